Source: an optimization exercise on an open RTL-to-GDS flow (aim: small area). Production flows keep margins and buffers that such runs may drop. At most, simulation tests tie the RTL to the original design; equivalence was not proved. Runs are listed by start time; runs that overlapped did not see each other's results, and the first one shown may already differ from the original design. The series may have gaps, and a smaller design here may also do less where the tests do not look. Only the layout flow was run in run 19; the RTL was not checked for function there. Power figures rest on the tool's default switching activity, not on a simulated workload.

<file path="flow/design.v">
`default_nettype none
package sat_pkg;
    localparam int num_bool_vars = 2;                        
    localparam int num_int_vars  = 2;                        
    localparam int num_vars      = num_bool_vars + num_int_vars;  
    localparam int num_clauses   = 4;                        
    localparam int int_width  = 4;    
    localparam int sum_width  = 10;   
    localparam int gain_width = 3;    
    localparam int idx_width  = $clog2(num_clauses);
    localparam int assign_w = num_bool_vars + 2 * int_width;   
    localparam int code_w   = 2 * num_bool_vars;
    localparam int bias_lsb = code_w;
    localparam int coef0_lsb = code_w + int_width;
    localparam int coef1_lsb = code_w + 2 * int_width;
    localparam int clause_w = code_w + 3 * int_width;   
    localparam int formula_w = num_clauses * clause_w;
endpackage
`default_nettype wire
`default_nettype none
module clause_store
(
    input  logic                                     clk,
    input  logic                                     rst_n,
    input  logic                                     clause_write,   
    input  logic [sat_pkg::idx_width-1:0]            clause_index,   
    input  logic [sat_pkg::clause_w-1:0]             clause_data,    
    output logic [sat_pkg::formula_w-1:0]            formula         
);
    for (genvar k = 0; k < sat_pkg::num_clauses; k++)
    begin : g_clause
        always_ff @(posedge clk or negedge rst_n)
        begin
            if (!rst_n)
                formula[k*sat_pkg::clause_w +: sat_pkg::clause_w] <= '0;   
            else if (clause_write && (clause_index == k))
                formula[k*sat_pkg::clause_w +: sat_pkg::clause_w] <= clause_data;   
        end
    end
endmodule
`default_nettype wire
`default_nettype none
module clause_eval
(
    input  logic [sat_pkg::formula_w-1:0]   formula,         
    input  logic [sat_pkg::num_clauses-1:0] clause_enable,   
    input  logic [sat_pkg::assign_w-1:0]    assignment,      
    output logic [sat_pkg::gain_width-1:0]  sat_count        
);
    localparam int iw = sat_pkg::int_width;
    localparam int sw = sat_pkg::sum_width;
    localparam int cw = sat_pkg::clause_w;
    localparam int nb = sat_pkg::num_bool_vars;
    logic [sat_pkg::num_clauses-1:0] sat_vec;   
    wire signed [sw-1:0] v0 = {{(sw-iw){assignment[iw-1]}}, assignment[iw-1:0]};
    wire signed [sw-1:0] v1 = {{(sw-iw){assignment[2*iw-1]}}, assignment[2*iw-1:iw]};
    wire [nb-1:0]        bv = assignment[sat_pkg::assign_w-1:2*iw];
    for (genvar k = 0; k < sat_pkg::num_clauses; k++)
    begin : g_clause
        wire [cw-1:0]        c  = formula[k*cw +: cw];
        wire signed [sw-1:0] c0 = {{(sw-iw){c[sat_pkg::coef0_lsb+iw-1]}}, c[sat_pkg::coef0_lsb +: iw]};
        wire signed [sw-1:0] c1 = {{(sw-iw){c[sat_pkg::coef1_lsb+iw-1]}}, c[sat_pkg::coef1_lsb +: iw]};
        wire signed [sw-1:0] b  = {{(sw-iw){c[sat_pkg::bias_lsb+iw-1]}}, c[sat_pkg::bias_lsb +: iw]};
        wire signed [sw-1:0] sum = (c0 * v0) + (c1 * v1) + b;   
        logic bool_hit;
        always_comb
        begin
            bool_hit = 1'b0;
            for (int j = 0; j < nb; j++)
            begin
                if (c[2*j+1] && (bv[j] == c[2*j]))
                    bool_hit = 1'b1;
            end
        end
        assign sat_vec[k] = bool_hit || (sum >= 0);   
    end
    always_comb
    begin
        sat_count = '0;
        for (int k = 0; k < sat_pkg::num_clauses; k++)
        begin
            sat_count = sat_count + {{(sat_pkg::gain_width-1){1'b0}}, sat_vec[k] & clause_enable[k]};
        end
    end
endmodule
`default_nettype wire
`default_nettype none
module move_proposer
(
    input  logic [sat_pkg::assign_w-1:0]               current,               
    input  logic [sat_pkg::num_bool_vars-1:0]          bool_propose_enable,   
    input  logic [sat_pkg::num_int_vars-1:0]           int_propose_enable,    
    output logic [sat_pkg::num_vars*sat_pkg::assign_w-1:0] cand_assign,       
    output logic [sat_pkg::num_vars-1:0]               cand_valid             
);
    localparam int aw       = sat_pkg::assign_w;
    localparam int iw       = sat_pkg::int_width;
    localparam int nb       = sat_pkg::num_bool_vars;
    localparam int int0_idx = nb;       
    localparam int int1_idx = nb + 1;   
    for (genvar i = 0; i < nb; i++)
    begin : g_bool
        assign cand_assign[i*aw +: aw] = current ^ (aw'(1) << (2*iw + i));   
        assign cand_valid[i]           = bool_propose_enable[i];
    end
    assign cand_assign[int0_idx*aw +: aw] = {current[aw-1:iw], current[iw-1:0] + iw'(1)};
    assign cand_valid[int0_idx]           = int_propose_enable[0];
    assign cand_assign[int1_idx*aw +: aw] = {current[aw-1:2*iw], current[2*iw-1:iw] + iw'(1), current[iw-1:0]};
    assign cand_valid[int1_idx]           = int_propose_enable[1];
endmodule
`default_nettype wire
`default_nettype none
module best_move_select
(
    input  logic                                            clk,
    input  logic                                            rst_n,
    input  logic                                            start,          
    input  logic [sat_pkg::assign_w-1:0]                    current,        
    input  logic [sat_pkg::gain_width-1:0]                  current_gain,   
    input  logic [sat_pkg::num_vars*sat_pkg::assign_w-1:0] cand_assign,    
    input  logic [sat_pkg::num_vars-1:0]                    cand_valid,     
    input  logic [sat_pkg::num_vars*sat_pkg::gain_width-1:0] cand_gains,    
    output logic [sat_pkg::num_vars*sat_pkg::gain_width-1:0] gains,         
    output logic [sat_pkg::gain_width-1:0]                  best_gain,
    output logic [sat_pkg::assign_w-1:0]                    best_assignment,
    output logic                                            done            
);
    localparam int aw = sat_pkg::assign_w;
    localparam int gw = sat_pkg::gain_width;
    localparam int nv = sat_pkg::num_vars;
    logic [nv*gw-1:0] masked_gains;   
    logic             s1_valid;       
    logic [aw-1:0]    s1_current;
    logic [gw-1:0]    s1_cur_gain;
    logic [nv*aw-1:0] s1_assign;
    logic [nv-1:0]    s1_valid_vec;
    logic [nv*gw-1:0] s1_gains;
    for (genvar i = 0; i < nv; i++)
    begin : g_mask
        assign masked_gains[i*gw +: gw] = cand_valid[i] ? cand_gains[i*gw +: gw] : '0;
    end
    always_ff @(posedge clk or negedge rst_n)
    begin
        if (!rst_n)
            s1_valid <= 1'b0;
        else
            s1_valid <= start;
    end
    always_ff @(posedge clk)
    begin
        if (start)
        begin
            s1_current   <= current;
            s1_cur_gain  <= current_gain;
            s1_assign    <= cand_assign;
            s1_valid_vec <= cand_valid;
            s1_gains     <= masked_gains;
        end
    end
    logic [gw-1:0] sel_gain;
    logic [aw-1:0] sel_assign;
    logic          found;      
    always_comb
    begin
        sel_gain   = s1_cur_gain;   
        sel_assign = s1_current;
        found      = 1'b0;
        for (int i = 0; i < nv; i++)
        begin
            if (s1_valid_vec[i] && (!found || (s1_gains[i*gw +: gw] > sel_gain)))
            begin
                sel_gain   = s1_gains[i*gw +: gw];   
                sel_assign = s1_assign[i*aw +: aw];
                found      = 1'b1;
            end
        end
    end
    always_ff @(posedge clk or negedge rst_n)
    begin
        if (!rst_n)
        begin
            gains           <= '0;
            best_gain       <= '0;
            best_assignment <= '0;
            done            <= 1'b0;
        end
        else
        begin
            done <= s1_valid;   
            if (s1_valid)
            begin
                gains           <= s1_gains;     
                best_gain       <= sel_gain;
                best_assignment <= sel_assign;
            end
        end
    end
endmodule
`default_nettype wire
`default_nettype none
module local_move
(
    input  logic                                       clk,
    input  logic                                       rst_n,
    input  logic                                       clause_write,          
    input  logic [sat_pkg::idx_width-1:0]              clause_index,
    input  logic [sat_pkg::clause_w-1:0]               clause_data,
    input  logic [sat_pkg::num_clauses-1:0]            clause_enable,         
    input  logic [sat_pkg::assign_w-1:0]               current,               
    input  logic [sat_pkg::num_bool_vars-1:0]          bool_propose_enable,   
    input  logic [sat_pkg::num_int_vars-1:0]           int_propose_enable,    
    input  logic                                       start,                 
    output logic [sat_pkg::num_vars*sat_pkg::gain_width-1:0] gains,
    output logic [sat_pkg::gain_width-1:0]             best_gain,
    output logic [sat_pkg::assign_w-1:0]               best_assignment,
    output logic                                       done                   
);
    localparam int aw = sat_pkg::assign_w;
    localparam int gw = sat_pkg::gain_width;
    localparam int nv = sat_pkg::num_vars;
    logic [sat_pkg::formula_w-1:0] formula;        
    logic [nv*aw-1:0]              cand_assign;    
    logic [nv-1:0]                 cand_valid;
    logic [gw-1:0]                 current_gain;   
    logic [nv*gw-1:0]              cand_gains;     
    clause_store u_clause_store (
        .clk          (clk),
        .rst_n        (rst_n),
        .clause_write (clause_write),
        .clause_index (clause_index),
        .clause_data  (clause_data),
        .formula      (formula)
    );
    move_proposer u_move_proposer (
        .current             (current),
        .bool_propose_enable (bool_propose_enable),
        .int_propose_enable  (int_propose_enable),
        .cand_assign         (cand_assign),
        .cand_valid          (cand_valid)
    );
    clause_eval u_eval_current (
        .formula       (formula),
        .clause_enable (clause_enable),
        .assignment    (current),
        .sat_count     (current_gain)
    );
    for (genvar i = 0; i < nv; i++)
    begin : g_eval_cand
        clause_eval u_eval_cand (
            .formula       (formula),
            .clause_enable (clause_enable),
            .assignment    (cand_assign[i*aw +: aw]),
            .sat_count     (cand_gains[i*gw +: gw])
        );
    end
    best_move_select u_best_move_select (
        .clk             (clk),
        .rst_n           (rst_n),
        .start           (start),
        .current         (current),
        .current_gain    (current_gain),
        .cand_assign     (cand_assign),
        .cand_valid      (cand_valid),
        .cand_gains      (cand_gains),
        .gains           (gains),
        .best_gain       (best_gain),
        .best_assignment (best_assignment),
        .done            (done)
    );
endmodule
`default_nettype wire
</file>
<file path="flow/run.sh">
#!/bin/bash
# synth_recipe.tcl (not shown) runs the flow's synth.tcl, then flattens the netlist and writes it again
# the make line also repeats each setting of config.mk as NAME=value (left out here)
make -C /OpenROAD-flow-scripts/flow DESIGN_CONFIG=/design/flow/config.mk WORK_HOME=/design/flow/orfs CLKGATE_MAP_FILE= SYNTH_SCRIPT=/design/flow/synth_recipe.tcl finish
</file>
<file path="flow/config.mk">
export PLATFORM = sky130hd
export DESIGN_NAME = local_move
export DESIGN_NICKNAME = local_move
export VERILOG_FILES = /design/flow/design.v
export SDC_FILE = /design/flow/constraint.sdc
export NUM_CORES = 4
export LEC_CHECK = 0
export CAP_MARGIN = 20
export CORE_MARGIN = 2
export CORE_UTILIZATION = 40
export SLEW_MARGIN = 20
</file>
<file path="flow/constraint.sdc">
create_clock -name core_clock -period 12.0 [get_ports {clk}]
set_input_delay 2.4000 -clock core_clock [delete_from_list [all_inputs] [get_ports {clk}]]
set_output_delay 2.4000 -clock core_clock [all_outputs]
set_load 0.01 [all_outputs]
</file>
==> key figures, run 1 <==
Run status
  – Status: no timing/DRC/antenna violations

CTS
  – Setup repair bufs after CTS: 0
  – Root buffer cell: clkbuf_16
  – CTS Sinks: 130
  – Skew-Pair Late Insertion Delay: 440 ps
  – Post-CTS Hold Fix Bufs: 0
  – CTS tree: done
  – Reg clk slew, reported paths: 70 ps
  – Max Root-Sink Buffers: 2
  – CTS resizes: 0
  – Num CTS Buffers: 17
  – Htree depth: 4

STA
  – Worst Tran Pin Value: 1015 ps
  – Clock skew: 10.61 ps
  – RSZ-0062 raised after global routing: false
  – Setup TNS: 0 ps
  – Hold Vio Cnt, Final: 0
  – Number of setup violations in the final report: 0
  – Final period util: 0.8909
  – Tmin final: 10690 ps
  – Setup ws final: 1310 ps
  – Hold slack: 504.7 ps
  – Final Slew Violations: 0
  – Peak Freq: 93.54 MHz
  – Slew headroom: 0.3212

Min path
  – Hold crit path type: register to register

Yosys
  – Post-synthesis cell type count: 59
  – Synth Area per Inst: 10.08 µm²
  – Top cell type's share of synthesized area: 0.2360
  – Yosys reg bits: 130
  – Register area share after synthesis: 0.1745
  – Post-synth top flop: dfrtp_1
  – Asr flop ratio synth: 0.7000
  – YS warnings: 3
  – Syn Std Cell Area: 19760 µm²
  – Synth Instances: 1961
  – Post-synth top area cell: fa_1
  – Post-synth EDFFs: 39
  – Area contributors post-synth: fa_1, ha_1, dfrtp_1

Layout
  – N_diodes: 0
  – Ratio of cells with drive above 1 in the final layout: 0.07564
  – # fillers: 4695
  – Final #Nets: 2645
  – Synth-to-Final Area Change: 10.42%

Critical path
  – Critical Path RT: 12200 ps
  – CP arrival: 10890 ps
  – R2r setup slk: 3810 ps
  – CP most frequent cell: fa_1
  – CP Capture Type: register
  – Worst-path maximum fanout: 19
  – CP Class: primary input to register
  – Slowest-stage cell, CP: clkdlybuf4s50_1
  – Slowest stage delay, CP: 1050 ps
  – Startpoint class of the critical path: primary input

Place
  – Gpl congestion: 0.8756
  – Number of I/O port buffers: 65
  – Post-DP HPWL: 39.40 mm
  – Pre-CTS WS: 831.4 ps

Route
  – WL per Instance: 17.68 µm
  – Via/cell ratio: 4.992
  – Initial DRC count: 438
  – Vias post-DR: 13480
  – # DRC: 0
  – TritonRoute pass-1 iters: 5
  – Antenna Violating Nets Remaining: 0
  – Final Routed Wirelength: 47.74 mm

GRT
  – Gr usage total: 0.1999
  – First-pass GRT wire length: 78.64 mm
  – GR Overflow Total: 0
  – Number of global-route vias before repair: 14640
  – Initial antenna violation count: 0
  – Largest net degree at the start of global routing: 56

Die
  – Die footprint: 51200 µm²
  – Die Wd: 226.3 µm
  – Cell Rows: 81
  – # IOs: 66
  – Core ar.: 48850 µm²
  – Initial core utilization: 0.4045
  – Die Y: 226.3 µm

Run
  – Max_cap viols: 0
==> cell type report <==
class,instances,area [µm²],area share
clock buffer,19,454.2,0.02082
clock inverter,13,110.1,0.005046
inverter,326,1224,0.05608
multi-input combinational,1458,14920,0.6837
sequential,130,3448,0.1580
tap,664,830.8,0.03808
timing repair buffer,90,834.6,0.03825
==> worst max-delay path: cells and delay by family <==
family	cells	cell delay (ps)
xor gates and xnor gates	2	380
adders and majority gates	13	5040
and+or+nand+nor	4	660
AOI/OAI and AO/OA	6	1090
buffers and inverters	5	1290
==> cell usage in the layout, fill, tap and decap left out, types with 26 or more instances in the layout <==
| cell | count |
|---|---|
| a21o_1 | 39 |
| a21oi_1 | 90 |
| and2_1 | 102 |
| clkdlybuf4s50_1 | 63 |
| dfrtp_1 | 91 |
| edfxtp_1 | 39 |
| fa_1 | 233 |
| ha_1 | 349 |
| inv_1 | 324 |
| mux2_2 | 77 |
| nand2_1 | 109 |
| nand2b_1 | 44 |
| nor2_1 | 65 |
| nor2b_1 | 40 |
| o21ai_0 | 43 |
| xnor2_1 | 110 |
| xor2_1 | 26 |
==> path summary, 6_finish.rpt <==
kind                                                   from                               to  depth (start not counted)
worst min register to register  u_best_move_select.gains[0]      u_best_move_select.gains[0]                          1
worst max-delay path                             current[6]   u_best_move_select.s1_gains[7]                         30
worst min-delay path            u_best_move_select.gains[0]      u_best_move_select.gains[0]                          1
min in group asynchronous                             rst_n  u_best_move_select.best_gain[1]                          1
max in group asynchronous                             rst_n        u_clause_store.formula[5]                          2
worst max register to register   u_clause_store.formula[25]  u_best_move_select.s1_gains[10]                         30
==> flip-flops by register name, indices dropped and copies added (netlist names) <==
| name | cells |
|---|---|
| u_best_move_select.done | 1 |
| u_best_move_select.s1_valid_vec | 4 |
| u_best_move_select.s1_current | 9 |
| u_best_move_select.best_gain | 3 |
| u_best_move_select.gains | 12 |
| u_clause_store.formula | 64 |
| u_best_move_select.s1_assign | 11 |
| u_best_move_select.s1_valid | 1 |
| u_best_move_select.s1_cur_gain | 3 |
| u_best_move_select.best_assignment | 10 |
| u_best_move_select.s1_gains | 12 |
==> through the flow <==
step / std cells / utilization / area, µm²
6_report: 2700 / 0.4467 / 21820
5_1_grt: 2700 / 0.4467 / 21820
4_1_cts: 2699 / 0.4464 / 21810
3_5_place_dp: 2667 / 0.4349 / 21240
3_3_place_gp: 2667 / 0.4349 / 21240
2_1_floorplan: 1961 / - / 19760
==> cells in the mapped netlist (3+ instances only) <==
library cell / instances
xnor2_1: 112
nand2_1: 109
a31oi_1: 4
a21oi_1: 90
or2_2: 7
mux2_2: 77
a21o_1: 39
xor2_1: 26
nand3b_1: 3
nor2_1: 65
nand2b_1: 44
o21ai_0: 43
ha_1: 349
o311a_1: 4
a211oi_1: 10
fa_1: 233
clkbuf_1: 43
inv_1: 324
nor4_1: 4
a221oi_1: 4
a22oi_1: 9
edfxtp_1: 39
and2_1: 102
dfrtp_1: 91
nor3_1: 8
nor2b_1: 40
nand3_1: 8
a41oi_1: 4
o21bai_1: 12
or3_1: 4
mux2i_1: 10
nand4b_1: 6
==> metal layers <==
| layer | share of wire | global-route usage | wire length, µm |
|---|---|---|---|
| met1 | 0.46 | 0.2654 | 22180 |
| met2 | 0.46 | 0.3300 | 22110 |
| met3 | 0.050 | 0.04134 | 2374 |
| met4 | 0.022 | 0.05666 | 1073 |
| met5 | 0 | 0 | 0 |
==> cell families after synthesis <==
kind of cell | count (synthesis) | synth area share
AO/OA/AOI/OAI | 244 | 0.07971
AND/OR/NAND/NOR | 407 | 0.1073
XOR/XNOR | 138 | 0.06116
adder cells (fa/ha/maj) | 582 | 0.4570
buffers and inverters | 373 | 0.07136
multiplexers | 87 | 0.04894
flip-flops | 130 | 0.1745
Power of run 1 is left out: the tool's default activity adds up to more than one toggle a clock period on the data nets, which glitch-free logic cannot reach.
==> inputs of run 2 (changes only) <==
==> flow/design.v (replaced) <==
`default_nettype none
package sat_pkg;
    localparam int num_bool_vars = 2;                        
    localparam int num_int_vars  = 2;                        
    localparam int num_vars      = num_bool_vars + num_int_vars;  
    localparam int num_clauses   = 4;                        
    localparam int int_width  = 4;    
    localparam int sum_width  = 10;   
    localparam int gain_width = 3;    
    localparam int idx_width  = $clog2(num_clauses);
    localparam int assign_w = num_bool_vars + 2 * int_width;   
    localparam int code_w   = 2 * num_bool_vars;
    localparam int bias_lsb = code_w;
    localparam int coef0_lsb = code_w + int_width;
    localparam int coef1_lsb = code_w + 2 * int_width;
    localparam int clause_w = code_w + 3 * int_width;   
    localparam int formula_w = num_clauses * clause_w;
endpackage
`default_nettype wire
`default_nettype none
module local_move
(
    input  logic        clk,
    input  logic        rst_n,
    input  logic        clause_write,
    input  logic [1:0]  clause_index,
    input  logic [15:0] clause_data,
    input  logic [3:0]  clause_enable,
    input  logic [9:0]  current,
    input  logic [1:0]  bool_propose_enable,
    input  logic [1:0]  int_propose_enable,
    input  logic        start,
    output logic [11:0] gains,
    output logic [2:0]  best_gain,
    output logic [9:0]  best_assignment,
    output logic        done
);
    logic [15:0] cl0, cl1, cl2, cl3;
    logic [3:0]  cv;
    always_ff @(posedge clk)
    begin
        if (clause_write && clause_index == 2'd0) cl0 <= clause_data;
        if (clause_write && clause_index == 2'd1) cl1 <= clause_data;
        if (clause_write && clause_index == 2'd2) cl2 <= clause_data;
        if (clause_write && clause_index == 2'd3) cl3 <= clause_data;
    end
    always_ff @(posedge clk or negedge rst_n)
    begin
        if (!rst_n)
            cv <= '0;
        else if (clause_write)
            cv[clause_index] <= 1'b1;
    end
    wire [3:0] x  = current[3:0];
    wire [3:0] y  = current[7:4];
    wire       p0 = current[8];
    wire       p1 = current[9];
    wire       xw = (current[3:0] == 4'd7);   
    wire       yw = (current[7:4] == 4'd7);
    wire [3:0] sat0, sat1, sat2, sat3, sat4;
    wire [15:0] c_0 = cl0;
    wire [3:0] b_0 = c_0[7:4];
    wire [3:0] c0_0 = c_0[11:8];
    wire [3:0] c1_0 = c_0[15:12];
    wire k0_1, k0_2, k0_3, k0_4, k0_5, k0_6, k0_7, k0_8, k0_9, k0_10, k0_11, k0_12, k0_13, k0_14, k0_15, k0_16, k0_17, k0_18, k0_19, k0_20, k0_21, k0_22, k0_23, k0_24, k0_25, k0_26, k0_27, k0_28, k0_29, k0_30, k0_31, k0_32, k0_33, k0_34, k0_35, k0_36, k0_37, k0_38, k0_39, k0_40, k0_41, k0_42, k0_43, k0_44, k0_45, k0_46, k0_47, k0_48, k0_49, k0_50, k0_51, k0_52, k0_53, k0_54, k0_55, k0_56, k0_57, k0_58, k0_59, k0_60, k0_61, k0_62, k0_63, k0_64, k0_65, k0_66, k0_67, k0_68, k0_69, k0_70, k0_71, k0_72, k0_73, k0_74, k0_75, k0_76, k0_77, k0_78, k0_79, k0_80, k0_81, k0_82, k0_83, k0_84, k0_85, k0_86, k0_87, k0_88, k0_89, k0_90, k0_91, k0_92, k0_93, k0_94, k0_95, k0_96, k0_97, k0_98, k0_99, k0_100, k0_101, k0_102, k0_103, k0_104, k0_105, k0_106, k0_107, k0_108, k0_109, k0_110, k0_111, k0_112, k0_113, k0_114, k0_115, k0_116, k0_117, k0_118, k0_119, k0_120, k0_121;
    assign k0_1 = (c1_0[0] & y[0]) ^ b_0[0];
    assign k0_2 = (c1_0[0] & y[0]) & b_0[0];
    assign k0_3 = (c1_0[0] & y[1]) ^ (c1_0[1] & y[0]) ^ b_0[1];
    assign k0_4 = ((c1_0[0] & y[1]) & (c1_0[1] & y[0])) | ((c1_0[0] & y[1]) & b_0[1]) | ((c1_0[1] & y[0]) & b_0[1]);
    assign k0_5 = k0_2 ^ k0_3;
    assign k0_6 = k0_2 & k0_3;
    assign k0_7 = (c1_0[0] & y[2]) ^ (c1_0[1] & y[1]) ^ (c1_0[2] & y[0]);
    assign k0_8 = ((c1_0[0] & y[2]) & (c1_0[1] & y[1])) | ((c1_0[0] & y[2]) & (c1_0[2] & y[0])) | ((c1_0[1] & y[1]) & (c1_0[2] & y[0]));
    assign k0_9 = b_0[2] ^ k0_4 ^ k0_6;
    assign k0_10 = (b_0[2] & k0_4) | (b_0[2] & k0_6) | (k0_4 & k0_6);
    assign k0_11 = k0_7 ^ k0_9;
    assign k0_12 = k0_7 & k0_9;
    assign k0_13 = ~(c1_0[0] & y[3]) ^ (c1_0[1] & y[2]) ^ (c1_0[2] & y[1]);
    assign k0_14 = (~(c1_0[0] & y[3]) & (c1_0[1] & y[2])) | (~(c1_0[0] & y[3]) & (c1_0[2] & y[1])) | ((c1_0[1] & y[2]) & (c1_0[2] & y[1]));
    assign k0_15 = ~(c1_0[3] & y[0]) ^ ~b_0[3] ^ 1'b1;
    assign k0_16 = (~(c1_0[3] & y[0]) & ~b_0[3]) | (~(c1_0[3] & y[0]) & 1'b1) | (~b_0[3] & 1'b1);
    assign k0_17 = k0_8 ^ k0_10 ^ k0_12;
    assign k0_18 = (k0_8 & k0_10) | (k0_8 & k0_12) | (k0_10 & k0_12);
    assign k0_19 = k0_13 ^ k0_15 ^ k0_17;
    assign k0_20 = (k0_13 & k0_15) | (k0_13 & k0_17) | (k0_15 & k0_17);
    assign k0_21 = ~(c1_0[1] & y[3]) ^ (c1_0[2] & y[2]) ^ ~(c1_0[3] & y[1]);
    assign k0_22 = (~(c1_0[1] & y[3]) & (c1_0[2] & y[2])) | (~(c1_0[1] & y[3]) & ~(c1_0[3] & y[1])) | ((c1_0[2] & y[2]) & ~(c1_0[3] & y[1]));
    assign k0_23 = k0_14 ^ k0_16 ^ k0_18;
    assign k0_24 = (k0_14 & k0_16) | (k0_14 & k0_18) | (k0_16 & k0_18);
    assign k0_25 = k0_20 ^ k0_21 ^ k0_23;
    assign k0_26 = (k0_20 & k0_21) | (k0_20 & k0_23) | (k0_21 & k0_23);
    assign k0_27 = ~(c1_0[2] & y[3]) ^ ~(c1_0[3] & y[2]) ^ k0_22;
    assign k0_28 = (~(c1_0[2] & y[3]) & ~(c1_0[3] & y[2])) | (~(c1_0[2] & y[3]) & k0_22) | (~(c1_0[3] & y[2]) & k0_22);
    assign k0_29 = k0_24 ^ k0_26 ^ k0_27;
    assign k0_30 = (k0_24 & k0_26) | (k0_24 & k0_27) | (k0_26 & k0_27);
    assign k0_31 = (c1_0[3] & y[3]) ^ k0_28 ^ k0_30;
    assign k0_32 = ((c1_0[3] & y[3]) & k0_28) | ((c1_0[3] & y[3]) & k0_30) | (k0_28 & k0_30);
    assign k0_33 = 1'b1 ^ k0_32;
    assign k0_34 = 1'b1 & k0_32;
    assign k0_35 = 1'b1 ^ k0_34;
    assign k0_36 = k0_1 ^ (c0_0[0] & x[0]);
    assign k0_37 = k0_1 & (c0_0[0] & x[0]);
    assign k0_38 = k0_5 ^ (c0_0[0] & x[1]) ^ (c0_0[1] & x[0]);
    assign k0_39 = (k0_5 & (c0_0[0] & x[1])) | (k0_5 & (c0_0[1] & x[0])) | ((c0_0[0] & x[1]) & (c0_0[1] & x[0]));
    assign k0_40 = k0_37 ^ k0_38;
    assign k0_41 = k0_37 & k0_38;
    assign k0_42 = k0_11 ^ (c0_0[0] & x[2]) ^ (c0_0[1] & x[1]);
    assign k0_43 = (k0_11 & (c0_0[0] & x[2])) | (k0_11 & (c0_0[1] & x[1])) | ((c0_0[0] & x[2]) & (c0_0[1] & x[1]));
    assign k0_44 = (c0_0[2] & x[0]) ^ k0_39 ^ k0_41;
    assign k0_45 = ((c0_0[2] & x[0]) & k0_39) | ((c0_0[2] & x[0]) & k0_41) | (k0_39 & k0_41);
    assign k0_46 = k0_42 ^ k0_44;
    assign k0_47 = k0_42 & k0_44;
    assign k0_48 = k0_19 ^ ~(c0_0[0] & x[3]) ^ (c0_0[1] & x[2]);
    assign k0_49 = (k0_19 & ~(c0_0[0] & x[3])) | (k0_19 & (c0_0[1] & x[2])) | (~(c0_0[0] & x[3]) & (c0_0[1] & x[2]));
    assign k0_50 = (c0_0[2] & x[1]) ^ ~(c0_0[3] & x[0]) ^ k0_43;
    assign k0_51 = ((c0_0[2] & x[1]) & ~(c0_0[3] & x[0])) | ((c0_0[2] & x[1]) & k0_43) | (~(c0_0[3] & x[0]) & k0_43);
    assign k0_52 = k0_45 ^ k0_47 ^ k0_48;
    assign k0_53 = (k0_45 & k0_47) | (k0_45 & k0_48) | (k0_47 & k0_48);
    assign k0_54 = k0_50 ^ k0_52;
    assign k0_55 = k0_50 & k0_52;
    assign k0_56 = k0_25 ^ ~(c0_0[1] & x[3]) ^ (c0_0[2] & x[2]);
    assign k0_57 = (k0_25 & ~(c0_0[1] & x[3])) | (k0_25 & (c0_0[2] & x[2])) | (~(c0_0[1] & x[3]) & (c0_0[2] & x[2]));
    assign k0_58 = ~(c0_0[3] & x[1]) ^ 1'b1 ^ k0_49;
    assign k0_59 = (~(c0_0[3] & x[1]) & 1'b1) | (~(c0_0[3] & x[1]) & k0_49) | (1'b1 & k0_49);
    assign k0_60 = k0_51 ^ k0_53 ^ k0_55;
    assign k0_61 = (k0_51 & k0_53) | (k0_51 & k0_55) | (k0_53 & k0_55);
    assign k0_62 = k0_56 ^ k0_58 ^ k0_60;
    assign k0_63 = (k0_56 & k0_58) | (k0_56 & k0_60) | (k0_58 & k0_60);
    assign k0_64 = k0_29 ^ ~(c0_0[2] & x[3]) ^ ~(c0_0[3] & x[2]);
    assign k0_65 = (k0_29 & ~(c0_0[2] & x[3])) | (k0_29 & ~(c0_0[3] & x[2])) | (~(c0_0[2] & x[3]) & ~(c0_0[3] & x[2]));
    assign k0_66 = k0_57 ^ k0_59 ^ k0_61;
    assign k0_67 = (k0_57 & k0_59) | (k0_57 & k0_61) | (k0_59 & k0_61);
    assign k0_68 = k0_63 ^ k0_64 ^ k0_66;
    assign k0_69 = (k0_63 & k0_64) | (k0_63 & k0_66) | (k0_64 & k0_66);
    assign k0_70 = k0_31 ^ (c0_0[3] & x[3]) ^ k0_65;
    assign k0_71 = (k0_31 & (c0_0[3] & x[3])) | (k0_31 & k0_65) | ((c0_0[3] & x[3]) & k0_65);
    assign k0_72 = k0_67 ^ k0_69 ^ k0_70;
    assign k0_73 = (k0_67 & k0_69) | (k0_67 & k0_70) | (k0_69 & k0_70);
    assign k0_74 = k0_33 ^ 1'b1 ^ k0_71;
    assign k0_75 = (k0_33 & 1'b1) | (k0_33 & k0_71) | (1'b1 & k0_71);
    assign k0_76 = k0_73 ^ k0_74;
    assign k0_77 = k0_73 & k0_74;
    assign k0_78 = k0_35 ^ 1'b1;
    assign k0_79 = k0_75 ^ k0_77;
    assign k0_80 = k0_78 ^ k0_79;
    assign k0_81 = ~k0_80;
    assign k0_82 = k0_36 & c0_0[0];
    assign k0_83 = (k0_40 & c0_0[1]) | (k0_40 & k0_82) | (c0_0[1] & k0_82);
    assign k0_84 = (k0_46 & c0_0[2]) | (k0_46 & k0_83) | (c0_0[2] & k0_83);
    assign k0_85 = (k0_54 & c0_0[3]) | (k0_54 & k0_84) | (c0_0[3] & k0_84);
    assign k0_86 = (k0_62 & c0_0[3]) | (k0_62 & k0_85) | (c0_0[3] & k0_85);
    assign k0_87 = (k0_68 & c0_0[3]) | (k0_68 & k0_86) | (c0_0[3] & k0_86);
    assign k0_88 = (k0_72 & c0_0[3]) | (k0_72 & k0_87) | (c0_0[3] & k0_87);
    assign k0_89 = (k0_76 & c0_0[3]) | (k0_76 & k0_88) | (c0_0[3] & k0_88);
    assign k0_90 = ~(k0_80 ^ c0_0[3] ^ k0_89);
    assign k0_91 = k0_19 | ~c0_0[0];
    assign k0_92 = (k0_25 & ~c0_0[1]) | (k0_25 & k0_91) | (~c0_0[1] & k0_91);
    assign k0_93 = (k0_29 & ~c0_0[2]) | (k0_29 & k0_92) | (~c0_0[2] & k0_92);
    assign k0_94 = (k0_31 & ~c0_0[3]) | (k0_31 & k0_93) | (~c0_0[3] & k0_93);
    assign k0_95 = (k0_33 & ~c0_0[3]) | (k0_33 & k0_94) | (~c0_0[3] & k0_94);
    assign k0_96 = ~(k0_35 ^ ~c0_0[3] ^ k0_95);
    assign k0_97 = xw ? k0_96 : k0_90;
    assign k0_98 = k0_36 ^ c1_0[0];
    assign k0_99 = k0_36 & c1_0[0];
    assign k0_100 = k0_40 ^ c1_0[1] ^ k0_99;
    assign k0_101 = (k0_40 & c1_0[1]) | (k0_40 & k0_99) | (c1_0[1] & k0_99);
    assign k0_102 = k0_46 ^ c1_0[2] ^ k0_101;
    assign k0_103 = (k0_46 & c1_0[2]) | (k0_46 & k0_101) | (c1_0[2] & k0_101);
    assign k0_104 = k0_54 ^ c1_0[3] ^ k0_103;
    assign k0_105 = (k0_54 & c1_0[3]) | (k0_54 & k0_103) | (c1_0[3] & k0_103);
    assign k0_106 = k0_62 ^ c1_0[3] ^ k0_105;
    assign k0_107 = (k0_62 & c1_0[3]) | (k0_62 & k0_105) | (c1_0[3] & k0_105);
    assign k0_108 = k0_68 ^ c1_0[3] ^ k0_107;
    assign k0_109 = (k0_68 & c1_0[3]) | (k0_68 & k0_107) | (c1_0[3] & k0_107);
    assign k0_110 = k0_72 ^ c1_0[3] ^ k0_109;
    assign k0_111 = (k0_72 & c1_0[3]) | (k0_72 & k0_109) | (c1_0[3] & k0_109);
    assign k0_112 = k0_76 ^ c1_0[3] ^ k0_111;
    assign k0_113 = (k0_76 & c1_0[3]) | (k0_76 & k0_111) | (c1_0[3] & k0_111);
    assign k0_114 = k0_80 ^ c1_0[3] ^ k0_113;
    assign k0_115 = ~k0_114;
    assign k0_116 = k0_106 | ~c1_0[0];
    assign k0_117 = (k0_108 & ~c1_0[1]) | (k0_108 & k0_116) | (~c1_0[1] & k0_116);
    assign k0_118 = (k0_110 & ~c1_0[2]) | (k0_110 & k0_117) | (~c1_0[2] & k0_117);
    assign k0_119 = (k0_112 & ~c1_0[3]) | (k0_112 & k0_118) | (~c1_0[3] & k0_118);
    assign k0_120 = ~(k0_114 ^ ~c1_0[3] ^ k0_119);
    assign k0_121 = yw ? k0_120 : k0_115;
    wire h0_0  = c_0[1] & (p0 == c_0[0]);
    wire h0f_0 = c_0[1] & (p0 != c_0[0]);
    wire h1_0  = c_0[3] & (p1 == c_0[2]);
    wire h1f_0 = c_0[3] & (p1 != c_0[2]);
    wire z_0 = ~cv[0];
    wire en_0 = clause_enable[0];
    assign sat0[0] = en_0 & (z_0 | h0_0  | h1_0  | k0_81);
    assign sat1[0] = en_0 & (z_0 | h0f_0 | h1_0  | k0_81);
    assign sat2[0] = en_0 & (z_0 | h0_0  | h1f_0 | k0_81);
    assign sat3[0] = en_0 & (z_0 | h0_0  | h1_0  | k0_97);
    assign sat4[0] = en_0 & (z_0 | h0_0  | h1_0  | k0_121);
    wire [15:0] c_1 = cl1;
    wire [3:0] b_1 = c_1[7:4];
    wire [3:0] c0_1 = c_1[11:8];
    wire [3:0] c1_1 = c_1[15:12];
    wire k1_1, k1_2, k1_3, k1_4, k1_5, k1_6, k1_7, k1_8, k1_9, k1_10, k1_11, k1_12, k1_13, k1_14, k1_15, k1_16, k1_17, k1_18, k1_19, k1_20, k1_21, k1_22, k1_23, k1_24, k1_25, k1_26, k1_27, k1_28, k1_29, k1_30, k1_31, k1_32, k1_33, k1_34, k1_35, k1_36, k1_37, k1_38, k1_39, k1_40, k1_41, k1_42, k1_43, k1_44, k1_45, k1_46, k1_47, k1_48, k1_49, k1_50, k1_51, k1_52, k1_53, k1_54, k1_55, k1_56, k1_57, k1_58, k1_59, k1_60, k1_61, k1_62, k1_63, k1_64, k1_65, k1_66, k1_67, k1_68, k1_69, k1_70, k1_71, k1_72, k1_73, k1_74, k1_75, k1_76, k1_77, k1_78, k1_79, k1_80, k1_81, k1_82, k1_83, k1_84, k1_85, k1_86, k1_87, k1_88, k1_89, k1_90, k1_91, k1_92, k1_93, k1_94, k1_95, k1_96, k1_97, k1_98, k1_99, k1_100, k1_101, k1_102, k1_103, k1_104, k1_105, k1_106, k1_107, k1_108, k1_109, k1_110, k1_111, k1_112, k1_113, k1_114, k1_115, k1_116, k1_117, k1_118, k1_119, k1_120, k1_121;
    assign k1_1 = (c1_1[0] & y[0]) ^ b_1[0];
    assign k1_2 = (c1_1[0] & y[0]) & b_1[0];
    assign k1_3 = (c1_1[0] & y[1]) ^ (c1_1[1] & y[0]) ^ b_1[1];
    assign k1_4 = ((c1_1[0] & y[1]) & (c1_1[1] & y[0])) | ((c1_1[0] & y[1]) & b_1[1]) | ((c1_1[1] & y[0]) & b_1[1]);
    assign k1_5 = k1_2 ^ k1_3;
    assign k1_6 = k1_2 & k1_3;
    assign k1_7 = (c1_1[0] & y[2]) ^ (c1_1[1] & y[1]) ^ (c1_1[2] & y[0]);
    assign k1_8 = ((c1_1[0] & y[2]) & (c1_1[1] & y[1])) | ((c1_1[0] & y[2]) & (c1_1[2] & y[0])) | ((c1_1[1] & y[1]) & (c1_1[2] & y[0]));
    assign k1_9 = b_1[2] ^ k1_4 ^ k1_6;
    assign k1_10 = (b_1[2] & k1_4) | (b_1[2] & k1_6) | (k1_4 & k1_6);
    assign k1_11 = k1_7 ^ k1_9;
    assign k1_12 = k1_7 & k1_9;
    assign k1_13 = ~(c1_1[0] & y[3]) ^ (c1_1[1] & y[2]) ^ (c1_1[2] & y[1]);
    assign k1_14 = (~(c1_1[0] & y[3]) & (c1_1[1] & y[2])) | (~(c1_1[0] & y[3]) & (c1_1[2] & y[1])) | ((c1_1[1] & y[2]) & (c1_1[2] & y[1]));
    assign k1_15 = ~(c1_1[3] & y[0]) ^ ~b_1[3] ^ 1'b1;
    assign k1_16 = (~(c1_1[3] & y[0]) & ~b_1[3]) | (~(c1_1[3] & y[0]) & 1'b1) | (~b_1[3] & 1'b1);
    assign k1_17 = k1_8 ^ k1_10 ^ k1_12;
    assign k1_18 = (k1_8 & k1_10) | (k1_8 & k1_12) | (k1_10 & k1_12);
    assign k1_19 = k1_13 ^ k1_15 ^ k1_17;
    assign k1_20 = (k1_13 & k1_15) | (k1_13 & k1_17) | (k1_15 & k1_17);
    assign k1_21 = ~(c1_1[1] & y[3]) ^ (c1_1[2] & y[2]) ^ ~(c1_1[3] & y[1]);
    assign k1_22 = (~(c1_1[1] & y[3]) & (c1_1[2] & y[2])) | (~(c1_1[1] & y[3]) & ~(c1_1[3] & y[1])) | ((c1_1[2] & y[2]) & ~(c1_1[3] & y[1]));
    assign k1_23 = k1_14 ^ k1_16 ^ k1_18;
    assign k1_24 = (k1_14 & k1_16) | (k1_14 & k1_18) | (k1_16 & k1_18);
    assign k1_25 = k1_20 ^ k1_21 ^ k1_23;
    assign k1_26 = (k1_20 & k1_21) | (k1_20 & k1_23) | (k1_21 & k1_23);
    assign k1_27 = ~(c1_1[2] & y[3]) ^ ~(c1_1[3] & y[2]) ^ k1_22;
    assign k1_28 = (~(c1_1[2] & y[3]) & ~(c1_1[3] & y[2])) | (~(c1_1[2] & y[3]) & k1_22) | (~(c1_1[3] & y[2]) & k1_22);
    assign k1_29 = k1_24 ^ k1_26 ^ k1_27;
    assign k1_30 = (k1_24 & k1_26) | (k1_24 & k1_27) | (k1_26 & k1_27);
    assign k1_31 = (c1_1[3] & y[3]) ^ k1_28 ^ k1_30;
    assign k1_32 = ((c1_1[3] & y[3]) & k1_28) | ((c1_1[3] & y[3]) & k1_30) | (k1_28 & k1_30);
    assign k1_33 = 1'b1 ^ k1_32;
    assign k1_34 = 1'b1 & k1_32;
    assign k1_35 = 1'b1 ^ k1_34;
    assign k1_36 = k1_1 ^ (c0_1[0] & x[0]);
    assign k1_37 = k1_1 & (c0_1[0] & x[0]);
    assign k1_38 = k1_5 ^ (c0_1[0] & x[1]) ^ (c0_1[1] & x[0]);
    assign k1_39 = (k1_5 & (c0_1[0] & x[1])) | (k1_5 & (c0_1[1] & x[0])) | ((c0_1[0] & x[1]) & (c0_1[1] & x[0]));
    assign k1_40 = k1_37 ^ k1_38;
    assign k1_41 = k1_37 & k1_38;
    assign k1_42 = k1_11 ^ (c0_1[0] & x[2]) ^ (c0_1[1] & x[1]);
    assign k1_43 = (k1_11 & (c0_1[0] & x[2])) | (k1_11 & (c0_1[1] & x[1])) | ((c0_1[0] & x[2]) & (c0_1[1] & x[1]));
    assign k1_44 = (c0_1[2] & x[0]) ^ k1_39 ^ k1_41;
    assign k1_45 = ((c0_1[2] & x[0]) & k1_39) | ((c0_1[2] & x[0]) & k1_41) | (k1_39 & k1_41);
    assign k1_46 = k1_42 ^ k1_44;
    assign k1_47 = k1_42 & k1_44;
    assign k1_48 = k1_19 ^ ~(c0_1[0] & x[3]) ^ (c0_1[1] & x[2]);
    assign k1_49 = (k1_19 & ~(c0_1[0] & x[3])) | (k1_19 & (c0_1[1] & x[2])) | (~(c0_1[0] & x[3]) & (c0_1[1] & x[2]));
    assign k1_50 = (c0_1[2] & x[1]) ^ ~(c0_1[3] & x[0]) ^ k1_43;
    assign k1_51 = ((c0_1[2] & x[1]) & ~(c0_1[3] & x[0])) | ((c0_1[2] & x[1]) & k1_43) | (~(c0_1[3] & x[0]) & k1_43);
    assign k1_52 = k1_45 ^ k1_47 ^ k1_48;
    assign k1_53 = (k1_45 & k1_47) | (k1_45 & k1_48) | (k1_47 & k1_48);
    assign k1_54 = k1_50 ^ k1_52;
    assign k1_55 = k1_50 & k1_52;
    assign k1_56 = k1_25 ^ ~(c0_1[1] & x[3]) ^ (c0_1[2] & x[2]);
    assign k1_57 = (k1_25 & ~(c0_1[1] & x[3])) | (k1_25 & (c0_1[2] & x[2])) | (~(c0_1[1] & x[3]) & (c0_1[2] & x[2]));
    assign k1_58 = ~(c0_1[3] & x[1]) ^ 1'b1 ^ k1_49;
    assign k1_59 = (~(c0_1[3] & x[1]) & 1'b1) | (~(c0_1[3] & x[1]) & k1_49) | (1'b1 & k1_49);
    assign k1_60 = k1_51 ^ k1_53 ^ k1_55;
    assign k1_61 = (k1_51 & k1_53) | (k1_51 & k1_55) | (k1_53 & k1_55);
    assign k1_62 = k1_56 ^ k1_58 ^ k1_60;
    assign k1_63 = (k1_56 & k1_58) | (k1_56 & k1_60) | (k1_58 & k1_60);
    assign k1_64 = k1_29 ^ ~(c0_1[2] & x[3]) ^ ~(c0_1[3] & x[2]);
    assign k1_65 = (k1_29 & ~(c0_1[2] & x[3])) | (k1_29 & ~(c0_1[3] & x[2])) | (~(c0_1[2] & x[3]) & ~(c0_1[3] & x[2]));
    assign k1_66 = k1_57 ^ k1_59 ^ k1_61;
    assign k1_67 = (k1_57 & k1_59) | (k1_57 & k1_61) | (k1_59 & k1_61);
    assign k1_68 = k1_63 ^ k1_64 ^ k1_66;
    assign k1_69 = (k1_63 & k1_64) | (k1_63 & k1_66) | (k1_64 & k1_66);
    assign k1_70 = k1_31 ^ (c0_1[3] & x[3]) ^ k1_65;
    assign k1_71 = (k1_31 & (c0_1[3] & x[3])) | (k1_31 & k1_65) | ((c0_1[3] & x[3]) & k1_65);
    assign k1_72 = k1_67 ^ k1_69 ^ k1_70;
    assign k1_73 = (k1_67 & k1_69) | (k1_67 & k1_70) | (k1_69 & k1_70);
    assign k1_74 = k1_33 ^ 1'b1 ^ k1_71;
    assign k1_75 = (k1_33 & 1'b1) | (k1_33 & k1_71) | (1'b1 & k1_71);
    assign k1_76 = k1_73 ^ k1_74;
    assign k1_77 = k1_73 & k1_74;
    assign k1_78 = k1_35 ^ 1'b1;
    assign k1_79 = k1_75 ^ k1_77;
    assign k1_80 = k1_78 ^ k1_79;
    assign k1_81 = ~k1_80;
    assign k1_82 = k1_36 & c0_1[0];
    assign k1_83 = (k1_40 & c0_1[1]) | (k1_40 & k1_82) | (c0_1[1] & k1_82);
    assign k1_84 = (k1_46 & c0_1[2]) | (k1_46 & k1_83) | (c0_1[2] & k1_83);
    assign k1_85 = (k1_54 & c0_1[3]) | (k1_54 & k1_84) | (c0_1[3] & k1_84);
    assign k1_86 = (k1_62 & c0_1[3]) | (k1_62 & k1_85) | (c0_1[3] & k1_85);
    assign k1_87 = (k1_68 & c0_1[3]) | (k1_68 & k1_86) | (c0_1[3] & k1_86);
    assign k1_88 = (k1_72 & c0_1[3]) | (k1_72 & k1_87) | (c0_1[3] & k1_87);
    assign k1_89 = (k1_76 & c0_1[3]) | (k1_76 & k1_88) | (c0_1[3] & k1_88);
    assign k1_90 = ~(k1_80 ^ c0_1[3] ^ k1_89);
    assign k1_91 = k1_19 | ~c0_1[0];
    assign k1_92 = (k1_25 & ~c0_1[1]) | (k1_25 & k1_91) | (~c0_1[1] & k1_91);
    assign k1_93 = (k1_29 & ~c0_1[2]) | (k1_29 & k1_92) | (~c0_1[2] & k1_92);
    assign k1_94 = (k1_31 & ~c0_1[3]) | (k1_31 & k1_93) | (~c0_1[3] & k1_93);
    assign k1_95 = (k1_33 & ~c0_1[3]) | (k1_33 & k1_94) | (~c0_1[3] & k1_94);
    assign k1_96 = ~(k1_35 ^ ~c0_1[3] ^ k1_95);
    assign k1_97 = xw ? k1_96 : k1_90;
    assign k1_98 = k1_36 ^ c1_1[0];
    assign k1_99 = k1_36 & c1_1[0];
    assign k1_100 = k1_40 ^ c1_1[1] ^ k1_99;
    assign k1_101 = (k1_40 & c1_1[1]) | (k1_40 & k1_99) | (c1_1[1] & k1_99);
    assign k1_102 = k1_46 ^ c1_1[2] ^ k1_101;
    assign k1_103 = (k1_46 & c1_1[2]) | (k1_46 & k1_101) | (c1_1[2] & k1_101);
    assign k1_104 = k1_54 ^ c1_1[3] ^ k1_103;
    assign k1_105 = (k1_54 & c1_1[3]) | (k1_54 & k1_103) | (c1_1[3] & k1_103);
    assign k1_106 = k1_62 ^ c1_1[3] ^ k1_105;
    assign k1_107 = (k1_62 & c1_1[3]) | (k1_62 & k1_105) | (c1_1[3] & k1_105);
    assign k1_108 = k1_68 ^ c1_1[3] ^ k1_107;
    assign k1_109 = (k1_68 & c1_1[3]) | (k1_68 & k1_107) | (c1_1[3] & k1_107);
    assign k1_110 = k1_72 ^ c1_1[3] ^ k1_109;
    assign k1_111 = (k1_72 & c1_1[3]) | (k1_72 & k1_109) | (c1_1[3] & k1_109);
    assign k1_112 = k1_76 ^ c1_1[3] ^ k1_111;
    assign k1_113 = (k1_76 & c1_1[3]) | (k1_76 & k1_111) | (c1_1[3] & k1_111);
    assign k1_114 = k1_80 ^ c1_1[3] ^ k1_113;
    assign k1_115 = ~k1_114;
    assign k1_116 = k1_106 | ~c1_1[0];
    assign k1_117 = (k1_108 & ~c1_1[1]) | (k1_108 & k1_116) | (~c1_1[1] & k1_116);
    assign k1_118 = (k1_110 & ~c1_1[2]) | (k1_110 & k1_117) | (~c1_1[2] & k1_117);
    assign k1_119 = (k1_112 & ~c1_1[3]) | (k1_112 & k1_118) | (~c1_1[3] & k1_118);
    assign k1_120 = ~(k1_114 ^ ~c1_1[3] ^ k1_119);
    assign k1_121 = yw ? k1_120 : k1_115;
    wire h0_1  = c_1[1] & (p0 == c_1[0]);
    wire h0f_1 = c_1[1] & (p0 != c_1[0]);
    wire h1_1  = c_1[3] & (p1 == c_1[2]);
    wire h1f_1 = c_1[3] & (p1 != c_1[2]);
    wire z_1 = ~cv[1];
    wire en_1 = clause_enable[1];
    assign sat0[1] = en_1 & (z_1 | h0_1  | h1_1  | k1_81);
    assign sat1[1] = en_1 & (z_1 | h0f_1 | h1_1  | k1_81);
    assign sat2[1] = en_1 & (z_1 | h0_1  | h1f_1 | k1_81);
    assign sat3[1] = en_1 & (z_1 | h0_1  | h1_1  | k1_97);
    assign sat4[1] = en_1 & (z_1 | h0_1  | h1_1  | k1_121);
    wire [15:0] c_2 = cl2;
    wire [3:0] b_2 = c_2[7:4];
    wire [3:0] c0_2 = c_2[11:8];
    wire [3:0] c1_2 = c_2[15:12];
    wire k2_1, k2_2, k2_3, k2_4, k2_5, k2_6, k2_7, k2_8, k2_9, k2_10, k2_11, k2_12, k2_13, k2_14, k2_15, k2_16, k2_17, k2_18, k2_19, k2_20, k2_21, k2_22, k2_23, k2_24, k2_25, k2_26, k2_27, k2_28, k2_29, k2_30, k2_31, k2_32, k2_33, k2_34, k2_35, k2_36, k2_37, k2_38, k2_39, k2_40, k2_41, k2_42, k2_43, k2_44, k2_45, k2_46, k2_47, k2_48, k2_49, k2_50, k2_51, k2_52, k2_53, k2_54, k2_55, k2_56, k2_57, k2_58, k2_59, k2_60, k2_61, k2_62, k2_63, k2_64, k2_65, k2_66, k2_67, k2_68, k2_69, k2_70, k2_71, k2_72, k2_73, k2_74, k2_75, k2_76, k2_77, k2_78, k2_79, k2_80, k2_81, k2_82, k2_83, k2_84, k2_85, k2_86, k2_87, k2_88, k2_89, k2_90, k2_91, k2_92, k2_93, k2_94, k2_95, k2_96, k2_97, k2_98, k2_99, k2_100, k2_101, k2_102, k2_103, k2_104, k2_105, k2_106, k2_107, k2_108, k2_109, k2_110, k2_111, k2_112, k2_113, k2_114, k2_115, k2_116, k2_117, k2_118, k2_119, k2_120, k2_121;
    assign k2_1 = (c1_2[0] & y[0]) ^ b_2[0];
    assign k2_2 = (c1_2[0] & y[0]) & b_2[0];
    assign k2_3 = (c1_2[0] & y[1]) ^ (c1_2[1] & y[0]) ^ b_2[1];
    assign k2_4 = ((c1_2[0] & y[1]) & (c1_2[1] & y[0])) | ((c1_2[0] & y[1]) & b_2[1]) | ((c1_2[1] & y[0]) & b_2[1]);
    assign k2_5 = k2_2 ^ k2_3;
    assign k2_6 = k2_2 & k2_3;
    assign k2_7 = (c1_2[0] & y[2]) ^ (c1_2[1] & y[1]) ^ (c1_2[2] & y[0]);
    assign k2_8 = ((c1_2[0] & y[2]) & (c1_2[1] & y[1])) | ((c1_2[0] & y[2]) & (c1_2[2] & y[0])) | ((c1_2[1] & y[1]) & (c1_2[2] & y[0]));
    assign k2_9 = b_2[2] ^ k2_4 ^ k2_6;
    assign k2_10 = (b_2[2] & k2_4) | (b_2[2] & k2_6) | (k2_4 & k2_6);
    assign k2_11 = k2_7 ^ k2_9;
    assign k2_12 = k2_7 & k2_9;
    assign k2_13 = ~(c1_2[0] & y[3]) ^ (c1_2[1] & y[2]) ^ (c1_2[2] & y[1]);
    assign k2_14 = (~(c1_2[0] & y[3]) & (c1_2[1] & y[2])) | (~(c1_2[0] & y[3]) & (c1_2[2] & y[1])) | ((c1_2[1] & y[2]) & (c1_2[2] & y[1]));
    assign k2_15 = ~(c1_2[3] & y[0]) ^ ~b_2[3] ^ 1'b1;
    assign k2_16 = (~(c1_2[3] & y[0]) & ~b_2[3]) | (~(c1_2[3] & y[0]) & 1'b1) | (~b_2[3] & 1'b1);
    assign k2_17 = k2_8 ^ k2_10 ^ k2_12;
    assign k2_18 = (k2_8 & k2_10) | (k2_8 & k2_12) | (k2_10 & k2_12);
    assign k2_19 = k2_13 ^ k2_15 ^ k2_17;
    assign k2_20 = (k2_13 & k2_15) | (k2_13 & k2_17) | (k2_15 & k2_17);
    assign k2_21 = ~(c1_2[1] & y[3]) ^ (c1_2[2] & y[2]) ^ ~(c1_2[3] & y[1]);
    assign k2_22 = (~(c1_2[1] & y[3]) & (c1_2[2] & y[2])) | (~(c1_2[1] & y[3]) & ~(c1_2[3] & y[1])) | ((c1_2[2] & y[2]) & ~(c1_2[3] & y[1]));
    assign k2_23 = k2_14 ^ k2_16 ^ k2_18;
    assign k2_24 = (k2_14 & k2_16) | (k2_14 & k2_18) | (k2_16 & k2_18);
    assign k2_25 = k2_20 ^ k2_21 ^ k2_23;
    assign k2_26 = (k2_20 & k2_21) | (k2_20 & k2_23) | (k2_21 & k2_23);
    assign k2_27 = ~(c1_2[2] & y[3]) ^ ~(c1_2[3] & y[2]) ^ k2_22;
    assign k2_28 = (~(c1_2[2] & y[3]) & ~(c1_2[3] & y[2])) | (~(c1_2[2] & y[3]) & k2_22) | (~(c1_2[3] & y[2]) & k2_22);
    assign k2_29 = k2_24 ^ k2_26 ^ k2_27;
    assign k2_30 = (k2_24 & k2_26) | (k2_24 & k2_27) | (k2_26 & k2_27);
    assign k2_31 = (c1_2[3] & y[3]) ^ k2_28 ^ k2_30;
    assign k2_32 = ((c1_2[3] & y[3]) & k2_28) | ((c1_2[3] & y[3]) & k2_30) | (k2_28 & k2_30);
    assign k2_33 = 1'b1 ^ k2_32;
    assign k2_34 = 1'b1 & k2_32;
    assign k2_35 = 1'b1 ^ k2_34;
    assign k2_36 = k2_1 ^ (c0_2[0] & x[0]);
    assign k2_37 = k2_1 & (c0_2[0] & x[0]);
    assign k2_38 = k2_5 ^ (c0_2[0] & x[1]) ^ (c0_2[1] & x[0]);
    assign k2_39 = (k2_5 & (c0_2[0] & x[1])) | (k2_5 & (c0_2[1] & x[0])) | ((c0_2[0] & x[1]) & (c0_2[1] & x[0]));
    assign k2_40 = k2_37 ^ k2_38;
    assign k2_41 = k2_37 & k2_38;
    assign k2_42 = k2_11 ^ (c0_2[0] & x[2]) ^ (c0_2[1] & x[1]);
    assign k2_43 = (k2_11 & (c0_2[0] & x[2])) | (k2_11 & (c0_2[1] & x[1])) | ((c0_2[0] & x[2]) & (c0_2[1] & x[1]));
    assign k2_44 = (c0_2[2] & x[0]) ^ k2_39 ^ k2_41;
    assign k2_45 = ((c0_2[2] & x[0]) & k2_39) | ((c0_2[2] & x[0]) & k2_41) | (k2_39 & k2_41);
    assign k2_46 = k2_42 ^ k2_44;
    assign k2_47 = k2_42 & k2_44;
    assign k2_48 = k2_19 ^ ~(c0_2[0] & x[3]) ^ (c0_2[1] & x[2]);
    assign k2_49 = (k2_19 & ~(c0_2[0] & x[3])) | (k2_19 & (c0_2[1] & x[2])) | (~(c0_2[0] & x[3]) & (c0_2[1] & x[2]));
    assign k2_50 = (c0_2[2] & x[1]) ^ ~(c0_2[3] & x[0]) ^ k2_43;
    assign k2_51 = ((c0_2[2] & x[1]) & ~(c0_2[3] & x[0])) | ((c0_2[2] & x[1]) & k2_43) | (~(c0_2[3] & x[0]) & k2_43);
    assign k2_52 = k2_45 ^ k2_47 ^ k2_48;
    assign k2_53 = (k2_45 & k2_47) | (k2_45 & k2_48) | (k2_47 & k2_48);
    assign k2_54 = k2_50 ^ k2_52;
    assign k2_55 = k2_50 & k2_52;
    assign k2_56 = k2_25 ^ ~(c0_2[1] & x[3]) ^ (c0_2[2] & x[2]);
    assign k2_57 = (k2_25 & ~(c0_2[1] & x[3])) | (k2_25 & (c0_2[2] & x[2])) | (~(c0_2[1] & x[3]) & (c0_2[2] & x[2]));
    assign k2_58 = ~(c0_2[3] & x[1]) ^ 1'b1 ^ k2_49;
    assign k2_59 = (~(c0_2[3] & x[1]) & 1'b1) | (~(c0_2[3] & x[1]) & k2_49) | (1'b1 & k2_49);
    assign k2_60 = k2_51 ^ k2_53 ^ k2_55;
    assign k2_61 = (k2_51 & k2_53) | (k2_51 & k2_55) | (k2_53 & k2_55);
    assign k2_62 = k2_56 ^ k2_58 ^ k2_60;
    assign k2_63 = (k2_56 & k2_58) | (k2_56 & k2_60) | (k2_58 & k2_60);
    assign k2_64 = k2_29 ^ ~(c0_2[2] & x[3]) ^ ~(c0_2[3] & x[2]);
    assign k2_65 = (k2_29 & ~(c0_2[2] & x[3])) | (k2_29 & ~(c0_2[3] & x[2])) | (~(c0_2[2] & x[3]) & ~(c0_2[3] & x[2]));
    assign k2_66 = k2_57 ^ k2_59 ^ k2_61;
    assign k2_67 = (k2_57 & k2_59) | (k2_57 & k2_61) | (k2_59 & k2_61);
    assign k2_68 = k2_63 ^ k2_64 ^ k2_66;
    assign k2_69 = (k2_63 & k2_64) | (k2_63 & k2_66) | (k2_64 & k2_66);
    assign k2_70 = k2_31 ^ (c0_2[3] & x[3]) ^ k2_65;
    assign k2_71 = (k2_31 & (c0_2[3] & x[3])) | (k2_31 & k2_65) | ((c0_2[3] & x[3]) & k2_65);
    assign k2_72 = k2_67 ^ k2_69 ^ k2_70;
    assign k2_73 = (k2_67 & k2_69) | (k2_67 & k2_70) | (k2_69 & k2_70);
    assign k2_74 = k2_33 ^ 1'b1 ^ k2_71;
    assign k2_75 = (k2_33 & 1'b1) | (k2_33 & k2_71) | (1'b1 & k2_71);
    assign k2_76 = k2_73 ^ k2_74;
    assign k2_77 = k2_73 & k2_74;
    assign k2_78 = k2_35 ^ 1'b1;
    assign k2_79 = k2_75 ^ k2_77;
    assign k2_80 = k2_78 ^ k2_79;
    assign k2_81 = ~k2_80;
    assign k2_82 = k2_36 & c0_2[0];
    assign k2_83 = (k2_40 & c0_2[1]) | (k2_40 & k2_82) | (c0_2[1] & k2_82);
    assign k2_84 = (k2_46 & c0_2[2]) | (k2_46 & k2_83) | (c0_2[2] & k2_83);
    assign k2_85 = (k2_54 & c0_2[3]) | (k2_54 & k2_84) | (c0_2[3] & k2_84);
    assign k2_86 = (k2_62 & c0_2[3]) | (k2_62 & k2_85) | (c0_2[3] & k2_85);
    assign k2_87 = (k2_68 & c0_2[3]) | (k2_68 & k2_86) | (c0_2[3] & k2_86);
    assign k2_88 = (k2_72 & c0_2[3]) | (k2_72 & k2_87) | (c0_2[3] & k2_87);
    assign k2_89 = (k2_76 & c0_2[3]) | (k2_76 & k2_88) | (c0_2[3] & k2_88);
    assign k2_90 = ~(k2_80 ^ c0_2[3] ^ k2_89);
    assign k2_91 = k2_19 | ~c0_2[0];
    assign k2_92 = (k2_25 & ~c0_2[1]) | (k2_25 & k2_91) | (~c0_2[1] & k2_91);
    assign k2_93 = (k2_29 & ~c0_2[2]) | (k2_29 & k2_92) | (~c0_2[2] & k2_92);
    assign k2_94 = (k2_31 & ~c0_2[3]) | (k2_31 & k2_93) | (~c0_2[3] & k2_93);
    assign k2_95 = (k2_33 & ~c0_2[3]) | (k2_33 & k2_94) | (~c0_2[3] & k2_94);
    assign k2_96 = ~(k2_35 ^ ~c0_2[3] ^ k2_95);
    assign k2_97 = xw ? k2_96 : k2_90;
    assign k2_98 = k2_36 ^ c1_2[0];
    assign k2_99 = k2_36 & c1_2[0];
    assign k2_100 = k2_40 ^ c1_2[1] ^ k2_99;
    assign k2_101 = (k2_40 & c1_2[1]) | (k2_40 & k2_99) | (c1_2[1] & k2_99);
    assign k2_102 = k2_46 ^ c1_2[2] ^ k2_101;
    assign k2_103 = (k2_46 & c1_2[2]) | (k2_46 & k2_101) | (c1_2[2] & k2_101);
    assign k2_104 = k2_54 ^ c1_2[3] ^ k2_103;
    assign k2_105 = (k2_54 & c1_2[3]) | (k2_54 & k2_103) | (c1_2[3] & k2_103);
    assign k2_106 = k2_62 ^ c1_2[3] ^ k2_105;
    assign k2_107 = (k2_62 & c1_2[3]) | (k2_62 & k2_105) | (c1_2[3] & k2_105);
    assign k2_108 = k2_68 ^ c1_2[3] ^ k2_107;
    assign k2_109 = (k2_68 & c1_2[3]) | (k2_68 & k2_107) | (c1_2[3] & k2_107);
    assign k2_110 = k2_72 ^ c1_2[3] ^ k2_109;
    assign k2_111 = (k2_72 & c1_2[3]) | (k2_72 & k2_109) | (c1_2[3] & k2_109);
    assign k2_112 = k2_76 ^ c1_2[3] ^ k2_111;
    assign k2_113 = (k2_76 & c1_2[3]) | (k2_76 & k2_111) | (c1_2[3] & k2_111);
    assign k2_114 = k2_80 ^ c1_2[3] ^ k2_113;
    assign k2_115 = ~k2_114;
    assign k2_116 = k2_106 | ~c1_2[0];
    assign k2_117 = (k2_108 & ~c1_2[1]) | (k2_108 & k2_116) | (~c1_2[1] & k2_116);
    assign k2_118 = (k2_110 & ~c1_2[2]) | (k2_110 & k2_117) | (~c1_2[2] & k2_117);
    assign k2_119 = (k2_112 & ~c1_2[3]) | (k2_112 & k2_118) | (~c1_2[3] & k2_118);
    assign k2_120 = ~(k2_114 ^ ~c1_2[3] ^ k2_119);
    assign k2_121 = yw ? k2_120 : k2_115;
    wire h0_2  = c_2[1] & (p0 == c_2[0]);
    wire h0f_2 = c_2[1] & (p0 != c_2[0]);
    wire h1_2  = c_2[3] & (p1 == c_2[2]);
    wire h1f_2 = c_2[3] & (p1 != c_2[2]);
    wire z_2 = ~cv[2];
    wire en_2 = clause_enable[2];
    assign sat0[2] = en_2 & (z_2 | h0_2  | h1_2  | k2_81);
    assign sat1[2] = en_2 & (z_2 | h0f_2 | h1_2  | k2_81);
    assign sat2[2] = en_2 & (z_2 | h0_2  | h1f_2 | k2_81);
    assign sat3[2] = en_2 & (z_2 | h0_2  | h1_2  | k2_97);
    assign sat4[2] = en_2 & (z_2 | h0_2  | h1_2  | k2_121);
    wire [15:0] c_3 = cl3;
    wire [3:0] b_3 = c_3[7:4];
    wire [3:0] c0_3 = c_3[11:8];
    wire [3:0] c1_3 = c_3[15:12];
    wire k3_1, k3_2, k3_3, k3_4, k3_5, k3_6, k3_7, k3_8, k3_9, k3_10, k3_11, k3_12, k3_13, k3_14, k3_15, k3_16, k3_17, k3_18, k3_19, k3_20, k3_21, k3_22, k3_23, k3_24, k3_25, k3_26, k3_27, k3_28, k3_29, k3_30, k3_31, k3_32, k3_33, k3_34, k3_35, k3_36, k3_37, k3_38, k3_39, k3_40, k3_41, k3_42, k3_43, k3_44, k3_45, k3_46, k3_47, k3_48, k3_49, k3_50, k3_51, k3_52, k3_53, k3_54, k3_55, k3_56, k3_57, k3_58, k3_59, k3_60, k3_61, k3_62, k3_63, k3_64, k3_65, k3_66, k3_67, k3_68, k3_69, k3_70, k3_71, k3_72, k3_73, k3_74, k3_75, k3_76, k3_77, k3_78, k3_79, k3_80, k3_81, k3_82, k3_83, k3_84, k3_85, k3_86, k3_87, k3_88, k3_89, k3_90, k3_91, k3_92, k3_93, k3_94, k3_95, k3_96, k3_97, k3_98, k3_99, k3_100, k3_101, k3_102, k3_103, k3_104, k3_105, k3_106, k3_107, k3_108, k3_109, k3_110, k3_111, k3_112, k3_113, k3_114, k3_115, k3_116, k3_117, k3_118, k3_119, k3_120, k3_121;
    assign k3_1 = (c1_3[0] & y[0]) ^ b_3[0];
    assign k3_2 = (c1_3[0] & y[0]) & b_3[0];
    assign k3_3 = (c1_3[0] & y[1]) ^ (c1_3[1] & y[0]) ^ b_3[1];
    assign k3_4 = ((c1_3[0] & y[1]) & (c1_3[1] & y[0])) | ((c1_3[0] & y[1]) & b_3[1]) | ((c1_3[1] & y[0]) & b_3[1]);
    assign k3_5 = k3_2 ^ k3_3;
    assign k3_6 = k3_2 & k3_3;
    assign k3_7 = (c1_3[0] & y[2]) ^ (c1_3[1] & y[1]) ^ (c1_3[2] & y[0]);
    assign k3_8 = ((c1_3[0] & y[2]) & (c1_3[1] & y[1])) | ((c1_3[0] & y[2]) & (c1_3[2] & y[0])) | ((c1_3[1] & y[1]) & (c1_3[2] & y[0]));
    assign k3_9 = b_3[2] ^ k3_4 ^ k3_6;
    assign k3_10 = (b_3[2] & k3_4) | (b_3[2] & k3_6) | (k3_4 & k3_6);
    assign k3_11 = k3_7 ^ k3_9;
    assign k3_12 = k3_7 & k3_9;
    assign k3_13 = ~(c1_3[0] & y[3]) ^ (c1_3[1] & y[2]) ^ (c1_3[2] & y[1]);
    assign k3_14 = (~(c1_3[0] & y[3]) & (c1_3[1] & y[2])) | (~(c1_3[0] & y[3]) & (c1_3[2] & y[1])) | ((c1_3[1] & y[2]) & (c1_3[2] & y[1]));
    assign k3_15 = ~(c1_3[3] & y[0]) ^ ~b_3[3] ^ 1'b1;
    assign k3_16 = (~(c1_3[3] & y[0]) & ~b_3[3]) | (~(c1_3[3] & y[0]) & 1'b1) | (~b_3[3] & 1'b1);
    assign k3_17 = k3_8 ^ k3_10 ^ k3_12;
    assign k3_18 = (k3_8 & k3_10) | (k3_8 & k3_12) | (k3_10 & k3_12);
    assign k3_19 = k3_13 ^ k3_15 ^ k3_17;
    assign k3_20 = (k3_13 & k3_15) | (k3_13 & k3_17) | (k3_15 & k3_17);
    assign k3_21 = ~(c1_3[1] & y[3]) ^ (c1_3[2] & y[2]) ^ ~(c1_3[3] & y[1]);
    assign k3_22 = (~(c1_3[1] & y[3]) & (c1_3[2] & y[2])) | (~(c1_3[1] & y[3]) & ~(c1_3[3] & y[1])) | ((c1_3[2] & y[2]) & ~(c1_3[3] & y[1]));
    assign k3_23 = k3_14 ^ k3_16 ^ k3_18;
    assign k3_24 = (k3_14 & k3_16) | (k3_14 & k3_18) | (k3_16 & k3_18);
    assign k3_25 = k3_20 ^ k3_21 ^ k3_23;
    assign k3_26 = (k3_20 & k3_21) | (k3_20 & k3_23) | (k3_21 & k3_23);
    assign k3_27 = ~(c1_3[2] & y[3]) ^ ~(c1_3[3] & y[2]) ^ k3_22;
    assign k3_28 = (~(c1_3[2] & y[3]) & ~(c1_3[3] & y[2])) | (~(c1_3[2] & y[3]) & k3_22) | (~(c1_3[3] & y[2]) & k3_22);
    assign k3_29 = k3_24 ^ k3_26 ^ k3_27;
    assign k3_30 = (k3_24 & k3_26) | (k3_24 & k3_27) | (k3_26 & k3_27);
    assign k3_31 = (c1_3[3] & y[3]) ^ k3_28 ^ k3_30;
    assign k3_32 = ((c1_3[3] & y[3]) & k3_28) | ((c1_3[3] & y[3]) & k3_30) | (k3_28 & k3_30);
    assign k3_33 = 1'b1 ^ k3_32;
    assign k3_34 = 1'b1 & k3_32;
    assign k3_35 = 1'b1 ^ k3_34;
    assign k3_36 = k3_1 ^ (c0_3[0] & x[0]);
    assign k3_37 = k3_1 & (c0_3[0] & x[0]);
    assign k3_38 = k3_5 ^ (c0_3[0] & x[1]) ^ (c0_3[1] & x[0]);
    assign k3_39 = (k3_5 & (c0_3[0] & x[1])) | (k3_5 & (c0_3[1] & x[0])) | ((c0_3[0] & x[1]) & (c0_3[1] & x[0]));
    assign k3_40 = k3_37 ^ k3_38;
    assign k3_41 = k3_37 & k3_38;
    assign k3_42 = k3_11 ^ (c0_3[0] & x[2]) ^ (c0_3[1] & x[1]);
    assign k3_43 = (k3_11 & (c0_3[0] & x[2])) | (k3_11 & (c0_3[1] & x[1])) | ((c0_3[0] & x[2]) & (c0_3[1] & x[1]));
    assign k3_44 = (c0_3[2] & x[0]) ^ k3_39 ^ k3_41;
    assign k3_45 = ((c0_3[2] & x[0]) & k3_39) | ((c0_3[2] & x[0]) & k3_41) | (k3_39 & k3_41);
    assign k3_46 = k3_42 ^ k3_44;
    assign k3_47 = k3_42 & k3_44;
    assign k3_48 = k3_19 ^ ~(c0_3[0] & x[3]) ^ (c0_3[1] & x[2]);
    assign k3_49 = (k3_19 & ~(c0_3[0] & x[3])) | (k3_19 & (c0_3[1] & x[2])) | (~(c0_3[0] & x[3]) & (c0_3[1] & x[2]));
    assign k3_50 = (c0_3[2] & x[1]) ^ ~(c0_3[3] & x[0]) ^ k3_43;
    assign k3_51 = ((c0_3[2] & x[1]) & ~(c0_3[3] & x[0])) | ((c0_3[2] & x[1]) & k3_43) | (~(c0_3[3] & x[0]) & k3_43);
    assign k3_52 = k3_45 ^ k3_47 ^ k3_48;
    assign k3_53 = (k3_45 & k3_47) | (k3_45 & k3_48) | (k3_47 & k3_48);
    assign k3_54 = k3_50 ^ k3_52;
    assign k3_55 = k3_50 & k3_52;
    assign k3_56 = k3_25 ^ ~(c0_3[1] & x[3]) ^ (c0_3[2] & x[2]);
    assign k3_57 = (k3_25 & ~(c0_3[1] & x[3])) | (k3_25 & (c0_3[2] & x[2])) | (~(c0_3[1] & x[3]) & (c0_3[2] & x[2]));
    assign k3_58 = ~(c0_3[3] & x[1]) ^ 1'b1 ^ k3_49;
    assign k3_59 = (~(c0_3[3] & x[1]) & 1'b1) | (~(c0_3[3] & x[1]) & k3_49) | (1'b1 & k3_49);
    assign k3_60 = k3_51 ^ k3_53 ^ k3_55;
    assign k3_61 = (k3_51 & k3_53) | (k3_51 & k3_55) | (k3_53 & k3_55);
    assign k3_62 = k3_56 ^ k3_58 ^ k3_60;
    assign k3_63 = (k3_56 & k3_58) | (k3_56 & k3_60) | (k3_58 & k3_60);
    assign k3_64 = k3_29 ^ ~(c0_3[2] & x[3]) ^ ~(c0_3[3] & x[2]);
    assign k3_65 = (k3_29 & ~(c0_3[2] & x[3])) | (k3_29 & ~(c0_3[3] & x[2])) | (~(c0_3[2] & x[3]) & ~(c0_3[3] & x[2]));
    assign k3_66 = k3_57 ^ k3_59 ^ k3_61;
    assign k3_67 = (k3_57 & k3_59) | (k3_57 & k3_61) | (k3_59 & k3_61);
    assign k3_68 = k3_63 ^ k3_64 ^ k3_66;
    assign k3_69 = (k3_63 & k3_64) | (k3_63 & k3_66) | (k3_64 & k3_66);
    assign k3_70 = k3_31 ^ (c0_3[3] & x[3]) ^ k3_65;
    assign k3_71 = (k3_31 & (c0_3[3] & x[3])) | (k3_31 & k3_65) | ((c0_3[3] & x[3]) & k3_65);
    assign k3_72 = k3_67 ^ k3_69 ^ k3_70;
    assign k3_73 = (k3_67 & k3_69) | (k3_67 & k3_70) | (k3_69 & k3_70);
    assign k3_74 = k3_33 ^ 1'b1 ^ k3_71;
    assign k3_75 = (k3_33 & 1'b1) | (k3_33 & k3_71) | (1'b1 & k3_71);
    assign k3_76 = k3_73 ^ k3_74;
    assign k3_77 = k3_73 & k3_74;
    assign k3_78 = k3_35 ^ 1'b1;
    assign k3_79 = k3_75 ^ k3_77;
    assign k3_80 = k3_78 ^ k3_79;
    assign k3_81 = ~k3_80;
    assign k3_82 = k3_36 & c0_3[0];
    assign k3_83 = (k3_40 & c0_3[1]) | (k3_40 & k3_82) | (c0_3[1] & k3_82);
    assign k3_84 = (k3_46 & c0_3[2]) | (k3_46 & k3_83) | (c0_3[2] & k3_83);
    assign k3_85 = (k3_54 & c0_3[3]) | (k3_54 & k3_84) | (c0_3[3] & k3_84);
    assign k3_86 = (k3_62 & c0_3[3]) | (k3_62 & k3_85) | (c0_3[3] & k3_85);
    assign k3_87 = (k3_68 & c0_3[3]) | (k3_68 & k3_86) | (c0_3[3] & k3_86);
    assign k3_88 = (k3_72 & c0_3[3]) | (k3_72 & k3_87) | (c0_3[3] & k3_87);
    assign k3_89 = (k3_76 & c0_3[3]) | (k3_76 & k3_88) | (c0_3[3] & k3_88);
    assign k3_90 = ~(k3_80 ^ c0_3[3] ^ k3_89);
    assign k3_91 = k3_19 | ~c0_3[0];
    assign k3_92 = (k3_25 & ~c0_3[1]) | (k3_25 & k3_91) | (~c0_3[1] & k3_91);
    assign k3_93 = (k3_29 & ~c0_3[2]) | (k3_29 & k3_92) | (~c0_3[2] & k3_92);
    assign k3_94 = (k3_31 & ~c0_3[3]) | (k3_31 & k3_93) | (~c0_3[3] & k3_93);
    assign k3_95 = (k3_33 & ~c0_3[3]) | (k3_33 & k3_94) | (~c0_3[3] & k3_94);
    assign k3_96 = ~(k3_35 ^ ~c0_3[3] ^ k3_95);
    assign k3_97 = xw ? k3_96 : k3_90;
    assign k3_98 = k3_36 ^ c1_3[0];
    assign k3_99 = k3_36 & c1_3[0];
    assign k3_100 = k3_40 ^ c1_3[1] ^ k3_99;
    assign k3_101 = (k3_40 & c1_3[1]) | (k3_40 & k3_99) | (c1_3[1] & k3_99);
    assign k3_102 = k3_46 ^ c1_3[2] ^ k3_101;
    assign k3_103 = (k3_46 & c1_3[2]) | (k3_46 & k3_101) | (c1_3[2] & k3_101);
    assign k3_104 = k3_54 ^ c1_3[3] ^ k3_103;
    assign k3_105 = (k3_54 & c1_3[3]) | (k3_54 & k3_103) | (c1_3[3] & k3_103);
    assign k3_106 = k3_62 ^ c1_3[3] ^ k3_105;
    assign k3_107 = (k3_62 & c1_3[3]) | (k3_62 & k3_105) | (c1_3[3] & k3_105);
    assign k3_108 = k3_68 ^ c1_3[3] ^ k3_107;
    assign k3_109 = (k3_68 & c1_3[3]) | (k3_68 & k3_107) | (c1_3[3] & k3_107);
    assign k3_110 = k3_72 ^ c1_3[3] ^ k3_109;
    assign k3_111 = (k3_72 & c1_3[3]) | (k3_72 & k3_109) | (c1_3[3] & k3_109);
    assign k3_112 = k3_76 ^ c1_3[3] ^ k3_111;
    assign k3_113 = (k3_76 & c1_3[3]) | (k3_76 & k3_111) | (c1_3[3] & k3_111);
    assign k3_114 = k3_80 ^ c1_3[3] ^ k3_113;
    assign k3_115 = ~k3_114;
    assign k3_116 = k3_106 | ~c1_3[0];
    assign k3_117 = (k3_108 & ~c1_3[1]) | (k3_108 & k3_116) | (~c1_3[1] & k3_116);
    assign k3_118 = (k3_110 & ~c1_3[2]) | (k3_110 & k3_117) | (~c1_3[2] & k3_117);
    assign k3_119 = (k3_112 & ~c1_3[3]) | (k3_112 & k3_118) | (~c1_3[3] & k3_118);
    assign k3_120 = ~(k3_114 ^ ~c1_3[3] ^ k3_119);
    assign k3_121 = yw ? k3_120 : k3_115;
    wire h0_3  = c_3[1] & (p0 == c_3[0]);
    wire h0f_3 = c_3[1] & (p0 != c_3[0]);
    wire h1_3  = c_3[3] & (p1 == c_3[2]);
    wire h1f_3 = c_3[3] & (p1 != c_3[2]);
    wire z_3 = ~cv[3];
    wire en_3 = clause_enable[3];
    assign sat0[3] = en_3 & (z_3 | h0_3  | h1_3  | k3_81);
    assign sat1[3] = en_3 & (z_3 | h0f_3 | h1_3  | k3_81);
    assign sat2[3] = en_3 & (z_3 | h0_3  | h1f_3 | k3_81);
    assign sat3[3] = en_3 & (z_3 | h0_3  | h1_3  | k3_97);
    assign sat4[3] = en_3 & (z_3 | h0_3  | h1_3  | k3_121);
    function automatic logic [2:0] pop4(input logic [3:0] v);
        logic s0, c0;
        s0 = v[0] ^ v[1] ^ v[2];
        c0 = (v[0] & v[1]) | (v[0] & v[2]) | (v[1] & v[2]);
        pop4 = {c0 & s0 & v[3], c0 ^ (s0 & v[3]), s0 ^ v[3]};
    endfunction
    wire [2:0] cnt0 = pop4(sat0);
    wire [2:0] cnt1 = pop4(sat1);
    wire [2:0] cnt2 = pop4(sat2);
    wire [2:0] cnt3 = pop4(sat3);
    wire [2:0] cnt4 = pop4(sat4);
    wire [3:0] pe = {int_propose_enable, bool_propose_enable};
    wire [2:0] cnt [4];
    assign cnt[0] = cnt1;
    assign cnt[1] = cnt2;
    assign cnt[2] = cnt3;
    assign cnt[3] = cnt4;
    logic [11:0] r_gains;
    logic [2:0]  r_best;
    logic [3:0]  win;     
    logic        found;
    always_comb
    begin
        r_best = cnt0;
        win    = '0;
        found  = 1'b0;
        for (int i = 0; i < 4; i++)
        begin
            r_gains[3*i +: 3] = pe[i] ? cnt[i] : 3'd0;
            if (pe[i] && (!found || (cnt[i] > r_best)))
            begin
                r_best = cnt[i];
                win    = 4'(1) << i;
                found  = 1'b1;
            end
        end
    end
    wire [3:0] xi = {current[3] ^ (&current[2:0]), current[2] ^ (&current[1:0]), current[1] ^ current[0], ~current[0]};
    wire [3:0] yi = {current[7] ^ (&current[6:4]), current[6] ^ (&current[5:4]), current[5] ^ current[4], ~current[4]};
    wire [9:0] r_assign = {current[9] ^ win[1], current[8] ^ win[0],
                           win[3] ? yi : current[7:4],
                           win[2] ? xi : current[3:0]};
    logic [24:0] s1;
    logic        v1;
    always_ff @(posedge clk)
        s1 <= {r_gains, r_best, r_assign};
    always_ff @(posedge clk or negedge rst_n)
    begin
        if (!rst_n)
            v1 <= 1'b0;
        else
            v1 <= start;
    end
    always_ff @(posedge clk or negedge rst_n)
    begin
        if (!rst_n)
        begin
            gains           <= '0;
            best_gain       <= '0;
            best_assignment <= '0;
            done            <= 1'b0;
        end
        else
        begin
            done <= v1;
            if (v1)
                {gains, best_gain, best_assignment} <= s1;
        end
    end
endmodule
`default_nettype wire
==> run 2 against run 1 <==
Net effect: clock-buffer cell count is 1 lower; area after synthesis is 48% lower; sequential cell count is 10 lower; core utilization is 6.4 points higher; worst hold slack worse by 42 ps; cell count is 46% lower; register-to-register slack worse by 3100 ps; first-iteration DRC count is 25% lower; via count is 47% lower; die area is 48% lower; the layout now fails its checks (setup timing); clock skew is 2.4 ps higher; fmax is 17% lower.
==> key figures, run 2 <==
STA
  – Worst Tran Pin Value: 1050 ps (was 1015 ps)
  – Tmin final: 12810 ps (was 10690 ps)
  – Number of setup violations in the final report: 13 (was 0)
  – Slew headroom: 0.3000 (was 0.3212)
  – Final period util: 1.067 (was 0.8909)
  – Hold Vio Cnt, Final: 0 (unchanged)
  – Clock skew: 12.98 ps (was 10.61 ps)
  – Setup ws final: -805.7 ps (was 1310 ps)
  – Final Slew Violations: 0 (unchanged)
  – Peak Freq: 78.09 MHz (was 93.54 MHz)
  – RSZ-0062 raised after global routing: true (was false)

Run
  – Max_cap viols: 0 (unchanged)

Yosys
  – Asr flop ratio synth: 0.2583 (was 0.7000)
  – Post-synth top cells: inv_1, fa_1, nand2_1 (was ha_1, inv_1, fa_1)
  – Top cell type's share of synthesized area: 0.2528 (was 0.2360)
  – Area contributors post-synth: fa_1, edfxtp_1, dfrtp_1 (was fa_1, ha_1, dfrtp_1)
  – Synth Area per Inst: 10.58 µm² (was 10.08 µm²)
  – Synth Instances: 966 (was 1961)
  – YS warnings: 1 (was 3)
  – Post-synth EDFFs: 64 (was 39)
  – Post-synthesis cell type count: 74 (was 59)
  – Post-synth top flop: edfxtp_1 (was dfrtp_1)
  – Register area share after synthesis: 0.3130 (was 0.1745)
  – Yosys reg bits: 120 (was 130)
  – Syn Std Cell Area: 10220 µm² (was 19760 µm²)
  – Count leader, synth: inv_1 (was ha_1)
  – Post-synth top area cell: fa_1 (unchanged)

Critical path
  – CP Class: primary input to register (unchanged)
  – Slowest-stage cell, CP: fa_1 (was clkdlybuf4s50_1)
  – Critical Path RT: 12310 ps (was 12200 ps)
  – Worst-path maximum fanout: 6 (was 19)
  – Slowest stage delay, CP: 590 ps (was 1050 ps)
  – CP Capture Type: register (unchanged)
  – CP arrival: 13120 ps (was 10890 ps)
  – Startpoint class of the critical path: primary input (unchanged)

CTS
  – Htree depth: 4 (unchanged)
  – Num CTS Buffers: 17 (unchanged)
  – Root buffer cell: clkbuf_16 (unchanged)
  – CTS tree: done (unchanged)
  – CTS Sinks: 120 (was 130)
  – Skew-Pair Late Insertion Delay: 430 ps (was 440 ps)
  – Max Root-Sink Buffers: 2 (unchanged)
  – Reg clk slew, reported paths: 60 ps (was 70 ps)
  – Post-CTS Hold Fix Bufs: 0 (unchanged)

Place
  – Pre-CTS WS: -1857 ps (was 831.4 ps)
  – Gpl congestion: 0.8297 (was 0.8756)
  – Number of I/O port buffers: 65 (unchanged)
  – Post-DP HPWL: 18.81 mm (was 39.40 mm)

Layout
  – Most flops, register: s1 (was u_clause_store.formula)
  – Most frequent cells in the layout: inv_1, fa_1, nand2_1 (was ha_1, inv_1, fa_1)
  – Number of flip-flops in the largest register: 25 (was 64)
  – Fin util: 0.5105 (was 0.4467)
  – Ratio of cells with drive above 1 in the final layout: 0.2192 (was 0.07564)
  – Most common cell after layout, fill and taps aside: inv_1 (was ha_1)
  – Final #Nets: 1350 (was 2645)
  – Synth-to-Final Area Change: 25.47% (was 10.42%)
  – N_diodes: 0 (unchanged)

Route
  – Final Routed Wirelength: 24.19 mm (was 47.74 mm)
  – # DRC: 0 (unchanged)
  – TritonRoute pass-1 iters: 5 (unchanged)
  – Antenna Violating Nets Remaining: 0 (unchanged)
  – Initial DRC count: 328 (was 438)
  – Via/cell ratio: 4.918 (was 4.992)
  – Vias post-DR: 7210 (was 13480)
  – WL per Instance: 16.50 µm (was 17.68 µm)

Die
  – # IOs: 66 (unchanged)
  – Cell Rows: 58 (was 81)
  – Die footprint: 26830 µm² (was 51200 µm²)
  – Die Wd: 163.8 µm (was 226.3 µm)
  – Initial core utilization: 0.4069 (was 0.4045)
  – Die Y: 163.8 µm (was 226.3 µm)
  – Core ar.: 25110 µm² (was 48850 µm²)

Run status
  – Failed Checks: setup timing
  – Status: failed layout checks (was no timing/DRC/antenna violations)

GRT
  – Number of global-route vias before repair: 7394 (was 14640)
  – Largest net degree at the start of global routing: 32 (was 56)
  – Initial antenna violation count: 0 (unchanged)
  – Gr usage total: 0.1955 (was 0.1999)
  – GR Overflow Total: 0 (unchanged)
  – First-pass GRT wire length: 39.96 mm (was 78.64 mm)

Min path
  – Hold crit path type: register to register (unchanged)
-- run 2: changes by cell type after synthesis, moves of 30 or more --
| cell | before | now |
|---|---|---|
| dfrtp_1 | 91 | 31 |
| ha_1 | 349 | 58 |
| a21o_1 | 39 | 2 |
| xnor2_1 | 112 | 21 |
| mux2_2 | 77 | 29 |
| fa_1 | 233 | 129 |
| nand2b_1 | 44 | 4 |
| and2_1 | 102 | 70 |
| clkbuf_1 | 43 | 13 |
| nor2_1 | 65 | 22 |
| a21oi_1 | 90 | 15 |
| inv_1 | 324 | 186 |
-- run 2: metrics by stage --
step           setup TNS, ps  hold slack (ps)  cells  area (µm²)
2_1_floorplan          -9146            351.9    966       10330
4_1_cts                -9488            463.2   1461       12620
3_5_place_dp          -23390            447.1   1423       11930
6_report               -9324            462.5   1466       12820
5_1_grt               -14850            481.0   1466       12820
3_3_place_gp          -20720            441.7   1423       11930
-- run 2: area by class of cell --
cell class,count,area (µm²)
multi-input combinational,638,6513
inverter,186,703.2
clock inverter,14,137.6
timing repair buffer,160,1425
sequential,120,3198
clock buffer,18,429.2
fill,2311,12290
tap,330,412.9
-- run 2: worst max-delay path: cells and delay by family --
kind | cells | cell delay, ps
and+or+nand+nor | 9 | 1110
muxes | 2 | 620
buffers and inverters | 12 | 880
adders and majority gates | 19 | 6380
AOI/OAI and AO/OA | 9 | 1600
xor gates and xnor gates | 1 | 140
-- run 2: cell families after synthesis --
family | synth area share
AND/OR/NAND/NOR | 0.1404
buffers and inverters | 0.07753
adder cells (fa/ha/maj) | 0.3323
flip-flops | 0.3130
AO/OA/AOI/OAI | 0.06993
XOR/XNOR | 0.02976
multiplexers | 0.03711
-- run 2: final timing paths --
kind                       depth (start not counted)  slack (ps)            endpoint       start
max in group asynchronous                          2        9310               cv[1]       rst_n
min in group asynchronous                          2        2370  best_assignment[8]       rst_n
max reg2reg                                       50         750               s1[1]     cl2[12]
min                                                1         460            gains[1]      s1[14]
min reg2reg                                        1         460            gains[1]      s1[14]
max                                               52        -810               s1[1]  current[5]
-- run 2: routing by layer --
layer | global-route usage | up-vias | share of wire
li1 | - | 3432 | -
met1 | 0.2884 | 3612 | 0.48
met2 | 0.3019 | 140 | 0.47
met3 | 0.03056 | 26 | 0.036
met4 | 0.04944 | 0 | 0.015
met5 | 0 | - | 0
-- run 2: what timing repair did --
item                                    in CTS  in global routing
endpoints found under the setup margin      13                 13
pin swaps                                   14                 10
endpoints found under the hold margin        0                  0
gates resized for setup                     42                 34
setup buffers                                6                  5
Power of run 2 is not shown: the default activity estimate is doubtful for this run.
--- run 3: outline of the changes from run 2 ---
flow/design.v: 679 -> 804 lines; modules unchanged: 0
  local_move: edited, 658 -> 783 lines, shown in part
==> module local_move as of run 3, first 44 of 783 lines <==
module local_move
(
    input  logic        clk,
    input  logic        rst_n,
    input  logic        clause_write,
    input  logic [1:0]  clause_index,
    input  logic [15:0] clause_data,
    input  logic [3:0]  clause_enable,
    input  logic [9:0]  current,
    input  logic [1:0]  bool_propose_enable,
    input  logic [1:0]  int_propose_enable,
    input  logic        start,
    output logic [11:0] gains,
    output logic [2:0]  best_gain,
    output logic [9:0]  best_assignment,
    output logic        done
);
    logic [15:0] cl0, cl1, cl2, cl3;
    logic [3:0]  cv;
    always_ff @(posedge clk)
    begin
        if (clause_write && clause_index == 2'd0) cl0 <= clause_data;
        if (clause_write && clause_index == 2'd1) cl1 <= clause_data;
        if (clause_write && clause_index == 2'd2) cl2 <= clause_data;
        if (clause_write && clause_index == 2'd3) cl3 <= clause_data;
    end
    always_ff @(posedge clk or negedge rst_n)
    begin
        if (!rst_n)
            cv <= '0;
        else if (clause_write)
            cv[clause_index] <= 1'b1;
    end
    wire [3:0] x  = current[3:0];
    wire [3:0] y  = current[7:4];
    wire       p0 = current[8];
    wire       p1 = current[9];
    wire       xw = (current[3:0] == 4'd7);   
    wire       yw = (current[7:4] == 4'd7);
    wire [3:0] sat0, sat1, sat2, sat3, sat4;
    wire [15:0] c_0 = cl0;
    wire [3:0] b_0 = c_0[7:4];
    wire [3:0] c0_0 = c_0[11:8];
    wire [3:0] c1_0 = c_0[15:12];
==> run 3 against run 2 <==
Net effect: the run now finishes clean; first-iteration DRC count up 12%; clock skew about the same; core utilization down 3.8 points; area after synthesis down 0.15%; register-to-register slack better by 2200 ps; clock-buffer cell count down 1.
==> key figures, run 3 <==
GRT
  – Gr usage total: 0.1891 (was 0.1955)
  – First-pass GRT wire length: 38.68 mm (was 39.96 mm)
  – GR Util met2: 0.3209 (was 0.3019)
  – Largest net degree at the start of global routing: 54 (was 32)
  – Number of global-route vias before repair: 7311 (was 7394)
  – Busiest grt layer: met2 (unchanged)
  – GR Util met3: 0.02879 (was 0.03056)
  – GR Util met1: 0.2497 (was 0.2884)
  – Initial antenna violation count: 0 (unchanged)
  – GR Overflow Total: 0 (unchanged)

Yosys
  – Post-synth top flop: edfxtp_1 (unchanged)
  – Top cell type's share of synthesized area: 0.2473 (was 0.2528)
  – Post-synth top area cell: fa_1 (unchanged)
  – Synth Area per Inst: 10.49 µm² (was 10.58 µm²)
  – Register area share after synthesis: 0.3214 (was 0.3130)
  – Asr flop ratio synth: 0.2500 (was 0.2583)
  – Yosys reg bits: 124 (was 120)
  – Syn Std Cell Area: 10200 µm² (was 10220 µm²)
  – Synth Instances: 972 (was 966)
  – Count leader, synth: inv_1 (unchanged)
  – YS warnings: 1 (unchanged)
  – Post-synth top cells: inv_1, fa_1, and2_1 (was inv_1, fa_1, nand2_1)
  – Post-synthesis cell type count: 63 (was 74)
  – Area contributors post-synth: fa_1, edfxtp_1, dfrtp_1 (unchanged)
  – Post-synth EDFFs: 64 (unchanged)

Layout
  – Ratio of cells with drive above 1 in the final layout: 0.06913 (was 0.2192)
  – Reg area: 3278 µm² (was 3198 µm²)
  – Most common cell after layout, fill and taps aside: inv_1 (unchanged)
  – Synth-to-Final Area Change: 16.29% (was 25.47%)
  – N_diodes: 0 (unchanged)
  – Non-filler cells, final: 1386 (was 1466)
  – Most frequent cells in the layout: inv_1, fa_1, and2_1 (was inv_1, fa_1, nand2_1)
  – # fillers: 2378 (was 2311)
  – Multi-input gate area: 6173 µm² (was 6513 µm²)
  – Final #Nets: 1270 (was 1350)

STA
  – Final Slew Violations: 0 (unchanged)
  – Clock skew: 13.29 ps (was 12.98 ps)
  – Tmin final: 11200 ps (was 12810 ps)
  – Slew headroom: 0.3081 (was 0.3000)
  – Setup TNS: 0 ps (was -9324 ps)
  – RSZ-0062 raised after global routing: false (was true)
  – Setup ws final: 800.3 ps (was -805.7 ps)
  – Peak Freq: 89.29 MHz (was 78.09 MHz)
  – Hold Vio Cnt, Final: 0 (unchanged)
  – Worst Tran Pin Value: 1038 ps (was 1050 ps)
  – Final period util: 0.9333 (was 1.067)
  – Number of setup violations in the final report: 0 (was 13)

CTS
  – Skew-Pair Late Insertion Delay: 430 ps (about the same)
  – Root buffer cell: clkbuf_16 (unchanged)
  – CTS tree: done (unchanged)
  – Num CTS Buffers: 17 (unchanged)
  – Setup repair bufs after CTS: 0 (was 6)
  – Reg clk slew, reported paths: 60 ps (about the same)
  – Post-CTS Hold Fix Bufs: 0 (unchanged)
  – Max Root-Sink Buffers: 2 (unchanged)
  – CTS Sinks: 124 (was 120)
  – CTS resizes: 0 (was 42)
  – Htree depth: 4 (unchanged)

Route
  – Via/cell ratio: 5.064 (was 4.918)
  – Final Routed Wirelength: 23.59 mm (was 24.19 mm)
  – Initial DRC count: 368 (was 328)
  – Vias post-DR: 7019 (was 7210)
  – # DRC: 0 (unchanged)
  – WL per Instance: 17.02 µm (was 16.50 µm)
  – Antenna Violating Nets Remaining: 0 (unchanged)
  – TritonRoute pass-1 iters: 5 (unchanged)

Critical path
  – Slowest stage delay, CP: 740 ps (was 590 ps)
  – CP Class: primary input to register (unchanged)
  – CP Capture Type: register (unchanged)
  – CP arrival: 11510 ps (was 13120 ps)
  – R2r setup slk: 2980 ps (was 750 ps)
  – Critical Path RT: 12310 ps (about the same)
  – Startpoint class of the critical path: primary input (unchanged)
  – CP most frequent cell: fa_1
  – Slowest-stage cell, CP: clkdlybuf4s50_1 (was fa_1)
  – Worst-path maximum fanout: 12 (was 6)

Power and ir drop
  – VDD IR max: 0.0001166 V
  – Leakage power: 5.136 nW
  – Clk pwr share: 0.175
  – Cell area power density: 250.1 nW/µm²
  – Switching power: 1.293 mW
  – Comb power frac: 0.635
  – Pint: 1.674 mW
  – Overall Power: 2.967 mW
  – Sequential power share: 0.189
  – Sw Ratio: 0.4357

Die
  – Cell Rows: 58 (unchanged)
  – Die footprint: 26800 µm² (was 26830 µm²)
  – # IOs: 66 (unchanged)
  – Core ar.: 25110 µm² (unchanged)
  – Die Y: 163.7 µm (was 163.8 µm)
  – Die Wd: 163.7 µm (was 163.8 µm)
  – Initial core utilization: 0.4063 (was 0.4069)

Place
  – Number of I/O port buffers: 65 (unchanged)
  – DP Cell Count: 1354 (was 1423)
  – Post-DP HPWL: 18.50 mm (was 18.81 mm)
  – Pre-CTS WS: 342.9 ps (was -1857 ps)
  – Gpl congestion: 0.8415 (was 0.8297)

Min path
  – Hold crit path type: register to register (unchanged)

Run status
  – Status: no timing/DRC/antenna violations (was failed layout checks)

Run
  – Max_cap viols: 0 (unchanged)
==> run 3: cell types whose count changed after synthesis, sizes merged, moves of 11 or more <==
cell and delta:
o21ai +18, nor2b -11, nand3 +11, a21oi +13, mux2 -22, and2 +15
nand2 -48, nor2 +11, clkbuf +12, inv -14
==> run 3: cell families after synthesis <==
kind of cell	Yosys count	synth area share
adder cells (fa/ha/maj)	190	0.3250
AO/OA/AOI/OAI	140	0.08991
multiplexers	20	0.02048
XOR/XNOR	33	0.02833
flip-flops	124	0.3214
AND/OR/NAND/NOR	266	0.1409
buffers and inverters	199	0.07396
==> run 3: worst max-delay path, delay by kind of cell <==
family          cells  cell delay, ps
xor+xnor            1             120
simple gates        3             730
fa+ha+maj          17            6930
buf+inv             8            1090
compound gates      2             220
==> run 3: worst paths after layout <==
check / from / end / cells after the start
min in group asynchronous: rst_n / gains[6] / 2
max in group asynchronous: rst_n / best_assignment[6] / 2
min reg2reg: s1_cnt[4] / gains[1] / 2
max: current[4] / s1_cnt[13] / 31
min: s1_cnt[4] / gains[1] / 2
max reg2reg: cl0[12] / s1_cnt[13] / 30
==> run 3: cell type report <==
type,instances,area share
Clock buffer,17,0.03586
Clock inverter,15,0.01445
Inverter,172,0.05442
Timing Repair Buffer,79,0.06371
Sequential cell,124,0.2763
Multi-Input combinational cell,649,0.5204
Tap cell,330,0.03481
==> run 3: per-stage QoR <==
step                hold WS (ps)  cell area [µm²]  utilization
global route               509.2            11860       0.4724
finish                     485.4            11860       0.4724
detailed placement         483.6            11270       0.4487
global placement           477.8            11270       0.4487
CTS                        490.0            11860       0.4724
floorplan                  351.9            10200            -
==> run 3: routing by layer <==
metal | wire length, µm | part of all wire
met1 | 10670 | 0.45
met2 | 11520 | 0.49
met3 | 854 | 0.036
met4 | 544 | 0.023
met5 | 0 | 0
==> run 3: power by group through the flow <==
stage | clock (mW) | sequential [mW] | combinational [mW]
6_report | 0.520 | 0.562 | 1.88
5_1_grt | 0.553 | 0.571 | 2.17
4_1_cts | 0.532 | 0.563 | 1.90
3_5_place_dp | 0 | 0.571 | 1.89
3_3_place_gp | 0 | 0.571 | 1.84
2_1_floorplan | 0 | 0.566 | 1.44
==> inputs of run 4 (changes only) <==
==> flow/design.v (replaced) <==
`default_nettype none
package sat_pkg;
    localparam int num_bool_vars = 2;                        
    localparam int num_int_vars  = 2;                        
    localparam int num_vars      = num_bool_vars + num_int_vars;  
    localparam int num_clauses   = 4;                        
    localparam int int_width  = 4;    
    localparam int sum_width  = 10;   
    localparam int gain_width = 3;    
    localparam int idx_width  = $clog2(num_clauses);
    localparam int assign_w = num_bool_vars + 2 * int_width;   
    localparam int code_w   = 2 * num_bool_vars;
    localparam int bias_lsb = code_w;
    localparam int coef0_lsb = code_w + int_width;
    localparam int coef1_lsb = code_w + 2 * int_width;
    localparam int clause_w = code_w + 3 * int_width;   
    localparam int formula_w = num_clauses * clause_w;
endpackage
`default_nettype wire
`default_nettype none
module lm_fa
(
    input  wire a,
    input  wire b,
    input  wire c,
    output wire s,
    output wire co
);
    assign s  = a ^ b ^ c;
    assign co = (a & b) | (a & c) | (b & c);
endmodule
module lm_ha
(
    input  wire a,
    input  wire b,
    output wire s,
    output wire co
);
    assign s  = a ^ b;
    assign co = a & b;
endmodule
`default_nettype wire
`default_nettype none
module local_move
(
    input  logic        clk,
    input  logic        rst_n,
    input  logic        clause_write,
    input  logic [1:0]  clause_index,
    input  logic [15:0] clause_data,
    input  logic [3:0]  clause_enable,
    input  logic [9:0]  current,
    input  logic [1:0]  bool_propose_enable,
    input  logic [1:0]  int_propose_enable,
    input  logic        start,
    output logic [11:0] gains,
    output logic [2:0]  best_gain,
    output logic [9:0]  best_assignment,
    output logic        done
);
    logic [15:0] cl0, cl1, cl2, cl3;
    logic [3:0]  cv;
    always_ff @(posedge clk)
    begin
        if (clause_write && clause_index == 2'd0) cl0 <= clause_data;
        if (clause_write && clause_index == 2'd1) cl1 <= clause_data;
        if (clause_write && clause_index == 2'd2) cl2 <= clause_data;
        if (clause_write && clause_index == 2'd3) cl3 <= clause_data;
    end
    always_ff @(posedge clk or negedge rst_n)
    begin
        if (!rst_n)
            cv <= '0;
        else if (clause_write)
            cv[clause_index] <= 1'b1;
    end
    wire [3:0] x  = current[3:0];
    wire [3:0] y  = current[7:4];
    wire       p0 = current[8];
    wire       p1 = current[9];
    wire       xw = (current[3:0] == 4'd7);   
    wire       yw = (current[7:4] == 4'd7);
    wire [3:0] sat0, sat1, sat2, sat3, sat4;
    wire [15:0] c_0 = cl0;
    wire [3:0] b_0 = c_0[7:4];
    wire [3:0] c0_0 = c_0[11:8];
    wire [3:0] c1_0 = c_0[15:12];
    wire k0_1, k0_2, k0_3, k0_4, k0_5, k0_6, k0_7, k0_8, k0_9, k0_10, k0_11, k0_12, k0_13, k0_14, k0_15, k0_16, k0_17, k0_18, k0_19, k0_20, k0_21, k0_22, k0_23, k0_24, k0_25, k0_26, k0_27, k0_28, k0_29, k0_30, k0_31, k0_32, k0_33, k0_34, k0_35, k0_36, k0_37, k0_38, k0_39, k0_40, k0_41, k0_42, k0_43, k0_44, k0_45, k0_46, k0_47, k0_48, k0_49, k0_50, k0_51, k0_52, k0_53, k0_54, k0_55, k0_56, k0_57, k0_58, k0_59, k0_60, k0_61, k0_62, k0_63, k0_64, k0_65, k0_66, k0_67, k0_68, k0_69, k0_70, k0_71, k0_72, k0_73, k0_74, k0_75, k0_76, k0_77, k0_78, k0_79, k0_80, k0_81, k0_82, k0_83, k0_84, k0_85, k0_86, k0_87, k0_88, k0_89, k0_90, k0_91, k0_92, k0_93, k0_94, k0_95, k0_96, k0_97, k0_98, k0_99, k0_100, k0_101, k0_102, k0_103, k0_104, k0_105, k0_106, k0_107, k0_108, k0_109, k0_110, k0_111, k0_112, k0_113, k0_114, k0_115, k0_116, k0_117, k0_118, k0_119, k0_120, k0_121;
    lm_ha u_k0_1 (.a((c1_0[0] & y[0])), .b(b_0[0]), .s(k0_1), .co(k0_2));
    lm_fa u_k0_3 (.a((c1_0[0] & y[1])), .b((c1_0[1] & y[0])), .c(b_0[1]), .s(k0_3), .co(k0_4));
    lm_ha u_k0_5 (.a(k0_2), .b(k0_3), .s(k0_5), .co(k0_6));
    lm_fa u_k0_7 (.a((c1_0[0] & y[2])), .b((c1_0[1] & y[1])), .c((c1_0[2] & y[0])), .s(k0_7), .co(k0_8));
    lm_fa u_k0_9 (.a(b_0[2]), .b(k0_4), .c(k0_6), .s(k0_9), .co(k0_10));
    lm_ha u_k0_11 (.a(k0_7), .b(k0_9), .s(k0_11), .co(k0_12));
    lm_fa u_k0_13 (.a((~c1_0[0] | ~y[3])), .b((c1_0[1] & y[2])), .c((c1_0[2] & y[1])), .s(k0_13), .co(k0_14));
    lm_fa u_k0_15 (.a((~c1_0[3] | ~y[0])), .b(~b_0[3]), .c(1'b1), .s(k0_15), .co(k0_16));
    lm_fa u_k0_17 (.a(k0_8), .b(k0_10), .c(k0_12), .s(k0_17), .co(k0_18));
    lm_fa u_k0_19 (.a(k0_13), .b(k0_15), .c(k0_17), .s(k0_19), .co(k0_20));
    lm_fa u_k0_21 (.a((~c1_0[1] | ~y[3])), .b((c1_0[2] & y[2])), .c((~c1_0[3] | ~y[1])), .s(k0_21), .co(k0_22));
    lm_fa u_k0_23 (.a(k0_14), .b(k0_16), .c(k0_18), .s(k0_23), .co(k0_24));
    lm_fa u_k0_25 (.a(k0_20), .b(k0_21), .c(k0_23), .s(k0_25), .co(k0_26));
    lm_fa u_k0_27 (.a((~c1_0[2] | ~y[3])), .b((~c1_0[3] | ~y[2])), .c(k0_22), .s(k0_27), .co(k0_28));
    lm_fa u_k0_29 (.a(k0_24), .b(k0_26), .c(k0_27), .s(k0_29), .co(k0_30));
    lm_fa u_k0_31 (.a((c1_0[3] & y[3])), .b(k0_28), .c(k0_30), .s(k0_31), .co(k0_32));
    lm_ha u_k0_33 (.a(1'b1), .b(k0_32), .s(k0_33), .co(k0_34));
    assign k0_35 = 1'b1 ^ k0_34;
    lm_ha u_k0_36 (.a(k0_1), .b((c0_0[0] & x[0])), .s(k0_36), .co(k0_37));
    lm_fa u_k0_38 (.a(k0_5), .b((c0_0[0] & x[1])), .c((c0_0[1] & x[0])), .s(k0_38), .co(k0_39));
    lm_ha u_k0_40 (.a(k0_37), .b(k0_38), .s(k0_40), .co(k0_41));
    lm_fa u_k0_42 (.a(k0_11), .b((c0_0[0] & x[2])), .c((c0_0[1] & x[1])), .s(k0_42), .co(k0_43));
    lm_fa u_k0_44 (.a((c0_0[2] & x[0])), .b(k0_39), .c(k0_41), .s(k0_44), .co(k0_45));
    lm_ha u_k0_46 (.a(k0_42), .b(k0_44), .s(k0_46), .co(k0_47));
    lm_fa u_k0_48 (.a(k0_19), .b((~c0_0[0] | ~x[3])), .c((c0_0[1] & x[2])), .s(k0_48), .co(k0_49));
    lm_fa u_k0_50 (.a((c0_0[2] & x[1])), .b((~c0_0[3] | ~x[0])), .c(k0_43), .s(k0_50), .co(k0_51));
    lm_fa u_k0_52 (.a(k0_45), .b(k0_47), .c(k0_48), .s(k0_52), .co(k0_53));
    lm_ha u_k0_54 (.a(k0_50), .b(k0_52), .s(k0_54), .co(k0_55));
    lm_fa u_k0_56 (.a(k0_25), .b((~c0_0[1] | ~x[3])), .c((c0_0[2] & x[2])), .s(k0_56), .co(k0_57));
    lm_fa u_k0_58 (.a((~c0_0[3] | ~x[1])), .b(1'b1), .c(k0_49), .s(k0_58), .co(k0_59));
    lm_fa u_k0_60 (.a(k0_51), .b(k0_53), .c(k0_55), .s(k0_60), .co(k0_61));
    lm_fa u_k0_62 (.a(k0_56), .b(k0_58), .c(k0_60), .s(k0_62), .co(k0_63));
    lm_fa u_k0_64 (.a(k0_29), .b((~c0_0[2] | ~x[3])), .c((~c0_0[3] | ~x[2])), .s(k0_64), .co(k0_65));
    lm_fa u_k0_66 (.a(k0_57), .b(k0_59), .c(k0_61), .s(k0_66), .co(k0_67));
    lm_fa u_k0_68 (.a(k0_63), .b(k0_64), .c(k0_66), .s(k0_68), .co(k0_69));
    lm_fa u_k0_70 (.a(k0_31), .b((c0_0[3] & x[3])), .c(k0_65), .s(k0_70), .co(k0_71));
    lm_fa u_k0_72 (.a(k0_67), .b(k0_69), .c(k0_70), .s(k0_72), .co(k0_73));
    lm_fa u_k0_74 (.a(k0_33), .b(1'b1), .c(k0_71), .s(k0_74), .co(k0_75));
    lm_ha u_k0_76 (.a(k0_73), .b(k0_74), .s(k0_76), .co(k0_77));
    assign k0_78 = k0_35 ^ 1'b1;
    assign k0_79 = k0_75 ^ k0_77;
    assign k0_80 = k0_78 ^ k0_79;
    assign k0_81 = ~k0_80;
    assign k0_82 = k0_36 & c0_0[0];
    assign k0_83 = (k0_40 & c0_0[1]) | (k0_40 & k0_82) | (c0_0[1] & k0_82);
    assign k0_84 = (k0_46 & c0_0[2]) | (k0_46 & k0_83) | (c0_0[2] & k0_83);
    assign k0_85 = (k0_54 & c0_0[3]) | (k0_54 & k0_84) | (c0_0[3] & k0_84);
    assign k0_86 = (k0_62 & c0_0[3]) | (k0_62 & k0_85) | (c0_0[3] & k0_85);
    assign k0_87 = (k0_68 & c0_0[3]) | (k0_68 & k0_86) | (c0_0[3] & k0_86);
    assign k0_88 = (k0_72 & c0_0[3]) | (k0_72 & k0_87) | (c0_0[3] & k0_87);
    assign k0_89 = (k0_76 & c0_0[3]) | (k0_76 & k0_88) | (c0_0[3] & k0_88);
    assign k0_90 = ~(k0_80 ^ c0_0[3] ^ k0_89);
    assign k0_91 = k0_19 | ~c0_0[0];
    assign k0_92 = (k0_25 & ~c0_0[1]) | (k0_25 & k0_91) | (~c0_0[1] & k0_91);
    assign k0_93 = (k0_29 & ~c0_0[2]) | (k0_29 & k0_92) | (~c0_0[2] & k0_92);
    assign k0_94 = (k0_31 & ~c0_0[3]) | (k0_31 & k0_93) | (~c0_0[3] & k0_93);
    assign k0_95 = (k0_33 & ~c0_0[3]) | (k0_33 & k0_94) | (~c0_0[3] & k0_94);
    assign k0_96 = ~(k0_35 ^ ~c0_0[3] ^ k0_95);
    assign k0_97 = xw ? k0_96 : k0_90;
    assign k0_98 = k0_36 ^ c1_0[0];
    assign k0_99 = k0_36 & c1_0[0];
    assign k0_100 = k0_40 ^ c1_0[1] ^ k0_99;
    assign k0_101 = (k0_40 & c1_0[1]) | (k0_40 & k0_99) | (c1_0[1] & k0_99);
    assign k0_102 = k0_46 ^ c1_0[2] ^ k0_101;
    assign k0_103 = (k0_46 & c1_0[2]) | (k0_46 & k0_101) | (c1_0[2] & k0_101);
    assign k0_104 = k0_54 ^ c1_0[3] ^ k0_103;
    assign k0_105 = (k0_54 & c1_0[3]) | (k0_54 & k0_103) | (c1_0[3] & k0_103);
    assign k0_106 = k0_62 ^ c1_0[3] ^ k0_105;
    assign k0_107 = (k0_62 & c1_0[3]) | (k0_62 & k0_105) | (c1_0[3] & k0_105);
    assign k0_108 = k0_68 ^ c1_0[3] ^ k0_107;
    assign k0_109 = (k0_68 & c1_0[3]) | (k0_68 & k0_107) | (c1_0[3] & k0_107);
    assign k0_110 = k0_72 ^ c1_0[3] ^ k0_109;
    assign k0_111 = (k0_72 & c1_0[3]) | (k0_72 & k0_109) | (c1_0[3] & k0_109);
    assign k0_112 = k0_76 ^ c1_0[3] ^ k0_111;
    assign k0_113 = (k0_76 & c1_0[3]) | (k0_76 & k0_111) | (c1_0[3] & k0_111);
    assign k0_114 = k0_80 ^ c1_0[3] ^ k0_113;
    assign k0_115 = ~k0_114;
    assign k0_116 = k0_106 | ~c1_0[0];
    assign k0_117 = (k0_108 & ~c1_0[1]) | (k0_108 & k0_116) | (~c1_0[1] & k0_116);
    assign k0_118 = (k0_110 & ~c1_0[2]) | (k0_110 & k0_117) | (~c1_0[2] & k0_117);
    assign k0_119 = (k0_112 & ~c1_0[3]) | (k0_112 & k0_118) | (~c1_0[3] & k0_118);
    assign k0_120 = ~(k0_114 ^ ~c1_0[3] ^ k0_119);
    assign k0_121 = yw ? k0_120 : k0_115;
    wire h0_0  = c_0[1] & (p0 == c_0[0]);
    wire h0f_0 = c_0[1] & (p0 != c_0[0]);
    wire h1_0  = c_0[3] & (p1 == c_0[2]);
    wire h1f_0 = c_0[3] & (p1 != c_0[2]);
    wire z_0 = ~cv[0];
    wire en_0 = clause_enable[0];
    assign sat0[0] = en_0 & (z_0 | h0_0  | h1_0  | k0_81);
    assign sat1[0] = en_0 & (z_0 | h0f_0 | h1_0  | k0_81);
    assign sat2[0] = en_0 & (z_0 | h0_0  | h1f_0 | k0_81);
    assign sat3[0] = en_0 & (z_0 | h0_0  | h1_0  | k0_97);
    assign sat4[0] = en_0 & (z_0 | h0_0  | h1_0  | k0_121);
    wire [15:0] c_1 = cl1;
    wire [3:0] b_1 = c_1[7:4];
    wire [3:0] c0_1 = c_1[11:8];
    wire [3:0] c1_1 = c_1[15:12];
    wire k1_1, k1_2, k1_3, k1_4, k1_5, k1_6, k1_7, k1_8, k1_9, k1_10, k1_11, k1_12, k1_13, k1_14, k1_15, k1_16, k1_17, k1_18, k1_19, k1_20, k1_21, k1_22, k1_23, k1_24, k1_25, k1_26, k1_27, k1_28, k1_29, k1_30, k1_31, k1_32, k1_33, k1_34, k1_35, k1_36, k1_37, k1_38, k1_39, k1_40, k1_41, k1_42, k1_43, k1_44, k1_45, k1_46, k1_47, k1_48, k1_49, k1_50, k1_51, k1_52, k1_53, k1_54, k1_55, k1_56, k1_57, k1_58, k1_59, k1_60, k1_61, k1_62, k1_63, k1_64, k1_65, k1_66, k1_67, k1_68, k1_69, k1_70, k1_71, k1_72, k1_73, k1_74, k1_75, k1_76, k1_77, k1_78, k1_79, k1_80, k1_81, k1_82, k1_83, k1_84, k1_85, k1_86, k1_87, k1_88, k1_89, k1_90, k1_91, k1_92, k1_93, k1_94, k1_95, k1_96, k1_97, k1_98, k1_99, k1_100, k1_101, k1_102, k1_103, k1_104, k1_105, k1_106, k1_107, k1_108, k1_109, k1_110, k1_111, k1_112, k1_113, k1_114, k1_115, k1_116, k1_117, k1_118, k1_119, k1_120, k1_121;
    lm_ha u_k1_1 (.a((c1_1[0] & y[0])), .b(b_1[0]), .s(k1_1), .co(k1_2));
    lm_fa u_k1_3 (.a((c1_1[0] & y[1])), .b((c1_1[1] & y[0])), .c(b_1[1]), .s(k1_3), .co(k1_4));
    lm_ha u_k1_5 (.a(k1_2), .b(k1_3), .s(k1_5), .co(k1_6));
    lm_fa u_k1_7 (.a((c1_1[0] & y[2])), .b((c1_1[1] & y[1])), .c((c1_1[2] & y[0])), .s(k1_7), .co(k1_8));
    lm_fa u_k1_9 (.a(b_1[2]), .b(k1_4), .c(k1_6), .s(k1_9), .co(k1_10));
    lm_ha u_k1_11 (.a(k1_7), .b(k1_9), .s(k1_11), .co(k1_12));
    lm_fa u_k1_13 (.a((~c1_1[0] | ~y[3])), .b((c1_1[1] & y[2])), .c((c1_1[2] & y[1])), .s(k1_13), .co(k1_14));
    lm_fa u_k1_15 (.a((~c1_1[3] | ~y[0])), .b(~b_1[3]), .c(1'b1), .s(k1_15), .co(k1_16));
    lm_fa u_k1_17 (.a(k1_8), .b(k1_10), .c(k1_12), .s(k1_17), .co(k1_18));
    lm_fa u_k1_19 (.a(k1_13), .b(k1_15), .c(k1_17), .s(k1_19), .co(k1_20));
    lm_fa u_k1_21 (.a((~c1_1[1] | ~y[3])), .b((c1_1[2] & y[2])), .c((~c1_1[3] | ~y[1])), .s(k1_21), .co(k1_22));
    lm_fa u_k1_23 (.a(k1_14), .b(k1_16), .c(k1_18), .s(k1_23), .co(k1_24));
    lm_fa u_k1_25 (.a(k1_20), .b(k1_21), .c(k1_23), .s(k1_25), .co(k1_26));
    lm_fa u_k1_27 (.a((~c1_1[2] | ~y[3])), .b((~c1_1[3] | ~y[2])), .c(k1_22), .s(k1_27), .co(k1_28));
    lm_fa u_k1_29 (.a(k1_24), .b(k1_26), .c(k1_27), .s(k1_29), .co(k1_30));
    lm_fa u_k1_31 (.a((c1_1[3] & y[3])), .b(k1_28), .c(k1_30), .s(k1_31), .co(k1_32));
    lm_ha u_k1_33 (.a(1'b1), .b(k1_32), .s(k1_33), .co(k1_34));
    assign k1_35 = 1'b1 ^ k1_34;
    lm_ha u_k1_36 (.a(k1_1), .b((c0_1[0] & x[0])), .s(k1_36), .co(k1_37));
    lm_fa u_k1_38 (.a(k1_5), .b((c0_1[0] & x[1])), .c((c0_1[1] & x[0])), .s(k1_38), .co(k1_39));
    lm_ha u_k1_40 (.a(k1_37), .b(k1_38), .s(k1_40), .co(k1_41));
    lm_fa u_k1_42 (.a(k1_11), .b((c0_1[0] & x[2])), .c((c0_1[1] & x[1])), .s(k1_42), .co(k1_43));
    lm_fa u_k1_44 (.a((c0_1[2] & x[0])), .b(k1_39), .c(k1_41), .s(k1_44), .co(k1_45));
    lm_ha u_k1_46 (.a(k1_42), .b(k1_44), .s(k1_46), .co(k1_47));
    lm_fa u_k1_48 (.a(k1_19), .b((~c0_1[0] | ~x[3])), .c((c0_1[1] & x[2])), .s(k1_48), .co(k1_49));
    lm_fa u_k1_50 (.a((c0_1[2] & x[1])), .b((~c0_1[3] | ~x[0])), .c(k1_43), .s(k1_50), .co(k1_51));
    lm_fa u_k1_52 (.a(k1_45), .b(k1_47), .c(k1_48), .s(k1_52), .co(k1_53));
    lm_ha u_k1_54 (.a(k1_50), .b(k1_52), .s(k1_54), .co(k1_55));
    lm_fa u_k1_56 (.a(k1_25), .b((~c0_1[1] | ~x[3])), .c((c0_1[2] & x[2])), .s(k1_56), .co(k1_57));
    lm_fa u_k1_58 (.a((~c0_1[3] | ~x[1])), .b(1'b1), .c(k1_49), .s(k1_58), .co(k1_59));
    lm_fa u_k1_60 (.a(k1_51), .b(k1_53), .c(k1_55), .s(k1_60), .co(k1_61));
    lm_fa u_k1_62 (.a(k1_56), .b(k1_58), .c(k1_60), .s(k1_62), .co(k1_63));
    lm_fa u_k1_64 (.a(k1_29), .b((~c0_1[2] | ~x[3])), .c((~c0_1[3] | ~x[2])), .s(k1_64), .co(k1_65));
    lm_fa u_k1_66 (.a(k1_57), .b(k1_59), .c(k1_61), .s(k1_66), .co(k1_67));
    lm_fa u_k1_68 (.a(k1_63), .b(k1_64), .c(k1_66), .s(k1_68), .co(k1_69));
    lm_fa u_k1_70 (.a(k1_31), .b((c0_1[3] & x[3])), .c(k1_65), .s(k1_70), .co(k1_71));
    lm_fa u_k1_72 (.a(k1_67), .b(k1_69), .c(k1_70), .s(k1_72), .co(k1_73));
    lm_fa u_k1_74 (.a(k1_33), .b(1'b1), .c(k1_71), .s(k1_74), .co(k1_75));
    lm_ha u_k1_76 (.a(k1_73), .b(k1_74), .s(k1_76), .co(k1_77));
    assign k1_78 = k1_35 ^ 1'b1;
    assign k1_79 = k1_75 ^ k1_77;
    assign k1_80 = k1_78 ^ k1_79;
    assign k1_81 = ~k1_80;
    assign k1_82 = k1_36 & c0_1[0];
    assign k1_83 = (k1_40 & c0_1[1]) | (k1_40 & k1_82) | (c0_1[1] & k1_82);
    assign k1_84 = (k1_46 & c0_1[2]) | (k1_46 & k1_83) | (c0_1[2] & k1_83);
    assign k1_85 = (k1_54 & c0_1[3]) | (k1_54 & k1_84) | (c0_1[3] & k1_84);
    assign k1_86 = (k1_62 & c0_1[3]) | (k1_62 & k1_85) | (c0_1[3] & k1_85);
    assign k1_87 = (k1_68 & c0_1[3]) | (k1_68 & k1_86) | (c0_1[3] & k1_86);
    assign k1_88 = (k1_72 & c0_1[3]) | (k1_72 & k1_87) | (c0_1[3] & k1_87);
    assign k1_89 = (k1_76 & c0_1[3]) | (k1_76 & k1_88) | (c0_1[3] & k1_88);
    assign k1_90 = ~(k1_80 ^ c0_1[3] ^ k1_89);
    assign k1_91 = k1_19 | ~c0_1[0];
    assign k1_92 = (k1_25 & ~c0_1[1]) | (k1_25 & k1_91) | (~c0_1[1] & k1_91);
    assign k1_93 = (k1_29 & ~c0_1[2]) | (k1_29 & k1_92) | (~c0_1[2] & k1_92);
    assign k1_94 = (k1_31 & ~c0_1[3]) | (k1_31 & k1_93) | (~c0_1[3] & k1_93);
    assign k1_95 = (k1_33 & ~c0_1[3]) | (k1_33 & k1_94) | (~c0_1[3] & k1_94);
    assign k1_96 = ~(k1_35 ^ ~c0_1[3] ^ k1_95);
    assign k1_97 = xw ? k1_96 : k1_90;
    assign k1_98 = k1_36 ^ c1_1[0];
    assign k1_99 = k1_36 & c1_1[0];
    assign k1_100 = k1_40 ^ c1_1[1] ^ k1_99;
    assign k1_101 = (k1_40 & c1_1[1]) | (k1_40 & k1_99) | (c1_1[1] & k1_99);
    assign k1_102 = k1_46 ^ c1_1[2] ^ k1_101;
    assign k1_103 = (k1_46 & c1_1[2]) | (k1_46 & k1_101) | (c1_1[2] & k1_101);
    assign k1_104 = k1_54 ^ c1_1[3] ^ k1_103;
    assign k1_105 = (k1_54 & c1_1[3]) | (k1_54 & k1_103) | (c1_1[3] & k1_103);
    assign k1_106 = k1_62 ^ c1_1[3] ^ k1_105;
    assign k1_107 = (k1_62 & c1_1[3]) | (k1_62 & k1_105) | (c1_1[3] & k1_105);
    assign k1_108 = k1_68 ^ c1_1[3] ^ k1_107;
    assign k1_109 = (k1_68 & c1_1[3]) | (k1_68 & k1_107) | (c1_1[3] & k1_107);
    assign k1_110 = k1_72 ^ c1_1[3] ^ k1_109;
    assign k1_111 = (k1_72 & c1_1[3]) | (k1_72 & k1_109) | (c1_1[3] & k1_109);
    assign k1_112 = k1_76 ^ c1_1[3] ^ k1_111;
    assign k1_113 = (k1_76 & c1_1[3]) | (k1_76 & k1_111) | (c1_1[3] & k1_111);
    assign k1_114 = k1_80 ^ c1_1[3] ^ k1_113;
    assign k1_115 = ~k1_114;
    assign k1_116 = k1_106 | ~c1_1[0];
    assign k1_117 = (k1_108 & ~c1_1[1]) | (k1_108 & k1_116) | (~c1_1[1] & k1_116);
    assign k1_118 = (k1_110 & ~c1_1[2]) | (k1_110 & k1_117) | (~c1_1[2] & k1_117);
    assign k1_119 = (k1_112 & ~c1_1[3]) | (k1_112 & k1_118) | (~c1_1[3] & k1_118);
    assign k1_120 = ~(k1_114 ^ ~c1_1[3] ^ k1_119);
    assign k1_121 = yw ? k1_120 : k1_115;
    wire h0_1  = c_1[1] & (p0 == c_1[0]);
    wire h0f_1 = c_1[1] & (p0 != c_1[0]);
    wire h1_1  = c_1[3] & (p1 == c_1[2]);
    wire h1f_1 = c_1[3] & (p1 != c_1[2]);
    wire z_1 = ~cv[1];
    wire en_1 = clause_enable[1];
    assign sat0[1] = en_1 & (z_1 | h0_1  | h1_1  | k1_81);
    assign sat1[1] = en_1 & (z_1 | h0f_1 | h1_1  | k1_81);
    assign sat2[1] = en_1 & (z_1 | h0_1  | h1f_1 | k1_81);
    assign sat3[1] = en_1 & (z_1 | h0_1  | h1_1  | k1_97);
    assign sat4[1] = en_1 & (z_1 | h0_1  | h1_1  | k1_121);
    wire [15:0] c_2 = cl2;
    wire [3:0] b_2 = c_2[7:4];
    wire [3:0] c0_2 = c_2[11:8];
    wire [3:0] c1_2 = c_2[15:12];
    wire k2_1, k2_2, k2_3, k2_4, k2_5, k2_6, k2_7, k2_8, k2_9, k2_10, k2_11, k2_12, k2_13, k2_14, k2_15, k2_16, k2_17, k2_18, k2_19, k2_20, k2_21, k2_22, k2_23, k2_24, k2_25, k2_26, k2_27, k2_28, k2_29, k2_30, k2_31, k2_32, k2_33, k2_34, k2_35, k2_36, k2_37, k2_38, k2_39, k2_40, k2_41, k2_42, k2_43, k2_44, k2_45, k2_46, k2_47, k2_48, k2_49, k2_50, k2_51, k2_52, k2_53, k2_54, k2_55, k2_56, k2_57, k2_58, k2_59, k2_60, k2_61, k2_62, k2_63, k2_64, k2_65, k2_66, k2_67, k2_68, k2_69, k2_70, k2_71, k2_72, k2_73, k2_74, k2_75, k2_76, k2_77, k2_78, k2_79, k2_80, k2_81, k2_82, k2_83, k2_84, k2_85, k2_86, k2_87, k2_88, k2_89, k2_90, k2_91, k2_92, k2_93, k2_94, k2_95, k2_96, k2_97, k2_98, k2_99, k2_100, k2_101, k2_102, k2_103, k2_104, k2_105, k2_106, k2_107, k2_108, k2_109, k2_110, k2_111, k2_112, k2_113, k2_114, k2_115, k2_116, k2_117, k2_118, k2_119, k2_120, k2_121;
    lm_ha u_k2_1 (.a((c1_2[0] & y[0])), .b(b_2[0]), .s(k2_1), .co(k2_2));
    lm_fa u_k2_3 (.a((c1_2[0] & y[1])), .b((c1_2[1] & y[0])), .c(b_2[1]), .s(k2_3), .co(k2_4));
    lm_ha u_k2_5 (.a(k2_2), .b(k2_3), .s(k2_5), .co(k2_6));
    lm_fa u_k2_7 (.a((c1_2[0] & y[2])), .b((c1_2[1] & y[1])), .c((c1_2[2] & y[0])), .s(k2_7), .co(k2_8));
    lm_fa u_k2_9 (.a(b_2[2]), .b(k2_4), .c(k2_6), .s(k2_9), .co(k2_10));
    lm_ha u_k2_11 (.a(k2_7), .b(k2_9), .s(k2_11), .co(k2_12));
    lm_fa u_k2_13 (.a((~c1_2[0] | ~y[3])), .b((c1_2[1] & y[2])), .c((c1_2[2] & y[1])), .s(k2_13), .co(k2_14));
    lm_fa u_k2_15 (.a((~c1_2[3] | ~y[0])), .b(~b_2[3]), .c(1'b1), .s(k2_15), .co(k2_16));
    lm_fa u_k2_17 (.a(k2_8), .b(k2_10), .c(k2_12), .s(k2_17), .co(k2_18));
    lm_fa u_k2_19 (.a(k2_13), .b(k2_15), .c(k2_17), .s(k2_19), .co(k2_20));
    lm_fa u_k2_21 (.a((~c1_2[1] | ~y[3])), .b((c1_2[2] & y[2])), .c((~c1_2[3] | ~y[1])), .s(k2_21), .co(k2_22));
    lm_fa u_k2_23 (.a(k2_14), .b(k2_16), .c(k2_18), .s(k2_23), .co(k2_24));
    lm_fa u_k2_25 (.a(k2_20), .b(k2_21), .c(k2_23), .s(k2_25), .co(k2_26));
    lm_fa u_k2_27 (.a((~c1_2[2] | ~y[3])), .b((~c1_2[3] | ~y[2])), .c(k2_22), .s(k2_27), .co(k2_28));
    lm_fa u_k2_29 (.a(k2_24), .b(k2_26), .c(k2_27), .s(k2_29), .co(k2_30));
    lm_fa u_k2_31 (.a((c1_2[3] & y[3])), .b(k2_28), .c(k2_30), .s(k2_31), .co(k2_32));
    lm_ha u_k2_33 (.a(1'b1), .b(k2_32), .s(k2_33), .co(k2_34));
    assign k2_35 = 1'b1 ^ k2_34;
    lm_ha u_k2_36 (.a(k2_1), .b((c0_2[0] & x[0])), .s(k2_36), .co(k2_37));
    lm_fa u_k2_38 (.a(k2_5), .b((c0_2[0] & x[1])), .c((c0_2[1] & x[0])), .s(k2_38), .co(k2_39));
    lm_ha u_k2_40 (.a(k2_37), .b(k2_38), .s(k2_40), .co(k2_41));
    lm_fa u_k2_42 (.a(k2_11), .b((c0_2[0] & x[2])), .c((c0_2[1] & x[1])), .s(k2_42), .co(k2_43));
    lm_fa u_k2_44 (.a((c0_2[2] & x[0])), .b(k2_39), .c(k2_41), .s(k2_44), .co(k2_45));
    lm_ha u_k2_46 (.a(k2_42), .b(k2_44), .s(k2_46), .co(k2_47));
    lm_fa u_k2_48 (.a(k2_19), .b((~c0_2[0] | ~x[3])), .c((c0_2[1] & x[2])), .s(k2_48), .co(k2_49));
    lm_fa u_k2_50 (.a((c0_2[2] & x[1])), .b((~c0_2[3] | ~x[0])), .c(k2_43), .s(k2_50), .co(k2_51));
    lm_fa u_k2_52 (.a(k2_45), .b(k2_47), .c(k2_48), .s(k2_52), .co(k2_53));
    lm_ha u_k2_54 (.a(k2_50), .b(k2_52), .s(k2_54), .co(k2_55));
    lm_fa u_k2_56 (.a(k2_25), .b((~c0_2[1] | ~x[3])), .c((c0_2[2] & x[2])), .s(k2_56), .co(k2_57));
    lm_fa u_k2_58 (.a((~c0_2[3] | ~x[1])), .b(1'b1), .c(k2_49), .s(k2_58), .co(k2_59));
    lm_fa u_k2_60 (.a(k2_51), .b(k2_53), .c(k2_55), .s(k2_60), .co(k2_61));
    lm_fa u_k2_62 (.a(k2_56), .b(k2_58), .c(k2_60), .s(k2_62), .co(k2_63));
    lm_fa u_k2_64 (.a(k2_29), .b((~c0_2[2] | ~x[3])), .c((~c0_2[3] | ~x[2])), .s(k2_64), .co(k2_65));
    lm_fa u_k2_66 (.a(k2_57), .b(k2_59), .c(k2_61), .s(k2_66), .co(k2_67));
    lm_fa u_k2_68 (.a(k2_63), .b(k2_64), .c(k2_66), .s(k2_68), .co(k2_69));
    lm_fa u_k2_70 (.a(k2_31), .b((c0_2[3] & x[3])), .c(k2_65), .s(k2_70), .co(k2_71));
    lm_fa u_k2_72 (.a(k2_67), .b(k2_69), .c(k2_70), .s(k2_72), .co(k2_73));
    lm_fa u_k2_74 (.a(k2_33), .b(1'b1), .c(k2_71), .s(k2_74), .co(k2_75));
    lm_ha u_k2_76 (.a(k2_73), .b(k2_74), .s(k2_76), .co(k2_77));
    assign k2_78 = k2_35 ^ 1'b1;
    assign k2_79 = k2_75 ^ k2_77;
    assign k2_80 = k2_78 ^ k2_79;
    assign k2_81 = ~k2_80;
    assign k2_82 = k2_36 & c0_2[0];
    assign k2_83 = (k2_40 & c0_2[1]) | (k2_40 & k2_82) | (c0_2[1] & k2_82);
    assign k2_84 = (k2_46 & c0_2[2]) | (k2_46 & k2_83) | (c0_2[2] & k2_83);
    assign k2_85 = (k2_54 & c0_2[3]) | (k2_54 & k2_84) | (c0_2[3] & k2_84);
    assign k2_86 = (k2_62 & c0_2[3]) | (k2_62 & k2_85) | (c0_2[3] & k2_85);
    assign k2_87 = (k2_68 & c0_2[3]) | (k2_68 & k2_86) | (c0_2[3] & k2_86);
    assign k2_88 = (k2_72 & c0_2[3]) | (k2_72 & k2_87) | (c0_2[3] & k2_87);
    assign k2_89 = (k2_76 & c0_2[3]) | (k2_76 & k2_88) | (c0_2[3] & k2_88);
    assign k2_90 = ~(k2_80 ^ c0_2[3] ^ k2_89);
    assign k2_91 = k2_19 | ~c0_2[0];
    assign k2_92 = (k2_25 & ~c0_2[1]) | (k2_25 & k2_91) | (~c0_2[1] & k2_91);
    assign k2_93 = (k2_29 & ~c0_2[2]) | (k2_29 & k2_92) | (~c0_2[2] & k2_92);
    assign k2_94 = (k2_31 & ~c0_2[3]) | (k2_31 & k2_93) | (~c0_2[3] & k2_93);
    assign k2_95 = (k2_33 & ~c0_2[3]) | (k2_33 & k2_94) | (~c0_2[3] & k2_94);
    assign k2_96 = ~(k2_35 ^ ~c0_2[3] ^ k2_95);
    assign k2_97 = xw ? k2_96 : k2_90;
    assign k2_98 = k2_36 ^ c1_2[0];
    assign k2_99 = k2_36 & c1_2[0];
    assign k2_100 = k2_40 ^ c1_2[1] ^ k2_99;
    assign k2_101 = (k2_40 & c1_2[1]) | (k2_40 & k2_99) | (c1_2[1] & k2_99);
    assign k2_102 = k2_46 ^ c1_2[2] ^ k2_101;
    assign k2_103 = (k2_46 & c1_2[2]) | (k2_46 & k2_101) | (c1_2[2] & k2_101);
    assign k2_104 = k2_54 ^ c1_2[3] ^ k2_103;
    assign k2_105 = (k2_54 & c1_2[3]) | (k2_54 & k2_103) | (c1_2[3] & k2_103);
    assign k2_106 = k2_62 ^ c1_2[3] ^ k2_105;
    assign k2_107 = (k2_62 & c1_2[3]) | (k2_62 & k2_105) | (c1_2[3] & k2_105);
    assign k2_108 = k2_68 ^ c1_2[3] ^ k2_107;
    assign k2_109 = (k2_68 & c1_2[3]) | (k2_68 & k2_107) | (c1_2[3] & k2_107);
    assign k2_110 = k2_72 ^ c1_2[3] ^ k2_109;
    assign k2_111 = (k2_72 & c1_2[3]) | (k2_72 & k2_109) | (c1_2[3] & k2_109);
    assign k2_112 = k2_76 ^ c1_2[3] ^ k2_111;
    assign k2_113 = (k2_76 & c1_2[3]) | (k2_76 & k2_111) | (c1_2[3] & k2_111);
    assign k2_114 = k2_80 ^ c1_2[3] ^ k2_113;
    assign k2_115 = ~k2_114;
    assign k2_116 = k2_106 | ~c1_2[0];
    assign k2_117 = (k2_108 & ~c1_2[1]) | (k2_108 & k2_116) | (~c1_2[1] & k2_116);
    assign k2_118 = (k2_110 & ~c1_2[2]) | (k2_110 & k2_117) | (~c1_2[2] & k2_117);
    assign k2_119 = (k2_112 & ~c1_2[3]) | (k2_112 & k2_118) | (~c1_2[3] & k2_118);
    assign k2_120 = ~(k2_114 ^ ~c1_2[3] ^ k2_119);
    assign k2_121 = yw ? k2_120 : k2_115;
    wire h0_2  = c_2[1] & (p0 == c_2[0]);
    wire h0f_2 = c_2[1] & (p0 != c_2[0]);
    wire h1_2  = c_2[3] & (p1 == c_2[2]);
    wire h1f_2 = c_2[3] & (p1 != c_2[2]);
    wire z_2 = ~cv[2];
    wire en_2 = clause_enable[2];
    assign sat0[2] = en_2 & (z_2 | h0_2  | h1_2  | k2_81);
    assign sat1[2] = en_2 & (z_2 | h0f_2 | h1_2  | k2_81);
    assign sat2[2] = en_2 & (z_2 | h0_2  | h1f_2 | k2_81);
    assign sat3[2] = en_2 & (z_2 | h0_2  | h1_2  | k2_97);
    assign sat4[2] = en_2 & (z_2 | h0_2  | h1_2  | k2_121);
    wire [15:0] c_3 = cl3;
    wire [3:0] b_3 = c_3[7:4];
    wire [3:0] c0_3 = c_3[11:8];
    wire [3:0] c1_3 = c_3[15:12];
    wire k3_1, k3_2, k3_3, k3_4, k3_5, k3_6, k3_7, k3_8, k3_9, k3_10, k3_11, k3_12, k3_13, k3_14, k3_15, k3_16, k3_17, k3_18, k3_19, k3_20, k3_21, k3_22, k3_23, k3_24, k3_25, k3_26, k3_27, k3_28, k3_29, k3_30, k3_31, k3_32, k3_33, k3_34, k3_35, k3_36, k3_37, k3_38, k3_39, k3_40, k3_41, k3_42, k3_43, k3_44, k3_45, k3_46, k3_47, k3_48, k3_49, k3_50, k3_51, k3_52, k3_53, k3_54, k3_55, k3_56, k3_57, k3_58, k3_59, k3_60, k3_61, k3_62, k3_63, k3_64, k3_65, k3_66, k3_67, k3_68, k3_69, k3_70, k3_71, k3_72, k3_73, k3_74, k3_75, k3_76, k3_77, k3_78, k3_79, k3_80, k3_81, k3_82, k3_83, k3_84, k3_85, k3_86, k3_87, k3_88, k3_89, k3_90, k3_91, k3_92, k3_93, k3_94, k3_95, k3_96, k3_97, k3_98, k3_99, k3_100, k3_101, k3_102, k3_103, k3_104, k3_105, k3_106, k3_107, k3_108, k3_109, k3_110, k3_111, k3_112, k3_113, k3_114, k3_115, k3_116, k3_117, k3_118, k3_119, k3_120, k3_121;
    lm_ha u_k3_1 (.a((c1_3[0] & y[0])), .b(b_3[0]), .s(k3_1), .co(k3_2));
    lm_fa u_k3_3 (.a((c1_3[0] & y[1])), .b((c1_3[1] & y[0])), .c(b_3[1]), .s(k3_3), .co(k3_4));
    lm_ha u_k3_5 (.a(k3_2), .b(k3_3), .s(k3_5), .co(k3_6));
    lm_fa u_k3_7 (.a((c1_3[0] & y[2])), .b((c1_3[1] & y[1])), .c((c1_3[2] & y[0])), .s(k3_7), .co(k3_8));
    lm_fa u_k3_9 (.a(b_3[2]), .b(k3_4), .c(k3_6), .s(k3_9), .co(k3_10));
    lm_ha u_k3_11 (.a(k3_7), .b(k3_9), .s(k3_11), .co(k3_12));
    lm_fa u_k3_13 (.a((~c1_3[0] | ~y[3])), .b((c1_3[1] & y[2])), .c((c1_3[2] & y[1])), .s(k3_13), .co(k3_14));
    lm_fa u_k3_15 (.a((~c1_3[3] | ~y[0])), .b(~b_3[3]), .c(1'b1), .s(k3_15), .co(k3_16));
    lm_fa u_k3_17 (.a(k3_8), .b(k3_10), .c(k3_12), .s(k3_17), .co(k3_18));
    lm_fa u_k3_19 (.a(k3_13), .b(k3_15), .c(k3_17), .s(k3_19), .co(k3_20));
    lm_fa u_k3_21 (.a((~c1_3[1] | ~y[3])), .b((c1_3[2] & y[2])), .c((~c1_3[3] | ~y[1])), .s(k3_21), .co(k3_22));
    lm_fa u_k3_23 (.a(k3_14), .b(k3_16), .c(k3_18), .s(k3_23), .co(k3_24));
    lm_fa u_k3_25 (.a(k3_20), .b(k3_21), .c(k3_23), .s(k3_25), .co(k3_26));
    lm_fa u_k3_27 (.a((~c1_3[2] | ~y[3])), .b((~c1_3[3] | ~y[2])), .c(k3_22), .s(k3_27), .co(k3_28));
    lm_fa u_k3_29 (.a(k3_24), .b(k3_26), .c(k3_27), .s(k3_29), .co(k3_30));
    lm_fa u_k3_31 (.a((c1_3[3] & y[3])), .b(k3_28), .c(k3_30), .s(k3_31), .co(k3_32));
    lm_ha u_k3_33 (.a(1'b1), .b(k3_32), .s(k3_33), .co(k3_34));
    assign k3_35 = 1'b1 ^ k3_34;
    lm_ha u_k3_36 (.a(k3_1), .b((c0_3[0] & x[0])), .s(k3_36), .co(k3_37));
    lm_fa u_k3_38 (.a(k3_5), .b((c0_3[0] & x[1])), .c((c0_3[1] & x[0])), .s(k3_38), .co(k3_39));
    lm_ha u_k3_40 (.a(k3_37), .b(k3_38), .s(k3_40), .co(k3_41));
    lm_fa u_k3_42 (.a(k3_11), .b((c0_3[0] & x[2])), .c((c0_3[1] & x[1])), .s(k3_42), .co(k3_43));
    lm_fa u_k3_44 (.a((c0_3[2] & x[0])), .b(k3_39), .c(k3_41), .s(k3_44), .co(k3_45));
    lm_ha u_k3_46 (.a(k3_42), .b(k3_44), .s(k3_46), .co(k3_47));
    lm_fa u_k3_48 (.a(k3_19), .b((~c0_3[0] | ~x[3])), .c((c0_3[1] & x[2])), .s(k3_48), .co(k3_49));
    lm_fa u_k3_50 (.a((c0_3[2] & x[1])), .b((~c0_3[3] | ~x[0])), .c(k3_43), .s(k3_50), .co(k3_51));
    lm_fa u_k3_52 (.a(k3_45), .b(k3_47), .c(k3_48), .s(k3_52), .co(k3_53));
    lm_ha u_k3_54 (.a(k3_50), .b(k3_52), .s(k3_54), .co(k3_55));
    lm_fa u_k3_56 (.a(k3_25), .b((~c0_3[1] | ~x[3])), .c((c0_3[2] & x[2])), .s(k3_56), .co(k3_57));
    lm_fa u_k3_58 (.a((~c0_3[3] | ~x[1])), .b(1'b1), .c(k3_49), .s(k3_58), .co(k3_59));
    lm_fa u_k3_60 (.a(k3_51), .b(k3_53), .c(k3_55), .s(k3_60), .co(k3_61));
    lm_fa u_k3_62 (.a(k3_56), .b(k3_58), .c(k3_60), .s(k3_62), .co(k3_63));
    lm_fa u_k3_64 (.a(k3_29), .b((~c0_3[2] | ~x[3])), .c((~c0_3[3] | ~x[2])), .s(k3_64), .co(k3_65));
    lm_fa u_k3_66 (.a(k3_57), .b(k3_59), .c(k3_61), .s(k3_66), .co(k3_67));
    lm_fa u_k3_68 (.a(k3_63), .b(k3_64), .c(k3_66), .s(k3_68), .co(k3_69));
    lm_fa u_k3_70 (.a(k3_31), .b((c0_3[3] & x[3])), .c(k3_65), .s(k3_70), .co(k3_71));
    lm_fa u_k3_72 (.a(k3_67), .b(k3_69), .c(k3_70), .s(k3_72), .co(k3_73));
    lm_fa u_k3_74 (.a(k3_33), .b(1'b1), .c(k3_71), .s(k3_74), .co(k3_75));
    lm_ha u_k3_76 (.a(k3_73), .b(k3_74), .s(k3_76), .co(k3_77));
    assign k3_78 = k3_35 ^ 1'b1;
    assign k3_79 = k3_75 ^ k3_77;
    assign k3_80 = k3_78 ^ k3_79;
    assign k3_81 = ~k3_80;
    assign k3_82 = k3_36 & c0_3[0];
    assign k3_83 = (k3_40 & c0_3[1]) | (k3_40 & k3_82) | (c0_3[1] & k3_82);
    assign k3_84 = (k3_46 & c0_3[2]) | (k3_46 & k3_83) | (c0_3[2] & k3_83);
    assign k3_85 = (k3_54 & c0_3[3]) | (k3_54 & k3_84) | (c0_3[3] & k3_84);
    assign k3_86 = (k3_62 & c0_3[3]) | (k3_62 & k3_85) | (c0_3[3] & k3_85);
    assign k3_87 = (k3_68 & c0_3[3]) | (k3_68 & k3_86) | (c0_3[3] & k3_86);
    assign k3_88 = (k3_72 & c0_3[3]) | (k3_72 & k3_87) | (c0_3[3] & k3_87);
    assign k3_89 = (k3_76 & c0_3[3]) | (k3_76 & k3_88) | (c0_3[3] & k3_88);
    assign k3_90 = ~(k3_80 ^ c0_3[3] ^ k3_89);
    assign k3_91 = k3_19 | ~c0_3[0];
    assign k3_92 = (k3_25 & ~c0_3[1]) | (k3_25 & k3_91) | (~c0_3[1] & k3_91);
    assign k3_93 = (k3_29 & ~c0_3[2]) | (k3_29 & k3_92) | (~c0_3[2] & k3_92);
    assign k3_94 = (k3_31 & ~c0_3[3]) | (k3_31 & k3_93) | (~c0_3[3] & k3_93);
    assign k3_95 = (k3_33 & ~c0_3[3]) | (k3_33 & k3_94) | (~c0_3[3] & k3_94);
    assign k3_96 = ~(k3_35 ^ ~c0_3[3] ^ k3_95);
    assign k3_97 = xw ? k3_96 : k3_90;
    assign k3_98 = k3_36 ^ c1_3[0];
    assign k3_99 = k3_36 & c1_3[0];
    assign k3_100 = k3_40 ^ c1_3[1] ^ k3_99;
    assign k3_101 = (k3_40 & c1_3[1]) | (k3_40 & k3_99) | (c1_3[1] & k3_99);
    assign k3_102 = k3_46 ^ c1_3[2] ^ k3_101;
    assign k3_103 = (k3_46 & c1_3[2]) | (k3_46 & k3_101) | (c1_3[2] & k3_101);
    assign k3_104 = k3_54 ^ c1_3[3] ^ k3_103;
    assign k3_105 = (k3_54 & c1_3[3]) | (k3_54 & k3_103) | (c1_3[3] & k3_103);
    assign k3_106 = k3_62 ^ c1_3[3] ^ k3_105;
    assign k3_107 = (k3_62 & c1_3[3]) | (k3_62 & k3_105) | (c1_3[3] & k3_105);
    assign k3_108 = k3_68 ^ c1_3[3] ^ k3_107;
    assign k3_109 = (k3_68 & c1_3[3]) | (k3_68 & k3_107) | (c1_3[3] & k3_107);
    assign k3_110 = k3_72 ^ c1_3[3] ^ k3_109;
    assign k3_111 = (k3_72 & c1_3[3]) | (k3_72 & k3_109) | (c1_3[3] & k3_109);
    assign k3_112 = k3_76 ^ c1_3[3] ^ k3_111;
    assign k3_113 = (k3_76 & c1_3[3]) | (k3_76 & k3_111) | (c1_3[3] & k3_111);
    assign k3_114 = k3_80 ^ c1_3[3] ^ k3_113;
    assign k3_115 = ~k3_114;
    assign k3_116 = k3_106 | ~c1_3[0];
    assign k3_117 = (k3_108 & ~c1_3[1]) | (k3_108 & k3_116) | (~c1_3[1] & k3_116);
    assign k3_118 = (k3_110 & ~c1_3[2]) | (k3_110 & k3_117) | (~c1_3[2] & k3_117);
    assign k3_119 = (k3_112 & ~c1_3[3]) | (k3_112 & k3_118) | (~c1_3[3] & k3_118);
    assign k3_120 = ~(k3_114 ^ ~c1_3[3] ^ k3_119);
    assign k3_121 = yw ? k3_120 : k3_115;
    wire h0_3  = c_3[1] & (p0 == c_3[0]);
    wire h0f_3 = c_3[1] & (p0 != c_3[0]);
    wire h1_3  = c_3[3] & (p1 == c_3[2]);
    wire h1f_3 = c_3[3] & (p1 != c_3[2]);
    wire z_3 = ~cv[3];
    wire en_3 = clause_enable[3];
    assign sat0[3] = en_3 & (z_3 | h0_3  | h1_3  | k3_81);
    assign sat1[3] = en_3 & (z_3 | h0f_3 | h1_3  | k3_81);
    assign sat2[3] = en_3 & (z_3 | h0_3  | h1f_3 | k3_81);
    assign sat3[3] = en_3 & (z_3 | h0_3  | h1_3  | k3_97);
    assign sat4[3] = en_3 & (z_3 | h0_3  | h1_3  | k3_121);
    function automatic logic [2:0] pop4(input logic [3:0] v);
        logic s0, c0;
        s0 = v[0] ^ v[1] ^ v[2];
        c0 = (v[0] & v[1]) | (v[0] & v[2]) | (v[1] & v[2]);
        pop4 = {c0 & s0 & v[3], c0 ^ (s0 & v[3]), s0 ^ v[3]};
    endfunction
    wire [2:0] cnt0 = pop4(sat0);
    wire [2:0] cnt1 = pop4(sat1);
    wire [2:0] cnt2 = pop4(sat2);
    wire [2:0] cnt3 = pop4(sat3);
    wire [2:0] cnt4 = pop4(sat4);
    logic [14:0] s1_cnt;
    logic [9:0]  s1_cur;
    logic [3:0]  s1_pe;
    logic        v1;
    always_ff @(posedge clk)
    begin
        s1_cnt <= {cnt4, cnt3, cnt2, cnt1, cnt0};
        s1_cur <= current;
        s1_pe  <= {int_propose_enable, bool_propose_enable};
    end
    always_ff @(posedge clk or negedge rst_n)
    begin
        if (!rst_n)
            v1 <= 1'b0;
        else
            v1 <= start;
    end
    wire [2:0] cnt [5];
    for (genvar j = 0; j < 5; j++)
    begin : g_cnt
        assign cnt[j] = s1_cnt[3*j +: 3];
    end
    logic [11:0] r_gains;
    logic [2:0]  r_best;
    logic [3:0]  win;     
    logic        found;
    always_comb
    begin
        r_best = cnt[0];
        win    = '0;
        found  = 1'b0;
        for (int i = 0; i < 4; i++)
        begin
            r_gains[3*i +: 3] = s1_pe[i] ? cnt[i+1] : 3'd0;
            if (s1_pe[i] && (!found || (cnt[i+1] > r_best)))
            begin
                r_best = cnt[i+1];
                win    = 4'(1) << i;
                found  = 1'b1;
            end
        end
    end
    wire [3:0] xi = {s1_cur[3] ^ (&s1_cur[2:0]), s1_cur[2] ^ (&s1_cur[1:0]), s1_cur[1] ^ s1_cur[0], ~s1_cur[0]};
    wire [3:0] yi = {s1_cur[7] ^ (&s1_cur[6:4]), s1_cur[6] ^ (&s1_cur[5:4]), s1_cur[5] ^ s1_cur[4], ~s1_cur[4]};
    wire [9:0] r_assign = {s1_cur[9] ^ win[1], s1_cur[8] ^ win[0],
                           win[3] ? yi : s1_cur[7:4],
                           win[2] ? xi : s1_cur[3:0]};
    always_ff @(posedge clk or negedge rst_n)
    begin
        if (!rst_n)
        begin
            gains           <= '0;
            best_gain       <= '0;
            best_assignment <= '0;
            done            <= 1'b0;
        end
        else
        begin
            done <= v1;
            if (v1)
            begin
                gains           <= r_gains;
                best_gain       <= r_best;
                best_assignment <= r_assign;
            end
        end
    end
endmodule
`default_nettype wire
--- a/flow/config.mk
+++ b/flow/config.mk
@@ -10,2 +10,3 @@
 export CORE_UTILIZATION = 40
 export SLEW_MARGIN = 20
+export SYNTH_HIERARCHICAL = 1
==> run 4 against run 3 <==
Net effect: worst hold slack got worse by 7.0 ps; still clean; sequential power rose by 2%; critical path depth fell by 5; setup slack improved by 200 ps; clock-buffer cell count did not move; sequential cell count did not move; largest cell class unchanged; final area fell by 1.6%; critical path type unchanged; fmax rose by 1.9%; via count fell by 6.6%; core utilization rose by 0.75 points; highest routed layer unchanged; routed wire length fell by 5.5%.
==> key figures, run 4 <==
Critical path
  – Worst r2r dst: s1_cnt[13] (unchanged)
  – Crit path max-delay family: adder cells (unchanged)
  – CP Capture Type: register (unchanged)
  – Critical Path RT: 12310 ps (about the same)
  – CP most frequent cell: fa_1 (unchanged)
  – CP arrival: 11300 ps (was 11510 ps)
  – Worst-path maximum fanout: 13 (was 12)
  – R2r setup slk: 3240 ps (was 2980 ps)
  – Depth of the most critical reg-to-reg path: 25 (was 30)
  – CP Class: primary input to register (unchanged)
  – Worst r2r src: cl2[12] (was cl0[12])
  – Startpoint class of the critical path: primary input (unchanged)
  – Slowest-stage cell, CP: clkdlybuf4s50_1 (unchanged)
  – Slowest stage delay, CP: 680 ps (was 740 ps)
  – Crit path buffers/inverters: 3 (was 8)

GRT
  – Largest net degree at the start of global routing: 51 (was 54)
  – Initial antenna violation count: 0 (unchanged)
  – Gr usage total: 0.1850 (was 0.1891)
  – First-pass GRT wire length: 37.23 mm (was 38.68 mm)
  – GR Overflow Total: 0 (unchanged)
  – Number of global-route vias before repair: 7000 (was 7311)

Layout
  – Final #Nets: 1179 (was 1270)
  – Ratio of cells with drive above 1 in the final layout: 0.07908 (was 0.06913)
  – N_diodes: 0 (unchanged)
  – # fillers: 2221 (was 2378)
  – Most common cell after layout, fill and taps aside: fa_1 (was inv_1)
  – Synth-to-Final Area Change: 17.70% (was 16.29%)
  – Final Cell Area: 11670 µm² (was 11860 µm²)
  – Most frequent cells in the layout: fa_1, and2_1, nand2_1 (was inv_1, fa_1, and2_1)

STA
  – Final period util: 0.9163 (was 0.9333)
  – Worst Tran Pin Value: 839.7 ps (was 1038 ps)
  – RSZ-0062 raised after global routing: false (unchanged)
  – Clock skew: 13.22 ps (was 13.29 ps)
  – Final Slew Violations: 0 (unchanged)
  – Hold Vio Cnt, Final: 0 (unchanged)
  – Number of setup violations in the final report: 0 (unchanged)
  – Setup TNS: 0 ps (unchanged)
  – Tmin final: 11000 ps (was 11200 ps)
  – Slew headroom: 0.4402 (was 0.3081)
  – Peak Freq: 90.95 MHz (was 89.29 MHz)

Min path
  – Endpoint of the worst hold path: cv[3] (was gains[1])
  – Hold crit path type: register to register (unchanged)
  – Hold wc startpoint: cv[3] (was s1_cnt[4])
  – WHS Path Cells: 1 (was 2)

Yosys
  – Post-synth top area cell: fa_1 (unchanged)
  – Post-synthesis mux area share: 0.02044 (was 0.02048)
  – Area contributors post-synth: fa_1, edfxtp_1, dfrtp_1 (unchanged)
  – Top cell type's share of synthesized area: 0.2766 (was 0.2473)
  – Area share of and/or/nand/nor cells after synthesis: 0.1499 (was 0.1409)
  – Count leader, synth: fa_1 (was inv_1)
  – Synth Instances: 853 (was 972)
  – Post-synthesis compound-gate area fraction: 0.07078 (was 0.08991)
  – Fraction of synthesized cell area in xor and xnor cells: 0.03356 (was 0.02833)
  – YS warnings: 7 (was 1)
  – Synth Area per Inst: 11.63 µm² (was 10.49 µm²)
  – Post-synth EDFFs: 64 (unchanged)
  – Post-synth top flop: edfxtp_1 (unchanged)
  – Asr flop ratio synth: 0.2500 (unchanged)
  – Largest family of logic cells by synthesized area: adder cells (unchanged)
  – Post-synthesis adder-cell area fraction: 0.3661 (was 0.3250)
  – Post-synthesis cell type count: 62 (was 63)
  – Syn Std Cell Area: 9917 µm² (was 10200 µm²)
  – Post-synth top cells: fa_1, and2_1, nand2_1 (was inv_1, fa_1, and2_1)
  – Register area share after synthesis: 0.3306 (was 0.3214)
  – Yosys reg bits: 124 (unchanged)

Route
  – Via/cell ratio: 5.104 (was 5.064)
  – Initial DRC count: 381 (was 368)
  – WL per Instance: 17.35 µm (was 17.02 µm)
  – Final Routed Wirelength: 22.29 mm (was 23.59 mm)
  – # DRC: 0 (unchanged)
  – TritonRoute pass-1 iters: 5 (unchanged)
  – Antenna Violating Nets Remaining: 0 (unchanged)
  – Vias post-DR: 6559 (was 7019)

Die
  – Die Wd: 161.5 µm (was 163.7 µm)
  – Core ar.: 24320 µm² (was 25110 µm²)
  – Initial core utilization: 0.4078 (was 0.4063)
  – Die footprint: 26070 µm² (was 26800 µm²)
  – Cell Rows: 57 (was 58)
  – Die Y: 161.5 µm (was 163.7 µm)
  – # IOs: 66 (unchanged)

Run status
  – Status: no timing/DRC/antenna violations (unchanged)

CTS
  – Htree depth: 4 (unchanged)
  – Num CTS Buffers: 17 (unchanged)
  – CTS tree: done (unchanged)
  – Root buffer cell: clkbuf_16 (unchanged)
  – Post-CTS Hold Fix Bufs: 0 (unchanged)
  – CTS resizes: 0 (unchanged)
  – Max Root-Sink Buffers: 2 (unchanged)
  – Reg clk slew, reported paths: 60 ps (about the same)
  – Setup repair bufs after CTS: 0 (unchanged)
  – CTS Sinks: 124 (unchanged)
  – Skew-Pair Late Insertion Delay: 420 ps (was 430 ps)

Run
  – Max_cap viols: 0 (unchanged)

Power and ir drop
  – Cell area power density: 273.5 nW/µm² (was 250.1 nW/µm²)
  – VDD IR max: 0.0001230 V (was 0.0001166 V)
  – Leakage power: 4.769 nW (was 5.136 nW)

Place
  – Post-DP HPWL: 17.47 mm (was 18.50 mm)
  – Gpl congestion: 0.8377 (was 0.8415)
  – Placed Instance Area: 11070 µm² (was 11270 µm²)
  – Number of I/O port buffers: 65 (unchanged)
## run 4: final cells by class
class	count	area, µm²	area share
clock buffer	17	425.4	0.03645
clock inverter	15	173.9	0.01490
inverter	55	206.4	0.01769
multi-input combinational	670	6420	0.5500
sequential	124	3278	0.2808
tap	324	405.4	0.03473
timing repair buffer	80	763.2	0.06539
## run 4: metrics by stage
step / util / std cells / hold slack (ps) / setup WS, ps / total power, mW
6_report: 0.4800 / 1285 / 478.4 / 1004 / 3.193
5_1_grt: 0.4800 / 1285 / 496.2 / 574.2 / 3.548
4_1_cts: 0.4800 / 1285 / 483.7 / 967.2 / 3.238
3_5_place_dp: 0.4553 / 1253 / 461.3 / 578.7 / 2.698
3_3_place_gp: 0.4553 / 1253 / 459.2 / 685.8 / 2.654
2_1_floorplan: - / 868 / 406.3 / 1689 / 2.197
## run 4: routing by layer
layer	wire length, µm	vias up	share of wire	track usage
met4	428	0	0.019	0.05519
li1	-	3093	-	-
met3	980	24	0.044	0.03159
met1	9999	3296	0.45	0.2454
met2	10880	146	0.49	0.3122
met5	0	-	0	0
## run 4: kinds of logic (layout without fill, tap and decap cells)
| kind of cell | Yosys count | after routing |
|---|---|---|
| and+or+nand+nor | 277 | 277 |
| other | 1 | 16 |
| muxes | 20 | 20 |
| buffers and inverters | 74 | 167 |
| AOI/OAI and AO/OA | 108 | 108 |
| DFF | 124 | 124 |
| xor gates and xnor gates | 38 | 38 |
| adders and majority gates | 211 | 211 |
## run 4: Yosys stat by module, one instance, submodules excluded
module,area (µm²),copies in the design,cells,flops+latches
lm_fa,20.02,116,1,0
lm_ha,12.51,36,1,0
local_move,7144,1,701,124
## run 4: how the worst max path moves through the flow
stage | start | slack (ps) | cells after the start | endpoint
after global placement | current[4] | 690 | 26 | s1_cnt[13]
after CTS | current[5] | 970 | 26 | s1_cnt[13]
after global routing | current[5] | 570 | 26 | s1_cnt[13]
after detailed placement | current[5] | 580 | 26 | s1_cnt[13]
after floorplan | current[4] | 1690 | 26 | s1_cnt[13]
final | current[5] | 1000 | 26 | s1_cnt[13]
## run 4: where the power goes
| group | switching [mW] | internal [mW] |
|---|---|---|
| Clock | 0.222 | 0.297 |
| Combinational | 1.09 | 1.01 |
| Sequential | 0.0519 | 0.521 |
==> inputs of run 5 (changes only) <==
==> flow/flow/run.sh (new file) <==
#!/bin/bash
# Standard ORFS layout; the only change is the cell used to buffer the ports
# (the smallest plain buffer instead of the flow's default pick).
set -euo pipefail
export BUFFER_PORTS_ARGS="-buffer_cell sky130_fd_sc_hd__buf_1"
bash standard.sh > standard.log 2>&1
==> flow/standard.sh (new file) <==
#!/bin/bash
# synth_recipe.tcl (not shown) runs the flow's synth.tcl, then flattens the netlist and writes it again
# the make line also repeats each setting of config.mk as NAME=value (left out here)
make -C /OpenROAD-flow-scripts/flow DESIGN_CONFIG=/design/flow/config.mk WORK_HOME=/design/flow/orfs CLKGATE_MAP_FILE= SYNTH_SCRIPT=/design/flow/synth_recipe.tcl "${@:-finish}"
removed: flow/run.sh
==> run 5 against run 4 <==
Net effect: still clean on timing, DRC and antenna; first-iteration DRC count is 2.1% lower; sequential power hardly changed; clock power hardly changed; non-clock buffer count is 2 lower; area after synthesis stayed put.
==> key figures, run 5 <==
Place
  – Placed Instance Area: 10650 µm² (was 11070 µm²)
  – Post-DP HPWL: 17.02 mm (was 17.47 mm)
  – Pre-CTS WS: 1058 ps (was 578.7 ps)
  – Gpl congestion: 0.8284 (was 0.8377)
  – Number of I/O port buffers: 65 (unchanged)

Die
  – # IOs: 66 (unchanged)
  – Core ar.: 24320 µm² (unchanged)
  – Die footprint: 26070 µm² (unchanged)
  – Cell Rows: 57 (unchanged)
  – Die Y: 161.5 µm (unchanged)
  – Initial core utilization: 0.4078 (unchanged)
  – Die Wd: 161.5 µm (unchanged)

STA
  – Number of setup violations in the final report: 0 (unchanged)
  – Setup TNS: 0 ps (unchanged)
  – Worst Tran Pin Value: 847.3 ps (was 839.7 ps)
  – Setup ws final: 1503 ps (was 1004 ps)
  – Final period util: 0.8748 (was 0.9163)
  – Hold Vio Cnt, Final: 0 (unchanged)
  – Peak Freq: 95.26 MHz (was 90.95 MHz)
  – Tmin final: 10500 ps (was 11000 ps)
  – RSZ-0062 raised after global routing: false (unchanged)
  – Clock skew: 7.618 ps (was 13.22 ps)
  – Slew headroom: 0.4351 (was 0.4402)
  – Hold slack: 481.1 ps (was 478.4 ps)
  – Final Slew Violations: 0 (unchanged)

Layout
  – Most common cell after layout, fill and taps aside: fa_1 (unchanged)
  – # fillers: 2265 (was 2221)
  – Ratio of cells with drive above 1 in the final layout: 0.07821 (was 0.07908)
  – N_diodes: 0 (unchanged)
  – Most frequent cells in the layout: fa_1, and2_1, nand2_1 (unchanged)
  – Final Cell Area: 11250 µm² (was 11670 µm²)
  – Synth-to-Final Area Change: 13.44% (was 17.70%)
  – Fin util: 0.4626 (was 0.4800)
  – Final #Nets: 1177 (was 1179)

Critical path
  – R2r setup slk: 3240 ps (about the same)
  – CP Capture Type: register (unchanged)
  – Startpoint class of the critical path: primary input (unchanged)
  – CP arrival: 10810 ps (was 11300 ps)
  – Critical Path RT: 12310 ps (about the same)
  – Crit path from: current[5] (unchanged)
  – Critical Path Sink: s1_cnt[13] (unchanged)
  – Worst r2r src: cl0[12] (was cl2[12])
  – Worst-path maximum fanout: 6 (was 13)
  – CP Class: primary input to register (unchanged)
  – Worst r2r dst: s1_cnt[13] (unchanged)
  – Depth of the most critical reg-to-reg path: 25 (unchanged)

Power and ir drop
  – Leakage power: 4.587 nW (was 4.769 nW)
  – Cell area power density: 278.6 nW/µm² (was 273.5 nW/µm²)
  – VDD IR max: 0.0001304 V (was 0.0001230 V)

Yosys
  – Post-synthesis adder-cell area fraction: 0.3661 (unchanged)
  – Largest family of logic cells by synthesized area: adder cells (unchanged)
  – Yosys reg bits: 124 (unchanged)
  – Post-synthesis cell type count: 62 (unchanged)
  – Register area share after synthesis: 0.3306 (unchanged)
  – Area share of and/or/nand/nor cells after synthesis: 0.1499 (unchanged)
  – Post-synth top flop: edfxtp_1 (unchanged)
  – Top cell type's share of synthesized area: 0.2766 (unchanged)
  – Asr flop ratio synth: 0.2500 (unchanged)
  – Synth Area per Inst: 11.63 µm² (unchanged)
  – Count leader, synth: fa_1 (unchanged)
  – Post-synthesis mux area share: 0.02044 (unchanged)
  – Post-synth top area cell: fa_1 (unchanged)
  – Fraction of synthesized cell area in xor and xnor cells: 0.03356 (unchanged)
  – YS warnings: 7 (unchanged)
  – Syn Std Cell Area: 9917 µm² (unchanged)
  – Post-synthesis compound-gate area fraction: 0.07078 (unchanged)
  – Area contributors post-synth: fa_1, edfxtp_1, dfrtp_1 (unchanged)
  – Post-synth top cells: fa_1, and2_1, nand2_1 (unchanged)
  – Synth Instances: 853 (unchanged)
  – Post-synth EDFFs: 64 (unchanged)

Route
  – Via/cell ratio: 5.037 (was 5.104)
  – Initial DRC count: 373 (was 381)
  – Antenna Violating Nets Remaining: 0 (unchanged)
  – # DRC: 0 (unchanged)
  – Final Routed Wirelength: 22.04 mm (was 22.29 mm)
  – TritonRoute pass-1 iters: 6 (was 5)
  – WL per Instance: 17.18 µm (was 17.35 µm)
  – Vias post-DR: 6463 (was 6559)

GRT
  – Number of global-route vias before repair: 7117 (was 7000)
  – Initial antenna violation count: 0 (unchanged)
  – Largest net degree at the start of global routing: 51 (unchanged)
  – First-pass GRT wire length: 37.03 mm (was 37.23 mm)
  – GR Overflow Total: 0 (unchanged)
  – Gr usage total: 0.1841 (was 0.1850)

Run
  – Max_cap viols: 0 (unchanged)

CTS
  – CTS resizes: 0 (unchanged)
  – Htree depth: 4 (unchanged)
  – Root buffer cell: clkbuf_16 (unchanged)
  – CTS Sinks: 124 (unchanged)
  – Skew-Pair Late Insertion Delay: 430 ps (was 420 ps)
  – Reg clk slew, reported paths: 60 ps (about the same)
  – Max Root-Sink Buffers: 2 (unchanged)
  – Post-CTS Hold Fix Bufs: 0 (unchanged)
  – CTS tree: done (unchanged)
  – Num CTS Buffers: 17 (unchanged)
  – Setup repair bufs after CTS: 0 (unchanged)

Run status
  – Status: no timing/DRC/antenna violations (unchanged)

Min path
  – Hold crit path type: register to register (unchanged)
-- run 5: metrics by stage --
stage	total power, mW	cells
after floorplan	2.197	868
after global placement	2.596	1251
after detailed placement	2.641	1251
after CTS	3.177	1283
after global routing	3.518	1283
final	3.134	1283
-- run 5: how the worst min path moves through the flow --
stage / to / cells after the start / startpoint
finish: cv[3] / 1 / cv[3]
global route: cv[0] / 1 / cv[0]
CTS: cv[3] / 1 / cv[3]
detailed placement: cv[3] / 1 / cv[3]
global placement: cv[3] / 1 / cv[3]
floorplan: done / 0 / v1
-- run 5: metal layers --
metal | GRT usage | vias to the layer above | share of wire
met2 | 0.3160 | 115 | 0.49
li1 | - | 3090 | -
met5 | 0 | - | 0
met3 | 0.03493 | 16 | 0.038
met4 | 0.04221 | 0 | 0.010
met1 | 0.2426 | 3242 | 0.46
-- run 5: worst max-delay path, stage by stage --
cell	delay (ps)
buf_1	340
and2_1	230
fa_1	390
ha_1	200
fa_1	440
ha_1	200
fa_1	500
fa_1	460
fa_1	570
fa_1	410
ha_1	200
fa_1	450
fa_1	400
fa_1	470
fa_1	530
fa_1	430
fa_1	520
nor2_1	50
o221ai_1	170
nand2_1	90
xnor2_1	220
o21ai_0	150
fa_1	590
inv_1	50
ha_1	200
xnor2_1	120
-- run 5: cell type report --
| class | instances | area (µm²) | share of cell area |
|---|---|---|---|
| Clock buffer | 17 | 425.4 | 0.03782 |
| Clock inverter | 15 | 171.4 | 0.01524 |
| Inverter | 55 | 206.4 | 0.01835 |
| Multi-Input combinational cell | 670 | 6420 | 0.5707 |
| Sequential cell | 124 | 3278 | 0.2914 |
| Tap cell | 324 | 405.4 | 0.03604 |
| Timing Repair Buffer | 78 | 342.8 | 0.03048 |
-- run 5: logic make-up after synthesis --
| logic type | count (synthesis) |
|---|---|
| compound gates | 108 |
| flops | 124 |
| simple gates | 277 |
| fa+ha+maj | 211 |
| other cells | 1 |
| xor+xnor | 38 |
| buf+inv | 74 |
| mux | 20 |
-- run 5: Yosys stat by module (local to each module, per instance) --
module	flops+latches	cell area [µm²]	cells inside
local_move	124	7144	701
lm_ha	0	12.51	1
lm_fa	0	20.02	1
-- run 5: power by group --
part	internal (mW)	total, mW	switching (mW)
sequential	0.521	0.572	0.0507
combinational	0.955	2.04	1.09
clock	0.297	0.519	0.222
==> inputs of run 6 (changes only) <==
==> flow/run.sh (new file) <==
#!/bin/bash
# synth_recipe.tcl (not shown) runs the flow's synth.tcl, then flattens the netlist and writes it again
# the make line also repeats each setting of config.mk as NAME=value (left out here)
make -C /OpenROAD-flow-scripts/flow DESIGN_CONFIG=/design/flow/config.mk WORK_HOME=/design/flow/orfs CLKGATE_MAP_FILE= SYNTH_SCRIPT=/design/flow/synth_recipe.tcl finish
--- a/flow/config.mk
+++ b/flow/config.mk
@@ -8,5 +8,6 @@
 export CAP_MARGIN = 20
 export CORE_MARGIN = 2
-export CORE_UTILIZATION = 40
+export CORE_UTILIZATION = 65
+export CTS_BUF_LIST = sky130_fd_sc_hd__clkbuf_4 sky130_fd_sc_hd__clkbuf_8
 export SLEW_MARGIN = 20
 export SYNTH_HIERARCHICAL = 1
removed: flow/flow/run.sh
removed: flow/standard.sh
==> run 6 against run 5 <==
Net effect: still clean on timing, DRC and antenna; sequential share of layout area about the same; register-to-register slack got worse by 60 ps; fmax down 4.4%; critical path depth is 2 lower; core utilization up 29 points; clock power is 29% lower; combinational power increased by 5%; critical endpoint is now s1_cnt[14].
==> key figures, run 6 <==
Critical path
  – Critical Path RT: 12310 ps (about the same)
  – CP arrival: 11300 ps (was 10810 ps)
  – CP most frequent cell: fa_1 (unchanged)
  – Crit path cell chain: clkdlybuf4s50_1 -> and2_1 -> fa_1 -> ha_1 -> fa_1 -> ha_1 -> fa_1 -> fa_1 -> fa_1 -> fa_1 -> ha_1 -> fa_1 -> fa_1 -> fa_1 -> fa_1 -> fa_1 -> fa_1 -> inv_1 -> o21ai_0 -> a21oi_1 -> xnor2_1 -> o21ai_1 -> fa_1 -> a2111oi_2
  – R2r setup slk: 3180 ps (was 3240 ps)
  – Slowest-stage cell, CP: clkdlybuf4s50_1 (was fa_1)
  – CP Class: primary input to register (unchanged)
  – Crit path max-delay family: adder cells (unchanged)
  – Worst-path maximum fanout: 13 (was 6)
  – CP Capture Type: register (unchanged)
  – Slowest stage delay, CP: 780 ps (was 590 ps)
  – Crit path buffers/inverters: 2 (unchanged)
  – Startpoint class of the critical path: primary input (unchanged)

Power and ir drop
  – Clk pwr share: 0.119 (was 0.166)
  – Overall Power: 3.089 mW (was 3.134 mW)
  – Sw Ratio: 0.4466 (was 0.4343)
  – Cell area power density: 274.4 nW/µm² (was 278.6 nW/µm²)
  – Sequential power share: 0.186 (was 0.182)
  – Switching power: 1.380 mW (was 1.361 mW)
  – VDD IR max: 0.0002095 V (was 0.0001304 V)
  – Pint: 1.710 mW (was 1.773 mW)
  – Comb power frac: 0.695 (was 0.652)
  – Leakage power: 4.660 nW (was 4.587 nW)

Die
  – Die Y: 127.5 µm (was 161.5 µm)
  – # IOs: 66 (unchanged)
  – Cell Rows: 45 (was 57)
  – Core ar.: 15030 µm² (was 24320 µm²)
  – Initial core utilization: 0.6597 (was 0.4078)
  – Die Wd: 127.5 µm (was 161.5 µm)
  – Die footprint: 16260 µm² (was 26070 µm²)

Yosys
  – Post-synth top area cell: fa_1 (unchanged)
  – Post-synthesis cell type count: 62 (unchanged)
  – Yosys reg bits: 124 (unchanged)
  – Post-synth top cells: fa_1, and2_1, nand2_1 (unchanged)
  – Register area share after synthesis: 0.3306 (unchanged)
  – Syn Std Cell Area: 9917 µm² (unchanged)
  – Count leader, synth: fa_1 (unchanged)
  – Post-synth top flop: edfxtp_1 (unchanged)
  – YS warnings: 7 (unchanged)
  – Top cell type's share of synthesized area: 0.2766 (unchanged)
  – Synth Instances: 853 (unchanged)
  – Synth Area per Inst: 11.63 µm² (unchanged)
  – Area contributors post-synth: fa_1, edfxtp_1, dfrtp_1 (unchanged)
  – Asr flop ratio synth: 0.2500 (unchanged)
  – Post-synth EDFFs: 64 (unchanged)

Layout
  – Synth-to-Final Area Change: 13.54% (was 13.44%)
  – Most common cell after layout, fill and taps aside: fa_1 (unchanged)
  – Most frequent cells in the layout: fa_1, and2_1, nand2_1 (unchanged)
  – Ratio of cells with drive above 1 in the final layout: 0.07524 (was 0.07821)
  – Final Cell Area: 11260 µm² (was 11250 µm²)
  – Final #Nets: 1175 (was 1177)
  – N_diodes: 0 (unchanged)

STA
  – Number of setup violations in the final report: 0 (unchanged)
  – Worst Tran Pin Value: 910.8 ps (was 847.3 ps)
  – Peak Freq: 91.03 MHz (was 95.26 MHz)
  – Tmin final: 10980 ps (was 10500 ps)
  – Slew headroom: 0.3909 (was 0.4351)
  – RSZ-0062 raised after global routing: false (unchanged)
  – Hold Vio Cnt, Final: 0 (unchanged)
  – Hold slack: 481.8 ps (was 481.1 ps)
  – Clock skew: 19.59 ps (was 7.618 ps)
  – Final period util: 0.9154 (was 0.8748)
  – Setup TNS: 0 ps (unchanged)
  – Final Slew Violations: 0 (unchanged)

GRT
  – Largest net degree at the start of global routing: 51 (unchanged)
  – Number of global-route vias before repair: 7095 (was 7117)
  – First-pass GRT wire length: 36.36 mm (was 37.03 mm)
  – GR Overflow Total: 0 (unchanged)
  – Initial antenna violation count: 0 (unchanged)
  – Gr usage total: 0.2949 (was 0.1841)

Route
  – WL per Instance: 19.23 µm (was 17.18 µm)
  – Antenna Violating Nets Remaining: 0 (unchanged)
  – Initial DRC count: 417 (was 373)
  – Final Routed Wirelength: 22.01 mm (was 22.04 mm)
  – Vias post-DR: 6740 (was 6463)
  – # DRC: 0 (unchanged)
  – Via/cell ratio: 5.886 (was 5.037)
  – TritonRoute pass-1 iters: 5 (was 6)

Min path
  – Hold crit path type: register to register (unchanged)

CTS
  – Skew-Pair Late Insertion Delay: 460 ps (was 430 ps)
  – Max Root-Sink Buffers: 2 (unchanged)
  – CTS Sinks: 124 (unchanged)
  – Root buffer cell: clkbuf_8 (was clkbuf_16)
  – CTS resizes: 0 (unchanged)
  – Post-CTS Hold Fix Bufs: 0 (unchanged)
  – CTS tree: done (unchanged)
  – Num CTS Buffers: 17 (unchanged)
  – Setup repair bufs after CTS: 0 (unchanged)
  – Htree depth: 4 (unchanged)
  – Reg clk slew, reported paths: 80 ps (was 60 ps)

Place
  – Gpl congestion: 0.8797 (was 0.8284)
  – Post-DP HPWL: 17.28 mm (was 17.02 mm)
  – Placed Instance Area: 10870 µm² (was 10650 µm²)
  – Number of I/O port buffers: 65 (unchanged)

Run status
  – Status: no timing/DRC/antenna violations (unchanged)

Run
  – Max_cap viols: 0 (unchanged)
[run 6: worst reg2reg max path: cells and delay by family (launching register included)]
family	cells	cell delay [ps]
adders and majority gates	16	6860
AOI/OAI and AO/OA	4	890
DFF	1	530
and+or+nand+nor	1	240
xor gates and xnor gates	1	150
buffers and inverters	1	40
[run 6: modules after synthesis (local to each module, per instance)]
module / area (µm²) / flops+latches / times used
lm_fa: 20.02 / 0 / 116
local_move: 7144 / 124 / 1
lm_ha: 12.51 / 0 / 36
[run 6: power by group through the flow]
stage          registers (mW)  logic (mW)  clock network (mW)
3_3_place_gp            0.580        2.02                   0
6_report                0.575        2.15               0.368
4_1_cts                 0.574        2.15               0.374
3_5_place_dp            0.583        2.14                   0
5_1_grt                 0.583        2.42               0.392
2_1_floorplan           0.577        1.62                   0
[run 6: kinds of logic (layout without fill, tap and decap cells)]
kind of cell | count (synthesis) | in the layout | synth area share
xor gates and xnor gates | 38 | 38 | 0.03356
other | 1 | 16 | 0.0003781
and+or+nand+nor | 277 | 277 | 0.1499
AOI/OAI and AO/OA | 108 | 108 | 0.07078
adders and majority gates | 211 | 211 | 0.3661
buffers and inverters | 74 | 163 | 0.02826
DFF | 124 | 124 | 0.3306
muxes | 20 | 20 | 0.02044
[run 6: worst paths after layout]
| path | from | end | cells after the start |
|---|---|---|---|
| min reg2reg | cv[3] | cv[3] | 1 |
| min | cv[3] | cv[3] | 1 |
| max in group asynchronous | rst_n | gains[0] | 2 |
| max reg2reg | cl2[13] | s1_cnt[14] | 23 |
| min in group asynchronous | rst_n | best_assignment[7] | 2 |
| max | current[4] | s1_cnt[14] | 24 |
[run 6: final cells by class]
type | instances | area [µm²]
Tap cell | 188 | 235.2
Timing Repair Buffer | 76 | 733.2
Sequential cell | 124 | 3278
Clock buffer | 17 | 234.0
Inverter | 55 | 206.4
Clock inverter | 15 | 152.6
Fill cell | 1026 | 3774
Multi-Input combinational cell | 670 | 6420
[run 6: stage by stage]
| stage | setup slack (ps) | cells | utilization |
|---|---|---|---|
| after global placement | 745.3 | 1113 | 0.7233 |
| after floorplan | 1689 | 868 | - |
| after detailed placement | 552.9 | 1113 | 0.7233 |
| after CTS | 1077 | 1145 | 0.7490 |
| final | 1015 | 1145 | 0.7490 |
| after global routing | 719.6 | 1145 | 0.7490 |
[run 6: routing by layer]
metal / share of wire / wire [µm] / track usage / up-vias
met4: 0.018 / 389 / 0.08662 / 0
met5: 0 / 0 / 0 / -
met3: 0.053 / 1164 / 0.05235 / 31
met1: 0.42 / 9225 / 0.3884 / 3404
li1: - / - / - / 3081
met2: 0.51 / 11230 / 0.5071 / 224
==> inputs of run 7 (changes only) <==
==> flow/flow/run.sh (new file) <==
#!/bin/bash
# Standard ORFS layout; the only change is the cell used to buffer the ports
# (the smallest plain buffer instead of the flow's default pick).
set -euo pipefail
export BUFFER_PORTS_ARGS="-buffer_cell sky130_fd_sc_hd__buf_1"
bash standard.sh > standard.log 2>&1
==> flow/standard.sh (new file) <==
#!/bin/bash
# synth_recipe.tcl (not shown) runs the flow's synth.tcl, then flattens the netlist and writes it again
# the make line also repeats each setting of config.mk as NAME=value (left out here)
make -C /OpenROAD-flow-scripts/flow DESIGN_CONFIG=/design/flow/config.mk WORK_HOME=/design/flow/orfs CLKGATE_MAP_FILE= SYNTH_SCRIPT=/design/flow/synth_recipe.tcl "${@:-finish}"
--- a/flow/config.mk
+++ b/flow/config.mk
@@ -9,5 +9,7 @@
 export CORE_MARGIN = 2
 export CORE_UTILIZATION = 65
-export CTS_BUF_LIST = sky130_fd_sc_hd__clkbuf_4 sky130_fd_sc_hd__clkbuf_8
+export CTS_BUF_LIST = sky130_fd_sc_hd__clkbuf_8
+export CTS_CLUSTER_DIAMETER = 60
+export CTS_CLUSTER_SIZE = 40
 export SLEW_MARGIN = 20
 export SYNTH_HIERARCHICAL = 1
removed: flow/run.sh
==> run 7 against run 6 <==
Net effect: still clean on timing, DRC and antenna; clock power grew 4%; die area is the same; sequential power is essentially flat; setup slack gained 390 ps; fmax grew 3.7%; sequential share of layout area grew 1.0 points; non-clock buffer count is the same; area after synthesis is the same; sequential cell count is the same; global-route usage grew 0.52 points; combinational power shrank 3%; register-to-register slack gained 40 ps; critical path type unchanged; largest power group unchanged.
==> key figures, run 7 <==
CTS
  – Root buffer cell: clkbuf_8 (unchanged)
  – CTS Sinks: 124 (unchanged)
  – CTS tree: done (unchanged)
  – Reg clk slew, reported paths: 80 ps (about the same)
  – Num CTS Buffers: 17 (unchanged)
  – Htree depth: 4 (unchanged)
  – CTS resizes: 0 (unchanged)
  – Skew-Pair Late Insertion Delay: 450 ps (was 460 ps)
  – Setup repair bufs after CTS: 0 (unchanged)
  – Max Root-Sink Buffers: 2 (unchanged)
  – Post-CTS Hold Fix Bufs: 0 (unchanged)

STA
  – Hold Vio Cnt, Final: 0 (unchanged)
  – Hold slack: 474.6 ps (was 481.8 ps)
  – Slew headroom: 0.3294 (was 0.3909)
  – Worst Tran Pin Value: 1006 ps (was 910.8 ps)
  – Final Slew Violations: 0 (unchanged)
  – Number of setup violations in the final report: 0 (unchanged)
  – Tmin final: 10590 ps (was 10980 ps)
  – Peak Freq: 94.39 MHz (was 91.03 MHz)
  – Final period util: 0.8829 (was 0.9154)
  – RSZ-0062 raised after global routing: false (unchanged)
  – Setup ws final: 1405 ps (was 1015 ps)
  – Clock skew: 13.53 ps (was 19.59 ps)
  – Setup TNS: 0 ps (unchanged)

GRT
  – Gr usage total: 0.3001 (was 0.2949)
  – Number of global-route vias before repair: 7288 (was 7095)
  – Largest net degree at the start of global routing: 51 (unchanged)
  – GR Overflow Total: 0 (unchanged)
  – First-pass GRT wire length: 37.03 mm (was 36.36 mm)
  – Initial antenna violation count: 0 (unchanged)

Yosys
  – Register area share after synthesis: 0.3306 (unchanged)
  – Area contributors post-synth: fa_1, edfxtp_1, dfrtp_1 (unchanged)
  – Post-synth top area cell: fa_1 (unchanged)
  – Post-synthesis cell type count: 62 (unchanged)
  – YS warnings: 7 (unchanged)
  – Post-synth top cells: fa_1, and2_1, nand2_1 (unchanged)
  – Synth Area per Inst: 11.63 µm² (unchanged)
  – Synth Instances: 853 (unchanged)
  – Post-synth EDFFs: 64 (unchanged)
  – Count leader, synth: fa_1 (unchanged)
  – Yosys reg bits: 124 (unchanged)
  – Syn Std Cell Area: 9917 µm² (unchanged)
  – Asr flop ratio synth: 0.2500 (unchanged)
  – Top cell type's share of synthesized area: 0.2766 (unchanged)
  – Post-synth top flop: edfxtp_1 (unchanged)

Critical path
  – Slowest-stage cell, CP: fa_1 (was clkdlybuf4s50_1)
  – Worst-path maximum fanout: 11 (was 13)
  – CP Class: primary input to register (unchanged)
  – Startpoint class of the critical path: primary input (unchanged)
  – Slowest stage delay, CP: 600 ps (was 780 ps)
  – Crit path buffers/inverters: 3 (was 2)
  – Crit path max-delay family: adder cells (unchanged)
  – CP Capture Type: register (unchanged)
  – CP most frequent cell: fa_1 (unchanged)
  – Critical Path RT: 12340 ps (was 12310 ps)
  – CP arrival: 10940 ps (was 11300 ps)

Layout
  – Final #Nets: 1175 (unchanged)
  – Fin util: 0.7236 (was 0.7490)
  – Most common cell after layout, fill and taps aside: fa_1 (unchanged)
  – Synth-to-Final Area Change: 9.689% (was 13.54%)
  – Ratio of cells with drive above 1 in the final layout: 0.07524 (unchanged)
  – Most frequent cells in the layout: fa_1, and2_1, nand2_1 (unchanged)
  – # fillers: 1081 (was 1026)
  – N_diodes: 0 (unchanged)

Route
  – Final Routed Wirelength: 22.37 mm (was 22.01 mm)
  – Initial DRC count: 458 (was 417)
  – Vias post-DR: 6750 (was 6740)
  – WL per Instance: 19.53 µm (was 19.23 µm)
  – # DRC: 0 (unchanged)
  – Antenna Violating Nets Remaining: 0 (unchanged)
  – TritonRoute pass-1 iters: 6 (was 5)
  – Via/cell ratio: 5.895 (was 5.886)

Place
  – Post-DP HPWL: 17.34 mm (was 17.28 mm)
  – Gpl congestion: 0.8495 (was 0.8797)
  – Pre-CTS WS: 959.4 ps (was 552.9 ps)
  – Number of I/O port buffers: 65 (unchanged)

Power and ir drop
  – Cell area power density: 278.7 nW/µm² (was 274.4 nW/µm²)
  – Leakage power: 4.495 nW (was 4.660 nW)
  – Overall Power: 3.032 mW (was 3.089 mW)
  – VDD IR max: 0.0002151 V (was 0.0002095 V)

Run
  – Max_cap viols: 0 (unchanged)

Run status
  – Status: no timing/DRC/antenna violations (unchanged)

Die
  – Die Y: 127.5 µm (unchanged)
  – Cell Rows: 45 (unchanged)
  – # IOs: 66 (unchanged)
  – Die Wd: 127.5 µm (unchanged)
  – Initial core utilization: 0.6597 (unchanged)
  – Core ar.: 15030 µm² (unchanged)
  – Die footprint: 16260 µm² (unchanged)

Min path
  – Hold crit path type: register to register (unchanged)
-- run 7: kinds of logic (layout without fill, tap and decap cells) --
| family | Yosys count | in the layout | synth area share |
|---|---|---|---|
| AO/OA/AOI/OAI | 108 | 108 | 0.07078 |
| AND/OR/NAND/NOR | 277 | 277 | 0.1499 |
| buffers and inverters | 74 | 163 | 0.02826 |
| multiplexers | 20 | 20 | 0.02044 |
| adder cells (fa/ha/maj) | 211 | 211 | 0.3661 |
| flip-flops | 124 | 124 | 0.3306 |
| XOR/XNOR | 38 | 38 | 0.03356 |
| other | 1 | 16 | 0.0003781 |
-- run 7: final cells by class --
type	count	area (µm²)	share of cell area
Multi-Input combinational cell	670	6420	0.5902
Sequential cell	124	3278	0.3014
Timing Repair Buffer	76	327.8	0.03014
Clock buffer	20	275.3	0.02530
Tap cell	188	235.2	0.02162
Inverter	55	206.4	0.01898
Clock inverter	12	135.1	0.01242
-- run 7: path summary, 6_finish.rpt --
kind | start | to | slack, ps | depth (start not counted)
worst max-delay path | current[4] | s1_cnt[13] | 1410 | 27
worst min-delay path | cv[3] | cv[3] | 470 | 1
worst max register to register | cl2[12] | s1_cnt[11] | 3220 | 23
worst min register to register | cv[3] | cv[3] | 470 | 1
max in group asynchronous | rst_n | cv[3] | 9480 | 1
min in group asynchronous | rst_n | best_assignment[1] | 2020 | 1
-- run 7: per-module statistics from Yosys, one instance, submodules excluded --
module	cell area (µm²)	cells inside	flip-flops and latches
lm_ha	12.51	1	0
local_move	7144	701	124
lm_fa	20.02	1	0
-- run 7: stage by stage --
step           area, µm²  cells
2_1_floorplan       9973    868
3_3_place_gp       10470   1113
3_5_place_dp       10470   1113
4_1_cts            10880   1145
5_1_grt            10880   1145
6_report           10880   1145
-- run 7: worst register-to-register path: stages (launching register included) --
cell and delay [ps]:
edfxtp_1 490, and2_1 230, fa_1 490, ha_1 210, fa_1 450, ha_1 200
fa_1 520, fa_1 490, fa_1 580, fa_1 440, ha_1 210, fa_1 450
fa_1 400, fa_1 460, fa_1 420, ha_1 360, or4_1 540, nor3b_1 240
mux2i_1 160, mux2i_1 180, o311ai_1 160, fa_1 510, or3_1 350, nor3_1 160
-- run 7: layer usage --
layer | vias up | share of wire | global-route usage
met5 | - | 0 | 0
met4 | 0 | 0.026 | 0.1086
met1 | 3437 | 0.42 | 0.3941
met2 | 186 | 0.51 | 0.5071
li1 | 3079 | - | -
met3 | 48 | 0.044 | 0.05276
-- run 7: where the power goes --
part / internal [mW] / leakage [nW] / total [mW] / switching, mW
Sequential: 0.521 / 1.20 / 0.573 / 0.0528
Combinational: 0.963 / 3.09 / 2.08 / 1.11
Clock: 0.203 / 0.208 / 0.382 / 0.179
Total: 1.69 / 4.49 / 3.03 / 1.35
==> inputs of run 8 (changes only) <==
--- a/flow/config.mk
+++ b/flow/config.mk
@@ -10,6 +10,4 @@
 export CORE_UTILIZATION = 65
 export CTS_BUF_LIST = sky130_fd_sc_hd__clkbuf_8
-export CTS_CLUSTER_DIAMETER = 60
-export CTS_CLUSTER_SIZE = 40
 export SLEW_MARGIN = 20
 export SYNTH_HIERARCHICAL = 1
==> run 8 against run 7 <==
Net effect: clock skew unchanged; sequential share of layout area unchanged; fmax stayed put; clock power hardly changed; critical path type unchanged; critical endpoint unchanged; largest power group unchanged; highest routed layer unchanged.
==> key figures, run 8 <==
Place
  – Post-DP HPWL: 17.34 mm (unchanged)
  – Gpl congestion: 0.8495 (unchanged)
  – DP Cell Count: 1113 (unchanged)
  – Number of I/O port buffers: 65 (unchanged)
  – Placed Instance Area: 10470 µm² (unchanged)
  – Pre-CTS WS: 959.4 ps (unchanged)

Route
  – Initial DRC count: 458 (unchanged)
  – Via/cell ratio: 5.895 (unchanged)
  – Antenna Violating Nets Remaining: 0 (unchanged)
  – # DRC: 0 (unchanged)
  – WL per Instance: 19.53 µm (unchanged)
  – Vias post-DR: 6750 (unchanged)
  – Final Routed Wirelength: 22.37 mm (unchanged)
  – TritonRoute pass-1 iters: 6 (unchanged)

Power and ir drop
  – Cell area power density: 278.7 nW/µm² (unchanged)
  – Sequential power share: 0.189 (about the same)
  – VDD IR max: 0.0002151 V (unchanged)
  – Comb power frac: 0.685 (about the same)
  – Switching power: 1.346 mW (unchanged)
  – Sw Ratio: 0.4438 (unchanged)
  – Clk pwr share: 0.126 (about the same)
  – Pint: 1.686 mW (unchanged)
  – Leakage power: 4.495 nW (unchanged)

Critical path
  – Slowest-stage cell, CP: fa_1 (unchanged)
  – Critical Path RT: 12340 ps (about the same)
  – Worst r2r src: cl2[12] (unchanged)
  – Crit path max-delay family: adder cells (unchanged)
  – CP arrival: 10940 ps (about the same)
  – Depth of the most critical reg-to-reg path: 23 (unchanged)
  – Crit path buffers/inverters: 3 (unchanged)
  – CP Class: primary input to register (unchanged)
  – R2r setup slk: 3220 ps (about the same)
  – CP Capture Type: register (unchanged)
  – Worst-path maximum fanout: 11 (unchanged)
  – Worst r2r dst: s1_cnt[11] (unchanged)
  – Startpoint class of the critical path: primary input (unchanged)
  – Slowest stage delay, CP: 600 ps (about the same)
  – CP most frequent cell: fa_1 (unchanged)

STA
  – Worst Tran Pin Value: 1006 ps (unchanged)
  – Peak Freq: 94.39 MHz (unchanged)
  – Setup ws final: 1405 ps (unchanged)
  – RSZ-0062 raised after global routing: false (unchanged)
  – Number of setup violations in the final report: 0 (unchanged)
  – Setup TNS: 0 ps (unchanged)
  – Final Slew Violations: 0 (unchanged)
  – Slew headroom: 0.3294 (unchanged)
  – Final period util: 0.8829 (unchanged)
  – Clock skew: 13.53 ps (unchanged)
  – Hold slack: 474.6 ps (unchanged)
  – Hold Vio Cnt, Final: 0 (unchanged)
  – Tmin final: 10590 ps (unchanged)

CTS
  – Num CTS Buffers: 17 (unchanged)
  – CTS tree: done (unchanged)
  – Htree depth: 4 (unchanged)
  – CTS resizes: 0 (unchanged)
  – Max Root-Sink Buffers: 2 (unchanged)
  – Setup repair bufs after CTS: 0 (unchanged)
  – Root buffer cell: clkbuf_8 (unchanged)
  – Skew-Pair Late Insertion Delay: 450 ps (about the same)
  – Post-CTS Hold Fix Bufs: 0 (unchanged)
  – Reg clk slew, reported paths: 80 ps (about the same)
  – CTS Sinks: 124 (unchanged)

Min path
  – Endpoint of the worst hold path: cv[3] (unchanged)
  – WHS Path Cells: 1 (unchanged)
  – Hold wc startpoint: cv[3] (unchanged)
  – Hold crit path type: register to register (unchanged)

Layout
  – Final Cell Area: 10880 µm² (unchanged)
  – # fillers: 1081 (unchanged)
  – Ratio of cells with drive above 1 in the final layout: 0.07524 (unchanged)
  – Multi-input gate area: 6420 µm² (unchanged)
  – Reg area: 3278 µm² (unchanged)
  – Most frequent cells in the layout: fa_1, and2_1, nand2_1 (unchanged)
  – Most common cell after layout, fill and taps aside: fa_1 (unchanged)
  – Synth-to-Final Area Change: 9.689% (unchanged)
  – Final #Nets: 1175 (unchanged)
  – Non-filler cells, final: 1145 (unchanged)
  – N_diodes: 0 (unchanged)

Yosys
  – Count leader, synth: fa_1 (unchanged)
  – Yosys reg bits: 124 (unchanged)
  – Synth Area per Inst: 11.63 µm² (unchanged)
  – Top cell type's share of synthesized area: 0.2766 (unchanged)
  – Synth Instances: 853 (unchanged)
  – Asr flop ratio synth: 0.2500 (unchanged)
  – Post-synthesis mux area share: 0.02044 (unchanged)
  – Post-synth EDFFs: 64 (unchanged)
  – Post-synth top cells: fa_1, and2_1, nand2_1 (unchanged)
  – Syn Std Cell Area: 9917 µm² (unchanged)
  – Post-synthesis adder-cell area fraction: 0.3661 (unchanged)
  – Area share of and/or/nand/nor cells after synthesis: 0.1499 (unchanged)
  – Fraction of synthesized cell area in xor and xnor cells: 0.03356 (unchanged)
  – Post-synthesis cell type count: 62 (unchanged)
  – Post-synth top area cell: fa_1 (unchanged)
  – Register area share after synthesis: 0.3306 (unchanged)
  – Area contributors post-synth: fa_1, edfxtp_1, dfrtp_1 (unchanged)
  – Post-synthesis compound-gate area fraction: 0.07078 (unchanged)
  – YS warnings: 7 (unchanged)
  – Post-synth top flop: edfxtp_1 (unchanged)
  – Largest family of logic cells by synthesized area: adder cells (unchanged)

Die
  – Die Wd: 127.5 µm (unchanged)
  – Cell Rows: 45 (unchanged)
  – Core ar.: 15030 µm² (unchanged)
  – # IOs: 66 (unchanged)
  – Die footprint: 16260 µm² (unchanged)
  – Die Y: 127.5 µm (unchanged)
  – Initial core utilization: 0.6597 (unchanged)

Run
  – Max_cap viols: 0 (unchanged)

GRT
  – Largest net degree at the start of global routing: 51 (unchanged)
  – GR Overflow Total: 0 (unchanged)
  – First-pass GRT wire length: 37.03 mm (unchanged)
  – Number of global-route vias before repair: 7288 (unchanged)
  – Initial antenna violation count: 0 (unchanged)
  – Gr usage total: 0.3001 (unchanged)

Run status
  – Status: no timing/DRC/antenna violations (unchanged)
run 8: cells by family after synthesis:
group	after synthesis
AO/OA/AOI/OAI	108
AND/OR/NAND/NOR	277
adder cells (fa/ha/maj)	211
multiplexers	20
XOR/XNOR	38
flip-flops	124
other	1
buffers and inverters	74
run 8: area by class of cell:
type,count,share of cell area
inverter,55,0.01898
clock inverter,12,0.01242
sequential,124,0.3014
clock buffer,20,0.02530
multi-input combinational,670,0.5902
timing repair buffer,76,0.03014
tap,188,0.02162
run 8: per-layer routing:
layer	wire, µm	track usage	up-vias
met5	0	0	-
met4	573	0.1086	0
met3	982	0.05276	48
met2	11370	0.5071	186
met1	9443	0.3941	3437
li1	-	-	3079
run 8: worst max path at each step:
stage / from / end / slack [ps] / cells past startpoint
after floorplan: current[4] / s1_cnt[13] / 1690 / 26
after global placement: current[4] / s1_cnt[13] / 1150 / 27
after detailed placement: current[4] / s1_cnt[13] / 960 / 27
after CTS: current[4] / s1_cnt[13] / 1460 / 27
after global routing: current[4] / s1_cnt[13] / 1020 / 27
final: current[4] / s1_cnt[13] / 1410 / 27
run 8: Yosys stat by module (local to each module, per instance):
| module | cells | times used |
|---|---|---|
| lm_ha | 1 | 36 |
| local_move | 701 | 1 |
| lm_fa | 1 | 116 |
run 8: stage by stage:
stage          utilization  total power, mW
2_1_floorplan            -            2.197
3_3_place_gp        0.6963            2.541
3_5_place_dp        0.6963            2.645
4_1_cts             0.7236            3.040
5_1_grt             0.7236            3.354
6_report            0.7236            3.032
run 8: worst reg2reg max path: cells and delay by family, from the launching register on:
family,cells,cell delay (ps)
simple gates,5,1520
mux,2,340
flops,1,490
compound gates,1,160
fa+ha+maj,15,6190
run 8: power by group through the flow:
stage	logic, mW	clock network, mW	registers [mW]
after global placement	1.96	0	0.579
after floorplan	1.62	0	0.577
after global routing	2.37	0.406	0.581
after detailed placement	2.06	0	0.581
after CTS	2.08	0.388	0.572
final	2.08	0.382	0.573
==> inputs of run 9 (changes only) <==
==> flow/flow/run.sh (replaced) <==
#!/bin/bash
# Standard ORFS layout with two changes: the ports are buffered with the smallest
# plain buffer, and clock tree synthesis adds no dummy load cells.
set -euo pipefail
export BUFFER_PORTS_ARGS="-buffer_cell sky130_fd_sc_hd__buf_1"
export CTS_ARGS="-sink_clustering_enable -repair_clock_nets -buf_list sky130_fd_sc_hd__clkbuf_8 -dont_use_dummy_load"
bash standard.sh > standard.log 2>&1
==> run 9 against run 8 <==
Net effect: still clean; critical path depth stayed put; synthesized cell count is the same; fmax barely moved; combinational power about the same; core utilization is 1.2 points lower; sequential power barely moved; clock-buffer cell count decreased by 3; largest power group unchanged.
==> key figures, run 9 <==
Layout
  – Most common cell after layout, fill and taps aside: fa_1 (unchanged)
  – Synth-to-Final Area Change: 7.911% (was 9.689%)
  – Most frequent cells in the layout: fa_1, and2_1, nand2_1 (unchanged)
  – # fillers: 1099 (was 1081)
  – Final #Nets: 1175 (unchanged)
  – Final Cell Area: 10700 µm² (was 10880 µm²)
  – Non-filler cells, final: 1130 (was 1145)
  – Ratio of cells with drive above 1 in the final layout: 0.06157 (was 0.07524)
  – N_diodes: 0 (unchanged)

Yosys
  – Yosys reg bits: 124 (unchanged)
  – Post-synth top cells: fa_1, and2_1, nand2_1 (unchanged)
  – Post-synth top flop: edfxtp_1 (unchanged)
  – Register area share after synthesis: 0.3306 (unchanged)
  – Count leader, synth: fa_1 (unchanged)
  – Asr flop ratio synth: 0.2500 (unchanged)
  – Post-synth EDFFs: 64 (unchanged)
  – Post-synth top area cell: fa_1 (unchanged)
  – Area contributors post-synth: fa_1, edfxtp_1, dfrtp_1 (unchanged)
  – Synth Area per Inst: 11.63 µm² (unchanged)
  – Synth Instances: 853 (unchanged)
  – Top cell type's share of synthesized area: 0.2766 (unchanged)
  – Syn Std Cell Area: 9917 µm² (unchanged)
  – Post-synthesis cell type count: 62 (unchanged)
  – YS warnings: 7 (unchanged)

Critical path
  – CP arrival: 10910 ps (was 10940 ps)
  – Worst-path maximum fanout: 11 (unchanged)
  – Crit path max-delay family: adder cells (unchanged)
  – Critical Path RT: 12330 ps (was 12340 ps)
  – Worst r2r src: cl2[12] (unchanged)
  – Startpoint class of the critical path: primary input (unchanged)
  – Slowest stage delay, CP: 600 ps (about the same)
  – CP most frequent cell: fa_1 (unchanged)
  – Crit path from: current[4] (unchanged)
  – CP Class: primary input to register (unchanged)
  – CP Capture Type: register (unchanged)
  – Crit path buffers/inverters: 3 (unchanged)
  – Slowest-stage cell, CP: fa_1 (unchanged)

Run status
  – Status: no timing/DRC/antenna violations (unchanged)

Die
  – Initial core utilization: 0.6597 (unchanged)
  – Core ar.: 15030 µm² (unchanged)
  – Cell Rows: 45 (unchanged)
  – Die Wd: 127.5 µm (unchanged)
  – Die Y: 127.5 µm (unchanged)
  – # IOs: 66 (unchanged)
  – Die footprint: 16260 µm² (unchanged)

CTS
  – Root buffer cell: clkbuf_8 (unchanged)
  – Reg clk slew, reported paths: 70 ps (was 80 ps)
  – Num CTS Buffers: 17 (unchanged)
  – Skew-Pair Late Insertion Delay: 440 ps (was 450 ps)
  – Setup repair bufs after CTS: 0 (unchanged)
  – CTS Sinks: 124 (unchanged)
  – CTS resizes: 0 (unchanged)
  – Post-CTS Hold Fix Bufs: 0 (unchanged)
  – Max Root-Sink Buffers: 2 (unchanged)
  – Htree depth: 4 (unchanged)
  – CTS tree: done (unchanged)

Route
  – # DRC: 0 (unchanged)
  – Initial DRC count: 399 (was 458)
  – WL per Instance: 19.69 µm (was 19.53 µm)
  – Antenna Violating Nets Remaining: 0 (unchanged)
  – Final Routed Wirelength: 22.26 mm (was 22.37 mm)
  – Vias post-DR: 6702 (was 6750)
  – TritonRoute pass-1 iters: 5 (was 6)
  – Via/cell ratio: 5.931 (was 5.895)

STA
  – Peak Freq: 94.48 MHz (was 94.39 MHz)
  – Worst Tran Pin Value: 1004 ps (was 1006 ps)
  – RSZ-0062 raised after global routing: false (unchanged)
  – Final Slew Violations: 0 (unchanged)
  – Setup TNS: 0 ps (unchanged)
  – Clock skew: 27.37 ps (was 13.53 ps)
  – Number of setup violations in the final report: 0 (unchanged)
  – Final period util: 0.8820 (was 0.8829)
  – Slew headroom: 0.3304 (was 0.3294)
  – Tmin final: 10580 ps (was 10590 ps)
  – Hold Vio Cnt, Final: 0 (unchanged)

Power and ir drop
  – VDD IR max: 0.0002131 V (was 0.0002151 V)
  – Cell area power density: 272.6 nW/µm² (was 278.7 nW/µm²)
  – Overall Power: 2.918 mW (was 3.032 mW)
  – Leakage power: 4.409 nW (was 4.495 nW)

Min path
  – Hold crit path type: register to register (unchanged)
  – Hold wc startpoint: cv[3] (unchanged)

Place
  – Number of I/O port buffers: 65 (unchanged)
  – Placed Instance Area: 10470 µm² (unchanged)
  – Post-DP HPWL: 17.34 mm (unchanged)
  – DP Cell Count: 1113 (unchanged)
  – Gpl congestion: 0.8495 (unchanged)

GRT
  – Gr usage total: 0.2978 (was 0.3001)
  – GR Overflow Total: 0 (unchanged)
  – Number of global-route vias before repair: 7285 (was 7288)
  – Initial antenna violation count: 0 (unchanged)
  – First-pass GRT wire length: 36.82 mm (was 37.03 mm)
  – Largest net degree at the start of global routing: 51 (unchanged)

Run
  – Max_cap viols: 0 (unchanged)
-- run 9: kinds of logic after synthesis --
| family | synth area share |
|---|---|
| DFF | 0.3306 |
| adders and majority gates | 0.3661 |
| xor gates and xnor gates | 0.03356 |
| other | 0.0003781 |
| buffers and inverters | 0.02826 |
| muxes | 0.02044 |
| and+or+nand+nor | 0.1499 |
| AOI/OAI and AO/OA | 0.07078 |
-- run 9: cell type report --
cell class	instances	area (µm²)	share of cell area
Multi-Input combinational cell	670	6420	0.5999
Sequential cell	124	3278	0.3063
Timing Repair Buffer	76	327.8	0.03063
Tap cell	188	235.2	0.02198
Clock buffer	17	234.0	0.02186
Inverter	55	206.4	0.01929
-- run 9: worst paths after layout --
check	slack, ps	cells past startpoint	endpoint
max in group asynchronous	9460	1	gains[0]
min in group asynchronous	2030	1	best_gain[2]
setup / recovery	1420	27	s1_cnt[13]
setup reg to reg	3220	23	s1_cnt[11]
hold / removal	470	1	cv[3]
hold reg to reg	470	1	cv[3]
-- run 9: Yosys stat by module, one instance, submodules excluded --
| module | area, µm² | times used | flip-flops and latches | cells |
|---|---|---|---|---|
| local_move | 7144 | 1 | 124 | 701 |
| lm_ha | 12.51 | 36 | 0 | 1 |
| lm_fa | 20.02 | 116 | 0 | 1 |
-- run 9: stage by stage --
stage / worst slack [ps] / util / hold slack, ps
2_1_floorplan: 1689 / - / 406.3
6_report: 1415 / 0.7119 / 474.4
5_1_grt: 1016 / 0.7119 / 487.7
4_1_cts: 1450 / 0.7119 / 475.4
3_5_place_dp: 959.4 / 0.6963 / 458.2
3_3_place_gp: 1146 / 0.6963 / 453.2
-- run 9: report_power, final --
| group | internal, mW | total [mW] | switching (mW) |
|---|---|---|---|
| Combinational | 0.963 | 2.08 | 1.12 |
| Sequential | 0.521 | 0.574 | 0.0523 |
| Clock | 0.124 | 0.266 | 0.142 |
-- run 9: per-layer routing --
metal	GRT usage	vias up	share of wire
met1	0.3895	3410	0.42
li1	-	3063	-
met2	0.5074	186	0.51
met4	0.1041	0	0.024
met5	0	-	0
met3	0.05109	43	0.046
==> inputs of run 10 (changes only) <==
==> flow/flow/run.sh (replaced) <==
#!/bin/bash
# Standard ORFS layout with two changes: the ports are buffered with the smallest
# plain buffer, and clock tree synthesis adds no dummy load cells.
set -euo pipefail
export BUFFER_PORTS_ARGS="-buffer_cell sky130_fd_sc_hd__buf_1"
export CTS_ARGS="-sink_clustering_enable -repair_clock_nets -buf_list sky130_fd_sc_hd__clkbuf_4 -dont_use_dummy_load"
bash standard.sh > standard.log 2>&1
--- a/flow/config.mk
+++ b/flow/config.mk
@@ -8,6 +8,6 @@
 export CAP_MARGIN = 20
 export CORE_MARGIN = 2
-export CORE_UTILIZATION = 65
-export CTS_BUF_LIST = sky130_fd_sc_hd__clkbuf_8
+export CORE_UTILIZATION = 75
+export CTS_BUF_LIST = sky130_fd_sc_hd__clkbuf_4
 export SLEW_MARGIN = 20
 export SYNTH_HIERARCHICAL = 1
==> run 10 against run 9 <==
Net effect: register-to-register slack got worse by 180 ps; core utilization rose by 9.6 points; synthesized cell count did not move; clock skew rose by 17 ps; fmax fell by 1.4%; global-route usage rose by 4.9 points; routed wire length rose by 0.79%; clock-buffer cell count did not move; final area fell by 1.2%; worst hold slack improved by 18 ps; cell count fell by 1.2%; non-clock buffer count fell by 1; critical path type unchanged; largest cell class unchanged.
==> key figures, run 10 <==
STA
  – Setup TNS: 0 ps (unchanged)
  – Number of setup violations in the final report: 0 (unchanged)
  – Hold Vio Cnt, Final: 0 (unchanged)
  – Worst Tran Pin Value: 1101 ps (was 1004 ps)
  – Slew headroom: 0.2663 (was 0.3304)
  – RSZ-0062 raised after global routing: false (unchanged)
  – Tmin final: 10730 ps (was 10580 ps)
  – Final Slew Violations: 0 (unchanged)
  – Final period util: 0.8944 (was 0.8820)
  – Clock skew: 44.44 ps (was 27.37 ps)
  – Peak Freq: 93.18 MHz (was 94.48 MHz)

GRT
  – First-pass GRT wire length: 37.27 mm (was 36.82 mm)
  – Gr usage total: 0.3465 (was 0.2978)
  – Initial antenna violation count: 0 (unchanged)
  – Largest net degree at the start of global routing: 51 (unchanged)
  – GR Overflow Total: 0 (unchanged)
  – Number of global-route vias before repair: 7433 (was 7285)

Run
  – Max_cap viols: 0 (unchanged)

Layout
  – Most common cell after layout, fill and taps aside: fa_1 (unchanged)
  – # fillers: 813 (was 1099)
  – Most frequent cells in the layout: fa_1, and2_1, nand2_1 (unchanged)
  – Final #Nets: 1174 (was 1175)
  – Synth-to-Final Area Change: 6.611% (was 7.911%)
  – N_diodes: 0 (unchanged)
  – Ratio of cells with drive above 1 in the final layout: 0.06057 (was 0.06157)

Route
  – Initial DRC count: 560 (was 399)
  – Final Routed Wirelength: 22.43 mm (was 22.26 mm)
  – WL per Instance: 20.08 µm (was 19.69 µm)
  – # DRC: 0 (unchanged)
  – Antenna Violating Nets Remaining: 0 (unchanged)
  – Via/cell ratio: 6.154 (was 5.931)
  – TritonRoute pass-1 iters: 5 (unchanged)
  – Vias post-DR: 6874 (was 6702)

Place
  – Gpl congestion: 0.9014 (was 0.8495)
  – Post-DP HPWL: 17.66 mm (was 17.34 mm)
  – Number of I/O port buffers: 65 (unchanged)

Critical path
  – Startpoint class of the critical path: primary input (unchanged)
  – CP Capture Type: register (unchanged)
  – CP most frequent cell: fa_1 (unchanged)
  – Slowest-stage cell, CP: fa_1 (unchanged)
  – CP Class: primary input to register (unchanged)
  – Slowest stage delay, CP: 610 ps (was 600 ps)
  – Critical Path RT: 12410 ps (was 12330 ps)
  – Worst-path maximum fanout: 14 (was 11)
  – CP arrival: 11150 ps (was 10910 ps)

Yosys
  – Post-synthesis mux area share: 0.02044 (unchanged)
  – Count leader, synth: fa_1 (unchanged)
  – Area contributors post-synth: fa_1, edfxtp_1, dfrtp_1 (unchanged)
  – Post-synthesis adder-cell area fraction: 0.3661 (unchanged)
  – Post-synth EDFFs: 64 (unchanged)
  – Fraction of synthesized cell area in xor and xnor cells: 0.03356 (unchanged)
  – Post-synthesis cell type count: 62 (unchanged)
  – Largest family of logic cells by synthesized area: adder cells (unchanged)
  – Syn Std Cell Area: 9917 µm² (unchanged)
  – Post-synth top flop: edfxtp_1 (unchanged)
  – Top cell type's share of synthesized area: 0.2766 (unchanged)
  – Synth Instances: 853 (unchanged)
  – YS warnings: 7 (unchanged)
  – Register area share after synthesis: 0.3306 (unchanged)
  – Post-synthesis compound-gate area fraction: 0.07078 (unchanged)
  – Synth Area per Inst: 11.63 µm² (unchanged)
  – Area share of and/or/nand/nor cells after synthesis: 0.1499 (unchanged)
  – Asr flop ratio synth: 0.2500 (unchanged)
  – Yosys reg bits: 124 (unchanged)
  – Post-synth top area cell: fa_1 (unchanged)
  – Post-synth top cells: fa_1, and2_1, nand2_1 (unchanged)

Min path
  – Hold crit path type: register to register (unchanged)

CTS
  – CTS resizes: 0 (unchanged)
  – Post-CTS Hold Fix Bufs: 0 (unchanged)
  – Reg clk slew, reported paths: 100 ps (was 70 ps)
  – Root buffer cell: clkbuf_4 (was clkbuf_8)
  – Htree depth: 4 (unchanged)
  – CTS Sinks: 124 (unchanged)
  – Max Root-Sink Buffers: 2 (unchanged)
  – Skew-Pair Late Insertion Delay: 540 ps (was 440 ps)
  – Setup repair bufs after CTS: 0 (unchanged)
  – CTS tree: done (unchanged)
  – Num CTS Buffers: 17 (unchanged)

Die
  – # IOs: 66 (unchanged)
  – Die footprint: 14160 µm² (was 16260 µm²)
  – Core ar.: 13090 µm² (was 15030 µm²)
  – Initial core utilization: 0.7579 (was 0.6597)
  – Die Y: 119.0 µm (was 127.5 µm)
  – Cell Rows: 42 (was 45)
  – Die Wd: 119.0 µm (was 127.5 µm)

Run status
  – Status: no timing/DRC/antenna violations (unchanged)
## run 10: cell counts after synthesis
Identical to the previous run, type by type.
## run 10: worst max-delay path, delay by kind of cell
kind            cells  cell delay (ps)
buf+inv             2              540
simple gates        3              390
compound gates      2              340
xor+xnor            2              350
fa+ha+maj          17             7110
## run 10: final timing paths
kind | start | endpoint | slack [ps] | cells after the start
max | current[5] | s1_cnt[13] | 1270 | 26
min | cv[0] | cv[0] | 490 | 1
max reg2reg | cl0[13] | s1_cnt[13] | 3040 | 25
min reg2reg | cv[0] | cv[0] | 490 | 1
max in group asynchronous | rst_n | best_assignment[5] | 9530 | 1
min in group asynchronous | rst_n | gains[11] | 1930 | 1
## run 10: logic make-up after synthesis
family | after synthesis
AND/OR/NAND/NOR | 277
adder cells (fa/ha/maj) | 211
flip-flops | 124
AO/OA/AOI/OAI | 108
buffers and inverters | 74
XOR/XNOR | 38
multiplexers | 20
other | 1
## run 10: cell type report
class                   count  area (µm²)  share of cell area
clock buffers              17       127.6             0.01207
multi-input cells         670        6420              0.6072
repair buffers             75       320.3             0.03030
inverters                  55       206.4             0.01953
well taps                 176       220.2             0.02083
flip-flops and latches    124        3278              0.3101
## run 10: modules after synthesis, one instance, submodules excluded
module,cells inside,cell area [µm²],copies in the design,flops+latches
lm_fa,1,20.02,116,0
lm_ha,1,12.51,36,0
local_move,701,7144,1,124
## run 10: routing by layer
layer / up-vias / track usage / part of all wire
met2: 268 / 0.5930 / 0.52
met3: 61 / 0.06801 / 0.060
met4: 0 / 0.1324 / 0.029
li1: 3064 / - / -
met1: 3481 / 0.4408 / 0.39
met5: - / 0 / 0
## run 10: metrics by stage
step / hold slack, ps / setup slack (ps) / cell area (µm²) / instances / util
finish: 492.7 / 1268 / 10570 / 1117 / 0.8080
floorplan: 406.3 / 1689 / 9973 / 868 / -
global placement: 453.4 / 1069 / 10450 / 1100 / 0.7982
CTS: 488.7 / 1312 / 10570 / 1117 / 0.8080
detailed placement: 457.6 / 767.4 / 10450 / 1100 / 0.7982
global route: 513.9 / 977.6 / 10570 / 1117 / 0.8080
Power of run 10 is not shown: the default activity estimate is doubtful for this run.
==> inputs of run 11 (changes only) <==
==> flow/design.v (replaced) <==
`default_nettype none
package sat_pkg;
    localparam int num_bool_vars = 2;                        
    localparam int num_int_vars  = 2;                        
    localparam int num_vars      = num_bool_vars + num_int_vars;  
    localparam int num_clauses   = 4;                        
    localparam int int_width  = 4;    
    localparam int sum_width  = 10;   
    localparam int gain_width = 3;    
    localparam int idx_width  = $clog2(num_clauses);
    localparam int assign_w = num_bool_vars + 2 * int_width;   
    localparam int code_w   = 2 * num_bool_vars;
    localparam int bias_lsb = code_w;
    localparam int coef0_lsb = code_w + int_width;
    localparam int coef1_lsb = code_w + 2 * int_width;
    localparam int clause_w = code_w + 3 * int_width;   
    localparam int formula_w = num_clauses * clause_w;
endpackage
`default_nettype wire
`default_nettype none
module lm_fa
(
    input  wire a,
    input  wire b,
    input  wire c,
    output wire s,
    output wire co
);
    assign s  = a ^ b ^ c;
    assign co = (a & b) | (a & c) | (b & c);
endmodule
module lm_ha
(
    input  wire a,
    input  wire b,
    output wire s,
    output wire co
);
    assign s  = a ^ b;
    assign co = a & b;
endmodule
`default_nettype wire
`default_nettype none
module local_move
(
    input  logic        clk,
    input  logic        rst_n,
    input  logic        clause_write,
    input  logic [1:0]  clause_index,
    input  logic [15:0] clause_data,
    input  logic [3:0]  clause_enable,
    input  logic [9:0]  current,
    input  logic [1:0]  bool_propose_enable,
    input  logic [1:0]  int_propose_enable,
    input  logic        start,
    output logic [11:0] gains,
    output logic [2:0]  best_gain,
    output logic [9:0]  best_assignment,
    output logic        done
);
    logic [15:0] cl0, cl1, cl2, cl3;
    logic [3:0]  cv;
    always_ff @(posedge clk)
    begin
        if (clause_write && clause_index == 2'd0) cl0 <= clause_data;
        if (clause_write && clause_index == 2'd1) cl1 <= clause_data;
        if (clause_write && clause_index == 2'd2) cl2 <= clause_data;
        if (clause_write && clause_index == 2'd3) cl3 <= clause_data;
    end
    always_ff @(posedge clk or negedge rst_n)
    begin
        if (!rst_n)
            cv <= '0;
        else if (clause_write)
            cv[clause_index] <= 1'b1;
    end
    wire [3:0] x  = current[3:0];
    wire [3:0] y  = current[7:4];
    wire       p0 = current[8];
    wire       p1 = current[9];
    wire       xw = (current[3:0] == 4'd7);   
    wire       yw = (current[7:4] == 4'd7);
    wire [3:0] sat0, sat1, sat2, sat3, sat4;
    wire [15:0] c_0 = cl0;
    wire [3:0] b_0 = c_0[7:4];
    wire [3:0] c0_0 = c_0[11:8];
    wire [3:0] c1_0 = c_0[15:12];
    wire k0_1, k0_2, k0_3, k0_4, k0_5, k0_6, k0_7, k0_8, k0_9, k0_10, k0_11, k0_12, k0_13, k0_14, k0_15, k0_16, k0_17, k0_18, k0_19, k0_20, k0_21, k0_22, k0_23, k0_24, k0_25, k0_26, k0_27, k0_28, k0_29, k0_30, k0_31, k0_32, k0_33, k0_34, k0_35, k0_36, k0_37, k0_38, k0_39, k0_40, k0_41, k0_42, k0_43, k0_44, k0_45, k0_46, k0_47, k0_48, k0_49, k0_50, k0_51, k0_52, k0_53, k0_54, k0_55, k0_56, k0_57, k0_58, k0_59, k0_60, k0_61, k0_62, k0_63, k0_64, k0_65, k0_66, k0_67, k0_68, k0_69, k0_70, k0_71, k0_72, k0_73, k0_74, k0_75, k0_76, k0_77, k0_78, k0_79, k0_80, k0_81, k0_82, k0_83, k0_84, k0_85, k0_86, k0_87, k0_88, k0_89, k0_90, k0_91, k0_92, k0_93, k0_94, k0_95, k0_96, k0_97, k0_98, k0_99, k0_100, k0_101, k0_102, k0_103, k0_104, k0_105, k0_106, k0_107, k0_108, k0_109, k0_110, k0_111, k0_112, k0_113, k0_114, k0_115, k0_116, k0_117, k0_118, k0_119, k0_120;
    lm_ha u_k0_1 (.a((c1_0[0] & y[0])), .b(b_0[0]), .s(k0_1), .co(k0_2));
    lm_fa u_k0_3 (.a((c1_0[0] & y[1])), .b((c1_0[1] & y[0])), .c(b_0[1]), .s(k0_3), .co(k0_4));
    lm_ha u_k0_5 (.a(k0_2), .b(k0_3), .s(k0_5), .co(k0_6));
    lm_fa u_k0_7 (.a((c1_0[0] & y[2])), .b((c1_0[1] & y[1])), .c((c1_0[2] & y[0])), .s(k0_7), .co(k0_8));
    lm_fa u_k0_9 (.a(b_0[2]), .b(k0_4), .c(k0_6), .s(k0_9), .co(k0_10));
    lm_ha u_k0_11 (.a(k0_7), .b(k0_9), .s(k0_11), .co(k0_12));
    lm_fa u_k0_13 (.a((~c1_0[0] | ~y[3])), .b((c1_0[1] & y[2])), .c((c1_0[2] & y[1])), .s(k0_13), .co(k0_14));
    lm_fa u_k0_15 (.a((~c1_0[3] | ~y[0])), .b(~b_0[3]), .c(1'b1), .s(k0_15), .co(k0_16));
    lm_fa u_k0_17 (.a(k0_8), .b(k0_10), .c(k0_12), .s(k0_17), .co(k0_18));
    lm_fa u_k0_19 (.a(k0_13), .b(k0_15), .c(k0_17), .s(k0_19), .co(k0_20));
    lm_fa u_k0_21 (.a((~c1_0[1] | ~y[3])), .b((c1_0[2] & y[2])), .c((~c1_0[3] | ~y[1])), .s(k0_21), .co(k0_22));
    lm_fa u_k0_23 (.a(k0_14), .b(k0_16), .c(k0_18), .s(k0_23), .co(k0_24));
    lm_fa u_k0_25 (.a(k0_20), .b(k0_21), .c(k0_23), .s(k0_25), .co(k0_26));
    lm_fa u_k0_27 (.a((~c1_0[2] | ~y[3])), .b((~c1_0[3] | ~y[2])), .c(k0_22), .s(k0_27), .co(k0_28));
    lm_fa u_k0_29 (.a(k0_24), .b(k0_26), .c(k0_27), .s(k0_29), .co(k0_30));
    lm_fa u_k0_31 (.a((c1_0[3] & y[3])), .b(k0_28), .c(k0_30), .s(k0_31), .co(k0_32));
    assign k0_33 = ~k0_32;
    assign k0_34 = 1'b1 ^ k0_32;
    lm_ha u_k0_35 (.a(k0_1), .b((c0_0[0] & x[0])), .s(k0_35), .co(k0_36));
    lm_fa u_k0_37 (.a(k0_5), .b((c0_0[0] & x[1])), .c((c0_0[1] & x[0])), .s(k0_37), .co(k0_38));
    lm_ha u_k0_39 (.a(k0_36), .b(k0_37), .s(k0_39), .co(k0_40));
    lm_fa u_k0_41 (.a(k0_11), .b((c0_0[0] & x[2])), .c((c0_0[1] & x[1])), .s(k0_41), .co(k0_42));
    lm_fa u_k0_43 (.a((c0_0[2] & x[0])), .b(k0_38), .c(k0_40), .s(k0_43), .co(k0_44));
    lm_ha u_k0_45 (.a(k0_41), .b(k0_43), .s(k0_45), .co(k0_46));
    lm_fa u_k0_47 (.a(k0_19), .b((~c0_0[0] | ~x[3])), .c((c0_0[1] & x[2])), .s(k0_47), .co(k0_48));
    lm_fa u_k0_49 (.a((c0_0[2] & x[1])), .b((~c0_0[3] | ~x[0])), .c(k0_42), .s(k0_49), .co(k0_50));
    lm_fa u_k0_51 (.a(k0_44), .b(k0_46), .c(k0_47), .s(k0_51), .co(k0_52));
    lm_ha u_k0_53 (.a(k0_49), .b(k0_51), .s(k0_53), .co(k0_54));
    lm_fa u_k0_55 (.a(k0_25), .b((~c0_0[1] | ~x[3])), .c((c0_0[2] & x[2])), .s(k0_55), .co(k0_56));
    lm_fa u_k0_57 (.a((~c0_0[3] | ~x[1])), .b(1'b1), .c(k0_48), .s(k0_57), .co(k0_58));
    lm_fa u_k0_59 (.a(k0_50), .b(k0_52), .c(k0_54), .s(k0_59), .co(k0_60));
    lm_fa u_k0_61 (.a(k0_55), .b(k0_57), .c(k0_59), .s(k0_61), .co(k0_62));
    lm_fa u_k0_63 (.a(k0_29), .b((~c0_0[2] | ~x[3])), .c((~c0_0[3] | ~x[2])), .s(k0_63), .co(k0_64));
    lm_fa u_k0_65 (.a(k0_56), .b(k0_58), .c(k0_60), .s(k0_65), .co(k0_66));
    lm_fa u_k0_67 (.a(k0_62), .b(k0_63), .c(k0_65), .s(k0_67), .co(k0_68));
    lm_fa u_k0_69 (.a(k0_31), .b((c0_0[3] & x[3])), .c(k0_64), .s(k0_69), .co(k0_70));
    lm_fa u_k0_71 (.a(k0_66), .b(k0_68), .c(k0_69), .s(k0_71), .co(k0_72));
    lm_fa u_k0_73 (.a(k0_33), .b(1'b1), .c(k0_70), .s(k0_73), .co(k0_74));
    lm_ha u_k0_75 (.a(k0_72), .b(k0_73), .s(k0_75), .co(k0_76));
    assign k0_77 = k0_34 ^ 1'b1;
    assign k0_78 = k0_74 ^ k0_76;
    assign k0_79 = k0_77 ^ k0_78;
    assign k0_80 = ~k0_79;
    assign k0_81 = k0_35 & c0_0[0];
    assign k0_82 = (k0_39 & c0_0[1]) | (k0_39 & k0_81) | (c0_0[1] & k0_81);
    assign k0_83 = (k0_45 & c0_0[2]) | (k0_45 & k0_82) | (c0_0[2] & k0_82);
    assign k0_84 = (k0_53 & c0_0[3]) | (k0_53 & k0_83) | (c0_0[3] & k0_83);
    assign k0_85 = (k0_61 & c0_0[3]) | (k0_61 & k0_84) | (c0_0[3] & k0_84);
    assign k0_86 = (k0_67 & c0_0[3]) | (k0_67 & k0_85) | (c0_0[3] & k0_85);
    assign k0_87 = (k0_71 & c0_0[3]) | (k0_71 & k0_86) | (c0_0[3] & k0_86);
    assign k0_88 = (k0_75 & c0_0[3]) | (k0_75 & k0_87) | (c0_0[3] & k0_87);
    assign k0_89 = ~(k0_79 ^ c0_0[3] ^ k0_88);
    assign k0_90 = k0_19 | ~c0_0[0];
    assign k0_91 = (k0_25 & ~c0_0[1]) | (k0_25 & k0_90) | (~c0_0[1] & k0_90);
    assign k0_92 = (k0_29 & ~c0_0[2]) | (k0_29 & k0_91) | (~c0_0[2] & k0_91);
    assign k0_93 = (k0_31 & ~c0_0[3]) | (k0_31 & k0_92) | (~c0_0[3] & k0_92);
    assign k0_94 = (k0_33 & ~c0_0[3]) | (k0_33 & k0_93) | (~c0_0[3] & k0_93);
    assign k0_95 = ~(k0_34 ^ ~c0_0[3] ^ k0_94);
    assign k0_96 = xw ? k0_95 : k0_89;
    assign k0_97 = k0_35 ^ c1_0[0];
    assign k0_98 = k0_35 & c1_0[0];
    assign k0_99 = k0_39 ^ c1_0[1] ^ k0_98;
    assign k0_100 = (k0_39 & c1_0[1]) | (k0_39 & k0_98) | (c1_0[1] & k0_98);
    assign k0_101 = k0_45 ^ c1_0[2] ^ k0_100;
    assign k0_102 = (k0_45 & c1_0[2]) | (k0_45 & k0_100) | (c1_0[2] & k0_100);
    assign k0_103 = k0_53 ^ c1_0[3] ^ k0_102;
    assign k0_104 = (k0_53 & c1_0[3]) | (k0_53 & k0_102) | (c1_0[3] & k0_102);
    assign k0_105 = k0_61 ^ c1_0[3] ^ k0_104;
    assign k0_106 = (k0_61 & c1_0[3]) | (k0_61 & k0_104) | (c1_0[3] & k0_104);
    assign k0_107 = k0_67 ^ c1_0[3] ^ k0_106;
    assign k0_108 = (k0_67 & c1_0[3]) | (k0_67 & k0_106) | (c1_0[3] & k0_106);
    assign k0_109 = k0_71 ^ c1_0[3] ^ k0_108;
    assign k0_110 = (k0_71 & c1_0[3]) | (k0_71 & k0_108) | (c1_0[3] & k0_108);
    assign k0_111 = k0_75 ^ c1_0[3] ^ k0_110;
    assign k0_112 = (k0_75 & c1_0[3]) | (k0_75 & k0_110) | (c1_0[3] & k0_110);
    assign k0_113 = k0_79 ^ c1_0[3] ^ k0_112;
    assign k0_114 = ~k0_113;
    assign k0_115 = k0_105 | ~c1_0[0];
    assign k0_116 = (k0_107 & ~c1_0[1]) | (k0_107 & k0_115) | (~c1_0[1] & k0_115);
    assign k0_117 = (k0_109 & ~c1_0[2]) | (k0_109 & k0_116) | (~c1_0[2] & k0_116);
    assign k0_118 = (k0_111 & ~c1_0[3]) | (k0_111 & k0_117) | (~c1_0[3] & k0_117);
    assign k0_119 = ~(k0_113 ^ ~c1_0[3] ^ k0_118);
    assign k0_120 = yw ? k0_119 : k0_114;
    wire h0_0  = c_0[1] & (p0 == c_0[0]);
    wire h0f_0 = c_0[1] & (p0 != c_0[0]);
    wire h1_0  = c_0[3] & (p1 == c_0[2]);
    wire h1f_0 = c_0[3] & (p1 != c_0[2]);
    wire z_0 = ~cv[0];
    wire en_0 = clause_enable[0];
    assign sat0[0] = en_0 & (z_0 | h0_0  | h1_0  | k0_80);
    assign sat1[0] = en_0 & (z_0 | h0f_0 | h1_0  | k0_80);
    assign sat2[0] = en_0 & (z_0 | h0_0  | h1f_0 | k0_80);
    assign sat3[0] = en_0 & (z_0 | h0_0  | h1_0  | k0_96);
    assign sat4[0] = en_0 & (z_0 | h0_0  | h1_0  | k0_120);
    wire [15:0] c_1 = cl1;
    wire [3:0] b_1 = c_1[7:4];
    wire [3:0] c0_1 = c_1[11:8];
    wire [3:0] c1_1 = c_1[15:12];
    wire k1_1, k1_2, k1_3, k1_4, k1_5, k1_6, k1_7, k1_8, k1_9, k1_10, k1_11, k1_12, k1_13, k1_14, k1_15, k1_16, k1_17, k1_18, k1_19, k1_20, k1_21, k1_22, k1_23, k1_24, k1_25, k1_26, k1_27, k1_28, k1_29, k1_30, k1_31, k1_32, k1_33, k1_34, k1_35, k1_36, k1_37, k1_38, k1_39, k1_40, k1_41, k1_42, k1_43, k1_44, k1_45, k1_46, k1_47, k1_48, k1_49, k1_50, k1_51, k1_52, k1_53, k1_54, k1_55, k1_56, k1_57, k1_58, k1_59, k1_60, k1_61, k1_62, k1_63, k1_64, k1_65, k1_66, k1_67, k1_68, k1_69, k1_70, k1_71, k1_72, k1_73, k1_74, k1_75, k1_76, k1_77, k1_78, k1_79, k1_80, k1_81, k1_82, k1_83, k1_84, k1_85, k1_86, k1_87, k1_88, k1_89, k1_90, k1_91, k1_92, k1_93, k1_94, k1_95, k1_96, k1_97, k1_98, k1_99, k1_100, k1_101, k1_102, k1_103, k1_104, k1_105, k1_106, k1_107, k1_108, k1_109, k1_110, k1_111, k1_112, k1_113, k1_114, k1_115, k1_116, k1_117, k1_118, k1_119, k1_120;
    lm_ha u_k1_1 (.a((c1_1[0] & y[0])), .b(b_1[0]), .s(k1_1), .co(k1_2));
    lm_fa u_k1_3 (.a((c1_1[0] & y[1])), .b((c1_1[1] & y[0])), .c(b_1[1]), .s(k1_3), .co(k1_4));
    lm_ha u_k1_5 (.a(k1_2), .b(k1_3), .s(k1_5), .co(k1_6));
    lm_fa u_k1_7 (.a((c1_1[0] & y[2])), .b((c1_1[1] & y[1])), .c((c1_1[2] & y[0])), .s(k1_7), .co(k1_8));
    lm_fa u_k1_9 (.a(b_1[2]), .b(k1_4), .c(k1_6), .s(k1_9), .co(k1_10));
    lm_ha u_k1_11 (.a(k1_7), .b(k1_9), .s(k1_11), .co(k1_12));
    lm_fa u_k1_13 (.a((~c1_1[0] | ~y[3])), .b((c1_1[1] & y[2])), .c((c1_1[2] & y[1])), .s(k1_13), .co(k1_14));
    lm_fa u_k1_15 (.a((~c1_1[3] | ~y[0])), .b(~b_1[3]), .c(1'b1), .s(k1_15), .co(k1_16));
    lm_fa u_k1_17 (.a(k1_8), .b(k1_10), .c(k1_12), .s(k1_17), .co(k1_18));
    lm_fa u_k1_19 (.a(k1_13), .b(k1_15), .c(k1_17), .s(k1_19), .co(k1_20));
    lm_fa u_k1_21 (.a((~c1_1[1] | ~y[3])), .b((c1_1[2] & y[2])), .c((~c1_1[3] | ~y[1])), .s(k1_21), .co(k1_22));
    lm_fa u_k1_23 (.a(k1_14), .b(k1_16), .c(k1_18), .s(k1_23), .co(k1_24));
    lm_fa u_k1_25 (.a(k1_20), .b(k1_21), .c(k1_23), .s(k1_25), .co(k1_26));
    lm_fa u_k1_27 (.a((~c1_1[2] | ~y[3])), .b((~c1_1[3] | ~y[2])), .c(k1_22), .s(k1_27), .co(k1_28));
    lm_fa u_k1_29 (.a(k1_24), .b(k1_26), .c(k1_27), .s(k1_29), .co(k1_30));
    lm_fa u_k1_31 (.a((c1_1[3] & y[3])), .b(k1_28), .c(k1_30), .s(k1_31), .co(k1_32));
    assign k1_33 = ~k1_32;
    assign k1_34 = 1'b1 ^ k1_32;
    lm_ha u_k1_35 (.a(k1_1), .b((c0_1[0] & x[0])), .s(k1_35), .co(k1_36));
    lm_fa u_k1_37 (.a(k1_5), .b((c0_1[0] & x[1])), .c((c0_1[1] & x[0])), .s(k1_37), .co(k1_38));
    lm_ha u_k1_39 (.a(k1_36), .b(k1_37), .s(k1_39), .co(k1_40));
    lm_fa u_k1_41 (.a(k1_11), .b((c0_1[0] & x[2])), .c((c0_1[1] & x[1])), .s(k1_41), .co(k1_42));
    lm_fa u_k1_43 (.a((c0_1[2] & x[0])), .b(k1_38), .c(k1_40), .s(k1_43), .co(k1_44));
    lm_ha u_k1_45 (.a(k1_41), .b(k1_43), .s(k1_45), .co(k1_46));
    lm_fa u_k1_47 (.a(k1_19), .b((~c0_1[0] | ~x[3])), .c((c0_1[1] & x[2])), .s(k1_47), .co(k1_48));
    lm_fa u_k1_49 (.a((c0_1[2] & x[1])), .b((~c0_1[3] | ~x[0])), .c(k1_42), .s(k1_49), .co(k1_50));
    lm_fa u_k1_51 (.a(k1_44), .b(k1_46), .c(k1_47), .s(k1_51), .co(k1_52));
    lm_ha u_k1_53 (.a(k1_49), .b(k1_51), .s(k1_53), .co(k1_54));
    lm_fa u_k1_55 (.a(k1_25), .b((~c0_1[1] | ~x[3])), .c((c0_1[2] & x[2])), .s(k1_55), .co(k1_56));
    lm_fa u_k1_57 (.a((~c0_1[3] | ~x[1])), .b(1'b1), .c(k1_48), .s(k1_57), .co(k1_58));
    lm_fa u_k1_59 (.a(k1_50), .b(k1_52), .c(k1_54), .s(k1_59), .co(k1_60));
    lm_fa u_k1_61 (.a(k1_55), .b(k1_57), .c(k1_59), .s(k1_61), .co(k1_62));
    lm_fa u_k1_63 (.a(k1_29), .b((~c0_1[2] | ~x[3])), .c((~c0_1[3] | ~x[2])), .s(k1_63), .co(k1_64));
    lm_fa u_k1_65 (.a(k1_56), .b(k1_58), .c(k1_60), .s(k1_65), .co(k1_66));
    lm_fa u_k1_67 (.a(k1_62), .b(k1_63), .c(k1_65), .s(k1_67), .co(k1_68));
    lm_fa u_k1_69 (.a(k1_31), .b((c0_1[3] & x[3])), .c(k1_64), .s(k1_69), .co(k1_70));
    lm_fa u_k1_71 (.a(k1_66), .b(k1_68), .c(k1_69), .s(k1_71), .co(k1_72));
    lm_fa u_k1_73 (.a(k1_33), .b(1'b1), .c(k1_70), .s(k1_73), .co(k1_74));
    lm_ha u_k1_75 (.a(k1_72), .b(k1_73), .s(k1_75), .co(k1_76));
    assign k1_77 = k1_34 ^ 1'b1;
    assign k1_78 = k1_74 ^ k1_76;
    assign k1_79 = k1_77 ^ k1_78;
    assign k1_80 = ~k1_79;
    assign k1_81 = k1_35 & c0_1[0];
    assign k1_82 = (k1_39 & c0_1[1]) | (k1_39 & k1_81) | (c0_1[1] & k1_81);
    assign k1_83 = (k1_45 & c0_1[2]) | (k1_45 & k1_82) | (c0_1[2] & k1_82);
    assign k1_84 = (k1_53 & c0_1[3]) | (k1_53 & k1_83) | (c0_1[3] & k1_83);
    assign k1_85 = (k1_61 & c0_1[3]) | (k1_61 & k1_84) | (c0_1[3] & k1_84);
    assign k1_86 = (k1_67 & c0_1[3]) | (k1_67 & k1_85) | (c0_1[3] & k1_85);
    assign k1_87 = (k1_71 & c0_1[3]) | (k1_71 & k1_86) | (c0_1[3] & k1_86);
    assign k1_88 = (k1_75 & c0_1[3]) | (k1_75 & k1_87) | (c0_1[3] & k1_87);
    assign k1_89 = ~(k1_79 ^ c0_1[3] ^ k1_88);
    assign k1_90 = k1_19 | ~c0_1[0];
    assign k1_91 = (k1_25 & ~c0_1[1]) | (k1_25 & k1_90) | (~c0_1[1] & k1_90);
    assign k1_92 = (k1_29 & ~c0_1[2]) | (k1_29 & k1_91) | (~c0_1[2] & k1_91);
    assign k1_93 = (k1_31 & ~c0_1[3]) | (k1_31 & k1_92) | (~c0_1[3] & k1_92);
    assign k1_94 = (k1_33 & ~c0_1[3]) | (k1_33 & k1_93) | (~c0_1[3] & k1_93);
    assign k1_95 = ~(k1_34 ^ ~c0_1[3] ^ k1_94);
    assign k1_96 = xw ? k1_95 : k1_89;
    assign k1_97 = k1_35 ^ c1_1[0];
    assign k1_98 = k1_35 & c1_1[0];
    assign k1_99 = k1_39 ^ c1_1[1] ^ k1_98;
    assign k1_100 = (k1_39 & c1_1[1]) | (k1_39 & k1_98) | (c1_1[1] & k1_98);
    assign k1_101 = k1_45 ^ c1_1[2] ^ k1_100;
    assign k1_102 = (k1_45 & c1_1[2]) | (k1_45 & k1_100) | (c1_1[2] & k1_100);
    assign k1_103 = k1_53 ^ c1_1[3] ^ k1_102;
    assign k1_104 = (k1_53 & c1_1[3]) | (k1_53 & k1_102) | (c1_1[3] & k1_102);
    assign k1_105 = k1_61 ^ c1_1[3] ^ k1_104;
    assign k1_106 = (k1_61 & c1_1[3]) | (k1_61 & k1_104) | (c1_1[3] & k1_104);
    assign k1_107 = k1_67 ^ c1_1[3] ^ k1_106;
    assign k1_108 = (k1_67 & c1_1[3]) | (k1_67 & k1_106) | (c1_1[3] & k1_106);
    assign k1_109 = k1_71 ^ c1_1[3] ^ k1_108;
    assign k1_110 = (k1_71 & c1_1[3]) | (k1_71 & k1_108) | (c1_1[3] & k1_108);
    assign k1_111 = k1_75 ^ c1_1[3] ^ k1_110;
    assign k1_112 = (k1_75 & c1_1[3]) | (k1_75 & k1_110) | (c1_1[3] & k1_110);
    assign k1_113 = k1_79 ^ c1_1[3] ^ k1_112;
    assign k1_114 = ~k1_113;
    assign k1_115 = k1_105 | ~c1_1[0];
    assign k1_116 = (k1_107 & ~c1_1[1]) | (k1_107 & k1_115) | (~c1_1[1] & k1_115);
    assign k1_117 = (k1_109 & ~c1_1[2]) | (k1_109 & k1_116) | (~c1_1[2] & k1_116);
    assign k1_118 = (k1_111 & ~c1_1[3]) | (k1_111 & k1_117) | (~c1_1[3] & k1_117);
    assign k1_119 = ~(k1_113 ^ ~c1_1[3] ^ k1_118);
    assign k1_120 = yw ? k1_119 : k1_114;
    wire h0_1  = c_1[1] & (p0 == c_1[0]);
    wire h0f_1 = c_1[1] & (p0 != c_1[0]);
    wire h1_1  = c_1[3] & (p1 == c_1[2]);
    wire h1f_1 = c_1[3] & (p1 != c_1[2]);
    wire z_1 = ~cv[1];
    wire en_1 = clause_enable[1];
    assign sat0[1] = en_1 & (z_1 | h0_1  | h1_1  | k1_80);
    assign sat1[1] = en_1 & (z_1 | h0f_1 | h1_1  | k1_80);
    assign sat2[1] = en_1 & (z_1 | h0_1  | h1f_1 | k1_80);
    assign sat3[1] = en_1 & (z_1 | h0_1  | h1_1  | k1_96);
    assign sat4[1] = en_1 & (z_1 | h0_1  | h1_1  | k1_120);
    wire [15:0] c_2 = cl2;
    wire [3:0] b_2 = c_2[7:4];
    wire [3:0] c0_2 = c_2[11:8];
    wire [3:0] c1_2 = c_2[15:12];
    wire k2_1, k2_2, k2_3, k2_4, k2_5, k2_6, k2_7, k2_8, k2_9, k2_10, k2_11, k2_12, k2_13, k2_14, k2_15, k2_16, k2_17, k2_18, k2_19, k2_20, k2_21, k2_22, k2_23, k2_24, k2_25, k2_26, k2_27, k2_28, k2_29, k2_30, k2_31, k2_32, k2_33, k2_34, k2_35, k2_36, k2_37, k2_38, k2_39, k2_40, k2_41, k2_42, k2_43, k2_44, k2_45, k2_46, k2_47, k2_48, k2_49, k2_50, k2_51, k2_52, k2_53, k2_54, k2_55, k2_56, k2_57, k2_58, k2_59, k2_60, k2_61, k2_62, k2_63, k2_64, k2_65, k2_66, k2_67, k2_68, k2_69, k2_70, k2_71, k2_72, k2_73, k2_74, k2_75, k2_76, k2_77, k2_78, k2_79, k2_80, k2_81, k2_82, k2_83, k2_84, k2_85, k2_86, k2_87, k2_88, k2_89, k2_90, k2_91, k2_92, k2_93, k2_94, k2_95, k2_96, k2_97, k2_98, k2_99, k2_100, k2_101, k2_102, k2_103, k2_104, k2_105, k2_106, k2_107, k2_108, k2_109, k2_110, k2_111, k2_112, k2_113, k2_114, k2_115, k2_116, k2_117, k2_118, k2_119, k2_120;
    lm_ha u_k2_1 (.a((c1_2[0] & y[0])), .b(b_2[0]), .s(k2_1), .co(k2_2));
    lm_fa u_k2_3 (.a((c1_2[0] & y[1])), .b((c1_2[1] & y[0])), .c(b_2[1]), .s(k2_3), .co(k2_4));
    lm_ha u_k2_5 (.a(k2_2), .b(k2_3), .s(k2_5), .co(k2_6));
    lm_fa u_k2_7 (.a((c1_2[0] & y[2])), .b((c1_2[1] & y[1])), .c((c1_2[2] & y[0])), .s(k2_7), .co(k2_8));
    lm_fa u_k2_9 (.a(b_2[2]), .b(k2_4), .c(k2_6), .s(k2_9), .co(k2_10));
    lm_ha u_k2_11 (.a(k2_7), .b(k2_9), .s(k2_11), .co(k2_12));
    lm_fa u_k2_13 (.a((~c1_2[0] | ~y[3])), .b((c1_2[1] & y[2])), .c((c1_2[2] & y[1])), .s(k2_13), .co(k2_14));
    lm_fa u_k2_15 (.a((~c1_2[3] | ~y[0])), .b(~b_2[3]), .c(1'b1), .s(k2_15), .co(k2_16));
    lm_fa u_k2_17 (.a(k2_8), .b(k2_10), .c(k2_12), .s(k2_17), .co(k2_18));
    lm_fa u_k2_19 (.a(k2_13), .b(k2_15), .c(k2_17), .s(k2_19), .co(k2_20));
    lm_fa u_k2_21 (.a((~c1_2[1] | ~y[3])), .b((c1_2[2] & y[2])), .c((~c1_2[3] | ~y[1])), .s(k2_21), .co(k2_22));
    lm_fa u_k2_23 (.a(k2_14), .b(k2_16), .c(k2_18), .s(k2_23), .co(k2_24));
    lm_fa u_k2_25 (.a(k2_20), .b(k2_21), .c(k2_23), .s(k2_25), .co(k2_26));
    lm_fa u_k2_27 (.a((~c1_2[2] | ~y[3])), .b((~c1_2[3] | ~y[2])), .c(k2_22), .s(k2_27), .co(k2_28));
    lm_fa u_k2_29 (.a(k2_24), .b(k2_26), .c(k2_27), .s(k2_29), .co(k2_30));
    lm_fa u_k2_31 (.a((c1_2[3] & y[3])), .b(k2_28), .c(k2_30), .s(k2_31), .co(k2_32));
    assign k2_33 = ~k2_32;
    assign k2_34 = 1'b1 ^ k2_32;
    lm_ha u_k2_35 (.a(k2_1), .b((c0_2[0] & x[0])), .s(k2_35), .co(k2_36));
    lm_fa u_k2_37 (.a(k2_5), .b((c0_2[0] & x[1])), .c((c0_2[1] & x[0])), .s(k2_37), .co(k2_38));
    lm_ha u_k2_39 (.a(k2_36), .b(k2_37), .s(k2_39), .co(k2_40));
    lm_fa u_k2_41 (.a(k2_11), .b((c0_2[0] & x[2])), .c((c0_2[1] & x[1])), .s(k2_41), .co(k2_42));
    lm_fa u_k2_43 (.a((c0_2[2] & x[0])), .b(k2_38), .c(k2_40), .s(k2_43), .co(k2_44));
    lm_ha u_k2_45 (.a(k2_41), .b(k2_43), .s(k2_45), .co(k2_46));
    lm_fa u_k2_47 (.a(k2_19), .b((~c0_2[0] | ~x[3])), .c((c0_2[1] & x[2])), .s(k2_47), .co(k2_48));
    lm_fa u_k2_49 (.a((c0_2[2] & x[1])), .b((~c0_2[3] | ~x[0])), .c(k2_42), .s(k2_49), .co(k2_50));
    lm_fa u_k2_51 (.a(k2_44), .b(k2_46), .c(k2_47), .s(k2_51), .co(k2_52));
    lm_ha u_k2_53 (.a(k2_49), .b(k2_51), .s(k2_53), .co(k2_54));
    lm_fa u_k2_55 (.a(k2_25), .b((~c0_2[1] | ~x[3])), .c((c0_2[2] & x[2])), .s(k2_55), .co(k2_56));
    lm_fa u_k2_57 (.a((~c0_2[3] | ~x[1])), .b(1'b1), .c(k2_48), .s(k2_57), .co(k2_58));
    lm_fa u_k2_59 (.a(k2_50), .b(k2_52), .c(k2_54), .s(k2_59), .co(k2_60));
    lm_fa u_k2_61 (.a(k2_55), .b(k2_57), .c(k2_59), .s(k2_61), .co(k2_62));
    lm_fa u_k2_63 (.a(k2_29), .b((~c0_2[2] | ~x[3])), .c((~c0_2[3] | ~x[2])), .s(k2_63), .co(k2_64));
    lm_fa u_k2_65 (.a(k2_56), .b(k2_58), .c(k2_60), .s(k2_65), .co(k2_66));
    lm_fa u_k2_67 (.a(k2_62), .b(k2_63), .c(k2_65), .s(k2_67), .co(k2_68));
    lm_fa u_k2_69 (.a(k2_31), .b((c0_2[3] & x[3])), .c(k2_64), .s(k2_69), .co(k2_70));
    lm_fa u_k2_71 (.a(k2_66), .b(k2_68), .c(k2_69), .s(k2_71), .co(k2_72));
    lm_fa u_k2_73 (.a(k2_33), .b(1'b1), .c(k2_70), .s(k2_73), .co(k2_74));
    lm_ha u_k2_75 (.a(k2_72), .b(k2_73), .s(k2_75), .co(k2_76));
    assign k2_77 = k2_34 ^ 1'b1;
    assign k2_78 = k2_74 ^ k2_76;
    assign k2_79 = k2_77 ^ k2_78;
    assign k2_80 = ~k2_79;
    assign k2_81 = k2_35 & c0_2[0];
    assign k2_82 = (k2_39 & c0_2[1]) | (k2_39 & k2_81) | (c0_2[1] & k2_81);
    assign k2_83 = (k2_45 & c0_2[2]) | (k2_45 & k2_82) | (c0_2[2] & k2_82);
    assign k2_84 = (k2_53 & c0_2[3]) | (k2_53 & k2_83) | (c0_2[3] & k2_83);
    assign k2_85 = (k2_61 & c0_2[3]) | (k2_61 & k2_84) | (c0_2[3] & k2_84);
    assign k2_86 = (k2_67 & c0_2[3]) | (k2_67 & k2_85) | (c0_2[3] & k2_85);
    assign k2_87 = (k2_71 & c0_2[3]) | (k2_71 & k2_86) | (c0_2[3] & k2_86);
    assign k2_88 = (k2_75 & c0_2[3]) | (k2_75 & k2_87) | (c0_2[3] & k2_87);
    assign k2_89 = ~(k2_79 ^ c0_2[3] ^ k2_88);
    assign k2_90 = k2_19 | ~c0_2[0];
    assign k2_91 = (k2_25 & ~c0_2[1]) | (k2_25 & k2_90) | (~c0_2[1] & k2_90);
    assign k2_92 = (k2_29 & ~c0_2[2]) | (k2_29 & k2_91) | (~c0_2[2] & k2_91);
    assign k2_93 = (k2_31 & ~c0_2[3]) | (k2_31 & k2_92) | (~c0_2[3] & k2_92);
    assign k2_94 = (k2_33 & ~c0_2[3]) | (k2_33 & k2_93) | (~c0_2[3] & k2_93);
    assign k2_95 = ~(k2_34 ^ ~c0_2[3] ^ k2_94);
    assign k2_96 = xw ? k2_95 : k2_89;
    assign k2_97 = k2_35 ^ c1_2[0];
    assign k2_98 = k2_35 & c1_2[0];
    assign k2_99 = k2_39 ^ c1_2[1] ^ k2_98;
    assign k2_100 = (k2_39 & c1_2[1]) | (k2_39 & k2_98) | (c1_2[1] & k2_98);
    assign k2_101 = k2_45 ^ c1_2[2] ^ k2_100;
    assign k2_102 = (k2_45 & c1_2[2]) | (k2_45 & k2_100) | (c1_2[2] & k2_100);
    assign k2_103 = k2_53 ^ c1_2[3] ^ k2_102;
    assign k2_104 = (k2_53 & c1_2[3]) | (k2_53 & k2_102) | (c1_2[3] & k2_102);
    assign k2_105 = k2_61 ^ c1_2[3] ^ k2_104;
    assign k2_106 = (k2_61 & c1_2[3]) | (k2_61 & k2_104) | (c1_2[3] & k2_104);
    assign k2_107 = k2_67 ^ c1_2[3] ^ k2_106;
    assign k2_108 = (k2_67 & c1_2[3]) | (k2_67 & k2_106) | (c1_2[3] & k2_106);
    assign k2_109 = k2_71 ^ c1_2[3] ^ k2_108;
    assign k2_110 = (k2_71 & c1_2[3]) | (k2_71 & k2_108) | (c1_2[3] & k2_108);
    assign k2_111 = k2_75 ^ c1_2[3] ^ k2_110;
    assign k2_112 = (k2_75 & c1_2[3]) | (k2_75 & k2_110) | (c1_2[3] & k2_110);
    assign k2_113 = k2_79 ^ c1_2[3] ^ k2_112;
    assign k2_114 = ~k2_113;
    assign k2_115 = k2_105 | ~c1_2[0];
    assign k2_116 = (k2_107 & ~c1_2[1]) | (k2_107 & k2_115) | (~c1_2[1] & k2_115);
    assign k2_117 = (k2_109 & ~c1_2[2]) | (k2_109 & k2_116) | (~c1_2[2] & k2_116);
    assign k2_118 = (k2_111 & ~c1_2[3]) | (k2_111 & k2_117) | (~c1_2[3] & k2_117);
    assign k2_119 = ~(k2_113 ^ ~c1_2[3] ^ k2_118);
    assign k2_120 = yw ? k2_119 : k2_114;
    wire h0_2  = c_2[1] & (p0 == c_2[0]);
    wire h0f_2 = c_2[1] & (p0 != c_2[0]);
    wire h1_2  = c_2[3] & (p1 == c_2[2]);
    wire h1f_2 = c_2[3] & (p1 != c_2[2]);
    wire z_2 = ~cv[2];
    wire en_2 = clause_enable[2];
    assign sat0[2] = en_2 & (z_2 | h0_2  | h1_2  | k2_80);
    assign sat1[2] = en_2 & (z_2 | h0f_2 | h1_2  | k2_80);
    assign sat2[2] = en_2 & (z_2 | h0_2  | h1f_2 | k2_80);
    assign sat3[2] = en_2 & (z_2 | h0_2  | h1_2  | k2_96);
    assign sat4[2] = en_2 & (z_2 | h0_2  | h1_2  | k2_120);
    wire [15:0] c_3 = cl3;
    wire [3:0] b_3 = c_3[7:4];
    wire [3:0] c0_3 = c_3[11:8];
    wire [3:0] c1_3 = c_3[15:12];
    wire k3_1, k3_2, k3_3, k3_4, k3_5, k3_6, k3_7, k3_8, k3_9, k3_10, k3_11, k3_12, k3_13, k3_14, k3_15, k3_16, k3_17, k3_18, k3_19, k3_20, k3_21, k3_22, k3_23, k3_24, k3_25, k3_26, k3_27, k3_28, k3_29, k3_30, k3_31, k3_32, k3_33, k3_34, k3_35, k3_36, k3_37, k3_38, k3_39, k3_40, k3_41, k3_42, k3_43, k3_44, k3_45, k3_46, k3_47, k3_48, k3_49, k3_50, k3_51, k3_52, k3_53, k3_54, k3_55, k3_56, k3_57, k3_58, k3_59, k3_60, k3_61, k3_62, k3_63, k3_64, k3_65, k3_66, k3_67, k3_68, k3_69, k3_70, k3_71, k3_72, k3_73, k3_74, k3_75, k3_76, k3_77, k3_78, k3_79, k3_80, k3_81, k3_82, k3_83, k3_84, k3_85, k3_86, k3_87, k3_88, k3_89, k3_90, k3_91, k3_92, k3_93, k3_94, k3_95, k3_96, k3_97, k3_98, k3_99, k3_100, k3_101, k3_102, k3_103, k3_104, k3_105, k3_106, k3_107, k3_108, k3_109, k3_110, k3_111, k3_112, k3_113, k3_114, k3_115, k3_116, k3_117, k3_118, k3_119, k3_120;
    lm_ha u_k3_1 (.a((c1_3[0] & y[0])), .b(b_3[0]), .s(k3_1), .co(k3_2));
    lm_fa u_k3_3 (.a((c1_3[0] & y[1])), .b((c1_3[1] & y[0])), .c(b_3[1]), .s(k3_3), .co(k3_4));
    lm_ha u_k3_5 (.a(k3_2), .b(k3_3), .s(k3_5), .co(k3_6));
    lm_fa u_k3_7 (.a((c1_3[0] & y[2])), .b((c1_3[1] & y[1])), .c((c1_3[2] & y[0])), .s(k3_7), .co(k3_8));
    lm_fa u_k3_9 (.a(b_3[2]), .b(k3_4), .c(k3_6), .s(k3_9), .co(k3_10));
    lm_ha u_k3_11 (.a(k3_7), .b(k3_9), .s(k3_11), .co(k3_12));
    lm_fa u_k3_13 (.a((~c1_3[0] | ~y[3])), .b((c1_3[1] & y[2])), .c((c1_3[2] & y[1])), .s(k3_13), .co(k3_14));
    lm_fa u_k3_15 (.a((~c1_3[3] | ~y[0])), .b(~b_3[3]), .c(1'b1), .s(k3_15), .co(k3_16));
    lm_fa u_k3_17 (.a(k3_8), .b(k3_10), .c(k3_12), .s(k3_17), .co(k3_18));
    lm_fa u_k3_19 (.a(k3_13), .b(k3_15), .c(k3_17), .s(k3_19), .co(k3_20));
    lm_fa u_k3_21 (.a((~c1_3[1] | ~y[3])), .b((c1_3[2] & y[2])), .c((~c1_3[3] | ~y[1])), .s(k3_21), .co(k3_22));
    lm_fa u_k3_23 (.a(k3_14), .b(k3_16), .c(k3_18), .s(k3_23), .co(k3_24));
    lm_fa u_k3_25 (.a(k3_20), .b(k3_21), .c(k3_23), .s(k3_25), .co(k3_26));
    lm_fa u_k3_27 (.a((~c1_3[2] | ~y[3])), .b((~c1_3[3] | ~y[2])), .c(k3_22), .s(k3_27), .co(k3_28));
    lm_fa u_k3_29 (.a(k3_24), .b(k3_26), .c(k3_27), .s(k3_29), .co(k3_30));
    lm_fa u_k3_31 (.a((c1_3[3] & y[3])), .b(k3_28), .c(k3_30), .s(k3_31), .co(k3_32));
    assign k3_33 = ~k3_32;
    assign k3_34 = 1'b1 ^ k3_32;
    lm_ha u_k3_35 (.a(k3_1), .b((c0_3[0] & x[0])), .s(k3_35), .co(k3_36));
    lm_fa u_k3_37 (.a(k3_5), .b((c0_3[0] & x[1])), .c((c0_3[1] & x[0])), .s(k3_37), .co(k3_38));
    lm_ha u_k3_39 (.a(k3_36), .b(k3_37), .s(k3_39), .co(k3_40));
    lm_fa u_k3_41 (.a(k3_11), .b((c0_3[0] & x[2])), .c((c0_3[1] & x[1])), .s(k3_41), .co(k3_42));
    lm_fa u_k3_43 (.a((c0_3[2] & x[0])), .b(k3_38), .c(k3_40), .s(k3_43), .co(k3_44));
    lm_ha u_k3_45 (.a(k3_41), .b(k3_43), .s(k3_45), .co(k3_46));
    lm_fa u_k3_47 (.a(k3_19), .b((~c0_3[0] | ~x[3])), .c((c0_3[1] & x[2])), .s(k3_47), .co(k3_48));
    lm_fa u_k3_49 (.a((c0_3[2] & x[1])), .b((~c0_3[3] | ~x[0])), .c(k3_42), .s(k3_49), .co(k3_50));
    lm_fa u_k3_51 (.a(k3_44), .b(k3_46), .c(k3_47), .s(k3_51), .co(k3_52));
    lm_ha u_k3_53 (.a(k3_49), .b(k3_51), .s(k3_53), .co(k3_54));
    lm_fa u_k3_55 (.a(k3_25), .b((~c0_3[1] | ~x[3])), .c((c0_3[2] & x[2])), .s(k3_55), .co(k3_56));
    lm_fa u_k3_57 (.a((~c0_3[3] | ~x[1])), .b(1'b1), .c(k3_48), .s(k3_57), .co(k3_58));
    lm_fa u_k3_59 (.a(k3_50), .b(k3_52), .c(k3_54), .s(k3_59), .co(k3_60));
    lm_fa u_k3_61 (.a(k3_55), .b(k3_57), .c(k3_59), .s(k3_61), .co(k3_62));
    lm_fa u_k3_63 (.a(k3_29), .b((~c0_3[2] | ~x[3])), .c((~c0_3[3] | ~x[2])), .s(k3_63), .co(k3_64));
    lm_fa u_k3_65 (.a(k3_56), .b(k3_58), .c(k3_60), .s(k3_65), .co(k3_66));
    lm_fa u_k3_67 (.a(k3_62), .b(k3_63), .c(k3_65), .s(k3_67), .co(k3_68));
    lm_fa u_k3_69 (.a(k3_31), .b((c0_3[3] & x[3])), .c(k3_64), .s(k3_69), .co(k3_70));
    lm_fa u_k3_71 (.a(k3_66), .b(k3_68), .c(k3_69), .s(k3_71), .co(k3_72));
    lm_fa u_k3_73 (.a(k3_33), .b(1'b1), .c(k3_70), .s(k3_73), .co(k3_74));
    lm_ha u_k3_75 (.a(k3_72), .b(k3_73), .s(k3_75), .co(k3_76));
    assign k3_77 = k3_34 ^ 1'b1;
    assign k3_78 = k3_74 ^ k3_76;
    assign k3_79 = k3_77 ^ k3_78;
    assign k3_80 = ~k3_79;
    assign k3_81 = k3_35 & c0_3[0];
    assign k3_82 = (k3_39 & c0_3[1]) | (k3_39 & k3_81) | (c0_3[1] & k3_81);
    assign k3_83 = (k3_45 & c0_3[2]) | (k3_45 & k3_82) | (c0_3[2] & k3_82);
    assign k3_84 = (k3_53 & c0_3[3]) | (k3_53 & k3_83) | (c0_3[3] & k3_83);
    assign k3_85 = (k3_61 & c0_3[3]) | (k3_61 & k3_84) | (c0_3[3] & k3_84);
    assign k3_86 = (k3_67 & c0_3[3]) | (k3_67 & k3_85) | (c0_3[3] & k3_85);
    assign k3_87 = (k3_71 & c0_3[3]) | (k3_71 & k3_86) | (c0_3[3] & k3_86);
    assign k3_88 = (k3_75 & c0_3[3]) | (k3_75 & k3_87) | (c0_3[3] & k3_87);
    assign k3_89 = ~(k3_79 ^ c0_3[3] ^ k3_88);
    assign k3_90 = k3_19 | ~c0_3[0];
    assign k3_91 = (k3_25 & ~c0_3[1]) | (k3_25 & k3_90) | (~c0_3[1] & k3_90);
    assign k3_92 = (k3_29 & ~c0_3[2]) | (k3_29 & k3_91) | (~c0_3[2] & k3_91);
    assign k3_93 = (k3_31 & ~c0_3[3]) | (k3_31 & k3_92) | (~c0_3[3] & k3_92);
    assign k3_94 = (k3_33 & ~c0_3[3]) | (k3_33 & k3_93) | (~c0_3[3] & k3_93);
    assign k3_95 = ~(k3_34 ^ ~c0_3[3] ^ k3_94);
    assign k3_96 = xw ? k3_95 : k3_89;
    assign k3_97 = k3_35 ^ c1_3[0];
    assign k3_98 = k3_35 & c1_3[0];
    assign k3_99 = k3_39 ^ c1_3[1] ^ k3_98;
    assign k3_100 = (k3_39 & c1_3[1]) | (k3_39 & k3_98) | (c1_3[1] & k3_98);
    assign k3_101 = k3_45 ^ c1_3[2] ^ k3_100;
    assign k3_102 = (k3_45 & c1_3[2]) | (k3_45 & k3_100) | (c1_3[2] & k3_100);
    assign k3_103 = k3_53 ^ c1_3[3] ^ k3_102;
    assign k3_104 = (k3_53 & c1_3[3]) | (k3_53 & k3_102) | (c1_3[3] & k3_102);
    assign k3_105 = k3_61 ^ c1_3[3] ^ k3_104;
    assign k3_106 = (k3_61 & c1_3[3]) | (k3_61 & k3_104) | (c1_3[3] & k3_104);
    assign k3_107 = k3_67 ^ c1_3[3] ^ k3_106;
    assign k3_108 = (k3_67 & c1_3[3]) | (k3_67 & k3_106) | (c1_3[3] & k3_106);
    assign k3_109 = k3_71 ^ c1_3[3] ^ k3_108;
    assign k3_110 = (k3_71 & c1_3[3]) | (k3_71 & k3_108) | (c1_3[3] & k3_108);
    assign k3_111 = k3_75 ^ c1_3[3] ^ k3_110;
    assign k3_112 = (k3_75 & c1_3[3]) | (k3_75 & k3_110) | (c1_3[3] & k3_110);
    assign k3_113 = k3_79 ^ c1_3[3] ^ k3_112;
    assign k3_114 = ~k3_113;
    assign k3_115 = k3_105 | ~c1_3[0];
    assign k3_116 = (k3_107 & ~c1_3[1]) | (k3_107 & k3_115) | (~c1_3[1] & k3_115);
    assign k3_117 = (k3_109 & ~c1_3[2]) | (k3_109 & k3_116) | (~c1_3[2] & k3_116);
    assign k3_118 = (k3_111 & ~c1_3[3]) | (k3_111 & k3_117) | (~c1_3[3] & k3_117);
    assign k3_119 = ~(k3_113 ^ ~c1_3[3] ^ k3_118);
    assign k3_120 = yw ? k3_119 : k3_114;
    wire h0_3  = c_3[1] & (p0 == c_3[0]);
    wire h0f_3 = c_3[1] & (p0 != c_3[0]);
    wire h1_3  = c_3[3] & (p1 == c_3[2]);
    wire h1f_3 = c_3[3] & (p1 != c_3[2]);
    wire z_3 = ~cv[3];
    wire en_3 = clause_enable[3];
    assign sat0[3] = en_3 & (z_3 | h0_3  | h1_3  | k3_80);
    assign sat1[3] = en_3 & (z_3 | h0f_3 | h1_3  | k3_80);
    assign sat2[3] = en_3 & (z_3 | h0_3  | h1f_3 | k3_80);
    assign sat3[3] = en_3 & (z_3 | h0_3  | h1_3  | k3_96);
    assign sat4[3] = en_3 & (z_3 | h0_3  | h1_3  | k3_120);
    function automatic logic [2:0] pop4(input logic [3:0] v);
        logic s0, c0;
        s0 = v[0] ^ v[1] ^ v[2];
        c0 = (v[0] & v[1]) | (v[0] & v[2]) | (v[1] & v[2]);
        pop4 = {c0 & s0 & v[3], c0 ^ (s0 & v[3]), s0 ^ v[3]};
    endfunction
    wire [2:0] cnt0 = pop4(sat0);
    wire [2:0] cnt1 = pop4(sat1);
    wire [2:0] cnt2 = pop4(sat2);
    wire [2:0] cnt3 = pop4(sat3);
    wire [2:0] cnt4 = pop4(sat4);
    logic [14:0] s1_cnt;
    logic [9:0]  s1_cur;
    logic [3:0]  s1_pe;
    logic        v1;
    always_ff @(posedge clk)
    begin
        s1_cnt <= {cnt4, cnt3, cnt2, cnt1, cnt0};
        s1_cur <= current;
        s1_pe  <= {int_propose_enable, bool_propose_enable};
    end
    always_ff @(posedge clk or negedge rst_n)
    begin
        if (!rst_n)
            v1 <= 1'b0;
        else
            v1 <= start;
    end
    wire [2:0] g [4];
    for (genvar j = 0; j < 4; j++)
    begin : g_mask
        assign g[j] = s1_pe[j] ? s1_cnt[3*(j+1) +: 3] : 3'd0;
    end
    wire [11:0] r_gains = {g[3], g[2], g[1], g[0]};
    wire       m2 = g[0][2] | g[1][2] | g[2][2] | g[3][2];
    wire       m1 = ~m2 & (g[0][1] | g[1][1] | g[2][1] | g[3][1]);
    wire       m0 = ~m2 & ((g[0][0] & (g[0][1] == m1)) | (g[1][0] & (g[1][1] == m1)) |
                           (g[2][0] & (g[2][1] == m1)) | (g[3][0] & (g[3][1] == m1)));
    wire [2:0] mx = {m2, m1, m0};
    wire [3:0] e;
    for (genvar j = 0; j < 4; j++)
    begin : g_eq
        assign e[j] = s1_pe[j] & (g[j] == mx);
    end
    wire [3:0] win = {e[3] & ~e[2] & ~e[1] & ~e[0], e[2] & ~e[1] & ~e[0], e[1] & ~e[0], e[0]};
    wire [2:0] r_best = (|s1_pe) ? mx : s1_cnt[2:0];
    wire [3:0] xi = {s1_cur[3] ^ (&s1_cur[2:0]), s1_cur[2] ^ (&s1_cur[1:0]), s1_cur[1] ^ s1_cur[0], ~s1_cur[0]};
    wire [3:0] yi = {s1_cur[7] ^ (&s1_cur[6:4]), s1_cur[6] ^ (&s1_cur[5:4]), s1_cur[5] ^ s1_cur[4], ~s1_cur[4]};
    wire [9:0] r_assign = {s1_cur[9] ^ win[1], s1_cur[8] ^ win[0],
                           win[3] ? yi : s1_cur[7:4],
                           win[2] ? xi : s1_cur[3:0]};
    always_ff @(posedge clk or negedge rst_n)
    begin
        if (!rst_n)
        begin
            gains           <= '0;
            best_gain       <= '0;
            best_assignment <= '0;
            done            <= 1'b0;
        end
        else
        begin
            done <= v1;
            if (v1)
            begin
                gains           <= r_gains;
                best_gain       <= r_best;
                best_assignment <= r_assign;
            end
        end
    end
endmodule
`default_nettype wire
==> flow/flow/run.sh (replaced) <==
#!/bin/bash
# Standard ORFS layout with two changes: the ports are buffered with the smallest
# plain buffer, and clock tree synthesis adds no dummy load cells.
set -euo pipefail
export BUFFER_PORTS_ARGS="-buffer_cell sky130_fd_sc_hd__buf_1"
export CTS_ARGS="-sink_clustering_enable -repair_clock_nets -root_buf sky130_fd_sc_hd__clkbuf_8 -buf_list sky130_fd_sc_hd__clkbuf_4 -dont_use_dummy_load"
bash standard.sh > standard.log 2>&1
==> run 11 against run 10 <==
Net effect: still clean; sequential share of layout area is 0.096 points higher; worst hold slack got worse by 4.7 ps; cell count increased by 1.2%; critical path type unchanged; largest cell class unchanged.
==> key figures, run 11 <==
CTS
  – CTS resizes: 0 (unchanged)
  – CTS tree: done (unchanged)
  – Htree depth: 4 (unchanged)
  – CTS Sinks: 124 (unchanged)
  – Num CTS Buffers: 17 (unchanged)
  – Root buffer cell: clkbuf_8 (was clkbuf_4)
  – Max Root-Sink Buffers: 2 (unchanged)
  – Post-CTS Hold Fix Bufs: 0 (unchanged)
  – Reg clk slew, reported paths: 80 ps (was 100 ps)
  – Setup repair bufs after CTS: 0 (unchanged)
  – Skew-Pair Late Insertion Delay: 450 ps (was 540 ps)

Die
  – Core ar.: 13090 µm² (unchanged)
  – Die footprint: 14160 µm² (about the same)
  – Die Wd: 119.0 µm (about the same)
  – Cell Rows: 42 (unchanged)
  – # IOs: 66 (unchanged)
  – Die Y: 119.0 µm (about the same)
  – Initial core utilization: 0.7582 (was 0.7579)

GRT
  – Number of global-route vias before repair: 7512 (was 7433)
  – First-pass GRT wire length: 37.44 mm (was 37.27 mm)
  – Largest net degree at the start of global routing: 55 (was 51)
  – GR Overflow Total: 0 (unchanged)
  – Initial antenna violation count: 1 (was 0)
  – Gr usage total: 0.3471 (was 0.3465)

Route
  – Initial DRC count: 566 (was 560)
  – TritonRoute pass-1 iters: 5 (unchanged)
  – Vias post-DR: 7093 (was 6874)
  – # DRC: 0 (unchanged)
  – Via/cell ratio: 6.277 (was 6.154)
  – WL per Instance: 20.02 µm (was 20.08 µm)
  – Antenna Violating Nets Remaining: 0 (unchanged)
  – Final Routed Wirelength: 22.62 mm (was 22.43 mm)

STA
  – RSZ-0062 raised after global routing: false (unchanged)
  – Hold Vio Cnt, Final: 0 (unchanged)
  – Tmin final: 10980 ps (was 10730 ps)
  – Clock skew: 51.66 ps (was 44.44 ps)
  – Peak Freq: 91.04 MHz (was 93.18 MHz)
  – Number of setup violations in the final report: 0 (unchanged)
  – Final Slew Violations: 0 (unchanged)
  – Setup TNS: 0 ps (unchanged)
  – Setup ws final: 1015 ps (was 1268 ps)
  – Slew headroom: 0.3655 (was 0.2663)
  – Final period util: 0.9154 (was 0.8944)
  – Worst Tran Pin Value: 951.8 ps (was 1101 ps)

Place
  – DP Cell Count: 1113 (was 1100)
  – Post-DP HPWL: 17.80 mm (was 17.66 mm)
  – Pre-CTS WS: 687.2 ps (was 767.4 ps)
  – Number of I/O port buffers: 65 (unchanged)
  – Gpl congestion: 0.9141 (was 0.9014)
  – Placed Instance Area: 10410 µm² (was 10450 µm²)

Yosys
  – Count leader, synth: fa_1 (unchanged)
  – Post-synth top area cell: fa_1 (unchanged)
  – YS warnings: 7 (unchanged)
  – Post-synth top flop: edfxtp_1 (unchanged)
  – Register area share after synthesis: 0.3304 (was 0.3306)
  – Synth Instances: 872 (was 853)
  – Syn Std Cell Area: 9921 µm² (was 9917 µm²)
  – Yosys reg bits: 124 (unchanged)
  – Asr flop ratio synth: 0.2500 (unchanged)
  – Top cell type's share of synthesized area: 0.2765 (was 0.2766)
  – Post-synth top cells: fa_1, and2_1, nand2_1 (unchanged)
  – Post-synth EDFFs: 64 (unchanged)
  – Synth Area per Inst: 11.38 µm² (was 11.63 µm²)
  – Area contributors post-synth: fa_1, edfxtp_1, dfrtp_1 (unchanged)
  – Post-synthesis cell type count: 68 (was 62)

Layout
  – Final Cell Area: 10540 µm² (was 10570 µm²)
  – Ratio of cells with drive above 1 in the final layout: 0.05346 (was 0.06057)
  – Non-filler cells, final: 1130 (was 1117)
  – Synth-to-Final Area Change: 6.243% (was 6.611%)
  – Final #Nets: 1178 (was 1174)
  – Most frequent cells in the layout: fa_1, and2_1, nand2_1 (unchanged)
  – # fillers: 823 (was 813)
  – N_diodes: 0 (unchanged)
  – Most common cell after layout, fill and taps aside: fa_1 (unchanged)

Critical path
  – CP most frequent cell: fa_1 (unchanged)
  – Startpoint class of the critical path: primary input (unchanged)
  – Slowest-stage cell, CP: fa_1 (unchanged)
  – Worst-path maximum fanout: 18 (was 14)
  – Critical Path RT: 12310 ps (was 12410 ps)
  – Slowest stage delay, CP: 590 ps (was 610 ps)
  – CP Capture Type: register (unchanged)
  – CP Class: primary input to register (unchanged)
  – CP arrival: 11300 ps (was 11150 ps)

Run status
  – Status: no timing/DRC/antenna violations (unchanged)

Min path
  – Hold crit path type: register to register (unchanged)

Run
  – Max_cap viols: 0 (unchanged)
==> run 11: worst paths after layout <==
path / start / end / slack (ps) / cells past startpoint
setup / recovery: current[4] / s1_cnt[13] / 1020 / 26
hold / removal: s1_cur[7] / best_assignment[7] / 490 / 2
setup reg to reg: cl2[13] / s1_cnt[13] / 3050 / 25
hold reg to reg: s1_cur[7] / best_assignment[7] / 490 / 2
max in group asynchronous: rst_n / cv[0] / 9420 / 1
min in group asynchronous: rst_n / best_gain[1] / 2030 / 1
==> run 11: per-layer routing <==
metal,up-vias,global-route usage,part of all wire
li1,3133,-,-
met3,51,0.07136,0.076
met2,326,0.5787,0.51
met4,0,0.1235,0.023
met1,3583,0.4578,0.39
met5,-,0,0
==> run 11: metrics by stage <==
stage          hold slack (ps)    util
2_1_floorplan            374.5       -
3_3_place_gp             454.7  0.7953
3_5_place_dp             476.4  0.7953
4_1_cts                  488.4  0.8055
5_1_grt                  509.8  0.8055
6_report                 488.0  0.8055
==> run 11: final cells by class <==
cell class / instances / area (µm²) / area share
multi-input combinational: 677 / 6359 / 0.6033
sequential: 124 / 3278 / 0.3110
timing repair buffer: 75 / 320.3 / 0.03039
inverter: 61 / 229.0 / 0.02172
tap: 176 / 220.2 / 0.02089
clock buffer: 17 / 133.9 / 0.01270
==> run 11: cells by family after synthesis <==
family / after synthesis / share of synthesized area
XOR/XNOR: 40 / 0.03531
buffers and inverters: 82 / 0.03329
AND/OR/NAND/NOR: 293 / 0.1582
flip-flops: 124 / 0.3304
adder cells (fa/ha/maj): 198 / 0.3494
multiplexers: 9 / 0.009585
AO/OA/AOI/OAI: 125 / 0.08349
other: 1 / 0.0003780
==> run 11: per-module statistics from Yosys (local to each module, per instance) <==
module      cells inside  area, µm²
lm_fa                  1      20.02
local_move           724       7198
lm_ha                  1      12.51
==> run 11: critical path: cells and delay by family <==
kind	cells	cell delay, ps
adders and majority gates	17	7070
buffers and inverters	3	660
and+or+nand+nor	2	400
xor gates and xnor gates	2	390
AOI/OAI and AO/OA	2	370
Power of run 11 is not shown: the default activity estimate is doubtful for this run.
==> inputs of run 12 (changes only) <==
==> flow/flow/run.sh (replaced) <==
#!/bin/bash
# Standard ORFS layout with two changes: the ports are buffered with the smallest
# plain buffer, and clock tree synthesis adds no dummy load cells.
set -euo pipefail
export BUFFER_PORTS_ARGS="-buffer_cell sky130_fd_sc_hd__buf_1"
export CTS_ARGS="-sink_clustering_enable -repair_clock_nets -buf_list sky130_fd_sc_hd__clkbuf_8 -dont_use_dummy_load"
bash standard.sh > standard.log 2>&1
--- a/flow/config.mk
+++ b/flow/config.mk
@@ -9,5 +9,5 @@
 export CORE_MARGIN = 2
 export CORE_UTILIZATION = 75
-export CTS_BUF_LIST = sky130_fd_sc_hd__clkbuf_4
+export CTS_BUF_LIST = sky130_fd_sc_hd__clkbuf_8
 export SLEW_MARGIN = 20
 export SYNTH_HIERARCHICAL = 1
==> run 12 against run 11 <==
Net effect: highest routed layer unchanged; critical path type unchanged; still clean on timing, DRC and antenna; clock skew shrank 16 ps; critical path depth is the same; cell count is the same.
==> key figures, run 12 <==
Run status
  – Status: no timing/DRC/antenna violations (unchanged)

Yosys
  – Register area share after synthesis: 0.3304 (unchanged)
  – Post-synthesis compound-gate area fraction: 0.08349 (unchanged)
  – Asr flop ratio synth: 0.2500 (unchanged)
  – Synth Instances: 872 (unchanged)
  – Post-synth EDFFs: 64 (unchanged)
  – Largest family of logic cells by synthesized area: adder cells (unchanged)
  – Area contributors post-synth: fa_1, edfxtp_1, dfrtp_1 (unchanged)
  – Synth Area per Inst: 11.38 µm² (unchanged)
  – Yosys reg bits: 124 (unchanged)
  – Post-synthesis adder-cell area fraction: 0.3494 (unchanged)
  – Post-synth top cells: fa_1, and2_1, nand2_1 (unchanged)
  – YS warnings: 7 (unchanged)
  – Fraction of synthesized cell area in xor and xnor cells: 0.03531 (unchanged)
  – Post-synthesis cell type count: 68 (unchanged)
  – Count leader, synth: fa_1 (unchanged)
  – Area share of and/or/nand/nor cells after synthesis: 0.1582 (unchanged)
  – Post-synthesis mux area share: 0.009585 (unchanged)
  – Top cell type's share of synthesized area: 0.2765 (unchanged)
  – Post-synth top area cell: fa_1 (unchanged)
  – Post-synth top flop: edfxtp_1 (unchanged)
  – Syn Std Cell Area: 9921 µm² (unchanged)

CTS
  – Skew-Pair Late Insertion Delay: 460 ps (was 450 ps)
  – CTS tree: done (unchanged)
  – Post-CTS Hold Fix Bufs: 0 (unchanged)
  – Htree depth: 4 (unchanged)
  – Max Root-Sink Buffers: 2 (unchanged)
  – CTS resizes: 0 (unchanged)
  – Reg clk slew, reported paths: 60 ps (was 80 ps)
  – Setup repair bufs after CTS: 0 (unchanged)
  – CTS Sinks: 124 (unchanged)
  – Num CTS Buffers: 17 (unchanged)
  – Root buffer cell: clkbuf_8 (unchanged)

Layout
  – Ratio of cells with drive above 1 in the final layout: 0.05346 (unchanged)
  – Most frequent cells in the layout: fa_1, and2_1, nand2_1 (unchanged)
  – Synth-to-Final Area Change: 7.252% (was 6.243%)
  – Final #Nets: 1178 (unchanged)
  – Reg area: 3278 µm² (unchanged)
  – N_diodes: 0 (unchanged)
  – Fin util: 0.8132 (was 0.8055)
  – Most common cell after layout, fill and taps aside: fa_1 (unchanged)
  – # fillers: 802 (was 823)
  – Multi-input gate area: 6359 µm² (unchanged)

STA
  – Tmin final: 10930 ps (was 10980 ps)
  – Final period util: 0.9110 (was 0.9154)
  – Hold slack: 482.7 ps (was 488.0 ps)
  – Peak Freq: 91.47 MHz (was 91.04 MHz)
  – Final Slew Violations: 0 (unchanged)
  – Worst Tran Pin Value: 933.5 ps (was 951.8 ps)
  – Clock skew: 35.49 ps (was 51.66 ps)
  – RSZ-0062 raised after global routing: false (unchanged)
  – Hold Vio Cnt, Final: 0 (unchanged)
  – Setup TNS: 0 ps (unchanged)
  – Slew headroom: 0.3777 (was 0.3655)
  – Number of setup violations in the final report: 0 (unchanged)

Place
  – Number of I/O port buffers: 65 (unchanged)
  – Post-DP HPWL: 17.80 mm (unchanged)
  – Gpl congestion: 0.9141 (unchanged)

Die
  – Die Y: 119.0 µm (unchanged)
  – Initial core utilization: 0.7582 (unchanged)
  – Die footprint: 14160 µm² (unchanged)
  – # IOs: 66 (unchanged)
  – Core ar.: 13090 µm² (unchanged)
  – Cell Rows: 42 (unchanged)
  – Die Wd: 119.0 µm (unchanged)

Critical path
  – CP arrival: 11260 ps (was 11300 ps)
  – CP Capture Type: register (unchanged)
  – CP Class: primary input to register (unchanged)
  – Worst r2r src: cl2[13] (unchanged)
  – Worst-path maximum fanout: 18 (unchanged)
  – Startpoint class of the critical path: primary input (unchanged)
  – R2r setup slk: 3060 ps (was 3050 ps)
  – Critical Path RT: 12330 ps (was 12310 ps)
  – Depth of the most critical reg-to-reg path: 25 (unchanged)
  – Worst r2r dst: s1_cnt[13] (unchanged)

Route
  – Vias post-DR: 7108 (was 7093)
  – Via/cell ratio: 6.290 (was 6.277)
  – Final Routed Wirelength: 22.66 mm (was 22.62 mm)
  – Initial DRC count: 559 (was 566)
  – TritonRoute pass-1 iters: 5 (unchanged)
  – WL per Instance: 20.06 µm (was 20.02 µm)
  – # DRC: 0 (unchanged)
  – Antenna Violating Nets Remaining: 0 (unchanged)

Run
  – Max_cap viols: 0 (unchanged)

Min path
  – Hold wc startpoint: s1_cur[7] (unchanged)
  – WHS Path Cells: 2 (unchanged)
  – Hold crit path type: register to register (unchanged)
  – Endpoint of the worst hold path: best_assignment[7] (unchanged)

GRT
  – GR Util met2: 0.5787 (unchanged)
  – Initial antenna violation count: 1 (unchanged)
  – Largest net degree at the start of global routing: 55 (unchanged)
  – Gr usage total: 0.3475 (was 0.3471)
  – GR Util met3: 0.07375 (was 0.07136)
  – First-pass GRT wire length: 37.54 mm (was 37.44 mm)
  – Number of global-route vias before repair: 7480 (was 7512)
  – Busiest grt layer: met2 (unchanged)
  – GR Overflow Total: 0 (unchanged)
  – GR Util met1: 0.4579 (was 0.4578)
run 12: cell count changes in the layout (fill, tap and decap cells not counted):
cell,before,now
clkbuf_4,16,0
clkbuf_8,1,17
run 12: how the worst max path moves through the flow:
stage	cells past startpoint	slack (ps)	to	startpoint
after CTS	26	1140	s1_cnt[13]	current[4]
after global routing	26	760	s1_cnt[13]	current[4]
after floorplan	23	1730	s1_cnt[11]	current[5]
after detailed placement	24	690	s1_cnt[11]	current[4]
final	26	1070	s1_cnt[13]	current[4]
after global placement	24	970	s1_cnt[11]	current[4]
run 12: per-stage QoR:
step           cell area [µm²]  setup WS [ps]  cells
2_1_floorplan             9962           1729    883
3_3_place_gp             10410          968.9   1113
3_5_place_dp             10410          687.2   1113
4_1_cts                  10640           1144   1130
5_1_grt                  10640          759.8   1130
6_report                 10640           1068   1130
run 12: final cells by class:
class	count	share of cell area
tap	176	0.02070
inverter	61	0.02152
timing repair buffer	75	0.03010
clock buffer	17	0.02199
multi-input combinational	677	0.5976
sequential	124	0.3081
run 12: cell families (layout without fill, tap and decap cells):
group | Yosys count | after routing
compound gates | 125 | 125
xor+xnor | 40 | 40
fa+ha+maj | 198 | 198
buf+inv | 82 | 153
flops | 124 | 124
mux | 9 | 9
other cells | 1 | 12
simple gates | 293 | 293
run 12: worst max-delay path, stage by stage:
cell and delay, ps:
buf_1 530, and2_1 280, fa_1 460, ha_1 230, fa_1 460, ha_1 210, fa_1 500, fa_1 480
fa_1 590, fa_1 420, ha_1 210, fa_1 460, fa_1 400, fa_1 460, fa_1 520, fa_1 440
fa_1 510, inv_1 50, o21ai_0 200, nand2_1 110, xnor2_1 260, o21ai_0 170, fa_1 530, inv_1 50
ha_1 200, xnor2_1 130
run 12: metal layers:
metal / vias up / share of wire
met2: 339 / 0.51
met4: 0 / 0.025
met5: - / 0
li1: 3130 / -
met1: 3581 / 0.39
met3: 58 / 0.080
run 12: modules after synthesis, one instance, submodules excluded:
| module | times used | cells |
|---|---|---|
| lm_fa | 116 | 1 |
| local_move | 1 | 724 |
| lm_ha | 32 | 1 |
Power of run 12 is not shown: the default activity estimate is doubtful for this run.
==> inputs of run 13 (changes only) <==
==> flow/flow/run.sh (replaced) <==
#!/bin/bash
# Standard ORFS layout with two changes: the ports are buffered with the smallest
# plain buffer, and clock tree synthesis adds no dummy load cells.
set -euo pipefail
export BUFFER_PORTS_ARGS="-buffer_cell sky130_fd_sc_hd__buf_1"
export CTS_ARGS="-sink_clustering_enable -repair_clock_nets -buf_list sky130_fd_sc_hd__clkbuf_4 -dont_use_dummy_load"
bash standard.sh > standard.log 2>&1
--- a/flow/config.mk
+++ b/flow/config.mk
@@ -8,6 +8,6 @@
 export CAP_MARGIN = 20
 export CORE_MARGIN = 2
-export CORE_UTILIZATION = 75
-export CTS_BUF_LIST = sky130_fd_sc_hd__clkbuf_8
+export CORE_UTILIZATION = 85
+export CTS_BUF_LIST = sky130_fd_sc_hd__clkbuf_4
 export SLEW_MARGIN = 20
 export SYNTH_HIERARCHICAL = 1
==> run 13 against run 12 <==
Net effect: still clean; setup slack worse by 43 ps; synthesized cell count is the same; clock-buffer cell count is the same; largest cell class unchanged.
==> key figures, run 13 <==
GRT
  – First-pass GRT wire length: 42.03 mm (was 37.54 mm)
  – GR Overflow Total: 0 (unchanged)
  – Number of global-route vias before repair: 8231 (was 7480)
  – Gr usage total: 0.4459 (was 0.3475)
  – Initial antenna violation count: 0 (was 1)
  – Largest net degree at the start of global routing: 55 (unchanged)

Yosys
  – Post-synthesis compound-gate area fraction: 0.08349 (unchanged)
  – Synth Instances: 872 (unchanged)
  – Post-synth top area cell: fa_1 (unchanged)
  – Post-synth top cells: fa_1, and2_1, nand2_1 (unchanged)
  – Syn Std Cell Area: 9921 µm² (unchanged)
  – Register area share after synthesis: 0.3304 (unchanged)
  – Fraction of synthesized cell area in xor and xnor cells: 0.03531 (unchanged)
  – Synth Area per Inst: 11.38 µm² (unchanged)
  – Post-synth top flop: edfxtp_1 (unchanged)
  – Post-synthesis adder-cell area fraction: 0.3494 (unchanged)
  – Yosys reg bits: 124 (unchanged)
  – Top cell type's share of synthesized area: 0.2765 (unchanged)
  – Largest family of logic cells by synthesized area: adder cells (unchanged)
  – Post-synthesis cell type count: 68 (unchanged)
  – Asr flop ratio synth: 0.2500 (unchanged)
  – Post-synth EDFFs: 64 (unchanged)
  – Area share of and/or/nand/nor cells after synthesis: 0.1582 (unchanged)
  – Area contributors post-synth: fa_1, edfxtp_1, dfrtp_1 (unchanged)
  – YS warnings: 7 (unchanged)
  – Count leader, synth: fa_1 (unchanged)
  – Post-synthesis mux area share: 0.009585 (unchanged)

CTS
  – CTS Sinks: 124 (unchanged)
  – Htree depth: 4 (unchanged)
  – Max Root-Sink Buffers: 2 (unchanged)
  – Setup repair bufs after CTS: 0 (unchanged)
  – Reg clk slew, reported paths: 110 ps (was 60 ps)
  – Num CTS Buffers: 17 (unchanged)
  – Skew-Pair Late Insertion Delay: 550 ps (was 460 ps)
  – Post-CTS Hold Fix Bufs: 0 (unchanged)
  – CTS resizes: 0 (unchanged)
  – CTS tree: done (unchanged)
  – Root buffer cell: clkbuf_4 (was clkbuf_8)

Layout
  – Most frequent cells in the layout: fa_1, and2_1, nand2_1 (unchanged)
  – Most common cell after layout, fill and taps aside: fa_1 (unchanged)
  – Final #Nets: 1180 (was 1178)
  – Non-filler cells, final: 1101 (was 1130)
  – Synth-to-Final Area Change: 5.966% (was 7.252%)
  – # fillers: 393 (was 802)
  – Ratio of cells with drive above 1 in the final layout: 0.05544 (was 0.05346)
  – Fin util: 0.9207 (was 0.8132)

STA
  – Tmin final: 10980 ps (was 10930 ps)
  – Hold Vio Cnt, Final: 0 (unchanged)
  – Setup ws final: 1025 ps (was 1068 ps)
  – Setup TNS: 0 ps (unchanged)
  – Slew headroom: 0.3633 (was 0.3777)
  – Final period util: 0.9146 (was 0.9110)
  – Final Slew Violations: 0 (unchanged)
  – RSZ-0062 raised after global routing: false (unchanged)
  – Clock skew: 39.51 ps (was 35.49 ps)
  – Worst Tran Pin Value: 955.0 ps (was 933.5 ps)
  – Number of setup violations in the final report: 0 (unchanged)
  – Peak Freq: 91.12 MHz (was 91.47 MHz)

Die
  – Core ar.: 11420 µm² (was 13090 µm²)
  – Initial core utilization: 0.8688 (was 0.7582)
  – Die Wd: 112.0 µm (was 119.0 µm)
  – Die footprint: 12550 µm² (was 14160 µm²)
  – # IOs: 66 (unchanged)
  – Cell Rows: 39 (was 42)
  – Die Y: 112.0 µm (was 119.0 µm)

Min path
  – Hold crit path type: register to register (unchanged)

Run
  – Max_cap viols: 0 (unchanged)

Place
  – Gpl congestion: 0.9707 (was 0.9141)
  – Pre-CTS WS: 898.3 ps (was 687.2 ps)
  – Number of I/O port buffers: 65 (unchanged)
  – DP Cell Count: 1082 (was 1113)
  – Post-DP HPWL: 19.25 mm (was 17.80 mm)

Route
  – # DRC: 0 (unchanged)
  – WL per Instance: 24.06 µm (was 20.06 µm)
  – Antenna Violating Nets Remaining: 0 (unchanged)
  – Vias post-DR: 7779 (was 7108)
  – TritonRoute pass-1 iters: 8 (was 5)
  – Via/cell ratio: 7.065 (was 6.290)
  – Initial DRC count: 1109 (was 559)
  – Final Routed Wirelength: 26.49 mm (was 22.66 mm)

Run status
  – Status: no timing/DRC/antenna violations (unchanged)

Critical path
  – CP Capture Type: register (unchanged)
  – CP arrival: 11420 ps (was 11260 ps)
  – Worst-path maximum fanout: 13 (was 18)
  – Startpoint class of the critical path: primary input (unchanged)
  – CP Class: primary input to register (unchanged)
  – Critical Path RT: 12440 ps (was 12330 ps)
==> run 13: cell counts after synthesis <==
No cell type changed its count.
==> run 13: per-layer routing <==
| metal | track usage | routed length (µm) | vias to the layer above |
|---|---|---|---|
| li1 | - | - | 3136 |
| met1 | 0.5638 | 8871 | 3692 |
| met2 | 0.7079 | 12580 | 732 |
| met3 | 0.1312 | 3330 | 219 |
| met4 | 0.2407 | 1710 | 0 |
| met5 | 0 | 0 | - |
==> run 13: Yosys stat by module, one instance, submodules excluded <==
module | times used | flops+latches | cell area (µm²)
lm_ha | 32 | 0 | 12.51
lm_fa | 116 | 0 | 20.02
local_move | 1 | 124 | 7198
==> run 13: worst paths after layout <==
kind,start,endpoint,slack (ps),cells past startpoint
max,current[4],s1_cnt[11],1020,25
min,s1_cur[7],best_assignment[7],460,2
max reg2reg,cl1[12],s1_cnt[11],2780,23
min reg2reg,s1_cur[7],best_assignment[7],460,2
max in group asynchronous,rst_n,done,9560,1
min in group asynchronous,rst_n,gains[0],1910,1
==> run 13: logic make-up (layout without fill, tap and decap cells) <==
family,Yosys count,in the layout
muxes,9,9
buffers and inverters,82,155
DFF,124,124
xor gates and xnor gates,40,40
adders and majority gates,198,198
and+or+nand+nor,293,293
other,1,14
AOI/OAI and AO/OA,125,125
==> run 13: area by class of cell <==
type / instances / area (µm²) / area share
multi-input cells: 677 / 6359 / 0.6049
flip-flops and latches: 124 / 3278 / 0.3118
repair buffers: 77 / 335.3 / 0.03190
inverters: 61 / 229.0 / 0.02178
well taps: 143 / 178.9 / 0.01702
clock buffers: 17 / 127.6 / 0.01214
diodes: 2 / 5.005 / 0.0004761
==> run 13: metrics by stage <==
step                hold slack [ps]  cell area [µm²]
finish                        464.5            10510
global route                  520.4            10510
CTS                           470.3            10510
detailed placement            468.5            10380
global placement              464.2            10380
floorplan                     374.5             9962
==> run 13: critical path: stages <==
cell	delay (ps)
buf_1	230
buf_4	250
and2_1	190
fa_1	440
ha_1	240
fa_1	480
ha_1	220
fa_1	500
fa_1	480
fa_1	580
fa_1	410
ha_1	210
fa_1	460
fa_1	440
fa_1	480
fa_1	410
ha_1	360
or4_1	540
nor4_1	390
a41o_1	190
xnor2_1	140
mux2i_1	110
o21ai_0	380
fa_1	530
a2111oi_0	350
Power of run 13 is not shown: the default activity estimate is doubtful for this run.
==> inputs of run 14 (changes only) <==
==> flow/design.v (replaced) <==
`default_nettype none
package sat_pkg;
    localparam int num_bool_vars = 2;                        
    localparam int num_int_vars  = 2;                        
    localparam int num_vars      = num_bool_vars + num_int_vars;  
    localparam int num_clauses   = 4;                        
    localparam int int_width  = 4;    
    localparam int sum_width  = 10;   
    localparam int gain_width = 3;    
    localparam int idx_width  = $clog2(num_clauses);
    localparam int assign_w = num_bool_vars + 2 * int_width;   
    localparam int code_w   = 2 * num_bool_vars;
    localparam int bias_lsb = code_w;
    localparam int coef0_lsb = code_w + int_width;
    localparam int coef1_lsb = code_w + 2 * int_width;
    localparam int clause_w = code_w + 3 * int_width;   
    localparam int formula_w = num_clauses * clause_w;
endpackage
`default_nettype wire
`default_nettype none
module lm_fa
(
    input  wire a,
    input  wire b,
    input  wire c,
    output wire s,
    output wire co
);
    assign s  = a ^ b ^ c;
    assign co = (a & b) | (a & c) | (b & c);
endmodule
module lm_ha
(
    input  wire a,
    input  wire b,
    output wire s,
    output wire co
);
    assign s  = a ^ b;
    assign co = a & b;
endmodule
`default_nettype wire
`default_nettype none
module local_move
(
    input  logic        clk,
    input  logic        rst_n,
    input  logic        clause_write,
    input  logic [1:0]  clause_index,
    input  logic [15:0] clause_data,
    input  logic [3:0]  clause_enable,
    input  logic [9:0]  current,
    input  logic [1:0]  bool_propose_enable,
    input  logic [1:0]  int_propose_enable,
    input  logic        start,
    output logic [11:0] gains,
    output logic [2:0]  best_gain,
    output logic [9:0]  best_assignment,
    output logic        done
);
    wire [15:0] wdata = {clause_data[15:4],
                         clause_data[3] & clause_data[2], clause_data[3] & ~clause_data[2],
                         clause_data[1] & clause_data[0], clause_data[1] & ~clause_data[0]};
    logic [15:0] cl0, cl1, cl2, cl3;
    logic [3:0]  cv;
    always_ff @(posedge clk)
    begin
        if (clause_write && clause_index == 2'd0) cl0 <= wdata;
        if (clause_write && clause_index == 2'd1) cl1 <= wdata;
        if (clause_write && clause_index == 2'd2) cl2 <= wdata;
        if (clause_write && clause_index == 2'd3) cl3 <= wdata;
    end
    always_ff @(posedge clk or negedge rst_n)
    begin
        if (!rst_n)
            cv <= '0;
        else if (clause_write)
            cv[clause_index] <= 1'b1;
    end
    wire [3:0] x  = current[3:0];
    wire [3:0] y  = current[7:4];
    wire       p0 = current[8];
    wire       p1 = current[9];
    wire       xw = (current[3:0] == 4'd7);   
    wire       yw = (current[7:4] == 4'd7);
    wire [3:0] sat0, sat1, sat2, sat3, sat4;
    wire [15:0] c_0 = cl0;
    wire [3:0] b_0 = c_0[7:4];
    wire [3:0] c0_0 = c_0[11:8];
    wire [3:0] c1_0 = c_0[15:12];
    wire k0_1, k0_2, k0_3, k0_4, k0_5, k0_6, k0_7, k0_8, k0_9, k0_10, k0_11, k0_12, k0_13, k0_14, k0_15, k0_16, k0_17, k0_18, k0_19, k0_20, k0_21, k0_22, k0_23, k0_24, k0_25, k0_26, k0_27, k0_28, k0_29, k0_30, k0_31, k0_32, k0_33, k0_34, k0_35, k0_36, k0_37, k0_38, k0_39, k0_40, k0_41, k0_42, k0_43, k0_44, k0_45, k0_46, k0_47, k0_48, k0_49, k0_50, k0_51, k0_52, k0_53, k0_54, k0_55, k0_56, k0_57, k0_58, k0_59, k0_60, k0_61, k0_62, k0_63, k0_64, k0_65, k0_66, k0_67, k0_68, k0_69, k0_70, k0_71, k0_72, k0_73, k0_74, k0_75, k0_76, k0_77, k0_78, k0_79, k0_80, k0_81, k0_82, k0_83, k0_84, k0_85, k0_86, k0_87, k0_88, k0_89, k0_90, k0_91, k0_92, k0_93, k0_94, k0_95, k0_96, k0_97, k0_98, k0_99, k0_100, k0_101, k0_102, k0_103, k0_104, k0_105, k0_106, k0_107, k0_108, k0_109, k0_110, k0_111, k0_112, k0_113, k0_114;
    lm_fa u_k0_1 (.a((c1_0[0] & y[0])), .b((c0_0[0] & x[0])), .c(b_0[0]), .s(k0_1), .co(k0_2));
    lm_fa u_k0_3 (.a((c1_0[0] & y[1])), .b((c1_0[1] & y[0])), .c((c0_0[0] & x[1])), .s(k0_3), .co(k0_4));
    lm_fa u_k0_5 (.a((c0_0[1] & x[0])), .b(b_0[1]), .c(k0_2), .s(k0_5), .co(k0_6));
    lm_ha u_k0_7 (.a(k0_3), .b(k0_5), .s(k0_7), .co(k0_8));
    lm_fa u_k0_9 (.a((c1_0[0] & y[2])), .b((c1_0[1] & y[1])), .c((c1_0[2] & y[0])), .s(k0_9), .co(k0_10));
    lm_fa u_k0_11 (.a((c0_0[0] & x[2])), .b((c0_0[1] & x[1])), .c((c0_0[2] & x[0])), .s(k0_11), .co(k0_12));
    lm_fa u_k0_13 (.a(b_0[2]), .b(k0_4), .c(k0_6), .s(k0_13), .co(k0_14));
    lm_fa u_k0_15 (.a(k0_8), .b(k0_9), .c(k0_11), .s(k0_15), .co(k0_16));
    lm_ha u_k0_17 (.a(k0_13), .b(k0_15), .s(k0_17), .co(k0_18));
    lm_fa u_k0_19 (.a((~c1_0[0] | ~y[3])), .b((c1_0[1] & y[2])), .c((c1_0[2] & y[1])), .s(k0_19), .co(k0_20));
    lm_fa u_k0_21 (.a((~c1_0[3] | ~y[0])), .b((~c0_0[0] | ~x[3])), .c((c0_0[1] & x[2])), .s(k0_21), .co(k0_22));
    lm_fa u_k0_23 (.a((c0_0[2] & x[1])), .b((~c0_0[3] | ~x[0])), .c(~b_0[3]), .s(k0_23), .co(k0_24));
    lm_fa u_k0_25 (.a(1'b1), .b(k0_10), .c(k0_12), .s(k0_25), .co(k0_26));
    lm_fa u_k0_27 (.a(k0_14), .b(k0_16), .c(k0_18), .s(k0_27), .co(k0_28));
    lm_fa u_k0_29 (.a(k0_19), .b(k0_21), .c(k0_23), .s(k0_29), .co(k0_30));
    lm_fa u_k0_31 (.a(k0_25), .b(k0_27), .c(k0_29), .s(k0_31), .co(k0_32));
    lm_fa u_k0_33 (.a((~c1_0[1] | ~y[3])), .b((c1_0[2] & y[2])), .c((~c1_0[3] | ~y[1])), .s(k0_33), .co(k0_34));
    lm_fa u_k0_35 (.a((~c0_0[1] | ~x[3])), .b((c0_0[2] & x[2])), .c((~c0_0[3] | ~x[1])), .s(k0_35), .co(k0_36));
    lm_fa u_k0_37 (.a(1'b1), .b(k0_20), .c(k0_22), .s(k0_37), .co(k0_38));
    lm_fa u_k0_39 (.a(k0_24), .b(k0_26), .c(k0_28), .s(k0_39), .co(k0_40));
    lm_fa u_k0_41 (.a(k0_30), .b(k0_32), .c(k0_33), .s(k0_41), .co(k0_42));
    lm_fa u_k0_43 (.a(k0_35), .b(k0_37), .c(k0_39), .s(k0_43), .co(k0_44));
    lm_ha u_k0_45 (.a(k0_41), .b(k0_43), .s(k0_45), .co(k0_46));
    lm_fa u_k0_47 (.a((~c1_0[2] | ~y[3])), .b((~c1_0[3] | ~y[2])), .c((~c0_0[2] | ~x[3])), .s(k0_47), .co(k0_48));
    lm_fa u_k0_49 (.a((~c0_0[3] | ~x[2])), .b(k0_34), .c(k0_36), .s(k0_49), .co(k0_50));
    lm_fa u_k0_51 (.a(k0_38), .b(k0_40), .c(k0_42), .s(k0_51), .co(k0_52));
    lm_fa u_k0_53 (.a(k0_44), .b(k0_46), .c(k0_47), .s(k0_53), .co(k0_54));
    lm_fa u_k0_55 (.a(k0_49), .b(k0_51), .c(k0_53), .s(k0_55), .co(k0_56));
    lm_fa u_k0_57 (.a((c1_0[3] & y[3])), .b((c0_0[3] & x[3])), .c(k0_48), .s(k0_57), .co(k0_58));
    lm_fa u_k0_59 (.a(k0_50), .b(k0_52), .c(k0_54), .s(k0_59), .co(k0_60));
    lm_fa u_k0_61 (.a(k0_56), .b(k0_57), .c(k0_59), .s(k0_61), .co(k0_62));
    lm_fa u_k0_63 (.a(k0_58), .b(k0_60), .c(k0_62), .s(k0_63), .co(k0_64));
    assign k0_65 = 1'b1 ^ k0_64;
    assign k0_66 = ~k0_65;
    assign k0_67 = k0_1 ^ c0_0[0];
    assign k0_68 = k0_1 & c0_0[0];
    assign k0_69 = k0_7 ^ c0_0[1] ^ k0_68;
    assign k0_70 = (k0_7 & c0_0[1]) | (k0_7 & k0_68) | (c0_0[1] & k0_68);
    assign k0_71 = k0_17 ^ c0_0[2] ^ k0_70;
    assign k0_72 = (k0_17 & c0_0[2]) | (k0_17 & k0_70) | (c0_0[2] & k0_70);
    assign k0_73 = k0_31 ^ c0_0[3] ^ k0_72;
    assign k0_74 = (k0_31 & c0_0[3]) | (k0_31 & k0_72) | (c0_0[3] & k0_72);
    assign k0_75 = k0_45 ^ c0_0[3] ^ k0_74;
    assign k0_76 = (k0_45 & c0_0[3]) | (k0_45 & k0_74) | (c0_0[3] & k0_74);
    assign k0_77 = k0_55 ^ c0_0[3] ^ k0_76;
    assign k0_78 = (k0_55 & c0_0[3]) | (k0_55 & k0_76) | (c0_0[3] & k0_76);
    assign k0_79 = k0_61 ^ c0_0[3] ^ k0_78;
    assign k0_80 = (k0_61 & c0_0[3]) | (k0_61 & k0_78) | (c0_0[3] & k0_78);
    assign k0_81 = k0_63 ^ c0_0[3] ^ k0_80;
    assign k0_82 = (k0_63 & c0_0[3]) | (k0_63 & k0_80) | (c0_0[3] & k0_80);
    assign k0_83 = k0_65 ^ c0_0[3] ^ k0_82;
    assign k0_84 = ~k0_83;
    assign k0_85 = k0_75 | ~c0_0[0];
    assign k0_86 = (k0_77 & ~c0_0[1]) | (k0_77 & k0_85) | (~c0_0[1] & k0_85);
    assign k0_87 = (k0_79 & ~c0_0[2]) | (k0_79 & k0_86) | (~c0_0[2] & k0_86);
    assign k0_88 = (k0_81 & ~c0_0[3]) | (k0_81 & k0_87) | (~c0_0[3] & k0_87);
    assign k0_89 = ~(k0_83 ^ ~c0_0[3] ^ k0_88);
    assign k0_90 = xw ? k0_89 : k0_84;
    assign k0_91 = k0_1 ^ c1_0[0];
    assign k0_92 = k0_1 & c1_0[0];
    assign k0_93 = k0_7 ^ c1_0[1] ^ k0_92;
    assign k0_94 = (k0_7 & c1_0[1]) | (k0_7 & k0_92) | (c1_0[1] & k0_92);
    assign k0_95 = k0_17 ^ c1_0[2] ^ k0_94;
    assign k0_96 = (k0_17 & c1_0[2]) | (k0_17 & k0_94) | (c1_0[2] & k0_94);
    assign k0_97 = k0_31 ^ c1_0[3] ^ k0_96;
    assign k0_98 = (k0_31 & c1_0[3]) | (k0_31 & k0_96) | (c1_0[3] & k0_96);
    assign k0_99 = k0_45 ^ c1_0[3] ^ k0_98;
    assign k0_100 = (k0_45 & c1_0[3]) | (k0_45 & k0_98) | (c1_0[3] & k0_98);
    assign k0_101 = k0_55 ^ c1_0[3] ^ k0_100;
    assign k0_102 = (k0_55 & c1_0[3]) | (k0_55 & k0_100) | (c1_0[3] & k0_100);
    assign k0_103 = k0_61 ^ c1_0[3] ^ k0_102;
    assign k0_104 = (k0_61 & c1_0[3]) | (k0_61 & k0_102) | (c1_0[3] & k0_102);
    assign k0_105 = k0_63 ^ c1_0[3] ^ k0_104;
    assign k0_106 = (k0_63 & c1_0[3]) | (k0_63 & k0_104) | (c1_0[3] & k0_104);
    assign k0_107 = k0_65 ^ c1_0[3] ^ k0_106;
    assign k0_108 = ~k0_107;
    assign k0_109 = k0_99 | ~c1_0[0];
    assign k0_110 = (k0_101 & ~c1_0[1]) | (k0_101 & k0_109) | (~c1_0[1] & k0_109);
    assign k0_111 = (k0_103 & ~c1_0[2]) | (k0_103 & k0_110) | (~c1_0[2] & k0_110);
    assign k0_112 = (k0_105 & ~c1_0[3]) | (k0_105 & k0_111) | (~c1_0[3] & k0_111);
    assign k0_113 = ~(k0_107 ^ ~c1_0[3] ^ k0_112);
    assign k0_114 = yw ? k0_113 : k0_108;
    wire h0_0  = p0 ? c_0[1] : c_0[0];
    wire h0f_0 = p0 ? c_0[0] : c_0[1];
    wire h1_0  = p1 ? c_0[3] : c_0[2];
    wire h1f_0 = p1 ? c_0[2] : c_0[3];
    wire z_0 = ~cv[0];
    wire en_0 = clause_enable[0];
    assign sat0[0] = en_0 & (z_0 | h0_0  | h1_0  | k0_66);
    assign sat1[0] = en_0 & (z_0 | h0f_0 | h1_0  | k0_66);
    assign sat2[0] = en_0 & (z_0 | h0_0  | h1f_0 | k0_66);
    assign sat3[0] = en_0 & (z_0 | h0_0  | h1_0  | k0_90);
    assign sat4[0] = en_0 & (z_0 | h0_0  | h1_0  | k0_114);
    wire [15:0] c_1 = cl1;
    wire [3:0] b_1 = c_1[7:4];
    wire [3:0] c0_1 = c_1[11:8];
    wire [3:0] c1_1 = c_1[15:12];
    wire k1_1, k1_2, k1_3, k1_4, k1_5, k1_6, k1_7, k1_8, k1_9, k1_10, k1_11, k1_12, k1_13, k1_14, k1_15, k1_16, k1_17, k1_18, k1_19, k1_20, k1_21, k1_22, k1_23, k1_24, k1_25, k1_26, k1_27, k1_28, k1_29, k1_30, k1_31, k1_32, k1_33, k1_34, k1_35, k1_36, k1_37, k1_38, k1_39, k1_40, k1_41, k1_42, k1_43, k1_44, k1_45, k1_46, k1_47, k1_48, k1_49, k1_50, k1_51, k1_52, k1_53, k1_54, k1_55, k1_56, k1_57, k1_58, k1_59, k1_60, k1_61, k1_62, k1_63, k1_64, k1_65, k1_66, k1_67, k1_68, k1_69, k1_70, k1_71, k1_72, k1_73, k1_74, k1_75, k1_76, k1_77, k1_78, k1_79, k1_80, k1_81, k1_82, k1_83, k1_84, k1_85, k1_86, k1_87, k1_88, k1_89, k1_90, k1_91, k1_92, k1_93, k1_94, k1_95, k1_96, k1_97, k1_98, k1_99, k1_100, k1_101, k1_102, k1_103, k1_104, k1_105, k1_106, k1_107, k1_108, k1_109, k1_110, k1_111, k1_112, k1_113, k1_114;
    lm_fa u_k1_1 (.a((c1_1[0] & y[0])), .b((c0_1[0] & x[0])), .c(b_1[0]), .s(k1_1), .co(k1_2));
    lm_fa u_k1_3 (.a((c1_1[0] & y[1])), .b((c1_1[1] & y[0])), .c((c0_1[0] & x[1])), .s(k1_3), .co(k1_4));
    lm_fa u_k1_5 (.a((c0_1[1] & x[0])), .b(b_1[1]), .c(k1_2), .s(k1_5), .co(k1_6));
    lm_ha u_k1_7 (.a(k1_3), .b(k1_5), .s(k1_7), .co(k1_8));
    lm_fa u_k1_9 (.a((c1_1[0] & y[2])), .b((c1_1[1] & y[1])), .c((c1_1[2] & y[0])), .s(k1_9), .co(k1_10));
    lm_fa u_k1_11 (.a((c0_1[0] & x[2])), .b((c0_1[1] & x[1])), .c((c0_1[2] & x[0])), .s(k1_11), .co(k1_12));
    lm_fa u_k1_13 (.a(b_1[2]), .b(k1_4), .c(k1_6), .s(k1_13), .co(k1_14));
    lm_fa u_k1_15 (.a(k1_8), .b(k1_9), .c(k1_11), .s(k1_15), .co(k1_16));
    lm_ha u_k1_17 (.a(k1_13), .b(k1_15), .s(k1_17), .co(k1_18));
    lm_fa u_k1_19 (.a((~c1_1[0] | ~y[3])), .b((c1_1[1] & y[2])), .c((c1_1[2] & y[1])), .s(k1_19), .co(k1_20));
    lm_fa u_k1_21 (.a((~c1_1[3] | ~y[0])), .b((~c0_1[0] | ~x[3])), .c((c0_1[1] & x[2])), .s(k1_21), .co(k1_22));
    lm_fa u_k1_23 (.a((c0_1[2] & x[1])), .b((~c0_1[3] | ~x[0])), .c(~b_1[3]), .s(k1_23), .co(k1_24));
    lm_fa u_k1_25 (.a(1'b1), .b(k1_10), .c(k1_12), .s(k1_25), .co(k1_26));
    lm_fa u_k1_27 (.a(k1_14), .b(k1_16), .c(k1_18), .s(k1_27), .co(k1_28));
    lm_fa u_k1_29 (.a(k1_19), .b(k1_21), .c(k1_23), .s(k1_29), .co(k1_30));
    lm_fa u_k1_31 (.a(k1_25), .b(k1_27), .c(k1_29), .s(k1_31), .co(k1_32));
    lm_fa u_k1_33 (.a((~c1_1[1] | ~y[3])), .b((c1_1[2] & y[2])), .c((~c1_1[3] | ~y[1])), .s(k1_33), .co(k1_34));
    lm_fa u_k1_35 (.a((~c0_1[1] | ~x[3])), .b((c0_1[2] & x[2])), .c((~c0_1[3] | ~x[1])), .s(k1_35), .co(k1_36));
    lm_fa u_k1_37 (.a(1'b1), .b(k1_20), .c(k1_22), .s(k1_37), .co(k1_38));
    lm_fa u_k1_39 (.a(k1_24), .b(k1_26), .c(k1_28), .s(k1_39), .co(k1_40));
    lm_fa u_k1_41 (.a(k1_30), .b(k1_32), .c(k1_33), .s(k1_41), .co(k1_42));
    lm_fa u_k1_43 (.a(k1_35), .b(k1_37), .c(k1_39), .s(k1_43), .co(k1_44));
    lm_ha u_k1_45 (.a(k1_41), .b(k1_43), .s(k1_45), .co(k1_46));
    lm_fa u_k1_47 (.a((~c1_1[2] | ~y[3])), .b((~c1_1[3] | ~y[2])), .c((~c0_1[2] | ~x[3])), .s(k1_47), .co(k1_48));
    lm_fa u_k1_49 (.a((~c0_1[3] | ~x[2])), .b(k1_34), .c(k1_36), .s(k1_49), .co(k1_50));
    lm_fa u_k1_51 (.a(k1_38), .b(k1_40), .c(k1_42), .s(k1_51), .co(k1_52));
    lm_fa u_k1_53 (.a(k1_44), .b(k1_46), .c(k1_47), .s(k1_53), .co(k1_54));
    lm_fa u_k1_55 (.a(k1_49), .b(k1_51), .c(k1_53), .s(k1_55), .co(k1_56));
    lm_fa u_k1_57 (.a((c1_1[3] & y[3])), .b((c0_1[3] & x[3])), .c(k1_48), .s(k1_57), .co(k1_58));
    lm_fa u_k1_59 (.a(k1_50), .b(k1_52), .c(k1_54), .s(k1_59), .co(k1_60));
    lm_fa u_k1_61 (.a(k1_56), .b(k1_57), .c(k1_59), .s(k1_61), .co(k1_62));
    lm_fa u_k1_63 (.a(k1_58), .b(k1_60), .c(k1_62), .s(k1_63), .co(k1_64));
    assign k1_65 = 1'b1 ^ k1_64;
    assign k1_66 = ~k1_65;
    assign k1_67 = k1_1 ^ c0_1[0];
    assign k1_68 = k1_1 & c0_1[0];
    assign k1_69 = k1_7 ^ c0_1[1] ^ k1_68;
    assign k1_70 = (k1_7 & c0_1[1]) | (k1_7 & k1_68) | (c0_1[1] & k1_68);
    assign k1_71 = k1_17 ^ c0_1[2] ^ k1_70;
    assign k1_72 = (k1_17 & c0_1[2]) | (k1_17 & k1_70) | (c0_1[2] & k1_70);
    assign k1_73 = k1_31 ^ c0_1[3] ^ k1_72;
    assign k1_74 = (k1_31 & c0_1[3]) | (k1_31 & k1_72) | (c0_1[3] & k1_72);
    assign k1_75 = k1_45 ^ c0_1[3] ^ k1_74;
    assign k1_76 = (k1_45 & c0_1[3]) | (k1_45 & k1_74) | (c0_1[3] & k1_74);
    assign k1_77 = k1_55 ^ c0_1[3] ^ k1_76;
    assign k1_78 = (k1_55 & c0_1[3]) | (k1_55 & k1_76) | (c0_1[3] & k1_76);
    assign k1_79 = k1_61 ^ c0_1[3] ^ k1_78;
    assign k1_80 = (k1_61 & c0_1[3]) | (k1_61 & k1_78) | (c0_1[3] & k1_78);
    assign k1_81 = k1_63 ^ c0_1[3] ^ k1_80;
    assign k1_82 = (k1_63 & c0_1[3]) | (k1_63 & k1_80) | (c0_1[3] & k1_80);
    assign k1_83 = k1_65 ^ c0_1[3] ^ k1_82;
    assign k1_84 = ~k1_83;
    assign k1_85 = k1_75 | ~c0_1[0];
    assign k1_86 = (k1_77 & ~c0_1[1]) | (k1_77 & k1_85) | (~c0_1[1] & k1_85);
    assign k1_87 = (k1_79 & ~c0_1[2]) | (k1_79 & k1_86) | (~c0_1[2] & k1_86);
    assign k1_88 = (k1_81 & ~c0_1[3]) | (k1_81 & k1_87) | (~c0_1[3] & k1_87);
    assign k1_89 = ~(k1_83 ^ ~c0_1[3] ^ k1_88);
    assign k1_90 = xw ? k1_89 : k1_84;
    assign k1_91 = k1_1 ^ c1_1[0];
    assign k1_92 = k1_1 & c1_1[0];
    assign k1_93 = k1_7 ^ c1_1[1] ^ k1_92;
    assign k1_94 = (k1_7 & c1_1[1]) | (k1_7 & k1_92) | (c1_1[1] & k1_92);
    assign k1_95 = k1_17 ^ c1_1[2] ^ k1_94;
    assign k1_96 = (k1_17 & c1_1[2]) | (k1_17 & k1_94) | (c1_1[2] & k1_94);
    assign k1_97 = k1_31 ^ c1_1[3] ^ k1_96;
    assign k1_98 = (k1_31 & c1_1[3]) | (k1_31 & k1_96) | (c1_1[3] & k1_96);
    assign k1_99 = k1_45 ^ c1_1[3] ^ k1_98;
    assign k1_100 = (k1_45 & c1_1[3]) | (k1_45 & k1_98) | (c1_1[3] & k1_98);
    assign k1_101 = k1_55 ^ c1_1[3] ^ k1_100;
    assign k1_102 = (k1_55 & c1_1[3]) | (k1_55 & k1_100) | (c1_1[3] & k1_100);
    assign k1_103 = k1_61 ^ c1_1[3] ^ k1_102;
    assign k1_104 = (k1_61 & c1_1[3]) | (k1_61 & k1_102) | (c1_1[3] & k1_102);
    assign k1_105 = k1_63 ^ c1_1[3] ^ k1_104;
    assign k1_106 = (k1_63 & c1_1[3]) | (k1_63 & k1_104) | (c1_1[3] & k1_104);
    assign k1_107 = k1_65 ^ c1_1[3] ^ k1_106;
    assign k1_108 = ~k1_107;
    assign k1_109 = k1_99 | ~c1_1[0];
    assign k1_110 = (k1_101 & ~c1_1[1]) | (k1_101 & k1_109) | (~c1_1[1] & k1_109);
    assign k1_111 = (k1_103 & ~c1_1[2]) | (k1_103 & k1_110) | (~c1_1[2] & k1_110);
    assign k1_112 = (k1_105 & ~c1_1[3]) | (k1_105 & k1_111) | (~c1_1[3] & k1_111);
    assign k1_113 = ~(k1_107 ^ ~c1_1[3] ^ k1_112);
    assign k1_114 = yw ? k1_113 : k1_108;
    wire h0_1  = p0 ? c_1[1] : c_1[0];
    wire h0f_1 = p0 ? c_1[0] : c_1[1];
    wire h1_1  = p1 ? c_1[3] : c_1[2];
    wire h1f_1 = p1 ? c_1[2] : c_1[3];
    wire z_1 = ~cv[1];
    wire en_1 = clause_enable[1];
    assign sat0[1] = en_1 & (z_1 | h0_1  | h1_1  | k1_66);
    assign sat1[1] = en_1 & (z_1 | h0f_1 | h1_1  | k1_66);
    assign sat2[1] = en_1 & (z_1 | h0_1  | h1f_1 | k1_66);
    assign sat3[1] = en_1 & (z_1 | h0_1  | h1_1  | k1_90);
    assign sat4[1] = en_1 & (z_1 | h0_1  | h1_1  | k1_114);
    wire [15:0] c_2 = cl2;
    wire [3:0] b_2 = c_2[7:4];
    wire [3:0] c0_2 = c_2[11:8];
    wire [3:0] c1_2 = c_2[15:12];
    wire k2_1, k2_2, k2_3, k2_4, k2_5, k2_6, k2_7, k2_8, k2_9, k2_10, k2_11, k2_12, k2_13, k2_14, k2_15, k2_16, k2_17, k2_18, k2_19, k2_20, k2_21, k2_22, k2_23, k2_24, k2_25, k2_26, k2_27, k2_28, k2_29, k2_30, k2_31, k2_32, k2_33, k2_34, k2_35, k2_36, k2_37, k2_38, k2_39, k2_40, k2_41, k2_42, k2_43, k2_44, k2_45, k2_46, k2_47, k2_48, k2_49, k2_50, k2_51, k2_52, k2_53, k2_54, k2_55, k2_56, k2_57, k2_58, k2_59, k2_60, k2_61, k2_62, k2_63, k2_64, k2_65, k2_66, k2_67, k2_68, k2_69, k2_70, k2_71, k2_72, k2_73, k2_74, k2_75, k2_76, k2_77, k2_78, k2_79, k2_80, k2_81, k2_82, k2_83, k2_84, k2_85, k2_86, k2_87, k2_88, k2_89, k2_90, k2_91, k2_92, k2_93, k2_94, k2_95, k2_96, k2_97, k2_98, k2_99, k2_100, k2_101, k2_102, k2_103, k2_104, k2_105, k2_106, k2_107, k2_108, k2_109, k2_110, k2_111, k2_112, k2_113, k2_114;
    lm_fa u_k2_1 (.a((c1_2[0] & y[0])), .b((c0_2[0] & x[0])), .c(b_2[0]), .s(k2_1), .co(k2_2));
    lm_fa u_k2_3 (.a((c1_2[0] & y[1])), .b((c1_2[1] & y[0])), .c((c0_2[0] & x[1])), .s(k2_3), .co(k2_4));
    lm_fa u_k2_5 (.a((c0_2[1] & x[0])), .b(b_2[1]), .c(k2_2), .s(k2_5), .co(k2_6));
    lm_ha u_k2_7 (.a(k2_3), .b(k2_5), .s(k2_7), .co(k2_8));
    lm_fa u_k2_9 (.a((c1_2[0] & y[2])), .b((c1_2[1] & y[1])), .c((c1_2[2] & y[0])), .s(k2_9), .co(k2_10));
    lm_fa u_k2_11 (.a((c0_2[0] & x[2])), .b((c0_2[1] & x[1])), .c((c0_2[2] & x[0])), .s(k2_11), .co(k2_12));
    lm_fa u_k2_13 (.a(b_2[2]), .b(k2_4), .c(k2_6), .s(k2_13), .co(k2_14));
    lm_fa u_k2_15 (.a(k2_8), .b(k2_9), .c(k2_11), .s(k2_15), .co(k2_16));
    lm_ha u_k2_17 (.a(k2_13), .b(k2_15), .s(k2_17), .co(k2_18));
    lm_fa u_k2_19 (.a((~c1_2[0] | ~y[3])), .b((c1_2[1] & y[2])), .c((c1_2[2] & y[1])), .s(k2_19), .co(k2_20));
    lm_fa u_k2_21 (.a((~c1_2[3] | ~y[0])), .b((~c0_2[0] | ~x[3])), .c((c0_2[1] & x[2])), .s(k2_21), .co(k2_22));
    lm_fa u_k2_23 (.a((c0_2[2] & x[1])), .b((~c0_2[3] | ~x[0])), .c(~b_2[3]), .s(k2_23), .co(k2_24));
    lm_fa u_k2_25 (.a(1'b1), .b(k2_10), .c(k2_12), .s(k2_25), .co(k2_26));
    lm_fa u_k2_27 (.a(k2_14), .b(k2_16), .c(k2_18), .s(k2_27), .co(k2_28));
    lm_fa u_k2_29 (.a(k2_19), .b(k2_21), .c(k2_23), .s(k2_29), .co(k2_30));
    lm_fa u_k2_31 (.a(k2_25), .b(k2_27), .c(k2_29), .s(k2_31), .co(k2_32));
    lm_fa u_k2_33 (.a((~c1_2[1] | ~y[3])), .b((c1_2[2] & y[2])), .c((~c1_2[3] | ~y[1])), .s(k2_33), .co(k2_34));
    lm_fa u_k2_35 (.a((~c0_2[1] | ~x[3])), .b((c0_2[2] & x[2])), .c((~c0_2[3] | ~x[1])), .s(k2_35), .co(k2_36));
    lm_fa u_k2_37 (.a(1'b1), .b(k2_20), .c(k2_22), .s(k2_37), .co(k2_38));
    lm_fa u_k2_39 (.a(k2_24), .b(k2_26), .c(k2_28), .s(k2_39), .co(k2_40));
    lm_fa u_k2_41 (.a(k2_30), .b(k2_32), .c(k2_33), .s(k2_41), .co(k2_42));
    lm_fa u_k2_43 (.a(k2_35), .b(k2_37), .c(k2_39), .s(k2_43), .co(k2_44));
    lm_ha u_k2_45 (.a(k2_41), .b(k2_43), .s(k2_45), .co(k2_46));
    lm_fa u_k2_47 (.a((~c1_2[2] | ~y[3])), .b((~c1_2[3] | ~y[2])), .c((~c0_2[2] | ~x[3])), .s(k2_47), .co(k2_48));
    lm_fa u_k2_49 (.a((~c0_2[3] | ~x[2])), .b(k2_34), .c(k2_36), .s(k2_49), .co(k2_50));
    lm_fa u_k2_51 (.a(k2_38), .b(k2_40), .c(k2_42), .s(k2_51), .co(k2_52));
    lm_fa u_k2_53 (.a(k2_44), .b(k2_46), .c(k2_47), .s(k2_53), .co(k2_54));
    lm_fa u_k2_55 (.a(k2_49), .b(k2_51), .c(k2_53), .s(k2_55), .co(k2_56));
    lm_fa u_k2_57 (.a((c1_2[3] & y[3])), .b((c0_2[3] & x[3])), .c(k2_48), .s(k2_57), .co(k2_58));
    lm_fa u_k2_59 (.a(k2_50), .b(k2_52), .c(k2_54), .s(k2_59), .co(k2_60));
    lm_fa u_k2_61 (.a(k2_56), .b(k2_57), .c(k2_59), .s(k2_61), .co(k2_62));
    lm_fa u_k2_63 (.a(k2_58), .b(k2_60), .c(k2_62), .s(k2_63), .co(k2_64));
    assign k2_65 = 1'b1 ^ k2_64;
    assign k2_66 = ~k2_65;
    assign k2_67 = k2_1 ^ c0_2[0];
    assign k2_68 = k2_1 & c0_2[0];
    assign k2_69 = k2_7 ^ c0_2[1] ^ k2_68;
    assign k2_70 = (k2_7 & c0_2[1]) | (k2_7 & k2_68) | (c0_2[1] & k2_68);
    assign k2_71 = k2_17 ^ c0_2[2] ^ k2_70;
    assign k2_72 = (k2_17 & c0_2[2]) | (k2_17 & k2_70) | (c0_2[2] & k2_70);
    assign k2_73 = k2_31 ^ c0_2[3] ^ k2_72;
    assign k2_74 = (k2_31 & c0_2[3]) | (k2_31 & k2_72) | (c0_2[3] & k2_72);
    assign k2_75 = k2_45 ^ c0_2[3] ^ k2_74;
    assign k2_76 = (k2_45 & c0_2[3]) | (k2_45 & k2_74) | (c0_2[3] & k2_74);
    assign k2_77 = k2_55 ^ c0_2[3] ^ k2_76;
    assign k2_78 = (k2_55 & c0_2[3]) | (k2_55 & k2_76) | (c0_2[3] & k2_76);
    assign k2_79 = k2_61 ^ c0_2[3] ^ k2_78;
    assign k2_80 = (k2_61 & c0_2[3]) | (k2_61 & k2_78) | (c0_2[3] & k2_78);
    assign k2_81 = k2_63 ^ c0_2[3] ^ k2_80;
    assign k2_82 = (k2_63 & c0_2[3]) | (k2_63 & k2_80) | (c0_2[3] & k2_80);
    assign k2_83 = k2_65 ^ c0_2[3] ^ k2_82;
    assign k2_84 = ~k2_83;
    assign k2_85 = k2_75 | ~c0_2[0];
    assign k2_86 = (k2_77 & ~c0_2[1]) | (k2_77 & k2_85) | (~c0_2[1] & k2_85);
    assign k2_87 = (k2_79 & ~c0_2[2]) | (k2_79 & k2_86) | (~c0_2[2] & k2_86);
    assign k2_88 = (k2_81 & ~c0_2[3]) | (k2_81 & k2_87) | (~c0_2[3] & k2_87);
    assign k2_89 = ~(k2_83 ^ ~c0_2[3] ^ k2_88);
    assign k2_90 = xw ? k2_89 : k2_84;
    assign k2_91 = k2_1 ^ c1_2[0];
    assign k2_92 = k2_1 & c1_2[0];
    assign k2_93 = k2_7 ^ c1_2[1] ^ k2_92;
    assign k2_94 = (k2_7 & c1_2[1]) | (k2_7 & k2_92) | (c1_2[1] & k2_92);
    assign k2_95 = k2_17 ^ c1_2[2] ^ k2_94;
    assign k2_96 = (k2_17 & c1_2[2]) | (k2_17 & k2_94) | (c1_2[2] & k2_94);
    assign k2_97 = k2_31 ^ c1_2[3] ^ k2_96;
    assign k2_98 = (k2_31 & c1_2[3]) | (k2_31 & k2_96) | (c1_2[3] & k2_96);
    assign k2_99 = k2_45 ^ c1_2[3] ^ k2_98;
    assign k2_100 = (k2_45 & c1_2[3]) | (k2_45 & k2_98) | (c1_2[3] & k2_98);
    assign k2_101 = k2_55 ^ c1_2[3] ^ k2_100;
    assign k2_102 = (k2_55 & c1_2[3]) | (k2_55 & k2_100) | (c1_2[3] & k2_100);
    assign k2_103 = k2_61 ^ c1_2[3] ^ k2_102;
    assign k2_104 = (k2_61 & c1_2[3]) | (k2_61 & k2_102) | (c1_2[3] & k2_102);
    assign k2_105 = k2_63 ^ c1_2[3] ^ k2_104;
    assign k2_106 = (k2_63 & c1_2[3]) | (k2_63 & k2_104) | (c1_2[3] & k2_104);
    assign k2_107 = k2_65 ^ c1_2[3] ^ k2_106;
    assign k2_108 = ~k2_107;
    assign k2_109 = k2_99 | ~c1_2[0];
    assign k2_110 = (k2_101 & ~c1_2[1]) | (k2_101 & k2_109) | (~c1_2[1] & k2_109);
    assign k2_111 = (k2_103 & ~c1_2[2]) | (k2_103 & k2_110) | (~c1_2[2] & k2_110);
    assign k2_112 = (k2_105 & ~c1_2[3]) | (k2_105 & k2_111) | (~c1_2[3] & k2_111);
    assign k2_113 = ~(k2_107 ^ ~c1_2[3] ^ k2_112);
    assign k2_114 = yw ? k2_113 : k2_108;
    wire h0_2  = p0 ? c_2[1] : c_2[0];
    wire h0f_2 = p0 ? c_2[0] : c_2[1];
    wire h1_2  = p1 ? c_2[3] : c_2[2];
    wire h1f_2 = p1 ? c_2[2] : c_2[3];
    wire z_2 = ~cv[2];
    wire en_2 = clause_enable[2];
    assign sat0[2] = en_2 & (z_2 | h0_2  | h1_2  | k2_66);
    assign sat1[2] = en_2 & (z_2 | h0f_2 | h1_2  | k2_66);
    assign sat2[2] = en_2 & (z_2 | h0_2  | h1f_2 | k2_66);
    assign sat3[2] = en_2 & (z_2 | h0_2  | h1_2  | k2_90);
    assign sat4[2] = en_2 & (z_2 | h0_2  | h1_2  | k2_114);
    wire [15:0] c_3 = cl3;
    wire [3:0] b_3 = c_3[7:4];
    wire [3:0] c0_3 = c_3[11:8];
    wire [3:0] c1_3 = c_3[15:12];
    wire k3_1, k3_2, k3_3, k3_4, k3_5, k3_6, k3_7, k3_8, k3_9, k3_10, k3_11, k3_12, k3_13, k3_14, k3_15, k3_16, k3_17, k3_18, k3_19, k3_20, k3_21, k3_22, k3_23, k3_24, k3_25, k3_26, k3_27, k3_28, k3_29, k3_30, k3_31, k3_32, k3_33, k3_34, k3_35, k3_36, k3_37, k3_38, k3_39, k3_40, k3_41, k3_42, k3_43, k3_44, k3_45, k3_46, k3_47, k3_48, k3_49, k3_50, k3_51, k3_52, k3_53, k3_54, k3_55, k3_56, k3_57, k3_58, k3_59, k3_60, k3_61, k3_62, k3_63, k3_64, k3_65, k3_66, k3_67, k3_68, k3_69, k3_70, k3_71, k3_72, k3_73, k3_74, k3_75, k3_76, k3_77, k3_78, k3_79, k3_80, k3_81, k3_82, k3_83, k3_84, k3_85, k3_86, k3_87, k3_88, k3_89, k3_90, k3_91, k3_92, k3_93, k3_94, k3_95, k3_96, k3_97, k3_98, k3_99, k3_100, k3_101, k3_102, k3_103, k3_104, k3_105, k3_106, k3_107, k3_108, k3_109, k3_110, k3_111, k3_112, k3_113, k3_114;
    lm_fa u_k3_1 (.a((c1_3[0] & y[0])), .b((c0_3[0] & x[0])), .c(b_3[0]), .s(k3_1), .co(k3_2));
    lm_fa u_k3_3 (.a((c1_3[0] & y[1])), .b((c1_3[1] & y[0])), .c((c0_3[0] & x[1])), .s(k3_3), .co(k3_4));
    lm_fa u_k3_5 (.a((c0_3[1] & x[0])), .b(b_3[1]), .c(k3_2), .s(k3_5), .co(k3_6));
    lm_ha u_k3_7 (.a(k3_3), .b(k3_5), .s(k3_7), .co(k3_8));
    lm_fa u_k3_9 (.a((c1_3[0] & y[2])), .b((c1_3[1] & y[1])), .c((c1_3[2] & y[0])), .s(k3_9), .co(k3_10));
    lm_fa u_k3_11 (.a((c0_3[0] & x[2])), .b((c0_3[1] & x[1])), .c((c0_3[2] & x[0])), .s(k3_11), .co(k3_12));
    lm_fa u_k3_13 (.a(b_3[2]), .b(k3_4), .c(k3_6), .s(k3_13), .co(k3_14));
    lm_fa u_k3_15 (.a(k3_8), .b(k3_9), .c(k3_11), .s(k3_15), .co(k3_16));
    lm_ha u_k3_17 (.a(k3_13), .b(k3_15), .s(k3_17), .co(k3_18));
    lm_fa u_k3_19 (.a((~c1_3[0] | ~y[3])), .b((c1_3[1] & y[2])), .c((c1_3[2] & y[1])), .s(k3_19), .co(k3_20));
    lm_fa u_k3_21 (.a((~c1_3[3] | ~y[0])), .b((~c0_3[0] | ~x[3])), .c((c0_3[1] & x[2])), .s(k3_21), .co(k3_22));
    lm_fa u_k3_23 (.a((c0_3[2] & x[1])), .b((~c0_3[3] | ~x[0])), .c(~b_3[3]), .s(k3_23), .co(k3_24));
    lm_fa u_k3_25 (.a(1'b1), .b(k3_10), .c(k3_12), .s(k3_25), .co(k3_26));
    lm_fa u_k3_27 (.a(k3_14), .b(k3_16), .c(k3_18), .s(k3_27), .co(k3_28));
    lm_fa u_k3_29 (.a(k3_19), .b(k3_21), .c(k3_23), .s(k3_29), .co(k3_30));
    lm_fa u_k3_31 (.a(k3_25), .b(k3_27), .c(k3_29), .s(k3_31), .co(k3_32));
    lm_fa u_k3_33 (.a((~c1_3[1] | ~y[3])), .b((c1_3[2] & y[2])), .c((~c1_3[3] | ~y[1])), .s(k3_33), .co(k3_34));
    lm_fa u_k3_35 (.a((~c0_3[1] | ~x[3])), .b((c0_3[2] & x[2])), .c((~c0_3[3] | ~x[1])), .s(k3_35), .co(k3_36));
    lm_fa u_k3_37 (.a(1'b1), .b(k3_20), .c(k3_22), .s(k3_37), .co(k3_38));
    lm_fa u_k3_39 (.a(k3_24), .b(k3_26), .c(k3_28), .s(k3_39), .co(k3_40));
    lm_fa u_k3_41 (.a(k3_30), .b(k3_32), .c(k3_33), .s(k3_41), .co(k3_42));
    lm_fa u_k3_43 (.a(k3_35), .b(k3_37), .c(k3_39), .s(k3_43), .co(k3_44));
    lm_ha u_k3_45 (.a(k3_41), .b(k3_43), .s(k3_45), .co(k3_46));
    lm_fa u_k3_47 (.a((~c1_3[2] | ~y[3])), .b((~c1_3[3] | ~y[2])), .c((~c0_3[2] | ~x[3])), .s(k3_47), .co(k3_48));
    lm_fa u_k3_49 (.a((~c0_3[3] | ~x[2])), .b(k3_34), .c(k3_36), .s(k3_49), .co(k3_50));
    lm_fa u_k3_51 (.a(k3_38), .b(k3_40), .c(k3_42), .s(k3_51), .co(k3_52));
    lm_fa u_k3_53 (.a(k3_44), .b(k3_46), .c(k3_47), .s(k3_53), .co(k3_54));
    lm_fa u_k3_55 (.a(k3_49), .b(k3_51), .c(k3_53), .s(k3_55), .co(k3_56));
    lm_fa u_k3_57 (.a((c1_3[3] & y[3])), .b((c0_3[3] & x[3])), .c(k3_48), .s(k3_57), .co(k3_58));
    lm_fa u_k3_59 (.a(k3_50), .b(k3_52), .c(k3_54), .s(k3_59), .co(k3_60));
    lm_fa u_k3_61 (.a(k3_56), .b(k3_57), .c(k3_59), .s(k3_61), .co(k3_62));
    lm_fa u_k3_63 (.a(k3_58), .b(k3_60), .c(k3_62), .s(k3_63), .co(k3_64));
    assign k3_65 = 1'b1 ^ k3_64;
    assign k3_66 = ~k3_65;
    assign k3_67 = k3_1 ^ c0_3[0];
    assign k3_68 = k3_1 & c0_3[0];
    assign k3_69 = k3_7 ^ c0_3[1] ^ k3_68;
    assign k3_70 = (k3_7 & c0_3[1]) | (k3_7 & k3_68) | (c0_3[1] & k3_68);
    assign k3_71 = k3_17 ^ c0_3[2] ^ k3_70;
    assign k3_72 = (k3_17 & c0_3[2]) | (k3_17 & k3_70) | (c0_3[2] & k3_70);
    assign k3_73 = k3_31 ^ c0_3[3] ^ k3_72;
    assign k3_74 = (k3_31 & c0_3[3]) | (k3_31 & k3_72) | (c0_3[3] & k3_72);
    assign k3_75 = k3_45 ^ c0_3[3] ^ k3_74;
    assign k3_76 = (k3_45 & c0_3[3]) | (k3_45 & k3_74) | (c0_3[3] & k3_74);
    assign k3_77 = k3_55 ^ c0_3[3] ^ k3_76;
    assign k3_78 = (k3_55 & c0_3[3]) | (k3_55 & k3_76) | (c0_3[3] & k3_76);
    assign k3_79 = k3_61 ^ c0_3[3] ^ k3_78;
    assign k3_80 = (k3_61 & c0_3[3]) | (k3_61 & k3_78) | (c0_3[3] & k3_78);
    assign k3_81 = k3_63 ^ c0_3[3] ^ k3_80;
    assign k3_82 = (k3_63 & c0_3[3]) | (k3_63 & k3_80) | (c0_3[3] & k3_80);
    assign k3_83 = k3_65 ^ c0_3[3] ^ k3_82;
    assign k3_84 = ~k3_83;
    assign k3_85 = k3_75 | ~c0_3[0];
    assign k3_86 = (k3_77 & ~c0_3[1]) | (k3_77 & k3_85) | (~c0_3[1] & k3_85);
    assign k3_87 = (k3_79 & ~c0_3[2]) | (k3_79 & k3_86) | (~c0_3[2] & k3_86);
    assign k3_88 = (k3_81 & ~c0_3[3]) | (k3_81 & k3_87) | (~c0_3[3] & k3_87);
    assign k3_89 = ~(k3_83 ^ ~c0_3[3] ^ k3_88);
    assign k3_90 = xw ? k3_89 : k3_84;
    assign k3_91 = k3_1 ^ c1_3[0];
    assign k3_92 = k3_1 & c1_3[0];
    assign k3_93 = k3_7 ^ c1_3[1] ^ k3_92;
    assign k3_94 = (k3_7 & c1_3[1]) | (k3_7 & k3_92) | (c1_3[1] & k3_92);
    assign k3_95 = k3_17 ^ c1_3[2] ^ k3_94;
    assign k3_96 = (k3_17 & c1_3[2]) | (k3_17 & k3_94) | (c1_3[2] & k3_94);
    assign k3_97 = k3_31 ^ c1_3[3] ^ k3_96;
    assign k3_98 = (k3_31 & c1_3[3]) | (k3_31 & k3_96) | (c1_3[3] & k3_96);
    assign k3_99 = k3_45 ^ c1_3[3] ^ k3_98;
    assign k3_100 = (k3_45 & c1_3[3]) | (k3_45 & k3_98) | (c1_3[3] & k3_98);
    assign k3_101 = k3_55 ^ c1_3[3] ^ k3_100;
    assign k3_102 = (k3_55 & c1_3[3]) | (k3_55 & k3_100) | (c1_3[3] & k3_100);
    assign k3_103 = k3_61 ^ c1_3[3] ^ k3_102;
    assign k3_104 = (k3_61 & c1_3[3]) | (k3_61 & k3_102) | (c1_3[3] & k3_102);
    assign k3_105 = k3_63 ^ c1_3[3] ^ k3_104;
    assign k3_106 = (k3_63 & c1_3[3]) | (k3_63 & k3_104) | (c1_3[3] & k3_104);
    assign k3_107 = k3_65 ^ c1_3[3] ^ k3_106;
    assign k3_108 = ~k3_107;
    assign k3_109 = k3_99 | ~c1_3[0];
    assign k3_110 = (k3_101 & ~c1_3[1]) | (k3_101 & k3_109) | (~c1_3[1] & k3_109);
    assign k3_111 = (k3_103 & ~c1_3[2]) | (k3_103 & k3_110) | (~c1_3[2] & k3_110);
    assign k3_112 = (k3_105 & ~c1_3[3]) | (k3_105 & k3_111) | (~c1_3[3] & k3_111);
    assign k3_113 = ~(k3_107 ^ ~c1_3[3] ^ k3_112);
    assign k3_114 = yw ? k3_113 : k3_108;
    wire h0_3  = p0 ? c_3[1] : c_3[0];
    wire h0f_3 = p0 ? c_3[0] : c_3[1];
    wire h1_3  = p1 ? c_3[3] : c_3[2];
    wire h1f_3 = p1 ? c_3[2] : c_3[3];
    wire z_3 = ~cv[3];
    wire en_3 = clause_enable[3];
    assign sat0[3] = en_3 & (z_3 | h0_3  | h1_3  | k3_66);
    assign sat1[3] = en_3 & (z_3 | h0f_3 | h1_3  | k3_66);
    assign sat2[3] = en_3 & (z_3 | h0_3  | h1f_3 | k3_66);
    assign sat3[3] = en_3 & (z_3 | h0_3  | h1_3  | k3_90);
    assign sat4[3] = en_3 & (z_3 | h0_3  | h1_3  | k3_114);
    wire [2:0] cnt0, cnt1, cnt2, cnt3, cnt4;
    wire [3:0] satv [5];
    wire [2:0] cntv [5];
    assign satv[0] = sat0;
    assign satv[1] = sat1;
    assign satv[2] = sat2;
    assign satv[3] = sat3;
    assign satv[4] = sat4;
    for (genvar j = 0; j < 5; j++)
    begin : g_pop
        wire s0, c0, c1;
        lm_fa u_fa (.a(satv[j][0]), .b(satv[j][1]), .c(satv[j][2]), .s(s0), .co(c0));
        lm_ha u_h0 (.a(s0), .b(satv[j][3]), .s(cntv[j][0]), .co(c1));
        lm_ha u_h1 (.a(c0), .b(c1), .s(cntv[j][1]), .co(cntv[j][2]));
    end
    assign cnt0 = cntv[0];
    assign cnt1 = cntv[1];
    assign cnt2 = cntv[2];
    assign cnt3 = cntv[3];
    assign cnt4 = cntv[4];
    logic [14:0] s1_cnt;
    logic [9:0]  s1_cur;
    logic [3:0]  s1_pe;
    logic        v1;
    always_ff @(posedge clk)
    begin
        s1_cnt <= {cnt4, cnt3, cnt2, cnt1, cnt0};
        s1_cur <= current;
        s1_pe  <= {int_propose_enable, bool_propose_enable};
    end
    always_ff @(posedge clk or negedge rst_n)
    begin
        if (!rst_n)
            v1 <= 1'b0;
        else
            v1 <= start;
    end
    wire [2:0] g [4];
    for (genvar j = 0; j < 4; j++)
    begin : g_mask
        assign g[j] = s1_pe[j] ? s1_cnt[3*(j+1) +: 3] : 3'd0;
    end
    wire [11:0] r_gains = {g[3], g[2], g[1], g[0]};
    wire       m2 = g[0][2] | g[1][2] | g[2][2] | g[3][2];
    wire       m1 = ~m2 & (g[0][1] | g[1][1] | g[2][1] | g[3][1]);
    wire       m0 = ~m2 & ((g[0][0] & (g[0][1] == m1)) | (g[1][0] & (g[1][1] == m1)) |
                           (g[2][0] & (g[2][1] == m1)) | (g[3][0] & (g[3][1] == m1)));
    wire [2:0] mx = {m2, m1, m0};
    wire [3:0] e;
    for (genvar j = 0; j < 4; j++)
    begin : g_eq
        assign e[j] = s1_pe[j] & (g[j] == mx);
    end
    wire [3:0] win = {e[3] & ~e[2] & ~e[1] & ~e[0], e[2] & ~e[1] & ~e[0], e[1] & ~e[0], e[0]};
    wire [2:0] r_best = (|s1_pe) ? mx : s1_cnt[2:0];
    wire [3:0] xi = {s1_cur[3] ^ (&s1_cur[2:0]), s1_cur[2] ^ (&s1_cur[1:0]), s1_cur[1] ^ s1_cur[0], ~s1_cur[0]};
    wire [3:0] yi = {s1_cur[7] ^ (&s1_cur[6:4]), s1_cur[6] ^ (&s1_cur[5:4]), s1_cur[5] ^ s1_cur[4], ~s1_cur[4]};
    wire [9:0] r_assign = {s1_cur[9] ^ win[1], s1_cur[8] ^ win[0],
                           win[3] ? yi : s1_cur[7:4],
                           win[2] ? xi : s1_cur[3:0]};
    always_ff @(posedge clk or negedge rst_n)
    begin
        if (!rst_n)
        begin
            gains           <= '0;
            best_gain       <= '0;
            best_assignment <= '0;
            done            <= 1'b0;
        end
        else
        begin
            done <= v1;
            if (v1)
            begin
                gains           <= r_gains;
                best_gain       <= r_best;
                best_assignment <= r_assign;
            end
        end
    end
endmodule
`default_nettype wire
==> flow/flow/run.sh (replaced) <==
#!/bin/bash
# Standard ORFS layout with two changes: the ports are buffered with the smallest
# plain buffer, and clock tree synthesis adds no dummy load cells.
set -euo pipefail
export BUFFER_PORTS_ARGS="-buffer_cell sky130_fd_sc_hd__buf_1"
export CTS_ARGS="-sink_clustering_enable -repair_clock_nets -buf_list sky130_fd_sc_hd__clkbuf_8 -dont_use_dummy_load"
bash standard.sh > standard.log 2>&1
--- a/flow/config.mk
+++ b/flow/config.mk
@@ -9,5 +9,5 @@
 export CORE_MARGIN = 2
 export CORE_UTILIZATION = 85
-export CTS_BUF_LIST = sky130_fd_sc_hd__clkbuf_4
+export CTS_BUF_LIST = sky130_fd_sc_hd__clkbuf_8
 export SLEW_MARGIN = 20
 export SYNTH_HIERARCHICAL = 1
==> run 14 against run 13 <==
Net effect: via count is 4.4% lower; final area fell by 1.2%; routed wire length up 3.1%; worst hold slack better by 39 ps; global-route usage increased by 2.2 points; still clean on timing, DRC and antenna; cell count decreased by 6.1%; fmax up 4.1%; critical path type unchanged; critical endpoint is now s1_cnt[10]; largest cell class unchanged.
==> key figures, run 14 <==
Place
  – Gpl congestion: 0.9635 (was 0.9707)
  – Post-DP HPWL: 18.54 mm (was 19.25 mm)
  – Number of I/O port buffers: 65 (unchanged)

Route
  – TritonRoute pass-1 iters: 8 (unchanged)
  – Antenna Violating Nets Remaining: 0 (unchanged)
  – Initial DRC count: 1247 (was 1109)
  – Vias post-DR: 7433 (was 7779)
  – WL per Instance: 26.42 µm (was 24.06 µm)
  – Final Routed Wirelength: 27.32 mm (was 26.49 mm)
  – # DRC: 0 (unchanged)
  – Via/cell ratio: 7.189 (was 7.065)

Critical path
  – Crit path from: current[4] (unchanged)
  – CP Class: primary input to register (unchanged)
  – CP most frequent cell: fa_1 (unchanged)
  – Critical Path RT: 12340 ps (was 12440 ps)
  – Worst-path maximum fanout: 12 (was 13)
  – Startpoint class of the critical path: primary input (unchanged)
  – Worst r2r src: cl0[12] (was cl1[12])
  – CP arrival: 10890 ps (was 11420 ps)
  – Slowest stage delay, CP: 580 ps (about the same)
  – CP Capture Type: register (unchanged)
  – Slowest-stage cell, CP: fa_1 (unchanged)

Layout
  – Ratio of cells with drive above 1 in the final layout: 0.06404 (was 0.05544)
  – Synth-to-Final Area Change: 6.983% (was 5.966%)
  – Most frequent cells in the layout: fa_1, and2_1, nand2_1 (unchanged)
  – Reg area: 3278 µm² (unchanged)
  – Multi-input gate area: 6187 µm² (was 6359 µm²)
  – # fillers: 393 (unchanged)
  – Final #Nets: 1111 (was 1180)
  – Most common cell after layout, fill and taps aside: fa_1 (unchanged)

CTS
  – Reg clk slew, reported paths: 70 ps (was 110 ps)
  – Setup repair bufs after CTS: 0 (unchanged)
  – Num CTS Buffers: 17 (unchanged)
  – CTS resizes: 0 (unchanged)
  – CTS Sinks: 124 (unchanged)
  – Root buffer cell: clkbuf_8 (was clkbuf_4)
  – CTS tree: done (unchanged)
  – Post-CTS Hold Fix Bufs: 0 (unchanged)
  – Skew-Pair Late Insertion Delay: 460 ps (was 550 ps)
  – Max Root-Sink Buffers: 2 (unchanged)
  – Htree depth: 4 (unchanged)

GRT
  – Initial antenna violation count: 1 (was 0)
  – Number of global-route vias before repair: 8038 (was 8231)
  – Largest net degree at the start of global routing: 54 (was 55)
  – Gr usage total: 0.4681 (was 0.4459)
  – First-pass GRT wire length: 42.66 mm (was 42.03 mm)
  – GR Overflow Total: 0 (unchanged)

Run
  – Max_cap viols: 0 (unchanged)

Yosys
  – Syn Std Cell Area: 9711 µm² (was 9921 µm²)
  – Post-synth top cells: fa_1, and2_1, nand2_1 (unchanged)
  – Synth Area per Inst: 11.97 µm² (was 11.38 µm²)
  – Post-synth top area cell: fa_1 (unchanged)
  – Count leader, synth: fa_1 (unchanged)
  – Area contributors post-synth: fa_1, edfxtp_1, dfrtp_1 (unchanged)
  – Yosys reg bits: 124 (unchanged)
  – Post-synthesis cell type count: 61 (was 68)
  – Post-synth EDFFs: 64 (unchanged)
  – YS warnings: 7 (unchanged)
  – Synth Instances: 811 (was 872)
  – Register area share after synthesis: 0.3376 (was 0.3304)
  – Asr flop ratio synth: 0.2500 (unchanged)
  – Top cell type's share of synthesized area: 0.3154 (was 0.2765)
  – Post-synth top flop: edfxtp_1 (unchanged)

STA
  – Final period util: 0.8788 (was 0.9146)
  – Setup TNS: 0 ps (unchanged)
  – Peak Freq: 94.83 MHz (was 91.12 MHz)
  – Tmin final: 10550 ps (was 10980 ps)
  – Number of setup violations in the final report: 0 (unchanged)
  – Hold slack: 503.1 ps (was 464.5 ps)
  – Hold Vio Cnt, Final: 0 (unchanged)
  – RSZ-0062 raised after global routing: false (unchanged)
  – Slew headroom: 0.3549 (was 0.3633)
  – Clock skew: 21.44 ps (was 39.51 ps)
  – Final Slew Violations: 0 (unchanged)
  – Worst Tran Pin Value: 967.7 ps (was 955.0 ps)

Die
  – # IOs: 66 (unchanged)
  – Core ar.: 11270 µm² (was 11420 µm²)
  – Die Y: 110.9 µm (was 112.0 µm)
  – Die footprint: 12300 µm² (was 12550 µm²)
  – Cell Rows: 39 (unchanged)
  – Initial core utilization: 0.8615 (was 0.8688)
  – Die Wd: 110.9 µm (was 112.0 µm)

Min path
  – Hold crit path type: register to register (unchanged)
  – Hold wc startpoint: s1_cur[7] (unchanged)

Run status
  – Status: no timing/DRC/antenna violations (unchanged)
==> run 14: critical path: cells and delay by family <==
kind	cells	cell delay, ps
adder cells (fa/ha/maj)	17	7030
AO/OA/AOI/OAI	2	440
XOR/XNOR	1	140
buffers and inverters	2	470
AND/OR/NAND/NOR	3	390
==> run 14: modules after synthesis (local to each module, per instance) <==
| module | copies in the design | flip-flops and latches | cells inside |
|---|---|---|---|
| local_move | 1 | 124 | 668 |
| lm_fa | 121 | 0 | 1 |
| lm_ha | 22 | 0 | 1 |
==> run 14: worst paths after layout <==
kind,cells past startpoint,slack (ps),end
worst max-delay path,25,1450,s1_cnt[10]
worst min-delay path,2,500,best_assignment[7]
worst max register to register,23,3280,s1_cnt[10]
worst min register to register,2,500,best_assignment[7]
max in group asynchronous,1,9490,gains[5]
min in group asynchronous,1,2000,cv[2]
==> run 14: kinds of logic (layout without fill, tap and decap cells) <==
kind of cell               Yosys count  count (layout)  share of synthesized area
AOI/OAI and AO/OA                  114             114                    0.07976
xor gates and xnor gates            17              17                    0.01533
adders and majority gates          204             204                     0.3747
buffers and inverters               69             141                    0.02848
DFF                                124             124                     0.3376
muxes                               18              18                    0.02010
other                                1               9                  0.0003862
and+or+nand+nor                    264             264                     0.1437
==> run 14: layout make-up <==
class | count | area share
antenna | 1 | 0.0002409
clock buffer | 17 | 0.02252
inverter | 48 | 0.01734
multi-input combinational | 625 | 0.5956
sequential | 124 | 0.3155
tap | 143 | 0.01722
timing repair buffer | 76 | 0.03155
==> run 14: per-stage QoR <==
stage	util	cell area (µm²)	cells	setup slack (ps)
after global routing	0.9214	10390	1033	1107
after global placement	0.9007	10150	1016	1634
after CTS	0.9214	10390	1033	1602
after floorplan	-	9737	818	2052
after detailed placement	0.9007	10150	1016	1259
final	0.9216	10390	1034	1455
==> run 14: metal layers <==
metal  routed length [µm]  up-vias  global-route usage
met1                 8689     3510              0.5792
met5                    0        -                   0
li1                     -     2903                   -
met2                12970      775              0.7431
met3                 3627      245              0.1536
met4                 2026        0              0.2517
Power of run 14 is not shown: the default activity estimate is doubtful for this run.
==> inputs of run 15 (changes only) <==
--- a/flow/config.mk
+++ b/flow/config.mk
@@ -8,5 +8,5 @@
 export CAP_MARGIN = 20
 export CORE_MARGIN = 2
-export CORE_UTILIZATION = 85
+export CORE_UTILIZATION = 75
 export CTS_BUF_LIST = sky130_fd_sc_hd__clkbuf_8
 export SLEW_MARGIN = 20
==> run 15 against run 14 <==
Net effect: sequential cell count unchanged; die area up 13%; cell count up 2.6%; final area up 0.25%; critical endpoint unchanged; critical path depth down 1; fmax up 0.58%; clock skew up 2.3 ps; largest cell class unchanged; routed wire length down 17%.
==> key figures, run 15 <==
Run status
  – Status: no timing/DRC/antenna violations (unchanged)

CTS
  – Skew-Pair Late Insertion Delay: 450 ps (was 460 ps)
  – Reg clk slew, reported paths: 70 ps (about the same)
  – Num CTS Buffers: 17 (unchanged)
  – CTS tree: done (unchanged)
  – Htree depth: 4 (unchanged)
  – Post-CTS Hold Fix Bufs: 0 (unchanged)
  – Setup repair bufs after CTS: 0 (unchanged)
  – CTS resizes: 0 (unchanged)
  – Root buffer cell: clkbuf_8 (unchanged)
  – Max Root-Sink Buffers: 2 (unchanged)
  – CTS Sinks: 124 (unchanged)

STA
  – Hold slack: 491.1 ps (was 503.1 ps)
  – Peak Freq: 95.38 MHz (was 94.83 MHz)
  – Worst Tran Pin Value: 1013 ps (was 967.7 ps)
  – Hold Vio Cnt, Final: 0 (unchanged)
  – Number of setup violations in the final report: 0 (unchanged)
  – Clock skew: 23.77 ps (was 21.44 ps)
  – Slew headroom: 0.3245 (was 0.3549)
  – Final Slew Violations: 0 (unchanged)
  – Setup TNS: 0 ps (unchanged)
  – Tmin final: 10480 ps (was 10550 ps)
  – RSZ-0062 raised after global routing: false (unchanged)
  – Final period util: 0.8737 (was 0.8788)

Layout
  – # fillers: 733 (was 393)
  – Final #Nets: 1110 (was 1111)
  – Multi-input gate area: 6187 µm² (unchanged)
  – Synth-to-Final Area Change: 7.254% (was 6.983%)
  – Most common cell after layout, fill and taps aside: fa_1 (unchanged)
  – Fin util: 0.8253 (was 0.9216)
  – Most frequent cells in the layout: fa_1, and2_1, nand2_1 (unchanged)
  – N_diodes: 0 (was 1)
  – Ratio of cells with drive above 1 in the final layout: 0.06299 (was 0.06404)
  – Reg area: 3278 µm² (unchanged)

Critical path
  – Startpoint class of the critical path: primary input (unchanged)
  – Worst-path maximum fanout: 14 (was 12)
  – Depth of the most critical reg-to-reg path: 23 (unchanged)
  – Slowest stage delay, CP: 560 ps (was 580 ps)
  – CP most frequent cell: fa_1 (unchanged)
  – Slowest-stage cell, CP: fa_1 (unchanged)
  – Crit path max-delay family: adder cells (unchanged)
  – CP Capture Type: register (unchanged)
  – R2r setup slk: 3550 ps (was 3280 ps)
  – Critical Path RT: 12320 ps (was 12340 ps)
  – Cell depth of the worst setup path: 24 (was 25)
  – Crit path buffers/inverters: 1 (was 2)
  – CP Class: primary input to register (unchanged)
  – Crit path cell chain: buf_1 -> and2_1 -> fa_1 -> fa_1 -> ha_1 -> fa_1 -> ha_1 -> fa_1 -> fa_1 -> fa_1 -> ha_1 -> fa_1 -> fa_1 -> fa_1 -> fa_1 -> fa_1 -> nor2_1 -> o21ai_0 -> nand2_1 -> xnor2_1 -> o21a_1 -> fa_1 -> ha_1 -> ha_1
  – CP arrival: 10810 ps (was 10890 ps)

Yosys
  – Post-synth EDFFs: 64 (unchanged)
  – Syn Std Cell Area: 9711 µm² (unchanged)
  – Synth Instances: 811 (unchanged)
  – Synth Area per Inst: 11.97 µm² (unchanged)
  – Top cell type's share of synthesized area: 0.3154 (unchanged)
  – YS warnings: 7 (unchanged)
  – Fraction of synthesized cell area in xor and xnor cells: 0.01533 (unchanged)
  – Largest family of logic cells by synthesized area: adder cells (unchanged)
  – Post-synth top cells: fa_1, and2_1, nand2_1 (unchanged)
  – Post-synth top flop: edfxtp_1 (unchanged)
  – Area contributors post-synth: fa_1, edfxtp_1, dfrtp_1 (unchanged)
  – Post-synthesis compound-gate area fraction: 0.07976 (unchanged)
  – Post-synthesis mux area share: 0.02010 (unchanged)
  – Register area share after synthesis: 0.3376 (unchanged)
  – Asr flop ratio synth: 0.2500 (unchanged)
  – Post-synthesis cell type count: 61 (unchanged)
  – Count leader, synth: fa_1 (unchanged)
  – Post-synthesis adder-cell area fraction: 0.3747 (unchanged)
  – Yosys reg bits: 124 (unchanged)
  – Post-synth top area cell: fa_1 (unchanged)
  – Area share of and/or/nand/nor cells after synthesis: 0.1437 (unchanged)

Run
  – Max_cap viols: 0 (unchanged)

GRT
  – GR Overflow Total: 0 (unchanged)
  – Largest net degree at the start of global routing: 54 (unchanged)
  – Gr usage total: 0.3552 (was 0.4681)
  – Initial antenna violation count: 0 (was 1)
  – Number of global-route vias before repair: 7180 (was 8038)
  – First-pass GRT wire length: 37.37 mm (was 42.66 mm)

Die
  – Initial core utilization: 0.7695 (was 0.8615)
  – # IOs: 66 (unchanged)
  – Die Wd: 117.8 µm (was 110.9 µm)
  – Cell Rows: 41 (was 39)
  – Die footprint: 13870 µm² (was 12300 µm²)
  – Die Y: 117.8 µm (was 110.9 µm)
  – Core ar.: 12620 µm² (was 11270 µm²)

Place
  – Gpl congestion: 0.9411 (was 0.9635)
  – Number of I/O port buffers: 65 (unchanged)
  – Post-DP HPWL: 17.33 mm (was 18.54 mm)

Power and ir drop
  – Leakage power: 4.056 nW
  – VDD IR max: 0.0002293 V
  – Cell area power density: 268.1 nW/µm²

Route
  – Final Routed Wirelength: 22.80 mm (was 27.32 mm)
  – # DRC: 0 (unchanged)
  – WL per Instance: 21.49 µm (was 26.42 µm)
  – Vias post-DR: 6743 (was 7433)
  – Via/cell ratio: 6.355 (was 7.189)
  – Initial DRC count: 650 (was 1247)
  – Antenna Violating Nets Remaining: 0 (unchanged)
  – TritonRoute pass-1 iters: 6 (was 8)

Min path
  – Hold crit path type: register to register (unchanged)
  – WHS Path Cells: 2 (unchanged)
==> run 15: cell types whose count changed in the layout (fill, tap and decap cells not counted), sizes merged <==
cell	previous run	this run
diode	1	0
buf	75	74
==> run 15: metal layers <==
| metal | part of all wire | vias to the layer above | track usage | routed length [µm] |
|---|---|---|---|---|
| met1 | 0.38 | 3385 | 0.4890 | 8654 |
| met5 | 0 | - | 0 | 0 |
| li1 | - | 2904 | - | - |
| met3 | 0.089 | 78 | 0.07558 | 2024 |
| met4 | 0.033 | 0 | 0.1355 | 741 |
| met2 | 0.50 | 376 | 0.5661 | 11380 |
==> run 15: through the flow <==
step	instance area [µm²]	setup WS [ps]	total power [mW]	instances
2_1_floorplan	9737	2052	2.015	818
3_5_place_dp	10180	1245	2.494	1044
4_1_cts	10420	1639	2.788	1061
5_1_grt	10420	1257	3.060	1061
6_report	10420	1515	2.792	1061
3_3_place_gp	10180	1546	2.326	1044
==> run 15: final timing paths <==
check / startpoint / endpoint
worst max register to register: cl2[12] / s1_cnt[10]
worst min-delay path: s1_cur[6] / best_assignment[6]
min in group asynchronous: rst_n / cv[3]
worst max-delay path: current[4] / s1_cnt[10]
max in group asynchronous: rst_n / cv[1]
worst min register to register: s1_cur[6] / best_assignment[6]
==> run 15: layout make-up <==
class | instances | share of cell area
clock buffers | 17 | 0.02247
flip-flops and latches | 124 | 0.3148
well taps | 172 | 0.02066
multi-input cells | 625 | 0.5941
inverters | 48 | 0.01730
repair buffers | 75 | 0.03075
==> run 15: where the power goes <==
part | total, mW | internal, mW | switching (mW)
sequential | 0.562 | 0.503 | 0.0588
combinational | 1.97 | 0.897 | 1.07
clock | 0.260 | 0.124 | 0.136
total | 2.79 | 1.52 | 1.27
==> run 15: kinds of logic after synthesis <==
kind of cell,count (synthesis)
xor gates and xnor gates,17
and+or+nand+nor,264
muxes,18
buffers and inverters,69
AOI/OAI and AO/OA,114
DFF,124
other,1
adders and majority gates,204
==> run 15: tightest hold or removal path: cells and delay by family (launching register included) <==
kind	cells	cell delay [ps]
AOI/OAI and AO/OA	2	150
DFF	1	310
==> run 15: modules after synthesis (local to each module, per instance) <==
| module | cells | flip-flops and latches | cell area (µm²) | copies in the design |
|---|---|---|---|---|
| local_move | 668 | 124 | 7013 | 1 |
| lm_fa | 1 | 0 | 20.02 | 121 |
| lm_ha | 1 | 0 | 12.51 | 22 |
==> inputs of run 16 (changes only) <==
==> flow/flow/run.sh (replaced) <==
#!/bin/bash
# Standard ORFS layout with two changes: the ports are buffered with the smallest
# plain buffer, and clock tree synthesis adds no dummy load cells.
set -euo pipefail
export BUFFER_PORTS_ARGS="-buffer_cell sky130_fd_sc_hd__buf_1"
export CTS_ARGS="-sink_clustering_enable -repair_clock_nets -root_buf sky130_fd_sc_hd__clkbuf_16 -buf_list sky130_fd_sc_hd__clkbuf_4 -dont_use_dummy_load"
bash standard.sh > standard.log 2>&1
--- a/flow/config.mk
+++ b/flow/config.mk
@@ -9,5 +9,5 @@
 export CORE_MARGIN = 2
 export CORE_UTILIZATION = 75
-export CTS_BUF_LIST = sky130_fd_sc_hd__clkbuf_8
+export CTS_BUF_LIST = sky130_fd_sc_hd__clkbuf_4
 export SLEW_MARGIN = 20
 export SYNTH_HIERARCHICAL = 1
==> run 16 against run 15 <==
Net effect: synthesized cell count unchanged; power down 2.8%; die area unchanged; largest power group unchanged.
==> key figures, run 16 <==
Critical path
  – CP most frequent cell: fa_1 (unchanged)
  – Startpoint class of the critical path: primary input (unchanged)
  – Critical Path RT: 12250 ps (was 12320 ps)
  – Slowest stage delay, CP: 570 ps (was 560 ps)
  – Slowest-stage cell, CP: fa_1 (unchanged)
  – Crit path cell chain: buf_1 -> and2_1 -> fa_1 -> fa_1 -> ha_1 -> fa_1 -> ha_1 -> fa_1 -> fa_1 -> fa_1 -> ha_1 -> fa_1 -> fa_1 -> fa_1 -> fa_1 -> fa_1 -> nor2_1 -> o21ai_0 -> and3_1 -> o31a_1 -> fa_1 -> ha_1 -> ha_1 (was buf_1 -> and2_1 -> fa_1 -> fa_1 -> ha_1 -> fa_1 -> ha_1 -> fa_1 -> fa_1 -> fa_1 -> ha_1 -> fa_1 -> fa_1 -> fa_1 -> fa_1 -> fa_1 -> nor2_1 -> o21ai_0 -> nand2_1 -> xnor2_1 -> o21a_1 -> fa_1 -> ha_1 -> ha_1)
  – Worst-path maximum fanout: 14 (unchanged)
  – CP arrival: 10680 ps (was 10810 ps)
  – CP Capture Type: register (unchanged)
  – CP Class: primary input to register (unchanged)

STA
  – Hold Vio Cnt, Final: 0 (unchanged)
  – Hold slack: 491.1 ps (about the same)
  – Setup ws final: 1568 ps (was 1515 ps)
  – Clock skew: 34.29 ps (was 23.77 ps)
  – Slew headroom: 0.3705 (was 0.3245)
  – Final Slew Violations: 0 (unchanged)
  – Final period util: 0.8693 (was 0.8737)
  – Setup TNS: 0 ps (unchanged)
  – RSZ-0062 raised after global routing: false (unchanged)
  – Number of setup violations in the final report: 0 (unchanged)
  – Tmin final: 10430 ps (was 10480 ps)
  – Peak Freq: 95.86 MHz (was 95.38 MHz)
  – Worst Tran Pin Value: 944.3 ps (was 1013 ps)

Power and ir drop
  – Cell area power density: 262.8 nW/µm² (was 268.1 nW/µm²)
  – VDD IR max: 0.0002489 V (was 0.0002293 V)
  – Leakage power: 4.019 nW (was 4.056 nW)

Yosys
  – Post-synth top area cell: fa_1 (unchanged)
  – Post-synth top flop: edfxtp_1 (unchanged)
  – Top cell type's share of synthesized area: 0.3154 (unchanged)
  – Register area share after synthesis: 0.3376 (unchanged)
  – Area contributors post-synth: fa_1, edfxtp_1, dfrtp_1 (unchanged)
  – Post-synthesis cell type count: 61 (unchanged)
  – Synth Area per Inst: 11.97 µm² (unchanged)
  – Post-synth EDFFs: 64 (unchanged)
  – Synth Instances: 811 (unchanged)
  – Post-synth top cells: fa_1, and2_1, nand2_1 (unchanged)
  – Asr flop ratio synth: 0.2500 (unchanged)
  – Count leader, synth: fa_1 (unchanged)
  – YS warnings: 7 (unchanged)
  – Syn Std Cell Area: 9711 µm² (unchanged)
  – Yosys reg bits: 124 (unchanged)

CTS
  – CTS tree: done (unchanged)
  – Root buffer cell: clkbuf_16 (was clkbuf_8)
  – Max Root-Sink Buffers: 2 (unchanged)
  – Htree depth: 4 (unchanged)
  – CTS resizes: 0 (unchanged)
  – Skew-Pair Late Insertion Delay: 370 ps (was 450 ps)
  – Num CTS Buffers: 17 (unchanged)
  – CTS Sinks: 124 (unchanged)
  – Post-CTS Hold Fix Bufs: 0 (unchanged)
  – Setup repair bufs after CTS: 0 (unchanged)
  – Reg clk slew, reported paths: 100 ps (was 70 ps)

Min path
  – Hold crit path type: register to register (unchanged)

Run status
  – Status: no timing/DRC/antenna violations (unchanged)

GRT
  – GR Util met3: 0.07219 (was 0.07558)
  – GR Util met1: 0.4769 (was 0.4890)
  – Largest net degree at the start of global routing: 54 (unchanged)
  – Initial antenna violation count: 0 (unchanged)
  – Number of global-route vias before repair: 7144 (was 7180)
  – Busiest grt layer: met2 (unchanged)
  – First-pass GRT wire length: 36.63 mm (was 37.37 mm)
  – GR Util met2: 0.5494 (was 0.5661)
  – GR Overflow Total: 0 (unchanged)
  – Gr usage total: 0.3459 (was 0.3552)

Place
  – Pre-CTS WS: 1245 ps (unchanged)
  – Placed Instance Area: 10180 µm² (unchanged)
  – Number of I/O port buffers: 65 (unchanged)
  – Post-DP HPWL: 17.33 mm (unchanged)
  – Gpl congestion: 0.9411 (unchanged)
  – DP Cell Count: 1044 (unchanged)

Route
  – TritonRoute pass-1 iters: 6 (unchanged)
  – # DRC: 0 (unchanged)
  – Final Routed Wirelength: 22.18 mm (was 22.80 mm)
  – Initial DRC count: 648 (was 650)
  – Antenna Violating Nets Remaining: 0 (unchanged)
  – WL per Instance: 20.91 µm (was 21.49 µm)
  – Via/cell ratio: 6.305 (was 6.355)
  – Vias post-DR: 6690 (was 6743)

Die
  – Die Y: 117.8 µm (unchanged)
  – Core ar.: 12620 µm² (unchanged)
  – Cell Rows: 41 (unchanged)
  – Die Wd: 117.8 µm (unchanged)
  – Initial core utilization: 0.7695 (unchanged)
  – # IOs: 66 (unchanged)
  – Die footprint: 13870 µm² (unchanged)

Layout
  – Most frequent cells in the layout: fa_1, and2_1, nand2_1 (unchanged)
  – Synth-to-Final Area Change: 6.340% (was 7.254%)
  – N_diodes: 0 (unchanged)
  – Ratio of cells with drive above 1 in the final layout: 0.06299 (unchanged)
  – Final Cell Area: 10330 µm² (was 10420 µm²)
  – Non-filler cells, final: 1061 (unchanged)
  – Final #Nets: 1110 (unchanged)
  – # fillers: 759 (was 733)
  – Most common cell after layout, fill and taps aside: fa_1 (unchanged)

Run
  – Max_cap viols: 0 (unchanged)
## run 16: cell types whose count changed in the layout (fill, tap and decap cells not counted)
cell	before	now
clkbuf_16	0	1
clkbuf_4	0	16
clkbuf_8	17	0
## run 16: cell families after synthesis
family                   after synthesis  synth area share
other                                  1         0.0003862
XOR/XNOR                              17           0.01533
adder cells (fa/ha/maj)              204            0.3747
AND/OR/NAND/NOR                      264            0.1437
multiplexers                          18           0.02010
flip-flops                           124            0.3376
AO/OA/AOI/OAI                        114           0.07976
buffers and inverters                 69           0.02848
## run 16: layer usage
layer  vias up  wire, µm
met5         -         0
met2       361     11030
li1       2907         -
met4         0       664
met3        63      1873
met1      3359      8617
## run 16: power by group
group	leakage [nW]	internal, mW	total (mW)	switching, mW
clock network	0.0859	0.0773	0.206	0.128
registers	1.18	0.502	0.560	0.0584
logic	2.75	0.894	1.95	1.05
## run 16: layout make-up
class                           count  area [µm²]  share of cell area
Sequential cell                   124        3278              0.3175
Timing Repair Buffer               75       320.3             0.03102
Inverter                           48       180.2             0.01745
Multi-Input combinational cell    625        6187              0.5992
Clock buffer                       17       145.1             0.01406
Tap cell                          172       215.2             0.02084
## run 16: final timing paths
path / depth (start not counted) / slack, ps / to / from
worst max-delay path: 23 / 1570 / s1_cnt[10] / current[4]
worst min-delay path: 2 / 490 / best_assignment[6] / s1_cur[6]
min in group asynchronous: 1 / 2070 / cv[3] / rst_n
worst max register to register: 22 / 3600 / s1_cnt[10] / cl1[12]
max in group asynchronous: 1 / 9390 / cv[1] / rst_n
worst min register to register: 2 / 490 / best_assignment[6] / s1_cur[6]
## run 16: per-module statistics from Yosys, one instance, submodules excluded
module / flops+latches / cell area (µm²) / cells / copies in the design
lm_fa: 0 / 20.02 / 1 / 121
lm_ha: 0 / 12.51 / 1 / 22
local_move: 124 / 7013 / 668 / 1
## run 16: metrics by stage
| stage | utilization | power, mW |
|---|---|---|
| finish | 0.8183 | 2.713 |
| global route | 0.8183 | 2.977 |
| CTS | 0.8183 | 2.710 |
| detailed placement | 0.8068 | 2.494 |
| global placement | 0.8068 | 2.326 |
| floorplan | - | 2.015 |
## run 16: worst max-delay path: cells and delay by family
family	cells	cell delay, ps
adder cells (fa/ha/maj)	17	6840
AND/OR/NAND/NOR	3	620
AO/OA/AOI/OAI	2	430
buffers and inverters	1	390
==> inputs of run 17 (changes only) <==
==> flow/flow/run.sh (replaced) <==
#!/bin/bash
# Standard ORFS layout with two changes: the ports are buffered with the smallest
# plain buffer, and clock tree synthesis adds no dummy load cells.
set -euo pipefail
export BUFFER_PORTS_ARGS="-buffer_cell sky130_fd_sc_hd__buf_1"
export CTS_ARGS="-sink_clustering_enable -repair_clock_nets -buf_list sky130_fd_sc_hd__clkbuf_4 -sink_clustering_size 8 -sink_clustering_max_diameter 40 -dont_use_dummy_load"
bash standard.sh > standard.log 2>&1
==> run 17 against run 16 <==
Net effect: still clean on timing, DRC and antenna; clock power is 6% lower; clock skew hardly changed; final area is 0.17% lower; power is 0.42% lower; die area stayed put; register-to-register slack worse by 20 ps; clock-buffer cell count stayed put; sequential share of layout area is 0.054 points higher; sequential cell count stayed put; first-iteration DRC count is 5.6% higher; cell count stayed put; routed wire length hardly changed; largest cell class unchanged.
==> key figures, run 17 <==
Route
  – TritonRoute pass-1 iters: 5 (was 6)
  – # DRC: 0 (unchanged)
  – Initial DRC count: 684 (was 648)
  – WL per Instance: 20.89 µm (was 20.91 µm)
  – Via/cell ratio: 6.259 (was 6.305)
  – Vias post-DR: 6641 (was 6690)
  – Antenna Violating Nets Remaining: 0 (unchanged)
  – Final Routed Wirelength: 22.17 mm (was 22.18 mm)

GRT
  – Initial antenna violation count: 0 (unchanged)
  – First-pass GRT wire length: 36.59 mm (was 36.63 mm)
  – GR Overflow Total: 0 (unchanged)
  – Number of global-route vias before repair: 7155 (was 7144)
  – Gr usage total: 0.3459 (unchanged)
  – Largest net degree at the start of global routing: 54 (unchanged)

CTS
  – Reg clk slew, reported paths: 100 ps (about the same)
  – CTS Sinks: 124 (unchanged)
  – CTS tree: done (unchanged)
  – Num CTS Buffers: 17 (unchanged)
  – Post-CTS Hold Fix Bufs: 0 (unchanged)
  – CTS resizes: 0 (unchanged)
  – Root buffer cell: clkbuf_4 (was clkbuf_16)
  – Setup repair bufs after CTS: 0 (unchanged)
  – Skew-Pair Late Insertion Delay: 560 ps (was 370 ps)
  – Htree depth: 4 (unchanged)
  – Max Root-Sink Buffers: 2 (unchanged)

STA
  – Setup TNS: 0 ps (unchanged)
  – Hold slack: 489.7 ps (was 491.1 ps)
  – RSZ-0062 raised after global routing: false (unchanged)
  – Worst Tran Pin Value: 931.0 ps (was 944.3 ps)
  – Tmin final: 10250 ps (was 10430 ps)
  – Final Slew Violations: 0 (unchanged)
  – Hold Vio Cnt, Final: 0 (unchanged)
  – Peak Freq: 97.59 MHz (was 95.86 MHz)
  – Final period util: 0.8539 (was 0.8693)
  – Clock skew: 34.66 ps (was 34.29 ps)
  – Slew headroom: 0.3793 (was 0.3705)
  – Number of setup violations in the final report: 0 (unchanged)

Critical path
  – Depth of the most critical reg-to-reg path: 22 (unchanged)
  – Worst-path maximum fanout: 14 (unchanged)
  – Crit path cell chain: buf_1 -> and2_1 -> fa_1 -> fa_1 -> ha_1 -> fa_1 -> ha_1 -> fa_1 -> fa_1 -> fa_1 -> ha_1 -> fa_1 -> fa_1 -> fa_1 -> fa_1 -> fa_1 -> nor2_1 -> o21ai_0 -> and3_1 -> o31a_1 -> fa_1 -> ha_1 -> ha_1 (unchanged)
  – CP most frequent cell: fa_1 (unchanged)
  – Slowest-stage cell, CP: fa_1 (unchanged)
  – Worst r2r src: cl1[12] (unchanged)
  – Crit path from: current[4] (unchanged)
  – CP Capture Type: register (unchanged)
  – Startpoint class of the critical path: primary input (unchanged)
  – Slowest stage delay, CP: 580 ps (was 570 ps)
  – CP Class: primary input to register (unchanged)
  – CP arrival: 10680 ps (about the same)
  – Critical Path RT: 12440 ps (was 12250 ps)
  – Crit path buffers/inverters: 1 (unchanged)
  – Crit path max-delay family: adder cells (unchanged)
  – Cell depth of the worst setup path: 23 (unchanged)

Power and ir drop
  – VDD IR max: 0.0002488 V (was 0.0002489 V)
  – Leakage power: 4.012 nW (was 4.019 nW)
  – Cell area power density: 262.1 nW/µm² (was 262.8 nW/µm²)

Place
  – Post-DP HPWL: 17.33 mm (unchanged)
  – Gpl congestion: 0.9411 (unchanged)
  – Number of I/O port buffers: 65 (unchanged)

Die
  – Initial core utilization: 0.7695 (unchanged)
  – Core ar.: 12620 µm² (unchanged)
  – # IOs: 66 (unchanged)
  – Cell Rows: 41 (unchanged)
  – Die Y: 117.8 µm (unchanged)
  – Die footprint: 13870 µm² (unchanged)
  – Die Wd: 117.8 µm (unchanged)

Layout
  – Reg area: 3278 µm² (unchanged)
  – Multi-input gate area: 6187 µm² (unchanged)
  – Synth-to-Final Area Change: 6.159% (was 6.340%)
  – N_diodes: 0 (unchanged)
  – Most common cell after layout, fill and taps aside: fa_1 (unchanged)
  – Final #Nets: 1110 (unchanged)
  – Most frequent cells in the layout: fa_1, and2_1, nand2_1 (unchanged)
  – Ratio of cells with drive above 1 in the final layout: 0.06299 (unchanged)
  – # fillers: 761 (was 759)

Yosys
  – Synth Instances: 811 (unchanged)
  – Yosys reg bits: 124 (unchanged)
  – Post-synth top cells: fa_1, and2_1, nand2_1 (unchanged)
  – Post-synthesis cell type count: 61 (unchanged)
  – Syn Std Cell Area: 9711 µm² (unchanged)
  – Area contributors post-synth: fa_1, edfxtp_1, dfrtp_1 (unchanged)
  – Top cell type's share of synthesized area: 0.3154 (unchanged)
  – Synth Area per Inst: 11.97 µm² (unchanged)
  – Count leader, synth: fa_1 (unchanged)
  – Post-synth top area cell: fa_1 (unchanged)
  – Asr flop ratio synth: 0.2500 (unchanged)
  – Post-synth EDFFs: 64 (unchanged)
  – Register area share after synthesis: 0.3376 (unchanged)
  – Post-synth top flop: edfxtp_1 (unchanged)
  – YS warnings: 7 (unchanged)

Min path
  – Hold wc startpoint: s1_cur[6] (unchanged)
  – WHS Path Cells: 2 (unchanged)
  – Hold crit path type: register to register (unchanged)

Run
  – Max_cap viols: 0 (unchanged)

Run status
  – Status: no timing/DRC/antenna violations (unchanged)
run 17: cell counts after synthesis:
No cell type changed its count.
run 17: final cells by class:
class,instances,area share
inverters,48,0.01748
well taps,172,0.02088
repair buffers,75,0.03107
multi-input cells,625,0.6002
clock buffers,17,0.01238
flip-flops and latches,124,0.3180
run 17: cells by family (layout without fill, tap and decap cells):
group,count (synthesis),in the layout,share of synthesized area
muxes,18,18,0.02010
buffers and inverters,69,140,0.02848
AOI/OAI and AO/OA,114,114,0.07976
xor gates and xnor gates,17,17,0.01533
adders and majority gates,204,204,0.3747
and+or+nand+nor,264,264,0.1437
DFF,124,124,0.3376
other,1,8,0.0003862
run 17: path summary, 6_finish.rpt:
path	endpoint	slack, ps
worst min-delay path	best_assignment[6]	490
worst min register to register	best_assignment[6]	490
max in group asynchronous	cv[2]	9570
worst max register to register	s1_cnt[10]	3580
min in group asynchronous	cv[3]	1890
worst max-delay path	s1_cnt[10]	1750
run 17: through the flow:
step	cells	util	setup WS, ps	total power [mW]	cell area [µm²]
after global placement	1044	0.8068	1546	2.326	10180
after CTS	1061	0.8169	1825	2.697	10310
after global routing	1061	0.8169	1516	2.966	10310
final	1061	0.8169	1753	2.702	10310
after detailed placement	1044	0.8068	1245	2.494	10180
after floorplan	818	-	2052	2.015	9737
run 17: tightest hold or removal path, cell delays in order (launching register included):
cell,delay (ps)
dfxtp_1,320
o21ai_0,70
a31oi_1,80
run 17: per-layer routing:
| layer | share of wire | up-vias | wire length, µm | global-route usage |
|---|---|---|---|---|
| li1 | - | 2910 | - | - |
| met1 | 0.39 | 3327 | 8591 | 0.4772 |
| met3 | 0.088 | 63 | 1956 | 0.06977 |
| met2 | 0.49 | 341 | 10920 | 0.5472 |
| met4 | 0.032 | 0 | 699 | 0.1446 |
| met5 | 0 | - | 0 | 0 |
run 17: Yosys stat by module (local to each module, per instance):
| module | cells | cell area [µm²] | flip-flops and latches |
|---|---|---|---|
| lm_fa | 1 | 20.02 | 0 |
| lm_ha | 1 | 12.51 | 0 |
| local_move | 668 | 7013 | 124 |
run 17: where the power goes:
part / internal, mW / switching (mW) / total [mW] / leakage, nW
clock network: 0.0643 / 0.129 / 0.194 / 0.0782
registers: 0.502 / 0.0579 / 0.560 / 1.18
logic: 0.894 / 1.05 / 1.95 / 2.75
==> inputs of run 18 (changes only) <==
==> flow/flow/run.sh (replaced) <==
#!/bin/bash
# Standard ORFS layout with two changes: the ports are buffered with the smallest
# plain buffer, and clock tree synthesis adds no dummy load cells.
set -euo pipefail
export BUFFER_PORTS_ARGS="-buffer_cell sky130_fd_sc_hd__buf_1"
export CTS_ARGS="-sink_clustering_enable -repair_clock_nets -buf_list sky130_fd_sc_hd__clkbuf_4 -sink_clustering_buffer sky130_fd_sc_hd__clkbuf_8 -dont_use_dummy_load"
bash standard.sh > standard.log 2>&1
==> run 18 against run 17 <==
Net effect: via count did not move; clock skew unchanged; routed wire length is the same; critical path type unchanged; largest cell class unchanged.
==> key figures, run 18 <==
Run status
  – Status: no timing/DRC/antenna violations (unchanged)

Critical path
  – Worst r2r src: cl1[12] (unchanged)
  – Cell depth of the worst setup path: 23 (unchanged)
  – Slowest stage delay, CP: 580 ps (about the same)
  – CP most frequent cell: fa_1 (unchanged)
  – Worst r2r dst: s1_cnt[10] (unchanged)
  – CP Class: primary input to register (unchanged)
  – Slowest-stage cell, CP: fa_1 (unchanged)
  – CP Capture Type: register (unchanged)
  – Startpoint class of the critical path: primary input (unchanged)
  – Critical Path RT: 12440 ps (about the same)
  – Worst-path maximum fanout: 14 (unchanged)
  – R2r setup slk: 3580 ps (about the same)
  – CP arrival: 10680 ps (about the same)
  – Crit path buffers/inverters: 1 (unchanged)
  – Crit path max-delay family: adder cells (unchanged)
  – Crit path cell chain: buf_1 -> and2_1 -> fa_1 -> fa_1 -> ha_1 -> fa_1 -> ha_1 -> fa_1 -> fa_1 -> fa_1 -> ha_1 -> fa_1 -> fa_1 -> fa_1 -> fa_1 -> fa_1 -> nor2_1 -> o21ai_0 -> and3_1 -> o31a_1 -> fa_1 -> ha_1 -> ha_1 (unchanged)
  – Depth of the most critical reg-to-reg path: 22 (unchanged)

Power and ir drop
  – Cell area power density: 262.1 nW/µm² (unchanged)
  – Overall Power: 2.702 mW (unchanged)
  – Leakage power: 4.012 nW (unchanged)
  – VDD IR max: 0.0002488 V (unchanged)

Yosys
  – Post-synth top cells: fa_1, and2_1, nand2_1 (unchanged)
  – Post-synth top area cell: fa_1 (unchanged)
  – Post-synthesis cell type count: 61 (unchanged)
  – Post-synth EDFFs: 64 (unchanged)
  – Register area share after synthesis: 0.3376 (unchanged)
  – Synth Instances: 811 (unchanged)
  – Synth Area per Inst: 11.97 µm² (unchanged)
  – Area contributors post-synth: fa_1, edfxtp_1, dfrtp_1 (unchanged)
  – Syn Std Cell Area: 9711 µm² (unchanged)
  – YS warnings: 7 (unchanged)
  – Post-synth top flop: edfxtp_1 (unchanged)
  – Asr flop ratio synth: 0.2500 (unchanged)
  – Yosys reg bits: 124 (unchanged)
  – Count leader, synth: fa_1 (unchanged)
  – Top cell type's share of synthesized area: 0.3154 (unchanged)

Layout
  – N_diodes: 0 (unchanged)
  – Non-filler cells, final: 1061 (unchanged)
  – Final Cell Area: 10310 µm² (unchanged)
  – Ratio of cells with drive above 1 in the final layout: 0.06299 (unchanged)
  – Synth-to-Final Area Change: 6.159% (unchanged)
  – Most common cell after layout, fill and taps aside: fa_1 (unchanged)
  – Final #Nets: 1110 (unchanged)
  – # fillers: 761 (unchanged)
  – Fin util: 0.8169 (unchanged)
  – Most frequent cells in the layout: fa_1, and2_1, nand2_1 (unchanged)

Die
  – Die Y: 117.8 µm (unchanged)
  – Initial core utilization: 0.7695 (unchanged)
  – Cell Rows: 41 (unchanged)
  – # IOs: 66 (unchanged)
  – Core ar.: 12620 µm² (unchanged)
  – Die footprint: 13870 µm² (unchanged)
  – Die Wd: 117.8 µm (unchanged)

CTS
  – CTS resizes: 0 (unchanged)
  – Post-CTS Hold Fix Bufs: 0 (unchanged)
  – Setup repair bufs after CTS: 0 (unchanged)
  – Htree depth: 4 (unchanged)
  – Skew-Pair Late Insertion Delay: 560 ps (about the same)
  – Reg clk slew, reported paths: 100 ps (about the same)
  – Max Root-Sink Buffers: 2 (unchanged)
  – CTS tree: done (unchanged)
  – CTS Sinks: 124 (unchanged)
  – Root buffer cell: clkbuf_4 (unchanged)
  – Num CTS Buffers: 17 (unchanged)

GRT
  – GR Overflow Total: 0 (unchanged)
  – First-pass GRT wire length: 36.59 mm (unchanged)
  – Number of global-route vias before repair: 7155 (unchanged)
  – Largest net degree at the start of global routing: 54 (unchanged)
  – Gr usage total: 0.3459 (unchanged)
  – Initial antenna violation count: 0 (unchanged)

STA
  – Slew headroom: 0.3793 (unchanged)
  – Setup TNS: 0 ps (unchanged)
  – Tmin final: 10250 ps (unchanged)
  – RSZ-0062 raised after global routing: false (unchanged)
  – Final period util: 0.8539 (unchanged)
  – Clock skew: 34.66 ps (unchanged)
  – Number of setup violations in the final report: 0 (unchanged)
  – Hold Vio Cnt, Final: 0 (unchanged)
  – Worst Tran Pin Value: 931.0 ps (unchanged)
  – Peak Freq: 97.59 MHz (unchanged)
  – Final Slew Violations: 0 (unchanged)

Min path
  – WHS Path Cells: 2 (unchanged)
  – Endpoint of the worst hold path: best_assignment[6] (unchanged)
  – Hold wc startpoint: s1_cur[6] (unchanged)
  – Hold crit path type: register to register (unchanged)

Route
  – Via/cell ratio: 6.259 (unchanged)
  – Final Routed Wirelength: 22.17 mm (unchanged)
  – TritonRoute pass-1 iters: 5 (unchanged)
  – Antenna Violating Nets Remaining: 0 (unchanged)
  – Vias post-DR: 6641 (unchanged)
  – WL per Instance: 20.89 µm (unchanged)
  – Initial DRC count: 684 (unchanged)
  – # DRC: 0 (unchanged)

Place
  – Post-DP HPWL: 17.33 mm (unchanged)
  – Number of I/O port buffers: 65 (unchanged)
  – Placed Instance Area: 10180 µm² (unchanged)
  – Gpl congestion: 0.9411 (unchanged)
  – DP Cell Count: 1044 (unchanged)

Run
  – Max_cap viols: 0 (unchanged)
run 18: cell counts after synthesis:
No cell type changed its count.
run 18: cell type report:
| cell class | instances | area (µm²) | share of cell area |
|---|---|---|---|
| Multi-Input combinational cell | 625 | 6187 | 0.6002 |
| Sequential cell | 124 | 3278 | 0.3180 |
| Timing Repair Buffer | 75 | 320.3 | 0.03107 |
| Tap cell | 172 | 215.2 | 0.02088 |
| Inverter | 48 | 180.2 | 0.01748 |
| Clock buffer | 17 | 127.6 | 0.01238 |
run 18: worst max-delay path by stage:
stage / startpoint / end / slack, ps
after floorplan: current[4] / s1_cnt[13] / 2050
after global placement: current[4] / s1_cnt[13] / 1550
after detailed placement: current[4] / s1_cnt[10] / 1250
after CTS: current[4] / s1_cnt[10] / 1820
after global routing: current[4] / s1_cnt[13] / 1520
final: current[4] / s1_cnt[10] / 1750
run 18: kinds of logic after synthesis:
group           Yosys count  share of synthesized area
mux                      18                    0.02010
simple gates            264                     0.1437
buf+inv                  69                    0.02848
compound gates          114                    0.07976
flops                   124                     0.3376
xor+xnor                 17                    0.01533
fa+ha+maj               204                     0.3747
other cells               1                  0.0003862
run 18: Yosys stat by module, one instance, submodules excluded:
module | cells inside | times used | flip-flops and latches | cell area, µm²
local_move | 668 | 1 | 124 | 7013
lm_fa | 1 | 121 | 0 | 20.02
lm_ha | 1 | 22 | 0 | 12.51
run 18: through the flow:
step           hold slack [ps]  setup WS (ps)
5_1_grt                  499.2           1516
3_3_place_gp             478.8           1546
4_1_cts                  485.1           1825
2_1_floorplan            351.9           2052
3_5_place_dp             480.5           1245
6_report                 489.7           1753
run 18: worst reg2reg max path, delay by kind of cell (launching register included):
family	cells	cell delay, ps
compound gates	2	430
fa+ha+maj	17	6840
flops	1	490
simple gates	3	550
run 18: layer usage:
metal	routed length, µm	share of wire	global-route usage
met1	8591	0.39	0.4772
met2	10920	0.49	0.5472
met3	1956	0.088	0.06977
met4	699	0.032	0.1446
met5	0	0	0
run 18: report_power, final:
part / internal, mW / switching, mW
Combinational: 0.894 / 1.05
Clock: 0.0643 / 0.129
Sequential: 0.502 / 0.0579
Total: 1.46 / 1.24
==> inputs of run 19 (changes only) <==
--- a/flow/design.v
+++ b/flow/design.v
@@ -132,12 +132,8 @@
     assign k0_73 = k0_31 ^ c0_0[3] ^ k0_72;
     assign k0_74 = (k0_31 & c0_0[3]) | (k0_31 & k0_72) | (c0_0[3] & k0_72);
-    assign k0_75 = k0_45 ^ c0_0[3] ^ k0_74;
-    assign k0_76 = (k0_45 & c0_0[3]) | (k0_45 & k0_74) | (c0_0[3] & k0_74);
-    assign k0_77 = k0_55 ^ c0_0[3] ^ k0_76;
-    assign k0_78 = (k0_55 & c0_0[3]) | (k0_55 & k0_76) | (c0_0[3] & k0_76);
-    assign k0_79 = k0_61 ^ c0_0[3] ^ k0_78;
-    assign k0_80 = (k0_61 & c0_0[3]) | (k0_61 & k0_78) | (c0_0[3] & k0_78);
-    assign k0_81 = k0_63 ^ c0_0[3] ^ k0_80;
-    assign k0_82 = (k0_63 & c0_0[3]) | (k0_63 & k0_80) | (c0_0[3] & k0_80);
+    lm_fa u_k0_75 (.a(k0_45), .b(c0_0[3]), .c(k0_74), .s(k0_75), .co(k0_76));
+    lm_fa u_k0_77 (.a(k0_55), .b(c0_0[3]), .c(k0_76), .s(k0_77), .co(k0_78));
+    lm_fa u_k0_79 (.a(k0_61), .b(c0_0[3]), .c(k0_78), .s(k0_79), .co(k0_80));
+    lm_fa u_k0_81 (.a(k0_63), .b(c0_0[3]), .c(k0_80), .s(k0_81), .co(k0_82));
     assign k0_83 = k0_65 ^ c0_0[3] ^ k0_82;
     assign k0_84 = ~k0_83;
@@ -156,12 +152,8 @@
     assign k0_97 = k0_31 ^ c1_0[3] ^ k0_96;
     assign k0_98 = (k0_31 & c1_0[3]) | (k0_31 & k0_96) | (c1_0[3] & k0_96);
-    assign k0_99 = k0_45 ^ c1_0[3] ^ k0_98;
-    assign k0_100 = (k0_45 & c1_0[3]) | (k0_45 & k0_98) | (c1_0[3] & k0_98);
-    assign k0_101 = k0_55 ^ c1_0[3] ^ k0_100;
-    assign k0_102 = (k0_55 & c1_0[3]) | (k0_55 & k0_100) | (c1_0[3] & k0_100);
-    assign k0_103 = k0_61 ^ c1_0[3] ^ k0_102;
-    assign k0_104 = (k0_61 & c1_0[3]) | (k0_61 & k0_102) | (c1_0[3] & k0_102);
-    assign k0_105 = k0_63 ^ c1_0[3] ^ k0_104;
-    assign k0_106 = (k0_63 & c1_0[3]) | (k0_63 & k0_104) | (c1_0[3] & k0_104);
+    lm_fa u_k0_99 (.a(k0_45), .b(c1_0[3]), .c(k0_98), .s(k0_99), .co(k0_100));
+    lm_fa u_k0_101 (.a(k0_55), .b(c1_0[3]), .c(k0_100), .s(k0_101), .co(k0_102));
+    lm_fa u_k0_103 (.a(k0_61), .b(c1_0[3]), .c(k0_102), .s(k0_103), .co(k0_104));
+    lm_fa u_k0_105 (.a(k0_63), .b(c1_0[3]), .c(k0_104), .s(k0_105), .co(k0_106));
     assign k0_107 = k0_65 ^ c1_0[3] ^ k0_106;
     assign k0_108 = ~k0_107;
@@ -230,12 +222,8 @@
     assign k1_73 = k1_31 ^ c0_1[3] ^ k1_72;
     assign k1_74 = (k1_31 & c0_1[3]) | (k1_31 & k1_72) | (c0_1[3] & k1_72);
-    assign k1_75 = k1_45 ^ c0_1[3] ^ k1_74;
-    assign k1_76 = (k1_45 & c0_1[3]) | (k1_45 & k1_74) | (c0_1[3] & k1_74);
-    assign k1_77 = k1_55 ^ c0_1[3] ^ k1_76;
-    assign k1_78 = (k1_55 & c0_1[3]) | (k1_55 & k1_76) | (c0_1[3] & k1_76);
-    assign k1_79 = k1_61 ^ c0_1[3] ^ k1_78;
-    assign k1_80 = (k1_61 & c0_1[3]) | (k1_61 & k1_78) | (c0_1[3] & k1_78);
-    assign k1_81 = k1_63 ^ c0_1[3] ^ k1_80;
-    assign k1_82 = (k1_63 & c0_1[3]) | (k1_63 & k1_80) | (c0_1[3] & k1_80);
+    lm_fa u_k1_75 (.a(k1_45), .b(c0_1[3]), .c(k1_74), .s(k1_75), .co(k1_76));
+    lm_fa u_k1_77 (.a(k1_55), .b(c0_1[3]), .c(k1_76), .s(k1_77), .co(k1_78));
+    lm_fa u_k1_79 (.a(k1_61), .b(c0_1[3]), .c(k1_78), .s(k1_79), .co(k1_80));
+    lm_fa u_k1_81 (.a(k1_63), .b(c0_1[3]), .c(k1_80), .s(k1_81), .co(k1_82));
     assign k1_83 = k1_65 ^ c0_1[3] ^ k1_82;
     assign k1_84 = ~k1_83;
@@ -254,12 +242,8 @@
     assign k1_97 = k1_31 ^ c1_1[3] ^ k1_96;
     assign k1_98 = (k1_31 & c1_1[3]) | (k1_31 & k1_96) | (c1_1[3] & k1_96);
-    assign k1_99 = k1_45 ^ c1_1[3] ^ k1_98;
-    assign k1_100 = (k1_45 & c1_1[3]) | (k1_45 & k1_98) | (c1_1[3] & k1_98);
-    assign k1_101 = k1_55 ^ c1_1[3] ^ k1_100;
-    assign k1_102 = (k1_55 & c1_1[3]) | (k1_55 & k1_100) | (c1_1[3] & k1_100);
-    assign k1_103 = k1_61 ^ c1_1[3] ^ k1_102;
-    assign k1_104 = (k1_61 & c1_1[3]) | (k1_61 & k1_102) | (c1_1[3] & k1_102);
-    assign k1_105 = k1_63 ^ c1_1[3] ^ k1_104;
-    assign k1_106 = (k1_63 & c1_1[3]) | (k1_63 & k1_104) | (c1_1[3] & k1_104);
+    lm_fa u_k1_99 (.a(k1_45), .b(c1_1[3]), .c(k1_98), .s(k1_99), .co(k1_100));
+    lm_fa u_k1_101 (.a(k1_55), .b(c1_1[3]), .c(k1_100), .s(k1_101), .co(k1_102));
+    lm_fa u_k1_103 (.a(k1_61), .b(c1_1[3]), .c(k1_102), .s(k1_103), .co(k1_104));
+    lm_fa u_k1_105 (.a(k1_63), .b(c1_1[3]), .c(k1_104), .s(k1_105), .co(k1_106));
     assign k1_107 = k1_65 ^ c1_1[3] ^ k1_106;
     assign k1_108 = ~k1_107;
@@ -328,12 +312,8 @@
     assign k2_73 = k2_31 ^ c0_2[3] ^ k2_72;
     assign k2_74 = (k2_31 & c0_2[3]) | (k2_31 & k2_72) | (c0_2[3] & k2_72);
-    assign k2_75 = k2_45 ^ c0_2[3] ^ k2_74;
-    assign k2_76 = (k2_45 & c0_2[3]) | (k2_45 & k2_74) | (c0_2[3] & k2_74);
-    assign k2_77 = k2_55 ^ c0_2[3] ^ k2_76;
-    assign k2_78 = (k2_55 & c0_2[3]) | (k2_55 & k2_76) | (c0_2[3] & k2_76);
-    assign k2_79 = k2_61 ^ c0_2[3] ^ k2_78;
-    assign k2_80 = (k2_61 & c0_2[3]) | (k2_61 & k2_78) | (c0_2[3] & k2_78);
-    assign k2_81 = k2_63 ^ c0_2[3] ^ k2_80;
-    assign k2_82 = (k2_63 & c0_2[3]) | (k2_63 & k2_80) | (c0_2[3] & k2_80);
+    lm_fa u_k2_75 (.a(k2_45), .b(c0_2[3]), .c(k2_74), .s(k2_75), .co(k2_76));
+    lm_fa u_k2_77 (.a(k2_55), .b(c0_2[3]), .c(k2_76), .s(k2_77), .co(k2_78));
+    lm_fa u_k2_79 (.a(k2_61), .b(c0_2[3]), .c(k2_78), .s(k2_79), .co(k2_80));
+    lm_fa u_k2_81 (.a(k2_63), .b(c0_2[3]), .c(k2_80), .s(k2_81), .co(k2_82));
     assign k2_83 = k2_65 ^ c0_2[3] ^ k2_82;
     assign k2_84 = ~k2_83;
@@ -352,12 +332,8 @@
     assign k2_97 = k2_31 ^ c1_2[3] ^ k2_96;
     assign k2_98 = (k2_31 & c1_2[3]) | (k2_31 & k2_96) | (c1_2[3] & k2_96);
-    assign k2_99 = k2_45 ^ c1_2[3] ^ k2_98;
-    assign k2_100 = (k2_45 & c1_2[3]) | (k2_45 & k2_98) | (c1_2[3] & k2_98);
-    assign k2_101 = k2_55 ^ c1_2[3] ^ k2_100;
-    assign k2_102 = (k2_55 & c1_2[3]) | (k2_55 & k2_100) | (c1_2[3] & k2_100);
-    assign k2_103 = k2_61 ^ c1_2[3] ^ k2_102;
-    assign k2_104 = (k2_61 & c1_2[3]) | (k2_61 & k2_102) | (c1_2[3] & k2_102);
-    assign k2_105 = k2_63 ^ c1_2[3] ^ k2_104;
-    assign k2_106 = (k2_63 & c1_2[3]) | (k2_63 & k2_104) | (c1_2[3] & k2_104);
+    lm_fa u_k2_99 (.a(k2_45), .b(c1_2[3]), .c(k2_98), .s(k2_99), .co(k2_100));
+    lm_fa u_k2_101 (.a(k2_55), .b(c1_2[3]), .c(k2_100), .s(k2_101), .co(k2_102));
+    lm_fa u_k2_103 (.a(k2_61), .b(c1_2[3]), .c(k2_102), .s(k2_103), .co(k2_104));
+    lm_fa u_k2_105 (.a(k2_63), .b(c1_2[3]), .c(k2_104), .s(k2_105), .co(k2_106));
     assign k2_107 = k2_65 ^ c1_2[3] ^ k2_106;
     assign k2_108 = ~k2_107;
@@ -426,12 +402,8 @@
     assign k3_73 = k3_31 ^ c0_3[3] ^ k3_72;
     assign k3_74 = (k3_31 & c0_3[3]) | (k3_31 & k3_72) | (c0_3[3] & k3_72);
-    assign k3_75 = k3_45 ^ c0_3[3] ^ k3_74;
-    assign k3_76 = (k3_45 & c0_3[3]) | (k3_45 & k3_74) | (c0_3[3] & k3_74);
-    assign k3_77 = k3_55 ^ c0_3[3] ^ k3_76;
-    assign k3_78 = (k3_55 & c0_3[3]) | (k3_55 & k3_76) | (c0_3[3] & k3_76);
-    assign k3_79 = k3_61 ^ c0_3[3] ^ k3_78;
-    assign k3_80 = (k3_61 & c0_3[3]) | (k3_61 & k3_78) | (c0_3[3] & k3_78);
-    assign k3_81 = k3_63 ^ c0_3[3] ^ k3_80;
-    assign k3_82 = (k3_63 & c0_3[3]) | (k3_63 & k3_80) | (c0_3[3] & k3_80);
+    lm_fa u_k3_75 (.a(k3_45), .b(c0_3[3]), .c(k3_74), .s(k3_75), .co(k3_76));
+    lm_fa u_k3_77 (.a(k3_55), .b(c0_3[3]), .c(k3_76), .s(k3_77), .co(k3_78));
+    lm_fa u_k3_79 (.a(k3_61), .b(c0_3[3]), .c(k3_78), .s(k3_79), .co(k3_80));
+    lm_fa u_k3_81 (.a(k3_63), .b(c0_3[3]), .c(k3_80), .s(k3_81), .co(k3_82));
     assign k3_83 = k3_65 ^ c0_3[3] ^ k3_82;
     assign k3_84 = ~k3_83;
@@ -450,12 +422,8 @@
     assign k3_97 = k3_31 ^ c1_3[3] ^ k3_96;
     assign k3_98 = (k3_31 & c1_3[3]) | (k3_31 & k3_96) | (c1_3[3] & k3_96);
-    assign k3_99 = k3_45 ^ c1_3[3] ^ k3_98;
-    assign k3_100 = (k3_45 & c1_3[3]) | (k3_45 & k3_98) | (c1_3[3] & k3_98);
-    assign k3_101 = k3_55 ^ c1_3[3] ^ k3_100;
-    assign k3_102 = (k3_55 & c1_3[3]) | (k3_55 & k3_100) | (c1_3[3] & k3_100);
-    assign k3_103 = k3_61 ^ c1_3[3] ^ k3_102;
-    assign k3_104 = (k3_61 & c1_3[3]) | (k3_61 & k3_102) | (c1_3[3] & k3_102);
-    assign k3_105 = k3_63 ^ c1_3[3] ^ k3_104;
-    assign k3_106 = (k3_63 & c1_3[3]) | (k3_63 & k3_104) | (c1_3[3] & k3_104);
+    lm_fa u_k3_99 (.a(k3_45), .b(c1_3[3]), .c(k3_98), .s(k3_99), .co(k3_100));
+    lm_fa u_k3_101 (.a(k3_55), .b(c1_3[3]), .c(k3_100), .s(k3_101), .co(k3_102));
+    lm_fa u_k3_103 (.a(k3_61), .b(c1_3[3]), .c(k3_102), .s(k3_103), .co(k3_104));
+    lm_fa u_k3_105 (.a(k3_63), .b(c1_3[3]), .c(k3_104), .s(k3_105), .co(k3_106));
     assign k3_107 = k3_65 ^ c1_3[3] ^ k3_106;
     assign k3_108 = ~k3_107;
==> flow/flow/run.sh (replaced) <==
#!/bin/bash
# Standard ORFS layout with two changes: the ports are buffered with the smallest
# plain buffer, and clock tree synthesis adds no dummy load cells.
set -euo pipefail
export BUFFER_PORTS_ARGS="-buffer_cell sky130_fd_sc_hd__buf_1"
export CTS_ARGS="-sink_clustering_enable -repair_clock_nets -buf_list sky130_fd_sc_hd__clkbuf_8 -dont_use_dummy_load"
bash standard.sh > standard.log 2>&1
--- a/flow/config.mk
+++ b/flow/config.mk
@@ -9,5 +9,5 @@
 export CORE_MARGIN = 2
 export CORE_UTILIZATION = 75
-export CTS_BUF_LIST = sky130_fd_sc_hd__clkbuf_4
+export CTS_BUF_LIST = sky130_fd_sc_hd__clkbuf_8
 export SLEW_MARGIN = 20
 export SYNTH_HIERARCHICAL = 1
==> run 19 against run 18 <==
Net effect: core utilization grew 0.36 points; cell count shrank 0.75%; clock-buffer cell count is the same; critical path depth grew 1; worst hold slack gained 4.4 ps; critical endpoint unchanged; largest power group unchanged.
==> key figures, run 19 <==
STA
  – Setup TNS: 0 ps (unchanged)
  – Hold Vio Cnt, Final: 0 (unchanged)
  – Clock skew: 26.31 ps (was 34.66 ps)
  – Tmin final: 10290 ps (was 10250 ps)
  – Peak Freq: 97.21 MHz (was 97.59 MHz)
  – Final period util: 0.8572 (was 0.8539)
  – Worst Tran Pin Value: 924.3 ps (was 931.0 ps)
  – Setup ws final: 1714 ps (was 1753 ps)
  – Number of setup violations in the final report: 0 (unchanged)
  – Final Slew Violations: 0 (unchanged)
  – Slew headroom: 0.3838 (was 0.3793)
  – RSZ-0062 raised after global routing: false (unchanged)

Route
  – Vias post-DR: 6670 (was 6641)
  – Final Routed Wirelength: 22.53 mm (was 22.17 mm)
  – # DRC: 0 (unchanged)
  – WL per Instance: 21.39 µm (was 20.89 µm)
  – TritonRoute pass-1 iters: 5 (unchanged)
  – Antenna Violating Nets Remaining: 0 (unchanged)
  – Via/cell ratio: 6.334 (was 6.259)
  – Initial DRC count: 642 (was 684)

Critical path
  – Slowest stage delay, CP: 560 ps (was 580 ps)
  – Depth of the most critical reg-to-reg path: 23 (was 22)
  – Worst r2r src: cl0[12] (was cl1[12])
  – CP arrival: 10610 ps (was 10680 ps)
  – Crit path from: current[4] (unchanged)
  – Slowest-stage cell, CP: fa_1 (unchanged)
  – Startpoint class of the critical path: primary input (unchanged)
  – Worst-path maximum fanout: 12 (was 14)
  – Critical Path RT: 12320 ps (was 12440 ps)
  – CP most frequent cell: fa_1 (unchanged)
  – CP Capture Type: register (unchanged)
  – Crit path cell chain: buf_1 -> and2_1 -> fa_1 -> fa_1 -> ha_1 -> fa_1 -> ha_1 -> fa_1 -> fa_1 -> fa_1 -> ha_1 -> fa_1 -> fa_1 -> fa_1 -> fa_1 -> fa_1 -> inv_1 -> o21ai_0 -> o21ai_0 -> xnor2_1 -> o21a_1 -> fa_1 -> ha_1 -> ha_1 (was buf_1 -> and2_1 -> fa_1 -> fa_1 -> ha_1 -> fa_1 -> ha_1 -> fa_1 -> fa_1 -> fa_1 -> ha_1 -> fa_1 -> fa_1 -> fa_1 -> fa_1 -> fa_1 -> nor2_1 -> o21ai_0 -> and3_1 -> o31a_1 -> fa_1 -> ha_1 -> ha_1)
  – CP Class: primary input to register (unchanged)

Die
  – Die Y: 117.5 µm (was 117.8 µm)
  – Cell Rows: 41 (unchanged)
  – Die footprint: 13820 µm² (was 13870 µm²)
  – Die Wd: 117.5 µm (was 117.8 µm)
  – Core ar.: 12620 µm² (unchanged)
  – # IOs: 66 (unchanged)
  – Initial core utilization: 0.7662 (was 0.7695)

CTS
  – Reg clk slew, reported paths: 60 ps (was 100 ps)
  – CTS tree: done (unchanged)
  – Max Root-Sink Buffers: 2 (unchanged)
  – Root buffer cell: clkbuf_8 (was clkbuf_4)
  – Htree depth: 4 (unchanged)
  – Num CTS Buffers: 17 (unchanged)
  – Post-CTS Hold Fix Bufs: 0 (unchanged)
  – Setup repair bufs after CTS: 0 (unchanged)
  – CTS resizes: 0 (unchanged)
  – CTS Sinks: 124 (unchanged)
  – Skew-Pair Late Insertion Delay: 450 ps (was 560 ps)

Yosys
  – Post-synthesis cell type count: 54 (was 61)
  – Yosys reg bits: 124 (unchanged)
  – Register area share after synthesis: 0.3390 (was 0.3376)
  – Syn Std Cell Area: 9669 µm² (was 9711 µm²)
  – Post-synth top area cell: fa_1 (unchanged)
  – Post-synthesis mux area share: 0.02226 (was 0.02010)
  – Post-synth EDFFs: 64 (unchanged)
  – Area share of and/or/nand/nor cells after synthesis: 0.1509 (was 0.1437)
  – Synth Instances: 799 (was 811)
  – YS warnings: 7 (unchanged)
  – Count leader, synth: fa_1 (unchanged)
  – Largest family of logic cells by synthesized area: adder cells (unchanged)
  – Post-synthesis adder-cell area fraction: 0.3690 (was 0.3747)
  – Post-synth top flop: edfxtp_1 (unchanged)
  – Post-synth top cells: fa_1, nand2_1, and2_1 (was fa_1, and2_1, nand2_1)
  – Area contributors post-synth: fa_1, edfxtp_1, dfrtp_1 (unchanged)
  – Fraction of synthesized cell area in xor and xnor cells: 0.01902 (was 0.01533)
  – Top cell type's share of synthesized area: 0.3168 (was 0.3154)
  – Synth Area per Inst: 12.10 µm² (was 11.97 µm²)
  – Post-synthesis compound-gate area fraction: 0.07143 (was 0.07976)
  – Asr flop ratio synth: 0.2500 (unchanged)

Min path
  – WHS Path Cells: 2 (unchanged)
  – Hold wc startpoint: s1_cnt[2] (was s1_cur[6])
  – Hold crit path type: register to register (unchanged)

Layout
  – Ratio of cells with drive above 1 in the final layout: 0.05789 (was 0.06299)
  – Synth-to-Final Area Change: 7.078% (was 6.159%)
  – Final #Nets: 1102 (was 1110)
  – Non-filler cells, final: 1053 (was 1061)
  – Most common cell after layout, fill and taps aside: fa_1 (unchanged)
  – N_diodes: 0 (unchanged)
  – Most frequent cells in the layout: fa_1, nand2_1, and2_1 (was fa_1, and2_1, nand2_1)
  – Fin util: 0.8204 (was 0.8169)

Place
  – Gpl congestion: 0.9523 (was 0.9411)
  – DP Cell Count: 1036 (was 1044)
  – Number of I/O port buffers: 65 (unchanged)
  – Post-DP HPWL: 17.47 mm (was 17.33 mm)
  – Pre-CTS WS: 1293 ps (was 1245 ps)

Power and ir drop
  – Leakage power: 3.996 nW (was 4.012 nW)
  – VDD IR max: 0.0003183 V (was 0.0002488 V)
  – Cell area power density: 258.6 nW/µm² (was 262.1 nW/µm²)

Run status
  – Status: no timing/DRC/antenna violations (unchanged)

Run
  – Max_cap viols: 0 (unchanged)

GRT
  – Gr usage total: 0.3490 (was 0.3459)
  – Initial antenna violation count: 0 (unchanged)
  – GR Overflow Total: 0 (unchanged)
  – First-pass GRT wire length: 36.69 mm (was 36.59 mm)
  – Number of global-route vias before repair: 7225 (was 7155)
  – Largest net degree at the start of global routing: 52 (was 54)
run 19: changes by cell type after synthesis, moves of 6 or more:
| cell | previous run | this run |
|---|---|---|
| o21bai_1 | 0 | 7 |
| o21ai_0 | 33 | 26 |
| nand2_1 | 82 | 88 |
| maj3_1 | 25 | 18 |
| inv_1 | 48 | 35 |
| nor2b_1 | 11 | 2 |
| a21oi_1 | 14 | 23 |
| mux2i_1 | 9 | 17 |
| nor2_1 | 31 | 23 |
| nand3_1 | 16 | 26 |
| nand2b_1 | 2 | 9 |
run 19: cells by family after synthesis:
kind of cell    count (synthesis)
simple gates                  274
fa+ha+maj                     197
flops                         124
compound gates                106
buf+inv                        55
xor+xnor                       21
mux                            21
other cells                     1
run 19: critical path: cells and delay by family:
kind | cells | cell delay, ps
adder cells (fa/ha/maj) | 17 | 6830
AO/OA/AOI/OAI | 3 | 510
buffers and inverters | 2 | 370
AND/OR/NAND/NOR | 1 | 320
XOR/XNOR | 1 | 160
run 19: layer usage:
| layer | wire (µm) | part of all wire | vias up | track usage |
|---|---|---|---|---|
| met5 | 0 | 0 | - | 0 |
| met4 | 730 | 0.032 | 0 | 0.1370 |
| met3 | 1986 | 0.088 | 66 | 0.08672 |
| met2 | 11210 | 0.50 | 331 | 0.5658 |
| met1 | 8600 | 0.38 | 3400 | 0.4615 |
| li1 | - | - | 2873 | - |
run 19: final timing paths:
check	endpoint	slack (ps)
setup / recovery	s1_cnt[10]	1710
hold / removal	best_gain[2]	490
setup reg to reg	s1_cnt[10]	3630
hold reg to reg	best_gain[2]	490
max in group asynchronous	best_assignment[3]	9440
min in group asynchronous	cv[1]	2020
run 19: where the power goes:
| group | internal, mW | leakage, nW | switching, mW |
|---|---|---|---|
| clock network | 0.124 | 0.122 | 0.140 |
| logic | 0.856 | 2.69 | 0.999 |
| registers | 0.502 | 1.18 | 0.0567 |
| total | 1.48 | 4.00 | 1.20 |
run 19: layout make-up:
cell class | instances | area (µm²)
fill | 760 | 2266
tap | 172 | 215.2
clock buffer | 17 | 234.0
multi-input combinational | 627 | 6152
inverter | 35 | 131.4
sequential | 124 | 3278
timing repair buffer | 78 | 342.8
run 19: stage by stage:
stage                     power, mW  instance area [µm²]  hold slack [ps]
after global routing          2.917                10350            510.9
after global placement        2.242                10120            474.8
final                         2.678                10350            494.0
after detailed placement      2.386                10120            489.1
after floorplan               1.962                 9696            431.4
after CTS                     2.658                10350            494.9
run 19: per-module statistics from Yosys, one instance, submodules excluded:
module | area [µm²] | flip-flops and latches | times used
local_move | 6331 | 124 | 1
lm_fa | 20.02 | 0 | 153
lm_ha | 12.51 | 0 | 22
==> inputs of run 20 (changes only) <==
--- a/flow/design.v
+++ b/flow/design.v
@@ -42,4 +42,15 @@
 `default_nettype wire
 `default_nettype none
+module lm_mj
+(
+    input  wire a,
+    input  wire b,
+    input  wire c,
+    output wire y
+);
+    assign y = (a & b) | (a & c) | (b & c);
+endmodule
+`default_nettype wire
+`default_nettype none
 module local_move
 (
@@ -127,9 +138,9 @@
     assign k0_68 = k0_1 & c0_0[0];
     assign k0_69 = k0_7 ^ c0_0[1] ^ k0_68;
-    assign k0_70 = (k0_7 & c0_0[1]) | (k0_7 & k0_68) | (c0_0[1] & k0_68);
+    lm_mj u_k0_70 (.a(k0_7), .b(c0_0[1]), .c(k0_68), .y(k0_70));
     assign k0_71 = k0_17 ^ c0_0[2] ^ k0_70;
-    assign k0_72 = (k0_17 & c0_0[2]) | (k0_17 & k0_70) | (c0_0[2] & k0_70);
+    lm_mj u_k0_72 (.a(k0_17), .b(c0_0[2]), .c(k0_70), .y(k0_72));
     assign k0_73 = k0_31 ^ c0_0[3] ^ k0_72;
-    assign k0_74 = (k0_31 & c0_0[3]) | (k0_31 & k0_72) | (c0_0[3] & k0_72);
+    lm_mj u_k0_74 (.a(k0_31), .b(c0_0[3]), .c(k0_72), .y(k0_74));
     lm_fa u_k0_75 (.a(k0_45), .b(c0_0[3]), .c(k0_74), .s(k0_75), .co(k0_76));
     lm_fa u_k0_77 (.a(k0_55), .b(c0_0[3]), .c(k0_76), .s(k0_77), .co(k0_78));
@@ -147,9 +158,9 @@
     assign k0_92 = k0_1 & c1_0[0];
     assign k0_93 = k0_7 ^ c1_0[1] ^ k0_92;
-    assign k0_94 = (k0_7 & c1_0[1]) | (k0_7 & k0_92) | (c1_0[1] & k0_92);
+    lm_mj u_k0_94 (.a(k0_7), .b(c1_0[1]), .c(k0_92), .y(k0_94));
     assign k0_95 = k0_17 ^ c1_0[2] ^ k0_94;
-    assign k0_96 = (k0_17 & c1_0[2]) | (k0_17 & k0_94) | (c1_0[2] & k0_94);
+    lm_mj u_k0_96 (.a(k0_17), .b(c1_0[2]), .c(k0_94), .y(k0_96));
     assign k0_97 = k0_31 ^ c1_0[3] ^ k0_96;
-    assign k0_98 = (k0_31 & c1_0[3]) | (k0_31 & k0_96) | (c1_0[3] & k0_96);
+    lm_mj u_k0_98 (.a(k0_31), .b(c1_0[3]), .c(k0_96), .y(k0_98));
     lm_fa u_k0_99 (.a(k0_45), .b(c1_0[3]), .c(k0_98), .s(k0_99), .co(k0_100));
     lm_fa u_k0_101 (.a(k0_55), .b(c1_0[3]), .c(k0_100), .s(k0_101), .co(k0_102));
@@ -217,9 +228,9 @@
     assign k1_68 = k1_1 & c0_1[0];
     assign k1_69 = k1_7 ^ c0_1[1] ^ k1_68;
-    assign k1_70 = (k1_7 & c0_1[1]) | (k1_7 & k1_68) | (c0_1[1] & k1_68);
+    lm_mj u_k1_70 (.a(k1_7), .b(c0_1[1]), .c(k1_68), .y(k1_70));
     assign k1_71 = k1_17 ^ c0_1[2] ^ k1_70;
-    assign k1_72 = (k1_17 & c0_1[2]) | (k1_17 & k1_70) | (c0_1[2] & k1_70);
+    lm_mj u_k1_72 (.a(k1_17), .b(c0_1[2]), .c(k1_70), .y(k1_72));
     assign k1_73 = k1_31 ^ c0_1[3] ^ k1_72;
-    assign k1_74 = (k1_31 & c0_1[3]) | (k1_31 & k1_72) | (c0_1[3] & k1_72);
+    lm_mj u_k1_74 (.a(k1_31), .b(c0_1[3]), .c(k1_72), .y(k1_74));
     lm_fa u_k1_75 (.a(k1_45), .b(c0_1[3]), .c(k1_74), .s(k1_75), .co(k1_76));
     lm_fa u_k1_77 (.a(k1_55), .b(c0_1[3]), .c(k1_76), .s(k1_77), .co(k1_78));
@@ -237,9 +248,9 @@
     assign k1_92 = k1_1 & c1_1[0];
     assign k1_93 = k1_7 ^ c1_1[1] ^ k1_92;
-    assign k1_94 = (k1_7 & c1_1[1]) | (k1_7 & k1_92) | (c1_1[1] & k1_92);
+    lm_mj u_k1_94 (.a(k1_7), .b(c1_1[1]), .c(k1_92), .y(k1_94));
     assign k1_95 = k1_17 ^ c1_1[2] ^ k1_94;
-    assign k1_96 = (k1_17 & c1_1[2]) | (k1_17 & k1_94) | (c1_1[2] & k1_94);
+    lm_mj u_k1_96 (.a(k1_17), .b(c1_1[2]), .c(k1_94), .y(k1_96));
     assign k1_97 = k1_31 ^ c1_1[3] ^ k1_96;
-    assign k1_98 = (k1_31 & c1_1[3]) | (k1_31 & k1_96) | (c1_1[3] & k1_96);
+    lm_mj u_k1_98 (.a(k1_31), .b(c1_1[3]), .c(k1_96), .y(k1_98));
     lm_fa u_k1_99 (.a(k1_45), .b(c1_1[3]), .c(k1_98), .s(k1_99), .co(k1_100));
     lm_fa u_k1_101 (.a(k1_55), .b(c1_1[3]), .c(k1_100), .s(k1_101), .co(k1_102));
@@ -307,9 +318,9 @@
     assign k2_68 = k2_1 & c0_2[0];
     assign k2_69 = k2_7 ^ c0_2[1] ^ k2_68;
-    assign k2_70 = (k2_7 & c0_2[1]) | (k2_7 & k2_68) | (c0_2[1] & k2_68);
+    lm_mj u_k2_70 (.a(k2_7), .b(c0_2[1]), .c(k2_68), .y(k2_70));
     assign k2_71 = k2_17 ^ c0_2[2] ^ k2_70;
-    assign k2_72 = (k2_17 & c0_2[2]) | (k2_17 & k2_70) | (c0_2[2] & k2_70);
+    lm_mj u_k2_72 (.a(k2_17), .b(c0_2[2]), .c(k2_70), .y(k2_72));
     assign k2_73 = k2_31 ^ c0_2[3] ^ k2_72;
-    assign k2_74 = (k2_31 & c0_2[3]) | (k2_31 & k2_72) | (c0_2[3] & k2_72);
+    lm_mj u_k2_74 (.a(k2_31), .b(c0_2[3]), .c(k2_72), .y(k2_74));
     lm_fa u_k2_75 (.a(k2_45), .b(c0_2[3]), .c(k2_74), .s(k2_75), .co(k2_76));
     lm_fa u_k2_77 (.a(k2_55), .b(c0_2[3]), .c(k2_76), .s(k2_77), .co(k2_78));
@@ -327,9 +338,9 @@
     assign k2_92 = k2_1 & c1_2[0];
     assign k2_93 = k2_7 ^ c1_2[1] ^ k2_92;
-    assign k2_94 = (k2_7 & c1_2[1]) | (k2_7 & k2_92) | (c1_2[1] & k2_92);
+    lm_mj u_k2_94 (.a(k2_7), .b(c1_2[1]), .c(k2_92), .y(k2_94));
     assign k2_95 = k2_17 ^ c1_2[2] ^ k2_94;
-    assign k2_96 = (k2_17 & c1_2[2]) | (k2_17 & k2_94) | (c1_2[2] & k2_94);
+    lm_mj u_k2_96 (.a(k2_17), .b(c1_2[2]), .c(k2_94), .y(k2_96));
     assign k2_97 = k2_31 ^ c1_2[3] ^ k2_96;
-    assign k2_98 = (k2_31 & c1_2[3]) | (k2_31 & k2_96) | (c1_2[3] & k2_96);
+    lm_mj u_k2_98 (.a(k2_31), .b(c1_2[3]), .c(k2_96), .y(k2_98));
     lm_fa u_k2_99 (.a(k2_45), .b(c1_2[3]), .c(k2_98), .s(k2_99), .co(k2_100));
     lm_fa u_k2_101 (.a(k2_55), .b(c1_2[3]), .c(k2_100), .s(k2_101), .co(k2_102));
@@ -397,9 +408,9 @@
     assign k3_68 = k3_1 & c0_3[0];
     assign k3_69 = k3_7 ^ c0_3[1] ^ k3_68;
-    assign k3_70 = (k3_7 & c0_3[1]) | (k3_7 & k3_68) | (c0_3[1] & k3_68);
+    lm_mj u_k3_70 (.a(k3_7), .b(c0_3[1]), .c(k3_68), .y(k3_70));
     assign k3_71 = k3_17 ^ c0_3[2] ^ k3_70;
-    assign k3_72 = (k3_17 & c0_3[2]) | (k3_17 & k3_70) | (c0_3[2] & k3_70);
+    lm_mj u_k3_72 (.a(k3_17), .b(c0_3[2]), .c(k3_70), .y(k3_72));
     assign k3_73 = k3_31 ^ c0_3[3] ^ k3_72;
-    assign k3_74 = (k3_31 & c0_3[3]) | (k3_31 & k3_72) | (c0_3[3] & k3_72);
+    lm_mj u_k3_74 (.a(k3_31), .b(c0_3[3]), .c(k3_72), .y(k3_74));
     lm_fa u_k3_75 (.a(k3_45), .b(c0_3[3]), .c(k3_74), .s(k3_75), .co(k3_76));
     lm_fa u_k3_77 (.a(k3_55), .b(c0_3[3]), .c(k3_76), .s(k3_77), .co(k3_78));
@@ -417,9 +428,9 @@
     assign k3_92 = k3_1 & c1_3[0];
     assign k3_93 = k3_7 ^ c1_3[1] ^ k3_92;
-    assign k3_94 = (k3_7 & c1_3[1]) | (k3_7 & k3_92) | (c1_3[1] & k3_92);
+    lm_mj u_k3_94 (.a(k3_7), .b(c1_3[1]), .c(k3_92), .y(k3_94));
     assign k3_95 = k3_17 ^ c1_3[2] ^ k3_94;
-    assign k3_96 = (k3_17 & c1_3[2]) | (k3_17 & k3_94) | (c1_3[2] & k3_94);
+    lm_mj u_k3_96 (.a(k3_17), .b(c1_3[2]), .c(k3_94), .y(k3_96));
     assign k3_97 = k3_31 ^ c1_3[3] ^ k3_96;
-    assign k3_98 = (k3_31 & c1_3[3]) | (k3_31 & k3_96) | (c1_3[3] & k3_96);
+    lm_mj u_k3_98 (.a(k3_31), .b(c1_3[3]), .c(k3_96), .y(k3_98));
     lm_fa u_k3_99 (.a(k3_45), .b(c1_3[3]), .c(k3_98), .s(k3_99), .co(k3_100));
     lm_fa u_k3_101 (.a(k3_55), .b(c1_3[3]), .c(k3_100), .s(k3_101), .co(k3_102));
==> run 20 against run 19 <==
Net effect: still clean; cell count shrank 3.4%; fmax shrank 0.35%; final area is essentially flat; largest cell class unchanged; largest power group unchanged.
==> key figures, run 20 <==
Run status
  – Status: no timing/DRC/antenna violations (unchanged)

Run
  – Max_cap viols: 0 (unchanged)

Die
  – # IOs: 66 (unchanged)
  – Die Y: 117.3 µm (was 117.5 µm)
  – Core ar.: 12570 µm² (was 12620 µm²)
  – Cell Rows: 41 (unchanged)
  – Die Wd: 117.3 µm (was 117.5 µm)
  – Initial core utilization: 0.7662 (about the same)
  – Die footprint: 13760 µm² (was 13820 µm²)

STA
  – Final Slew Violations: 0 (unchanged)
  – Hold slack: 461.8 ps (was 494.0 ps)
  – RSZ-0062 raised after global routing: false (unchanged)
  – Clock skew: 25.14 ps (was 26.31 ps)
  – Setup ws final: 1677 ps (was 1714 ps)
  – Setup TNS: 0 ps (unchanged)
  – Worst Tran Pin Value: 986.5 ps (was 924.3 ps)
  – Hold Vio Cnt, Final: 0 (unchanged)
  – Number of setup violations in the final report: 0 (unchanged)
  – Slew headroom: 0.3423 (was 0.3838)
  – Peak Freq: 96.87 MHz (was 97.21 MHz)
  – Tmin final: 10320 ps (was 10290 ps)
  – Final period util: 0.8603 (was 0.8572)

CTS
  – CTS resizes: 0 (unchanged)
  – Max Root-Sink Buffers: 2 (unchanged)
  – CTS tree: done (unchanged)
  – CTS Sinks: 124 (unchanged)
  – Reg clk slew, reported paths: 60 ps (about the same)
  – Setup repair bufs after CTS: 0 (unchanged)
  – Root buffer cell: clkbuf_8 (unchanged)
  – Skew-Pair Late Insertion Delay: 450 ps (about the same)
  – Post-CTS Hold Fix Bufs: 0 (unchanged)
  – Num CTS Buffers: 17 (unchanged)
  – Htree depth: 4 (unchanged)

Layout
  – Synth-to-Final Area Change: 7.484% (was 7.078%)
  – Most common cell after layout, fill and taps aside: fa_1 (unchanged)
  – # fillers: 738 (was 760)
  – N_diodes: 0 (unchanged)
  – Most frequent cells in the layout: fa_1, and2_1, nand2_1 (was fa_1, nand2_1, and2_1)
  – Final #Nets: 1066 (was 1102)
  – Fin util: 0.8235 (was 0.8204)
  – Ratio of cells with drive above 1 in the final layout: 0.08402 (was 0.05789)
  – Non-filler cells, final: 1017 (was 1053)

GRT
  – Number of global-route vias before repair: 6875 (was 7225)
  – Largest net degree at the start of global routing: 52 (unchanged)
  – Gr usage total: 0.3551 (was 0.3490)
  – GR Overflow Total: 0 (unchanged)
  – Initial antenna violation count: 0 (unchanged)
  – First-pass GRT wire length: 36.77 mm (was 36.69 mm)

Yosys
  – Synth Instances: 764 (was 799)
  – Post-synth top cells: fa_1, and2_1, nand2_1 (was fa_1, nand2_1, and2_1)
  – Yosys reg bits: 124 (unchanged)
  – Asr flop ratio synth: 0.2500 (unchanged)
  – Post-synth top area cell: fa_1 (unchanged)
  – YS warnings: 7 (unchanged)
  – Top cell type's share of synthesized area: 0.3181 (was 0.3168)
  – Syn Std Cell Area: 9629 µm² (was 9669 µm²)
  – Synth Area per Inst: 12.60 µm² (was 12.10 µm²)
  – Post-synth top flop: edfxtp_1 (unchanged)
  – Post-synth EDFFs: 64 (unchanged)
  – Register area share after synthesis: 0.3404 (was 0.3390)
  – Area contributors post-synth: fa_1, edfxtp_1, dfrtp_1 (unchanged)
  – Post-synthesis cell type count: 45 (was 54)
  – Count leader, synth: fa_1 (unchanged)

Power and ir drop
  – VDD IR max: 0.0002100 V (was 0.0003183 V)
  – Leakage power: 3.985 nW (was 3.996 nW)
  – Cell area power density: 260.6 nW/µm² (was 258.6 nW/µm²)

Critical path
  – Slowest stage delay, CP: 550 ps (was 560 ps)
  – Slowest-stage cell, CP: fa_1 (unchanged)
  – Crit path cell chain: buf_1 -> and2_1 -> fa_1 -> fa_1 -> ha_1 -> fa_1 -> ha_1 -> fa_1 -> fa_1 -> fa_1 -> ha_1 -> fa_1 -> fa_1 -> fa_1 -> fa_1 -> fa_1 -> o21ai_0 -> a31oi_1 -> xnor2_1 -> o21a_1 -> fa_1 -> ha_1 -> ha_1 (was buf_1 -> and2_1 -> fa_1 -> fa_1 -> ha_1 -> fa_1 -> ha_1 -> fa_1 -> fa_1 -> fa_1 -> ha_1 -> fa_1 -> fa_1 -> fa_1 -> fa_1 -> fa_1 -> inv_1 -> o21ai_0 -> o21ai_0 -> xnor2_1 -> o21a_1 -> fa_1 -> ha_1 -> ha_1)
  – CP most frequent cell: fa_1 (unchanged)
  – CP Class: primary input to register (unchanged)
  – CP arrival: 10650 ps (was 10610 ps)
  – Critical Path RT: 12330 ps (was 12320 ps)
  – Startpoint class of the critical path: primary input (unchanged)
  – Worst-path maximum fanout: 19 (was 12)
  – CP Capture Type: register (unchanged)

Route
  – Vias post-DR: 6366 (was 6670)
  – WL per Instance: 22.20 µm (was 21.39 µm)
  – TritonRoute pass-1 iters: 5 (unchanged)
  – Initial DRC count: 628 (was 642)
  – Antenna Violating Nets Remaining: 0 (unchanged)
  – # DRC: 0 (unchanged)
  – Final Routed Wirelength: 22.58 mm (was 22.53 mm)
  – Via/cell ratio: 6.260 (was 6.334)

Place
  – DP Cell Count: 1000 (was 1036)
  – Number of I/O port buffers: 65 (unchanged)
  – Gpl congestion: 0.9337 (was 0.9523)
  – Pre-CTS WS: 1351 ps (was 1293 ps)
  – Post-DP HPWL: 16.96 mm (was 17.47 mm)

Min path
  – Hold crit path type: register to register (unchanged)
[run 20: layout make-up]
| type | count | area (µm²) | share of cell area |
|---|---|---|---|
| clock buffer | 17 | 234.0 | 0.02261 |
| inverter | 31 | 116.4 | 0.01124 |
| multi-input combinational | 597 | 6178 | 0.5970 |
| sequential | 124 | 3278 | 0.3167 |
| tap | 172 | 215.2 | 0.02079 |
| timing repair buffer | 76 | 327.8 | 0.03167 |
[run 20: cell families (layout without fill, tap and decap cells)]
logic type / count (synthesis) / after routing / share of synthesized area
simple gates: 237 / 237 / 0.1316
fa+ha+maj: 211 / 211 / 0.3883
flops: 124 / 124 / 0.3404
compound gates: 92 / 92 / 0.06861
buf+inv: 50 / 124 / 0.02118
mux: 26 / 26 / 0.02781
xor+xnor: 23 / 23 / 0.02170
other cells: 1 / 8 / 0.0003894
[run 20: routing by layer]
layer / vias up / share of wire / global-route usage
li1: 2737 / - / -
met3: 53 / 0.10 / 0.1051
met5: - / 0 / 0
met1: 3218 / 0.39 / 0.4886
met2: 358 / 0.49 / 0.5567
met4: 0 / 0.025 / 0.1122
[run 20: power breakdown]
part	leakage, nW	internal, mW	switching (mW)	total, mW
registers	1.18	0.504	0.0564	0.560
logic	2.68	0.864	1.01	1.87
clock network	0.122	0.124	0.143	0.267
total	3.99	1.49	1.20	2.70
[run 20: stage by stage]
step	total power, mW	instance area (µm²)
4_1_cts	2.675	10350
3_3_place_gp	2.256	10120
6_report	2.697	10350
3_5_place_dp	2.375	10120
5_1_grt	2.935	10350
2_1_floorplan	1.963	9656
[run 20: per-module statistics from Yosys, one instance, submodules excluded]
module | cell area [µm²] | cells | copies in the design | flops+latches
local_move | 6021 | 565 | 1 | 124
lm_ha | 12.51 | 1 | 22 | 0
lm_fa | 20.02 | 1 | 153 | 0
lm_mj | 11.26 | 1 | 24 | 0
[run 20: worst paths after layout]
kind | depth (start not counted) | slack, ps | from | end
min in group asynchronous | 1 | 2020 | rst_n | cv[0]
min | 2 | 460 | s1_cnt[2] | best_gain[2]
max in group asynchronous | 1 | 9450 | rst_n | best_assignment[8]
max | 23 | 1680 | current[4] | s1_cnt[13]
max reg2reg | 22 | 3610 | cl1[12] | s1_cnt[13]
min reg2reg | 2 | 460 | s1_cnt[2] | best_gain[2]
[run 20: worst max-delay path: cells and delay by family]
family,cells,cell delay [ps]
and+or+nand+nor,1,310
buffers and inverters,1,370
adders and majority gates,17,6830
AOI/OAI and AO/OA,3,570
xor gates and xnor gates,1,170
==> inputs of run 21 (changes only) <==
==> flow/flow/run.sh (replaced) <==
#!/bin/bash
# Standard ORFS layout with two changes: the ports are buffered with the smallest
# plain buffer, and clock tree synthesis adds no dummy load cells.
set -euo pipefail
export BUFFER_PORTS_ARGS="-buffer_cell sky130_fd_sc_hd__buf_1"
export CTS_ARGS="-sink_clustering_enable -repair_clock_nets -buf_list sky130_fd_sc_hd__clkbuf_4 -dont_use_dummy_load"
bash standard.sh > standard.log 2>&1
--- a/flow/config.mk
+++ b/flow/config.mk
@@ -9,5 +9,5 @@
 export CORE_MARGIN = 2
 export CORE_UTILIZATION = 75
-export CTS_BUF_LIST = sky130_fd_sc_hd__clkbuf_8
+export CTS_BUF_LIST = sky130_fd_sc_hd__clkbuf_4
 export SLEW_MARGIN = 20
 export SYNTH_HIERARCHICAL = 1
==> run 21 against run 20 <==
Net effect: still clean on timing, DRC and antenna; clock-buffer cell count is the same; sequential share of layout area rose by 0.32 points; via count decreased by 0.64%; core utilization decreased by 0.83 points; highest routed layer unchanged.
==> key figures, run 21 <==
Run status
  – Status: no timing/DRC/antenna violations (unchanged)

STA
  – Worst Tran Pin Value: 927.9 ps (was 986.5 ps)
  – Hold slack: 468.6 ps (was 461.8 ps)
  – RSZ-0062 raised after global routing: false (unchanged)
  – Number of setup violations in the final report: 0 (unchanged)
  – Tmin final: 10150 ps (was 10320 ps)
  – Clock skew: 37.45 ps (was 25.14 ps)
  – Peak Freq: 98.51 MHz (was 96.87 MHz)
  – Hold Vio Cnt, Final: 0 (unchanged)
  – Final Slew Violations: 0 (unchanged)
  – Slew headroom: 0.3814 (was 0.3423)
  – Final period util: 0.8460 (was 0.8603)
  – Setup TNS: 0 ps (unchanged)
  – Setup ws final: 1849 ps (was 1677 ps)

Power and ir drop
  – Cell area power density: 253.1 nW/µm² (was 260.6 nW/µm²)
  – VDD IR max: 0.0001888 V (was 0.0002100 V)
  – Leakage power: 3.941 nW (was 3.985 nW)

Route
  – # DRC: 0 (unchanged)
  – Met2 routed WL: 10.62 mm (was 10.99 mm)
  – Highest Signal Layer: met4 (unchanged)
  – Initial DRC count: 610 (was 628)
  – Met1 wire length: 8.800 mm (was 8.745 mm)
  – Vias post-DR: 6325 (was 6366)
  – Final Routed Wirelength: 21.90 mm (was 22.58 mm)
  – Antenna Violating Nets Remaining: 0 (unchanged)
  – Met3 routed WL: 2.036 mm (was 2.278 mm)
  – WL per Instance: 21.51 µm (was 22.20 µm)
  – TritonRoute pass-1 iters: 5 (unchanged)
  – Via/cell ratio: 6.213 (was 6.260)

GRT
  – First-pass GRT wire length: 35.85 mm (was 36.77 mm)
  – Number of global-route vias before repair: 6799 (was 6875)
  – Initial antenna violation count: 1 (was 0)
  – GR Overflow Total: 0 (unchanged)
  – Largest net degree at the start of global routing: 52 (unchanged)
  – Gr usage total: 0.3451 (was 0.3551)

Yosys
  – Post-synth EDFFs: 64 (unchanged)
  – Top cell type's share of synthesized area: 0.3181 (unchanged)
  – Post-synthesis cell type count: 45 (unchanged)
  – Syn Std Cell Area: 9629 µm² (unchanged)
  – Post-synth top area cell: fa_1 (unchanged)
  – Synth Area per Inst: 12.60 µm² (unchanged)
  – Count leader, synth: fa_1 (unchanged)
  – Post-synth top cells: fa_1, and2_1, nand2_1 (unchanged)
  – Synth Instances: 764 (unchanged)
  – Yosys reg bits: 124 (unchanged)
  – Asr flop ratio synth: 0.2500 (unchanged)
  – YS warnings: 7 (unchanged)
  – Post-synth top flop: edfxtp_1 (unchanged)
  – Register area share after synthesis: 0.3404 (unchanged)
  – Area contributors post-synth: fa_1, edfxtp_1, dfrtp_1 (unchanged)

CTS
  – CTS tree: done (unchanged)
  – CTS Sinks: 124 (unchanged)
  – Setup repair bufs after CTS: 0 (unchanged)
  – Post-CTS Hold Fix Bufs: 0 (unchanged)
  – Htree depth: 4 (unchanged)
  – Root buffer cell: clkbuf_4 (was clkbuf_8)
  – Num CTS Buffers: 17 (unchanged)
  – Reg clk slew, reported paths: 90 ps (was 60 ps)
  – Max Root-Sink Buffers: 2 (unchanged)
  – CTS resizes: 0 (unchanged)
  – Skew-Pair Late Insertion Delay: 560 ps (was 450 ps)

Die
  – # IOs: 66 (unchanged)
  – Core ar.: 12570 µm² (unchanged)
  – Cell Rows: 41 (unchanged)
  – Initial core utilization: 0.7662 (unchanged)
  – Die Wd: 117.3 µm (unchanged)
  – Die Y: 117.3 µm (unchanged)
  – Die footprint: 13760 µm² (unchanged)

Critical path
  – CP Capture Type: register (unchanged)
  – Startpoint class of the critical path: primary input (unchanged)
  – CP Class: primary input to register (unchanged)
  – Worst-path maximum fanout: 19 (unchanged)
  – CP arrival: 10580 ps (was 10650 ps)
  – Critical Path RT: 12430 ps (was 12330 ps)
  – R2r setup slk: 3650 ps (was 3610 ps)

Place
  – Number of I/O port buffers: 65 (unchanged)
  – Gpl congestion: 0.9337 (unchanged)
  – Post-DP HPWL: 16.96 mm (unchanged)
  – Pre-CTS WS: 1351 ps (unchanged)

Layout
  – Synth-to-Final Area Change: 6.406% (was 7.484%)
  – # fillers: 755 (was 738)
  – Final #Nets: 1066 (unchanged)
  – Ratio of cells with drive above 1 in the final layout: 0.08402 (unchanged)
  – Most common cell after layout, fill and taps aside: fa_1 (unchanged)
  – Most frequent cells in the layout: fa_1, and2_1, nand2_1 (unchanged)

Min path
  – Hold crit path type: register to register (unchanged)

Run
  – Max_cap viols: 0 (unchanged)
==> run 21: cell families (layout without fill, tap and decap cells) <==
logic type	Yosys count	after routing	share of synthesized area
xor gates and xnor gates	23	23	0.02170
adders and majority gates	211	211	0.3883
AOI/OAI and AO/OA	92	92	0.06861
DFF	124	124	0.3404
other	1	9	0.0003894
muxes	26	26	0.02781
and+or+nand+nor	237	237	0.1316
buffers and inverters	50	124	0.02118
==> run 21: final timing paths <==
check                      startpoint                 end  cells past startpoint
setup reg to reg              cl1[12]          s1_cnt[13]                     22
min in group asynchronous       rst_n               cv[0]                      1
setup / recovery           current[4]          s1_cnt[13]                     23
hold / removal              s1_cnt[2]        best_gain[2]                      2
max in group asynchronous       rst_n  best_assignment[8]                      1
hold reg to reg             s1_cnt[2]        best_gain[2]                      2
==> run 21: through the flow <==
stage	total power [mW]	cells	cell area [µm²]	util
floorplan	1.963	771	9656	-
global placement	2.256	1000	10120	0.8049
detailed placement	2.375	1000	10120	0.8049
CTS	2.580	1017	10240	0.8150
global route	2.841	1017	10240	0.8150
finish	2.593	1018	10250	0.8152
==> run 21: report_power, final <==
group	total (mW)	leakage (nW)	switching (mW)	internal [mW]
combinational	1.84	2.68	0.983	0.855
clock	0.196	0.0782	0.132	0.0644
sequential	0.559	1.18	0.0559	0.503
==> run 21: cell type report <==
type / count / area, µm² / share of cell area
Clock buffer: 17 / 127.6 / 0.01246
Sequential cell: 124 / 3278 / 0.3199
Multi-Input combinational cell: 597 / 6178 / 0.6030
Timing Repair Buffer: 76 / 327.8 / 0.03199
Tap cell: 172 / 215.2 / 0.02100
Inverter: 31 / 116.4 / 0.01136
Antenna cell: 1 / 2.502 / 0.0002442
==> run 21: per-layer routing <==
metal	vias to the layer above	GRT usage
met3	42	0.09387
met2	347	0.5322
met1	3197	0.4909
met5	-	0
li1	2739	-
met4	0	0.1054
==> run 21: worst max-delay path, cell delays in order <==
cell     delay (ps)
buf_1           370
and2_1          310
fa_1            440
fa_1            460
ha_1            220
fa_1            470
ha_1            210
fa_1            470
fa_1            440
fa_1            470
ha_1            240
fa_1            490
fa_1            410
fa_1            460
fa_1            520
fa_1            540
o21ai_0         200
a31oi_1         130
xnor2_1         240
o21a_1          170
fa_1            420
ha_1            220
ha_1            270
==> run 21: modules after synthesis (local to each module, per instance) <==
module      cells  flip-flops and latches
local_move    565                     124
lm_fa           1                       0
lm_ha           1                       0
lm_mj           1                       0

[what the ideal ports hide]
How much do the figures lean on ideal ports? The routed layouts below were timed once more, with nothing changed but the port constraints. Step 1 (the two cells are an assumption about what drives the block):
set clk [get_ports {clk}]
set_driving_cell -lib_cell sky130_fd_sc_hd__clkbuf_16 $clk
set_driving_cell -lib_cell sky130_fd_sc_hd__buf_2 [delete_from_list [all_inputs] $clk]
Step 2 moves the port delays by t, midway between the first and last clock arrival at a register: inputs arrive t later, outputs are due t later. That takes back most of the time a late clock gives input paths. Three values: ideal, step 1, step 2; two values: the first two.
| run | t, ns | setup slack, ns | hold WS [ns] | latest minus earliest clock arrival (ns) |
|---|---|---|---|---|
| run 1 | 0.492 | 1.310 / 1.334 / 0.842 | 0.505 / 0.505 / 0.505 | 0.012 / 0.012 |
| run 2 | 0.472 | -0.806 / -0.820 / -1.291 | 0.463 / 0.463 / 0.463 | 0.014 / 0.013 |
| run 3 | 0.465 | 0.800 / 0.779 / 0.314 | 0.485 / 0.485 / 0.485 | 0.014 / 0.014 |
| run 4 | 0.463 | 1.004 / 1.022 / 0.559 | 0.478 / 0.478 / 0.478 | 0.013 / 0.014 |
| run 5 | 0.469 | 1.503 / 1.517 / 1.048 | 0.481 / 0.481 / 0.481 | 0.009 / 0.009 |
| run 6 | 0.490 | 1.015 / 1.022 / 0.532 | 0.482 / 0.482 / 0.482 | 0.020 / 0.020 |
| run 7 | 0.482 | 1.405 / 1.414 / 0.931 | 0.475 / 0.475 / 0.475 | 0.018 / 0.017 |
| run 8 | 0.482 | 1.405 / 1.414 / 0.931 | 0.475 / 0.475 / 0.475 | 0.018 / 0.017 |
| run 9 | 0.466 | 1.415 / 1.425 / 0.960 | 0.474 / 0.474 / 0.474 | 0.029 / 0.029 |
| run 10 | 0.547 | 1.268 / 1.271 / 0.724 | 0.493 / 0.493 / 0.493 | 0.044 / 0.045 |
| run 11 | 0.466 | 1.015 / 1.010 / 0.544 | 0.488 / 0.488 / 0.488 | 0.052 / 0.052 |
| run 12 | 0.485 | 1.068 / 1.064 / 0.579 | 0.483 / 0.483 / 0.483 | 0.036 / 0.035 |
| run 13 | 0.566 | 1.025 / 1.037 / 0.471 | 0.464 / 0.464 / 0.464 | 0.040 / 0.040 |
| run 14 | 0.488 | 1.455 / 1.471 / 0.983 | 0.503 / 0.503 / 0.503 | 0.032 / 0.032 |
| run 15 | 0.483 | 1.515 / 1.533 / 1.050 | 0.491 / 0.491 / 0.491 | 0.033 / 0.033 |
| run 16 | 0.407 | 1.568 / 1.592 / 1.185 | 0.491 / 0.491 / 0.491 | 0.052 / 0.052 |
| run 17 | 0.581 | 1.753 / 1.765 / 1.184 | 0.490 / 0.490 / 0.490 | 0.052 / 0.052 |
| run 18 | 0.581 | 1.753 / 1.765 / 1.184 | 0.490 / 0.490 / 0.490 | 0.052 / 0.052 |
| run 19 | 0.473 | 1.714 / 1.725 / 1.252 | 0.494 / 0.494 / 0.494 | 0.030 / 0.031 |
| run 20 | 0.477 | 1.677 / 1.690 / 1.213 | 0.462 / 0.462 / 0.462 | 0.029 / 0.029 |
| run 21 | 0.579 | 1.849 / 1.862 / 1.284 | 0.469 / 0.469 / 0.469 | 0.043 / 0.043 |
